What follows belongs to an exercise in optimizing a design on an open flow for small area and a short achievable clock period; a production flow would make more cautious choices. At most, simulation tests tie the RTL to the original design; equivalence was not proved. Runs are listed by start time; runs that overlapped did not see each other's results, and the first one shown may already differ from the original design. Some runs may be left out. An edit can pass the tests and still lose a function that they never use. No functional check of the RTL was part of runs 7, 8, 14 and 20. In runs 13 to 27 the design's own scripts or RTL, not TritonCTS, make the clock network. The flow treats the clock pin as an ideal source. Dropping or thinning the clock tree relies on that and would not hold on a real chip. Power and IR drop assume default switching activity.

**flow/design.v**
```verilog
`default_nettype none
`timescale 1ns/100ps
package fft_num_pkg;
    localparam int data_w_c        = 5;    
    localparam int acc_w_c         = 12;   
    localparam int out_w_c         = 10;   
    localparam int twiddle_w_c     = 5;
    localparam int twiddle_scale_c = 10;
    localparam int frame_in_w_c  = 8 * 2 * data_w_c;
    localparam int frame_acc_w_c = 8 * 2 * acc_w_c;
    localparam int frame_out_w_c = 8 * 2 * out_w_c;
endpackage
`default_nettype wire
`default_nettype none
`timescale 1ns/100ps
package fft_geom_pkg;
    localparam int fft_n_c      = 8;
    localparam int fft_stages_c = 3;   
    localparam logic [3*fft_n_c-1:0] bitrev_c = {3'd7, 3'd3, 3'd5, 3'd1, 3'd6, 3'd2, 3'd4, 3'd0};
    localparam logic [10*(fft_n_c/2)-1:0] twiddle_rom_c = {
        -5'sd7,  -5'sd7,    
         5'sd0,  -5'sd10,   
         5'sd7,  -5'sd7,    
         5'sd10,  5'sd0     
    };
endpackage
`default_nettype wire
`default_nettype none
`timescale 1ns/100ps
module fft_cmul_scaled #(
    parameter int ACC_W = fft_num_pkg::acc_w_c
) (
    input  logic [2*ACC_W-1:0]                    a,   
    input  logic [2*fft_num_pkg::twiddle_w_c-1:0] w,   
    output logic [2*ACC_W-1:0]                    p    
);
    localparam int TW_W   = fft_num_pkg::twiddle_w_c;
    localparam int PROD_W = ACC_W + TW_W;
    logic signed [ACC_W-1:0] a_re;
    logic signed [ACC_W-1:0] a_im;
    logic signed [TW_W-1:0]  w_re;
    logic signed [TW_W-1:0]  w_im;
    logic signed [ACC_W-1:0] p_re;
    logic signed [ACC_W-1:0] p_im;
    logic signed [PROD_W-1:0] re_re;
    logic signed [PROD_W-1:0] im_im;
    logic signed [PROD_W-1:0] re_im;
    logic signed [PROD_W-1:0] im_re;
    logic signed [PROD_W-1:0] q_re_re;
    logic signed [PROD_W-1:0] q_im_im;
    logic signed [PROD_W-1:0] q_re_im;
    logic signed [PROD_W-1:0] q_im_re;
    assign a_re = a[2*ACC_W-1:ACC_W];
    assign a_im = a[ACC_W-1:0];
    assign w_re = w[2*TW_W-1:TW_W];
    assign w_im = w[TW_W-1:0];
    assign re_re = PROD_W'(a_re) * PROD_W'(w_re);
    assign im_im = PROD_W'(a_im) * PROD_W'(w_im);
    assign re_im = PROD_W'(a_re) * PROD_W'(w_im);
    assign im_re = PROD_W'(a_im) * PROD_W'(w_re);
    assign q_re_re = re_re / PROD_W'(fft_num_pkg::twiddle_scale_c);
    assign q_im_im = im_im / PROD_W'(fft_num_pkg::twiddle_scale_c);
    assign q_re_im = re_im / PROD_W'(fft_num_pkg::twiddle_scale_c);
    assign q_im_re = im_re / PROD_W'(fft_num_pkg::twiddle_scale_c);
    assign p_re = ACC_W'(q_re_re - q_im_im);
    assign p_im = ACC_W'(q_re_im + q_im_re);
    assign p = {p_re, p_im};
endmodule
`default_nettype wire
`default_nettype none
`timescale 1ns/100ps
module fft_input_reorder #(
    parameter int DATA_W = fft_num_pkg::data_w_c,
    parameter int ACC_W  = fft_num_pkg::acc_w_c
) (
    input  logic                                     clk,
    input  logic                                     rst_n,
    input  logic [fft_geom_pkg::fft_n_c*2*DATA_W-1:0] sample,
    output logic [fft_geom_pkg::fft_n_c*2*ACC_W-1:0]  frame
);
    localparam int N = fft_geom_pkg::fft_n_c;
    logic [N*2*ACC_W-1:0] widened;
    logic [N*2*ACC_W-1:0] frame_q;
    for (genvar i = 0; i < N; i++) begin : g_lane
        localparam int SRC = fft_geom_pkg::bitrev_c[3*i +: 3];
        logic signed [DATA_W-1:0] src_re;
        logic signed [DATA_W-1:0] src_im;
        assign src_re = sample[2*DATA_W*SRC+DATA_W +: DATA_W];
        assign src_im = sample[2*DATA_W*SRC +: DATA_W];
        assign widened[2*ACC_W*i+ACC_W +: ACC_W] = ACC_W'(src_re);
        assign widened[2*ACC_W*i +: ACC_W]       = ACC_W'(src_im);
    end
    always_ff @(posedge clk or negedge rst_n) begin
        if (!rst_n) begin
            frame_q <= '0;
        end else begin
            frame_q <= widened;   
        end
    end
    assign frame = frame_q;
endmodule
`default_nettype wire
`default_nettype none
`timescale 1ns/100ps
module fft_radix2_stage #(
    parameter int ACC_W = fft_num_pkg::acc_w_c,
    parameter int STAGE = 0
) (
    input  logic                                    clk,
    input  logic                                    rst_n,
    input  logic [fft_geom_pkg::fft_n_c*2*ACC_W-1:0] frame_in,
    output logic [fft_geom_pkg::fft_n_c*2*ACC_W-1:0] frame_out
);
    localparam int N  = fft_geom_pkg::fft_n_c;
    localparam int CW = 2 * ACC_W;   
    localparam int SPAN   = 1 << STAGE;
    localparam int K_STEP = (N / 2) / SPAN;
    logic [N*CW-1:0] rot_d;
    logic [N*CW-1:0] rot_q;
    logic [N*CW-1:0] bfly_d;
    logic [N*CW-1:0] bfly_q;
    for (genvar p = 0; p < N / 2; p++) begin : g_pair
        localparam int LO = (p / SPAN) * 2 * SPAN + (p % SPAN);
        localparam int HI = LO + SPAN;
        localparam int K  = (p % SPAN) * K_STEP;
        logic signed [ACC_W-1:0] lo_re;
        logic signed [ACC_W-1:0] lo_im;
        logic signed [ACC_W-1:0] hi_re;
        logic signed [ACC_W-1:0] hi_im;
        fft_cmul_scaled #(
            .ACC_W(ACC_W)
        ) cmul_i (
            .a(frame_in[CW*HI +: CW]),
            .w(fft_geom_pkg::twiddle_rom_c[10*K +: 10]),
            .p(rot_d[CW*HI +: CW])
        );
        assign rot_d[CW*LO +: CW] = frame_in[CW*LO +: CW];
        assign lo_re = rot_q[CW*LO+ACC_W +: ACC_W];
        assign lo_im = rot_q[CW*LO +: ACC_W];
        assign hi_re = rot_q[CW*HI+ACC_W +: ACC_W];
        assign hi_im = rot_q[CW*HI +: ACC_W];
        assign bfly_d[CW*LO+ACC_W +: ACC_W] = lo_re + hi_re;
        assign bfly_d[CW*LO +: ACC_W]       = lo_im + hi_im;
        assign bfly_d[CW*HI+ACC_W +: ACC_W] = lo_re - hi_re;
        assign bfly_d[CW*HI +: ACC_W]       = lo_im - hi_im;
    end
    always_ff @(posedge clk or negedge rst_n) begin
        if (!rst_n) begin
            rot_q  <= '0;
            bfly_q <= '0;
        end else begin
            rot_q  <= rot_d;    
            bfly_q <= bfly_d;   
        end
    end
    assign frame_out = bfly_q;
endmodule
`default_nettype wire
`default_nettype none
`timescale 1ns/100ps
module fft8_top #(
    parameter int DATA_W = fft_num_pkg::data_w_c,
    parameter int ACC_W  = fft_num_pkg::acc_w_c,
    parameter int OUT_W  = fft_num_pkg::out_w_c
) (
    input  logic                   clk,
    input  logic                   rst_n,
    input  logic [8*2*DATA_W-1:0]  sample,   
    output logic [8*2*OUT_W-1:0]   result    
);
    localparam int N  = fft_geom_pkg::fft_n_c;
    localparam int NS = fft_geom_pkg::fft_stages_c;
    logic [NS:0][N*2*ACC_W-1:0] stage_frame;
    fft_input_reorder #(
        .DATA_W(DATA_W),
        .ACC_W (ACC_W)
    ) reorder_i (
        .clk   (clk),
        .rst_n (rst_n),
        .sample(sample),
        .frame (stage_frame[0])
    );
    for (genvar s = 0; s < NS; s++) begin : g_stage
        fft_radix2_stage #(
            .ACC_W(ACC_W),
            .STAGE(s)
        ) stage_i (
            .clk      (clk),
            .rst_n    (rst_n),
            .frame_in (stage_frame[s]),
            .frame_out(stage_frame[s+1])
        );
    end
    for (genvar i = 0; i < N; i++) begin : g_narrow
        assign result[2*OUT_W*i+OUT_W +: OUT_W] = stage_frame[NS][2*ACC_W*i+ACC_W +: OUT_W];
        assign result[2*OUT_W*i +: OUT_W]       = stage_frame[NS][2*ACC_W*i +: OUT_W];
    end
endmodule
`default_nettype wire
```
**flow/run.sh**
```bash
#!/bin/bash
# synth_recipe.tcl (not shown) runs the flow's synth.tcl, then flattens the netlist and writes it again
# the make line also repeats each setting of config.mk as NAME=value (left out here)
make -C /OpenROAD-flow-scripts/flow DESIGN_CONFIG=/design/flow/config.mk WORK_HOME=/design/flow/orfs CLKGATE_MAP_FILE= SYNTH_SCRIPT=/design/flow/synth_recipe.tcl finish
```
**flow/config.mk**
```make
export PLATFORM = sky130hd
export DESIGN_NAME = fft8_top
export DESIGN_NICKNAME = fft8_top
export VERILOG_FILES = /design/flow/design.v
export SDC_FILE = /design/flow/constraint.sdc
export NUM_CORES = 4
export LEC_CHECK = 0
export CAP_MARGIN = 20
export CORE_MARGIN = 2
export CORE_UTILIZATION = 40
export SLEW_MARGIN = 20
```
**flow/constraint.sdc**
```tcl
create_clock -name core_clock -period 16.0 [get_ports {clk}]
set_input_delay 3.2000 -clock core_clock [delete_from_list [all_inputs] [get_ports {clk}]]
set_output_delay 3.2000 -clock core_clock [all_outputs]
set_load 0.01 [all_outputs]
```
==> summary.txt, run 1 <==
Route
  • First-pass detailed-route iteration total: 6
  • Final ANT Viol Nets: 0
  • WL/cell: 17.9 µm
  • DRC: 0
  • DR iter-0 viols: 10800
  • Final wirelength: 408000 µm
  • Vias: 132000
  • Drt via density: 5.81

Synth
  • Fraction of synthesized cell area in xor and xnor cells: 0.122
  • Post-Syn Area per Cell: 7.80 µm²
  • Seq/Total Area, Yosys: 0.186
  • Top FF cell, synth: dfrtp_1
  • Largest cells by area after synthesis: dfrtp_1 19%, ha_1 11%, xnor2_1 7.0%
  • Syn nets: 19300
  • Share of synthesized cell area in full adder, half adder and majority cells: 0.133
  • EDFF count, synth: 0
  • Async S/R FF share, synth: 1.00
  • Synth Warn #: 4
  • Compound-Gate Fraction of Synth Area: 0.268
  • Mapped Area: 139000 µm²
  • Largest family of logic cells by synthesized area: compound AO/OA/AOI/OAI gates
  • Synth unique cells: 174
  • Top cell type's share of synthesized area: 0.186
  • Register bit total from synthesis: 1035
  • Mux contribution to synthesized area: 0.0218
  • Post-synthesis cell count: 17900
  • Largest area contributor in the netlist: dfrtp_1
  • Simple-gate share of the synthesized area: 0.220

GRT
  • GRT Total Usage: 0.221
  • First-pass GRT wire length: 657000 µm
  • Largest net degree at the start of global routing: 178
  • Vias in the first global route: 122000
  • Antenna violations before repair: 19
  • Grt ovf: 0

Clock network
  • Clock buffer depth: 4
  • CTS tree: done
  • Cts hold-fix bufs: 0
  • H-tree depth: 4
  • Num CTS Buffers: 136
  • Worst-path clk slew: 0.06 ns
  • Root Driver: clkbuf_16
  • Clk Latency, worst-skew pair: 0.88 ns
  • Sink Count: 1035

Die
  • Number of core rows: 216
  • # IOs: 242
  • Initial Util: 0.402
  • Area of the die: 353000 µm²
  • Core area: 347000 µm²
  • Height of the die: 595 µm
  • Die width: 595 µm

Timing
  • Fmax: 65.4 MHz
  • RSZ-0062 raised after global routing: true
  • Slew Viols, Final: 0
  • Fin. Hold Viols: 0
  • Setup Skew: 0.0805 ns
  • Final Hold Slack: 0.324 ns
  • Max-slew headroom: 0.300
  • Crit path time final: 15.30 ns
  • Final setup violation count: 0
  • Worst slew pin tran: 1.05 ns
  • Final period util: 0.956
  • Final worst setup slack: 0.704 ns

Worst setup path
  • Crit start category: flop
  • Buf+Inv Stages, Crit Path: 8
  • Crit-path max cell delay: 0.65 ns
  • Critical path class: flop to flop
  • WP data required: 16.74 ns
  • Crit path max-delay family: compound AO/OA/AOI/OAI gates
  • CP max stage cell: fa_2
  • Worst Setup End Kind: flop
  • Crit path top cell by count: inv_1
  • CP arrival: 16.04 ns
  • CP Max Fanout: 9

Placement
  • Post-DP HPWL: 325000 µm
  • DP Worst Slack: 0.178 ns
  • Routability congestion estimate: 0.922
  • Port bufs: 241

Finish
  • Share of cells above drive strength 1: 0.0838
  • Final nets: 19500
  • Synthesis-to-layout area growth: 10.8%

Status
  • Status: timing/DRC/antenna clean

Hold path
  • Hold Path Class: flop to flop

Flow run
  • Max Cap Viol: 0
-- metal layers --
layer  track usage  wire [µm]
met5             0         41
met4        0.0521       9500
met3        0.0228      21000
met2         0.350     180000
met1         0.319     197000
-- cell usage after synthesis, types with 175 or more instances --
cell and n:
a21oi_1 1031, mux2i_1 181, nor2_1 2053, xnor2_1 1116
a21o_1 447, o21ai_0 828, nor3_1 564, ha_1 1212
and2_1 198, nand2b_1 193, xor2_1 774, a31oi_1 226
o211ai_1 241, nand3_1 474, dfrtp_1 1035, inv_1 1107
or3_1 236, and3_1 193, o21a_1 175, a211oi_1 235
nand2_1 1285, clkbuf_1 459
-- path summary, 6_finish.rpt --
path | to | from | cells after the start | slack [ns]
max in group asynchronous | g_stage[2].stage_i.bfly_q[160]$_DFF_PN0_ | rst_n | 4 | 10.73
setup reg to reg | g_stage[1].stage_i.rot_q[91]$_DFF_PN0_ | g_stage[0].stage_i.bfly_q[73]$_DFF_PN0_ | 57 | 0.70
hold reg to reg | g_stage[1].stage_i.rot_q[13]$_DFF_PN0_ | g_stage[0].stage_i.bfly_q[13]$_DFF_PN0_ | 0 | 0.32
min in group asynchronous | reorder_i.frame_q[87]$_DFF_PN0_ | rst_n | 1 | 2.29
hold / removal | g_stage[1].stage_i.rot_q[13]$_DFF_PN0_ | g_stage[0].stage_i.bfly_q[13]$_DFF_PN0_ | 0 | 0.32
setup / recovery | g_stage[1].stage_i.rot_q[91]$_DFF_PN0_ | g_stage[0].stage_i.bfly_q[73]$_DFF_PN0_ | 57 | 0.70
-- what timing repair did --
item                                    in CTS  in global routing
endpoints found under the setup margin       0                 84
setup buffers                                0                 36
gates resized for setup                      0                238
-- final cells by class --
class	count	area, µm²
fillers	34600	192000
flip-flops and latches	1035	25900
diodes	31	77.6
clock inverters	63	831
clock buffers	178	3850
well taps	4578	5730
inverters	1112	4170
repair buffers	684	5800
multi-input cells	15100	108000
-- worst reg2reg max path, delay by kind of cell (launching register included) --
kind,cells,cell delay [ns]
AO/OA/AOI/OAI,20,5.55
AND/OR/NAND/NOR,18,4.76
adder cells (fa/ha/maj),5,1.96
multiplexers,4,1.32
buffers and inverters,8,0.84
flip-flops,1,0.40
XOR/XNOR,2,0.34
-- kinds of logic after synthesis --
logic type,after synthesis
flops,1035
simple gates,6258
mux,285
xor+xnor,1917
compound gates,5245
fa+ha+maj,1397
buf+inv,1749
-- registers in the layout (all words and copies together), names as in the netlist --
signal	cells
g_stage.stage_i.bfly_q	496
g_stage.stage_i.rot_q	459
reorder_i.frame_q	80
-- placed cells by master (no fill, tap or decap), drive strengths merged, types with 173 or more instances in the layout --
master         instances
a31oi                232
and2                 211
xor2                 777
inv                 1124
o211ai               250
a21oi               1066
o21ai                972
and3                 193
or3                  238
dfrtp               1035
clkdlybuf4s50        240
o21a                 177
buf                  443
clkbuf               179
or2                  173
a21o                 447
nand2b               194
ha                  1212
a211oi               265
nor3                 598
nand3                480
mux2i                188
nand2               1290
xnor2               1132
nor2                2070
-- through the flow --
step,instances,util,setup TNS [ns],area (µm²)
after floorplan,17900,-,0,139000
after global placement,22500,0.427,0,148000
after detailed placement,22500,0.427,0,148000
after CTS,22700,0.441,0,153000
after global routing,22800,0.446,-0.845,155000
final,22800,0.446,0,155000
Power of run 1 is left out: the tool's default activity adds up to more than one toggle a clock period on the data nets, which glitch-free logic cannot reach.
==> run 2: changes to the inputs <==
==> flow/design.v (replaced) <==
`default_nettype none
`timescale 1ns/100ps
module fft_fa (
    input  logic a,
    input  logic b,
    input  logic ci,
    output logic s,
    output logic co
);
    assign s  = a ^ b ^ ci;
    assign co = (a & b) | (ci & (a ^ b));
endmodule
`default_nettype wire
`default_nettype none
`timescale 1ns/100ps
module fft8_top (
    input  logic         clk,
    input  logic         rst_n,
    input  logic [79:0]  sample,
    output logic [159:0] result
);
    function automatic logic [6:0] f7(input logic [6:0] x);
        case (x)
            7'd0: f7 = 7'd0;
            7'd1: f7 = 7'd0;
            7'd2: f7 = 7'd1;
            7'd3: f7 = 7'd2;
            7'd4: f7 = 7'd2;
            7'd5: f7 = 7'd3;
            7'd6: f7 = 7'd4;
            7'd7: f7 = 7'd4;
            7'd8: f7 = 7'd5;
            7'd9: f7 = 7'd6;
            7'd10: f7 = 7'd7;
            7'd11: f7 = 7'd7;
            7'd12: f7 = 7'd8;
            7'd13: f7 = 7'd9;
            7'd14: f7 = 7'd9;
            7'd15: f7 = 7'd10;
            7'd16: f7 = 7'd11;
            7'd17: f7 = 7'd11;
            7'd18: f7 = 7'd12;
            7'd19: f7 = 7'd13;
            7'd20: f7 = 7'd14;
            7'd21: f7 = 7'd14;
            7'd22: f7 = 7'd15;
            7'd23: f7 = 7'd16;
            7'd24: f7 = 7'd16;
            7'd25: f7 = 7'd17;
            7'd26: f7 = 7'd18;
            7'd27: f7 = 7'd18;
            7'd28: f7 = 7'd19;
            7'd29: f7 = 7'd20;
            7'd30: f7 = 7'd21;
            7'd31: f7 = 7'd21;
            7'd32: f7 = 7'd22;
            7'd33: f7 = 7'd23;
            7'd34: f7 = 7'd23;
            7'd35: f7 = 7'd24;
            7'd36: f7 = 7'd25;
            7'd37: f7 = 7'd25;
            7'd38: f7 = 7'd26;
            7'd39: f7 = 7'd27;
            7'd40: f7 = 7'd28;
            7'd41: f7 = 7'd28;
            7'd42: f7 = 7'd29;
            7'd43: f7 = 7'd30;
            7'd44: f7 = 7'd30;
            7'd45: f7 = 7'd31;
            7'd46: f7 = 7'd32;
            7'd47: f7 = 7'd32;
            7'd48: f7 = 7'd33;
            7'd49: f7 = 7'd34;
            7'd50: f7 = 7'd35;
            7'd51: f7 = 7'd35;
            7'd52: f7 = 7'd36;
            7'd53: f7 = 7'd37;
            7'd54: f7 = 7'd37;
            7'd55: f7 = 7'd38;
            7'd56: f7 = 7'd39;
            7'd57: f7 = 7'd39;
            7'd58: f7 = 7'd40;
            7'd59: f7 = 7'd41;
            7'd60: f7 = 7'd42;
            7'd61: f7 = 7'd42;
            7'd62: f7 = 7'd43;
            7'd63: f7 = 7'd44;
            7'd64: f7 = 7'd84;
            7'd65: f7 = 7'd84;
            7'd66: f7 = 7'd85;
            7'd67: f7 = 7'd86;
            7'd68: f7 = 7'd86;
            7'd69: f7 = 7'd87;
            7'd70: f7 = 7'd88;
            7'd71: f7 = 7'd89;
            7'd72: f7 = 7'd89;
            7'd73: f7 = 7'd90;
            7'd74: f7 = 7'd91;
            7'd75: f7 = 7'd91;
            7'd76: f7 = 7'd92;
            7'd77: f7 = 7'd93;
            7'd78: f7 = 7'd93;
            7'd79: f7 = 7'd94;
            7'd80: f7 = 7'd95;
            7'd81: f7 = 7'd96;
            7'd82: f7 = 7'd96;
            7'd83: f7 = 7'd97;
            7'd84: f7 = 7'd98;
            7'd85: f7 = 7'd98;
            7'd86: f7 = 7'd99;
            7'd87: f7 = 7'd100;
            7'd88: f7 = 7'd100;
            7'd89: f7 = 7'd101;
            7'd90: f7 = 7'd102;
            7'd91: f7 = 7'd103;
            7'd92: f7 = 7'd103;
            7'd93: f7 = 7'd104;
            7'd94: f7 = 7'd105;
            7'd95: f7 = 7'd105;
            7'd96: f7 = 7'd106;
            7'd97: f7 = 7'd107;
            7'd98: f7 = 7'd107;
            7'd99: f7 = 7'd108;
            7'd100: f7 = 7'd109;
            7'd101: f7 = 7'd110;
            7'd102: f7 = 7'd110;
            7'd103: f7 = 7'd111;
            7'd104: f7 = 7'd112;
            7'd105: f7 = 7'd112;
            7'd106: f7 = 7'd113;
            7'd107: f7 = 7'd114;
            7'd108: f7 = 7'd114;
            7'd109: f7 = 7'd115;
            7'd110: f7 = 7'd116;
            7'd111: f7 = 7'd117;
            7'd112: f7 = 7'd117;
            7'd113: f7 = 7'd118;
            7'd114: f7 = 7'd119;
            7'd115: f7 = 7'd119;
            7'd116: f7 = 7'd120;
            7'd117: f7 = 7'd121;
            7'd118: f7 = 7'd121;
            7'd119: f7 = 7'd122;
            7'd120: f7 = 7'd123;
            7'd121: f7 = 7'd124;
            7'd122: f7 = 7'd124;
            7'd123: f7 = 7'd125;
            7'd124: f7 = 7'd126;
            7'd125: f7 = 7'd126;
            7'd126: f7 = 7'd127;
            7'd127: f7 = 7'd0;
            default: f7 = 7'd0;
        endcase
    endfunction
    logic [5:0] v;
    always_ff @(posedge clk or negedge rst_n) begin
        if (!rst_n) v <= '0;
        else        v <= {v[4:0], 1'b1};
    end
    logic [79:0] r1, r2, r3;
    always_ff @(posedge clk) begin
        r1 <= sample;
        r2 <= r1;
        r3 <= r2;
    end
    wire [4:0] x0r = r3[9:5];
    wire [4:0] x0i = r3[4:0];
    wire [4:0] x1r = r3[19:15];
    wire [4:0] x1i = r3[14:10];
    wire [4:0] x2r = r3[29:25];
    wire [4:0] x2i = r3[24:20];
    wire [4:0] x3r = r3[39:35];
    wire [4:0] x3i = r3[34:30];
    wire [4:0] x4r = r3[49:45];
    wire [4:0] x4i = r3[44:40];
    wire [4:0] x5r = r3[59:55];
    wire [4:0] x5i = r3[54:50];
    wire [4:0] x6r = r3[69:65];
    wire [4:0] x6i = r3[64:60];
    wire [4:0] x7r = r3[79:75];
    wire [4:0] x7i = r3[74:70];
    wire [5:0] a0r_d;
    wire [5:1] a0r_d_c;
    assign a0r_d[0] = x0r[0] ^ x4r[0];
    assign a0r_d_c[1] = x0r[0] & x4r[0];
    fft_fa u_a0r_d_1 (.a(x0r[1]), .b(x4r[1]), .ci(a0r_d_c[1]), .s(a0r_d[1]), .co(a0r_d_c[2]));
    fft_fa u_a0r_d_2 (.a(x0r[2]), .b(x4r[2]), .ci(a0r_d_c[2]), .s(a0r_d[2]), .co(a0r_d_c[3]));
    fft_fa u_a0r_d_3 (.a(x0r[3]), .b(x4r[3]), .ci(a0r_d_c[3]), .s(a0r_d[3]), .co(a0r_d_c[4]));
    fft_fa u_a0r_d_4 (.a(x0r[4]), .b(x4r[4]), .ci(a0r_d_c[4]), .s(a0r_d[4]), .co(a0r_d_c[5]));
    assign a0r_d[5] = x0r[4] ^ x4r[4] ^ a0r_d_c[5];
    wire [5:0] a1r_d;
    wire [5:1] a1r_d_c;
    assign a1r_d[0] = x0r[0] ^ x4r[0];
    assign a1r_d_c[1] = x0r[0] | ~x4r[0];
    fft_fa u_a1r_d_1 (.a(x0r[1]), .b(~x4r[1]), .ci(a1r_d_c[1]), .s(a1r_d[1]), .co(a1r_d_c[2]));
    fft_fa u_a1r_d_2 (.a(x0r[2]), .b(~x4r[2]), .ci(a1r_d_c[2]), .s(a1r_d[2]), .co(a1r_d_c[3]));
    fft_fa u_a1r_d_3 (.a(x0r[3]), .b(~x4r[3]), .ci(a1r_d_c[3]), .s(a1r_d[3]), .co(a1r_d_c[4]));
    fft_fa u_a1r_d_4 (.a(x0r[4]), .b(~x4r[4]), .ci(a1r_d_c[4]), .s(a1r_d[4]), .co(a1r_d_c[5]));
    assign a1r_d[5] = x0r[4] ^ ~x4r[4] ^ a1r_d_c[5];
    wire [5:0] a0i_d;
    wire [5:1] a0i_d_c;
    assign a0i_d[0] = x0i[0] ^ x4i[0];
    assign a0i_d_c[1] = x0i[0] & x4i[0];
    fft_fa u_a0i_d_1 (.a(x0i[1]), .b(x4i[1]), .ci(a0i_d_c[1]), .s(a0i_d[1]), .co(a0i_d_c[2]));
    fft_fa u_a0i_d_2 (.a(x0i[2]), .b(x4i[2]), .ci(a0i_d_c[2]), .s(a0i_d[2]), .co(a0i_d_c[3]));
    fft_fa u_a0i_d_3 (.a(x0i[3]), .b(x4i[3]), .ci(a0i_d_c[3]), .s(a0i_d[3]), .co(a0i_d_c[4]));
    fft_fa u_a0i_d_4 (.a(x0i[4]), .b(x4i[4]), .ci(a0i_d_c[4]), .s(a0i_d[4]), .co(a0i_d_c[5]));
    assign a0i_d[5] = x0i[4] ^ x4i[4] ^ a0i_d_c[5];
    wire [5:0] a1i_d;
    wire [5:1] a1i_d_c;
    assign a1i_d[0] = x0i[0] ^ x4i[0];
    assign a1i_d_c[1] = x0i[0] | ~x4i[0];
    fft_fa u_a1i_d_1 (.a(x0i[1]), .b(~x4i[1]), .ci(a1i_d_c[1]), .s(a1i_d[1]), .co(a1i_d_c[2]));
    fft_fa u_a1i_d_2 (.a(x0i[2]), .b(~x4i[2]), .ci(a1i_d_c[2]), .s(a1i_d[2]), .co(a1i_d_c[3]));
    fft_fa u_a1i_d_3 (.a(x0i[3]), .b(~x4i[3]), .ci(a1i_d_c[3]), .s(a1i_d[3]), .co(a1i_d_c[4]));
    fft_fa u_a1i_d_4 (.a(x0i[4]), .b(~x4i[4]), .ci(a1i_d_c[4]), .s(a1i_d[4]), .co(a1i_d_c[5]));
    assign a1i_d[5] = x0i[4] ^ ~x4i[4] ^ a1i_d_c[5];
    wire [5:0] a2r_d;
    wire [5:1] a2r_d_c;
    assign a2r_d[0] = x2r[0] ^ x6r[0];
    assign a2r_d_c[1] = x2r[0] & x6r[0];
    fft_fa u_a2r_d_1 (.a(x2r[1]), .b(x6r[1]), .ci(a2r_d_c[1]), .s(a2r_d[1]), .co(a2r_d_c[2]));
    fft_fa u_a2r_d_2 (.a(x2r[2]), .b(x6r[2]), .ci(a2r_d_c[2]), .s(a2r_d[2]), .co(a2r_d_c[3]));
    fft_fa u_a2r_d_3 (.a(x2r[3]), .b(x6r[3]), .ci(a2r_d_c[3]), .s(a2r_d[3]), .co(a2r_d_c[4]));
    fft_fa u_a2r_d_4 (.a(x2r[4]), .b(x6r[4]), .ci(a2r_d_c[4]), .s(a2r_d[4]), .co(a2r_d_c[5]));
    assign a2r_d[5] = x2r[4] ^ x6r[4] ^ a2r_d_c[5];
    wire [5:0] a3r_d;
    wire [5:1] a3r_d_c;
    assign a3r_d[0] = x2r[0] ^ x6r[0];
    assign a3r_d_c[1] = x2r[0] | ~x6r[0];
    fft_fa u_a3r_d_1 (.a(x2r[1]), .b(~x6r[1]), .ci(a3r_d_c[1]), .s(a3r_d[1]), .co(a3r_d_c[2]));
    fft_fa u_a3r_d_2 (.a(x2r[2]), .b(~x6r[2]), .ci(a3r_d_c[2]), .s(a3r_d[2]), .co(a3r_d_c[3]));
    fft_fa u_a3r_d_3 (.a(x2r[3]), .b(~x6r[3]), .ci(a3r_d_c[3]), .s(a3r_d[3]), .co(a3r_d_c[4]));
    fft_fa u_a3r_d_4 (.a(x2r[4]), .b(~x6r[4]), .ci(a3r_d_c[4]), .s(a3r_d[4]), .co(a3r_d_c[5]));
    assign a3r_d[5] = x2r[4] ^ ~x6r[4] ^ a3r_d_c[5];
    wire [5:0] a2i_d;
    wire [5:1] a2i_d_c;
    assign a2i_d[0] = x2i[0] ^ x6i[0];
    assign a2i_d_c[1] = x2i[0] & x6i[0];
    fft_fa u_a2i_d_1 (.a(x2i[1]), .b(x6i[1]), .ci(a2i_d_c[1]), .s(a2i_d[1]), .co(a2i_d_c[2]));
    fft_fa u_a2i_d_2 (.a(x2i[2]), .b(x6i[2]), .ci(a2i_d_c[2]), .s(a2i_d[2]), .co(a2i_d_c[3]));
    fft_fa u_a2i_d_3 (.a(x2i[3]), .b(x6i[3]), .ci(a2i_d_c[3]), .s(a2i_d[3]), .co(a2i_d_c[4]));
    fft_fa u_a2i_d_4 (.a(x2i[4]), .b(x6i[4]), .ci(a2i_d_c[4]), .s(a2i_d[4]), .co(a2i_d_c[5]));
    assign a2i_d[5] = x2i[4] ^ x6i[4] ^ a2i_d_c[5];
    wire [5:0] a3i_d;
    wire [5:1] a3i_d_c;
    assign a3i_d[0] = x2i[0] ^ x6i[0];
    assign a3i_d_c[1] = x2i[0] | ~x6i[0];
    fft_fa u_a3i_d_1 (.a(x2i[1]), .b(~x6i[1]), .ci(a3i_d_c[1]), .s(a3i_d[1]), .co(a3i_d_c[2]));
    fft_fa u_a3i_d_2 (.a(x2i[2]), .b(~x6i[2]), .ci(a3i_d_c[2]), .s(a3i_d[2]), .co(a3i_d_c[3]));
    fft_fa u_a3i_d_3 (.a(x2i[3]), .b(~x6i[3]), .ci(a3i_d_c[3]), .s(a3i_d[3]), .co(a3i_d_c[4]));
    fft_fa u_a3i_d_4 (.a(x2i[4]), .b(~x6i[4]), .ci(a3i_d_c[4]), .s(a3i_d[4]), .co(a3i_d_c[5]));
    assign a3i_d[5] = x2i[4] ^ ~x6i[4] ^ a3i_d_c[5];
    wire [5:0] a4r_d;
    wire [5:1] a4r_d_c;
    assign a4r_d[0] = x1r[0] ^ x5r[0];
    assign a4r_d_c[1] = x1r[0] & x5r[0];
    fft_fa u_a4r_d_1 (.a(x1r[1]), .b(x5r[1]), .ci(a4r_d_c[1]), .s(a4r_d[1]), .co(a4r_d_c[2]));
    fft_fa u_a4r_d_2 (.a(x1r[2]), .b(x5r[2]), .ci(a4r_d_c[2]), .s(a4r_d[2]), .co(a4r_d_c[3]));
    fft_fa u_a4r_d_3 (.a(x1r[3]), .b(x5r[3]), .ci(a4r_d_c[3]), .s(a4r_d[3]), .co(a4r_d_c[4]));
    fft_fa u_a4r_d_4 (.a(x1r[4]), .b(x5r[4]), .ci(a4r_d_c[4]), .s(a4r_d[4]), .co(a4r_d_c[5]));
    assign a4r_d[5] = x1r[4] ^ x5r[4] ^ a4r_d_c[5];
    wire [5:0] a5r_d;
    wire [5:1] a5r_d_c;
    assign a5r_d[0] = x1r[0] ^ x5r[0];
    assign a5r_d_c[1] = x1r[0] | ~x5r[0];
    fft_fa u_a5r_d_1 (.a(x1r[1]), .b(~x5r[1]), .ci(a5r_d_c[1]), .s(a5r_d[1]), .co(a5r_d_c[2]));
    fft_fa u_a5r_d_2 (.a(x1r[2]), .b(~x5r[2]), .ci(a5r_d_c[2]), .s(a5r_d[2]), .co(a5r_d_c[3]));
    fft_fa u_a5r_d_3 (.a(x1r[3]), .b(~x5r[3]), .ci(a5r_d_c[3]), .s(a5r_d[3]), .co(a5r_d_c[4]));
    fft_fa u_a5r_d_4 (.a(x1r[4]), .b(~x5r[4]), .ci(a5r_d_c[4]), .s(a5r_d[4]), .co(a5r_d_c[5]));
    assign a5r_d[5] = x1r[4] ^ ~x5r[4] ^ a5r_d_c[5];
    wire [5:0] a4i_d;
    wire [5:1] a4i_d_c;
    assign a4i_d[0] = x1i[0] ^ x5i[0];
    assign a4i_d_c[1] = x1i[0] & x5i[0];
    fft_fa u_a4i_d_1 (.a(x1i[1]), .b(x5i[1]), .ci(a4i_d_c[1]), .s(a4i_d[1]), .co(a4i_d_c[2]));
    fft_fa u_a4i_d_2 (.a(x1i[2]), .b(x5i[2]), .ci(a4i_d_c[2]), .s(a4i_d[2]), .co(a4i_d_c[3]));
    fft_fa u_a4i_d_3 (.a(x1i[3]), .b(x5i[3]), .ci(a4i_d_c[3]), .s(a4i_d[3]), .co(a4i_d_c[4]));
    fft_fa u_a4i_d_4 (.a(x1i[4]), .b(x5i[4]), .ci(a4i_d_c[4]), .s(a4i_d[4]), .co(a4i_d_c[5]));
    assign a4i_d[5] = x1i[4] ^ x5i[4] ^ a4i_d_c[5];
    wire [5:0] a5i_d;
    wire [5:1] a5i_d_c;
    assign a5i_d[0] = x1i[0] ^ x5i[0];
    assign a5i_d_c[1] = x1i[0] | ~x5i[0];
    fft_fa u_a5i_d_1 (.a(x1i[1]), .b(~x5i[1]), .ci(a5i_d_c[1]), .s(a5i_d[1]), .co(a5i_d_c[2]));
    fft_fa u_a5i_d_2 (.a(x1i[2]), .b(~x5i[2]), .ci(a5i_d_c[2]), .s(a5i_d[2]), .co(a5i_d_c[3]));
    fft_fa u_a5i_d_3 (.a(x1i[3]), .b(~x5i[3]), .ci(a5i_d_c[3]), .s(a5i_d[3]), .co(a5i_d_c[4]));
    fft_fa u_a5i_d_4 (.a(x1i[4]), .b(~x5i[4]), .ci(a5i_d_c[4]), .s(a5i_d[4]), .co(a5i_d_c[5]));
    assign a5i_d[5] = x1i[4] ^ ~x5i[4] ^ a5i_d_c[5];
    wire [5:0] a6r_d;
    wire [5:1] a6r_d_c;
    assign a6r_d[0] = x3r[0] ^ x7r[0];
    assign a6r_d_c[1] = x3r[0] & x7r[0];
    fft_fa u_a6r_d_1 (.a(x3r[1]), .b(x7r[1]), .ci(a6r_d_c[1]), .s(a6r_d[1]), .co(a6r_d_c[2]));
    fft_fa u_a6r_d_2 (.a(x3r[2]), .b(x7r[2]), .ci(a6r_d_c[2]), .s(a6r_d[2]), .co(a6r_d_c[3]));
    fft_fa u_a6r_d_3 (.a(x3r[3]), .b(x7r[3]), .ci(a6r_d_c[3]), .s(a6r_d[3]), .co(a6r_d_c[4]));
    fft_fa u_a6r_d_4 (.a(x3r[4]), .b(x7r[4]), .ci(a6r_d_c[4]), .s(a6r_d[4]), .co(a6r_d_c[5]));
    assign a6r_d[5] = x3r[4] ^ x7r[4] ^ a6r_d_c[5];
    wire [5:0] a7r_d;
    wire [5:1] a7r_d_c;
    assign a7r_d[0] = x3r[0] ^ x7r[0];
    assign a7r_d_c[1] = x3r[0] | ~x7r[0];
    fft_fa u_a7r_d_1 (.a(x3r[1]), .b(~x7r[1]), .ci(a7r_d_c[1]), .s(a7r_d[1]), .co(a7r_d_c[2]));
    fft_fa u_a7r_d_2 (.a(x3r[2]), .b(~x7r[2]), .ci(a7r_d_c[2]), .s(a7r_d[2]), .co(a7r_d_c[3]));
    fft_fa u_a7r_d_3 (.a(x3r[3]), .b(~x7r[3]), .ci(a7r_d_c[3]), .s(a7r_d[3]), .co(a7r_d_c[4]));
    fft_fa u_a7r_d_4 (.a(x3r[4]), .b(~x7r[4]), .ci(a7r_d_c[4]), .s(a7r_d[4]), .co(a7r_d_c[5]));
    assign a7r_d[5] = x3r[4] ^ ~x7r[4] ^ a7r_d_c[5];
    wire [5:0] a6i_d;
    wire [5:1] a6i_d_c;
    assign a6i_d[0] = x3i[0] ^ x7i[0];
    assign a6i_d_c[1] = x3i[0] & x7i[0];
    fft_fa u_a6i_d_1 (.a(x3i[1]), .b(x7i[1]), .ci(a6i_d_c[1]), .s(a6i_d[1]), .co(a6i_d_c[2]));
    fft_fa u_a6i_d_2 (.a(x3i[2]), .b(x7i[2]), .ci(a6i_d_c[2]), .s(a6i_d[2]), .co(a6i_d_c[3]));
    fft_fa u_a6i_d_3 (.a(x3i[3]), .b(x7i[3]), .ci(a6i_d_c[3]), .s(a6i_d[3]), .co(a6i_d_c[4]));
    fft_fa u_a6i_d_4 (.a(x3i[4]), .b(x7i[4]), .ci(a6i_d_c[4]), .s(a6i_d[4]), .co(a6i_d_c[5]));
    assign a6i_d[5] = x3i[4] ^ x7i[4] ^ a6i_d_c[5];
    wire [5:0] a7i_d;
    wire [5:1] a7i_d_c;
    assign a7i_d[0] = x3i[0] ^ x7i[0];
    assign a7i_d_c[1] = x3i[0] | ~x7i[0];
    fft_fa u_a7i_d_1 (.a(x3i[1]), .b(~x7i[1]), .ci(a7i_d_c[1]), .s(a7i_d[1]), .co(a7i_d_c[2]));
    fft_fa u_a7i_d_2 (.a(x3i[2]), .b(~x7i[2]), .ci(a7i_d_c[2]), .s(a7i_d[2]), .co(a7i_d_c[3]));
    fft_fa u_a7i_d_3 (.a(x3i[3]), .b(~x7i[3]), .ci(a7i_d_c[3]), .s(a7i_d[3]), .co(a7i_d_c[4]));
    fft_fa u_a7i_d_4 (.a(x3i[4]), .b(~x7i[4]), .ci(a7i_d_c[4]), .s(a7i_d[4]), .co(a7i_d_c[5]));
    assign a7i_d[5] = x3i[4] ^ ~x7i[4] ^ a7i_d_c[5];
    logic [5:0] a0r, a0i, a1r, a1i, a2r, a2i, a3r, a3i, a4r, a4i, a5r, a5i, a6r, a6i, a7r, a7i;
    always_ff @(posedge clk) begin
        a0r <= a0r_d;
        a0i <= a0i_d;
        a1r <= a1r_d;
        a1i <= a1i_d;
        a2r <= a2r_d;
        a2i <= a2i_d;
        a3r <= a3r_d;
        a3i <= a3i_d;
        a4r <= a4r_d;
        a4i <= a4i_d;
        a5r <= a5r_d;
        a5i <= a5i_d;
        a6r <= a6r_d;
        a6i <= a6i_d;
        a7r <= a7r_d;
        a7i <= a7i_d;
    end
    wire [6:0] b0r_d;
    wire [6:1] b0r_d_c;
    assign b0r_d[0] = a0r[0] ^ a2r[0];
    assign b0r_d_c[1] = a0r[0] & a2r[0];
    fft_fa u_b0r_d_1 (.a(a0r[1]), .b(a2r[1]), .ci(b0r_d_c[1]), .s(b0r_d[1]), .co(b0r_d_c[2]));
    fft_fa u_b0r_d_2 (.a(a0r[2]), .b(a2r[2]), .ci(b0r_d_c[2]), .s(b0r_d[2]), .co(b0r_d_c[3]));
    fft_fa u_b0r_d_3 (.a(a0r[3]), .b(a2r[3]), .ci(b0r_d_c[3]), .s(b0r_d[3]), .co(b0r_d_c[4]));
    fft_fa u_b0r_d_4 (.a(a0r[4]), .b(a2r[4]), .ci(b0r_d_c[4]), .s(b0r_d[4]), .co(b0r_d_c[5]));
    fft_fa u_b0r_d_5 (.a(a0r[5]), .b(a2r[5]), .ci(b0r_d_c[5]), .s(b0r_d[5]), .co(b0r_d_c[6]));
    assign b0r_d[6] = a0r[5] ^ a2r[5] ^ b0r_d_c[6];
    wire [6:0] b2r_d;
    wire [6:1] b2r_d_c;
    assign b2r_d[0] = a0r[0] ^ a2r[0];
    assign b2r_d_c[1] = a0r[0] | ~a2r[0];
    fft_fa u_b2r_d_1 (.a(a0r[1]), .b(~a2r[1]), .ci(b2r_d_c[1]), .s(b2r_d[1]), .co(b2r_d_c[2]));
    fft_fa u_b2r_d_2 (.a(a0r[2]), .b(~a2r[2]), .ci(b2r_d_c[2]), .s(b2r_d[2]), .co(b2r_d_c[3]));
    fft_fa u_b2r_d_3 (.a(a0r[3]), .b(~a2r[3]), .ci(b2r_d_c[3]), .s(b2r_d[3]), .co(b2r_d_c[4]));
    fft_fa u_b2r_d_4 (.a(a0r[4]), .b(~a2r[4]), .ci(b2r_d_c[4]), .s(b2r_d[4]), .co(b2r_d_c[5]));
    fft_fa u_b2r_d_5 (.a(a0r[5]), .b(~a2r[5]), .ci(b2r_d_c[5]), .s(b2r_d[5]), .co(b2r_d_c[6]));
    assign b2r_d[6] = a0r[5] ^ ~a2r[5] ^ b2r_d_c[6];
    wire [6:0] b0i_d;
    wire [6:1] b0i_d_c;
    assign b0i_d[0] = a0i[0] ^ a2i[0];
    assign b0i_d_c[1] = a0i[0] & a2i[0];
    fft_fa u_b0i_d_1 (.a(a0i[1]), .b(a2i[1]), .ci(b0i_d_c[1]), .s(b0i_d[1]), .co(b0i_d_c[2]));
    fft_fa u_b0i_d_2 (.a(a0i[2]), .b(a2i[2]), .ci(b0i_d_c[2]), .s(b0i_d[2]), .co(b0i_d_c[3]));
    fft_fa u_b0i_d_3 (.a(a0i[3]), .b(a2i[3]), .ci(b0i_d_c[3]), .s(b0i_d[3]), .co(b0i_d_c[4]));
    fft_fa u_b0i_d_4 (.a(a0i[4]), .b(a2i[4]), .ci(b0i_d_c[4]), .s(b0i_d[4]), .co(b0i_d_c[5]));
    fft_fa u_b0i_d_5 (.a(a0i[5]), .b(a2i[5]), .ci(b0i_d_c[5]), .s(b0i_d[5]), .co(b0i_d_c[6]));
    assign b0i_d[6] = a0i[5] ^ a2i[5] ^ b0i_d_c[6];
    wire [6:0] b2i_d;
    wire [6:1] b2i_d_c;
    assign b2i_d[0] = a0i[0] ^ a2i[0];
    assign b2i_d_c[1] = a0i[0] | ~a2i[0];
    fft_fa u_b2i_d_1 (.a(a0i[1]), .b(~a2i[1]), .ci(b2i_d_c[1]), .s(b2i_d[1]), .co(b2i_d_c[2]));
    fft_fa u_b2i_d_2 (.a(a0i[2]), .b(~a2i[2]), .ci(b2i_d_c[2]), .s(b2i_d[2]), .co(b2i_d_c[3]));
    fft_fa u_b2i_d_3 (.a(a0i[3]), .b(~a2i[3]), .ci(b2i_d_c[3]), .s(b2i_d[3]), .co(b2i_d_c[4]));
    fft_fa u_b2i_d_4 (.a(a0i[4]), .b(~a2i[4]), .ci(b2i_d_c[4]), .s(b2i_d[4]), .co(b2i_d_c[5]));
    fft_fa u_b2i_d_5 (.a(a0i[5]), .b(~a2i[5]), .ci(b2i_d_c[5]), .s(b2i_d[5]), .co(b2i_d_c[6]));
    assign b2i_d[6] = a0i[5] ^ ~a2i[5] ^ b2i_d_c[6];
    wire [6:0] b1r_d;
    wire [6:1] b1r_d_c;
    assign b1r_d[0] = a1r[0] ^ a3i[0];
    assign b1r_d_c[1] = a1r[0] & a3i[0];
    fft_fa u_b1r_d_1 (.a(a1r[1]), .b(a3i[1]), .ci(b1r_d_c[1]), .s(b1r_d[1]), .co(b1r_d_c[2]));
    fft_fa u_b1r_d_2 (.a(a1r[2]), .b(a3i[2]), .ci(b1r_d_c[2]), .s(b1r_d[2]), .co(b1r_d_c[3]));
    fft_fa u_b1r_d_3 (.a(a1r[3]), .b(a3i[3]), .ci(b1r_d_c[3]), .s(b1r_d[3]), .co(b1r_d_c[4]));
    fft_fa u_b1r_d_4 (.a(a1r[4]), .b(a3i[4]), .ci(b1r_d_c[4]), .s(b1r_d[4]), .co(b1r_d_c[5]));
    fft_fa u_b1r_d_5 (.a(a1r[5]), .b(a3i[5]), .ci(b1r_d_c[5]), .s(b1r_d[5]), .co(b1r_d_c[6]));
    assign b1r_d[6] = a1r[5] ^ a3i[5] ^ b1r_d_c[6];
    wire [6:0] b1i_d;
    wire [6:1] b1i_d_c;
    assign b1i_d[0] = a1i[0] ^ a3r[0];
    assign b1i_d_c[1] = a1i[0] | ~a3r[0];
    fft_fa u_b1i_d_1 (.a(a1i[1]), .b(~a3r[1]), .ci(b1i_d_c[1]), .s(b1i_d[1]), .co(b1i_d_c[2]));
    fft_fa u_b1i_d_2 (.a(a1i[2]), .b(~a3r[2]), .ci(b1i_d_c[2]), .s(b1i_d[2]), .co(b1i_d_c[3]));
    fft_fa u_b1i_d_3 (.a(a1i[3]), .b(~a3r[3]), .ci(b1i_d_c[3]), .s(b1i_d[3]), .co(b1i_d_c[4]));
    fft_fa u_b1i_d_4 (.a(a1i[4]), .b(~a3r[4]), .ci(b1i_d_c[4]), .s(b1i_d[4]), .co(b1i_d_c[5]));
    fft_fa u_b1i_d_5 (.a(a1i[5]), .b(~a3r[5]), .ci(b1i_d_c[5]), .s(b1i_d[5]), .co(b1i_d_c[6]));
    assign b1i_d[6] = a1i[5] ^ ~a3r[5] ^ b1i_d_c[6];
    wire [6:0] b3r_d;
    wire [6:1] b3r_d_c;
    assign b3r_d[0] = a1r[0] ^ a3i[0];
    assign b3r_d_c[1] = a1r[0] | ~a3i[0];
    fft_fa u_b3r_d_1 (.a(a1r[1]), .b(~a3i[1]), .ci(b3r_d_c[1]), .s(b3r_d[1]), .co(b3r_d_c[2]));
    fft_fa u_b3r_d_2 (.a(a1r[2]), .b(~a3i[2]), .ci(b3r_d_c[2]), .s(b3r_d[2]), .co(b3r_d_c[3]));
    fft_fa u_b3r_d_3 (.a(a1r[3]), .b(~a3i[3]), .ci(b3r_d_c[3]), .s(b3r_d[3]), .co(b3r_d_c[4]));
    fft_fa u_b3r_d_4 (.a(a1r[4]), .b(~a3i[4]), .ci(b3r_d_c[4]), .s(b3r_d[4]), .co(b3r_d_c[5]));
    fft_fa u_b3r_d_5 (.a(a1r[5]), .b(~a3i[5]), .ci(b3r_d_c[5]), .s(b3r_d[5]), .co(b3r_d_c[6]));
    assign b3r_d[6] = a1r[5] ^ ~a3i[5] ^ b3r_d_c[6];
    wire [6:0] b3i_d;
    wire [6:1] b3i_d_c;
    assign b3i_d[0] = a1i[0] ^ a3r[0];
    assign b3i_d_c[1] = a1i[0] & a3r[0];
    fft_fa u_b3i_d_1 (.a(a1i[1]), .b(a3r[1]), .ci(b3i_d_c[1]), .s(b3i_d[1]), .co(b3i_d_c[2]));
    fft_fa u_b3i_d_2 (.a(a1i[2]), .b(a3r[2]), .ci(b3i_d_c[2]), .s(b3i_d[2]), .co(b3i_d_c[3]));
    fft_fa u_b3i_d_3 (.a(a1i[3]), .b(a3r[3]), .ci(b3i_d_c[3]), .s(b3i_d[3]), .co(b3i_d_c[4]));
    fft_fa u_b3i_d_4 (.a(a1i[4]), .b(a3r[4]), .ci(b3i_d_c[4]), .s(b3i_d[4]), .co(b3i_d_c[5]));
    fft_fa u_b3i_d_5 (.a(a1i[5]), .b(a3r[5]), .ci(b3i_d_c[5]), .s(b3i_d[5]), .co(b3i_d_c[6]));
    assign b3i_d[6] = a1i[5] ^ a3r[5] ^ b3i_d_c[6];
    wire [6:0] b4r_d;
    wire [6:1] b4r_d_c;
    assign b4r_d[0] = a4r[0] ^ a6r[0];
    assign b4r_d_c[1] = a4r[0] & a6r[0];
    fft_fa u_b4r_d_1 (.a(a4r[1]), .b(a6r[1]), .ci(b4r_d_c[1]), .s(b4r_d[1]), .co(b4r_d_c[2]));
    fft_fa u_b4r_d_2 (.a(a4r[2]), .b(a6r[2]), .ci(b4r_d_c[2]), .s(b4r_d[2]), .co(b4r_d_c[3]));
    fft_fa u_b4r_d_3 (.a(a4r[3]), .b(a6r[3]), .ci(b4r_d_c[3]), .s(b4r_d[3]), .co(b4r_d_c[4]));
    fft_fa u_b4r_d_4 (.a(a4r[4]), .b(a6r[4]), .ci(b4r_d_c[4]), .s(b4r_d[4]), .co(b4r_d_c[5]));
    fft_fa u_b4r_d_5 (.a(a4r[5]), .b(a6r[5]), .ci(b4r_d_c[5]), .s(b4r_d[5]), .co(b4r_d_c[6]));
    assign b4r_d[6] = a4r[5] ^ a6r[5] ^ b4r_d_c[6];
    wire [6:0] b6r_d;
    wire [6:1] b6r_d_c;
    assign b6r_d[0] = a4r[0] ^ a6r[0];
    assign b6r_d_c[1] = a4r[0] | ~a6r[0];
    fft_fa u_b6r_d_1 (.a(a4r[1]), .b(~a6r[1]), .ci(b6r_d_c[1]), .s(b6r_d[1]), .co(b6r_d_c[2]));
    fft_fa u_b6r_d_2 (.a(a4r[2]), .b(~a6r[2]), .ci(b6r_d_c[2]), .s(b6r_d[2]), .co(b6r_d_c[3]));
    fft_fa u_b6r_d_3 (.a(a4r[3]), .b(~a6r[3]), .ci(b6r_d_c[3]), .s(b6r_d[3]), .co(b6r_d_c[4]));
    fft_fa u_b6r_d_4 (.a(a4r[4]), .b(~a6r[4]), .ci(b6r_d_c[4]), .s(b6r_d[4]), .co(b6r_d_c[5]));
    fft_fa u_b6r_d_5 (.a(a4r[5]), .b(~a6r[5]), .ci(b6r_d_c[5]), .s(b6r_d[5]), .co(b6r_d_c[6]));
    assign b6r_d[6] = a4r[5] ^ ~a6r[5] ^ b6r_d_c[6];
    wire [6:0] b4i_d;
    wire [6:1] b4i_d_c;
    assign b4i_d[0] = a4i[0] ^ a6i[0];
    assign b4i_d_c[1] = a4i[0] & a6i[0];
    fft_fa u_b4i_d_1 (.a(a4i[1]), .b(a6i[1]), .ci(b4i_d_c[1]), .s(b4i_d[1]), .co(b4i_d_c[2]));
    fft_fa u_b4i_d_2 (.a(a4i[2]), .b(a6i[2]), .ci(b4i_d_c[2]), .s(b4i_d[2]), .co(b4i_d_c[3]));
    fft_fa u_b4i_d_3 (.a(a4i[3]), .b(a6i[3]), .ci(b4i_d_c[3]), .s(b4i_d[3]), .co(b4i_d_c[4]));
    fft_fa u_b4i_d_4 (.a(a4i[4]), .b(a6i[4]), .ci(b4i_d_c[4]), .s(b4i_d[4]), .co(b4i_d_c[5]));
    fft_fa u_b4i_d_5 (.a(a4i[5]), .b(a6i[5]), .ci(b4i_d_c[5]), .s(b4i_d[5]), .co(b4i_d_c[6]));
    assign b4i_d[6] = a4i[5] ^ a6i[5] ^ b4i_d_c[6];
    wire [6:0] b6i_d;
    wire [6:1] b6i_d_c;
    assign b6i_d[0] = a4i[0] ^ a6i[0];
    assign b6i_d_c[1] = a4i[0] | ~a6i[0];
    fft_fa u_b6i_d_1 (.a(a4i[1]), .b(~a6i[1]), .ci(b6i_d_c[1]), .s(b6i_d[1]), .co(b6i_d_c[2]));
    fft_fa u_b6i_d_2 (.a(a4i[2]), .b(~a6i[2]), .ci(b6i_d_c[2]), .s(b6i_d[2]), .co(b6i_d_c[3]));
    fft_fa u_b6i_d_3 (.a(a4i[3]), .b(~a6i[3]), .ci(b6i_d_c[3]), .s(b6i_d[3]), .co(b6i_d_c[4]));
    fft_fa u_b6i_d_4 (.a(a4i[4]), .b(~a6i[4]), .ci(b6i_d_c[4]), .s(b6i_d[4]), .co(b6i_d_c[5]));
    fft_fa u_b6i_d_5 (.a(a4i[5]), .b(~a6i[5]), .ci(b6i_d_c[5]), .s(b6i_d[5]), .co(b6i_d_c[6]));
    assign b6i_d[6] = a4i[5] ^ ~a6i[5] ^ b6i_d_c[6];
    wire [6:0] b5r_d;
    wire [6:1] b5r_d_c;
    assign b5r_d[0] = a5r[0] ^ a7i[0];
    assign b5r_d_c[1] = a5r[0] & a7i[0];
    fft_fa u_b5r_d_1 (.a(a5r[1]), .b(a7i[1]), .ci(b5r_d_c[1]), .s(b5r_d[1]), .co(b5r_d_c[2]));
    fft_fa u_b5r_d_2 (.a(a5r[2]), .b(a7i[2]), .ci(b5r_d_c[2]), .s(b5r_d[2]), .co(b5r_d_c[3]));
    fft_fa u_b5r_d_3 (.a(a5r[3]), .b(a7i[3]), .ci(b5r_d_c[3]), .s(b5r_d[3]), .co(b5r_d_c[4]));
    fft_fa u_b5r_d_4 (.a(a5r[4]), .b(a7i[4]), .ci(b5r_d_c[4]), .s(b5r_d[4]), .co(b5r_d_c[5]));
    fft_fa u_b5r_d_5 (.a(a5r[5]), .b(a7i[5]), .ci(b5r_d_c[5]), .s(b5r_d[5]), .co(b5r_d_c[6]));
    assign b5r_d[6] = a5r[5] ^ a7i[5] ^ b5r_d_c[6];
    wire [6:0] b5i_d;
    wire [6:1] b5i_d_c;
    assign b5i_d[0] = a5i[0] ^ a7r[0];
    assign b5i_d_c[1] = a5i[0] | ~a7r[0];
    fft_fa u_b5i_d_1 (.a(a5i[1]), .b(~a7r[1]), .ci(b5i_d_c[1]), .s(b5i_d[1]), .co(b5i_d_c[2]));
    fft_fa u_b5i_d_2 (.a(a5i[2]), .b(~a7r[2]), .ci(b5i_d_c[2]), .s(b5i_d[2]), .co(b5i_d_c[3]));
    fft_fa u_b5i_d_3 (.a(a5i[3]), .b(~a7r[3]), .ci(b5i_d_c[3]), .s(b5i_d[3]), .co(b5i_d_c[4]));
    fft_fa u_b5i_d_4 (.a(a5i[4]), .b(~a7r[4]), .ci(b5i_d_c[4]), .s(b5i_d[4]), .co(b5i_d_c[5]));
    fft_fa u_b5i_d_5 (.a(a5i[5]), .b(~a7r[5]), .ci(b5i_d_c[5]), .s(b5i_d[5]), .co(b5i_d_c[6]));
    assign b5i_d[6] = a5i[5] ^ ~a7r[5] ^ b5i_d_c[6];
    wire [6:0] b7r_d;
    wire [6:1] b7r_d_c;
    assign b7r_d[0] = a5r[0] ^ a7i[0];
    assign b7r_d_c[1] = a5r[0] | ~a7i[0];
    fft_fa u_b7r_d_1 (.a(a5r[1]), .b(~a7i[1]), .ci(b7r_d_c[1]), .s(b7r_d[1]), .co(b7r_d_c[2]));
    fft_fa u_b7r_d_2 (.a(a5r[2]), .b(~a7i[2]), .ci(b7r_d_c[2]), .s(b7r_d[2]), .co(b7r_d_c[3]));
    fft_fa u_b7r_d_3 (.a(a5r[3]), .b(~a7i[3]), .ci(b7r_d_c[3]), .s(b7r_d[3]), .co(b7r_d_c[4]));
    fft_fa u_b7r_d_4 (.a(a5r[4]), .b(~a7i[4]), .ci(b7r_d_c[4]), .s(b7r_d[4]), .co(b7r_d_c[5]));
    fft_fa u_b7r_d_5 (.a(a5r[5]), .b(~a7i[5]), .ci(b7r_d_c[5]), .s(b7r_d[5]), .co(b7r_d_c[6]));
    assign b7r_d[6] = a5r[5] ^ ~a7i[5] ^ b7r_d_c[6];
    wire [6:0] b7i_d;
    wire [6:1] b7i_d_c;
    assign b7i_d[0] = a5i[0] ^ a7r[0];
    assign b7i_d_c[1] = a5i[0] & a7r[0];
    fft_fa u_b7i_d_1 (.a(a5i[1]), .b(a7r[1]), .ci(b7i_d_c[1]), .s(b7i_d[1]), .co(b7i_d_c[2]));
    fft_fa u_b7i_d_2 (.a(a5i[2]), .b(a7r[2]), .ci(b7i_d_c[2]), .s(b7i_d[2]), .co(b7i_d_c[3]));
    fft_fa u_b7i_d_3 (.a(a5i[3]), .b(a7r[3]), .ci(b7i_d_c[3]), .s(b7i_d[3]), .co(b7i_d_c[4]));
    fft_fa u_b7i_d_4 (.a(a5i[4]), .b(a7r[4]), .ci(b7i_d_c[4]), .s(b7i_d[4]), .co(b7i_d_c[5]));
    fft_fa u_b7i_d_5 (.a(a5i[5]), .b(a7r[5]), .ci(b7i_d_c[5]), .s(b7i_d[5]), .co(b7i_d_c[6]));
    assign b7i_d[6] = a5i[5] ^ a7r[5] ^ b7i_d_c[6];
    logic [6:0] b0r, b0i, b1r, b1i, b2r, b2i, b3r, b3i, b4r, b4i, b5r, b5i, b6r, b6i, b7r, b7i;
    always_ff @(posedge clk) begin
        b0r <= b0r_d;
        b0i <= b0i_d;
        b1r <= b1r_d;
        b1i <= b1i_d;
        b2r <= b2r_d;
        b2i <= b2i_d;
        b3r <= b3r_d;
        b3i <= b3i_d;
        b4r <= b4r_d;
        b4i <= b4i_d;
        b5r <= b5r_d;
        b5i <= b5i_d;
        b6r <= b6r_d;
        b6i <= b6i_d;
        b7r <= b7r_d;
        b7i <= b7i_d;
    end
    wire [6:0] f5r = f7(b5r), f5i = f7(b5i), f7r = f7(b7r), f7i = f7(b7i);
    wire [7:0] t1r_d;
    wire [7:1] t1r_d_c;
    assign t1r_d[0] = f5r[0] ^ f5i[0];
    assign t1r_d_c[1] = f5r[0] & f5i[0];
    fft_fa u_t1r_d_1 (.a(f5r[1]), .b(f5i[1]), .ci(t1r_d_c[1]), .s(t1r_d[1]), .co(t1r_d_c[2]));
    fft_fa u_t1r_d_2 (.a(f5r[2]), .b(f5i[2]), .ci(t1r_d_c[2]), .s(t1r_d[2]), .co(t1r_d_c[3]));
    fft_fa u_t1r_d_3 (.a(f5r[3]), .b(f5i[3]), .ci(t1r_d_c[3]), .s(t1r_d[3]), .co(t1r_d_c[4]));
    fft_fa u_t1r_d_4 (.a(f5r[4]), .b(f5i[4]), .ci(t1r_d_c[4]), .s(t1r_d[4]), .co(t1r_d_c[5]));
    fft_fa u_t1r_d_5 (.a(f5r[5]), .b(f5i[5]), .ci(t1r_d_c[5]), .s(t1r_d[5]), .co(t1r_d_c[6]));
    fft_fa u_t1r_d_6 (.a(f5r[6]), .b(f5i[6]), .ci(t1r_d_c[6]), .s(t1r_d[6]), .co(t1r_d_c[7]));
    assign t1r_d[7] = f5r[6] ^ f5i[6] ^ t1r_d_c[7];
    wire [7:0] t1i_d;
    wire [7:1] t1i_d_c;
    assign t1i_d[0] = f5i[0] ^ f5r[0];
    assign t1i_d_c[1] = f5i[0] | ~f5r[0];
    fft_fa u_t1i_d_1 (.a(f5i[1]), .b(~f5r[1]), .ci(t1i_d_c[1]), .s(t1i_d[1]), .co(t1i_d_c[2]));
    fft_fa u_t1i_d_2 (.a(f5i[2]), .b(~f5r[2]), .ci(t1i_d_c[2]), .s(t1i_d[2]), .co(t1i_d_c[3]));
    fft_fa u_t1i_d_3 (.a(f5i[3]), .b(~f5r[3]), .ci(t1i_d_c[3]), .s(t1i_d[3]), .co(t1i_d_c[4]));
    fft_fa u_t1i_d_4 (.a(f5i[4]), .b(~f5r[4]), .ci(t1i_d_c[4]), .s(t1i_d[4]), .co(t1i_d_c[5]));
    fft_fa u_t1i_d_5 (.a(f5i[5]), .b(~f5r[5]), .ci(t1i_d_c[5]), .s(t1i_d[5]), .co(t1i_d_c[6]));
    fft_fa u_t1i_d_6 (.a(f5i[6]), .b(~f5r[6]), .ci(t1i_d_c[6]), .s(t1i_d[6]), .co(t1i_d_c[7]));
    assign t1i_d[7] = f5i[6] ^ ~f5r[6] ^ t1i_d_c[7];
    wire [7:0] t3r_d;
    wire [7:1] t3r_d_c;
    assign t3r_d[0] = f7i[0] ^ f7r[0];
    assign t3r_d_c[1] = f7i[0] | ~f7r[0];
    fft_fa u_t3r_d_1 (.a(f7i[1]), .b(~f7r[1]), .ci(t3r_d_c[1]), .s(t3r_d[1]), .co(t3r_d_c[2]));
    fft_fa u_t3r_d_2 (.a(f7i[2]), .b(~f7r[2]), .ci(t3r_d_c[2]), .s(t3r_d[2]), .co(t3r_d_c[3]));
    fft_fa u_t3r_d_3 (.a(f7i[3]), .b(~f7r[3]), .ci(t3r_d_c[3]), .s(t3r_d[3]), .co(t3r_d_c[4]));
    fft_fa u_t3r_d_4 (.a(f7i[4]), .b(~f7r[4]), .ci(t3r_d_c[4]), .s(t3r_d[4]), .co(t3r_d_c[5]));
    fft_fa u_t3r_d_5 (.a(f7i[5]), .b(~f7r[5]), .ci(t3r_d_c[5]), .s(t3r_d[5]), .co(t3r_d_c[6]));
    fft_fa u_t3r_d_6 (.a(f7i[6]), .b(~f7r[6]), .ci(t3r_d_c[6]), .s(t3r_d[6]), .co(t3r_d_c[7]));
    assign t3r_d[7] = f7i[6] ^ ~f7r[6] ^ t3r_d_c[7];
    wire [7:0] u3_d;
    wire [7:1] u3_d_c;
    assign u3_d[0] = f7r[0] ^ f7i[0];
    assign u3_d_c[1] = f7r[0] & f7i[0];
    fft_fa u_u3_d_1 (.a(f7r[1]), .b(f7i[1]), .ci(u3_d_c[1]), .s(u3_d[1]), .co(u3_d_c[2]));
    fft_fa u_u3_d_2 (.a(f7r[2]), .b(f7i[2]), .ci(u3_d_c[2]), .s(u3_d[2]), .co(u3_d_c[3]));
    fft_fa u_u3_d_3 (.a(f7r[3]), .b(f7i[3]), .ci(u3_d_c[3]), .s(u3_d[3]), .co(u3_d_c[4]));
    fft_fa u_u3_d_4 (.a(f7r[4]), .b(f7i[4]), .ci(u3_d_c[4]), .s(u3_d[4]), .co(u3_d_c[5]));
    fft_fa u_u3_d_5 (.a(f7r[5]), .b(f7i[5]), .ci(u3_d_c[5]), .s(u3_d[5]), .co(u3_d_c[6]));
    fft_fa u_u3_d_6 (.a(f7r[6]), .b(f7i[6]), .ci(u3_d_c[6]), .s(u3_d[6]), .co(u3_d_c[7]));
    assign u3_d[7] = f7r[6] ^ f7i[6] ^ u3_d_c[7];
    logic [6:0] c0r, c0i, c1r, c1i, c2r, c2i, c3r, c3i, c4r, c4i, c6r, c6i;
    logic [7:0] t1r, t1i, t3r, u3;
    always_ff @(posedge clk) begin
        c0r <= b0r;
        c0i <= b0i;
        c1r <= b1r;
        c1i <= b1i;
        c2r <= b2r;
        c2i <= b2i;
        c3r <= b3r;
        c3i <= b3i;
        c4r <= b4r;
        c4i <= b4i;
        c6r <= b6r;
        c6i <= b6i;
        t1r <= t1r_d;
        t1i <= t1i_d;
        t3r <= t3r_d;
        u3  <= u3_d;
    end
    wire [8:0] y0r_d;
    wire [8:1] y0r_d_c;
    assign y0r_d[0] = c0r[0] ^ c4r[0];
    assign y0r_d_c[1] = c0r[0] & c4r[0];
    fft_fa u_y0r_d_1 (.a(c0r[1]), .b(c4r[1]), .ci(y0r_d_c[1]), .s(y0r_d[1]), .co(y0r_d_c[2]));
    fft_fa u_y0r_d_2 (.a(c0r[2]), .b(c4r[2]), .ci(y0r_d_c[2]), .s(y0r_d[2]), .co(y0r_d_c[3]));
    fft_fa u_y0r_d_3 (.a(c0r[3]), .b(c4r[3]), .ci(y0r_d_c[3]), .s(y0r_d[3]), .co(y0r_d_c[4]));
    fft_fa u_y0r_d_4 (.a(c0r[4]), .b(c4r[4]), .ci(y0r_d_c[4]), .s(y0r_d[4]), .co(y0r_d_c[5]));
    fft_fa u_y0r_d_5 (.a(c0r[5]), .b(c4r[5]), .ci(y0r_d_c[5]), .s(y0r_d[5]), .co(y0r_d_c[6]));
    fft_fa u_y0r_d_6 (.a(c0r[6]), .b(c4r[6]), .ci(y0r_d_c[6]), .s(y0r_d[6]), .co(y0r_d_c[7]));
    fft_fa u_y0r_d_7 (.a(c0r[6]), .b(c4r[6]), .ci(y0r_d_c[7]), .s(y0r_d[7]), .co(y0r_d_c[8]));
    assign y0r_d[8] = c0r[6] ^ c4r[6] ^ y0r_d_c[8];
    wire [8:0] y4r_d;
    wire [8:1] y4r_d_c;
    assign y4r_d[0] = c0r[0] ^ c4r[0];
    assign y4r_d_c[1] = c0r[0] | ~c4r[0];
    fft_fa u_y4r_d_1 (.a(c0r[1]), .b(~c4r[1]), .ci(y4r_d_c[1]), .s(y4r_d[1]), .co(y4r_d_c[2]));
    fft_fa u_y4r_d_2 (.a(c0r[2]), .b(~c4r[2]), .ci(y4r_d_c[2]), .s(y4r_d[2]), .co(y4r_d_c[3]));
    fft_fa u_y4r_d_3 (.a(c0r[3]), .b(~c4r[3]), .ci(y4r_d_c[3]), .s(y4r_d[3]), .co(y4r_d_c[4]));
    fft_fa u_y4r_d_4 (.a(c0r[4]), .b(~c4r[4]), .ci(y4r_d_c[4]), .s(y4r_d[4]), .co(y4r_d_c[5]));
    fft_fa u_y4r_d_5 (.a(c0r[5]), .b(~c4r[5]), .ci(y4r_d_c[5]), .s(y4r_d[5]), .co(y4r_d_c[6]));
    fft_fa u_y4r_d_6 (.a(c0r[6]), .b(~c4r[6]), .ci(y4r_d_c[6]), .s(y4r_d[6]), .co(y4r_d_c[7]));
    fft_fa u_y4r_d_7 (.a(c0r[6]), .b(~c4r[6]), .ci(y4r_d_c[7]), .s(y4r_d[7]), .co(y4r_d_c[8]));
    assign y4r_d[8] = c0r[6] ^ ~c4r[6] ^ y4r_d_c[8];
    wire [8:0] y0i_d;
    wire [8:1] y0i_d_c;
    assign y0i_d[0] = c0i[0] ^ c4i[0];
    assign y0i_d_c[1] = c0i[0] & c4i[0];
    fft_fa u_y0i_d_1 (.a(c0i[1]), .b(c4i[1]), .ci(y0i_d_c[1]), .s(y0i_d[1]), .co(y0i_d_c[2]));
    fft_fa u_y0i_d_2 (.a(c0i[2]), .b(c4i[2]), .ci(y0i_d_c[2]), .s(y0i_d[2]), .co(y0i_d_c[3]));
    fft_fa u_y0i_d_3 (.a(c0i[3]), .b(c4i[3]), .ci(y0i_d_c[3]), .s(y0i_d[3]), .co(y0i_d_c[4]));
    fft_fa u_y0i_d_4 (.a(c0i[4]), .b(c4i[4]), .ci(y0i_d_c[4]), .s(y0i_d[4]), .co(y0i_d_c[5]));
    fft_fa u_y0i_d_5 (.a(c0i[5]), .b(c4i[5]), .ci(y0i_d_c[5]), .s(y0i_d[5]), .co(y0i_d_c[6]));
    fft_fa u_y0i_d_6 (.a(c0i[6]), .b(c4i[6]), .ci(y0i_d_c[6]), .s(y0i_d[6]), .co(y0i_d_c[7]));
    fft_fa u_y0i_d_7 (.a(c0i[6]), .b(c4i[6]), .ci(y0i_d_c[7]), .s(y0i_d[7]), .co(y0i_d_c[8]));
    assign y0i_d[8] = c0i[6] ^ c4i[6] ^ y0i_d_c[8];
    wire [8:0] y4i_d;
    wire [8:1] y4i_d_c;
    assign y4i_d[0] = c0i[0] ^ c4i[0];
    assign y4i_d_c[1] = c0i[0] | ~c4i[0];
    fft_fa u_y4i_d_1 (.a(c0i[1]), .b(~c4i[1]), .ci(y4i_d_c[1]), .s(y4i_d[1]), .co(y4i_d_c[2]));
    fft_fa u_y4i_d_2 (.a(c0i[2]), .b(~c4i[2]), .ci(y4i_d_c[2]), .s(y4i_d[2]), .co(y4i_d_c[3]));
    fft_fa u_y4i_d_3 (.a(c0i[3]), .b(~c4i[3]), .ci(y4i_d_c[3]), .s(y4i_d[3]), .co(y4i_d_c[4]));
    fft_fa u_y4i_d_4 (.a(c0i[4]), .b(~c4i[4]), .ci(y4i_d_c[4]), .s(y4i_d[4]), .co(y4i_d_c[5]));
    fft_fa u_y4i_d_5 (.a(c0i[5]), .b(~c4i[5]), .ci(y4i_d_c[5]), .s(y4i_d[5]), .co(y4i_d_c[6]));
    fft_fa u_y4i_d_6 (.a(c0i[6]), .b(~c4i[6]), .ci(y4i_d_c[6]), .s(y4i_d[6]), .co(y4i_d_c[7]));
    fft_fa u_y4i_d_7 (.a(c0i[6]), .b(~c4i[6]), .ci(y4i_d_c[7]), .s(y4i_d[7]), .co(y4i_d_c[8]));
    assign y4i_d[8] = c0i[6] ^ ~c4i[6] ^ y4i_d_c[8];
    wire [8:0] y2r_d;
    wire [8:1] y2r_d_c;
    assign y2r_d[0] = c2r[0] ^ c6i[0];
    assign y2r_d_c[1] = c2r[0] & c6i[0];
    fft_fa u_y2r_d_1 (.a(c2r[1]), .b(c6i[1]), .ci(y2r_d_c[1]), .s(y2r_d[1]), .co(y2r_d_c[2]));
    fft_fa u_y2r_d_2 (.a(c2r[2]), .b(c6i[2]), .ci(y2r_d_c[2]), .s(y2r_d[2]), .co(y2r_d_c[3]));
    fft_fa u_y2r_d_3 (.a(c2r[3]), .b(c6i[3]), .ci(y2r_d_c[3]), .s(y2r_d[3]), .co(y2r_d_c[4]));
    fft_fa u_y2r_d_4 (.a(c2r[4]), .b(c6i[4]), .ci(y2r_d_c[4]), .s(y2r_d[4]), .co(y2r_d_c[5]));
    fft_fa u_y2r_d_5 (.a(c2r[5]), .b(c6i[5]), .ci(y2r_d_c[5]), .s(y2r_d[5]), .co(y2r_d_c[6]));
    fft_fa u_y2r_d_6 (.a(c2r[6]), .b(c6i[6]), .ci(y2r_d_c[6]), .s(y2r_d[6]), .co(y2r_d_c[7]));
    fft_fa u_y2r_d_7 (.a(c2r[6]), .b(c6i[6]), .ci(y2r_d_c[7]), .s(y2r_d[7]), .co(y2r_d_c[8]));
    assign y2r_d[8] = c2r[6] ^ c6i[6] ^ y2r_d_c[8];
    wire [8:0] y6r_d;
    wire [8:1] y6r_d_c;
    assign y6r_d[0] = c2r[0] ^ c6i[0];
    assign y6r_d_c[1] = c2r[0] | ~c6i[0];
    fft_fa u_y6r_d_1 (.a(c2r[1]), .b(~c6i[1]), .ci(y6r_d_c[1]), .s(y6r_d[1]), .co(y6r_d_c[2]));
    fft_fa u_y6r_d_2 (.a(c2r[2]), .b(~c6i[2]), .ci(y6r_d_c[2]), .s(y6r_d[2]), .co(y6r_d_c[3]));
    fft_fa u_y6r_d_3 (.a(c2r[3]), .b(~c6i[3]), .ci(y6r_d_c[3]), .s(y6r_d[3]), .co(y6r_d_c[4]));
    fft_fa u_y6r_d_4 (.a(c2r[4]), .b(~c6i[4]), .ci(y6r_d_c[4]), .s(y6r_d[4]), .co(y6r_d_c[5]));
    fft_fa u_y6r_d_5 (.a(c2r[5]), .b(~c6i[5]), .ci(y6r_d_c[5]), .s(y6r_d[5]), .co(y6r_d_c[6]));
    fft_fa u_y6r_d_6 (.a(c2r[6]), .b(~c6i[6]), .ci(y6r_d_c[6]), .s(y6r_d[6]), .co(y6r_d_c[7]));
    fft_fa u_y6r_d_7 (.a(c2r[6]), .b(~c6i[6]), .ci(y6r_d_c[7]), .s(y6r_d[7]), .co(y6r_d_c[8]));
    assign y6r_d[8] = c2r[6] ^ ~c6i[6] ^ y6r_d_c[8];
    wire [8:0] y2i_d;
    wire [8:1] y2i_d_c;
    assign y2i_d[0] = c2i[0] ^ c6r[0];
    assign y2i_d_c[1] = c2i[0] | ~c6r[0];
    fft_fa u_y2i_d_1 (.a(c2i[1]), .b(~c6r[1]), .ci(y2i_d_c[1]), .s(y2i_d[1]), .co(y2i_d_c[2]));
    fft_fa u_y2i_d_2 (.a(c2i[2]), .b(~c6r[2]), .ci(y2i_d_c[2]), .s(y2i_d[2]), .co(y2i_d_c[3]));
    fft_fa u_y2i_d_3 (.a(c2i[3]), .b(~c6r[3]), .ci(y2i_d_c[3]), .s(y2i_d[3]), .co(y2i_d_c[4]));
    fft_fa u_y2i_d_4 (.a(c2i[4]), .b(~c6r[4]), .ci(y2i_d_c[4]), .s(y2i_d[4]), .co(y2i_d_c[5]));
    fft_fa u_y2i_d_5 (.a(c2i[5]), .b(~c6r[5]), .ci(y2i_d_c[5]), .s(y2i_d[5]), .co(y2i_d_c[6]));
    fft_fa u_y2i_d_6 (.a(c2i[6]), .b(~c6r[6]), .ci(y2i_d_c[6]), .s(y2i_d[6]), .co(y2i_d_c[7]));
    fft_fa u_y2i_d_7 (.a(c2i[6]), .b(~c6r[6]), .ci(y2i_d_c[7]), .s(y2i_d[7]), .co(y2i_d_c[8]));
    assign y2i_d[8] = c2i[6] ^ ~c6r[6] ^ y2i_d_c[8];
    wire [8:0] y6i_d;
    wire [8:1] y6i_d_c;
    assign y6i_d[0] = c2i[0] ^ c6r[0];
    assign y6i_d_c[1] = c2i[0] & c6r[0];
    fft_fa u_y6i_d_1 (.a(c2i[1]), .b(c6r[1]), .ci(y6i_d_c[1]), .s(y6i_d[1]), .co(y6i_d_c[2]));
    fft_fa u_y6i_d_2 (.a(c2i[2]), .b(c6r[2]), .ci(y6i_d_c[2]), .s(y6i_d[2]), .co(y6i_d_c[3]));
    fft_fa u_y6i_d_3 (.a(c2i[3]), .b(c6r[3]), .ci(y6i_d_c[3]), .s(y6i_d[3]), .co(y6i_d_c[4]));
    fft_fa u_y6i_d_4 (.a(c2i[4]), .b(c6r[4]), .ci(y6i_d_c[4]), .s(y6i_d[4]), .co(y6i_d_c[5]));
    fft_fa u_y6i_d_5 (.a(c2i[5]), .b(c6r[5]), .ci(y6i_d_c[5]), .s(y6i_d[5]), .co(y6i_d_c[6]));
    fft_fa u_y6i_d_6 (.a(c2i[6]), .b(c6r[6]), .ci(y6i_d_c[6]), .s(y6i_d[6]), .co(y6i_d_c[7]));
    fft_fa u_y6i_d_7 (.a(c2i[6]), .b(c6r[6]), .ci(y6i_d_c[7]), .s(y6i_d[7]), .co(y6i_d_c[8]));
    assign y6i_d[8] = c2i[6] ^ c6r[6] ^ y6i_d_c[8];
    wire [8:0] y1r_d;
    wire [8:1] y1r_d_c;
    assign y1r_d[0] = c1r[0] ^ t1r[0];
    assign y1r_d_c[1] = c1r[0] & t1r[0];
    fft_fa u_y1r_d_1 (.a(c1r[1]), .b(t1r[1]), .ci(y1r_d_c[1]), .s(y1r_d[1]), .co(y1r_d_c[2]));
    fft_fa u_y1r_d_2 (.a(c1r[2]), .b(t1r[2]), .ci(y1r_d_c[2]), .s(y1r_d[2]), .co(y1r_d_c[3]));
    fft_fa u_y1r_d_3 (.a(c1r[3]), .b(t1r[3]), .ci(y1r_d_c[3]), .s(y1r_d[3]), .co(y1r_d_c[4]));
    fft_fa u_y1r_d_4 (.a(c1r[4]), .b(t1r[4]), .ci(y1r_d_c[4]), .s(y1r_d[4]), .co(y1r_d_c[5]));
    fft_fa u_y1r_d_5 (.a(c1r[5]), .b(t1r[5]), .ci(y1r_d_c[5]), .s(y1r_d[5]), .co(y1r_d_c[6]));
    fft_fa u_y1r_d_6 (.a(c1r[6]), .b(t1r[6]), .ci(y1r_d_c[6]), .s(y1r_d[6]), .co(y1r_d_c[7]));
    fft_fa u_y1r_d_7 (.a(c1r[6]), .b(t1r[7]), .ci(y1r_d_c[7]), .s(y1r_d[7]), .co(y1r_d_c[8]));
    assign y1r_d[8] = c1r[6] ^ t1r[7] ^ y1r_d_c[8];
    wire [8:0] y5r_d;
    wire [8:1] y5r_d_c;
    assign y5r_d[0] = c1r[0] ^ t1r[0];
    assign y5r_d_c[1] = c1r[0] | ~t1r[0];
    fft_fa u_y5r_d_1 (.a(c1r[1]), .b(~t1r[1]), .ci(y5r_d_c[1]), .s(y5r_d[1]), .co(y5r_d_c[2]));
    fft_fa u_y5r_d_2 (.a(c1r[2]), .b(~t1r[2]), .ci(y5r_d_c[2]), .s(y5r_d[2]), .co(y5r_d_c[3]));
    fft_fa u_y5r_d_3 (.a(c1r[3]), .b(~t1r[3]), .ci(y5r_d_c[3]), .s(y5r_d[3]), .co(y5r_d_c[4]));
    fft_fa u_y5r_d_4 (.a(c1r[4]), .b(~t1r[4]), .ci(y5r_d_c[4]), .s(y5r_d[4]), .co(y5r_d_c[5]));
    fft_fa u_y5r_d_5 (.a(c1r[5]), .b(~t1r[5]), .ci(y5r_d_c[5]), .s(y5r_d[5]), .co(y5r_d_c[6]));
    fft_fa u_y5r_d_6 (.a(c1r[6]), .b(~t1r[6]), .ci(y5r_d_c[6]), .s(y5r_d[6]), .co(y5r_d_c[7]));
    fft_fa u_y5r_d_7 (.a(c1r[6]), .b(~t1r[7]), .ci(y5r_d_c[7]), .s(y5r_d[7]), .co(y5r_d_c[8]));
    assign y5r_d[8] = c1r[6] ^ ~t1r[7] ^ y5r_d_c[8];
    wire [8:0] y1i_d;
    wire [8:1] y1i_d_c;
    assign y1i_d[0] = c1i[0] ^ t1i[0];
    assign y1i_d_c[1] = c1i[0] & t1i[0];
    fft_fa u_y1i_d_1 (.a(c1i[1]), .b(t1i[1]), .ci(y1i_d_c[1]), .s(y1i_d[1]), .co(y1i_d_c[2]));
    fft_fa u_y1i_d_2 (.a(c1i[2]), .b(t1i[2]), .ci(y1i_d_c[2]), .s(y1i_d[2]), .co(y1i_d_c[3]));
    fft_fa u_y1i_d_3 (.a(c1i[3]), .b(t1i[3]), .ci(y1i_d_c[3]), .s(y1i_d[3]), .co(y1i_d_c[4]));
    fft_fa u_y1i_d_4 (.a(c1i[4]), .b(t1i[4]), .ci(y1i_d_c[4]), .s(y1i_d[4]), .co(y1i_d_c[5]));
    fft_fa u_y1i_d_5 (.a(c1i[5]), .b(t1i[5]), .ci(y1i_d_c[5]), .s(y1i_d[5]), .co(y1i_d_c[6]));
    fft_fa u_y1i_d_6 (.a(c1i[6]), .b(t1i[6]), .ci(y1i_d_c[6]), .s(y1i_d[6]), .co(y1i_d_c[7]));
    fft_fa u_y1i_d_7 (.a(c1i[6]), .b(t1i[7]), .ci(y1i_d_c[7]), .s(y1i_d[7]), .co(y1i_d_c[8]));
    assign y1i_d[8] = c1i[6] ^ t1i[7] ^ y1i_d_c[8];
    wire [8:0] y5i_d;
    wire [8:1] y5i_d_c;
    assign y5i_d[0] = c1i[0] ^ t1i[0];
    assign y5i_d_c[1] = c1i[0] | ~t1i[0];
    fft_fa u_y5i_d_1 (.a(c1i[1]), .b(~t1i[1]), .ci(y5i_d_c[1]), .s(y5i_d[1]), .co(y5i_d_c[2]));
    fft_fa u_y5i_d_2 (.a(c1i[2]), .b(~t1i[2]), .ci(y5i_d_c[2]), .s(y5i_d[2]), .co(y5i_d_c[3]));
    fft_fa u_y5i_d_3 (.a(c1i[3]), .b(~t1i[3]), .ci(y5i_d_c[3]), .s(y5i_d[3]), .co(y5i_d_c[4]));
    fft_fa u_y5i_d_4 (.a(c1i[4]), .b(~t1i[4]), .ci(y5i_d_c[4]), .s(y5i_d[4]), .co(y5i_d_c[5]));
    fft_fa u_y5i_d_5 (.a(c1i[5]), .b(~t1i[5]), .ci(y5i_d_c[5]), .s(y5i_d[5]), .co(y5i_d_c[6]));
    fft_fa u_y5i_d_6 (.a(c1i[6]), .b(~t1i[6]), .ci(y5i_d_c[6]), .s(y5i_d[6]), .co(y5i_d_c[7]));
    fft_fa u_y5i_d_7 (.a(c1i[6]), .b(~t1i[7]), .ci(y5i_d_c[7]), .s(y5i_d[7]), .co(y5i_d_c[8]));
    assign y5i_d[8] = c1i[6] ^ ~t1i[7] ^ y5i_d_c[8];
    wire [8:0] y3r_d;
    wire [8:1] y3r_d_c;
    assign y3r_d[0] = c3r[0] ^ t3r[0];
    assign y3r_d_c[1] = c3r[0] & t3r[0];
    fft_fa u_y3r_d_1 (.a(c3r[1]), .b(t3r[1]), .ci(y3r_d_c[1]), .s(y3r_d[1]), .co(y3r_d_c[2]));
    fft_fa u_y3r_d_2 (.a(c3r[2]), .b(t3r[2]), .ci(y3r_d_c[2]), .s(y3r_d[2]), .co(y3r_d_c[3]));
    fft_fa u_y3r_d_3 (.a(c3r[3]), .b(t3r[3]), .ci(y3r_d_c[3]), .s(y3r_d[3]), .co(y3r_d_c[4]));
    fft_fa u_y3r_d_4 (.a(c3r[4]), .b(t3r[4]), .ci(y3r_d_c[4]), .s(y3r_d[4]), .co(y3r_d_c[5]));
    fft_fa u_y3r_d_5 (.a(c3r[5]), .b(t3r[5]), .ci(y3r_d_c[5]), .s(y3r_d[5]), .co(y3r_d_c[6]));
    fft_fa u_y3r_d_6 (.a(c3r[6]), .b(t3r[6]), .ci(y3r_d_c[6]), .s(y3r_d[6]), .co(y3r_d_c[7]));
    fft_fa u_y3r_d_7 (.a(c3r[6]), .b(t3r[7]), .ci(y3r_d_c[7]), .s(y3r_d[7]), .co(y3r_d_c[8]));
    assign y3r_d[8] = c3r[6] ^ t3r[7] ^ y3r_d_c[8];
    wire [8:0] y7r_d;
    wire [8:1] y7r_d_c;
    assign y7r_d[0] = c3r[0] ^ t3r[0];
    assign y7r_d_c[1] = c3r[0] | ~t3r[0];
    fft_fa u_y7r_d_1 (.a(c3r[1]), .b(~t3r[1]), .ci(y7r_d_c[1]), .s(y7r_d[1]), .co(y7r_d_c[2]));
    fft_fa u_y7r_d_2 (.a(c3r[2]), .b(~t3r[2]), .ci(y7r_d_c[2]), .s(y7r_d[2]), .co(y7r_d_c[3]));
    fft_fa u_y7r_d_3 (.a(c3r[3]), .b(~t3r[3]), .ci(y7r_d_c[3]), .s(y7r_d[3]), .co(y7r_d_c[4]));
    fft_fa u_y7r_d_4 (.a(c3r[4]), .b(~t3r[4]), .ci(y7r_d_c[4]), .s(y7r_d[4]), .co(y7r_d_c[5]));
    fft_fa u_y7r_d_5 (.a(c3r[5]), .b(~t3r[5]), .ci(y7r_d_c[5]), .s(y7r_d[5]), .co(y7r_d_c[6]));
    fft_fa u_y7r_d_6 (.a(c3r[6]), .b(~t3r[6]), .ci(y7r_d_c[6]), .s(y7r_d[6]), .co(y7r_d_c[7]));
    fft_fa u_y7r_d_7 (.a(c3r[6]), .b(~t3r[7]), .ci(y7r_d_c[7]), .s(y7r_d[7]), .co(y7r_d_c[8]));
    assign y7r_d[8] = c3r[6] ^ ~t3r[7] ^ y7r_d_c[8];
    wire [8:0] y3i_d;
    wire [8:1] y3i_d_c;
    assign y3i_d[0] = c3i[0] ^ u3[0];
    assign y3i_d_c[1] = c3i[0] | ~u3[0];
    fft_fa u_y3i_d_1 (.a(c3i[1]), .b(~u3[1]), .ci(y3i_d_c[1]), .s(y3i_d[1]), .co(y3i_d_c[2]));
    fft_fa u_y3i_d_2 (.a(c3i[2]), .b(~u3[2]), .ci(y3i_d_c[2]), .s(y3i_d[2]), .co(y3i_d_c[3]));
    fft_fa u_y3i_d_3 (.a(c3i[3]), .b(~u3[3]), .ci(y3i_d_c[3]), .s(y3i_d[3]), .co(y3i_d_c[4]));
    fft_fa u_y3i_d_4 (.a(c3i[4]), .b(~u3[4]), .ci(y3i_d_c[4]), .s(y3i_d[4]), .co(y3i_d_c[5]));
    fft_fa u_y3i_d_5 (.a(c3i[5]), .b(~u3[5]), .ci(y3i_d_c[5]), .s(y3i_d[5]), .co(y3i_d_c[6]));
    fft_fa u_y3i_d_6 (.a(c3i[6]), .b(~u3[6]), .ci(y3i_d_c[6]), .s(y3i_d[6]), .co(y3i_d_c[7]));
    fft_fa u_y3i_d_7 (.a(c3i[6]), .b(~u3[7]), .ci(y3i_d_c[7]), .s(y3i_d[7]), .co(y3i_d_c[8]));
    assign y3i_d[8] = c3i[6] ^ ~u3[7] ^ y3i_d_c[8];
    wire [8:0] y7i_d;
    wire [8:1] y7i_d_c;
    assign y7i_d[0] = c3i[0] ^ u3[0];
    assign y7i_d_c[1] = c3i[0] & u3[0];
    fft_fa u_y7i_d_1 (.a(c3i[1]), .b(u3[1]), .ci(y7i_d_c[1]), .s(y7i_d[1]), .co(y7i_d_c[2]));
    fft_fa u_y7i_d_2 (.a(c3i[2]), .b(u3[2]), .ci(y7i_d_c[2]), .s(y7i_d[2]), .co(y7i_d_c[3]));
    fft_fa u_y7i_d_3 (.a(c3i[3]), .b(u3[3]), .ci(y7i_d_c[3]), .s(y7i_d[3]), .co(y7i_d_c[4]));
    fft_fa u_y7i_d_4 (.a(c3i[4]), .b(u3[4]), .ci(y7i_d_c[4]), .s(y7i_d[4]), .co(y7i_d_c[5]));
    fft_fa u_y7i_d_5 (.a(c3i[5]), .b(u3[5]), .ci(y7i_d_c[5]), .s(y7i_d[5]), .co(y7i_d_c[6]));
    fft_fa u_y7i_d_6 (.a(c3i[6]), .b(u3[6]), .ci(y7i_d_c[6]), .s(y7i_d[6]), .co(y7i_d_c[7]));
    fft_fa u_y7i_d_7 (.a(c3i[6]), .b(u3[7]), .ci(y7i_d_c[7]), .s(y7i_d[7]), .co(y7i_d_c[8]));
    assign y7i_d[8] = c3i[6] ^ u3[7] ^ y7i_d_c[8];
    logic [8:0] y0r, y0i, y1r, y1i, y2r, y2i, y3r, y3i, y4r, y4i, y5r, y5i, y6r, y6i, y7r, y7i;
    always_ff @(posedge clk or negedge rst_n) begin
        if (!rst_n) begin
            y0r <= '0;
            y0i <= '0;
            y1r <= '0;
            y1i <= '0;
            y2r <= '0;
            y2i <= '0;
            y3r <= '0;
            y3i <= '0;
            y4r <= '0;
            y4i <= '0;
            y5r <= '0;
            y5i <= '0;
            y6r <= '0;
            y6i <= '0;
            y7r <= '0;
            y7i <= '0;
        end else begin
            y0r <= v[5] ? y0r_d : 9'd0;
            y0i <= v[5] ? y0i_d : 9'd0;
            y1r <= v[5] ? y1r_d : 9'd0;
            y1i <= v[5] ? y1i_d : 9'd0;
            y2r <= v[5] ? y2r_d : 9'd0;
            y2i <= v[5] ? y2i_d : 9'd0;
            y3r <= v[5] ? y3r_d : 9'd0;
            y3i <= v[5] ? y3i_d : 9'd0;
            y4r <= v[5] ? y4r_d : 9'd0;
            y4i <= v[5] ? y4i_d : 9'd0;
            y5r <= v[5] ? y5r_d : 9'd0;
            y5i <= v[5] ? y5i_d : 9'd0;
            y6r <= v[5] ? y6r_d : 9'd0;
            y6i <= v[5] ? y6i_d : 9'd0;
            y7r <= v[5] ? y7r_d : 9'd0;
            y7i <= v[5] ? y7i_d : 9'd0;
        end
    end
    assign result[19:10] = {y0r[8], y0r};
    assign result[9:0] = {y0i[8], y0i};
    assign result[39:30] = {y1r[8], y1r};
    assign result[29:20] = {y1i[8], y1i};
    assign result[59:50] = {y2r[8], y2r};
    assign result[49:40] = {y2i[8], y2i};
    assign result[79:70] = {y3r[8], y3r};
    assign result[69:60] = {y3i[8], y3i};
    assign result[99:90] = {y4r[8], y4r};
    assign result[89:80] = {y4i[8], y4i};
    assign result[119:110] = {y5r[8], y5r};
    assign result[109:100] = {y5i[8], y5i};
    assign result[139:130] = {y6r[8], y6r};
    assign result[129:120] = {y6i[8], y6i};
    assign result[159:150] = {y7r[8], y7r};
    assign result[149:140] = {y7i[8], y7i};
endmodule
`default_nettype wire
==> flow/flow/run.sh (new file) <==
#!/bin/bash
# Standard ORFS layout, with the smallest buffer on every port.
export BUFFER_PORTS_ARGS="-buffer_cell sky130_fd_sc_hd__buf_1"
bash standard.sh > standard.log 2>&1
==> flow/standard.sh (new file) <==
#!/bin/bash
# synth_recipe.tcl (not shown) runs the flow's synth.tcl, then flattens the netlist and writes it again
# the make line also repeats each setting of config.mk as NAME=value (left out here)
make -C /OpenROAD-flow-scripts/flow DESIGN_CONFIG=/design/flow/config.mk WORK_HOME=/design/flow/orfs CLKGATE_MAP_FILE= SYNTH_SCRIPT=/design/flow/synth_recipe.tcl "${@:-finish}"
--- a/flow/config.mk
+++ b/flow/config.mk
@@ -9,3 +9,5 @@
 export CORE_MARGIN = 2
 export CORE_UTILIZATION = 40
 export SLEW_MARGIN = 20
+export SYNTH_HIERARCHICAL = 1
+export SYNTH_MINIMUM_KEEP_SIZE = 0
removed: flow/run.sh
==> summary.txt, run 2 <==
Status
  • Status: timing/DRC/antenna clean

Synth
  • Count leader, synth: dfxtp_1
  • Post-Syn Area per Cell: 13.2 µm²
  • Top FF cell, synth: dfxtp_1
  • Mapped Area: 26700 µm²
  • Register bit total from synthesis: 684
  • Post-synthesis cell count: 2024
  • Most instantiated cells after synthesis: 542 x dfxtp_1, 280 x fa_1, 214 x inv_1
  • Syn nets: 2454
  • Largest cells by area after synthesis: dfxtp_1 41%, fa_1 21%, dfrtp_1 13%
  • Synth unique cells: 74
  • EDFF count, synth: 0
  • Async S/R FF share, synth: 0.208
  • Seq/Total Area, Yosys: 0.539
  • Largest area contributor in the netlist: dfxtp_1
  • Synth Warn #: 7
  • Top cell type's share of synthesized area: 0.406

GRT
  • Vias in the first global route: 15200
  • Largest net degree at the start of global routing: 137
  • First-pass GRT wire length: 84600 µm
  • GRT Total Usage: 0.159
  • Antenna violations before repair: 0
  • Grt ovf: 0

Flow run
  • Max Cap Viol: 0

Worst setup path
  • Crit-path max cell delay: 1.15 ns
  • Worst R2R Setup Slack: 11.29 ns
  • Critical path class: flop to flop
  • Crit start category: flop
  • Worst Reg-to-Reg Cells: 11
  • CP Max Fanout: 26
  • Worst Setup End Kind: flop
  • Worst r2r src: a7r[0]$_DFF_P_
  • Crit path top cell by count: fa_1
  • Worst-path cell chain: ha_1 -> inv_1 -> fa_1 -> fa_1 -> fa_1 -> fa_1 -> inv_1 -> o21ai_0 -> o21ai_0 -> a221o_1 -> mux4_2
  • WP data required: 16.46 ns
  • R2r endpoint: f5i[3]$_DFF_P_
  • CP max stage cell: fa_1
  • CP arrival: 5.17 ns

Clock network
  • Clock buffer depth: 3
  • Root Driver: clkbuf_16
  • Post-CTS sizing: 0
  • H-tree depth: 3
  • Num CTS Buffers: 72
  • Worst-path clk slew: 0.06 ns
  • Post-CTS Setup Inserts: 0
  • Clk Latency, worst-skew pair: 0.62 ns
  • CTS tree: done
  • Sink Count: 684
  • Cts hold-fix bufs: 0

Placement
  • Post-DP HPWL: 41700 µm
  • Placed instance count: 3038
  • Routability congestion estimate: 0.837
  • Port bufs: 241

Route
  • DRC: 0
  • Vias: 14500
  • WL/cell: 17.0 µm
  • DR iter-0 viols: 1225
  • Final ANT Viol Nets: 0
  • Drt via density: 4.57
  • Final wirelength: 54100 µm
  • First-pass detailed-route iteration total: 5

Die
  • Core area: 66000 µm²
  • Area of the die: 68900 µm²
  • # IOs: 242
  • Number of core rows: 94
  • Initial Util: 0.405
  • Height of the die: 262 µm
  • Die width: 262 µm

Timing
  • RSZ-0062 raised after global routing: false
  • Setup_tns: 0 ns
  • Final Hold Slack: 0.314 ns
  • Fmax: 212 MHz
  • Fin. Hold Viols: 0
  • Final period util: 0.294
  • Worst slew pin tran: 1.02 ns
  • Max-slew headroom: 0.317
  • Final setup violation count: 0
  • Setup Skew: 0.0317 ns
  • Slew Viols, Final: 0
  • Crit path time final: 4.71 ns

Finish
  • Most frequent cells in the layout: 542 x dfxtp_1, 279 x fa_1, 240 x buf_1
  • Final core occ: 0.465
  • Commonest non-fill, non-tap cell in the layout: dfxtp_1
  • Filler cell count: 5912
  • Final cell count without fillers: 3172
  • Final nets: 2678
  • Share of cells above drive strength 1: 0.0659
  • Biggest regs: r1 x80, r2 x80, r3 x80
  • Synthesis-to-layout area growth: 14.9%

Hold path
  • Worst hold path depth: 0
  • WHS Endpoint: r2[20]$_DFF_P_
  • Hold Path Class: flop to flop
  • Hold_sp: r1[20]$_DFF_P_
[run 2: cell types whose count changed in the layout (fill, tap and decap cells not counted), sizes merged, moves of 542 or more]
cell,change
a21oi,-1009
dfrtp,-893
dfxtp,+542
ha,-1144
inv,-904
nand2,-1239
nor2,-2032
nor3,-582
o21ai,-920
xnor2,-1090
xor2,-740
[run 2: cell type report]
cell class,instances,area [µm²],area share
inverters,215,807,0.0263
repair buffers,250,976,0.0318
diodes,1,2.50,0.0000815
clock buffers,97,2080,0.0677
flip-flops and latches,684,14400,0.469
well taps,864,1080,0.0352
multi-input cells,1025,10900,0.357
clock inverters,36,393,0.0128
[run 2: per-module statistics from Yosys, one instance, submodules excluded]
module,times used,flip-flops and latches,cell area [µm²]
fft8_top,1,684,21100
fft_fa,280,0,20.0
[run 2: cells by family after synthesis]
kind of cell | synth area share
XOR/XNOR | 0.0291
AO/OA/AOI/OAI | 0.0600
adder cells (fa/ha/maj) | 0.242
buffers and inverters | 0.0511
other | 0.000140
multiplexers | 0.00763
AND/OR/NAND/NOR | 0.0712
flip-flops | 0.539
[run 2: worst max-delay path by stage]
stage	start	end	slack (ns)	depth (start not counted)
after floorplan	y5i[0]$_DFF_PN0_	result[100]	12.26	1
after global placement	rst_n	v[5]$_DFF_PN0_	11.06	2
after detailed placement	rst_n	v[5]$_DFF_PN0_	10.97	2
after CTS	a7r[0]$_DFF_P_	f5i[3]$_DFF_P_	11.33	11
after global routing	a7r[0]$_DFF_P_	f5i[3]$_DFF_P_	11.07	11
final	a7r[0]$_DFF_P_	f5i[3]$_DFF_P_	11.29	11
[run 2: worst max-delay path, delay by kind of cell (launching register included)]
kind            cells  cell delay (ns)
compound gates      3             0.67
buf+inv             2             0.49
fa+ha+maj           5             2.54
mux                 1             0.45
flops               1             0.43
[run 2: per-layer routing]
layer  vias to the layer above  track usage  part of all wire
met3                        69       0.0292             0.054
met1                      7130        0.211              0.44
met4                         0       0.0509             0.020
met5                         -            0                 0
li1                       6854            -                 -
met2                       435        0.264              0.49
[run 2: stage by stage]
stage / instance area (µm²) / setup WS (ns)
floorplan: 26700 / 12.26
global placement: 28200 / 11.06
detailed placement: 28200 / 10.97
CTS: 30700 / 11.33
global route: 30700 / 11.07
finish: 30700 / 11.29
Power of run 2 is not shown: the default activity estimate is doubtful for this run.
==> run 3: changes to the inputs <==
--- a/flow/config.mk
+++ b/flow/config.mk
@@ -7,7 +7,7 @@
 export LEC_CHECK = 0
 export CAP_MARGIN = 20
 export CORE_MARGIN = 2
-export CORE_UTILIZATION = 40
+export CORE_UTILIZATION = 60
 export SLEW_MARGIN = 20
 export SYNTH_HIERARCHICAL = 1
 export SYNTH_MINIMUM_KEEP_SIZE = 0
==> summary.txt, run 3 <==
Status
  • Status: timing/DRC/antenna clean

Synth
  • Register bit total from synthesis: 684
  • Post-synthesis cell count: 2024
  • Async S/R FF share, synth: 0.208
  • Synth Warn #: 7
  • EDFF count, synth: 0
  • Top FF cell, synth: dfxtp_1
  • Seq/Total Area, Yosys: 0.539
  • Largest cells by area after synthesis: dfxtp_1 41%, fa_1 21%, dfrtp_1 13%
  • Count leader, synth: dfxtp_1
  • Syn nets: 2454
  • Post-Syn Area per Cell: 13.2 µm²
  • Largest area contributor in the netlist: dfxtp_1
  • Top cell type's share of synthesized area: 0.406
  • Most instantiated cells after synthesis: 542 x dfxtp_1, 280 x fa_1, 214 x inv_1
  • Mapped Area: 26700 µm²
  • Synth unique cells: 74

Worst setup path
  • CP max stage cell: dfrtp_1
  • Worst Setup End Kind: output port
  • Crit start category: flop
  • Worst-path cell chain: buf_1
  • Buf+Inv Stages, Crit Path: 1
  • Crit-path max cell delay: 0.46 ns
  • WP data required: 12.80 ns
  • Crit path max-delay family: flip-flops
  • Critical path class: flop to output port
  • CP arrival: 1.24 ns
  • CP Max Fanout: 1

Die
  • Die width: 215 µm
  • Number of core rows: 77
  • # IOs: 242
  • Area of the die: 46200 µm²
  • Height of the die: 215 µm
  • Core area: 44100 µm²
  • Initial Util: 0.605

Clock network
  • Worst-path clk slew: 0.06 ns
  • Post-CTS sizing: 0
  • Root Driver: clkbuf_16
  • Sink Count: 684
  • Num CTS Buffers: 68
  • H-tree depth: 3
  • Cts hold-fix bufs: 0
  • Post-CTS Setup Inserts: 0
  • CTS tree: done
  • Clock buffer depth: 3
  • Clk Latency, worst-skew pair: 0.60 ns

Timing
  • Final period util: 0.278
  • Max-slew headroom: 0.278
  • Final setup violation count: 0
  • Worst slew pin tran: 1.08 ns
  • Setup Skew: 0.0196 ns
  • Crit path time final: 4.44 ns
  • Slew Viols, Final: 0
  • Setup_tns: 0 ns
  • RSZ-0062 raised after global routing: false
  • Fin. Hold Viols: 0
  • Fmax: 225 MHz
  • Final worst setup slack: 11.56 ns

GRT
  • Largest net degree at the start of global routing: 87
  • Vias in the first global route: 14900
  • First-pass GRT wire length: 81100 µm
  • GRT Total Usage: 0.233
  • Antenna violations before repair: 4
  • Grt ovf: 0

Finish
  • Commonest non-fill, non-tap cell in the layout: dfxtp_1
  • Filler cell count: 3292
  • Final cell count without fillers: 2894
  • Final core occ: 0.686
  • Biggest regs: r1 x80, r2 x80, r3 x80
  • Most frequent cells in the layout: 542 x dfxtp_1, 279 x fa_1, 240 x buf_1
  • Footprint of the multi-input gates: 10900 µm²
  • Final nets: 2676
  • Synthesis-to-layout area growth: 13.2%
  • Share of cells above drive strength 1: 0.0595
  • Seq. cell area: 14400 µm²

Hold path
  • Hold Path Class: flop to flop

Route
  • Top Metal Used: met4
  • WL/cell: 18.2 µm
  • Met1 WL: 23700 µm
  • DRC: 0
  • Drt via density: 5.03
  • DR WL met2: 24400 µm
  • Final ANT Viol Nets: 0
  • DR WL met3: 2770 µm
  • Vias: 14600
  • Final wirelength: 52600 µm
  • First-pass detailed-route iteration total: 6
  • DR iter-0 viols: 998

Flow run
  • Max Cap Viol: 0

Placement
  • DP Worst Slack: 10.95 ns
  • Placed instance count: 2767
  • Post-DP HPWL: 40100 µm
  • Routability congestion estimate: 0.859
  • Port bufs: 241
[run 3: cell types whose count changed in the layout (fill, tap and decap cells not counted)]
| cell | previous run | this run |
|---|---|---|
| inv_8 | 1 | 0 |
| clkinvlp_4 | 5 | 3 |
| clkbuf_16 | 74 | 73 |
| bufinv_16 | 5 | 6 |
| buf_12 | 0 | 1 |
| buf_4 | 9 | 10 |
| clkbuf_8 | 14 | 9 |
| clkbuf_1 | 9 | 17 |
| clkinv_1 | 2 | 3 |
| clkinv_2 | 16 | 8 |
| clkinv_16 | 1 | 0 |
[run 3: cell families after synthesis]
logic type	Yosys count	synth area share
DFF	684	0.539
adders and majority gates	348	0.242
and+or+nand+nor	338	0.0712
buffers and inverters	315	0.0511
AOI/OAI and AO/OA	241	0.0600
xor gates and xnor gates	82	0.0291
muxes	15	0.00763
other	1	0.000140
[run 3: layout make-up]
| type | instances | share of cell area |
|---|---|---|
| Timing Repair Buffer | 252 | 0.0332 |
| Clock buffer | 99 | 0.0666 |
| Multi-Input combinational cell | 1025 | 0.362 |
| Tap cell | 592 | 0.0245 |
| Inverter | 215 | 0.0267 |
| Antenna cell | 1 | 0.0000827 |
| Clock inverter | 26 | 0.0109 |
| Sequential cell | 684 | 0.476 |
[run 3: Yosys stat by module, one instance, submodules excluded]
module    cells inside  times used
fft8_top          1744           1
fft_fa               1         280
[run 3: stage by stage]
| stage | instance area (µm²) | hold WS (ns) |
|---|---|---|
| after floorplan | 26700 | 0.310 |
| after global routing | 30200 | 0.321 |
| after detailed placement | 27900 | 0.312 |
| after CTS | 30200 | 0.321 |
| final | 30300 | 0.323 |
| after global placement | 27900 | 0.310 |
[run 3: final timing paths]
check                                  from                to  slack [ns]  cells past startpoint
setup / recovery           y3i[7]$_DFF_PN0_        result[67]       11.56                      1
hold / removal               b2i[0]$_DFF_P_    c2i[0]$_DFF_P_        0.32                      0
setup reg to reg             a7r[0]$_DFF_P_    f5i[3]$_DFF_P_       11.75                     12
hold reg to reg              b2i[0]$_DFF_P_    c2i[0]$_DFF_P_        0.32                      0
max in group asynchronous             rst_n  y7i[8]$_DFF_PN0_       12.00                      3
min in group asynchronous             rst_n  y6i[1]$_DFF_PN0_        2.73                      1
[run 3: metal layers]
| layer | vias to the layer above | GRT usage |
|---|---|---|
| li1 | 6855 | - |
| met1 | 7175 | 0.328 |
| met2 | 439 | 0.364 |
| met3 | 90 | 0.0399 |
| met4 | 0 | 0.0936 |
| met5 | - | 0 |
Power of run 3 is not shown: the default activity estimate is doubtful for this run.
==> run 4: changes to the inputs <==
==> flow/flow/run.sh (replaced) <==
#!/bin/bash
# Standard ORFS layout, with the smallest buffer on every port; timing repair aims at 4.3 ns.
export BUFFER_PORTS_ARGS="-buffer_cell sky130_fd_sc_hd__buf_1"
export SETUP_SLACK_MARGIN=11.7
bash standard.sh > standard.log 2>&1
==> summary.txt, run 4 <==
Die
  • # IOs: 242
  • Height of the die: 215 µm
  • Initial Util: 0.605
  • Number of core rows: 77
  • Core area: 44100 µm²
  • Die width: 215 µm
  • Area of the die: 46200 µm²

Hold path
  • Hold Path Class: flop to flop
  • Worst hold path depth: 0

Worst setup path
  • Worst setup endpoint: result[67]
  • Buf+Inv Stages, Crit Path: 1
  • CP max stage cell: dfrtp_2
  • CP Max Fanout: 1
  • WP data required: 12.80 ns
  • Crit. Startpoint: y3i[7]$_DFF_PN0_
  • Crit path max-delay family: flip-flops
  • Worst Reg-to-Reg Cells: 12
  • CP Depth: 1
  • Worst Setup End Kind: output port
  • Worst R2R Setup Slack: 11.80 ns
  • Crit start category: flop
  • CP arrival: 1.19 ns
  • Worst r2r src: a7r[0]$_DFF_P_
  • R2r endpoint: f5i[3]$_DFF_P_
  • Crit-path max cell delay: 0.46 ns
  • Worst-path cell chain: buf_6
  • Critical path class: flop to output port

Synth
  • Share of synthesized cell area in full adder, half adder and majority cells: 0.242
  • Seq/Total Area, Yosys: 0.539
  • Top cell type's share of synthesized area: 0.406
  • Post-Syn Area per Cell: 13.2 µm²
  • EDFF count, synth: 0
  • Largest area contributor in the netlist: dfxtp_1
  • Post-synthesis cell count: 2024
  • Fraction of synthesized cell area in xor and xnor cells: 0.0291
  • Largest family of logic cells by synthesized area: adder cells
  • Most instantiated cells after synthesis: 542 x dfxtp_1, 280 x fa_1, 214 x inv_1
  • Async S/R FF share, synth: 0.208
  • Mapped Area: 26700 µm²
  • Syn nets: 2454
  • Mux contribution to synthesized area: 0.00763
  • Compound-Gate Fraction of Synth Area: 0.0600
  • Largest cells by area after synthesis: dfxtp_1 41%, fa_1 21%, dfrtp_1 13%
  • Simple-gate share of the synthesized area: 0.0712
  • Register bit total from synthesis: 684
  • Synth Warn #: 7
  • Top FF cell, synth: dfxtp_1
  • Synth unique cells: 74
  • Count leader, synth: dfxtp_1

Timing
  • Fmax: 228 MHz
  • Max-slew headroom: 0.314
  • Crit path time final: 4.39 ns
  • Final period util: 0.274
  • Fin. Hold Viols: 0
  • Slew Viols, Final: 0
  • Setup Skew: 0.0209 ns
  • RSZ-0062 raised after global routing: true
  • Worst slew pin tran: 1.03 ns
  • Setup_tns: 0 ns
  • Final setup violation count: 0

Clock network
  • Root Driver: clkbuf_16
  • Cts hold-fix bufs: 0
  • Clock buffer depth: 3
  • Clk Latency, worst-skew pair: 0.60 ns
  • CTS tree: done
  • Sink Count: 684
  • Worst-path clk slew: 0.06 ns
  • Num CTS Buffers: 68
  • H-tree depth: 3

Finish
  • Most frequent cells in the layout: 542 x dfxtp_1, 275 x fa_1, 213 x inv_1
  • Share of cells above drive strength 1: 0.116
  • Synthesis-to-layout area growth: 14.2%
  • Final nets: 2679
  • Commonest non-fill, non-tap cell in the layout: dfxtp_1
  • Biggest regs: r1 x80, r2 x80, r3 x80

GRT
  • Grt ovf: 0
  • Antenna violations before repair: 4
  • GRT Total Usage: 0.233
  • First-pass GRT wire length: 81200 µm
  • Largest net degree at the start of global routing: 87
  • Vias in the first global route: 14900

Route
  • Final ANT Viol Nets: 0
  • Vias: 14600
  • First-pass detailed-route iteration total: 5
  • DR iter-0 viols: 933
  • Drt via density: 5.03
  • DRC: 0
  • WL/cell: 18.2 µm
  • Final wirelength: 52800 µm

Placement
  • Post-DP HPWL: 40100 µm
  • Routability congestion estimate: 0.859
  • Port bufs: 241

Status
  • Status: timing/DRC/antenna clean

Flow run
  • Max Cap Viol: 0
-- run 4: area by class of cell --
cell class,count,area [µm²]
clock inverter,26,330
sequential,684,14400
antenna,1,2.50
multi-input combinational,1025,11000
tap,592,741
inverter,215,811
timing repair buffer,255,1240
fill,3265,13600
clock buffer,99,2010
-- run 4: how the worst min path moves through the flow --
stage | end | slack, ns | from
6_report | r3[67]$_DFF_P_ | 0.32 | r2[67]$_DFF_P_
2_1_floorplan | c0i[1]$_DFF_P_ | 0.31 | b0i[1]$_DFF_P_
4_1_cts | r2[37]$_DFF_P_ | 0.32 | r1[37]$_DFF_P_
3_5_place_dp | c0i[1]$_DFF_P_ | 0.31 | b0i[1]$_DFF_P_
3_3_place_gp | r2[7]$_DFF_P_ | 0.31 | r1[7]$_DFF_P_
5_1_grt | r3[67]$_DFF_P_ | 0.32 | r2[67]$_DFF_P_
-- run 4: cells by family after synthesis --
kind of cell             Yosys count
flip-flops                       684
adder cells (fa/ha/maj)          348
AND/OR/NAND/NOR                  338
buffers and inverters            315
AO/OA/AOI/OAI                    241
XOR/XNOR                          82
multiplexers                      15
other                              1
-- run 4: per-module statistics from Yosys (local to each module, per instance) --
module    cells inside  cell area [µm²]  times used  flops+latches
fft8_top          1744            21100           1            684
fft_fa               1             20.0         280              0
-- run 4: repair_timing --
action	4_1_cts	5_1_grt
setup buffers	0	4
resized for setup	32	112
setup endpoints to repair	204	136
-- run 4: per-layer routing --
metal / up-vias / share of wire / track usage
met1: 7200 / 0.45 / 0.328
li1: 6855 / - / -
met2: 430 / 0.46 / 0.365
met5: - / 0 / 0
met3: 99 / 0.051 / 0.0399
met4: 0 / 0.033 / 0.0931
-- run 4: stage by stage --
step,instances,worst slack [ns],instance area (µm²),hold slack (ns),utilization
global placement,2767,11.03,27900,0.310,0.632
global route,2896,11.59,30500,0.321,0.691
floorplan,2024,12.26,26700,0.310,-
CTS,2892,11.59,30300,0.321,0.687
detailed placement,2767,10.95,27900,0.312,0.632
finish,2897,11.61,30500,0.320,0.691
Power of run 4 is not shown: the default activity estimate is doubtful for this run.
==> run 5: changes to the inputs <==
==> flow/flow/run.sh (replaced) <==
#!/bin/bash
# Standard ORFS layout (standard.sh), with the smallest buffer
# (sky130_fd_sc_hd__buf_1) on every input and output port.
# ORFS's full output goes to standard.log; ORFS's own per-step logs are under orfs/logs.
export BUFFER_PORTS_ARGS="-buffer_cell sky130_fd_sc_hd__buf_1"
bash standard.sh > standard.log 2>&1
==> summary.txt, run 5 <==
Clock network
  • Root Driver: clkbuf_16
  • Post-CTS sizing: 0
  • Post-CTS Setup Inserts: 0
  • Cts hold-fix bufs: 0
  • Worst-path clk slew: 0.06 ns
  • H-tree depth: 3
  • Num CTS Buffers: 68
  • Clock buffer depth: 3
  • Clk Latency, worst-skew pair: 0.60 ns
  • CTS tree: done
  • Sink Count: 684

Finish
  • Biggest regs: r1 x80, r2 x80, r3 x80
  • Most frequent cells in the layout: 542 x dfxtp_1, 279 x fa_1, 240 x buf_1
  • Commonest non-fill, non-tap cell in the layout: dfxtp_1
  • Final nets: 2676
  • Share of cells above drive strength 1: 0.0595
  • Synthesis-to-layout area growth: 13.2%
  • Filler cell count: 3292

Timing
  • Slew Viols, Final: 0
  • Final setup violation count: 0
  • Fmax: 225 MHz
  • Setup_tns: 0 ns
  • Crit path time final: 4.44 ns
  • Worst slew pin tran: 1.08 ns
  • Final period util: 0.278
  • Max-slew headroom: 0.278
  • Setup Skew: 0.0196 ns
  • RSZ-0062 raised after global routing: false
  • Fin. Hold Viols: 0

Synth
  • Mapped Area: 26700 µm²
  • Syn nets: 2454
  • Top FF cell, synth: dfxtp_1
  • Async S/R FF share, synth: 0.208
  • Synth unique cells: 74
  • Most instantiated cells after synthesis: 542 x dfxtp_1, 280 x fa_1, 214 x inv_1
  • Largest cells by area after synthesis: dfxtp_1 41%, fa_1 21%, dfrtp_1 13%
  • Count leader, synth: dfxtp_1
  • Synth Warn #: 7
  • EDFF count, synth: 0
  • Post-synthesis cell count: 2024
  • Register bit total from synthesis: 684
  • Seq/Total Area, Yosys: 0.539
  • Top cell type's share of synthesized area: 0.406
  • Largest area contributor in the netlist: dfxtp_1
  • Post-Syn Area per Cell: 13.2 µm²

Die
  • Initial Util: 0.605
  • Die width: 215 µm
  • Number of core rows: 77
  • Core area: 44100 µm²
  • # IOs: 242
  • Area of the die: 46200 µm²
  • Height of the die: 215 µm

GRT
  • GRT Total Usage: 0.233
  • Largest net degree at the start of global routing: 87
  • First-pass GRT wire length: 81100 µm
  • Vias in the first global route: 14900
  • Grt ovf: 0
  • Antenna violations before repair: 4

Worst setup path
  • CP Max Fanout: 1
  • Crit start category: flop
  • Crit-path max cell delay: 0.46 ns
  • CP arrival: 1.24 ns
  • Worst Setup End Kind: output port
  • CP max stage cell: dfrtp_1
  • Critical path class: flop to output port
  • Buf+Inv Stages, Crit Path: 1
  • Worst-path cell chain: buf_1
  • Crit path max-delay family: flip-flops
  • Worst R2R Setup Slack: 11.75 ns
  • WP data required: 12.80 ns

Route
  • Final ANT Viol Nets: 0
  • WL/cell: 18.2 µm
  • DR iter-0 viols: 998
  • Final wirelength: 52600 µm
  • DRC: 0
  • Vias: 14600
  • First-pass detailed-route iteration total: 6
  • Drt via density: 5.03

Placement
  • Port bufs: 241
  • Routability congestion estimate: 0.859
  • Post-DP HPWL: 40100 µm

Flow run
  • Max Cap Viol: 0

Status
  • Status: timing/DRC/antenna clean

Hold path
  • Hold Path Class: flop to flop
-- run 5: cell counts after synthesis --
Identical to the previous run, type by type.
-- run 5: area by class of cell --
| cell class | instances | area (µm²) | area share |
|---|---|---|---|
| multi-input cells | 1025 | 10900 | 0.362 |
| diodes | 1 | 2.50 | 0.0000827 |
| well taps | 592 | 741 | 0.0245 |
| clock inverters | 26 | 330 | 0.0109 |
| clock buffers | 99 | 2010 | 0.0666 |
| flip-flops and latches | 684 | 14400 | 0.476 |
| inverters | 215 | 807 | 0.0267 |
| repair buffers | 252 | 1000 | 0.0332 |
-- run 5: modules after synthesis (local to each module, per instance) --
module    flip-flops and latches  times used  cells inside  cell area [µm²]
fft8_top                     684           1          1744            21100
fft_fa                         0         280             1             20.0
-- run 5: kinds of logic (layout without fill, tap and decap cells) --
logic type	count (synthesis)	in the layout	share of synthesized area
multiplexers	15	15	0.00763
buffers and inverters	315	592	0.0511
adder cells (fa/ha/maj)	348	348	0.242
flip-flops	684	684	0.539
XOR/XNOR	82	82	0.0291
AND/OR/NAND/NOR	338	338	0.0712
other	1	2	0.000140
AO/OA/AOI/OAI	241	241	0.0600
-- run 5: worst reg2reg max path, stage by stage, from the launching register on --
cell	delay, ns
dfxtp_1	0.47
ha_1	0.20
inv_1	0.05
fa_1	0.40
fa_1	0.40
fa_1	0.40
fa_1	0.50
buf_4	0.30
inv_1	0.29
o21ai_0	0.22
o21ai_0	0.10
a221o_1	0.32
mux4_2	0.45
-- run 5: stage by stage --
stage                     setup slack, ns  cells   util  hold slack [ns]  instance area, µm²
after CTS                           11.55   2892  0.685            0.321               30200
final                               11.56   2894  0.686            0.323               30300
after floorplan                     12.26   2024      -            0.310               26700
after detailed placement            10.95   2767  0.632            0.312               27900
after global placement              11.03   2767  0.632            0.310               27900
after global routing                11.53   2893  0.686            0.321               30200
-- run 5: path summary, 6_finish.rpt --
kind | from | endpoint | depth (start not counted)
max | y3i[7]$_DFF_PN0_ | result[67] | 1
min | b2i[0]$_DFF_P_ | c2i[0]$_DFF_P_ | 0
max reg2reg | a7r[0]$_DFF_P_ | f5i[3]$_DFF_P_ | 12
min reg2reg | b2i[0]$_DFF_P_ | c2i[0]$_DFF_P_ | 0
max in group asynchronous | rst_n | y7i[8]$_DFF_PN0_ | 3
min in group asynchronous | rst_n | y6i[1]$_DFF_PN0_ | 1
-- run 5: routing by layer --
layer	GRT usage	vias to the layer above	part of all wire
met1	0.328	7175	0.45
met5	0	-	0
met4	0.0936	0	0.033
met3	0.0399	90	0.053
met2	0.364	439	0.46
li1	-	6855	-
Power of run 5 is not shown: the default activity estimate is doubtful for this run.
==> run 6: changes to the inputs <==
==> flow/flow/run.sh (replaced) <==
#!/bin/bash
export BUFFER_PORTS_ARGS="-buffer_cell sky130_fd_sc_hd__buf_1"
export CTS_ARGS="-sink_clustering_enable -repair_clock_nets -sink_clustering_size 30 -sink_clustering_max_diameter 60"
bash standard.sh > standard.log 2>&1
==> summary.txt, run 6 <==
Timing
  • Setup_tns: 0 ns
  • Fin. Hold Viols: 0
  • Crit path time final: 4.43 ns
  • Worst slew pin tran: 1.02 ns
  • Max-slew headroom: 0.323
  • Final setup violation count: 0
  • Fmax: 226 MHz
  • Final period util: 0.277
  • Final worst setup slack: 11.57 ns
  • Slew Viols, Final: 0
  • RSZ-0062 raised after global routing: false
  • Setup Skew: 0.0270 ns

Status
  • Status: timing/DRC/antenna clean

Synth
  • Compound-Gate Fraction of Synth Area: 0.0600
  • Async S/R FF share, synth: 0.208
  • Seq/Total Area, Yosys: 0.539
  • Top cell type's share of synthesized area: 0.406
  • Largest cells by area after synthesis: dfxtp_1 41%, fa_1 21%, dfrtp_1 13%
  • Mux contribution to synthesized area: 0.00763
  • Largest area contributor in the netlist: dfxtp_1
  • Synth Warn #: 7
  • Most instantiated cells after synthesis: 542 x dfxtp_1, 280 x fa_1, 214 x inv_1
  • Synth unique cells: 74
  • Simple-gate share of the synthesized area: 0.0712
  • Share of synthesized cell area in full adder, half adder and majority cells: 0.242
  • Top FF cell, synth: dfxtp_1
  • Syn nets: 2454
  • Fraction of synthesized cell area in xor and xnor cells: 0.0291
  • Post-Syn Area per Cell: 13.2 µm²
  • Register bit total from synthesis: 684
  • Count leader, synth: dfxtp_1
  • EDFF count, synth: 0
  • Post-synthesis cell count: 2024
  • Largest family of logic cells by synthesized area: adder cells
  • Mapped Area: 26700 µm²

Clock network
  • Root Driver: clkbuf_16
  • Clk Latency, worst-skew pair: 0.60 ns
  • CTS tree: done
  • Cts hold-fix bufs: 0
  • Num CTS Buffers: 37
  • Post-CTS Setup Inserts: 0
  • H-tree depth: 2
  • Worst-path clk slew: 0.10 ns
  • Sink Count: 684
  • Post-CTS sizing: 0
  • Clock buffer depth: 3

GRT
  • Grt ovf: 0
  • Vias in the first global route: 14400
  • First-pass GRT wire length: 79500 µm
  • GRT Total Usage: 0.227
  • Largest net degree at the start of global routing: 87
  • Antenna violations before repair: 4

Finish
  • Biggest regs: r1 x80, r2 x80, r3 x80
  • Most frequent cells in the layout: 542 x dfxtp_1, 278 x fa_1, 240 x buf_1
  • Final nets: 2645
  • Commonest non-fill, non-tap cell in the layout: dfxtp_1
  • Share of cells above drive strength 1: 0.0432
  • Final core occ: 0.664
  • Synthesis-to-layout area growth: 9.65%
  • Filler cell count: 3397

Route
  • Vias: 14300
  • WL/cell: 18.1 µm
  • Final wirelength: 51400 µm
  • DR iter-0 viols: 1150
  • Final ANT Viol Nets: 0
  • Drt via density: 5.05
  • First-pass detailed-route iteration total: 5
  • DRC: 0

Worst setup path
  • Crit path max-delay family: flip-flops
  • Crit start category: flop
  • WP data required: 12.80 ns
  • Crit-path max cell delay: 0.47 ns
  • Worst-path cell chain: buf_1
  • Worst Setup End Kind: output port
  • CP arrival: 1.23 ns
  • CP max stage cell: dfrtp_1
  • Critical path class: flop to output port
  • CP Max Fanout: 1
  • Buf+Inv Stages, Crit Path: 1

Die
  • Die width: 215 µm
  • Height of the die: 215 µm
  • Core area: 44100 µm²
  • Number of core rows: 77
  • Area of the die: 46200 µm²
  • # IOs: 242
  • Initial Util: 0.605

Placement
  • Post-DP HPWL: 40100 µm
  • Port bufs: 241
  • DP Worst Slack: 10.95 ns
  • Routability congestion estimate: 0.859

Hold path
  • Hold Path Class: flop to flop

Flow run
  • Max Cap Viol: 0
==> run 6: metrics by stage <==
stage | hold WS, ns | area [µm²] | std cells
after floorplan | 0.310 | 26700 | 2024
after global placement | 0.310 | 27900 | 2767
after detailed placement | 0.312 | 27900 | 2767
after CTS | 0.322 | 29300 | 2834
after global routing | 0.318 | 29300 | 2835
final | 0.320 | 29300 | 2836
==> run 6: area by class of cell <==
cell class / count / area (µm²) / area share
Sequential cell: 684 / 14400 / 0.492
Clock inverter: 27 / 427 / 0.0146
Inverter: 215 / 807 / 0.0275
Tap cell: 592 / 741 / 0.0253
Antenna cell: 1 / 2.50 / 0.0000854
Multi-Input combinational cell: 1025 / 11000 / 0.374
Clock buffer: 40 / 958 / 0.0327
Timing Repair Buffer: 252 / 1000 / 0.0343
==> run 6: final timing paths <==
kind | depth (start not counted) | slack (ns) | end | start
max in group asynchronous | 3 | 11.97 | y3i[8]$_DFF_PN0_ | rst_n
max reg2reg | 12 | 11.78 | f5i[3]$_DFF_P_ | a7r[0]$_DFF_P_
min in group asynchronous | 1 | 2.73 | y6i[8]$_DFF_PN0_ | rst_n
min | 0 | 0.32 | c6i[3]$_DFF_P_ | b6i[3]$_DFF_P_
max | 1 | 11.57 | result[67] | y3i[7]$_DFF_PN0_
min reg2reg | 0 | 0.32 | c6i[3]$_DFF_P_ | b6i[3]$_DFF_P_
==> run 6: logic make-up after synthesis <==
logic type | Yosys count
AOI/OAI and AO/OA | 241
xor gates and xnor gates | 82
buffers and inverters | 315
and+or+nand+nor | 338
DFF | 684
other | 1
muxes | 15
adders and majority gates | 348
==> run 6: routing by layer <==
layer  wire length [µm]  share of wire  GRT usage  vias up
met1              23500           0.46      0.329     7062
met3               2360          0.046     0.0289       94
met5                  0              0          0        -
met4               1780          0.035     0.0848        0
li1                   -              -          -     6760
met2              23800           0.46      0.357      410
==> run 6: per-module statistics from Yosys (local to each module, per instance) <==
module | cells inside | flops+latches | copies in the design | cell area (µm²)
fft_fa | 1 | 0 | 280 | 20.0
fft8_top | 1744 | 684 | 1 | 21100
Power of run 6 is not shown: the default activity estimate is doubtful for this run.
==> run 7: changes to the inputs <==
--- a/flow/design.v
+++ b/flow/design.v
@@ -10,6 +10,180 @@
     assign s  = a ^ b ^ ci;
     assign co = (a & b) | (ci & (a ^ b));
 endmodule
+module fft_f7 (
+    input  logic [6:0] x,
+    output logic [6:0] f
+);
+    logic _000_;
+    logic _001_;
+    logic _002_;
+    logic _003_;
+    logic _004_;
+    logic _005_;
+    logic _006_;
+    logic _007_;
+    logic _008_;
+    logic _009_;
+    logic _010_;
+    logic _011_;
+    logic _012_;
+    logic _013_;
+    logic _014_;
+    logic _015_;
+    logic _016_;
+    logic _017_;
+    logic _018_;
+    logic _019_;
+    logic _020_;
+    logic _021_;
+    logic _022_;
+    logic _023_;
+    logic _024_;
+    logic _025_;
+    logic _026_;
+    logic _027_;
+    logic _028_;
+    logic _029_;
+    logic _030_;
+    logic _031_;
+    logic _032_;
+    logic _033_;
+    logic _034_;
+    logic _035_;
+    logic _036_;
+    logic _037_;
+    logic _038_;
+    logic _039_;
+    logic _040_;
+    logic _041_;
+    logic _042_;
+    logic _043_;
+    logic _044_;
+    logic _045_;
+    logic _046_;
+    logic _047_;
+    logic _048_;
+    logic _049_;
+    logic _050_;
+    logic _051_;
+    logic _052_;
+    logic _053_;
+    logic _054_;
+    logic _055_;
+    logic _056_;
+    logic _057_;
+    logic _058_;
+    logic _059_;
+    logic _060_;
+    logic _061_;
+    logic _062_;
+    logic _063_;
+    logic _064_;
+    logic _065_;
+    logic _066_;
+    logic _067_;
+    logic _068_;
+    logic _069_;
+    logic _070_;
+    logic _071_;
+    logic _072_;
+    logic _073_;
+    logic _074_;
+    logic _075_;
+    logic _076_;
+    logic _077_;
+    logic _078_;
+    logic _079_;
+    logic _080_;
+    assign _002_ = 4'h8 >> { x[6], x[0] };
+    assign _003_ = 4'h4 >> { _002_, x[1] };
+    assign _004_ = 4'h2 >> { x[5], x[3] };
+    assign _005_ = 4'h4 >> { _004_, _002_ };
+    assign _006_ = 4'h2 >> { x[0], x[1] };
+    assign _007_ = 4'h4 >> { x[4], x[2] };
+    assign _008_ = 4'h4 >> { _007_, _006_ };
+    assign _009_ = 4'h4 >> { _008_, _005_ };
+    assign _010_ = 4'h4 >> { _009_, _003_ };
+    assign _011_ = 4'h2 >> { x[4], x[2] };
+    assign _012_ = 4'h1 >> { _011_, _007_ };
+    assign _013_ = 4'h8 >> { _012_, _006_ };
+    assign _014_ = 4'h4 >> { x[0], x[1] };
+    assign _015_ = 4'h2 >> { _004_, _002_ };
+    assign _016_ = 4'h1 >> { _015_, _014_ };
+    assign _017_ = 4'h2 >> { _016_, _011_ };
+    assign _018_ = 4'h1 >> { _017_, _013_ };
+    assign _019_ = 4'h4 >> { _018_, _010_ };
+    assign _020_ = 4'h4 >> { x[5], x[3] };
+    assign _021_ = 4'h2 >> { _014_, _012_ };
+    assign _022_ = 4'h4 >> { _021_, _006_ };
+    assign _023_ = 4'h2 >> { x[6], x[2] };
+    assign _024_ = 4'h2 >> { _023_, _014_ };
+    assign _025_ = 4'h4 >> { _006_, x[4] };
+    assign _026_ = 4'h1 >> { _025_, _024_ };
+    assign _027_ = 4'h1 >> { _026_, _012_ };
+    assign _028_ = 4'h1 >> { _027_, _022_ };
+    assign _029_ = 4'h1 >> { _028_, _020_ };
+    assign _030_ = 4'h8 >> { _029_, _019_ };
+    assign _031_ = 4'h4 >> x[2:1];
+    assign _032_ = 4'h8 >> { _031_, _021_ };
+    assign _033_ = 4'h4 >> { x[0], x[4] };
+    assign _034_ = 4'h4 >> { _033_, _031_ };
+    assign _035_ = 4'h2 >> x[2:1];
+    assign _036_ = 4'h1 >> { _035_, _034_ };
+    assign _037_ = 4'h4 >> { _036_, _032_ };
+    assign _038_ = 4'h2 >> { _037_, _030_ };
+    assign _039_ = 4'h1 >> { _030_, _004_ };
+    assign _040_ = 4'h8 >> { _039_, _037_ };
+    assign _041_ = 4'h1 >> { _040_, _038_ };
+    assign _042_ = 4'h8 >> { _041_, x[3] };
+    assign _043_ = 4'h8 >> { _033_, x[1] };
+    assign _044_ = 4'h2 >> { _043_, _012_ };
+    assign _045_ = 4'h2 >> { _044_, x[6] };
+    assign _046_ = 4'h4 >> { _044_, x[6] };
+    assign _047_ = 4'h1 >> { _046_, _045_ };
+    assign _048_ = 4'h1 >> { _041_, x[3] };
+    assign _049_ = 4'h1 >> { _042_, _020_ };
+    assign _050_ = 4'h4 >> { _049_, _048_ };
+    assign _051_ = 4'h4 >> { _050_, _047_ };
+    assign _052_ = 4'h1 >> { _051_, _042_ };
+    assign _053_ = 4'h2 >> { _052_, x[5] };
+    assign _054_ = 4'h4 >> { _052_, x[5] };
+    assign _055_ = 4'h1 >> { _054_, _053_ };
+    assign _056_ = 4'h1 >> { x[4], x[5] };
+    assign _057_ = 4'h8 >> { x[4], x[5] };
+    assign _058_ = 4'h1 >> { _057_, _056_ };
+    assign _059_ = 4'h8 >> { _058_, x[6] };
+    assign _060_ = 4'h8 >> { _059_, _055_ };
+    assign _061_ = 4'h1 >> { _058_, x[6] };
+    assign _062_ = 4'h1 >> { _023_, x[4] };
+    assign _063_ = 4'h4 >> { x[6], x[2] };
+    assign _064_ = 4'h1 >> { _063_, _062_ };
+    assign _065_ = 4'h4 >> { _064_, _055_ };
+    assign _066_ = 4'h1 >> { _065_, _061_ };
+    assign f[4] = 4'h4 >> { _066_, _060_ };
+    assign _067_ = 4'h4 >> { f[4], x[5] };
+    assign _068_ = 4'h2 >> { f[4], x[5] };
+    assign _069_ = 4'h8 >> { _068_, x[3] };
+    assign f[6] = 4'h2 >> { _069_, x[6] };
+    assign _070_ = 4'h4 >> { _068_, x[6] };
+    assign _071_ = 4'h1 >> { _070_, f[6] };
+    assign f[5] = 4'h1 >> { _071_, _067_ };
+    assign _072_ = 4'h4 >> { _028_, _020_ };
+    assign _073_ = 4'h1 >> { _028_, _004_ };
+    assign _074_ = 4'h1 >> { _073_, _072_ };
+    assign _075_ = 4'h2 >> { _074_, _039_ };
+    assign _076_ = 4'h2 >> { _075_, _037_ };
+    assign _077_ = 4'h4 >> { _075_, _037_ };
+    assign f[1] = 4'h1 >> { _077_, _076_ };
+    assign _078_ = 4'h2 >> { _050_, _047_ };
+    assign f[2] = 4'h1 >> { _078_, _051_ };
+    assign _079_ = 4'h1 >> { _020_, _019_ };
+    assign f[0] = 4'he >> { _079_, _074_ };
+    assign _080_ = 4'h1 >> { _046_, _007_ };
+    assign _000_ = 4'h4 >> { _080_, _055_ };
+    assign _001_ = 4'h2 >> { _080_, _055_ };
+    assign f[3] = 4'h1 >> { _001_, _000_ };
+endmodule
 `default_nettype wire
 `default_nettype none
 `timescale 1ns/100ps
@@ -19,139 +193,6 @@
     input  logic [79:0]  sample,
     output logic [159:0] result
 );
-    function automatic logic [6:0] f7(input logic [6:0] x);
-        case (x)
-            7'd0: f7 = 7'd0;
-            7'd1: f7 = 7'd0;
-            7'd2: f7 = 7'd1;
-            7'd3: f7 = 7'd2;
-            7'd4: f7 = 7'd2;
-            7'd5: f7 = 7'd3;
-            7'd6: f7 = 7'd4;
-            7'd7: f7 = 7'd4;
-            7'd8: f7 = 7'd5;
-            7'd9: f7 = 7'd6;
-            7'd10: f7 = 7'd7;
-            7'd11: f7 = 7'd7;
-            7'd12: f7 = 7'd8;
-            7'd13: f7 = 7'd9;
-            7'd14: f7 = 7'd9;
-            7'd15: f7 = 7'd10;
-            7'd16: f7 = 7'd11;
-            7'd17: f7 = 7'd11;
-            7'd18: f7 = 7'd12;
-            7'd19: f7 = 7'd13;
-            7'd20: f7 = 7'd14;
-            7'd21: f7 = 7'd14;
-            7'd22: f7 = 7'd15;
-            7'd23: f7 = 7'd16;
-            7'd24: f7 = 7'd16;
-            7'd25: f7 = 7'd17;
-            7'd26: f7 = 7'd18;
-            7'd27: f7 = 7'd18;
-            7'd28: f7 = 7'd19;
-            7'd29: f7 = 7'd20;
-            7'd30: f7 = 7'd21;
-            7'd31: f7 = 7'd21;
-            7'd32: f7 = 7'd22;
-            7'd33: f7 = 7'd23;
-            7'd34: f7 = 7'd23;
-            7'd35: f7 = 7'd24;
-            7'd36: f7 = 7'd25;
-            7'd37: f7 = 7'd25;
-            7'd38: f7 = 7'd26;
-            7'd39: f7 = 7'd27;
-            7'd40: f7 = 7'd28;
-            7'd41: f7 = 7'd28;
-            7'd42: f7 = 7'd29;
-            7'd43: f7 = 7'd30;
-            7'd44: f7 = 7'd30;
-            7'd45: f7 = 7'd31;
-            7'd46: f7 = 7'd32;
-            7'd47: f7 = 7'd32;
-            7'd48: f7 = 7'd33;
-            7'd49: f7 = 7'd34;
-            7'd50: f7 = 7'd35;
-            7'd51: f7 = 7'd35;
-            7'd52: f7 = 7'd36;
-            7'd53: f7 = 7'd37;
-            7'd54: f7 = 7'd37;
-            7'd55: f7 = 7'd38;
-            7'd56: f7 = 7'd39;
-            7'd57: f7 = 7'd39;
-            7'd58: f7 = 7'd40;
-            7'd59: f7 = 7'd41;
-            7'd60: f7 = 7'd42;
-            7'd61: f7 = 7'd42;
-            7'd62: f7 = 7'd43;
-            7'd63: f7 = 7'd44;
-            7'd64: f7 = 7'd84;
-            7'd65: f7 = 7'd84;
-            7'd66: f7 = 7'd85;
-            7'd67: f7 = 7'd86;
-            7'd68: f7 = 7'd86;
-            7'd69: f7 = 7'd87;
-            7'd70: f7 = 7'd88;
-            7'd71: f7 = 7'd89;
-            7'd72: f7 = 7'd89;
-            7'd73: f7 = 7'd90;
-            7'd74: f7 = 7'd91;
-            7'd75: f7 = 7'd91;
-            7'd76: f7 = 7'd92;
-            7'd77: f7 = 7'd93;
-            7'd78: f7 = 7'd93;
-            7'd79: f7 = 7'd94;
-            7'd80: f7 = 7'd95;
-            7'd81: f7 = 7'd96;
-            7'd82: f7 = 7'd96;
-            7'd83: f7 = 7'd97;
-            7'd84: f7 = 7'd98;
-            7'd85: f7 = 7'd98;
-            7'd86: f7 = 7'd99;
-            7'd87: f7 = 7'd100;
-            7'd88: f7 = 7'd100;
-            7'd89: f7 = 7'd101;
-            7'd90: f7 = 7'd102;
-            7'd91: f7 = 7'd103;
-            7'd92: f7 = 7'd103;
-            7'd93: f7 = 7'd104;
-            7'd94: f7 = 7'd105;
-            7'd95: f7 = 7'd105;
-            7'd96: f7 = 7'd106;
-            7'd97: f7 = 7'd107;
-            7'd98: f7 = 7'd107;
-            7'd99: f7 = 7'd108;
-            7'd100: f7 = 7'd109;
-            7'd101: f7 = 7'd110;
-            7'd102: f7 = 7'd110;
-            7'd103: f7 = 7'd111;
-            7'd104: f7 = 7'd112;
-            7'd105: f7 = 7'd112;
-            7'd106: f7 = 7'd113;
-            7'd107: f7 = 7'd114;
-            7'd108: f7 = 7'd114;
-            7'd109: f7 = 7'd115;
-            7'd110: f7 = 7'd116;
-            7'd111: f7 = 7'd117;
-            7'd112: f7 = 7'd117;
-            7'd113: f7 = 7'd118;
-            7'd114: f7 = 7'd119;
-            7'd115: f7 = 7'd119;
-            7'd116: f7 = 7'd120;
-            7'd117: f7 = 7'd121;
-            7'd118: f7 = 7'd121;
-            7'd119: f7 = 7'd122;
-            7'd120: f7 = 7'd123;
-            7'd121: f7 = 7'd124;
-            7'd122: f7 = 7'd124;
-            7'd123: f7 = 7'd125;
-            7'd124: f7 = 7'd126;
-            7'd125: f7 = 7'd126;
-            7'd126: f7 = 7'd127;
-            7'd127: f7 = 7'd0;
-            default: f7 = 7'd0;
-        endcase
-    endfunction
     logic [5:0] v;
     always_ff @(posedge clk or negedge rst_n) begin
         if (!rst_n) v <= '0;
@@ -502,7 +543,16 @@
     fft_fa u_b7i_d_4 (.a(a5i[4]), .b(a7r[4]), .ci(b7i_d_c[4]), .s(b7i_d[4]), .co(b7i_d_c[5]));
     fft_fa u_b7i_d_5 (.a(a5i[5]), .b(a7r[5]), .ci(b7i_d_c[5]), .s(b7i_d[5]), .co(b7i_d_c[6]));
     assign b7i_d[6] = a5i[5] ^ a7r[5] ^ b7i_d_c[6];
-    logic [6:0] b0r, b0i, b1r, b1i, b2r, b2i, b3r, b3i, b4r, b4i, b5r, b5i, b6r, b6i, b7r, b7i;
+    wire [6:0] f5r_d;
+    fft_f7 u_f5r (.x(b5r_d), .f(f5r_d));
+    wire [6:0] f5i_d;
+    fft_f7 u_f5i (.x(b5i_d), .f(f5i_d));
+    wire [6:0] f7r_d;
+    fft_f7 u_f7r (.x(b7r_d), .f(f7r_d));
+    wire [6:0] f7i_d;
+    fft_f7 u_f7i (.x(b7i_d), .f(f7i_d));
+    logic [6:0] b0r, b0i, b1r, b1i, b2r, b2i, b3r, b3i, b4r, b4i, b6r, b6i;
+    logic [6:0] f5r, f5i, f7r, f7i;
     always_ff @(posedge clk) begin
         b0r <= b0r_d;
         b0i <= b0i_d;
@@ -514,14 +564,13 @@
         b3i <= b3i_d;
         b4r <= b4r_d;
         b4i <= b4i_d;
-        b5r <= b5r_d;
-        b5i <= b5i_d;
         b6r <= b6r_d;
         b6i <= b6i_d;
-        b7r <= b7r_d;
-        b7i <= b7i_d;
+        f5r <= f5r_d;
+        f5i <= f5i_d;
+        f7r <= f7r_d;
+        f7i <= f7i_d;
     end
-    wire [6:0] f5r = f7(b5r), f5i = f7(b5i), f7r = f7(b7r), f7i = f7(b7i);
     wire [7:0] t1r_d;
     wire [7:1] t1r_d_c;
     assign t1r_d[0] = f5r[0] ^ f5i[0];
==> summary.txt, run 7 <==
GRT
  • Gr busiest metal: met2
  • Grt ovf: 0
  • GRT Total Usage: 0.211
  • Vias in the first global route: 12800
  • Antenna violations before repair: 0
  • Grt met2 use: 0.343
  • First-pass GRT wire length: 70100 µm
  • M3 GR Usage: 0.0258
  • M1 GR Usage: 0.305
  • Largest net degree at the start of global routing: 153

Finish
  • Most frequent cells in the layout: 542 x dfxtp_1, 280 x fa_1, 240 x buf_1
  • Commonest non-fill, non-tap cell in the layout: dfxtp_1
  • Filler cell count: 3149
  • Biggest regs: r1 x80, r2 x80, r3 x80
  • Share of cells above drive strength 1: 0.0470
  • Final core occ: 0.669
  • Design area: 28100 µm²
  • Synthesis-to-layout area growth: 9.93%
  • Final nets: 2466

Worst setup path
  • R2r endpoint: f5i[5]$_DFF_P_
  • Worst r2r src: a5i[0]$_DFF_P_
  • WP data required: 16.48 ns
  • Worst Reg-to-Reg Cells: 20
  • CP Max Fanout: 10
  • Crit. Startpoint: a5i[0]$_DFF_P_
  • Crit start category: flop
  • Worst Setup End Kind: flop
  • Critical path class: flop to flop
  • Worst setup endpoint: f5i[5]$_DFF_P_
  • Worst R2R Setup Slack: 9.99 ns
  • CP arrival: 6.49 ns

Timing
  • Slew Viols, Final: 0
  • Final Hold Slack: 0.327 ns
  • Crit path time final: 6.01 ns
  • Final period util: 0.376
  • Worst slew pin tran: 0.933 ns
  • Fin. Hold Viols: 0
  • Setup Skew: 0.0348 ns
  • Max-slew headroom: 0.378
  • Final setup violation count: 0
  • RSZ-0062 raised after global routing: false
  • Setup_tns: 0 ns
  • Fmax: 166 MHz

Synth
  • Largest area contributor in the netlist: dfxtp_1
  • Count leader, synth: dfxtp_1
  • Largest cells by area after synthesis: dfxtp_1 43%, fa_1 22%, dfrtp_1 14%
  • Post-Syn Area per Cell: 14.0 µm²
  • Seq/Total Area, Yosys: 0.564
  • Top FF cell, synth: dfxtp_1
  • Post-synthesis cell count: 1817
  • Synth Warn #: 7
  • Top cell type's share of synthesized area: 0.425
  • Synth unique cells: 45
  • EDFF count, synth: 0
  • Syn nets: 2247
  • Async S/R FF share, synth: 0.208
  • Most instantiated cells after synthesis: 542 x dfxtp_1, 280 x fa_1, 214 x inv_1
  • Mapped Area: 25500 µm²
  • Register bit total from synthesis: 684

Clock network
  • Clk Latency, worst-skew pair: 0.59 ns
  • CTS tree: done
  • Root Driver: clkbuf_16
  • Clock buffer depth: 3
  • Worst-path clk slew: 0.10 ns
  • Sink Count: 684
  • Post-CTS sizing: 0
  • Post-CTS Setup Inserts: 0
  • H-tree depth: 2
  • Cts hold-fix bufs: 0
  • Num CTS Buffers: 38

Placement
  • Post-DP HPWL: 36500 µm
  • Port bufs: 241
  • Routability congestion estimate: 0.824
  • Area post-placement: 26700 µm²

Route
  • DR iter-0 viols: 768
  • DRC: 0
  • Final wirelength: 45500 µm
  • WL/cell: 17.5 µm
  • Drt via density: 4.85
  • Final ANT Viol Nets: 0
  • First-pass detailed-route iteration total: 5
  • Vias: 12600

Die
  • Area of the die: 44200 µm²
  • # IOs: 242
  • Number of core rows: 75
  • Core area: 41900 µm²
  • Initial Util: 0.608
  • Height of the die: 210 µm
  • Die width: 210 µm

Status
  • Status: timing/DRC/antenna clean

Flow run
  • Max Cap Viol: 0

Hold path
  • Hold Path Class: flop to flop
## run 7: changes by cell type in the layout (fill, tap and decap cells not counted), moves of 14 or more
cell / before / now
a21oi_1: 57 / 16
nor2_1: 38 / 24
and2_1: 136 / 120
o21ai_0: 52 / 32
nor2b_1: 33 / 12
mux2i_1: 8 / 24
## run 7: worst min-delay path by stage
stage | slack [ns] | start | end | cells past startpoint
after global routing | 0.34 | r1[20]$_DFF_P_ | r2[20]$_DFF_P_ | 0
after floorplan | 0.31 | b0i[1]$_DFF_P_ | c0i[1]$_DFF_P_ | 0
final | 0.33 | r1[9]$_DFF_P_ | r2[9]$_DFF_P_ | 0
after CTS | 0.33 | r1[9]$_DFF_P_ | r2[9]$_DFF_P_ | 0
after detailed placement | 0.31 | b1i[4]$_DFF_P_ | c1i[4]$_DFF_P_ | 0
after global placement | 0.31 | r1[20]$_DFF_P_ | r2[20]$_DFF_P_ | 0
## run 7: routing by layer
metal / vias to the layer above / part of all wire
met1: 6208 / 0.47
met5: - / 0
met4: 0 / 0.021
met2: 333 / 0.47
li1: 6025 / -
met3: 61 / 0.041
## run 7: per-stage QoR
stage / setup WS [ns] / std cells
floorplan: 10.81 / 1817
global placement: 10.25 / 2534
detailed placement: 10.08 / 2534
CTS: 10.06 / 2601
global route: 9.62 / 2602
finish: 9.99 / 2604
## run 7: cells by family (layout without fill, tap and decap cells)
family / after synthesis / after routing / synth area share
flops: 684 / 684 / 0.564
other cells: 1 / 3 / 0.000147
fa+ha+maj: 348 / 348 / 0.253
compound gates: 128 / 128 / 0.0400
xor+xnor: 70 / 70 / 0.0240
buf+inv: 282 / 528 / 0.0484
mux: 24 / 24 / 0.00941
simple gates: 280 / 280 / 0.0606
## run 7: critical path, stage by stage, from the launching register on
cell and delay (ns):
dfxtp_1 0.34, inv_1 0.09, ha_1 0.14, inv_1 0.05, fa_1 0.38, fa_1 0.40, fa_1 0.40, fa_1 0.39
fa_1 0.38, xnor2_1 0.64, inv_2 0.15, a211oi_1 0.26, o22ai_1 0.24, or4_4 0.61, and2_1 0.18, a22o_1 0.22
ha_1 0.29, nor3_1 0.19, a21oi_1 0.06, o311a_1 0.31, o221ai_1 0.16
## run 7: layout make-up
cell class                 instances  area (µm²)  share of cell area
sequential                       684       14400               0.514
multi-input combinational        851        9880               0.352
clock buffer                      42         997              0.0355
timing repair buffer             243         943              0.0336
inverter                         218         818              0.0292
tap                              539         674              0.0240
clock inverter                    25         328              0.0117
antenna                            2        5.00            0.000178
## run 7: per-module statistics from Yosys, one instance, submodules excluded
module | area, µm² | flip-flops and latches | copies in the design | cells inside
fft_fa | 20.0 | 0 | 280 | 1
fft_f7 | 556 | 0 | 4 | 83
fft8_top | 17700 | 684 | 1 | 1205
Power of run 7 is not shown: the default activity estimate is doubtful for this run.
==> run 8: changes to the inputs <==
--- a/flow/config.mk
+++ b/flow/config.mk
@@ -8,6 +8,7 @@
 export CAP_MARGIN = 20
 export CORE_MARGIN = 2
 export CORE_UTILIZATION = 60
+export GPL_TIMING_DRIVEN = 1
 export SLEW_MARGIN = 20
 export SYNTH_HIERARCHICAL = 1
 export SYNTH_MINIMUM_KEEP_SIZE = 0
==> summary.txt, run 8 <==
Status
  • Status: timing/DRC/antenna clean

Worst setup path
  • WP data required: 16.48 ns
  • Crit start category: flop
  • CP Max Fanout: 10
  • Worst Reg-to-Reg Cells: 20
  • Worst Setup End Kind: flop
  • Critical path class: flop to flop
  • Worst r2r src: a5i[0]$_DFF_P_
  • CP arrival: 6.49 ns
  • Crit. Startpoint: a5i[0]$_DFF_P_

Clock network
  • Worst-path clk slew: 0.10 ns
  • Root Driver: clkbuf_16
  • CTS tree: done
  • Sink Count: 684
  • Clk Latency, worst-skew pair: 0.59 ns
  • Cts hold-fix bufs: 0
  • Post-CTS sizing: 0
  • Num CTS Buffers: 38
  • Post-CTS Setup Inserts: 0
  • Clock buffer depth: 3
  • H-tree depth: 2

Synth
  • Largest area contributor in the netlist: dfxtp_1
  • Seq/Total Area, Yosys: 0.564
  • Synth unique cells: 45
  • Register bit total from synthesis: 684
  • EDFF count, synth: 0
  • Count leader, synth: dfxtp_1
  • Top cell type's share of synthesized area: 0.425
  • Synth Warn #: 7
  • Async S/R FF share, synth: 0.208
  • Most instantiated cells after synthesis: 542 x dfxtp_1, 280 x fa_1, 214 x inv_1
  • Syn nets: 2247
  • Post-Syn Area per Cell: 14.0 µm²
  • Post-synthesis cell count: 1817
  • Largest cells by area after synthesis: dfxtp_1 43%, fa_1 22%, dfrtp_1 14%
  • Mapped Area: 25500 µm²
  • Top FF cell, synth: dfxtp_1

Placement
  • Port bufs: 241
  • Routability congestion estimate: 0.824
  • DP Worst Slack: 10.08 ns
  • Post-DP HPWL: 36500 µm
  • Area post-placement: 26700 µm²
  • Placed instance count: 2534

Timing
  • Worst slew pin tran: 0.933 ns
  • Fin. Hold Viols: 0
  • Final period util: 0.376
  • Setup_tns: 0 ns
  • Final setup violation count: 0
  • Fmax: 166 MHz
  • RSZ-0062 raised after global routing: false
  • Crit path time final: 6.01 ns
  • Max-slew headroom: 0.378
  • Final worst setup slack: 9.99 ns
  • Setup Skew: 0.0348 ns
  • Slew Viols, Final: 0

GRT
  • Grt ovf: 0
  • Antenna violations before repair: 0
  • Vias in the first global route: 12800
  • First-pass GRT wire length: 70100 µm
  • Largest net degree at the start of global routing: 153
  • GRT Total Usage: 0.211

Finish
  • Biggest regs: r1 x80, r2 x80, r3 x80
  • Design area: 28100 µm²
  • Share of cells above drive strength 1: 0.0470
  • Most frequent cells in the layout: 542 x dfxtp_1, 280 x fa_1, 240 x buf_1
  • Commonest non-fill, non-tap cell in the layout: dfxtp_1
  • Final cell count without fillers: 2604
  • Final nets: 2466
  • Synthesis-to-layout area growth: 9.93%

Die
  • Height of the die: 210 µm
  • Core area: 41900 µm²
  • Initial Util: 0.608
  • Die width: 210 µm
  • # IOs: 242
  • Area of the die: 44200 µm²
  • Number of core rows: 75

Route
  • Vias: 12600
  • Final ANT Viol Nets: 0
  • DR iter-0 viols: 768
  • WL/cell: 17.5 µm
  • Final wirelength: 45500 µm
  • Drt via density: 4.85
  • First-pass detailed-route iteration total: 5
  • DRC: 0

Hold path
  • Hold_sp: r1[9]$_DFF_P_
  • Worst hold path depth: 0
  • Hold Path Class: flop to flop

Flow run
  • Max Cap Viol: 0
## run 8: cell counts in the layout (fill, tap and decap cells not counted)
No cell type changed its count.
## run 8: logic make-up after synthesis
family          share of synthesized area
flops                               0.564
mux                               0.00941
fa+ha+maj                           0.253
xor+xnor                           0.0240
compound gates                     0.0400
other cells                      0.000147
simple gates                       0.0606
buf+inv                            0.0484
## run 8: stage by stage
stage | hold WS [ns] | util
finish | 0.327 | 0.669
global route | 0.335 | 0.669
CTS | 0.331 | 0.668
detailed placement | 0.312 | 0.636
global placement | 0.310 | 0.636
floorplan | 0.310 | -
## run 8: Yosys stat by module (local to each module, per instance)
module    flops+latches  times used  cell area (µm²)
fft_f7                0           4              556
fft8_top            684           1            17700
fft_fa                0         280             20.0
## run 8: final timing paths
check	slack, ns	endpoint
setup / recovery	9.99	f5i[5]$_DFF_P_
hold / removal	0.33	r2[9]$_DFF_P_
setup reg to reg	9.99	f5i[5]$_DFF_P_
hold reg to reg	0.33	r2[9]$_DFF_P_
max in group asynchronous	11.73	v[5]$_DFF_PN0_
min in group asynchronous	2.75	y6i[8]$_DFF_PN0_
## run 8: metal layers
| metal | track usage | vias to the layer above | wire [µm] |
|---|---|---|---|
| li1 | - | 6025 | - |
| met1 | 0.305 | 6208 | 21200 |
| met3 | 0.0258 | 61 | 1870 |
| met5 | 0 | - | 0 |
| met4 | 0.0567 | 0 | 935 |
| met2 | 0.343 | 333 | 21500 |
## run 8: cell type report
| class | count | area, µm² |
|---|---|---|
| diodes | 2 | 5.00 |
| flip-flops and latches | 684 | 14400 |
| multi-input cells | 851 | 9880 |
| inverters | 218 | 818 |
| clock buffers | 42 | 997 |
| well taps | 539 | 674 |
| clock inverters | 25 | 328 |
| fillers | 3149 | 13900 |
| repair buffers | 243 | 943 |
## run 8: worst max-delay path, stage by stage (launching register included)
cell,delay [ns]
dfxtp_1,0.34
inv_1,0.09
ha_1,0.14
inv_1,0.05
fa_1,0.38
fa_1,0.40
fa_1,0.40
fa_1,0.39
fa_1,0.38
xnor2_1,0.64
inv_2,0.15
a211oi_1,0.26
o22ai_1,0.24
or4_4,0.61
and2_1,0.18
a22o_1,0.22
ha_1,0.29
nor3_1,0.19
a21oi_1,0.06
o311a_1,0.31
o221ai_1,0.16
Power of run 8 is not shown: the default activity estimate is doubtful for this run.
==> run 9: changes to the inputs <==
--- a/flow/design.v
+++ b/flow/design.v
@@ -198,28 +198,27 @@
         if (!rst_n) v <= '0;
         else        v <= {v[4:0], 1'b1};
     end
-    logic [79:0] r1, r2, r3;
+    logic [79:0] r1, r2;
     always_ff @(posedge clk) begin
         r1 <= sample;
         r2 <= r1;
-        r3 <= r2;
     end
-    wire [4:0] x0r = r3[9:5];
-    wire [4:0] x0i = r3[4:0];
-    wire [4:0] x1r = r3[19:15];
-    wire [4:0] x1i = r3[14:10];
-    wire [4:0] x2r = r3[29:25];
-    wire [4:0] x2i = r3[24:20];
-    wire [4:0] x3r = r3[39:35];
-    wire [4:0] x3i = r3[34:30];
-    wire [4:0] x4r = r3[49:45];
-    wire [4:0] x4i = r3[44:40];
-    wire [4:0] x5r = r3[59:55];
-    wire [4:0] x5i = r3[54:50];
-    wire [4:0] x6r = r3[69:65];
-    wire [4:0] x6i = r3[64:60];
-    wire [4:0] x7r = r3[79:75];
-    wire [4:0] x7i = r3[74:70];
+    wire [4:0] x0r = r2[9:5];
+    wire [4:0] x0i = r2[4:0];
+    wire [4:0] x1r = r2[19:15];
+    wire [4:0] x1i = r2[14:10];
+    wire [4:0] x2r = r2[29:25];
+    wire [4:0] x2i = r2[24:20];
+    wire [4:0] x3r = r2[39:35];
+    wire [4:0] x3i = r2[34:30];
+    wire [4:0] x4r = r2[49:45];
+    wire [4:0] x4i = r2[44:40];
+    wire [4:0] x5r = r2[59:55];
+    wire [4:0] x5i = r2[54:50];
+    wire [4:0] x6r = r2[69:65];
+    wire [4:0] x6i = r2[64:60];
+    wire [4:0] x7r = r2[79:75];
+    wire [4:0] x7i = r2[74:70];
     wire [5:0] a0r_d;
     wire [5:1] a0r_d_c;
     assign a0r_d[0] = x0r[0] ^ x4r[0];
@@ -543,16 +542,7 @@
     fft_fa u_b7i_d_4 (.a(a5i[4]), .b(a7r[4]), .ci(b7i_d_c[4]), .s(b7i_d[4]), .co(b7i_d_c[5]));
     fft_fa u_b7i_d_5 (.a(a5i[5]), .b(a7r[5]), .ci(b7i_d_c[5]), .s(b7i_d[5]), .co(b7i_d_c[6]));
     assign b7i_d[6] = a5i[5] ^ a7r[5] ^ b7i_d_c[6];
-    wire [6:0] f5r_d;
-    fft_f7 u_f5r (.x(b5r_d), .f(f5r_d));
-    wire [6:0] f5i_d;
-    fft_f7 u_f5i (.x(b5i_d), .f(f5i_d));
-    wire [6:0] f7r_d;
-    fft_f7 u_f7r (.x(b7r_d), .f(f7r_d));
-    wire [6:0] f7i_d;
-    fft_f7 u_f7i (.x(b7i_d), .f(f7i_d));
-    logic [6:0] b0r, b0i, b1r, b1i, b2r, b2i, b3r, b3i, b4r, b4i, b6r, b6i;
-    logic [6:0] f5r, f5i, f7r, f7i;
+    logic [6:0] b0r, b0i, b1r, b1i, b2r, b2i, b3r, b3i, b4r, b4i, b5r, b5i, b6r, b6i, b7r, b7i;
     always_ff @(posedge clk) begin
         b0r <= b0r_d;
         b0i <= b0i_d;
@@ -564,8 +554,36 @@
         b3i <= b3i_d;
         b4r <= b4r_d;
         b4i <= b4i_d;
+        b5r <= b5r_d;
+        b5i <= b5i_d;
         b6r <= b6r_d;
         b6i <= b6i_d;
+        b7r <= b7r_d;
+        b7i <= b7i_d;
+    end
+    wire [6:0] f5r_d;
+    fft_f7 u_f5r (.x(b5r), .f(f5r_d));
+    wire [6:0] f5i_d;
+    fft_f7 u_f5i (.x(b5i), .f(f5i_d));
+    wire [6:0] f7r_d;
+    fft_f7 u_f7r (.x(b7r), .f(f7r_d));
+    wire [6:0] f7i_d;
+    fft_f7 u_f7i (.x(b7i), .f(f7i_d));
+    logic [6:0] e0r, e0i, e1r, e1i, e2r, e2i, e3r, e3i, e4r, e4i, e6r, e6i;
+    logic [6:0] f5r, f5i, f7r, f7i;
+    always_ff @(posedge clk) begin
+        e0r <= b0r;
+        e0i <= b0i;
+        e1r <= b1r;
+        e1i <= b1i;
+        e2r <= b2r;
+        e2i <= b2i;
+        e3r <= b3r;
+        e3i <= b3i;
+        e4r <= b4r;
+        e4i <= b4i;
+        e6r <= b6r;
+        e6i <= b6i;
         f5r <= f5r_d;
         f5i <= f5i_d;
         f7r <= f7r_d;
@@ -618,18 +636,18 @@
     logic [6:0] c0r, c0i, c1r, c1i, c2r, c2i, c3r, c3i, c4r, c4i, c6r, c6i;
     logic [7:0] t1r, t1i, t3r, u3;
     always_ff @(posedge clk) begin
-        c0r <= b0r;
-        c0i <= b0i;
-        c1r <= b1r;
-        c1i <= b1i;
-        c2r <= b2r;
-        c2i <= b2i;
-        c3r <= b3r;
-        c3i <= b3i;
-        c4r <= b4r;
-        c4i <= b4i;
-        c6r <= b6r;
-        c6i <= b6i;
+        c0r <= e0r;
+        c0i <= e0i;
+        c1r <= e1r;
+        c1i <= e1i;
+        c2r <= e2r;
+        c2i <= e2i;
+        c3r <= e3r;
+        c3i <= e3i;
+        c4r <= e4r;
+        c4i <= e4i;
+        c6r <= e6r;
+        c6i <= e6i;
         t1r <= t1r_d;
         t1i <= t1i_d;
         t3r <= t3r_d;
--- a/flow/config.mk
+++ b/flow/config.mk
@@ -8,7 +8,6 @@
 export CAP_MARGIN = 20
 export CORE_MARGIN = 2
 export CORE_UTILIZATION = 60
-export GPL_TIMING_DRIVEN = 1
 export SLEW_MARGIN = 20
 export SYNTH_HIERARCHICAL = 1
 export SYNTH_MINIMUM_KEEP_SIZE = 0
==> summary.txt, run 9 <==
Worst setup path
  • Crit path max-delay family: flip-flops
  • Crit start category: flop
  • CP Depth: 1
  • R2r endpoint: y2i[8]$_DFF_PN0_
  • Worst-path cell chain: buf_1
  • Worst Setup End Kind: output port
  • CP arrival: 1.18 ns
  • CP max stage cell: dfrtp_1
  • WP data required: 12.80 ns
  • CP Max Fanout: 2
  • Worst Reg-to-Reg Cells: 11
  • Critical path class: flop to output port
  • Worst R2R Setup Slack: 12.03 ns
  • Worst r2r src: c6r[0]$_DFF_P_
  • Crit-path max cell delay: 0.42 ns
  • Buf+Inv Stages, Crit Path: 1
  • Crit. Startpoint: y5r[8]$_DFF_PN0_

Timing
  • Crit path time final: 4.38 ns
  • Worst slew pin tran: 0.741 ns
  • Final Hold Slack: 0.320 ns
  • Max-slew headroom: 0.506
  • Final period util: 0.273
  • Fin. Hold Viols: 0
  • Fmax: 229 MHz
  • Final setup violation count: 0
  • RSZ-0062 raised after global routing: false
  • Setup Skew: 0.0265 ns
  • Slew Viols, Final: 0
  • Setup_tns: 0 ns
  • Final worst setup slack: 11.62 ns

Synth
  • Register bit total from synthesis: 708
  • Mapped Area: 26000 µm²
  • Synth Warn #: 7
  • Post-Syn Area per Cell: 14.1 µm²
  • Count leader, synth: dfxtp_1
  • Largest cells by area after synthesis: dfxtp_1 44%, fa_1 22%, dfrtp_1 14%
  • Most instantiated cells after synthesis: 566 x dfxtp_1, 280 x fa_1, 214 x inv_1
  • Syn nets: 2271
  • Largest area contributor in the netlist: dfxtp_1
  • Post-synthesis cell count: 1841
  • Async S/R FF share, synth: 0.201
  • Seq/Total Area, Yosys: 0.572
  • Synth unique cells: 45
  • Top FF cell, synth: dfxtp_1
  • Top cell type's share of synthesized area: 0.436
  • EDFF count, synth: 0

Hold path
  • Hold Path Class: flop to flop
  • Hold_sp: e0i[5]$_DFF_P_
  • Worst hold path depth: 0
  • WHS Endpoint: c0i[5]$_DFF_P_

Clock network
  • Post-CTS sizing: 0
  • Worst-path clk slew: 0.10 ns
  • Post-CTS Setup Inserts: 0
  • H-tree depth: 2
  • Num CTS Buffers: 40
  • Root Driver: clkbuf_16
  • Clk Latency, worst-skew pair: 0.59 ns
  • Clock buffer depth: 3
  • Cts hold-fix bufs: 0
  • Sink Count: 708
  • CTS tree: done

Placement
  • Routability congestion estimate: 0.838
  • Port bufs: 241
  • Post-DP HPWL: 36900 µm
  • Placed instance count: 2605
  • DP Worst Slack: 10.99 ns

Finish
  • Seq. cell area: 14900 µm²
  • Share of cells above drive strength 1: 0.0479
  • Final cell count without fillers: 2673
  • Synthesis-to-layout area growth: 10.2%
  • Commonest non-fill, non-tap cell in the layout: dfxtp_1
  • Footprint of the multi-input gates: 9880 µm²
  • Biggest regs: r1 x80, r2 x80
  • Most frequent cells in the layout: 566 x dfxtp_1, 280 x fa_1, 240 x buf_1
  • Filler cell count: 3218
  • Ant. Diodes: 0
  • Final nets: 2492

Route
  • Drt via density: 4.77
  • DR iter-0 viols: 773
  • WL/cell: 17.1 µm
  • Top Metal Used: met4
  • Final wirelength: 45700 µm
  • Vias: 12800
  • DR WL met3: 1970 µm
  • DR WL met2: 21800 µm
  • Final ANT Viol Nets: 0
  • Met1 WL: 20900 µm
  • DRC: 0
  • First-pass detailed-route iteration total: 5

GRT
  • Largest net degree at the start of global routing: 90
  • Vias in the first global route: 12900
  • First-pass GRT wire length: 70000 µm
  • Grt ovf: 0
  • Antenna violations before repair: 4
  • GRT Total Usage: 0.209

Flow run
  • Max Cap Viol: 0

Die
  • # IOs: 242
  • Area of the die: 45000 µm²
  • Initial Util: 0.606
  • Core area: 42900 µm²
  • Die width: 212 µm
  • Number of core rows: 76
  • Height of the die: 212 µm

Status
  • Status: timing/DRC/antenna clean
run 9: cell count changes after synthesis, sizes merged:
cell   delta
dfxtp    +24
run 9: final cells by class:
class | count | area share
well taps | 585 | 0.0255
flip-flops and latches | 708 | 0.519
clock buffers | 41 | 0.0358
multi-input cells | 851 | 0.345
repair buffers | 243 | 0.0323
inverters | 218 | 0.0286
clock inverters | 27 | 0.0135
run 9: how the worst max path moves through the flow:
stage / end
floorplan: result[100]
global placement: v[5]$_DFF_PN0_
detailed placement: v[5]$_DFF_PN0_
CTS: result[118]
global route: result[119]
finish: result[118]
run 9: metrics by stage:
step	cell area [µm²]	util
floorplan	26000	-
global placement	27200	0.635
detailed placement	27200	0.635
CTS	28700	0.668
global route	28700	0.668
finish	28700	0.668
run 9: kinds of logic after synthesis:
| logic type | after synthesis | share of synthesized area |
|---|---|---|
| multiplexers | 24 | 0.00924 |
| adder cells (fa/ha/maj) | 348 | 0.248 |
| buffers and inverters | 282 | 0.0475 |
| AND/OR/NAND/NOR | 280 | 0.0595 |
| AO/OA/AOI/OAI | 128 | 0.0393 |
| XOR/XNOR | 70 | 0.0236 |
| other | 1 | 0.000144 |
| flip-flops | 708 | 0.572 |
run 9: metal layers:
| layer | global-route usage | up-vias |
|---|---|---|
| met5 | 0 | - |
| met4 | 0.0629 | 0 |
| met3 | 0.0288 | 66 |
| met2 | 0.341 | 317 |
| met1 | 0.296 | 6281 |
| li1 | - | 6099 |
run 9: Yosys stat by module (local to each module, per instance):
module    cells  copies in the design
fft8_top   1229                     1
fft_f7       83                     4
fft_fa        1                   280
Power of run 9 is not shown: the default activity estimate is doubtful for this run.
==> run 10: changes to the inputs <==
==> flow/flow/run.sh (replaced) <==
#!/bin/bash
# The standard ORFS layout, with three changes:
#  - the smallest buffer (sky130_fd_sc_hd__buf_1) on every port,
#  - larger clock-tree sink clusters,
#  - after placement, each flip-flop that drives an output buffer is moved
#    next to that buffer (flow/pull_out_ffs.tcl) and the placement legalized.
# Each tool's full output goes to a log of its own in this folder.
set -euo pipefail
export BUFFER_PORTS_ARGS="-buffer_cell sky130_fd_sc_hd__buf_1"
export CTS_ARGS="-sink_clustering_enable -repair_clock_nets -sink_clustering_size 30 -sink_clustering_max_diameter 60"
bash standard.sh place > standard_place.log 2>&1
PLACE_ODB=orfs/results/${FLOW_PLATFORM}/fft8_top/base/3_place.odb \
  openroad -no_init -exit flow/pull_out_ffs.tcl > pull_out_ffs.log 2>&1
bash standard.sh > standard.log 2>&1
==> flow/flow/pull_out_ffs.tcl (new file) <==
# Moves every flip-flop that drives an output-port buffer next to that buffer,
# then legalizes the placement. Reads and writes the placed database given in
# the environment (PLACE_ODB).
read_db $::env(PLACE_ODB)
set block [ord::get_db_block]
set moved 0
set sumx [dict create]
set sumy [dict create]
set cnt [dict create]
foreach bterm [$block getBTerms] {
  if {[$bterm getIoType] ne "OUTPUT"} { continue }
  set net [$bterm getNet]
  set buf ""
  foreach it [$net getITerms] {
    if {[$it isOutputSignal]} { set buf [$it getInst] }
  }
  if {$buf eq ""} { continue }
  set innet ""
  foreach it [$buf getITerms] {
    if {[$it isInputSignal]} { set innet [$it getNet] }
  }
  if {$innet eq ""} { continue }
  set ff ""
  foreach it [$innet getITerms] {
    if {[$it isOutputSignal]} { set ff [$it getInst] }
  }
  if {$ff eq ""} { continue }
  if {![string match "*df*" [[$ff getMaster] getName]]} { continue }
  set bb [$buf getBBox]
  set x [expr {([$bb xMin] + [$bb xMax]) / 2}]
  set y [expr {([$bb yMin] + [$bb yMax]) / 2}]
  set name [$ff getName]
  if {![dict exists $cnt $name]} {
    dict set cnt $name 0
    dict set sumx $name 0
    dict set sumy $name 0
  }
  dict incr cnt $name
  dict set sumx $name [expr {[dict get $sumx $name] + $x}]
  dict set sumy $name [expr {[dict get $sumy $name] + $y}]
}
foreach name [dict keys $cnt] {
  set ff [$block findInst $name]
  set n [dict get $cnt $name]
  set x [expr {[dict get $sumx $name] / $n}]
  set y [expr {[dict get $sumy $name] / $n}]
  set m [$ff getMaster]
  $ff setLocation [expr {$x - [$m getWidth] / 2}] [expr {$y - [$m getHeight] / 2}]
  $ff setPlacementStatus PLACED
  incr moved
}
puts "pull_out_ffs: moved $moved flip-flops"
detailed_placement
check_placement -verbose
write_db $::env(PLACE_ODB)
==> summary.txt, run 10 <==
Die
  • Area of the die: 45000 µm²
  • # IOs: 242
  • Number of core rows: 76
  • Initial Util: 0.606
  • Die width: 212 µm
  • Height of the die: 212 µm
  • Core area: 42900 µm²

Clock network
  • Clk Latency, worst-skew pair: 0.59 ns
  • Cts hold-fix bufs: 0
  • Sink Count: 708
  • Clock buffer depth: 3
  • Post-CTS Setup Inserts: 0
  • Num CTS Buffers: 40
  • H-tree depth: 2
  • CTS tree: done
  • Post-CTS sizing: 0
  • Root Driver: clkbuf_16
  • Worst-path clk slew: 0.10 ns

Timing
  • Fmax: 229 MHz
  • Setup Skew: 0.0378 ns
  • Max-slew headroom: 0.503
  • Setup_tns: 0 ns
  • Crit path time final: 4.36 ns
  • Slew Viols, Final: 0
  • Final period util: 0.273
  • Worst slew pin tran: 0.745 ns
  • Final setup violation count: 0
  • Final worst setup slack: 11.64 ns
  • RSZ-0062 raised after global routing: false
  • Final Hold Slack: 0.312 ns
  • Fin. Hold Viols: 0

Route
  • Top Metal Used: met4
  • DR WL met2: 23300 µm
  • Final ANT Viol Nets: 0
  • Drt via density: 4.82
  • Final wirelength: 48200 µm
  • DR iter-0 viols: 907
  • First-pass detailed-route iteration total: 5
  • DRC: 0
  • Met1 WL: 21700 µm
  • Vias: 12900
  • WL/cell: 18.0 µm
  • DR WL met3: 2140 µm

Flow run
  • Max Cap Viol: 0

Synth
  • Syn nets: 2271
  • Register bit total from synthesis: 708
  • Mapped Area: 26000 µm²
  • EDFF count, synth: 0
  • Largest area contributor in the netlist: dfxtp_1
  • Post-Syn Area per Cell: 14.1 µm²
  • Post-synthesis cell count: 1841
  • Most instantiated cells after synthesis: 566 x dfxtp_1, 280 x fa_1, 214 x inv_1
  • Top FF cell, synth: dfxtp_1
  • Seq/Total Area, Yosys: 0.572
  • Async S/R FF share, synth: 0.201
  • Top cell type's share of synthesized area: 0.436
  • Count leader, synth: dfxtp_1
  • Synth Warn #: 7
  • Synth unique cells: 45
  • Largest cells by area after synthesis: dfxtp_1 44%, fa_1 22%, dfrtp_1 14%

Worst setup path
  • Worst r2r src: c6r[0]$_DFF_P_
  • Crit-path max cell delay: 0.40 ns
  • CP Max Fanout: 2
  • Worst Setup End Kind: output port
  • Worst R2R Setup Slack: 11.97 ns
  • Crit. Startpoint: y1r[8]$_DFF_PN0_
  • CP Depth: 1
  • Crit path max-delay family: flip-flops
  • WP data required: 12.80 ns
  • R2r endpoint: y2i[8]$_DFF_PN0_
  • CP max stage cell: dfrtp_1
  • Worst-path cell chain: buf_1
  • Worst Reg-to-Reg Cells: 11
  • CP arrival: 1.16 ns
  • Worst setup endpoint: result[38]
  • Crit start category: flop
  • Critical path class: flop to output port
  • Buf+Inv Stages, Crit Path: 1

Placement
  • Port bufs: 241
  • Routability congestion estimate: 0.838
  • Placed instance count: 2605
  • DP Worst Slack: 10.99 ns
  • Post-DP HPWL: 36900 µm

GRT
  • Grt ovf: 0
  • Antenna violations before repair: 5
  • First-pass GRT wire length: 73800 µm
  • GRT Total Usage: 0.222
  • Vias in the first global route: 13200
  • Largest net degree at the start of global routing: 90

Finish
  • Most frequent cells in the layout: 566 x dfxtp_1, 280 x fa_1, 240 x buf_1
  • Commonest non-fill, non-tap cell in the layout: dfxtp_1
  • Biggest regs: r1 x80, r2 x80
  • Synthesis-to-layout area growth: 10.5%
  • Final nets: 2492
  • Share of cells above drive strength 1: 0.0488
  • Final cell count without fillers: 2677
  • Ant. Diodes: 0

Status
  • Status: timing/DRC/antenna clean

Hold path
  • Hold Path Class: flop to flop
## run 10: cell count changes in the layout (fill, tap and decap cells not counted), moves of 2 or more
cell       delta
clkbuf_1      +2
clkbuf_16     +2
clkinv_8      +6
inv_12        -4
inv_6         -2
inv_8         -2
## run 10: area by class of cell
class | count | area (µm²)
multi-input cells | 851 | 9880
repair buffers | 243 | 927
inverters | 218 | 818
flip-flops and latches | 708 | 14900
well taps | 585 | 732
fillers | 3163 | 14100
clock inverters | 26 | 393
clock buffers | 46 | 1100
## run 10: worst min-delay path by stage
stage | startpoint | to | slack, ns | depth (start not counted)
finish | e6i[1]$_DFF_P_ | c6i[1]$_DFF_P_ | 0.31 | 0
global route | e6i[1]$_DFF_P_ | c6i[1]$_DFF_P_ | 0.32 | 0
CTS | e6i[1]$_DFF_P_ | c6i[1]$_DFF_P_ | 0.32 | 0
detailed placement | e1i[1]$_DFF_P_ | c1i[1]$_DFF_P_ | 0.31 | 0
global placement | e2i[5]$_DFF_P_ | c2i[5]$_DFF_P_ | 0.31 | 0
floorplan | e0i[1]$_DFF_P_ | c0i[1]$_DFF_P_ | 0.31 | 0
## run 10: metrics by stage
| stage | util | instance area (µm²) |
|---|---|---|
| detailed placement | 0.635 | 27200 |
| global placement | 0.635 | 27200 |
| floorplan | - | 26000 |
| CTS | 0.670 | 28700 |
| global route | 0.670 | 28700 |
| finish | 0.670 | 28700 |
## run 10: Yosys stat by module, one instance, submodules excluded
module,copies in the design,cells,flops+latches,area (µm²)
fft8_top,1,1229,708,18200
fft_f7,4,83,0,556
fft_fa,280,1,0,20.0
## run 10: kinds of logic (layout without fill, tap and decap cells)
family	after synthesis	count (layout)	synth area share
adder cells (fa/ha/maj)	348	348	0.248
buffers and inverters	282	533	0.0475
multiplexers	24	24	0.00924
flip-flops	708	708	0.572
AND/OR/NAND/NOR	280	280	0.0595
other	1	1	0.000144
AO/OA/AOI/OAI	128	128	0.0393
XOR/XNOR	70	70	0.0236
## run 10: per-layer routing
metal,track usage,up-vias
li1,-,6104
met1,0.309,6431
met2,0.365,313
met3,0.0347,65
met4,0.0634,0
met5,0,-
Power of run 10 is not shown: the default activity estimate is doubtful for this run.
==> run 11: changes to the inputs <==
--- a/flow/flow/run.sh
+++ b/flow/flow/run.sh
@@ -7,7 +7,7 @@
 # Each tool's full output goes to a log of its own in this folder.
 set -euo pipefail
 export BUFFER_PORTS_ARGS="-buffer_cell sky130_fd_sc_hd__buf_1"
-export CTS_ARGS="-sink_clustering_enable -repair_clock_nets -sink_clustering_size 30 -sink_clustering_max_diameter 60"
+export CTS_ARGS="-sink_clustering_enable -repair_clock_nets -sink_clustering_size 30 -sink_clustering_max_diameter 60 -sink_clustering_levels 1"
 bash standard.sh place > standard_place.log 2>&1
 PLACE_ODB=orfs/results/${FLOW_PLATFORM}/fft8_top/base/3_place.odb \
   openroad -no_init -exit flow/pull_out_ffs.tcl > pull_out_ffs.log 2>&1
==> summary.txt, run 11 <==
Status
  • Status: timing/DRC/antenna clean

Clock network
  • Post-CTS Setup Inserts: 0
  • Clk Latency, worst-skew pair: 0.59 ns
  • Num CTS Buffers: 40
  • Post-CTS sizing: 0
  • H-tree depth: 2
  • Clock buffer depth: 3
  • CTS tree: done
  • Sink Count: 708
  • Worst-path clk slew: 0.10 ns
  • Root Driver: clkbuf_16
  • Cts hold-fix bufs: 0

Finish
  • Share of cells above drive strength 1: 0.0488
  • Final nets: 2492
  • Commonest non-fill, non-tap cell in the layout: dfxtp_1
  • Synthesis-to-layout area growth: 10.5%
  • Biggest regs: r1 x80, r2 x80
  • Filler cell count: 3163
  • Seq. cell area: 14900 µm²
  • Design area: 28700 µm²
  • Footprint of the multi-input gates: 9880 µm²
  • Most frequent cells in the layout: 566 x dfxtp_1, 280 x fa_1, 240 x buf_1
  • Ant. Diodes: 0

Worst setup path
  • CP Depth: 1
  • Buf+Inv Stages, Crit Path: 1
  • CP Max Fanout: 2
  • Critical path class: flop to output port
  • WP data required: 12.80 ns
  • Crit start category: flop
  • Worst Setup End Kind: output port
  • Worst R2R Setup Slack: 11.97 ns
  • Crit path max-delay family: flip-flops
  • Worst-path cell chain: buf_1
  • Crit. Startpoint: y1r[8]$_DFF_PN0_
  • CP arrival: 1.16 ns
  • Crit-path max cell delay: 0.40 ns
  • R2r endpoint: y2i[8]$_DFF_PN0_
  • Worst r2r src: c6r[0]$_DFF_P_
  • CP max stage cell: dfrtp_1
  • Worst Reg-to-Reg Cells: 11

Synth
  • Top cell type's share of synthesized area: 0.436
  • Synth unique cells: 45
  • Count leader, synth: dfxtp_1
  • Seq/Total Area, Yosys: 0.572
  • Syn nets: 2271
  • Post-Syn Area per Cell: 14.1 µm²
  • Register bit total from synthesis: 708
  • Mapped Area: 26000 µm²
  • Post-synthesis cell count: 1841
  • Async S/R FF share, synth: 0.201
  • Largest cells by area after synthesis: dfxtp_1 44%, fa_1 22%, dfrtp_1 14%
  • Synth Warn #: 7
  • Most instantiated cells after synthesis: 566 x dfxtp_1, 280 x fa_1, 214 x inv_1
  • EDFF count, synth: 0
  • Largest area contributor in the netlist: dfxtp_1
  • Top FF cell, synth: dfxtp_1

Timing
  • Crit path time final: 4.36 ns
  • RSZ-0062 raised after global routing: false
  • Final period util: 0.273
  • Final setup violation count: 0
  • Worst slew pin tran: 0.745 ns
  • Setup Skew: 0.0378 ns
  • Setup_tns: 0 ns
  • Fin. Hold Viols: 0
  • Max-slew headroom: 0.503
  • Fmax: 229 MHz
  • Slew Viols, Final: 0

Placement
  • Area post-placement: 27200 µm²
  • Port bufs: 241
  • Routability congestion estimate: 0.838
  • Post-DP HPWL: 36900 µm

Die
  • Area of the die: 45000 µm²
  • Initial Util: 0.606
  • Number of core rows: 76
  • Core area: 42900 µm²
  • Die width: 212 µm
  • Height of the die: 212 µm
  • # IOs: 242

GRT
  • First-pass GRT wire length: 73800 µm
  • Grt ovf: 0
  • GRT Total Usage: 0.222
  • Largest net degree at the start of global routing: 90
  • Vias in the first global route: 13200
  • Antenna violations before repair: 5

Hold path
  • Hold_sp: e6i[1]$_DFF_P_
  • WHS Endpoint: c6i[1]$_DFF_P_
  • Hold Path Class: flop to flop
  • Worst hold path depth: 0

Route
  • DR iter-0 viols: 907
  • Drt via density: 4.82
  • WL/cell: 18.0 µm
  • DRC: 0
  • First-pass detailed-route iteration total: 5
  • Vias: 12900
  • Final ANT Viol Nets: 0
  • Final wirelength: 48200 µm

Flow run
  • Max Cap Viol: 0
-- run 11: stage by stage --
stage,setup WS (ns),cells,util,hold slack [ns]
after floorplan,12.26,1841,-,0.310
after global placement,11.03,2605,0.635,0.310
after detailed placement,10.99,2605,0.635,0.312
after CTS,11.60,2677,0.670,0.316
after global routing,11.57,2677,0.670,0.319
final,11.64,2677,0.670,0.312
-- run 11: routing by layer --
| layer | wire [µm] | global-route usage | up-vias | part of all wire |
|---|---|---|---|---|
| met3 | 2140 | 0.0347 | 65 | 0.044 |
| li1 | - | - | 6104 | - |
| met5 | 0 | 0 | - | 0 |
| met1 | 21700 | 0.309 | 6431 | 0.45 |
| met2 | 23300 | 0.365 | 313 | 0.48 |
| met4 | 1060 | 0.0634 | 0 | 0.022 |
-- run 11: area by class of cell --
class,count,share of cell area
multi-input cells,851,0.344
flip-flops and latches,708,0.518
well taps,585,0.0255
clock buffers,46,0.0382
clock inverters,26,0.0137
inverters,218,0.0285
repair buffers,243,0.0323
-- run 11: modules after synthesis, one instance, submodules excluded --
module | cells | flip-flops and latches | times used
fft8_top | 1229 | 708 | 1
fft_f7 | 83 | 0 | 4
fft_fa | 1 | 0 | 280
-- run 11: how the worst max path moves through the flow --
stage,slack (ns),to
detailed placement,10.99,v[5]$_DFF_PN0_
floorplan,12.26,result[100]
finish,11.64,result[38]
global route,11.57,result[38]
CTS,11.60,result[38]
global placement,11.03,v[5]$_DFF_PN0_
-- run 11: kinds of logic (layout without fill, tap and decap cells) --
group / Yosys count / after routing / share of synthesized area
compound gates: 128 / 128 / 0.0393
xor+xnor: 70 / 70 / 0.0236
other cells: 1 / 1 / 0.000144
mux: 24 / 24 / 0.00924
flops: 708 / 708 / 0.572
buf+inv: 282 / 533 / 0.0475
fa+ha+maj: 348 / 348 / 0.248
simple gates: 280 / 280 / 0.0595
Power of run 11 is not shown: the default activity estimate is doubtful for this run.
==> run 12: changes to the inputs <==
--- a/flow/flow/run.sh
+++ b/flow/flow/run.sh
@@ -7,7 +7,7 @@
 # Each tool's full output goes to a log of its own in this folder.
 set -euo pipefail
 export BUFFER_PORTS_ARGS="-buffer_cell sky130_fd_sc_hd__buf_1"
-export CTS_ARGS="-sink_clustering_enable -repair_clock_nets -sink_clustering_size 30 -sink_clustering_max_diameter 60 -sink_clustering_levels 1"
+export CTS_ARGS="-sink_clustering_enable -repair_clock_nets -sink_clustering_size 30 -sink_clustering_max_diameter 60"
 bash standard.sh place > standard_place.log 2>&1
 PLACE_ODB=orfs/results/${FLOW_PLATFORM}/fft8_top/base/3_place.odb \
   openroad -no_init -exit flow/pull_out_ffs.tcl > pull_out_ffs.log 2>&1
--- a/flow/config.mk
+++ b/flow/config.mk
@@ -5,6 +5,7 @@
 export SDC_FILE = /design/flow/constraint.sdc
 export NUM_CORES = 4
 export LEC_CHECK = 0
+export ABC_AREA = 1
 export CAP_MARGIN = 20
 export CORE_MARGIN = 2
 export CORE_UTILIZATION = 60
==> summary.txt, run 12 <==
Synth
  • Mux contribution to synthesized area: 0
  • Fraction of synthesized cell area in xor and xnor cells: 0.0160
  • Post-Syn Area per Cell: 12.3 µm²
  • EDFF count, synth: 0
  • Top FF cell, synth: dfxtp_1
  • Largest cells by area after synthesis: dfxtp_1 43%, fa_1 21%, dfrtp_1 14%
  • Register bit total from synthesis: 708
  • Mapped Area: 26300 µm²
  • Seq/Total Area, Yosys: 0.566
  • Top cell type's share of synthesized area: 0.431
  • Most instantiated cells after synthesis: 566 x dfxtp_1, 407 x inv_1, 352 x nand2_1
  • Synth Warn #: 7
  • Async S/R FF share, synth: 0.201
  • Syn nets: 2572
  • Largest family of logic cells by synthesized area: adder cells
  • Synth unique cells: 29
  • Share of synthesized cell area in full adder, half adder and majority cells: 0.245
  • Post-synthesis cell count: 2142
  • Simple-gate share of the synthesized area: 0.0901
  • Compound-Gate Fraction of Synth Area: 0.00799
  • Count leader, synth: dfxtp_1
  • Largest area contributor in the netlist: dfxtp_1

Flow run
  • Max Cap Viol: 0

Worst setup path
  • WP data required: 12.80 ns
  • Buf+Inv Stages, Crit Path: 1
  • Crit start category: flop
  • CP arrival: 1.13 ns
  • Worst R2R Setup Slack: 11.98 ns
  • Crit-path max cell delay: 0.37 ns
  • Worst Setup End Kind: output port
  • Critical path class: flop to output port
  • Crit path max-delay family: flip-flops
  • CP Max Fanout: 2
  • Worst-path cell chain: buf_1
  • CP max stage cell: dfrtp_1

Placement
  • Area post-placement: 27600 µm²
  • Port bufs: 241
  • Routability congestion estimate: 0.852
  • Placed instance count: 2928
  • Post-DP HPWL: 35900 µm

Finish
  • Commonest non-fill, non-tap cell in the layout: dfxtp_1
  • Synthesis-to-layout area growth: 10.7%
  • Most frequent cells in the layout: 566 x dfxtp_1, 407 x inv_1, 352 x nand2_1
  • Final core occ: 0.675
  • Final nets: 2816
  • Biggest regs: r1 x80, r2 x80
  • Share of cells above drive strength 1: 0.0645
  • Filler cell count: 3257
  • Design area: 29100 µm²
  • Final cell count without fillers: 3002
  • Ant. Diodes: 0

Clock network
  • Root Driver: clkbuf_16
  • H-tree depth: 2
  • Sink Count: 708
  • Clock buffer depth: 3
  • Cts hold-fix bufs: 0
  • CTS tree: done
  • Worst-path clk slew: 0.10 ns
  • Clk Latency, worst-skew pair: 0.60 ns
  • Post-CTS sizing: 0
  • Num CTS Buffers: 41
  • Post-CTS Setup Inserts: 0

GRT
  • First-pass GRT wire length: 73600 µm
  • Vias in the first global route: 14500
  • GRT Total Usage: 0.214
  • Largest net degree at the start of global routing: 83
  • Grt ovf: 0
  • Antenna violations before repair: 4

Timing
  • Slew Viols, Final: 0
  • Setup_tns: 0 ns
  • Max-slew headroom: 0.469
  • Final setup violation count: 0
  • Final period util: 0.271
  • Fin. Hold Viols: 0
  • Fmax: 231 MHz
  • Setup Skew: 0.0283 ns
  • Worst slew pin tran: 0.797 ns
  • Crit path time final: 4.33 ns
  • RSZ-0062 raised after global routing: false

Route
  • First-pass detailed-route iteration total: 5
  • Vias: 13700
  • Final wirelength: 46000 µm
  • WL/cell: 15.3 µm
  • Final ANT Viol Nets: 0
  • DR iter-0 viols: 717
  • DRC: 0
  • Drt via density: 4.56

Die
  • Initial Util: 0.610
  • Area of the die: 45600 µm²
  • # IOs: 242
  • Die width: 213 µm
  • Core area: 43200 µm²
  • Height of the die: 213 µm
  • Number of core rows: 76

Hold path
  • Hold Path Class: flop to flop

Status
  • Status: timing/DRC/antenna clean
[run 12: Yosys stat by module (local to each module, per instance)]
module,cells inside,copies in the design
fft8_top,1530,1
fft_fa,1,280
fft_f7,83,4
[run 12: logic make-up (layout without fill, tap and decap cells)]
| group | count (synthesis) | count (layout) |
|---|---|---|
| flip-flops | 708 | 708 |
| AND/OR/NAND/NOR | 544 | 544 |
| buffers and inverters | 465 | 740 |
| adder cells (fa/ha/maj) | 348 | 348 |
| XOR/XNOR | 48 | 48 |
| AO/OA/AOI/OAI | 28 | 28 |
| other | 1 | 1 |
[run 12: metrics by stage]
stage	setup slack [ns]	hold WS, ns
finish	11.67	0.312
global route	11.60	0.312
CTS	11.62	0.316
detailed placement	10.97	0.312
global placement	11.04	0.310
floorplan	12.26	0.310
[run 12: layer usage]
layer  vias up  part of all wire  track usage
li1       6685                 -            -
met4         0             0.026       0.0682
met5         -                 0            0
met2       274              0.49        0.364
met3        63             0.040       0.0312
met1      6679              0.44        0.285
[run 12: worst paths after layout]
path | depth (start not counted) | endpoint | from
setup / recovery | 1 | result[99] | y4r[8]$_DFF_PN0_
hold / removal | 0 | c0r[2]$_DFF_P_ | e0r[2]$_DFF_P_
setup reg to reg | 11 | y0r[8]$_DFF_PN0_ | c6r[0]$_DFF_P_
hold reg to reg | 0 | c0r[2]$_DFF_P_ | e0r[2]$_DFF_P_
max in group asynchronous | 2 | v[5]$_DFF_PN0_ | rst_n
min in group asynchronous | 1 | y2i[8]$_DFF_PN0_ | rst_n
[run 12: final cells by class]
class | count | area [µm²] | share of cell area
Timing Repair Buffer | 243 | 927 | 0.0318
Tap cell | 585 | 732 | 0.0251
Multi-Input combinational cell | 969 | 9460 | 0.325
Clock inverter | 29 | 447 | 0.0153
Inverter | 423 | 1600 | 0.0550
Clock buffer | 45 | 1080 | 0.0372
Sequential cell | 708 | 14900 | 0.511
Power of run 12 is not shown: the default activity estimate is doubtful for this run.
==> run 13: changes to the inputs <==
==> flow/flow/run.sh (replaced) <==
#!/bin/bash
# The standard ORFS layout (standard.sh), with these changes:
#  - the smallest buffer (sky130_fd_sc_hd__buf_1) on every port;
#  - after placement, each flip-flop that drives an output-port buffer is
#    moved next to that buffer and the placement legalized (pull_out_ffs.tcl);
#  - the clock tree is built by clock_tree.tcl instead of TritonCTS: clock
#    port -> four root clkbuf_16 -> leaf clkbuf_16 per cluster of about 26
#    flip-flops, every flip-flop behind the same two buffer stages; then hold
#    repair and legalization as ORFS's cts step does;
#  - the rest (global and detailed routing, finishing) is standard.sh again.
# Each tool's full output goes to a log of its own in this folder.
set -euo pipefail
export BUFFER_PORTS_ARGS="-buffer_cell sky130_fd_sc_hd__buf_1"
RES=orfs/results/${FLOW_PLATFORM}/fft8_top/base
bash standard.sh place > standard_place.log 2>&1
PLACE_ODB=$RES/3_place.odb openroad -no_init -exit flow/pull_out_ffs.tcl > pull_out_ffs.log 2>&1
RES=$RES PLATFORM_DIR=$FLOW_HOME/platforms/$FLOW_PLATFORM LEAF_SIZE=26 \
  openroad -no_init -exit flow/clock_tree.tcl > clock_tree.log 2>&1
cp $RES/4_1_cts.odb $RES/4_cts.odb
bash standard.sh > standard.log 2>&1
==> flow/flow/clock_tree.tcl (new file) <==
# Clock tree built by hand in place of TritonCTS: the clock port drives four
# root buffers (one per quadrant of the sinks), each root drives the leaf
# buffers of its quadrant, and each leaf buffer drives one k-means cluster of
# flip-flop clock pins. All buffers are sky130_fd_sc_hd__clkbuf_16, so every
# flip-flop sees the same number of buffer stages. Then the steps that ORFS's
# cts.tcl runs after clock_tree_synthesis: legalization and timing repair.
# Environment: RES (ORFS results folder), PLATFORM_DIR, LEAF_SIZE.
set res $::env(RES)
read_liberty $::env(PLATFORM_DIR)/lib/sky130_fd_sc_hd__tt_025C_1v80.lib
read_db $res/3_place.odb
read_sdc $res/3_place.sdc
source $::env(PLATFORM_DIR)/setRC.tcl
set_dont_use [concat [get_lib_cells */sky130_fd_sc_hd__lpflow_*] [get_lib_cells */sky130_fd_sc_hd__probe*]]

set db [ord::get_db]
set block [ord::get_db_block]
set clknet [[$block findBTerm clk] getNet]
set master [$db findMaster sky130_fd_sc_hd__clkbuf_16]

# sinks: every instance pin on the clock net
set sinks {}
foreach it [$clknet getITerms] {
  set bb [[$it getInst] getBBox]
  lappend sinks [list $it [expr {([$bb xMin] + [$bb xMax]) / 2.0}] [expr {([$bb yMin] + [$bb yMax]) / 2.0}]]
}
set n [llength $sinks]
set k [expr {int(ceil(double($n) / $::env(LEAF_SIZE)))}]
puts "clock_tree: $n sinks, $k leaf clusters"

# k-means on the sink positions, seeded on a grid over their bounding box
proc kmeans {pts k iters} {
  set xs {}; set ys {}
  foreach p $pts { lappend xs [lindex $p 1]; lappend ys [lindex $p 2] }
  set x0 [tcl::mathfunc::min {*}$xs]; set x1 [tcl::mathfunc::max {*}$xs]
  set y0 [tcl::mathfunc::min {*}$ys]; set y1 [tcl::mathfunc::max {*}$ys]
  set cols [expr {int(ceil(sqrt($k)))}]
  set rows [expr {int(ceil(double($k) / $cols))}]
  set cx {}; set cy {}
  for {set i 0} {$i < $k} {incr i} {
    set c [expr {$i % $cols}]; set r [expr {$i / $cols}]
    lappend cx [expr {$x0 + ($c + 0.5) * ($x1 - $x0) / $cols}]
    lappend cy [expr {$y0 + ($r + 0.5) * ($y1 - $y0) / $rows}]
  }
  set assign {}
  for {set it 0} {$it < $iters} {incr it} {
    set assign {}
    set sx [lrepeat $k 0.0]; set sy [lrepeat $k 0.0]; set sn [lrepeat $k 0]
    foreach p $pts {
      set px [lindex $p 1]; set py [lindex $p 2]
      set best 0; set bd 1e30
      for {set i 0} {$i < $k} {incr i} {
        set d [expr {abs($px - [lindex $cx $i]) + abs($py - [lindex $cy $i])}]
        if {$d < $bd} { set bd $d; set best $i }
      }
      lappend assign $best
      lset sx $best [expr {[lindex $sx $best] + $px}]
      lset sy $best [expr {[lindex $sy $best] + $py}]
      lset sn $best [expr {[lindex $sn $best] + 1}]
    }
    for {set i 0} {$i < $k} {incr i} {
      if {[lindex $sn $i] > 0} {
        lset cx $i [expr {[lindex $sx $i] / [lindex $sn $i]}]
        lset cy $i [expr {[lindex $sy $i] / [lindex $sn $i]}]
      }
    }
  }
  return [list $assign $cx $cy]
}

proc place_at {inst x y} {
  set m [$inst getMaster]
  $inst setLocation [expr {int($x - [$m getWidth] / 2)}] [expr {int($y - [$m getHeight] / 2)}]
  $inst setPlacementStatus PLACED
}

lassign [kmeans $sinks $k 20] assign cx cy

# rebalance: nearest-first assignment with a capacity per leaf
set cap [expr {int(ceil(1.1 * $n / $k))}]
set pairs {}
set j 0
foreach p $sinks {
  for {set i 0} {$i < $k} {incr i} {
    lappend pairs [list [expr {abs([lindex $p 1] - [lindex $cx $i]) + abs([lindex $p 2] - [lindex $cy $i])}] $j $i]
  }
  incr j
}
set assign [lrepeat $n -1]
set cnt [lrepeat $k 0]
foreach pr [lsort -real -index 0 $pairs] {
  lassign $pr d j i
  if {[lindex $assign $j] >= 0 || [lindex $cnt $i] >= $cap} { continue }
  lset assign $j $i
  lset cnt $i [expr {[lindex $cnt $i] + 1}]
}
# leaf position: centroid of its sinks
set sx [lrepeat $k 0.0]; set sy [lrepeat $k 0.0]
set j 0
foreach p $sinks {
  set i [lindex $assign $j]
  lset sx $i [expr {[lindex $sx $i] + [lindex $p 1]}]
  lset sy $i [expr {[lindex $sy $i] + [lindex $p 2]}]
  incr j
}
for {set i 0} {$i < $k} {incr i} {
  if {[lindex $cnt $i] > 0} {
    lset cx $i [expr {[lindex $sx $i] / [lindex $cnt $i]}]
    lset cy $i [expr {[lindex $sy $i] / [lindex $cnt $i]}]
  }
}
# leaves that received no sink are dropped
set leaves {}
for {set i 0} {$i < $k} {incr i} {
  set members {}
  set j 0
  foreach p $sinks {
    if {[lindex $assign $j] == $i} { lappend members [lindex $p 0] }
    incr j
  }
  if {[llength $members] > 0} {
    lappend leaves [list $members [lindex $cx $i] [lindex $cy $i]]
  }
}
set sizes {}
foreach l $leaves { lappend sizes [llength [lindex $l 0]] }
puts "clock_tree: leaf sizes $sizes"

# roots: k-means of the leaf positions into four groups
set lpts {}
set j 0
foreach l $leaves { lappend lpts [list $j [lindex $l 1] [lindex $l 2]]; incr j }
lassign [kmeans $lpts 4 20] rassign rcx rcy

set roots {}
for {set r 0} {$r < 4} {incr r} {
  if {[lsearch -exact $rassign $r] < 0} { lappend roots ""; continue }
  set inst [odb::dbInst_create $block $master "cts_root_$r"]
  set net [odb::dbNet_create $block "clk_root_$r"]
  $net setSigType CLOCK
  [$inst findITerm A] connect $clknet
  [$inst findITerm X] connect $net
  place_at $inst [lindex $rcx $r] [lindex $rcy $r]
  lappend roots $net
}
set j 0
foreach l $leaves {
  set inst [odb::dbInst_create $block $master "cts_leaf_$j"]
  set net [odb::dbNet_create $block "clk_leaf_$j"]
  $net setSigType CLOCK
  [$inst findITerm A] connect [lindex $roots [lindex $rassign $j]]
  [$inst findITerm X] connect $net
  foreach it [lindex $l 0] {
    $it disconnect
    $it connect $net
  }
  place_at $inst [lindex $l 1] [lindex $l 2]
  incr j
}

set_propagated_clock [all_clocks]
estimate_parasitics -placement
detailed_placement
estimate_parasitics -placement
report_clock_skew
report_clock_latency
repair_timing -hold -hold_margin 0 -verbose
detailed_placement
check_placement -verbose
estimate_parasitics -placement
report_clock_skew
report_worst_slack -max
report_worst_slack -min
write_db $res/4_1_cts.odb
write_sdc $res/4_cts.sdc
--- a/flow/config.mk
+++ b/flow/config.mk
@@ -5,7 +5,6 @@
 export SDC_FILE = /design/flow/constraint.sdc
 export NUM_CORES = 4
 export LEC_CHECK = 0
-export ABC_AREA = 1
 export CAP_MARGIN = 20
 export CORE_MARGIN = 2
 export CORE_UTILIZATION = 60
==> summary.txt, run 13 <==
Synth
  • Top FF cell, synth: dfxtp_1
  • Synth Warn #: 7
  • Seq/Total Area, Yosys: 0.572
  • Fraction of synthesized cell area in xor and xnor cells: 0.0236
  • Post-Syn Area per Cell: 14.1 µm²
  • Syn nets: 2271
  • Largest cells by area after synthesis: dfxtp_1 44%, fa_1 22%, dfrtp_1 14%
  • Mapped Area: 26000 µm²
  • Most instantiated cells after synthesis: 566 x dfxtp_1, 280 x fa_1, 214 x inv_1
  • Post-synthesis cell count: 1841
  • Async S/R FF share, synth: 0.201
  • Synth unique cells: 45
  • Mux contribution to synthesized area: 0.00924
  • Simple-gate share of the synthesized area: 0.0595
  • Largest family of logic cells by synthesized area: adder cells
  • Count leader, synth: dfxtp_1
  • Compound-Gate Fraction of Synth Area: 0.0393
  • Largest area contributor in the netlist: dfxtp_1
  • EDFF count, synth: 0
  • Register bit total from synthesis: 708
  • Share of synthesized cell area in full adder, half adder and majority cells: 0.248
  • Top cell type's share of synthesized area: 0.436

Finish
  • Share of cells above drive strength 1: 0.0312
  • Filler cell count: 3233
  • Most frequent cells in the layout: 566 x dfxtp_1, 280 x fa_1, 240 x buf_1
  • Final nets: 2484
  • Commonest non-fill, non-tap cell in the layout: dfxtp_1
  • Biggest regs: r1 x80, r2 x80
  • Synthesis-to-layout area growth: 7.87%
  • Ant. Diodes: 0

Route
  • Top Metal Used: met4
  • Met1 WL: 21900 µm
  • DR WL met3: 2310 µm
  • Final ANT Viol Nets: 0
  • First-pass detailed-route iteration total: 5
  • DR WL met2: 23100 µm
  • WL/cell: 18.2 µm
  • DR iter-0 viols: 983
  • Final wirelength: 48100 µm
  • Vias: 12900
  • DRC: 0
  • Drt via density: 4.88

Placement
  • Routability congestion estimate: 0.838
  • DP Worst Slack: 10.99 ns
  • Post-DP HPWL: 36900 µm
  • Port bufs: 241

Hold path
  • Hold Path Class: flop to flop

Die
  • Core area: 42900 µm²
  • Number of core rows: 76
  • Die width: 212 µm
  • # IOs: 242
  • Initial Util: 0.606
  • Height of the die: 212 µm
  • Area of the die: 45000 µm²

Worst setup path
  • Worst R2R Setup Slack: 11.90 ns
  • Crit. Startpoint: rst_n
  • Crit path max-delay family: buffers and inverters
  • WP data required: 16.34 ns
  • Worst setup endpoint: v[5]$_DFF_PN0_
  • CP Max Fanout: 89
  • Crit-path max cell delay: 0.67 ns
  • Worst r2r src: c6r[0]$_DFF_P_
  • Crit start category: primary input
  • R2r endpoint: y2i[8]$_DFF_PN0_
  • Worst Reg-to-Reg Cells: 11
  • CP max stage cell: buf_6
  • Worst Setup End Kind: async pin
  • CP arrival: 4.48 ns
  • CP Depth: 2
  • Critical path class: primary input to async pin
  • Buf+Inv Stages, Crit Path: 2
  • Worst-path cell chain: clkbuf_4 -> buf_6

Timing
  • Fin. Hold Viols: 0
  • Setup_tns: 0 ns
  • Final setup violation count: 0
  • RSZ-0062 raised after global routing: false
  • Slew Viols, Final: 0
  • Crit path time final: 4.14 ns
  • Final worst setup slack: 11.86 ns
  • Setup Skew: 0.0689 ns
  • Fmax: 241 MHz
  • Final Hold Slack: 0.314 ns
  • Final period util: 0.259
  • Max-slew headroom: 0.512
  • Worst slew pin tran: 0.731 ns

GRT
  • Vias in the first global route: 13000
  • First-pass GRT wire length: 73400 µm
  • Largest net degree at the start of global routing: 90
  • Antenna violations before repair: 5
  • Grt ovf: 0
  • GRT Total Usage: 0.216

Flow run
  • Max Cap Viol: 0

Status
  • Status: timing/DRC/antenna clean

Clock network
  • Worst-path clk slew: 0.10 ns
  • Clk Latency, worst-skew pair: 0.39 ns
run 13: worst min path at each step:
stage                         startpoint              to  cells past startpoint
after floorplan           e0i[1]$_DFF_P_  c0i[1]$_DFF_P_                      0
after global placement    e2i[5]$_DFF_P_  c2i[5]$_DFF_P_                      0
after detailed placement  e1i[1]$_DFF_P_  c1i[1]$_DFF_P_                      0
after global routing      b2i[5]$_DFF_P_  e2i[5]$_DFF_P_                      0
final                     b3i[5]$_DFF_P_  e3i[5]$_DFF_P_                      0
run 13: layout make-up:
class | instances | area, µm² | area share
inverter | 218 | 818 | 0.0292
timing repair buffer | 243 | 927 | 0.0331
multi-input combinational | 851 | 9880 | 0.352
buffer | 32 | 801 | 0.0285
tap | 585 | 732 | 0.0261
sequential | 708 | 14900 | 0.531
run 13: logic make-up (layout without fill, tap and decap cells):
logic type / Yosys count / after routing
adder cells (fa/ha/maj): 348 / 348
other: 1 / 1
flip-flops: 708 / 708
AO/OA/AOI/OAI: 128 / 128
XOR/XNOR: 70 / 70
multiplexers: 24 / 24
AND/OR/NAND/NOR: 280 / 280
buffers and inverters: 282 / 493
run 13: per-layer routing:
layer / up-vias / GRT usage
met4: 0 / 0.0325
met3: 51 / 0.0227
li1: 6044 / -
met2: 336 / 0.362
met5: - / 0
met1: 6438 / 0.315
run 13: per-stage QoR:
stage               cells  cell area (µm²)   util
finish               2637            28000  0.654
global route         2637            28000  0.654
detailed placement   2605            27200  0.635
global placement     2605            27200  0.635
floorplan            1841            26000      -
run 13: Yosys stat by module (local to each module, per instance):
module / cell area, µm² / cells inside / flip-flops and latches / copies in the design
fft_fa: 20.0 / 1 / 0 / 280
fft8_top: 18200 / 1229 / 708 / 1
fft_f7: 556 / 83 / 0 / 4
Power of run 13 is not shown: the default activity estimate is doubtful for this run.
==> run 14: changes to the inputs <==
==> flow/design.v (replaced) <==
`default_nettype none
`timescale 1ns/100ps
module fft_fa (
    input  logic a,
    input  logic b,
    input  logic ci,
    output logic s,
    output logic co
);
    assign s  = a ^ b ^ ci;
    assign co = (a & b) | (ci & (a ^ b));
endmodule
module fft_f7 (
    input  logic [6:0] x,
    output logic [6:0] f
);
    logic _000_;
    logic _001_;
    logic _002_;
    logic _003_;
    logic _004_;
    logic _005_;
    logic _006_;
    logic _007_;
    logic _008_;
    logic _009_;
    logic _010_;
    logic _011_;
    logic _012_;
    logic _013_;
    logic _014_;
    logic _015_;
    logic _016_;
    logic _017_;
    logic _018_;
    logic _019_;
    logic _020_;
    logic _021_;
    logic _022_;
    logic _023_;
    logic _024_;
    logic _025_;
    logic _026_;
    logic _027_;
    logic _028_;
    logic _029_;
    logic _030_;
    logic _031_;
    logic _032_;
    logic _033_;
    logic _034_;
    logic _035_;
    logic _036_;
    logic _037_;
    logic _038_;
    logic _039_;
    logic _040_;
    logic _041_;
    logic _042_;
    logic _043_;
    logic _044_;
    logic _045_;
    logic _046_;
    logic _047_;
    logic _048_;
    logic _049_;
    logic _050_;
    logic _051_;
    logic _052_;
    logic _053_;
    logic _054_;
    logic _055_;
    logic _056_;
    logic _057_;
    logic _058_;
    logic _059_;
    logic _060_;
    logic _061_;
    logic _062_;
    logic _063_;
    logic _064_;
    logic _065_;
    logic _066_;
    logic _067_;
    logic _068_;
    logic _069_;
    logic _070_;
    logic _071_;
    logic _072_;
    logic _073_;
    logic _074_;
    logic _075_;
    logic _076_;
    logic _077_;
    logic _078_;
    logic _079_;
    logic _080_;
    assign _002_ = 4'h8 >> { x[6], x[0] };
    assign _003_ = 4'h4 >> { _002_, x[1] };
    assign _004_ = 4'h2 >> { x[5], x[3] };
    assign _005_ = 4'h4 >> { _004_, _002_ };
    assign _006_ = 4'h2 >> { x[0], x[1] };
    assign _007_ = 4'h4 >> { x[4], x[2] };
    assign _008_ = 4'h4 >> { _007_, _006_ };
    assign _009_ = 4'h4 >> { _008_, _005_ };
    assign _010_ = 4'h4 >> { _009_, _003_ };
    assign _011_ = 4'h2 >> { x[4], x[2] };
    assign _012_ = 4'h1 >> { _011_, _007_ };
    assign _013_ = 4'h8 >> { _012_, _006_ };
    assign _014_ = 4'h4 >> { x[0], x[1] };
    assign _015_ = 4'h2 >> { _004_, _002_ };
    assign _016_ = 4'h1 >> { _015_, _014_ };
    assign _017_ = 4'h2 >> { _016_, _011_ };
    assign _018_ = 4'h1 >> { _017_, _013_ };
    assign _019_ = 4'h4 >> { _018_, _010_ };
    assign _020_ = 4'h4 >> { x[5], x[3] };
    assign _021_ = 4'h2 >> { _014_, _012_ };
    assign _022_ = 4'h4 >> { _021_, _006_ };
    assign _023_ = 4'h2 >> { x[6], x[2] };
    assign _024_ = 4'h2 >> { _023_, _014_ };
    assign _025_ = 4'h4 >> { _006_, x[4] };
    assign _026_ = 4'h1 >> { _025_, _024_ };
    assign _027_ = 4'h1 >> { _026_, _012_ };
    assign _028_ = 4'h1 >> { _027_, _022_ };
    assign _029_ = 4'h1 >> { _028_, _020_ };
    assign _030_ = 4'h8 >> { _029_, _019_ };
    assign _031_ = 4'h4 >> x[2:1];
    assign _032_ = 4'h8 >> { _031_, _021_ };
    assign _033_ = 4'h4 >> { x[0], x[4] };
    assign _034_ = 4'h4 >> { _033_, _031_ };
    assign _035_ = 4'h2 >> x[2:1];
    assign _036_ = 4'h1 >> { _035_, _034_ };
    assign _037_ = 4'h4 >> { _036_, _032_ };
    assign _038_ = 4'h2 >> { _037_, _030_ };
    assign _039_ = 4'h1 >> { _030_, _004_ };
    assign _040_ = 4'h8 >> { _039_, _037_ };
    assign _041_ = 4'h1 >> { _040_, _038_ };
    assign _042_ = 4'h8 >> { _041_, x[3] };
    assign _043_ = 4'h8 >> { _033_, x[1] };
    assign _044_ = 4'h2 >> { _043_, _012_ };
    assign _045_ = 4'h2 >> { _044_, x[6] };
    assign _046_ = 4'h4 >> { _044_, x[6] };
    assign _047_ = 4'h1 >> { _046_, _045_ };
    assign _048_ = 4'h1 >> { _041_, x[3] };
    assign _049_ = 4'h1 >> { _042_, _020_ };
    assign _050_ = 4'h4 >> { _049_, _048_ };
    assign _051_ = 4'h4 >> { _050_, _047_ };
    assign _052_ = 4'h1 >> { _051_, _042_ };
    assign _053_ = 4'h2 >> { _052_, x[5] };
    assign _054_ = 4'h4 >> { _052_, x[5] };
    assign _055_ = 4'h1 >> { _054_, _053_ };
    assign _056_ = 4'h1 >> { x[4], x[5] };
    assign _057_ = 4'h8 >> { x[4], x[5] };
    assign _058_ = 4'h1 >> { _057_, _056_ };
    assign _059_ = 4'h8 >> { _058_, x[6] };
    assign _060_ = 4'h8 >> { _059_, _055_ };
    assign _061_ = 4'h1 >> { _058_, x[6] };
    assign _062_ = 4'h1 >> { _023_, x[4] };
    assign _063_ = 4'h4 >> { x[6], x[2] };
    assign _064_ = 4'h1 >> { _063_, _062_ };
    assign _065_ = 4'h4 >> { _064_, _055_ };
    assign _066_ = 4'h1 >> { _065_, _061_ };
    assign f[4] = 4'h4 >> { _066_, _060_ };
    assign _067_ = 4'h4 >> { f[4], x[5] };
    assign _068_ = 4'h2 >> { f[4], x[5] };
    assign _069_ = 4'h8 >> { _068_, x[3] };
    assign f[6] = 4'h2 >> { _069_, x[6] };
    assign _070_ = 4'h4 >> { _068_, x[6] };
    assign _071_ = 4'h1 >> { _070_, f[6] };
    assign f[5] = 4'h1 >> { _071_, _067_ };
    assign _072_ = 4'h4 >> { _028_, _020_ };
    assign _073_ = 4'h1 >> { _028_, _004_ };
    assign _074_ = 4'h1 >> { _073_, _072_ };
    assign _075_ = 4'h2 >> { _074_, _039_ };
    assign _076_ = 4'h2 >> { _075_, _037_ };
    assign _077_ = 4'h4 >> { _075_, _037_ };
    assign f[1] = 4'h1 >> { _077_, _076_ };
    assign _078_ = 4'h2 >> { _050_, _047_ };
    assign f[2] = 4'h1 >> { _078_, _051_ };
    assign _079_ = 4'h1 >> { _020_, _019_ };
    assign f[0] = 4'he >> { _079_, _074_ };
    assign _080_ = 4'h1 >> { _046_, _007_ };
    assign _000_ = 4'h4 >> { _080_, _055_ };
    assign _001_ = 4'h2 >> { _080_, _055_ };
    assign f[3] = 4'h1 >> { _001_, _000_ };
endmodule
`default_nettype wire
`default_nettype none
`timescale 1ns/100ps
module fft8_top (
    input  logic         clk,
    input  logic         rst_n,
    input  logic [79:0]  sample,
    output logic [159:0] result
);
    logic [5:0] v;
    always_ff @(posedge clk or negedge rst_n) begin
        if (!rst_n) v <= '0;
        else        v <= {v[4:0], 1'b1};
    end
    logic [79:0] r1, r2;
    always_ff @(posedge clk) begin
        r1 <= sample;
        r2 <= r1;
    end
    wire [4:0] x0r = r2[9:5];
    wire [4:0] x0i = r2[4:0];
    wire [4:0] x1r = r2[19:15];
    wire [4:0] x1i = r2[14:10];
    wire [4:0] x2r = r2[29:25];
    wire [4:0] x2i = r2[24:20];
    wire [4:0] x3r = r2[39:35];
    wire [4:0] x3i = r2[34:30];
    wire [4:0] x4r = r2[49:45];
    wire [4:0] x4i = r2[44:40];
    wire [4:0] x5r = r2[59:55];
    wire [4:0] x5i = r2[54:50];
    wire [4:0] x6r = r2[69:65];
    wire [4:0] x6i = r2[64:60];
    wire [4:0] x7r = r2[79:75];
    wire [4:0] x7i = r2[74:70];
    wire [5:0] a4r_d;
    wire [5:1] a4r_d_c;
    assign a4r_d[0] = x1r[0] ^ x5r[0];
    assign a4r_d_c[1] = x1r[0] & x5r[0];
    fft_fa u_a4r_d_1 (.a(x1r[1]), .b(x5r[1]), .ci(a4r_d_c[1]), .s(a4r_d[1]), .co(a4r_d_c[2]));
    fft_fa u_a4r_d_2 (.a(x1r[2]), .b(x5r[2]), .ci(a4r_d_c[2]), .s(a4r_d[2]), .co(a4r_d_c[3]));
    fft_fa u_a4r_d_3 (.a(x1r[3]), .b(x5r[3]), .ci(a4r_d_c[3]), .s(a4r_d[3]), .co(a4r_d_c[4]));
    fft_fa u_a4r_d_4 (.a(x1r[4]), .b(x5r[4]), .ci(a4r_d_c[4]), .s(a4r_d[4]), .co(a4r_d_c[5]));
    assign a4r_d[5] = x1r[4] ^ x5r[4] ^ a4r_d_c[5];
    wire [5:0] a5r_d;
    wire [5:1] a5r_d_c;
    assign a5r_d[0] = x1r[0] ^ x5r[0];
    assign a5r_d_c[1] = x1r[0] | ~x5r[0];
    fft_fa u_a5r_d_1 (.a(x1r[1]), .b(~x5r[1]), .ci(a5r_d_c[1]), .s(a5r_d[1]), .co(a5r_d_c[2]));
    fft_fa u_a5r_d_2 (.a(x1r[2]), .b(~x5r[2]), .ci(a5r_d_c[2]), .s(a5r_d[2]), .co(a5r_d_c[3]));
    fft_fa u_a5r_d_3 (.a(x1r[3]), .b(~x5r[3]), .ci(a5r_d_c[3]), .s(a5r_d[3]), .co(a5r_d_c[4]));
    fft_fa u_a5r_d_4 (.a(x1r[4]), .b(~x5r[4]), .ci(a5r_d_c[4]), .s(a5r_d[4]), .co(a5r_d_c[5]));
    assign a5r_d[5] = x1r[4] ^ ~x5r[4] ^ a5r_d_c[5];
    wire [5:0] a4i_d;
    wire [5:1] a4i_d_c;
    assign a4i_d[0] = x1i[0] ^ x5i[0];
    assign a4i_d_c[1] = x1i[0] & x5i[0];
    fft_fa u_a4i_d_1 (.a(x1i[1]), .b(x5i[1]), .ci(a4i_d_c[1]), .s(a4i_d[1]), .co(a4i_d_c[2]));
    fft_fa u_a4i_d_2 (.a(x1i[2]), .b(x5i[2]), .ci(a4i_d_c[2]), .s(a4i_d[2]), .co(a4i_d_c[3]));
    fft_fa u_a4i_d_3 (.a(x1i[3]), .b(x5i[3]), .ci(a4i_d_c[3]), .s(a4i_d[3]), .co(a4i_d_c[4]));
    fft_fa u_a4i_d_4 (.a(x1i[4]), .b(x5i[4]), .ci(a4i_d_c[4]), .s(a4i_d[4]), .co(a4i_d_c[5]));
    assign a4i_d[5] = x1i[4] ^ x5i[4] ^ a4i_d_c[5];
    wire [5:0] a5i_d;
    wire [5:1] a5i_d_c;
    assign a5i_d[0] = x1i[0] ^ x5i[0];
    assign a5i_d_c[1] = x1i[0] | ~x5i[0];
    fft_fa u_a5i_d_1 (.a(x1i[1]), .b(~x5i[1]), .ci(a5i_d_c[1]), .s(a5i_d[1]), .co(a5i_d_c[2]));
    fft_fa u_a5i_d_2 (.a(x1i[2]), .b(~x5i[2]), .ci(a5i_d_c[2]), .s(a5i_d[2]), .co(a5i_d_c[3]));
    fft_fa u_a5i_d_3 (.a(x1i[3]), .b(~x5i[3]), .ci(a5i_d_c[3]), .s(a5i_d[3]), .co(a5i_d_c[4]));
    fft_fa u_a5i_d_4 (.a(x1i[4]), .b(~x5i[4]), .ci(a5i_d_c[4]), .s(a5i_d[4]), .co(a5i_d_c[5]));
    assign a5i_d[5] = x1i[4] ^ ~x5i[4] ^ a5i_d_c[5];
    wire [5:0] a6r_d;
    wire [5:1] a6r_d_c;
    assign a6r_d[0] = x3r[0] ^ x7r[0];
    assign a6r_d_c[1] = x3r[0] & x7r[0];
    fft_fa u_a6r_d_1 (.a(x3r[1]), .b(x7r[1]), .ci(a6r_d_c[1]), .s(a6r_d[1]), .co(a6r_d_c[2]));
    fft_fa u_a6r_d_2 (.a(x3r[2]), .b(x7r[2]), .ci(a6r_d_c[2]), .s(a6r_d[2]), .co(a6r_d_c[3]));
    fft_fa u_a6r_d_3 (.a(x3r[3]), .b(x7r[3]), .ci(a6r_d_c[3]), .s(a6r_d[3]), .co(a6r_d_c[4]));
    fft_fa u_a6r_d_4 (.a(x3r[4]), .b(x7r[4]), .ci(a6r_d_c[4]), .s(a6r_d[4]), .co(a6r_d_c[5]));
    assign a6r_d[5] = x3r[4] ^ x7r[4] ^ a6r_d_c[5];
    wire [5:0] a7r_d;
    wire [5:1] a7r_d_c;
    assign a7r_d[0] = x3r[0] ^ x7r[0];
    assign a7r_d_c[1] = x3r[0] | ~x7r[0];
    fft_fa u_a7r_d_1 (.a(x3r[1]), .b(~x7r[1]), .ci(a7r_d_c[1]), .s(a7r_d[1]), .co(a7r_d_c[2]));
    fft_fa u_a7r_d_2 (.a(x3r[2]), .b(~x7r[2]), .ci(a7r_d_c[2]), .s(a7r_d[2]), .co(a7r_d_c[3]));
    fft_fa u_a7r_d_3 (.a(x3r[3]), .b(~x7r[3]), .ci(a7r_d_c[3]), .s(a7r_d[3]), .co(a7r_d_c[4]));
    fft_fa u_a7r_d_4 (.a(x3r[4]), .b(~x7r[4]), .ci(a7r_d_c[4]), .s(a7r_d[4]), .co(a7r_d_c[5]));
    assign a7r_d[5] = x3r[4] ^ ~x7r[4] ^ a7r_d_c[5];
    wire [5:0] a6i_d;
    wire [5:1] a6i_d_c;
    assign a6i_d[0] = x3i[0] ^ x7i[0];
    assign a6i_d_c[1] = x3i[0] & x7i[0];
    fft_fa u_a6i_d_1 (.a(x3i[1]), .b(x7i[1]), .ci(a6i_d_c[1]), .s(a6i_d[1]), .co(a6i_d_c[2]));
    fft_fa u_a6i_d_2 (.a(x3i[2]), .b(x7i[2]), .ci(a6i_d_c[2]), .s(a6i_d[2]), .co(a6i_d_c[3]));
    fft_fa u_a6i_d_3 (.a(x3i[3]), .b(x7i[3]), .ci(a6i_d_c[3]), .s(a6i_d[3]), .co(a6i_d_c[4]));
    fft_fa u_a6i_d_4 (.a(x3i[4]), .b(x7i[4]), .ci(a6i_d_c[4]), .s(a6i_d[4]), .co(a6i_d_c[5]));
    assign a6i_d[5] = x3i[4] ^ x7i[4] ^ a6i_d_c[5];
    wire [5:0] a7i_d;
    wire [5:1] a7i_d_c;
    assign a7i_d[0] = x3i[0] ^ x7i[0];
    assign a7i_d_c[1] = x3i[0] | ~x7i[0];
    fft_fa u_a7i_d_1 (.a(x3i[1]), .b(~x7i[1]), .ci(a7i_d_c[1]), .s(a7i_d[1]), .co(a7i_d_c[2]));
    fft_fa u_a7i_d_2 (.a(x3i[2]), .b(~x7i[2]), .ci(a7i_d_c[2]), .s(a7i_d[2]), .co(a7i_d_c[3]));
    fft_fa u_a7i_d_3 (.a(x3i[3]), .b(~x7i[3]), .ci(a7i_d_c[3]), .s(a7i_d[3]), .co(a7i_d_c[4]));
    fft_fa u_a7i_d_4 (.a(x3i[4]), .b(~x7i[4]), .ci(a7i_d_c[4]), .s(a7i_d[4]), .co(a7i_d_c[5]));
    assign a7i_d[5] = x3i[4] ^ ~x7i[4] ^ a7i_d_c[5];
    logic [5:0] a4r_3, a4i_3, a5r_3, a5i_3, a6r_3, a6i_3, a7r_3, a7i_3;
    always_ff @(posedge clk) begin
        a4r_3 <= a4r_d;
        a4i_3 <= a4i_d;
        a5r_3 <= a5r_d;
        a5i_3 <= a5i_d;
        a6r_3 <= a6r_d;
        a6i_3 <= a6i_d;
        a7r_3 <= a7r_d;
        a7i_3 <= a7i_d;
    end
    logic [4:0] x0r_3, x0i_3, x2r_3, x2i_3, x4r_3, x4i_3, x6r_3, x6i_3;
    always_ff @(posedge clk) begin
        x0r_3 <= x0r;
        x0i_3 <= x0i;
        x2r_3 <= x2r;
        x2i_3 <= x2i;
        x4r_3 <= x4r;
        x4i_3 <= x4i;
        x6r_3 <= x6r;
        x6i_3 <= x6i;
    end
    wire [5:0] a5r = a5r_3;
    wire [5:0] a5i = a5i_3;
    wire [5:0] a7r = a7r_3;
    wire [5:0] a7i = a7i_3;
    wire [6:0] b5r_d;
    wire [6:1] b5r_d_c;
    assign b5r_d[0] = a5r[0] ^ a7i[0];
    assign b5r_d_c[1] = a5r[0] & a7i[0];
    fft_fa u_b5r_d_1 (.a(a5r[1]), .b(a7i[1]), .ci(b5r_d_c[1]), .s(b5r_d[1]), .co(b5r_d_c[2]));
    fft_fa u_b5r_d_2 (.a(a5r[2]), .b(a7i[2]), .ci(b5r_d_c[2]), .s(b5r_d[2]), .co(b5r_d_c[3]));
    fft_fa u_b5r_d_3 (.a(a5r[3]), .b(a7i[3]), .ci(b5r_d_c[3]), .s(b5r_d[3]), .co(b5r_d_c[4]));
    fft_fa u_b5r_d_4 (.a(a5r[4]), .b(a7i[4]), .ci(b5r_d_c[4]), .s(b5r_d[4]), .co(b5r_d_c[5]));
    fft_fa u_b5r_d_5 (.a(a5r[5]), .b(a7i[5]), .ci(b5r_d_c[5]), .s(b5r_d[5]), .co(b5r_d_c[6]));
    assign b5r_d[6] = a5r[5] ^ a7i[5] ^ b5r_d_c[6];
    wire [6:0] b5i_d;
    wire [6:1] b5i_d_c;
    assign b5i_d[0] = a5i[0] ^ a7r[0];
    assign b5i_d_c[1] = a5i[0] | ~a7r[0];
    fft_fa u_b5i_d_1 (.a(a5i[1]), .b(~a7r[1]), .ci(b5i_d_c[1]), .s(b5i_d[1]), .co(b5i_d_c[2]));
    fft_fa u_b5i_d_2 (.a(a5i[2]), .b(~a7r[2]), .ci(b5i_d_c[2]), .s(b5i_d[2]), .co(b5i_d_c[3]));
    fft_fa u_b5i_d_3 (.a(a5i[3]), .b(~a7r[3]), .ci(b5i_d_c[3]), .s(b5i_d[3]), .co(b5i_d_c[4]));
    fft_fa u_b5i_d_4 (.a(a5i[4]), .b(~a7r[4]), .ci(b5i_d_c[4]), .s(b5i_d[4]), .co(b5i_d_c[5]));
    fft_fa u_b5i_d_5 (.a(a5i[5]), .b(~a7r[5]), .ci(b5i_d_c[5]), .s(b5i_d[5]), .co(b5i_d_c[6]));
    assign b5i_d[6] = a5i[5] ^ ~a7r[5] ^ b5i_d_c[6];
    wire [6:0] b7r_d;
    wire [6:1] b7r_d_c;
    assign b7r_d[0] = a5r[0] ^ a7i[0];
    assign b7r_d_c[1] = a5r[0] | ~a7i[0];
    fft_fa u_b7r_d_1 (.a(a5r[1]), .b(~a7i[1]), .ci(b7r_d_c[1]), .s(b7r_d[1]), .co(b7r_d_c[2]));
    fft_fa u_b7r_d_2 (.a(a5r[2]), .b(~a7i[2]), .ci(b7r_d_c[2]), .s(b7r_d[2]), .co(b7r_d_c[3]));
    fft_fa u_b7r_d_3 (.a(a5r[3]), .b(~a7i[3]), .ci(b7r_d_c[3]), .s(b7r_d[3]), .co(b7r_d_c[4]));
    fft_fa u_b7r_d_4 (.a(a5r[4]), .b(~a7i[4]), .ci(b7r_d_c[4]), .s(b7r_d[4]), .co(b7r_d_c[5]));
    fft_fa u_b7r_d_5 (.a(a5r[5]), .b(~a7i[5]), .ci(b7r_d_c[5]), .s(b7r_d[5]), .co(b7r_d_c[6]));
    assign b7r_d[6] = a5r[5] ^ ~a7i[5] ^ b7r_d_c[6];
    wire [6:0] b7i_d;
    wire [6:1] b7i_d_c;
    assign b7i_d[0] = a5i[0] ^ a7r[0];
    assign b7i_d_c[1] = a5i[0] & a7r[0];
    fft_fa u_b7i_d_1 (.a(a5i[1]), .b(a7r[1]), .ci(b7i_d_c[1]), .s(b7i_d[1]), .co(b7i_d_c[2]));
    fft_fa u_b7i_d_2 (.a(a5i[2]), .b(a7r[2]), .ci(b7i_d_c[2]), .s(b7i_d[2]), .co(b7i_d_c[3]));
    fft_fa u_b7i_d_3 (.a(a5i[3]), .b(a7r[3]), .ci(b7i_d_c[3]), .s(b7i_d[3]), .co(b7i_d_c[4]));
    fft_fa u_b7i_d_4 (.a(a5i[4]), .b(a7r[4]), .ci(b7i_d_c[4]), .s(b7i_d[4]), .co(b7i_d_c[5]));
    fft_fa u_b7i_d_5 (.a(a5i[5]), .b(a7r[5]), .ci(b7i_d_c[5]), .s(b7i_d[5]), .co(b7i_d_c[6]));
    assign b7i_d[6] = a5i[5] ^ a7r[5] ^ b7i_d_c[6];
    logic [6:0] b5r_4, b5i_4, b7r_4, b7i_4;
    always_ff @(posedge clk) begin
        b5r_4 <= b5r_d;
        b5i_4 <= b5i_d;
        b7r_4 <= b7r_d;
        b7i_4 <= b7i_d;
    end
    logic [5:0] a4r_4, a4i_4, a6r_4, a6i_4;
    always_ff @(posedge clk) begin
        a4r_4 <= a4r_3;
        a4i_4 <= a4i_3;
        a6r_4 <= a6r_3;
        a6i_4 <= a6i_3;
    end
    logic [4:0] x0r_4, x0i_4, x2r_4, x2i_4, x4r_4, x4i_4, x6r_4, x6i_4;
    always_ff @(posedge clk) begin
        x0r_4 <= x0r_3;
        x0i_4 <= x0i_3;
        x2r_4 <= x2r_3;
        x2i_4 <= x2i_3;
        x4r_4 <= x4r_3;
        x4i_4 <= x4i_3;
        x6r_4 <= x6r_3;
        x6i_4 <= x6i_3;
    end
    wire [6:0] f5r_d;
    fft_f7 u_f5r (.x(b5r_4), .f(f5r_d));
    wire [6:0] f5i_d;
    fft_f7 u_f5i (.x(b5i_4), .f(f5i_d));
    wire [6:0] f7r_d;
    fft_f7 u_f7r (.x(b7r_4), .f(f7r_d));
    wire [6:0] f7i_d;
    fft_f7 u_f7i (.x(b7i_4), .f(f7i_d));
    wire [5:0] a0r_d;
    wire [5:1] a0r_d_c;
    assign a0r_d[0] = x0r_4[0] ^ x4r_4[0];
    assign a0r_d_c[1] = x0r_4[0] & x4r_4[0];
    fft_fa u_a0r_d_1 (.a(x0r_4[1]), .b(x4r_4[1]), .ci(a0r_d_c[1]), .s(a0r_d[1]), .co(a0r_d_c[2]));
    fft_fa u_a0r_d_2 (.a(x0r_4[2]), .b(x4r_4[2]), .ci(a0r_d_c[2]), .s(a0r_d[2]), .co(a0r_d_c[3]));
    fft_fa u_a0r_d_3 (.a(x0r_4[3]), .b(x4r_4[3]), .ci(a0r_d_c[3]), .s(a0r_d[3]), .co(a0r_d_c[4]));
    fft_fa u_a0r_d_4 (.a(x0r_4[4]), .b(x4r_4[4]), .ci(a0r_d_c[4]), .s(a0r_d[4]), .co(a0r_d_c[5]));
    assign a0r_d[5] = x0r_4[4] ^ x4r_4[4] ^ a0r_d_c[5];
    wire [5:0] a1r_d;
    wire [5:1] a1r_d_c;
    assign a1r_d[0] = x0r_4[0] ^ x4r_4[0];
    assign a1r_d_c[1] = x0r_4[0] | ~x4r_4[0];
    fft_fa u_a1r_d_1 (.a(x0r_4[1]), .b(~x4r_4[1]), .ci(a1r_d_c[1]), .s(a1r_d[1]), .co(a1r_d_c[2]));
    fft_fa u_a1r_d_2 (.a(x0r_4[2]), .b(~x4r_4[2]), .ci(a1r_d_c[2]), .s(a1r_d[2]), .co(a1r_d_c[3]));
    fft_fa u_a1r_d_3 (.a(x0r_4[3]), .b(~x4r_4[3]), .ci(a1r_d_c[3]), .s(a1r_d[3]), .co(a1r_d_c[4]));
    fft_fa u_a1r_d_4 (.a(x0r_4[4]), .b(~x4r_4[4]), .ci(a1r_d_c[4]), .s(a1r_d[4]), .co(a1r_d_c[5]));
    assign a1r_d[5] = x0r_4[4] ^ ~x4r_4[4] ^ a1r_d_c[5];
    wire [5:0] a0i_d;
    wire [5:1] a0i_d_c;
    assign a0i_d[0] = x0i_4[0] ^ x4i_4[0];
    assign a0i_d_c[1] = x0i_4[0] & x4i_4[0];
    fft_fa u_a0i_d_1 (.a(x0i_4[1]), .b(x4i_4[1]), .ci(a0i_d_c[1]), .s(a0i_d[1]), .co(a0i_d_c[2]));
    fft_fa u_a0i_d_2 (.a(x0i_4[2]), .b(x4i_4[2]), .ci(a0i_d_c[2]), .s(a0i_d[2]), .co(a0i_d_c[3]));
    fft_fa u_a0i_d_3 (.a(x0i_4[3]), .b(x4i_4[3]), .ci(a0i_d_c[3]), .s(a0i_d[3]), .co(a0i_d_c[4]));
    fft_fa u_a0i_d_4 (.a(x0i_4[4]), .b(x4i_4[4]), .ci(a0i_d_c[4]), .s(a0i_d[4]), .co(a0i_d_c[5]));
    assign a0i_d[5] = x0i_4[4] ^ x4i_4[4] ^ a0i_d_c[5];
    wire [5:0] a1i_d;
    wire [5:1] a1i_d_c;
    assign a1i_d[0] = x0i_4[0] ^ x4i_4[0];
    assign a1i_d_c[1] = x0i_4[0] | ~x4i_4[0];
    fft_fa u_a1i_d_1 (.a(x0i_4[1]), .b(~x4i_4[1]), .ci(a1i_d_c[1]), .s(a1i_d[1]), .co(a1i_d_c[2]));
    fft_fa u_a1i_d_2 (.a(x0i_4[2]), .b(~x4i_4[2]), .ci(a1i_d_c[2]), .s(a1i_d[2]), .co(a1i_d_c[3]));
    fft_fa u_a1i_d_3 (.a(x0i_4[3]), .b(~x4i_4[3]), .ci(a1i_d_c[3]), .s(a1i_d[3]), .co(a1i_d_c[4]));
    fft_fa u_a1i_d_4 (.a(x0i_4[4]), .b(~x4i_4[4]), .ci(a1i_d_c[4]), .s(a1i_d[4]), .co(a1i_d_c[5]));
    assign a1i_d[5] = x0i_4[4] ^ ~x4i_4[4] ^ a1i_d_c[5];
    wire [5:0] a2r_d;
    wire [5:1] a2r_d_c;
    assign a2r_d[0] = x2r_4[0] ^ x6r_4[0];
    assign a2r_d_c[1] = x2r_4[0] & x6r_4[0];
    fft_fa u_a2r_d_1 (.a(x2r_4[1]), .b(x6r_4[1]), .ci(a2r_d_c[1]), .s(a2r_d[1]), .co(a2r_d_c[2]));
    fft_fa u_a2r_d_2 (.a(x2r_4[2]), .b(x6r_4[2]), .ci(a2r_d_c[2]), .s(a2r_d[2]), .co(a2r_d_c[3]));
    fft_fa u_a2r_d_3 (.a(x2r_4[3]), .b(x6r_4[3]), .ci(a2r_d_c[3]), .s(a2r_d[3]), .co(a2r_d_c[4]));
    fft_fa u_a2r_d_4 (.a(x2r_4[4]), .b(x6r_4[4]), .ci(a2r_d_c[4]), .s(a2r_d[4]), .co(a2r_d_c[5]));
    assign a2r_d[5] = x2r_4[4] ^ x6r_4[4] ^ a2r_d_c[5];
    wire [5:0] a3r_d;
    wire [5:1] a3r_d_c;
    assign a3r_d[0] = x2r_4[0] ^ x6r_4[0];
    assign a3r_d_c[1] = x2r_4[0] | ~x6r_4[0];
    fft_fa u_a3r_d_1 (.a(x2r_4[1]), .b(~x6r_4[1]), .ci(a3r_d_c[1]), .s(a3r_d[1]), .co(a3r_d_c[2]));
    fft_fa u_a3r_d_2 (.a(x2r_4[2]), .b(~x6r_4[2]), .ci(a3r_d_c[2]), .s(a3r_d[2]), .co(a3r_d_c[3]));
    fft_fa u_a3r_d_3 (.a(x2r_4[3]), .b(~x6r_4[3]), .ci(a3r_d_c[3]), .s(a3r_d[3]), .co(a3r_d_c[4]));
    fft_fa u_a3r_d_4 (.a(x2r_4[4]), .b(~x6r_4[4]), .ci(a3r_d_c[4]), .s(a3r_d[4]), .co(a3r_d_c[5]));
    assign a3r_d[5] = x2r_4[4] ^ ~x6r_4[4] ^ a3r_d_c[5];
    wire [5:0] a2i_d;
    wire [5:1] a2i_d_c;
    assign a2i_d[0] = x2i_4[0] ^ x6i_4[0];
    assign a2i_d_c[1] = x2i_4[0] & x6i_4[0];
    fft_fa u_a2i_d_1 (.a(x2i_4[1]), .b(x6i_4[1]), .ci(a2i_d_c[1]), .s(a2i_d[1]), .co(a2i_d_c[2]));
    fft_fa u_a2i_d_2 (.a(x2i_4[2]), .b(x6i_4[2]), .ci(a2i_d_c[2]), .s(a2i_d[2]), .co(a2i_d_c[3]));
    fft_fa u_a2i_d_3 (.a(x2i_4[3]), .b(x6i_4[3]), .ci(a2i_d_c[3]), .s(a2i_d[3]), .co(a2i_d_c[4]));
    fft_fa u_a2i_d_4 (.a(x2i_4[4]), .b(x6i_4[4]), .ci(a2i_d_c[4]), .s(a2i_d[4]), .co(a2i_d_c[5]));
    assign a2i_d[5] = x2i_4[4] ^ x6i_4[4] ^ a2i_d_c[5];
    wire [5:0] a3i_d;
    wire [5:1] a3i_d_c;
    assign a3i_d[0] = x2i_4[0] ^ x6i_4[0];
    assign a3i_d_c[1] = x2i_4[0] | ~x6i_4[0];
    fft_fa u_a3i_d_1 (.a(x2i_4[1]), .b(~x6i_4[1]), .ci(a3i_d_c[1]), .s(a3i_d[1]), .co(a3i_d_c[2]));
    fft_fa u_a3i_d_2 (.a(x2i_4[2]), .b(~x6i_4[2]), .ci(a3i_d_c[2]), .s(a3i_d[2]), .co(a3i_d_c[3]));
    fft_fa u_a3i_d_3 (.a(x2i_4[3]), .b(~x6i_4[3]), .ci(a3i_d_c[3]), .s(a3i_d[3]), .co(a3i_d_c[4]));
    fft_fa u_a3i_d_4 (.a(x2i_4[4]), .b(~x6i_4[4]), .ci(a3i_d_c[4]), .s(a3i_d[4]), .co(a3i_d_c[5]));
    assign a3i_d[5] = x2i_4[4] ^ ~x6i_4[4] ^ a3i_d_c[5];
    logic [6:0] f5r_5, f5i_5, f7r_5, f7i_5;
    always_ff @(posedge clk) begin
        f5r_5 <= f5r_d;
        f5i_5 <= f5i_d;
        f7r_5 <= f7r_d;
        f7i_5 <= f7i_d;
    end
    logic [5:0] a0r_5, a0i_5, a1r_5, a1i_5, a2r_5, a2i_5, a3r_5, a3i_5, a4r_5, a4i_5, a6r_5, a6i_5;
    always_ff @(posedge clk) begin
        a0r_5 <= a0r_d;
        a0i_5 <= a0i_d;
        a1r_5 <= a1r_d;
        a1i_5 <= a1i_d;
        a2r_5 <= a2r_d;
        a2i_5 <= a2i_d;
        a3r_5 <= a3r_d;
        a3i_5 <= a3i_d;
        a4r_5 <= a4r_4;
        a4i_5 <= a4i_4;
        a6r_5 <= a6r_4;
        a6i_5 <= a6i_4;
    end
    wire [7:0] t1r_d;
    wire [7:1] t1r_d_c;
    assign t1r_d[0] = f5r_5[0] ^ f5i_5[0];
    assign t1r_d_c[1] = f5r_5[0] & f5i_5[0];
    fft_fa u_t1r_d_1 (.a(f5r_5[1]), .b(f5i_5[1]), .ci(t1r_d_c[1]), .s(t1r_d[1]), .co(t1r_d_c[2]));
    fft_fa u_t1r_d_2 (.a(f5r_5[2]), .b(f5i_5[2]), .ci(t1r_d_c[2]), .s(t1r_d[2]), .co(t1r_d_c[3]));
    fft_fa u_t1r_d_3 (.a(f5r_5[3]), .b(f5i_5[3]), .ci(t1r_d_c[3]), .s(t1r_d[3]), .co(t1r_d_c[4]));
    fft_fa u_t1r_d_4 (.a(f5r_5[4]), .b(f5i_5[4]), .ci(t1r_d_c[4]), .s(t1r_d[4]), .co(t1r_d_c[5]));
    fft_fa u_t1r_d_5 (.a(f5r_5[5]), .b(f5i_5[5]), .ci(t1r_d_c[5]), .s(t1r_d[5]), .co(t1r_d_c[6]));
    fft_fa u_t1r_d_6 (.a(f5r_5[6]), .b(f5i_5[6]), .ci(t1r_d_c[6]), .s(t1r_d[6]), .co(t1r_d_c[7]));
    assign t1r_d[7] = f5r_5[6] ^ f5i_5[6] ^ t1r_d_c[7];
    wire [7:0] t1i_d;
    wire [7:1] t1i_d_c;
    assign t1i_d[0] = f5i_5[0] ^ f5r_5[0];
    assign t1i_d_c[1] = f5i_5[0] | ~f5r_5[0];
    fft_fa u_t1i_d_1 (.a(f5i_5[1]), .b(~f5r_5[1]), .ci(t1i_d_c[1]), .s(t1i_d[1]), .co(t1i_d_c[2]));
    fft_fa u_t1i_d_2 (.a(f5i_5[2]), .b(~f5r_5[2]), .ci(t1i_d_c[2]), .s(t1i_d[2]), .co(t1i_d_c[3]));
    fft_fa u_t1i_d_3 (.a(f5i_5[3]), .b(~f5r_5[3]), .ci(t1i_d_c[3]), .s(t1i_d[3]), .co(t1i_d_c[4]));
    fft_fa u_t1i_d_4 (.a(f5i_5[4]), .b(~f5r_5[4]), .ci(t1i_d_c[4]), .s(t1i_d[4]), .co(t1i_d_c[5]));
    fft_fa u_t1i_d_5 (.a(f5i_5[5]), .b(~f5r_5[5]), .ci(t1i_d_c[5]), .s(t1i_d[5]), .co(t1i_d_c[6]));
    fft_fa u_t1i_d_6 (.a(f5i_5[6]), .b(~f5r_5[6]), .ci(t1i_d_c[6]), .s(t1i_d[6]), .co(t1i_d_c[7]));
    assign t1i_d[7] = f5i_5[6] ^ ~f5r_5[6] ^ t1i_d_c[7];
    wire [7:0] t3r_d;
    wire [7:1] t3r_d_c;
    assign t3r_d[0] = f7i_5[0] ^ f7r_5[0];
    assign t3r_d_c[1] = f7i_5[0] | ~f7r_5[0];
    fft_fa u_t3r_d_1 (.a(f7i_5[1]), .b(~f7r_5[1]), .ci(t3r_d_c[1]), .s(t3r_d[1]), .co(t3r_d_c[2]));
    fft_fa u_t3r_d_2 (.a(f7i_5[2]), .b(~f7r_5[2]), .ci(t3r_d_c[2]), .s(t3r_d[2]), .co(t3r_d_c[3]));
    fft_fa u_t3r_d_3 (.a(f7i_5[3]), .b(~f7r_5[3]), .ci(t3r_d_c[3]), .s(t3r_d[3]), .co(t3r_d_c[4]));
    fft_fa u_t3r_d_4 (.a(f7i_5[4]), .b(~f7r_5[4]), .ci(t3r_d_c[4]), .s(t3r_d[4]), .co(t3r_d_c[5]));
    fft_fa u_t3r_d_5 (.a(f7i_5[5]), .b(~f7r_5[5]), .ci(t3r_d_c[5]), .s(t3r_d[5]), .co(t3r_d_c[6]));
    fft_fa u_t3r_d_6 (.a(f7i_5[6]), .b(~f7r_5[6]), .ci(t3r_d_c[6]), .s(t3r_d[6]), .co(t3r_d_c[7]));
    assign t3r_d[7] = f7i_5[6] ^ ~f7r_5[6] ^ t3r_d_c[7];
    wire [7:0] u3_d;
    wire [7:1] u3_d_c;
    assign u3_d[0] = f7r_5[0] ^ f7i_5[0];
    assign u3_d_c[1] = f7r_5[0] & f7i_5[0];
    fft_fa u_u3_d_1 (.a(f7r_5[1]), .b(f7i_5[1]), .ci(u3_d_c[1]), .s(u3_d[1]), .co(u3_d_c[2]));
    fft_fa u_u3_d_2 (.a(f7r_5[2]), .b(f7i_5[2]), .ci(u3_d_c[2]), .s(u3_d[2]), .co(u3_d_c[3]));
    fft_fa u_u3_d_3 (.a(f7r_5[3]), .b(f7i_5[3]), .ci(u3_d_c[3]), .s(u3_d[3]), .co(u3_d_c[4]));
    fft_fa u_u3_d_4 (.a(f7r_5[4]), .b(f7i_5[4]), .ci(u3_d_c[4]), .s(u3_d[4]), .co(u3_d_c[5]));
    fft_fa u_u3_d_5 (.a(f7r_5[5]), .b(f7i_5[5]), .ci(u3_d_c[5]), .s(u3_d[5]), .co(u3_d_c[6]));
    fft_fa u_u3_d_6 (.a(f7r_5[6]), .b(f7i_5[6]), .ci(u3_d_c[6]), .s(u3_d[6]), .co(u3_d_c[7]));
    assign u3_d[7] = f7r_5[6] ^ f7i_5[6] ^ u3_d_c[7];
    wire [5:0] a0r = a0r_5;
    wire [5:0] a0i = a0i_5;
    wire [5:0] a1r = a1r_5;
    wire [5:0] a1i = a1i_5;
    wire [5:0] a2r = a2r_5;
    wire [5:0] a2i = a2i_5;
    wire [5:0] a3r = a3r_5;
    wire [5:0] a3i = a3i_5;
    wire [5:0] a4r = a4r_5;
    wire [5:0] a4i = a4i_5;
    wire [5:0] a6r = a6r_5;
    wire [5:0] a6i = a6i_5;
    wire [6:0] b0r_d;
    wire [6:1] b0r_d_c;
    assign b0r_d[0] = a0r[0] ^ a2r[0];
    assign b0r_d_c[1] = a0r[0] & a2r[0];
    fft_fa u_b0r_d_1 (.a(a0r[1]), .b(a2r[1]), .ci(b0r_d_c[1]), .s(b0r_d[1]), .co(b0r_d_c[2]));
    fft_fa u_b0r_d_2 (.a(a0r[2]), .b(a2r[2]), .ci(b0r_d_c[2]), .s(b0r_d[2]), .co(b0r_d_c[3]));
    fft_fa u_b0r_d_3 (.a(a0r[3]), .b(a2r[3]), .ci(b0r_d_c[3]), .s(b0r_d[3]), .co(b0r_d_c[4]));
    fft_fa u_b0r_d_4 (.a(a0r[4]), .b(a2r[4]), .ci(b0r_d_c[4]), .s(b0r_d[4]), .co(b0r_d_c[5]));
    fft_fa u_b0r_d_5 (.a(a0r[5]), .b(a2r[5]), .ci(b0r_d_c[5]), .s(b0r_d[5]), .co(b0r_d_c[6]));
    assign b0r_d[6] = a0r[5] ^ a2r[5] ^ b0r_d_c[6];
    wire [6:0] b2r_d;
    wire [6:1] b2r_d_c;
    assign b2r_d[0] = a0r[0] ^ a2r[0];
    assign b2r_d_c[1] = a0r[0] | ~a2r[0];
    fft_fa u_b2r_d_1 (.a(a0r[1]), .b(~a2r[1]), .ci(b2r_d_c[1]), .s(b2r_d[1]), .co(b2r_d_c[2]));
    fft_fa u_b2r_d_2 (.a(a0r[2]), .b(~a2r[2]), .ci(b2r_d_c[2]), .s(b2r_d[2]), .co(b2r_d_c[3]));
    fft_fa u_b2r_d_3 (.a(a0r[3]), .b(~a2r[3]), .ci(b2r_d_c[3]), .s(b2r_d[3]), .co(b2r_d_c[4]));
    fft_fa u_b2r_d_4 (.a(a0r[4]), .b(~a2r[4]), .ci(b2r_d_c[4]), .s(b2r_d[4]), .co(b2r_d_c[5]));
    fft_fa u_b2r_d_5 (.a(a0r[5]), .b(~a2r[5]), .ci(b2r_d_c[5]), .s(b2r_d[5]), .co(b2r_d_c[6]));
    assign b2r_d[6] = a0r[5] ^ ~a2r[5] ^ b2r_d_c[6];
    wire [6:0] b0i_d;
    wire [6:1] b0i_d_c;
    assign b0i_d[0] = a0i[0] ^ a2i[0];
    assign b0i_d_c[1] = a0i[0] & a2i[0];
    fft_fa u_b0i_d_1 (.a(a0i[1]), .b(a2i[1]), .ci(b0i_d_c[1]), .s(b0i_d[1]), .co(b0i_d_c[2]));
    fft_fa u_b0i_d_2 (.a(a0i[2]), .b(a2i[2]), .ci(b0i_d_c[2]), .s(b0i_d[2]), .co(b0i_d_c[3]));
    fft_fa u_b0i_d_3 (.a(a0i[3]), .b(a2i[3]), .ci(b0i_d_c[3]), .s(b0i_d[3]), .co(b0i_d_c[4]));
    fft_fa u_b0i_d_4 (.a(a0i[4]), .b(a2i[4]), .ci(b0i_d_c[4]), .s(b0i_d[4]), .co(b0i_d_c[5]));
    fft_fa u_b0i_d_5 (.a(a0i[5]), .b(a2i[5]), .ci(b0i_d_c[5]), .s(b0i_d[5]), .co(b0i_d_c[6]));
    assign b0i_d[6] = a0i[5] ^ a2i[5] ^ b0i_d_c[6];
    wire [6:0] b2i_d;
    wire [6:1] b2i_d_c;
    assign b2i_d[0] = a0i[0] ^ a2i[0];
    assign b2i_d_c[1] = a0i[0] | ~a2i[0];
    fft_fa u_b2i_d_1 (.a(a0i[1]), .b(~a2i[1]), .ci(b2i_d_c[1]), .s(b2i_d[1]), .co(b2i_d_c[2]));
    fft_fa u_b2i_d_2 (.a(a0i[2]), .b(~a2i[2]), .ci(b2i_d_c[2]), .s(b2i_d[2]), .co(b2i_d_c[3]));
    fft_fa u_b2i_d_3 (.a(a0i[3]), .b(~a2i[3]), .ci(b2i_d_c[3]), .s(b2i_d[3]), .co(b2i_d_c[4]));
    fft_fa u_b2i_d_4 (.a(a0i[4]), .b(~a2i[4]), .ci(b2i_d_c[4]), .s(b2i_d[4]), .co(b2i_d_c[5]));
    fft_fa u_b2i_d_5 (.a(a0i[5]), .b(~a2i[5]), .ci(b2i_d_c[5]), .s(b2i_d[5]), .co(b2i_d_c[6]));
    assign b2i_d[6] = a0i[5] ^ ~a2i[5] ^ b2i_d_c[6];
    wire [6:0] b1r_d;
    wire [6:1] b1r_d_c;
    assign b1r_d[0] = a1r[0] ^ a3i[0];
    assign b1r_d_c[1] = a1r[0] & a3i[0];
    fft_fa u_b1r_d_1 (.a(a1r[1]), .b(a3i[1]), .ci(b1r_d_c[1]), .s(b1r_d[1]), .co(b1r_d_c[2]));
    fft_fa u_b1r_d_2 (.a(a1r[2]), .b(a3i[2]), .ci(b1r_d_c[2]), .s(b1r_d[2]), .co(b1r_d_c[3]));
    fft_fa u_b1r_d_3 (.a(a1r[3]), .b(a3i[3]), .ci(b1r_d_c[3]), .s(b1r_d[3]), .co(b1r_d_c[4]));
    fft_fa u_b1r_d_4 (.a(a1r[4]), .b(a3i[4]), .ci(b1r_d_c[4]), .s(b1r_d[4]), .co(b1r_d_c[5]));
    fft_fa u_b1r_d_5 (.a(a1r[5]), .b(a3i[5]), .ci(b1r_d_c[5]), .s(b1r_d[5]), .co(b1r_d_c[6]));
    assign b1r_d[6] = a1r[5] ^ a3i[5] ^ b1r_d_c[6];
    wire [6:0] b1i_d;
    wire [6:1] b1i_d_c;
    assign b1i_d[0] = a1i[0] ^ a3r[0];
    assign b1i_d_c[1] = a1i[0] | ~a3r[0];
    fft_fa u_b1i_d_1 (.a(a1i[1]), .b(~a3r[1]), .ci(b1i_d_c[1]), .s(b1i_d[1]), .co(b1i_d_c[2]));
    fft_fa u_b1i_d_2 (.a(a1i[2]), .b(~a3r[2]), .ci(b1i_d_c[2]), .s(b1i_d[2]), .co(b1i_d_c[3]));
    fft_fa u_b1i_d_3 (.a(a1i[3]), .b(~a3r[3]), .ci(b1i_d_c[3]), .s(b1i_d[3]), .co(b1i_d_c[4]));
    fft_fa u_b1i_d_4 (.a(a1i[4]), .b(~a3r[4]), .ci(b1i_d_c[4]), .s(b1i_d[4]), .co(b1i_d_c[5]));
    fft_fa u_b1i_d_5 (.a(a1i[5]), .b(~a3r[5]), .ci(b1i_d_c[5]), .s(b1i_d[5]), .co(b1i_d_c[6]));
    assign b1i_d[6] = a1i[5] ^ ~a3r[5] ^ b1i_d_c[6];
    wire [6:0] b3r_d;
    wire [6:1] b3r_d_c;
    assign b3r_d[0] = a1r[0] ^ a3i[0];
    assign b3r_d_c[1] = a1r[0] | ~a3i[0];
    fft_fa u_b3r_d_1 (.a(a1r[1]), .b(~a3i[1]), .ci(b3r_d_c[1]), .s(b3r_d[1]), .co(b3r_d_c[2]));
    fft_fa u_b3r_d_2 (.a(a1r[2]), .b(~a3i[2]), .ci(b3r_d_c[2]), .s(b3r_d[2]), .co(b3r_d_c[3]));
    fft_fa u_b3r_d_3 (.a(a1r[3]), .b(~a3i[3]), .ci(b3r_d_c[3]), .s(b3r_d[3]), .co(b3r_d_c[4]));
    fft_fa u_b3r_d_4 (.a(a1r[4]), .b(~a3i[4]), .ci(b3r_d_c[4]), .s(b3r_d[4]), .co(b3r_d_c[5]));
    fft_fa u_b3r_d_5 (.a(a1r[5]), .b(~a3i[5]), .ci(b3r_d_c[5]), .s(b3r_d[5]), .co(b3r_d_c[6]));
    assign b3r_d[6] = a1r[5] ^ ~a3i[5] ^ b3r_d_c[6];
    wire [6:0] b3i_d;
    wire [6:1] b3i_d_c;
    assign b3i_d[0] = a1i[0] ^ a3r[0];
    assign b3i_d_c[1] = a1i[0] & a3r[0];
    fft_fa u_b3i_d_1 (.a(a1i[1]), .b(a3r[1]), .ci(b3i_d_c[1]), .s(b3i_d[1]), .co(b3i_d_c[2]));
    fft_fa u_b3i_d_2 (.a(a1i[2]), .b(a3r[2]), .ci(b3i_d_c[2]), .s(b3i_d[2]), .co(b3i_d_c[3]));
    fft_fa u_b3i_d_3 (.a(a1i[3]), .b(a3r[3]), .ci(b3i_d_c[3]), .s(b3i_d[3]), .co(b3i_d_c[4]));
    fft_fa u_b3i_d_4 (.a(a1i[4]), .b(a3r[4]), .ci(b3i_d_c[4]), .s(b3i_d[4]), .co(b3i_d_c[5]));
    fft_fa u_b3i_d_5 (.a(a1i[5]), .b(a3r[5]), .ci(b3i_d_c[5]), .s(b3i_d[5]), .co(b3i_d_c[6]));
    assign b3i_d[6] = a1i[5] ^ a3r[5] ^ b3i_d_c[6];
    wire [6:0] b4r_d;
    wire [6:1] b4r_d_c;
    assign b4r_d[0] = a4r[0] ^ a6r[0];
    assign b4r_d_c[1] = a4r[0] & a6r[0];
    fft_fa u_b4r_d_1 (.a(a4r[1]), .b(a6r[1]), .ci(b4r_d_c[1]), .s(b4r_d[1]), .co(b4r_d_c[2]));
    fft_fa u_b4r_d_2 (.a(a4r[2]), .b(a6r[2]), .ci(b4r_d_c[2]), .s(b4r_d[2]), .co(b4r_d_c[3]));
    fft_fa u_b4r_d_3 (.a(a4r[3]), .b(a6r[3]), .ci(b4r_d_c[3]), .s(b4r_d[3]), .co(b4r_d_c[4]));
    fft_fa u_b4r_d_4 (.a(a4r[4]), .b(a6r[4]), .ci(b4r_d_c[4]), .s(b4r_d[4]), .co(b4r_d_c[5]));
    fft_fa u_b4r_d_5 (.a(a4r[5]), .b(a6r[5]), .ci(b4r_d_c[5]), .s(b4r_d[5]), .co(b4r_d_c[6]));
    assign b4r_d[6] = a4r[5] ^ a6r[5] ^ b4r_d_c[6];
    wire [6:0] b6r_d;
    wire [6:1] b6r_d_c;
    assign b6r_d[0] = a4r[0] ^ a6r[0];
    assign b6r_d_c[1] = a4r[0] | ~a6r[0];
    fft_fa u_b6r_d_1 (.a(a4r[1]), .b(~a6r[1]), .ci(b6r_d_c[1]), .s(b6r_d[1]), .co(b6r_d_c[2]));
    fft_fa u_b6r_d_2 (.a(a4r[2]), .b(~a6r[2]), .ci(b6r_d_c[2]), .s(b6r_d[2]), .co(b6r_d_c[3]));
    fft_fa u_b6r_d_3 (.a(a4r[3]), .b(~a6r[3]), .ci(b6r_d_c[3]), .s(b6r_d[3]), .co(b6r_d_c[4]));
    fft_fa u_b6r_d_4 (.a(a4r[4]), .b(~a6r[4]), .ci(b6r_d_c[4]), .s(b6r_d[4]), .co(b6r_d_c[5]));
    fft_fa u_b6r_d_5 (.a(a4r[5]), .b(~a6r[5]), .ci(b6r_d_c[5]), .s(b6r_d[5]), .co(b6r_d_c[6]));
    assign b6r_d[6] = a4r[5] ^ ~a6r[5] ^ b6r_d_c[6];
    wire [6:0] b4i_d;
    wire [6:1] b4i_d_c;
    assign b4i_d[0] = a4i[0] ^ a6i[0];
    assign b4i_d_c[1] = a4i[0] & a6i[0];
    fft_fa u_b4i_d_1 (.a(a4i[1]), .b(a6i[1]), .ci(b4i_d_c[1]), .s(b4i_d[1]), .co(b4i_d_c[2]));
    fft_fa u_b4i_d_2 (.a(a4i[2]), .b(a6i[2]), .ci(b4i_d_c[2]), .s(b4i_d[2]), .co(b4i_d_c[3]));
    fft_fa u_b4i_d_3 (.a(a4i[3]), .b(a6i[3]), .ci(b4i_d_c[3]), .s(b4i_d[3]), .co(b4i_d_c[4]));
    fft_fa u_b4i_d_4 (.a(a4i[4]), .b(a6i[4]), .ci(b4i_d_c[4]), .s(b4i_d[4]), .co(b4i_d_c[5]));
    fft_fa u_b4i_d_5 (.a(a4i[5]), .b(a6i[5]), .ci(b4i_d_c[5]), .s(b4i_d[5]), .co(b4i_d_c[6]));
    assign b4i_d[6] = a4i[5] ^ a6i[5] ^ b4i_d_c[6];
    wire [6:0] b6i_d;
    wire [6:1] b6i_d_c;
    assign b6i_d[0] = a4i[0] ^ a6i[0];
    assign b6i_d_c[1] = a4i[0] | ~a6i[0];
    fft_fa u_b6i_d_1 (.a(a4i[1]), .b(~a6i[1]), .ci(b6i_d_c[1]), .s(b6i_d[1]), .co(b6i_d_c[2]));
    fft_fa u_b6i_d_2 (.a(a4i[2]), .b(~a6i[2]), .ci(b6i_d_c[2]), .s(b6i_d[2]), .co(b6i_d_c[3]));
    fft_fa u_b6i_d_3 (.a(a4i[3]), .b(~a6i[3]), .ci(b6i_d_c[3]), .s(b6i_d[3]), .co(b6i_d_c[4]));
    fft_fa u_b6i_d_4 (.a(a4i[4]), .b(~a6i[4]), .ci(b6i_d_c[4]), .s(b6i_d[4]), .co(b6i_d_c[5]));
    fft_fa u_b6i_d_5 (.a(a4i[5]), .b(~a6i[5]), .ci(b6i_d_c[5]), .s(b6i_d[5]), .co(b6i_d_c[6]));
    assign b6i_d[6] = a4i[5] ^ ~a6i[5] ^ b6i_d_c[6];
    logic [7:0] t1r_6, t1i_6, t3r_6, u3_6;
    always_ff @(posedge clk) begin
        t1r_6 <= t1r_d;
        t1i_6 <= t1i_d;
        t3r_6 <= t3r_d;
        u3_6 <= u3_d;
    end
    logic [6:0] b0r_6, b0i_6, b1r_6, b1i_6, b2r_6, b2i_6, b3r_6, b3i_6, b4r_6, b4i_6, b6r_6, b6i_6;
    always_ff @(posedge clk) begin
        b0r_6 <= b0r_d;
        b0i_6 <= b0i_d;
        b1r_6 <= b1r_d;
        b1i_6 <= b1i_d;
        b2r_6 <= b2r_d;
        b2i_6 <= b2i_d;
        b3r_6 <= b3r_d;
        b3i_6 <= b3i_d;
        b4r_6 <= b4r_d;
        b4i_6 <= b4i_d;
        b6r_6 <= b6r_d;
        b6i_6 <= b6i_d;
    end
    wire [8:0] y0r_d;
    wire [8:1] y0r_d_c;
    assign y0r_d[0] = b0r_6[0] ^ b4r_6[0];
    assign y0r_d_c[1] = b0r_6[0] & b4r_6[0];
    fft_fa u_y0r_d_1 (.a(b0r_6[1]), .b(b4r_6[1]), .ci(y0r_d_c[1]), .s(y0r_d[1]), .co(y0r_d_c[2]));
    fft_fa u_y0r_d_2 (.a(b0r_6[2]), .b(b4r_6[2]), .ci(y0r_d_c[2]), .s(y0r_d[2]), .co(y0r_d_c[3]));
    fft_fa u_y0r_d_3 (.a(b0r_6[3]), .b(b4r_6[3]), .ci(y0r_d_c[3]), .s(y0r_d[3]), .co(y0r_d_c[4]));
    fft_fa u_y0r_d_4 (.a(b0r_6[4]), .b(b4r_6[4]), .ci(y0r_d_c[4]), .s(y0r_d[4]), .co(y0r_d_c[5]));
    fft_fa u_y0r_d_5 (.a(b0r_6[5]), .b(b4r_6[5]), .ci(y0r_d_c[5]), .s(y0r_d[5]), .co(y0r_d_c[6]));
    fft_fa u_y0r_d_6 (.a(b0r_6[6]), .b(b4r_6[6]), .ci(y0r_d_c[6]), .s(y0r_d[6]), .co(y0r_d_c[7]));
    fft_fa u_y0r_d_7 (.a(b0r_6[6]), .b(b4r_6[6]), .ci(y0r_d_c[7]), .s(y0r_d[7]), .co(y0r_d_c[8]));
    assign y0r_d[8] = b0r_6[6] ^ b4r_6[6] ^ y0r_d_c[8];
    wire [8:0] y4r_d;
    wire [8:1] y4r_d_c;
    assign y4r_d[0] = b0r_6[0] ^ b4r_6[0];
    assign y4r_d_c[1] = b0r_6[0] | ~b4r_6[0];
    fft_fa u_y4r_d_1 (.a(b0r_6[1]), .b(~b4r_6[1]), .ci(y4r_d_c[1]), .s(y4r_d[1]), .co(y4r_d_c[2]));
    fft_fa u_y4r_d_2 (.a(b0r_6[2]), .b(~b4r_6[2]), .ci(y4r_d_c[2]), .s(y4r_d[2]), .co(y4r_d_c[3]));
    fft_fa u_y4r_d_3 (.a(b0r_6[3]), .b(~b4r_6[3]), .ci(y4r_d_c[3]), .s(y4r_d[3]), .co(y4r_d_c[4]));
    fft_fa u_y4r_d_4 (.a(b0r_6[4]), .b(~b4r_6[4]), .ci(y4r_d_c[4]), .s(y4r_d[4]), .co(y4r_d_c[5]));
    fft_fa u_y4r_d_5 (.a(b0r_6[5]), .b(~b4r_6[5]), .ci(y4r_d_c[5]), .s(y4r_d[5]), .co(y4r_d_c[6]));
    fft_fa u_y4r_d_6 (.a(b0r_6[6]), .b(~b4r_6[6]), .ci(y4r_d_c[6]), .s(y4r_d[6]), .co(y4r_d_c[7]));
    fft_fa u_y4r_d_7 (.a(b0r_6[6]), .b(~b4r_6[6]), .ci(y4r_d_c[7]), .s(y4r_d[7]), .co(y4r_d_c[8]));
    assign y4r_d[8] = b0r_6[6] ^ ~b4r_6[6] ^ y4r_d_c[8];
    wire [8:0] y0i_d;
    wire [8:1] y0i_d_c;
    assign y0i_d[0] = b0i_6[0] ^ b4i_6[0];
    assign y0i_d_c[1] = b0i_6[0] & b4i_6[0];
    fft_fa u_y0i_d_1 (.a(b0i_6[1]), .b(b4i_6[1]), .ci(y0i_d_c[1]), .s(y0i_d[1]), .co(y0i_d_c[2]));
    fft_fa u_y0i_d_2 (.a(b0i_6[2]), .b(b4i_6[2]), .ci(y0i_d_c[2]), .s(y0i_d[2]), .co(y0i_d_c[3]));
    fft_fa u_y0i_d_3 (.a(b0i_6[3]), .b(b4i_6[3]), .ci(y0i_d_c[3]), .s(y0i_d[3]), .co(y0i_d_c[4]));
    fft_fa u_y0i_d_4 (.a(b0i_6[4]), .b(b4i_6[4]), .ci(y0i_d_c[4]), .s(y0i_d[4]), .co(y0i_d_c[5]));
    fft_fa u_y0i_d_5 (.a(b0i_6[5]), .b(b4i_6[5]), .ci(y0i_d_c[5]), .s(y0i_d[5]), .co(y0i_d_c[6]));
    fft_fa u_y0i_d_6 (.a(b0i_6[6]), .b(b4i_6[6]), .ci(y0i_d_c[6]), .s(y0i_d[6]), .co(y0i_d_c[7]));
    fft_fa u_y0i_d_7 (.a(b0i_6[6]), .b(b4i_6[6]), .ci(y0i_d_c[7]), .s(y0i_d[7]), .co(y0i_d_c[8]));
    assign y0i_d[8] = b0i_6[6] ^ b4i_6[6] ^ y0i_d_c[8];
    wire [8:0] y4i_d;
    wire [8:1] y4i_d_c;
    assign y4i_d[0] = b0i_6[0] ^ b4i_6[0];
    assign y4i_d_c[1] = b0i_6[0] | ~b4i_6[0];
    fft_fa u_y4i_d_1 (.a(b0i_6[1]), .b(~b4i_6[1]), .ci(y4i_d_c[1]), .s(y4i_d[1]), .co(y4i_d_c[2]));
    fft_fa u_y4i_d_2 (.a(b0i_6[2]), .b(~b4i_6[2]), .ci(y4i_d_c[2]), .s(y4i_d[2]), .co(y4i_d_c[3]));
    fft_fa u_y4i_d_3 (.a(b0i_6[3]), .b(~b4i_6[3]), .ci(y4i_d_c[3]), .s(y4i_d[3]), .co(y4i_d_c[4]));
    fft_fa u_y4i_d_4 (.a(b0i_6[4]), .b(~b4i_6[4]), .ci(y4i_d_c[4]), .s(y4i_d[4]), .co(y4i_d_c[5]));
    fft_fa u_y4i_d_5 (.a(b0i_6[5]), .b(~b4i_6[5]), .ci(y4i_d_c[5]), .s(y4i_d[5]), .co(y4i_d_c[6]));
    fft_fa u_y4i_d_6 (.a(b0i_6[6]), .b(~b4i_6[6]), .ci(y4i_d_c[6]), .s(y4i_d[6]), .co(y4i_d_c[7]));
    fft_fa u_y4i_d_7 (.a(b0i_6[6]), .b(~b4i_6[6]), .ci(y4i_d_c[7]), .s(y4i_d[7]), .co(y4i_d_c[8]));
    assign y4i_d[8] = b0i_6[6] ^ ~b4i_6[6] ^ y4i_d_c[8];
    wire [8:0] y2r_d;
    wire [8:1] y2r_d_c;
    assign y2r_d[0] = b2r_6[0] ^ b6i_6[0];
    assign y2r_d_c[1] = b2r_6[0] & b6i_6[0];
    fft_fa u_y2r_d_1 (.a(b2r_6[1]), .b(b6i_6[1]), .ci(y2r_d_c[1]), .s(y2r_d[1]), .co(y2r_d_c[2]));
    fft_fa u_y2r_d_2 (.a(b2r_6[2]), .b(b6i_6[2]), .ci(y2r_d_c[2]), .s(y2r_d[2]), .co(y2r_d_c[3]));
    fft_fa u_y2r_d_3 (.a(b2r_6[3]), .b(b6i_6[3]), .ci(y2r_d_c[3]), .s(y2r_d[3]), .co(y2r_d_c[4]));
    fft_fa u_y2r_d_4 (.a(b2r_6[4]), .b(b6i_6[4]), .ci(y2r_d_c[4]), .s(y2r_d[4]), .co(y2r_d_c[5]));
    fft_fa u_y2r_d_5 (.a(b2r_6[5]), .b(b6i_6[5]), .ci(y2r_d_c[5]), .s(y2r_d[5]), .co(y2r_d_c[6]));
    fft_fa u_y2r_d_6 (.a(b2r_6[6]), .b(b6i_6[6]), .ci(y2r_d_c[6]), .s(y2r_d[6]), .co(y2r_d_c[7]));
    fft_fa u_y2r_d_7 (.a(b2r_6[6]), .b(b6i_6[6]), .ci(y2r_d_c[7]), .s(y2r_d[7]), .co(y2r_d_c[8]));
    assign y2r_d[8] = b2r_6[6] ^ b6i_6[6] ^ y2r_d_c[8];
    wire [8:0] y6r_d;
    wire [8:1] y6r_d_c;
    assign y6r_d[0] = b2r_6[0] ^ b6i_6[0];
    assign y6r_d_c[1] = b2r_6[0] | ~b6i_6[0];
    fft_fa u_y6r_d_1 (.a(b2r_6[1]), .b(~b6i_6[1]), .ci(y6r_d_c[1]), .s(y6r_d[1]), .co(y6r_d_c[2]));
    fft_fa u_y6r_d_2 (.a(b2r_6[2]), .b(~b6i_6[2]), .ci(y6r_d_c[2]), .s(y6r_d[2]), .co(y6r_d_c[3]));
    fft_fa u_y6r_d_3 (.a(b2r_6[3]), .b(~b6i_6[3]), .ci(y6r_d_c[3]), .s(y6r_d[3]), .co(y6r_d_c[4]));
    fft_fa u_y6r_d_4 (.a(b2r_6[4]), .b(~b6i_6[4]), .ci(y6r_d_c[4]), .s(y6r_d[4]), .co(y6r_d_c[5]));
    fft_fa u_y6r_d_5 (.a(b2r_6[5]), .b(~b6i_6[5]), .ci(y6r_d_c[5]), .s(y6r_d[5]), .co(y6r_d_c[6]));
    fft_fa u_y6r_d_6 (.a(b2r_6[6]), .b(~b6i_6[6]), .ci(y6r_d_c[6]), .s(y6r_d[6]), .co(y6r_d_c[7]));
    fft_fa u_y6r_d_7 (.a(b2r_6[6]), .b(~b6i_6[6]), .ci(y6r_d_c[7]), .s(y6r_d[7]), .co(y6r_d_c[8]));
    assign y6r_d[8] = b2r_6[6] ^ ~b6i_6[6] ^ y6r_d_c[8];
    wire [8:0] y2i_d;
    wire [8:1] y2i_d_c;
    assign y2i_d[0] = b2i_6[0] ^ b6r_6[0];
    assign y2i_d_c[1] = b2i_6[0] | ~b6r_6[0];
    fft_fa u_y2i_d_1 (.a(b2i_6[1]), .b(~b6r_6[1]), .ci(y2i_d_c[1]), .s(y2i_d[1]), .co(y2i_d_c[2]));
    fft_fa u_y2i_d_2 (.a(b2i_6[2]), .b(~b6r_6[2]), .ci(y2i_d_c[2]), .s(y2i_d[2]), .co(y2i_d_c[3]));
    fft_fa u_y2i_d_3 (.a(b2i_6[3]), .b(~b6r_6[3]), .ci(y2i_d_c[3]), .s(y2i_d[3]), .co(y2i_d_c[4]));
    fft_fa u_y2i_d_4 (.a(b2i_6[4]), .b(~b6r_6[4]), .ci(y2i_d_c[4]), .s(y2i_d[4]), .co(y2i_d_c[5]));
    fft_fa u_y2i_d_5 (.a(b2i_6[5]), .b(~b6r_6[5]), .ci(y2i_d_c[5]), .s(y2i_d[5]), .co(y2i_d_c[6]));
    fft_fa u_y2i_d_6 (.a(b2i_6[6]), .b(~b6r_6[6]), .ci(y2i_d_c[6]), .s(y2i_d[6]), .co(y2i_d_c[7]));
    fft_fa u_y2i_d_7 (.a(b2i_6[6]), .b(~b6r_6[6]), .ci(y2i_d_c[7]), .s(y2i_d[7]), .co(y2i_d_c[8]));
    assign y2i_d[8] = b2i_6[6] ^ ~b6r_6[6] ^ y2i_d_c[8];
    wire [8:0] y6i_d;
    wire [8:1] y6i_d_c;
    assign y6i_d[0] = b2i_6[0] ^ b6r_6[0];
    assign y6i_d_c[1] = b2i_6[0] & b6r_6[0];
    fft_fa u_y6i_d_1 (.a(b2i_6[1]), .b(b6r_6[1]), .ci(y6i_d_c[1]), .s(y6i_d[1]), .co(y6i_d_c[2]));
    fft_fa u_y6i_d_2 (.a(b2i_6[2]), .b(b6r_6[2]), .ci(y6i_d_c[2]), .s(y6i_d[2]), .co(y6i_d_c[3]));
    fft_fa u_y6i_d_3 (.a(b2i_6[3]), .b(b6r_6[3]), .ci(y6i_d_c[3]), .s(y6i_d[3]), .co(y6i_d_c[4]));
    fft_fa u_y6i_d_4 (.a(b2i_6[4]), .b(b6r_6[4]), .ci(y6i_d_c[4]), .s(y6i_d[4]), .co(y6i_d_c[5]));
    fft_fa u_y6i_d_5 (.a(b2i_6[5]), .b(b6r_6[5]), .ci(y6i_d_c[5]), .s(y6i_d[5]), .co(y6i_d_c[6]));
    fft_fa u_y6i_d_6 (.a(b2i_6[6]), .b(b6r_6[6]), .ci(y6i_d_c[6]), .s(y6i_d[6]), .co(y6i_d_c[7]));
    fft_fa u_y6i_d_7 (.a(b2i_6[6]), .b(b6r_6[6]), .ci(y6i_d_c[7]), .s(y6i_d[7]), .co(y6i_d_c[8]));
    assign y6i_d[8] = b2i_6[6] ^ b6r_6[6] ^ y6i_d_c[8];
    wire [8:0] y1r_d;
    wire [8:1] y1r_d_c;
    assign y1r_d[0] = b1r_6[0] ^ t1r_6[0];
    assign y1r_d_c[1] = b1r_6[0] & t1r_6[0];
    fft_fa u_y1r_d_1 (.a(b1r_6[1]), .b(t1r_6[1]), .ci(y1r_d_c[1]), .s(y1r_d[1]), .co(y1r_d_c[2]));
    fft_fa u_y1r_d_2 (.a(b1r_6[2]), .b(t1r_6[2]), .ci(y1r_d_c[2]), .s(y1r_d[2]), .co(y1r_d_c[3]));
    fft_fa u_y1r_d_3 (.a(b1r_6[3]), .b(t1r_6[3]), .ci(y1r_d_c[3]), .s(y1r_d[3]), .co(y1r_d_c[4]));
    fft_fa u_y1r_d_4 (.a(b1r_6[4]), .b(t1r_6[4]), .ci(y1r_d_c[4]), .s(y1r_d[4]), .co(y1r_d_c[5]));
    fft_fa u_y1r_d_5 (.a(b1r_6[5]), .b(t1r_6[5]), .ci(y1r_d_c[5]), .s(y1r_d[5]), .co(y1r_d_c[6]));
    fft_fa u_y1r_d_6 (.a(b1r_6[6]), .b(t1r_6[6]), .ci(y1r_d_c[6]), .s(y1r_d[6]), .co(y1r_d_c[7]));
    fft_fa u_y1r_d_7 (.a(b1r_6[6]), .b(t1r_6[7]), .ci(y1r_d_c[7]), .s(y1r_d[7]), .co(y1r_d_c[8]));
    assign y1r_d[8] = b1r_6[6] ^ t1r_6[7] ^ y1r_d_c[8];
    wire [8:0] y5r_d;
    wire [8:1] y5r_d_c;
    assign y5r_d[0] = b1r_6[0] ^ t1r_6[0];
    assign y5r_d_c[1] = b1r_6[0] | ~t1r_6[0];
    fft_fa u_y5r_d_1 (.a(b1r_6[1]), .b(~t1r_6[1]), .ci(y5r_d_c[1]), .s(y5r_d[1]), .co(y5r_d_c[2]));
    fft_fa u_y5r_d_2 (.a(b1r_6[2]), .b(~t1r_6[2]), .ci(y5r_d_c[2]), .s(y5r_d[2]), .co(y5r_d_c[3]));
    fft_fa u_y5r_d_3 (.a(b1r_6[3]), .b(~t1r_6[3]), .ci(y5r_d_c[3]), .s(y5r_d[3]), .co(y5r_d_c[4]));
    fft_fa u_y5r_d_4 (.a(b1r_6[4]), .b(~t1r_6[4]), .ci(y5r_d_c[4]), .s(y5r_d[4]), .co(y5r_d_c[5]));
    fft_fa u_y5r_d_5 (.a(b1r_6[5]), .b(~t1r_6[5]), .ci(y5r_d_c[5]), .s(y5r_d[5]), .co(y5r_d_c[6]));
    fft_fa u_y5r_d_6 (.a(b1r_6[6]), .b(~t1r_6[6]), .ci(y5r_d_c[6]), .s(y5r_d[6]), .co(y5r_d_c[7]));
    fft_fa u_y5r_d_7 (.a(b1r_6[6]), .b(~t1r_6[7]), .ci(y5r_d_c[7]), .s(y5r_d[7]), .co(y5r_d_c[8]));
    assign y5r_d[8] = b1r_6[6] ^ ~t1r_6[7] ^ y5r_d_c[8];
    wire [8:0] y1i_d;
    wire [8:1] y1i_d_c;
    assign y1i_d[0] = b1i_6[0] ^ t1i_6[0];
    assign y1i_d_c[1] = b1i_6[0] & t1i_6[0];
    fft_fa u_y1i_d_1 (.a(b1i_6[1]), .b(t1i_6[1]), .ci(y1i_d_c[1]), .s(y1i_d[1]), .co(y1i_d_c[2]));
    fft_fa u_y1i_d_2 (.a(b1i_6[2]), .b(t1i_6[2]), .ci(y1i_d_c[2]), .s(y1i_d[2]), .co(y1i_d_c[3]));
    fft_fa u_y1i_d_3 (.a(b1i_6[3]), .b(t1i_6[3]), .ci(y1i_d_c[3]), .s(y1i_d[3]), .co(y1i_d_c[4]));
    fft_fa u_y1i_d_4 (.a(b1i_6[4]), .b(t1i_6[4]), .ci(y1i_d_c[4]), .s(y1i_d[4]), .co(y1i_d_c[5]));
    fft_fa u_y1i_d_5 (.a(b1i_6[5]), .b(t1i_6[5]), .ci(y1i_d_c[5]), .s(y1i_d[5]), .co(y1i_d_c[6]));
    fft_fa u_y1i_d_6 (.a(b1i_6[6]), .b(t1i_6[6]), .ci(y1i_d_c[6]), .s(y1i_d[6]), .co(y1i_d_c[7]));
    fft_fa u_y1i_d_7 (.a(b1i_6[6]), .b(t1i_6[7]), .ci(y1i_d_c[7]), .s(y1i_d[7]), .co(y1i_d_c[8]));
    assign y1i_d[8] = b1i_6[6] ^ t1i_6[7] ^ y1i_d_c[8];
    wire [8:0] y5i_d;
    wire [8:1] y5i_d_c;
    assign y5i_d[0] = b1i_6[0] ^ t1i_6[0];
    assign y5i_d_c[1] = b1i_6[0] | ~t1i_6[0];
    fft_fa u_y5i_d_1 (.a(b1i_6[1]), .b(~t1i_6[1]), .ci(y5i_d_c[1]), .s(y5i_d[1]), .co(y5i_d_c[2]));
    fft_fa u_y5i_d_2 (.a(b1i_6[2]), .b(~t1i_6[2]), .ci(y5i_d_c[2]), .s(y5i_d[2]), .co(y5i_d_c[3]));
    fft_fa u_y5i_d_3 (.a(b1i_6[3]), .b(~t1i_6[3]), .ci(y5i_d_c[3]), .s(y5i_d[3]), .co(y5i_d_c[4]));
    fft_fa u_y5i_d_4 (.a(b1i_6[4]), .b(~t1i_6[4]), .ci(y5i_d_c[4]), .s(y5i_d[4]), .co(y5i_d_c[5]));
    fft_fa u_y5i_d_5 (.a(b1i_6[5]), .b(~t1i_6[5]), .ci(y5i_d_c[5]), .s(y5i_d[5]), .co(y5i_d_c[6]));
    fft_fa u_y5i_d_6 (.a(b1i_6[6]), .b(~t1i_6[6]), .ci(y5i_d_c[6]), .s(y5i_d[6]), .co(y5i_d_c[7]));
    fft_fa u_y5i_d_7 (.a(b1i_6[6]), .b(~t1i_6[7]), .ci(y5i_d_c[7]), .s(y5i_d[7]), .co(y5i_d_c[8]));
    assign y5i_d[8] = b1i_6[6] ^ ~t1i_6[7] ^ y5i_d_c[8];
    wire [8:0] y3r_d;
    wire [8:1] y3r_d_c;
    assign y3r_d[0] = b3r_6[0] ^ t3r_6[0];
    assign y3r_d_c[1] = b3r_6[0] & t3r_6[0];
    fft_fa u_y3r_d_1 (.a(b3r_6[1]), .b(t3r_6[1]), .ci(y3r_d_c[1]), .s(y3r_d[1]), .co(y3r_d_c[2]));
    fft_fa u_y3r_d_2 (.a(b3r_6[2]), .b(t3r_6[2]), .ci(y3r_d_c[2]), .s(y3r_d[2]), .co(y3r_d_c[3]));
    fft_fa u_y3r_d_3 (.a(b3r_6[3]), .b(t3r_6[3]), .ci(y3r_d_c[3]), .s(y3r_d[3]), .co(y3r_d_c[4]));
    fft_fa u_y3r_d_4 (.a(b3r_6[4]), .b(t3r_6[4]), .ci(y3r_d_c[4]), .s(y3r_d[4]), .co(y3r_d_c[5]));
    fft_fa u_y3r_d_5 (.a(b3r_6[5]), .b(t3r_6[5]), .ci(y3r_d_c[5]), .s(y3r_d[5]), .co(y3r_d_c[6]));
    fft_fa u_y3r_d_6 (.a(b3r_6[6]), .b(t3r_6[6]), .ci(y3r_d_c[6]), .s(y3r_d[6]), .co(y3r_d_c[7]));
    fft_fa u_y3r_d_7 (.a(b3r_6[6]), .b(t3r_6[7]), .ci(y3r_d_c[7]), .s(y3r_d[7]), .co(y3r_d_c[8]));
    assign y3r_d[8] = b3r_6[6] ^ t3r_6[7] ^ y3r_d_c[8];
    wire [8:0] y7r_d;
    wire [8:1] y7r_d_c;
    assign y7r_d[0] = b3r_6[0] ^ t3r_6[0];
    assign y7r_d_c[1] = b3r_6[0] | ~t3r_6[0];
    fft_fa u_y7r_d_1 (.a(b3r_6[1]), .b(~t3r_6[1]), .ci(y7r_d_c[1]), .s(y7r_d[1]), .co(y7r_d_c[2]));
    fft_fa u_y7r_d_2 (.a(b3r_6[2]), .b(~t3r_6[2]), .ci(y7r_d_c[2]), .s(y7r_d[2]), .co(y7r_d_c[3]));
    fft_fa u_y7r_d_3 (.a(b3r_6[3]), .b(~t3r_6[3]), .ci(y7r_d_c[3]), .s(y7r_d[3]), .co(y7r_d_c[4]));
    fft_fa u_y7r_d_4 (.a(b3r_6[4]), .b(~t3r_6[4]), .ci(y7r_d_c[4]), .s(y7r_d[4]), .co(y7r_d_c[5]));
    fft_fa u_y7r_d_5 (.a(b3r_6[5]), .b(~t3r_6[5]), .ci(y7r_d_c[5]), .s(y7r_d[5]), .co(y7r_d_c[6]));
    fft_fa u_y7r_d_6 (.a(b3r_6[6]), .b(~t3r_6[6]), .ci(y7r_d_c[6]), .s(y7r_d[6]), .co(y7r_d_c[7]));
    fft_fa u_y7r_d_7 (.a(b3r_6[6]), .b(~t3r_6[7]), .ci(y7r_d_c[7]), .s(y7r_d[7]), .co(y7r_d_c[8]));
    assign y7r_d[8] = b3r_6[6] ^ ~t3r_6[7] ^ y7r_d_c[8];
    wire [8:0] y3i_d;
    wire [8:1] y3i_d_c;
    assign y3i_d[0] = b3i_6[0] ^ u3_6[0];
    assign y3i_d_c[1] = b3i_6[0] | ~u3_6[0];
    fft_fa u_y3i_d_1 (.a(b3i_6[1]), .b(~u3_6[1]), .ci(y3i_d_c[1]), .s(y3i_d[1]), .co(y3i_d_c[2]));
    fft_fa u_y3i_d_2 (.a(b3i_6[2]), .b(~u3_6[2]), .ci(y3i_d_c[2]), .s(y3i_d[2]), .co(y3i_d_c[3]));
    fft_fa u_y3i_d_3 (.a(b3i_6[3]), .b(~u3_6[3]), .ci(y3i_d_c[3]), .s(y3i_d[3]), .co(y3i_d_c[4]));
    fft_fa u_y3i_d_4 (.a(b3i_6[4]), .b(~u3_6[4]), .ci(y3i_d_c[4]), .s(y3i_d[4]), .co(y3i_d_c[5]));
    fft_fa u_y3i_d_5 (.a(b3i_6[5]), .b(~u3_6[5]), .ci(y3i_d_c[5]), .s(y3i_d[5]), .co(y3i_d_c[6]));
    fft_fa u_y3i_d_6 (.a(b3i_6[6]), .b(~u3_6[6]), .ci(y3i_d_c[6]), .s(y3i_d[6]), .co(y3i_d_c[7]));
    fft_fa u_y3i_d_7 (.a(b3i_6[6]), .b(~u3_6[7]), .ci(y3i_d_c[7]), .s(y3i_d[7]), .co(y3i_d_c[8]));
    assign y3i_d[8] = b3i_6[6] ^ ~u3_6[7] ^ y3i_d_c[8];
    wire [8:0] y7i_d;
    wire [8:1] y7i_d_c;
    assign y7i_d[0] = b3i_6[0] ^ u3_6[0];
    assign y7i_d_c[1] = b3i_6[0] & u3_6[0];
    fft_fa u_y7i_d_1 (.a(b3i_6[1]), .b(u3_6[1]), .ci(y7i_d_c[1]), .s(y7i_d[1]), .co(y7i_d_c[2]));
    fft_fa u_y7i_d_2 (.a(b3i_6[2]), .b(u3_6[2]), .ci(y7i_d_c[2]), .s(y7i_d[2]), .co(y7i_d_c[3]));
    fft_fa u_y7i_d_3 (.a(b3i_6[3]), .b(u3_6[3]), .ci(y7i_d_c[3]), .s(y7i_d[3]), .co(y7i_d_c[4]));
    fft_fa u_y7i_d_4 (.a(b3i_6[4]), .b(u3_6[4]), .ci(y7i_d_c[4]), .s(y7i_d[4]), .co(y7i_d_c[5]));
    fft_fa u_y7i_d_5 (.a(b3i_6[5]), .b(u3_6[5]), .ci(y7i_d_c[5]), .s(y7i_d[5]), .co(y7i_d_c[6]));
    fft_fa u_y7i_d_6 (.a(b3i_6[6]), .b(u3_6[6]), .ci(y7i_d_c[6]), .s(y7i_d[6]), .co(y7i_d_c[7]));
    fft_fa u_y7i_d_7 (.a(b3i_6[6]), .b(u3_6[7]), .ci(y7i_d_c[7]), .s(y7i_d[7]), .co(y7i_d_c[8]));
    assign y7i_d[8] = b3i_6[6] ^ u3_6[7] ^ y7i_d_c[8];
    logic [8:0] y0r, y0i, y1r, y1i, y2r, y2i, y3r, y3i, y4r, y4i, y5r, y5i, y6r, y6i, y7r, y7i;
    always_ff @(posedge clk or negedge rst_n) begin
        if (!rst_n) begin
            y0r <= '0;
            y0i <= '0;
            y1r <= '0;
            y1i <= '0;
            y2r <= '0;
            y2i <= '0;
            y3r <= '0;
            y3i <= '0;
            y4r <= '0;
            y4i <= '0;
            y5r <= '0;
            y5i <= '0;
            y6r <= '0;
            y6i <= '0;
            y7r <= '0;
            y7i <= '0;
        end else begin
            y0r <= v[5] ? y0r_d : 9'd0;
            y0i <= v[5] ? y0i_d : 9'd0;
            y1r <= v[5] ? y1r_d : 9'd0;
            y1i <= v[5] ? y1i_d : 9'd0;
            y2r <= v[5] ? y2r_d : 9'd0;
            y2i <= v[5] ? y2i_d : 9'd0;
            y3r <= v[5] ? y3r_d : 9'd0;
            y3i <= v[5] ? y3i_d : 9'd0;
            y4r <= v[5] ? y4r_d : 9'd0;
            y4i <= v[5] ? y4i_d : 9'd0;
            y5r <= v[5] ? y5r_d : 9'd0;
            y5i <= v[5] ? y5i_d : 9'd0;
            y6r <= v[5] ? y6r_d : 9'd0;
            y6i <= v[5] ? y6i_d : 9'd0;
            y7r <= v[5] ? y7r_d : 9'd0;
            y7i <= v[5] ? y7i_d : 9'd0;
        end
    end
    assign result[19:10] = {y0r[8], y0r};
    assign result[9:0] = {y0i[8], y0i};
    assign result[39:30] = {y1r[8], y1r};
    assign result[29:20] = {y1i[8], y1i};
    assign result[59:50] = {y2r[8], y2r};
    assign result[49:40] = {y2i[8], y2i};
    assign result[79:70] = {y3r[8], y3r};
    assign result[69:60] = {y3i[8], y3i};
    assign result[99:90] = {y4r[8], y4r};
    assign result[89:80] = {y4i[8], y4i};
    assign result[119:110] = {y5r[8], y5r};
    assign result[109:100] = {y5i[8], y5i};
    assign result[139:130] = {y6r[8], y6r};
    assign result[129:120] = {y6i[8], y6i};
    assign result[159:150] = {y7r[8], y7r};
    assign result[149:140] = {y7i[8], y7i};
endmodule
`default_nettype wire
--- a/flow/flow/run.sh
+++ b/flow/flow/run.sh
@@ -6,7 +6,8 @@
 #  - the clock tree is built by clock_tree.tcl instead of TritonCTS: clock
 #    port -> four root clkbuf_16 -> leaf clkbuf_16 per cluster of about 26
 #    flip-flops, every flip-flop behind the same two buffer stages; then hold
-#    repair and legalization as ORFS's cts step does;
+#    repair and legalization as ORFS's cts step does; before it, nets
+#    with more than 24 loads (the reset net) are split by repair_design;
 #  - the rest (global and detailed routing, finishing) is standard.sh again.
 # Each tool's full output goes to a log of its own in this folder.
 set -euo pipefail
@@ -14,7 +15,7 @@
 RES=orfs/results/${FLOW_PLATFORM}/fft8_top/base
 bash standard.sh place > standard_place.log 2>&1
 PLACE_ODB=$RES/3_place.odb openroad -no_init -exit flow/pull_out_ffs.tcl > pull_out_ffs.log 2>&1
-RES=$RES PLATFORM_DIR=$FLOW_HOME/platforms/$FLOW_PLATFORM LEAF_SIZE=26 \
+RES=$RES PLATFORM_DIR=$FLOW_HOME/platforms/$FLOW_PLATFORM LEAF_SIZE=26 MAX_FANOUT=24 \
   openroad -no_init -exit flow/clock_tree.tcl > clock_tree.log 2>&1
 cp $RES/4_1_cts.odb $RES/4_cts.odb
 bash standard.sh > standard.log 2>&1
--- a/flow/flow/clock_tree.tcl
+++ b/flow/flow/clock_tree.tcl
@@ -4,13 +4,21 @@
 # flip-flop clock pins. All buffers are sky130_fd_sc_hd__clkbuf_16, so every
 # flip-flop sees the same number of buffer stages. Then the steps that ORFS's
 # cts.tcl runs after clock_tree_synthesis: legalization and timing repair.
-# Environment: RES (ORFS results folder), PLATFORM_DIR, LEAF_SIZE.
+# Environment: RES (ORFS results folder), PLATFORM_DIR, LEAF_SIZE, and
+# optionally MAX_FANOUT, a fanout limit applied by repair_design first.
 set res $::env(RES)
 read_liberty $::env(PLATFORM_DIR)/lib/sky130_fd_sc_hd__tt_025C_1v80.lib
 read_db $res/3_place.odb
 read_sdc $res/3_place.sdc
 source $::env(PLATFORM_DIR)/setRC.tcl
 set_dont_use [concat [get_lib_cells */sky130_fd_sc_hd__lpflow_*] [get_lib_cells */sky130_fd_sc_hd__probe*]]
+
+# split high-fanout nets (the reset net above all) before the tree is built
+if {[info exists ::env(MAX_FANOUT)]} {
+  set_max_fanout $::env(MAX_FANOUT) [current_design]
+  estimate_parasitics -placement
+  repair_design -slew_margin 20 -cap_margin 20 -verbose
+}
 
 set db [ord::get_db]
 set block [ord::get_db_block]
==> summary.txt, run 14 <==
Synth
  • Async S/R FF share, synth: 0.209
  • Count leader, synth: dfxtp_1
  • Syn nets: 2245
  • Largest area contributor in the netlist: dfxtp_1
  • Register bit total from synthesis: 680
  • Mapped Area: 25400 µm²
  • Post-Syn Area per Cell: 14.0 µm²
  • Top FF cell, synth: dfxtp_1
  • Top cell type's share of synthesized area: 0.423
  • Most instantiated cells after synthesis: 538 x dfxtp_1, 280 x fa_1, 216 x inv_1
  • Seq/Total Area, Yosys: 0.563
  • Largest cells by area after synthesis: dfxtp_1 42%, fa_1 22%, dfrtp_1 14%
  • Synth unique cells: 45
  • EDFF count, synth: 0
  • Synth Warn #: 7
  • Post-synthesis cell count: 1815

Route
  • Drt via density: 4.88
  • Final wirelength: 45400 µm
  • DR iter-0 viols: 827
  • WL/cell: 17.6 µm
  • Vias: 12600
  • Final ANT Viol Nets: 0
  • First-pass detailed-route iteration total: 4
  • DRC: 0

GRT
  • Antenna violations before repair: 1
  • Grt ovf: 0
  • Vias in the first global route: 13300
  • Largest net degree at the start of global routing: 29
  • First-pass GRT wire length: 71800 µm
  • GRT Total Usage: 0.212

Worst setup path
  • CP arrival: 7.04 ns
  • CP max stage cell: clkdlybuf4s50_1
  • Crit-path max cell delay: 1.00 ns
  • Worst Setup End Kind: async pin
  • Crit path top cell by count: clkdlybuf4s50_1
  • Worst R2R Setup Slack: 11.93 ns
  • Crit start category: primary input
  • Critical path class: primary input to async pin
  • Worst-path cell chain: clkbuf_4 -> buf_2 -> clkdlybuf4s50_1 -> buf_4 -> clkdlybuf4s50_1 -> clkdlybuf4s50_1
  • Worst Reg-to-Reg Cells: 11
  • R2r endpoint: y6r[8]$_DFF_PN0_
  • Worst r2r src: b6i_6[0]$_DFF_P_
  • CP Max Fanout: 24
  • WP data required: 16.45 ns

Finish
  • Synthesis-to-layout area growth: 8.19%
  • Design area: 27500 µm²
  • Seq. cell area: 14300 µm²
  • Filler cell count: 3099
  • Final nets: 2471
  • Most frequent cells in the layout: 538 x dfxtp_1, 280 x fa_1, 240 x buf_1
  • Footprint of the multi-input gates: 9880 µm²
  • Commonest non-fill, non-tap cell in the layout: dfxtp_1
  • Final cell count without fillers: 2580
  • Share of cells above drive strength 1: 0.0329
  • Biggest regs: r1 x80, r2 x80

Timing
  • Crit path time final: 6.59 ns
  • Fin. Hold Viols: 0
  • Worst slew pin tran: 0.724 ns
  • Setup Skew: 0.0686 ns
  • RSZ-0062 raised after global routing: false
  • Final setup violation count: 0
  • Final period util: 0.412
  • Setup_tns: 0 ns
  • Max-slew headroom: 0.516
  • Fmax: 152 MHz
  • Slew Viols, Final: 0

Die
  • Height of the die: 210 µm
  • Core area: 41900 µm²
  • Die width: 210 µm
  • Number of core rows: 75
  • # IOs: 242
  • Initial Util: 0.607
  • Area of the die: 44100 µm²

Power
  • Static Leak: 12.0 nW
  • Max VDD drop: 0.123 mV
  • Pwr Density: 212 nW/µm²

Flow run
  • Max Cap Viol: 0

Clock network
  • Worst-path clk slew: 0.11 ns
  • Clk Latency, worst-skew pair: 0.38 ns

Placement
  • Routability congestion estimate: 0.838
  • Placed instance count: 2533
  • Port bufs: 241
  • Area post-placement: 26600 µm²
  • Post-DP HPWL: 35000 µm

Status
  • Status: timing/DRC/antenna clean

Hold path
  • Hold_sp: r1[25]$_DFF_P_
  • WHS Endpoint: r2[25]$_DFF_P_
  • Hold Path Class: flop to flop
  • Worst hold path depth: 0
run 14: cell count changes after synthesis, sizes merged:
cell / previous run / this run
inv: 218 / 220
dfxtp: 566 / 538
run 14: layer usage:
layer | vias up | share of wire | GRT usage
met5 | - | 0 | 0
li1 | 6008 | - | -
met1 | 6275 | 0.45 | 0.294
met3 | 52 | 0.037 | 0.0212
met4 | 0 | 0.020 | 0.0357
met2 | 259 | 0.49 | 0.371
run 14: critical path, delay by kind of cell:
family / cells / cell delay, ns
buf+inv: 6 / 3.83
run 14: cells by family after synthesis:
logic type | synth area share
flops | 0.563
fa+ha+maj | 0.254
buf+inv | 0.0489
simple gates | 0.0608
compound gates | 0.0401
xor+xnor | 0.0241
mux | 0.00944
other cells | 0.000147
run 14: how the worst max path moves through the flow:
stage	start	endpoint	slack (ns)	cells after the start
6_report	rst_n	y5r[4]$_DFF_PN0_	9.41	6
3_5_place_dp	rst_n	v[5]$_DFF_PN0_	10.93	2
5_1_grt	rst_n	y5r[4]$_DFF_PN0_	8.89	6
3_3_place_gp	rst_n	v[5]$_DFF_PN0_	10.97	2
2_1_floorplan	y5i[0]$_DFF_PN0_	result[100]	12.26	1
run 14: power by group:
part           internal [mW]  switching [mW]  total [mW]
Combinational           1.07            1.33        2.40
Sequential              2.18           0.440        2.62
Clock                  0.349           0.456       0.805
Total                   3.60            2.23        5.83
run 14: area by class of cell:
class | instances | share of cell area
buffer | 31 | 0.0282
inverter | 220 | 0.0300
multi-input combinational | 851 | 0.359
sequential | 680 | 0.520
timing repair buffer | 257 | 0.0379
antenna | 2 | 0.000182
tap | 539 | 0.0245
run 14: stage by stage:
step	util	hold slack, ns	power, mW	worst slack (ns)
6_report	0.656	0.290	5.83	9.41
5_1_grt	0.656	0.285	6.35	8.89
3_5_place_dp	0.635	0.312	5.05	10.93
3_3_place_gp	0.635	0.310	4.98	10.97
2_1_floorplan	-	0.310	4.19	12.26
run 14: Yosys stat by module (local to each module, per instance):
| module | times used | area, µm² | flops+latches |
|---|---|---|---|
| fft_fa | 280 | 20.0 | 0 |
| fft_f7 | 4 | 556 | 0 |
| fft8_top | 1 | 17600 | 680 |
==> run 15: changes to the inputs <==
--- a/flow/design.v
+++ b/flow/design.v
@@ -682,8 +682,8 @@
         b6r_6 <= b6r_d;
         b6i_6 <= b6i_d;
     end
-    wire [8:0] y0r_d;
-    wire [8:1] y0r_d_c;
+    wire [7:0] y0r_d;
+    wire [7:1] y0r_d_c;
     assign y0r_d[0] = b0r_6[0] ^ b4r_6[0];
     assign y0r_d_c[1] = b0r_6[0] & b4r_6[0];
     fft_fa u_y0r_d_1 (.a(b0r_6[1]), .b(b4r_6[1]), .ci(y0r_d_c[1]), .s(y0r_d[1]), .co(y0r_d_c[2]));
@@ -692,10 +692,9 @@
     fft_fa u_y0r_d_4 (.a(b0r_6[4]), .b(b4r_6[4]), .ci(y0r_d_c[4]), .s(y0r_d[4]), .co(y0r_d_c[5]));
     fft_fa u_y0r_d_5 (.a(b0r_6[5]), .b(b4r_6[5]), .ci(y0r_d_c[5]), .s(y0r_d[5]), .co(y0r_d_c[6]));
     fft_fa u_y0r_d_6 (.a(b0r_6[6]), .b(b4r_6[6]), .ci(y0r_d_c[6]), .s(y0r_d[6]), .co(y0r_d_c[7]));
-    fft_fa u_y0r_d_7 (.a(b0r_6[6]), .b(b4r_6[6]), .ci(y0r_d_c[7]), .s(y0r_d[7]), .co(y0r_d_c[8]));
-    assign y0r_d[8] = b0r_6[6] ^ b4r_6[6] ^ y0r_d_c[8];
-    wire [8:0] y4r_d;
-    wire [8:1] y4r_d_c;
+    assign y0r_d[7] = b0r_6[6] ^ b4r_6[6] ^ y0r_d_c[7];
+    wire [7:0] y4r_d;
+    wire [7:1] y4r_d_c;
     assign y4r_d[0] = b0r_6[0] ^ b4r_6[0];
     assign y4r_d_c[1] = b0r_6[0] | ~b4r_6[0];
     fft_fa u_y4r_d_1 (.a(b0r_6[1]), .b(~b4r_6[1]), .ci(y4r_d_c[1]), .s(y4r_d[1]), .co(y4r_d_c[2]));
@@ -704,10 +703,9 @@
     fft_fa u_y4r_d_4 (.a(b0r_6[4]), .b(~b4r_6[4]), .ci(y4r_d_c[4]), .s(y4r_d[4]), .co(y4r_d_c[5]));
     fft_fa u_y4r_d_5 (.a(b0r_6[5]), .b(~b4r_6[5]), .ci(y4r_d_c[5]), .s(y4r_d[5]), .co(y4r_d_c[6]));
     fft_fa u_y4r_d_6 (.a(b0r_6[6]), .b(~b4r_6[6]), .ci(y4r_d_c[6]), .s(y4r_d[6]), .co(y4r_d_c[7]));
-    fft_fa u_y4r_d_7 (.a(b0r_6[6]), .b(~b4r_6[6]), .ci(y4r_d_c[7]), .s(y4r_d[7]), .co(y4r_d_c[8]));
-    assign y4r_d[8] = b0r_6[6] ^ ~b4r_6[6] ^ y4r_d_c[8];
-    wire [8:0] y0i_d;
-    wire [8:1] y0i_d_c;
+    assign y4r_d[7] = b0r_6[6] ^ ~b4r_6[6] ^ y4r_d_c[7];
+    wire [7:0] y0i_d;
+    wire [7:1] y0i_d_c;
     assign y0i_d[0] = b0i_6[0] ^ b4i_6[0];
     assign y0i_d_c[1] = b0i_6[0] & b4i_6[0];
     fft_fa u_y0i_d_1 (.a(b0i_6[1]), .b(b4i_6[1]), .ci(y0i_d_c[1]), .s(y0i_d[1]), .co(y0i_d_c[2]));
@@ -716,10 +714,9 @@
     fft_fa u_y0i_d_4 (.a(b0i_6[4]), .b(b4i_6[4]), .ci(y0i_d_c[4]), .s(y0i_d[4]), .co(y0i_d_c[5]));
     fft_fa u_y0i_d_5 (.a(b0i_6[5]), .b(b4i_6[5]), .ci(y0i_d_c[5]), .s(y0i_d[5]), .co(y0i_d_c[6]));
     fft_fa u_y0i_d_6 (.a(b0i_6[6]), .b(b4i_6[6]), .ci(y0i_d_c[6]), .s(y0i_d[6]), .co(y0i_d_c[7]));
-    fft_fa u_y0i_d_7 (.a(b0i_6[6]), .b(b4i_6[6]), .ci(y0i_d_c[7]), .s(y0i_d[7]), .co(y0i_d_c[8]));
-    assign y0i_d[8] = b0i_6[6] ^ b4i_6[6] ^ y0i_d_c[8];
-    wire [8:0] y4i_d;
-    wire [8:1] y4i_d_c;
+    assign y0i_d[7] = b0i_6[6] ^ b4i_6[6] ^ y0i_d_c[7];
+    wire [7:0] y4i_d;
+    wire [7:1] y4i_d_c;
     assign y4i_d[0] = b0i_6[0] ^ b4i_6[0];
     assign y4i_d_c[1] = b0i_6[0] | ~b4i_6[0];
     fft_fa u_y4i_d_1 (.a(b0i_6[1]), .b(~b4i_6[1]), .ci(y4i_d_c[1]), .s(y4i_d[1]), .co(y4i_d_c[2]));
@@ -728,10 +725,9 @@
     fft_fa u_y4i_d_4 (.a(b0i_6[4]), .b(~b4i_6[4]), .ci(y4i_d_c[4]), .s(y4i_d[4]), .co(y4i_d_c[5]));
     fft_fa u_y4i_d_5 (.a(b0i_6[5]), .b(~b4i_6[5]), .ci(y4i_d_c[5]), .s(y4i_d[5]), .co(y4i_d_c[6]));
     fft_fa u_y4i_d_6 (.a(b0i_6[6]), .b(~b4i_6[6]), .ci(y4i_d_c[6]), .s(y4i_d[6]), .co(y4i_d_c[7]));
-    fft_fa u_y4i_d_7 (.a(b0i_6[6]), .b(~b4i_6[6]), .ci(y4i_d_c[7]), .s(y4i_d[7]), .co(y4i_d_c[8]));
-    assign y4i_d[8] = b0i_6[6] ^ ~b4i_6[6] ^ y4i_d_c[8];
-    wire [8:0] y2r_d;
-    wire [8:1] y2r_d_c;
+    assign y4i_d[7] = b0i_6[6] ^ ~b4i_6[6] ^ y4i_d_c[7];
+    wire [7:0] y2r_d;
+    wire [7:1] y2r_d_c;
     assign y2r_d[0] = b2r_6[0] ^ b6i_6[0];
     assign y2r_d_c[1] = b2r_6[0] & b6i_6[0];
     fft_fa u_y2r_d_1 (.a(b2r_6[1]), .b(b6i_6[1]), .ci(y2r_d_c[1]), .s(y2r_d[1]), .co(y2r_d_c[2]));
@@ -740,10 +736,9 @@
     fft_fa u_y2r_d_4 (.a(b2r_6[4]), .b(b6i_6[4]), .ci(y2r_d_c[4]), .s(y2r_d[4]), .co(y2r_d_c[5]));
     fft_fa u_y2r_d_5 (.a(b2r_6[5]), .b(b6i_6[5]), .ci(y2r_d_c[5]), .s(y2r_d[5]), .co(y2r_d_c[6]));
     fft_fa u_y2r_d_6 (.a(b2r_6[6]), .b(b6i_6[6]), .ci(y2r_d_c[6]), .s(y2r_d[6]), .co(y2r_d_c[7]));
-    fft_fa u_y2r_d_7 (.a(b2r_6[6]), .b(b6i_6[6]), .ci(y2r_d_c[7]), .s(y2r_d[7]), .co(y2r_d_c[8]));
-    assign y2r_d[8] = b2r_6[6] ^ b6i_6[6] ^ y2r_d_c[8];
-    wire [8:0] y6r_d;
-    wire [8:1] y6r_d_c;
+    assign y2r_d[7] = b2r_6[6] ^ b6i_6[6] ^ y2r_d_c[7];
+    wire [7:0] y6r_d;
+    wire [7:1] y6r_d_c;
     assign y6r_d[0] = b2r_6[0] ^ b6i_6[0];
     assign y6r_d_c[1] = b2r_6[0] | ~b6i_6[0];
     fft_fa u_y6r_d_1 (.a(b2r_6[1]), .b(~b6i_6[1]), .ci(y6r_d_c[1]), .s(y6r_d[1]), .co(y6r_d_c[2]));
@@ -752,10 +747,9 @@
     fft_fa u_y6r_d_4 (.a(b2r_6[4]), .b(~b6i_6[4]), .ci(y6r_d_c[4]), .s(y6r_d[4]), .co(y6r_d_c[5]));
     fft_fa u_y6r_d_5 (.a(b2r_6[5]), .b(~b6i_6[5]), .ci(y6r_d_c[5]), .s(y6r_d[5]), .co(y6r_d_c[6]));
     fft_fa u_y6r_d_6 (.a(b2r_6[6]), .b(~b6i_6[6]), .ci(y6r_d_c[6]), .s(y6r_d[6]), .co(y6r_d_c[7]));
-    fft_fa u_y6r_d_7 (.a(b2r_6[6]), .b(~b6i_6[6]), .ci(y6r_d_c[7]), .s(y6r_d[7]), .co(y6r_d_c[8]));
-    assign y6r_d[8] = b2r_6[6] ^ ~b6i_6[6] ^ y6r_d_c[8];
-    wire [8:0] y2i_d;
-    wire [8:1] y2i_d_c;
+    assign y6r_d[7] = b2r_6[6] ^ ~b6i_6[6] ^ y6r_d_c[7];
+    wire [7:0] y2i_d;
+    wire [7:1] y2i_d_c;
     assign y2i_d[0] = b2i_6[0] ^ b6r_6[0];
     assign y2i_d_c[1] = b2i_6[0] | ~b6r_6[0];
     fft_fa u_y2i_d_1 (.a(b2i_6[1]), .b(~b6r_6[1]), .ci(y2i_d_c[1]), .s(y2i_d[1]), .co(y2i_d_c[2]));
@@ -764,10 +758,9 @@
     fft_fa u_y2i_d_4 (.a(b2i_6[4]), .b(~b6r_6[4]), .ci(y2i_d_c[4]), .s(y2i_d[4]), .co(y2i_d_c[5]));
     fft_fa u_y2i_d_5 (.a(b2i_6[5]), .b(~b6r_6[5]), .ci(y2i_d_c[5]), .s(y2i_d[5]), .co(y2i_d_c[6]));
     fft_fa u_y2i_d_6 (.a(b2i_6[6]), .b(~b6r_6[6]), .ci(y2i_d_c[6]), .s(y2i_d[6]), .co(y2i_d_c[7]));
-    fft_fa u_y2i_d_7 (.a(b2i_6[6]), .b(~b6r_6[6]), .ci(y2i_d_c[7]), .s(y2i_d[7]), .co(y2i_d_c[8]));
-    assign y2i_d[8] = b2i_6[6] ^ ~b6r_6[6] ^ y2i_d_c[8];
-    wire [8:0] y6i_d;
-    wire [8:1] y6i_d_c;
+    assign y2i_d[7] = b2i_6[6] ^ ~b6r_6[6] ^ y2i_d_c[7];
+    wire [7:0] y6i_d;
+    wire [7:1] y6i_d_c;
     assign y6i_d[0] = b2i_6[0] ^ b6r_6[0];
     assign y6i_d_c[1] = b2i_6[0] & b6r_6[0];
     fft_fa u_y6i_d_1 (.a(b2i_6[1]), .b(b6r_6[1]), .ci(y6i_d_c[1]), .s(y6i_d[1]), .co(y6i_d_c[2]));
@@ -776,8 +769,7 @@
     fft_fa u_y6i_d_4 (.a(b2i_6[4]), .b(b6r_6[4]), .ci(y6i_d_c[4]), .s(y6i_d[4]), .co(y6i_d_c[5]));
     fft_fa u_y6i_d_5 (.a(b2i_6[5]), .b(b6r_6[5]), .ci(y6i_d_c[5]), .s(y6i_d[5]), .co(y6i_d_c[6]));
     fft_fa u_y6i_d_6 (.a(b2i_6[6]), .b(b6r_6[6]), .ci(y6i_d_c[6]), .s(y6i_d[6]), .co(y6i_d_c[7]));
-    fft_fa u_y6i_d_7 (.a(b2i_6[6]), .b(b6r_6[6]), .ci(y6i_d_c[7]), .s(y6i_d[7]), .co(y6i_d_c[8]));
-    assign y6i_d[8] = b2i_6[6] ^ b6r_6[6] ^ y6i_d_c[8];
+    assign y6i_d[7] = b2i_6[6] ^ b6r_6[6] ^ y6i_d_c[7];
     wire [8:0] y1r_d;
     wire [8:1] y1r_d_c;
     assign y1r_d[0] = b1r_6[0] ^ t1r_6[0];
@@ -874,7 +866,14 @@
     fft_fa u_y7i_d_6 (.a(b3i_6[6]), .b(u3_6[6]), .ci(y7i_d_c[6]), .s(y7i_d[6]), .co(y7i_d_c[7]));
     fft_fa u_y7i_d_7 (.a(b3i_6[6]), .b(u3_6[7]), .ci(y7i_d_c[7]), .s(y7i_d[7]), .co(y7i_d_c[8]));
     assign y7i_d[8] = b3i_6[6] ^ u3_6[7] ^ y7i_d_c[8];
-    logic [8:0] y0r, y0i, y1r, y1i, y2r, y2i, y3r, y3i, y4r, y4i, y5r, y5i, y6r, y6i, y7r, y7i;
+    logic [7:0] y0r, y0i;
+    logic [8:0] y1r, y1i;
+    logic [7:0] y2r, y2i;
+    logic [8:0] y3r, y3i;
+    logic [7:0] y4r, y4i;
+    logic [8:0] y5r, y5i;
+    logic [7:0] y6r, y6i;
+    logic [8:0] y7r, y7i;
     always_ff @(posedge clk or negedge rst_n) begin
         if (!rst_n) begin
             y0r <= '0;
@@ -894,39 +893,39 @@
             y7r <= '0;
             y7i <= '0;
         end else begin
-            y0r <= v[5] ? y0r_d : 9'd0;
-            y0i <= v[5] ? y0i_d : 9'd0;
+            y0r <= v[5] ? y0r_d : 8'd0;
+            y0i <= v[5] ? y0i_d : 8'd0;
             y1r <= v[5] ? y1r_d : 9'd0;
             y1i <= v[5] ? y1i_d : 9'd0;
-            y2r <= v[5] ? y2r_d : 9'd0;
-            y2i <= v[5] ? y2i_d : 9'd0;
+            y2r <= v[5] ? y2r_d : 8'd0;
+            y2i <= v[5] ? y2i_d : 8'd0;
             y3r <= v[5] ? y3r_d : 9'd0;
             y3i <= v[5] ? y3i_d : 9'd0;
-            y4r <= v[5] ? y4r_d : 9'd0;
-            y4i <= v[5] ? y4i_d : 9'd0;
+            y4r <= v[5] ? y4r_d : 8'd0;
+            y4i <= v[5] ? y4i_d : 8'd0;
             y5r <= v[5] ? y5r_d : 9'd0;
             y5i <= v[5] ? y5i_d : 9'd0;
-            y6r <= v[5] ? y6r_d : 9'd0;
-            y6i <= v[5] ? y6i_d : 9'd0;
+            y6r <= v[5] ? y6r_d : 8'd0;
+            y6i <= v[5] ? y6i_d : 8'd0;
             y7r <= v[5] ? y7r_d : 9'd0;
             y7i <= v[5] ? y7i_d : 9'd0;
         end
     end
-    assign result[19:10] = {y0r[8], y0r};
-    assign result[9:0] = {y0i[8], y0i};
-    assign result[39:30] = {y1r[8], y1r};
-    assign result[29:20] = {y1i[8], y1i};
-    assign result[59:50] = {y2r[8], y2r};
-    assign result[49:40] = {y2i[8], y2i};
-    assign result[79:70] = {y3r[8], y3r};
-    assign result[69:60] = {y3i[8], y3i};
-    assign result[99:90] = {y4r[8], y4r};
-    assign result[89:80] = {y4i[8], y4i};
-    assign result[119:110] = {y5r[8], y5r};
-    assign result[109:100] = {y5i[8], y5i};
-    assign result[139:130] = {y6r[8], y6r};
-    assign result[129:120] = {y6i[8], y6i};
-    assign result[159:150] = {y7r[8], y7r};
-    assign result[149:140] = {y7i[8], y7i};
+    assign result[19:10] = {{2{y0r[7]}}, y0r};
+    assign result[9:0] = {{2{y0i[7]}}, y0i};
+    assign result[39:30] = {{1{y1r[8]}}, y1r};
+    assign result[29:20] = {{1{y1i[8]}}, y1i};
+    assign result[59:50] = {{2{y2r[7]}}, y2r};
+    assign result[49:40] = {{2{y2i[7]}}, y2i};
+    assign result[79:70] = {{1{y3r[8]}}, y3r};
+    assign result[69:60] = {{1{y3i[8]}}, y3i};
+    assign result[99:90] = {{2{y4r[7]}}, y4r};
+    assign result[89:80] = {{2{y4i[7]}}, y4i};
+    assign result[119:110] = {{1{y5r[8]}}, y5r};
+    assign result[109:100] = {{1{y5i[8]}}, y5i};
+    assign result[139:130] = {{2{y6r[7]}}, y6r};
+    assign result[129:120] = {{2{y6i[7]}}, y6i};
+    assign result[159:150] = {{1{y7r[8]}}, y7r};
+    assign result[149:140] = {{1{y7i[8]}}, y7i};
 endmodule
 `default_nettype wire
--- a/flow/flow/run.sh
+++ b/flow/flow/run.sh
@@ -6,8 +6,8 @@
 #  - the clock tree is built by clock_tree.tcl instead of TritonCTS: clock
 #    port -> four root clkbuf_16 -> leaf clkbuf_16 per cluster of about 26
 #    flip-flops, every flip-flop behind the same two buffer stages; then hold
-#    repair and legalization as ORFS's cts step does; before it, nets
-#    with more than 24 loads (the reset net) are split by repair_design;
+#    repair and legalization as ORFS's cts step does; before it, the
+#    reset net is rebuilt as one buffer per cluster of about 24 reset pins;
 #  - the rest (global and detailed routing, finishing) is standard.sh again.
 # Each tool's full output goes to a log of its own in this folder.
 set -euo pipefail
@@ -15,7 +15,7 @@
 RES=orfs/results/${FLOW_PLATFORM}/fft8_top/base
 bash standard.sh place > standard_place.log 2>&1
 PLACE_ODB=$RES/3_place.odb openroad -no_init -exit flow/pull_out_ffs.tcl > pull_out_ffs.log 2>&1
-RES=$RES PLATFORM_DIR=$FLOW_HOME/platforms/$FLOW_PLATFORM LEAF_SIZE=26 MAX_FANOUT=24 \
+RES=$RES PLATFORM_DIR=$FLOW_HOME/platforms/$FLOW_PLATFORM LEAF_SIZE=20 RST_LEAF_SIZE=24 \
   openroad -no_init -exit flow/clock_tree.tcl > clock_tree.log 2>&1
 cp $RES/4_1_cts.odb $RES/4_cts.odb
 bash standard.sh > standard.log 2>&1
--- a/flow/flow/clock_tree.tcl
+++ b/flow/flow/clock_tree.tcl
@@ -4,21 +4,16 @@
 # flip-flop clock pins. All buffers are sky130_fd_sc_hd__clkbuf_16, so every
 # flip-flop sees the same number of buffer stages. Then the steps that ORFS's
 # cts.tcl runs after clock_tree_synthesis: legalization and timing repair.
-# Environment: RES (ORFS results folder), PLATFORM_DIR, LEAF_SIZE, and
-# optionally MAX_FANOUT, a fanout limit applied by repair_design first.
+# Before that, the reset net's buffer tree is rebuilt the same way: the
+# reset port buffer drives one buffer per k-means cluster of reset pins.
+# Environment: RES (ORFS results folder), PLATFORM_DIR, LEAF_SIZE,
+# RST_LEAF_SIZE.
 set res $::env(RES)
 read_liberty $::env(PLATFORM_DIR)/lib/sky130_fd_sc_hd__tt_025C_1v80.lib
 read_db $res/3_place.odb
 read_sdc $res/3_place.sdc
 source $::env(PLATFORM_DIR)/setRC.tcl
 set_dont_use [concat [get_lib_cells */sky130_fd_sc_hd__lpflow_*] [get_lib_cells */sky130_fd_sc_hd__probe*]]
-
-# split high-fanout nets (the reset net above all) before the tree is built
-if {[info exists ::env(MAX_FANOUT)]} {
-  set_max_fanout $::env(MAX_FANOUT) [current_design]
-  estimate_parasitics -placement
-  repair_design -slew_margin 20 -cap_margin 20 -verbose
-}
 
 set db [ord::get_db]
 set block [ord::get_db_block]
@@ -81,6 +76,73 @@
   $inst setPlacementStatus PLACED
 }
 
+
+# ---- reset net: flatten its buffer tree, then one buffer per cluster ----
+proc is_buffer {inst} {
+  return [regexp {__(buf|clkbuf)_[0-9]+$} [[$inst getMaster] getName]]
+}
+proc net_sinks {net bufsVar} {
+  upvar $bufsVar bufs
+  set out {}
+  foreach it [$net getITerms] {
+    if {![$it isInputSignal]} { continue }
+    set inst [$it getInst]
+    if {[is_buffer $inst]} {
+      lappend bufs $inst
+      foreach o [$inst getITerms] {
+        if {[$o isOutputSignal] && [$o getNet] ne "NULL"} {
+          set out [concat $out [net_sinks [$o getNet] bufs]]
+        }
+      }
+    } else {
+      lappend out $it
+    }
+  }
+  return $out
+}
+set rport [$block findBTerm rst_n]
+set rnet [$rport getNet]
+# the port buffer
+set pbuf ""
+foreach it [$rnet getITerms] { if {[$it isInputSignal]} { set pbuf [$it getInst] } }
+set rroot ""
+foreach it [$pbuf getITerms] { if {[$it isOutputSignal]} { set rroot [$it getNet] } }
+set bufs {}
+set rsinks [net_sinks $rroot bufs]
+foreach b $bufs {
+  foreach it [$b getITerms] {
+    set bn [$it getNet]
+    $it disconnect
+    if {$bn ne "NULL" && $bn ne $rroot && [llength [$bn getITerms]] == 0} { odb::dbNet_destroy $bn }
+  }
+  odb::dbInst_destroy $b
+}
+set rpts {}
+foreach it $rsinks {
+  set bb [[$it getInst] getBBox]
+  lappend rpts [list $it [expr {([$bb xMin] + [$bb xMax]) / 2.0}] [expr {([$bb yMin] + [$bb yMax]) / 2.0}]]
+}
+set rk [expr {int(ceil(double([llength $rpts]) / $::env(RST_LEAF_SIZE)))}]
+lassign [kmeans $rpts $rk 20] rassign rcx rcy
+set rmaster [$db findMaster sky130_fd_sc_hd__buf_4]
+$pbuf swapMaster $rmaster
+for {set i 0} {$i < $rk} {incr i} {
+  set members {}
+  set j 0
+  foreach p $rpts {
+    if {[lindex $rassign $j] == $i} { lappend members [lindex $p 0] }
+    incr j
+  }
+  if {[llength $members] == 0} { continue }
+  set inst [odb::dbInst_create $block $rmaster "rst_buf_$i"]
+  set net [odb::dbNet_create $block "rst_net_$i"]
+  [$inst findITerm A] connect $rroot
+  [$inst findITerm X] connect $net
+  foreach it $members { $it disconnect; $it connect $net }
+  place_at $inst [lindex $rcx $i] [lindex $rcy $i]
+}
+puts "reset_tree: removed [llength $bufs] buffers, [llength $rsinks] sinks in $rk clusters"
+
 lassign [kmeans $sinks $k 20] assign cx cy
 
 # rebalance: nearest-first assignment with a capacity per leaf
==> summary.txt, run 15 <==
Synth
  • Mapped Area: 25100 µm²
  • Async S/R FF share, synth: 0.199
  • Synth Warn #: 7
  • Top cell type's share of synthesized area: 0.429
  • Top FF cell, synth: dfxtp_1
  • Register bit total from synthesis: 672
  • Post-Syn Area per Cell: 14.0 µm²
  • Largest area contributor in the netlist: dfxtp_1
  • Count leader, synth: dfxtp_1
  • Largest cells by area after synthesis: dfxtp_1 43%, fa_1 22%, dfrtp_1 13%
  • Synth unique cells: 44
  • Seq/Total Area, Yosys: 0.563
  • EDFF count, synth: 0
  • Most instantiated cells after synthesis: 538 x dfxtp_1, 272 x fa_1, 216 x inv_1
  • Syn nets: 2221
  • Post-synthesis cell count: 1799

Die
  • Initial Util: 0.612
  • # IOs: 242
  • Die width: 209 µm
  • Area of the die: 43500 µm²
  • Number of core rows: 74
  • Core area: 41000 µm²
  • Height of the die: 209 µm

Timing
  • Setup Skew: 0.0879 ns
  • Fin. Hold Viols: 0
  • Final period util: 0.264
  • Max-slew headroom: 0.552
  • Crit path time final: 4.23 ns
  • Setup_tns: 0 ns
  • Slew Viols, Final: 0
  • Worst slew pin tran: 0.670 ns
  • RSZ-0062 raised after global routing: false
  • Final setup violation count: 0
  • Fmax: 237 MHz

Placement
  • Area post-placement: 26200 µm²
  • Routability congestion estimate: 0.855
  • Post-DP HPWL: 34900 µm
  • Port bufs: 241

Worst setup path
  • Worst Setup End Kind: output port
  • Crit-path max cell delay: 0.36 ns
  • CP Max Fanout: 1
  • Crit start category: flop
  • Worst-path cell chain: buf_1
  • Crit path max-delay family: flip-flops
  • Critical path class: flop to output port
  • CP arrival: 1.03 ns
  • Buf+Inv Stages, Crit Path: 1
  • WP data required: 12.80 ns
  • CP max stage cell: dfrtp_1

Route
  • Drt via density: 4.89
  • WL/cell: 18.0 µm
  • DRC: 0
  • Vias: 12400
  • Final ANT Viol Nets: 0
  • DR iter-0 viols: 737
  • First-pass detailed-route iteration total: 5
  • Final wirelength: 45800 µm

GRT
  • GRT Total Usage: 0.214
  • Grt ovf: 0
  • Antenna violations before repair: 0
  • Vias in the first global route: 12800
  • Largest net degree at the start of global routing: 135
  • First-pass GRT wire length: 71400 µm

Finish
  • Design area: 27200 µm²
  • Commonest non-fill, non-tap cell in the layout: dfxtp_1
  • Most frequent cells in the layout: 538 x dfxtp_1, 272 x fa_1, 240 x buf_1
  • Share of cells above drive strength 1: 0.0377
  • Final nets: 2440
  • Synthesis-to-layout area growth: 8.50%
  • Final core occ: 0.664
  • Filler cell count: 2999
  • Biggest regs: r1 x80, r2 x80

Power
  • Static Leak: 11.9 nW
  • Max VDD drop: 0.123 mV
  • Power, Total: 5.85 mW
  • Pwr Density: 215 nW/µm²

Clock network
  • Worst-path clk slew: 0.11 ns
  • Clk Latency, worst-skew pair: 0.42 ns

Flow run
  • Max Cap Viol: 0

Status
  • Status: timing/DRC/antenna clean

Hold path
  • Hold Path Class: flop to flop
==> run 15: cell types whose count changed after synthesis, sizes merged <==
cell    previous run  this run
and2             120       112
buf               46        55
clkbuf            18        17
dfrtp            142       134
fa               280       272
nand2b            27        28
or2b               1         0
==> run 15: power by group <==
part | total [mW] | internal [mW] | switching, mW
sequential | 2.59 | 2.15 | 0.442
clock | 0.915 | 0.424 | 0.491
combinational | 2.34 | 1.05 | 1.29
total | 5.85 | 3.63 | 2.23
==> run 15: worst paths after layout <==
check                            startpoint               end  slack [ns]  depth (start not counted)
max                        y0r[5]$_DFF_PN0_        result[15]       11.77                          1
min                        a4i_4[1]$_DFF_P_  a4i_5[1]$_DFF_P_        0.30                          0
max reg2reg                t1i_6[0]$_DFF_P_  y5i[8]$_DFF_PN0_       12.13                         11
min reg2reg                a4i_4[1]$_DFF_P_  a4i_5[1]$_DFF_P_        0.30                          0
max in group asynchronous             rst_n  y6i[0]$_DFF_PN0_       12.69                          2
min in group asynchronous             rst_n    v[4]$_DFF_PN0_        2.90                          2
==> run 15: cells by family after synthesis <==
| family | share of synthesized area |
|---|---|
| buf+inv | 0.0519 |
| simple gates | 0.0596 |
| fa+ha+maj | 0.251 |
| compound gates | 0.0407 |
| other cells | 0.000149 |
| flops | 0.563 |
| mux | 0.00957 |
| xor+xnor | 0.0244 |
==> run 15: layout make-up <==
| cell class | count | area (µm²) | area share |
|---|---|---|---|
| Sequential cell | 672 | 14100 | 0.519 |
| Multi-Input combinational cell | 835 | 9670 | 0.355 |
| Buffer | 44 | 996 | 0.0366 |
| Timing Repair Buffer | 243 | 943 | 0.0346 |
| Inverter | 220 | 826 | 0.0303 |
| Tap cell | 532 | 666 | 0.0244 |
| Antenna cell | 1 | 2.50 | 0.0000919 |
==> run 15: through the flow <==
| step | worst slack, ns | instances | hold slack (ns) |
|---|---|---|---|
| finish | 11.77 | 2547 | 0.299 |
| global route | 11.66 | 2546 | 0.309 |
| detailed placement | 11.00 | 2503 | 0.312 |
| global placement | 11.10 | 2503 | 0.310 |
| floorplan | 12.25 | 1799 | 0.310 |
==> run 15: metal layers <==
layer  up-vias  track usage  wire length, µm
li1       5924            -                -
met1      6136        0.299            20400
met2       322        0.364            22000
met3        65       0.0276             2300
met4         0       0.0419             1050
met5         -            0                0
==> run 15: modules after synthesis, one instance, submodules excluded <==
module	cells	flip-flops and latches	copies in the design	area (µm²)
fft8_top	1195	672	1	17400
fft_fa	1	0	272	20.0
fft_f7	83	0	4	556
==> run 16: changes to the inputs <==
--- a/flow/flow/run.sh
+++ b/flow/flow/run.sh
@@ -15,7 +15,7 @@
 RES=orfs/results/${FLOW_PLATFORM}/fft8_top/base
 bash standard.sh place > standard_place.log 2>&1
 PLACE_ODB=$RES/3_place.odb openroad -no_init -exit flow/pull_out_ffs.tcl > pull_out_ffs.log 2>&1
-RES=$RES PLATFORM_DIR=$FLOW_HOME/platforms/$FLOW_PLATFORM LEAF_SIZE=20 RST_LEAF_SIZE=24 \
+RES=$RES PLATFORM_DIR=$FLOW_HOME/platforms/$FLOW_PLATFORM LEAF_SIZE=26 RST_LEAF_SIZE=24 \
   openroad -no_init -exit flow/clock_tree.tcl > clock_tree.log 2>&1
 cp $RES/4_1_cts.odb $RES/4_cts.odb
 bash standard.sh > standard.log 2>&1
==> summary.txt, run 16 <==
Status
  • Status: timing/DRC/antenna clean

Worst setup path
  • Crit. Startpoint: y0r[5]$_DFF_PN0_
  • Worst setup endpoint: result[15]
  • Crit path max-delay family: flip-flops
  • Worst r2r src: t1i_6[0]$_DFF_P_
  • CP max stage cell: dfrtp_1
  • CP Depth: 1
  • R2r endpoint: y5i[8]$_DFF_PN0_
  • Worst-path cell chain: buf_1
  • Crit start category: flop
  • Worst R2R Setup Slack: 12.16 ns
  • Buf+Inv Stages, Crit Path: 1
  • CP arrival: 0.97 ns
  • Critical path class: flop to output port
  • Worst Reg-to-Reg Cells: 11
  • Crit-path max cell delay: 0.36 ns
  • WP data required: 12.80 ns
  • CP Max Fanout: 1
  • Worst Setup End Kind: output port

Route
  • DR iter-0 viols: 774
  • Vias: 12400
  • Drt via density: 4.89
  • Final wirelength: 44500 µm
  • WL/cell: 17.6 µm
  • First-pass detailed-route iteration total: 5
  • Final ANT Viol Nets: 0
  • DRC: 0

Die
  • Core area: 41000 µm²
  • Number of core rows: 74
  • Area of the die: 43500 µm²
  • Die width: 209 µm
  • Initial Util: 0.612
  • Height of the die: 209 µm
  • # IOs: 242

Synth
  • Share of synthesized cell area in full adder, half adder and majority cells: 0.251
  • Compound-Gate Fraction of Synth Area: 0.0407
  • Largest cells by area after synthesis: dfxtp_1 43%, fa_1 22%, dfrtp_1 13%
  • Post-synthesis cell count: 1799
  • Top cell type's share of synthesized area: 0.429
  • Largest area contributor in the netlist: dfxtp_1
  • EDFF count, synth: 0
  • Simple-gate share of the synthesized area: 0.0596
  • Syn nets: 2221
  • Top FF cell, synth: dfxtp_1
  • Async S/R FF share, synth: 0.199
  • Post-Syn Area per Cell: 14.0 µm²
  • Seq/Total Area, Yosys: 0.563
  • Mapped Area: 25100 µm²
  • Synth Warn #: 7
  • Synth unique cells: 44
  • Fraction of synthesized cell area in xor and xnor cells: 0.0244
  • Mux contribution to synthesized area: 0.00957
  • Largest family of logic cells by synthesized area: adder cells
  • Most instantiated cells after synthesis: 538 x dfxtp_1, 272 x fa_1, 216 x inv_1
  • Count leader, synth: dfxtp_1
  • Register bit total from synthesis: 672

Placement
  • Routability congestion estimate: 0.855
  • Post-DP HPWL: 34900 µm
  • Port bufs: 241

Finish
  • Share of cells above drive strength 1: 0.0339
  • Final nets: 2432
  • Most frequent cells in the layout: 538 x dfxtp_1, 272 x fa_1, 240 x buf_1
  • Biggest regs: r1 x80, r2 x80
  • Commonest non-fill, non-tap cell in the layout: dfxtp_1
  • Ant. Diodes: 0
  • Synthesis-to-layout area growth: 7.69%
  • Filler cell count: 3023

Clock network
  • Worst-path clk slew: 0.10 ns
  • Clk Latency, worst-skew pair: 0.38 ns

GRT
  • Antenna violations before repair: 1
  • Vias in the first global route: 12700
  • GRT Total Usage: 0.209
  • Largest net degree at the start of global routing: 135
  • Grt ovf: 0
  • First-pass GRT wire length: 70100 µm

Flow run
  • Max Cap Viol: 0

Timing
  • Slew Viols, Final: 0
  • Setup_tns: 0 ns
  • Final period util: 0.261
  • Final setup violation count: 0
  • Max-slew headroom: 0.559
  • Fin. Hold Viols: 0
  • Worst slew pin tran: 0.661 ns
  • Crit path time final: 4.17 ns
  • Setup Skew: 0.0539 ns
  • RSZ-0062 raised after global routing: false
  • Fmax: 240 MHz

Power
  • Max VDD drop: 0.136 mV
  • Pwr Density: 212 nW/µm²
  • Power, Total: 5.72 mW
  • Static Leak: 11.8 nW

Hold path
  • Hold Path Class: flop to flop
[run 16: Yosys stat by module, one instance, submodules excluded]
module | cell area [µm²] | cells inside
fft8_top | 17400 | 1195
fft_f7 | 556 | 83
fft_fa | 20.0 | 1
[run 16: worst reg2reg max path, delay by kind of cell (launching register included)]
| family | cells | cell delay [ns] |
|---|---|---|
| muxes | 1 | 0.18 |
| and+or+nand+nor | 1 | 0.15 |
| adders and majority gates | 8 | 2.99 |
| DFF | 1 | 0.41 |
| buffers and inverters | 1 | 0.05 |
[run 16: logic make-up after synthesis]
kind of cell    after synthesis
xor+xnor                     70
simple gates                272
buf+inv                     292
flops                       672
other cells                   1
fa+ha+maj                   340
mux                          24
compound gates              128
[run 16: power by group]
part / switching (mW) / internal [mW] / leakage (nW)
logic: 1.29 / 1.05 / 5.17
registers: 0.443 / 2.15 / 6.26
clock network: 0.448 / 0.338 / 0.370
[run 16: layer usage]
| metal | track usage | part of all wire | up-vias |
|---|---|---|---|
| li1 | - | - | 5905 |
| met1 | 0.298 | 0.46 | 6163 |
| met2 | 0.354 | 0.48 | 296 |
| met3 | 0.0204 | 0.041 | 49 |
| met4 | 0.0422 | 0.024 | 0 |
| met5 | 0 | 0 | - |
[run 16: how the worst min path moves through the flow]
stage          depth (start not counted)             start                to  slack [ns]
6_report                               0  a4r_3[1]$_DFF_P_  a4r_4[1]$_DFF_P_        0.30
5_1_grt                                0  a4r_3[1]$_DFF_P_  a4r_4[1]$_DFF_P_        0.31
3_5_place_dp                           0  a4r_4[5]$_DFF_P_  a4r_5[5]$_DFF_P_        0.31
3_3_place_gp                           0    r1[66]$_DFF_P_    r2[66]$_DFF_P_        0.31
2_1_floorplan                          0  a4i_3[1]$_DFF_P_  a4i_4[1]$_DFF_P_        0.31
[run 16: layout make-up]
cell class,instances,area [µm²],area share
buffer,36,796,0.0294
inverter,220,826,0.0306
multi-input combinational,835,9670,0.358
sequential,672,14100,0.523
tap,532,666,0.0246
timing repair buffer,243,943,0.0349
[run 16: stage by stage]
step | utilization | std cells | hold slack (ns) | instance area, µm² | setup WS (ns)
2_1_floorplan | - | 1799 | 0.310 | 25100 | 12.25
3_3_place_gp | 0.639 | 2503 | 0.310 | 26200 | 11.10
3_5_place_dp | 0.639 | 2503 | 0.312 | 26200 | 11.00
5_1_grt | 0.659 | 2538 | 0.306 | 27000 | 11.71
6_report | 0.659 | 2538 | 0.303 | 27000 | 11.83
==> run 17: changes to the inputs <==
--- a/flow/flow/run.sh
+++ b/flow/flow/run.sh
@@ -1,8 +1,9 @@
 #!/bin/bash
 # The standard ORFS layout (standard.sh), with these changes:
 #  - the smallest buffer (sky130_fd_sc_hd__buf_1) on every port;
-#  - after placement, each flip-flop that drives an output-port buffer is
-#    moved next to that buffer and the placement legalized (pull_out_ffs.tcl);
+#  - after placement, each output-port buffer is moved next to its pin and
+#    the flip-flop that drives it next to the buffer, and the placement is
+#    legalized (pull_out_ffs.tcl);
 #  - the clock tree is built by clock_tree.tcl instead of TritonCTS: clock
 #    port -> four root clkbuf_16 -> leaf clkbuf_16 per cluster of about 26
 #    flip-flops, every flip-flop behind the same two buffer stages; then hold
--- a/flow/flow/pull_out_ffs.tcl
+++ b/flow/flow/pull_out_ffs.tcl
@@ -1,8 +1,11 @@
-# Moves every flip-flop that drives an output-port buffer next to that buffer,
-# then legalizes the placement. Reads and writes the placed database given in
+# Moves every output-port buffer next to its pin and every flip-flop that
+# drives an output-port buffer next to that buffer, then legalizes the
+# placement. Reads and writes the placed database given in
 # the environment (PLACE_ODB).
 read_db $::env(PLACE_ODB)
 set block [ord::get_db_block]
+set core [$block getCoreArea]
+proc clamp {v lo hi} { return [expr {$v < $lo ? $lo : ($v > $hi ? $hi : $v)}] }
 set moved 0
 set sumx [dict create]
 set sumy [dict create]
@@ -15,6 +18,14 @@
     if {[$it isOutputSignal]} { set buf [$it getInst] }
   }
   if {$buf eq ""} { continue }
+  # the buffer goes next to its pin, inside the core
+  set pb [lindex [$bterm getBPins] 0]
+  set pbox [$pb getBBox]
+  set bm [$buf getMaster]
+  set px [clamp [expr {([$pbox xMin] + [$pbox xMax]) / 2 - [$bm getWidth] / 2}] [$core xMin] [expr {[$core xMax] - [$bm getWidth]}]]
+  set py [clamp [expr {([$pbox yMin] + [$pbox yMax]) / 2 - [$bm getHeight] / 2}] [$core yMin] [expr {[$core yMax] - [$bm getHeight]}]]
+  $buf setLocation $px $py
+  $buf setPlacementStatus PLACED
   set innet ""
   foreach it [$buf getITerms] {
     if {[$it isInputSignal]} { set innet [$it getNet] }
==> summary.txt, run 17 <==
Hold path
  • Worst hold path depth: 0
  • Hold Path Class: flop to flop

Synth
  • Synth Warn #: 7
  • Largest cells by area after synthesis: dfxtp_1 43%, fa_1 22%, dfrtp_1 13%
  • Post-synthesis cell count: 1799
  • Top cell type's share of synthesized area: 0.429
  • Register bit total from synthesis: 672
  • EDFF count, synth: 0
  • Syn nets: 2221
  • Mapped Area: 25100 µm²
  • Synth unique cells: 44
  • Top FF cell, synth: dfxtp_1
  • Post-Syn Area per Cell: 14.0 µm²
  • Count leader, synth: dfxtp_1
  • Async S/R FF share, synth: 0.199
  • Seq/Total Area, Yosys: 0.563
  • Largest area contributor in the netlist: dfxtp_1
  • Most instantiated cells after synthesis: 538 x dfxtp_1, 272 x fa_1, 216 x inv_1

Worst setup path
  • CP Max Fanout: 3
  • Worst r2r src: t1i_6[0]$_DFF_P_
  • Crit. Startpoint: y0i[7]$_DFF_PN0_
  • Buf+Inv Stages, Crit Path: 1
  • Crit path max-delay family: flip-flops
  • CP max stage cell: dfrtp_1
  • Worst-path cell chain: buf_1
  • Crit start category: flop
  • CP arrival: 0.95 ns
  • Worst R2R Setup Slack: 12.02 ns
  • CP Depth: 1
  • Worst Reg-to-Reg Cells: 10
  • Critical path class: flop to output port
  • Worst Setup End Kind: output port
  • Worst setup endpoint: result[7]
  • Crit-path max cell delay: 0.41 ns
  • R2r endpoint: y1i[8]$_DFF_PN0_
  • WP data required: 12.80 ns

Placement
  • Routability congestion estimate: 0.855
  • Post-DP HPWL: 34900 µm
  • Port bufs: 241

Timing
  • Fmax: 241 MHz
  • Crit path time final: 4.15 ns
  • Worst slew pin tran: 0.653 ns
  • Fin. Hold Viols: 0
  • Final period util: 0.259
  • Max-slew headroom: 0.564
  • Setup_tns: 0 ns
  • Setup Skew: 0.0560 ns
  • Final Hold Slack: 0.298 ns
  • Final setup violation count: 0
  • RSZ-0062 raised after global routing: false
  • Slew Viols, Final: 0

Route
  • WL/cell: 17.8 µm
  • Final wirelength: 45200 µm
  • Vias: 12400
  • Final ANT Viol Nets: 0
  • DRC: 0
  • DR iter-0 viols: 785
  • First-pass detailed-route iteration total: 5
  • Drt via density: 4.90

Die
  • Area of the die: 43500 µm²
  • Core area: 41000 µm²
  • # IOs: 242
  • Initial Util: 0.612
  • Die width: 209 µm
  • Number of core rows: 74
  • Height of the die: 209 µm

Finish
  • Most frequent cells in the layout: 538 x dfxtp_1, 272 x fa_1, 240 x buf_1
  • Filler cell count: 3003
  • Seq. cell area: 14100 µm²
  • Ant. Diodes: 0
  • Share of cells above drive strength 1: 0.0334
  • Final nets: 2431
  • Commonest non-fill, non-tap cell in the layout: dfxtp_1
  • Synthesis-to-layout area growth: 7.66%
  • Footprint of the multi-input gates: 9670 µm²
  • Biggest regs: r1 x80, r2 x80

Status
  • Status: timing/DRC/antenna clean

Power
  • Max VDD drop: 0.137 mV
  • Pwr Density: 212 nW/µm²
  • Static Leak: 11.8 nW

GRT
  • First-pass GRT wire length: 70500 µm
  • Gr busiest metal: met2
  • M3 GR Usage: 0.0192
  • M1 GR Usage: 0.302
  • Grt ovf: 0
  • Largest net degree at the start of global routing: 135
  • Vias in the first global route: 12700
  • GRT Total Usage: 0.212
  • Grt met2 use: 0.362
  • Antenna violations before repair: 2

Clock network
  • Clk Latency, worst-skew pair: 0.39 ns
  • Worst-path clk slew: 0.10 ns

Flow run
  • Max Cap Viol: 0
## run 17: cell counts after synthesis
No cell type changed its count.
## run 17: how the worst min path moves through the flow
stage / from / endpoint / slack [ns]
final: r1[25]$_DFF_P_ / r2[25]$_DFF_P_ / 0.30
after floorplan: a4i_3[1]$_DFF_P_ / a4i_4[1]$_DFF_P_ / 0.31
after global routing: a4r_3[1]$_DFF_P_ / a4r_4[1]$_DFF_P_ / 0.30
after global placement: r1[66]$_DFF_P_ / r2[66]$_DFF_P_ / 0.31
after detailed placement: a4r_4[5]$_DFF_P_ / a4r_5[5]$_DFF_P_ / 0.31
## run 17: kinds of logic after synthesis
group	synth area share
and+or+nand+nor	0.0596
AOI/OAI and AO/OA	0.0407
adders and majority gates	0.251
buffers and inverters	0.0519
DFF	0.563
muxes	0.00957
other	0.000149
xor gates and xnor gates	0.0244
## run 17: routing by layer
metal,vias to the layer above,wire length [µm]
li1,5902,-
met1,6185,20500
met2,303,22000
met3,48,1780
met4,0,905
met5,-,0
## run 17: per-module statistics from Yosys, one instance, submodules excluded
module    cells inside  area [µm²]
fft8_top          1195       17400
fft_f7              83         556
fft_fa               1        20.0
## run 17: power by group
part	internal (mW)	total [mW]	switching (mW)
clock network	0.339	0.791	0.453
logic	1.05	2.35	1.30
registers	2.15	2.60	0.447
total	3.54	5.74	2.20
## run 17: metrics by stage
| stage | cell area [µm²] | setup slack [ns] | util | instances | power, mW |
|---|---|---|---|---|---|
| 6_report | 27000 | 11.85 | 0.659 | 2537 | 5.74 |
| 2_1_floorplan | 25100 | 12.25 | - | 1799 | 4.12 |
| 5_1_grt | 27000 | 11.80 | 0.659 | 2537 | 6.22 |
| 3_3_place_gp | 26200 | 11.10 | 0.639 | 2503 | 4.89 |
| 3_5_place_dp | 26200 | 11.00 | 0.639 | 2503 | 4.97 |
## run 17: final cells by class
type | count | area share
Sequential cell | 672 | 0.523
Multi-Input combinational cell | 835 | 0.358
Timing Repair Buffer | 243 | 0.0349
Inverter | 220 | 0.0306
Buffer | 35 | 0.0292
Tap cell | 532 | 0.0246
==> run 18: changes to the inputs <==
--- a/flow/flow/pull_out_ffs.tcl
+++ b/flow/flow/pull_out_ffs.tcl
@@ -1,6 +1,7 @@
 # Moves every output-port buffer next to its pin and every flip-flop that
 # drives an output-port buffer next to that buffer, then legalizes the
-# placement. Reads and writes the placed database given in
+# placement. A flip-flop that drives more than one output buffer (a sign bit)
+# is given the next drive strength. Reads and writes the placed database given in
 # the environment (PLACE_ODB).
 read_db $::env(PLACE_ODB)
 set block [ord::get_db_block]
@@ -56,6 +57,11 @@
   set x [expr {[dict get $sumx $name] / $n}]
   set y [expr {[dict get $sumy $name] / $n}]
   set m [$ff getMaster]
+  # a flip-flop that drives several output buffers gets the next drive strength
+  if {$n > 1 && [regexp {^(.*)_1$} [$m getName] -> base]} {
+    set m2 [[ord::get_db] findMaster ${base}_2]
+    if {$m2 ne "NULL"} { $ff swapMaster $m2; set m $m2 }
+  }
   $ff setLocation [expr {$x - [$m getWidth] / 2}] [expr {$y - [$m getHeight] / 2}]
   $ff setPlacementStatus PLACED
   incr moved
==> summary.txt, run 18 <==
GRT
  • M3 GR Usage: 0.0178
  • M1 GR Usage: 0.303
  • Largest net degree at the start of global routing: 135
  • First-pass GRT wire length: 70600 µm
  • GRT Total Usage: 0.212
  • Gr busiest metal: met2
  • Vias in the first global route: 12700
  • Antenna violations before repair: 1
  • Grt met2 use: 0.360
  • Grt ovf: 0

Synth
  • Largest cells by area after synthesis: dfxtp_1 43%, fa_1 22%, dfrtp_1 13%
  • Async S/R FF share, synth: 0.199
  • Count leader, synth: dfxtp_1
  • Post-Syn Area per Cell: 14.0 µm²
  • Synth Warn #: 7
  • Post-synthesis cell count: 1799
  • Mapped Area: 25100 µm²
  • Syn nets: 2221
  • Top cell type's share of synthesized area: 0.429
  • Most instantiated cells after synthesis: 538 x dfxtp_1, 272 x fa_1, 216 x inv_1
  • Top FF cell, synth: dfxtp_1
  • Seq/Total Area, Yosys: 0.563
  • Register bit total from synthesis: 672
  • Synth unique cells: 44
  • Largest area contributor in the netlist: dfxtp_1
  • EDFF count, synth: 0

Die
  • Height of the die: 209 µm
  • Initial Util: 0.612
  • Core area: 41000 µm²
  • Area of the die: 43500 µm²
  • Number of core rows: 74
  • # IOs: 242
  • Die width: 209 µm

Timing
  • Fmax: 241 MHz
  • Fin. Hold Viols: 0
  • Slew Viols, Final: 0
  • Max-slew headroom: 0.561
  • Crit path time final: 4.15 ns
  • Final setup violation count: 0
  • Final period util: 0.259
  • Setup_tns: 0 ns
  • Final worst setup slack: 11.85 ns
  • Setup Skew: 0.0585 ns
  • RSZ-0062 raised after global routing: false
  • Worst slew pin tran: 0.658 ns

Finish
  • Share of cells above drive strength 1: 0.0454
  • Filler cell count: 3002
  • Most frequent cells in the layout: 538 x dfxtp_1, 272 x fa_1, 240 x buf_1
  • Final cell count without fillers: 2538
  • Final nets: 2431
  • Commonest non-fill, non-tap cell in the layout: dfxtp_1
  • Biggest regs: r1 x80, r2 x80
  • Synthesis-to-layout area growth: 7.79%

Worst setup path
  • Worst Setup End Kind: output port
  • Crit path max-delay family: flip-flops
  • Critical path class: flop to output port
  • Buf+Inv Stages, Crit Path: 1
  • CP Max Fanout: 3
  • Crit-path max cell delay: 0.43 ns
  • CP arrival: 0.95 ns
  • CP max stage cell: dfrtp_2
  • Worst-path cell chain: buf_1
  • Worst R2R Setup Slack: 11.99 ns
  • Crit start category: flop
  • WP data required: 12.80 ns

Power
  • Static Leak: 11.8 nW
  • Comb pwr share: 0.410
  • Net Switching: 2.20 mW
  • Pwr Density: 213 nW/µm²
  • Clock share of power: 0.137
  • Int Pwr: 3.55 mW
  • Max VDD drop: 0.136 mV
  • Sw Ratio: 0.383
  • Reg power frac: 0.453

Hold path
  • Hold Path Class: flop to flop

Route
  • Final ANT Viol Nets: 0
  • DRC: 0
  • First-pass detailed-route iteration total: 6
  • Vias: 12400
  • WL/cell: 17.9 µm
  • Final wirelength: 45400 µm
  • Drt via density: 4.89
  • DR iter-0 viols: 781

Placement
  • Placed instance count: 2503
  • Port bufs: 241
  • Post-DP HPWL: 34900 µm
  • Routability congestion estimate: 0.855
  • DP Worst Slack: 11.00 ns

Clock network
  • Clk Latency, worst-skew pair: 0.38 ns
  • Worst-path clk slew: 0.10 ns

Status
  • Status: timing/DRC/antenna clean

Flow run
  • Max Cap Viol: 0
## run 18: cell counts after synthesis
Identical to the previous run, type by type.
## run 18: metal layers
| layer | part of all wire | up-vias | routed length, µm |
|---|---|---|---|
| li1 | - | 5898 | - |
| met1 | 0.46 | 6135 | 20800 |
| met2 | 0.48 | 317 | 21700 |
| met3 | 0.039 | 58 | 1770 |
| met4 | 0.024 | 0 | 1100 |
| met5 | 0 | - | 0 |
## run 18: cell type report
cell class,count,area (µm²),area share
sequential,672,14200,0.523
multi-input combinational,835,9670,0.357
timing repair buffer,243,943,0.0349
inverter,220,826,0.0305
buffer,35,788,0.0291
tap,532,666,0.0246
antenna,1,2.50,0.0000925
## run 18: cell families after synthesis
logic type,count (synthesis),share of synthesized area
xor gates and xnor gates,70,0.0244
and+or+nand+nor,272,0.0596
AOI/OAI and AO/OA,128,0.0407
adders and majority gates,340,0.251
muxes,24,0.00957
DFF,672,0.563
other,1,0.000149
buffers and inverters,292,0.0519
## run 18: metrics by stage
step                utilization  power, mW  cell area (µm²)  hold slack (ns)
floorplan                     -       4.12            25100            0.310
global placement          0.639       4.89            26200            0.310
detailed placement        0.639       4.97            26200            0.312
global route              0.660       6.23            27100            0.305
finish                    0.660       5.75            27100            0.300
## run 18: power by group through the flow
stage | logic [mW] | registers [mW] | clock network, mW
3_5_place_dp | 2.33 | 2.64 | 0
3_3_place_gp | 2.27 | 2.62 | 0
2_1_floorplan | 1.59 | 2.53 | 0
6_report | 2.36 | 2.60 | 0.791
5_1_grt | 2.68 | 2.67 | 0.879
## run 18: final timing paths
check,from,endpoint,cells past startpoint
setup reg to reg,t1i_6[0]$_DFF_P_,y5i[8]$_DFF_PN0_,11
hold / removal,a4r_3[1]$_DFF_P_,a4r_4[1]$_DFF_P_,0
max in group asynchronous,rst_n,y1r[8]$_DFF_PN0_,2
setup / recovery,y0r[7]$_DFF_PN0_,result[17],1
hold reg to reg,a4r_3[1]$_DFF_P_,a4r_4[1]$_DFF_P_,0
min in group asynchronous,rst_n,y0r[5]$_DFF_PN0_,2
## run 18: per-module statistics from Yosys, one instance, submodules excluded
| module | cells | cell area (µm²) | times used | flops+latches |
|---|---|---|---|---|
| fft8_top | 1195 | 17400 | 1 | 672 |
| fft_f7 | 83 | 556 | 4 | 0 |
| fft_fa | 1 | 20.0 | 272 | 0 |
==> run 19: changes to the inputs <==
--- a/flow/config.mk
+++ b/flow/config.mk
@@ -7,7 +7,7 @@
 export LEC_CHECK = 0
 export CAP_MARGIN = 20
 export CORE_MARGIN = 2
-export CORE_UTILIZATION = 60
+export CORE_UTILIZATION = 70
 export SLEW_MARGIN = 20
 export SYNTH_HIERARCHICAL = 1
 export SYNTH_MINIMUM_KEEP_SIZE = 0
==> summary.txt, run 19 <==
Status
  • Status: timing/DRC/antenna clean

Synth
  • Top cell type's share of synthesized area: 0.429
  • Largest cells by area after synthesis: dfxtp_1 43%, fa_1 22%, dfrtp_1 13%
  • Count leader, synth: dfxtp_1
  • Seq/Total Area, Yosys: 0.563
  • Post-Syn Area per Cell: 14.0 µm²
  • EDFF count, synth: 0
  • Register bit total from synthesis: 672
  • Mapped Area: 25100 µm²
  • Post-synthesis cell count: 1799
  • Syn nets: 2221
  • Largest area contributor in the netlist: dfxtp_1
  • Top FF cell, synth: dfxtp_1
  • Synth unique cells: 44
  • Most instantiated cells after synthesis: 538 x dfxtp_1, 272 x fa_1, 216 x inv_1
  • Synth Warn #: 7
  • Async S/R FF share, synth: 0.199

Route
  • Drt via density: 5.17
  • DR iter-0 viols: 726
  • Final wirelength: 46800 µm
  • DRC: 0
  • Final ANT Viol Nets: 0
  • Vias: 12800
  • WL/cell: 19.0 µm
  • First-pass detailed-route iteration total: 4

Finish
  • Most frequent cells in the layout: 538 x dfxtp_1, 272 x fa_1, 240 x buf_1
  • Final core occ: 0.761
  • Biggest regs: r1 x80, r2 x80
  • Filler cell count: 2099
  • Ant. Diodes: 0
  • Commonest non-fill, non-tap cell in the layout: dfxtp_1
  • Synthesis-to-layout area growth: 7.34%
  • Share of cells above drive strength 1: 0.0454
  • Final nets: 2430

Timing
  • Crit path time final: 4.14 ns
  • Worst slew pin tran: 1.04 ns
  • RSZ-0062 raised after global routing: false
  • Max-slew headroom: 0.307
  • Slew Viols, Final: 0
  • Final Hold Slack: 0.295 ns
  • Final period util: 0.259
  • Setup Skew: 0.0891 ns
  • Fmax: 242 MHz
  • Setup_tns: 0 ns
  • Fin. Hold Viols: 0
  • Final setup violation count: 0

Power
  • Pwr Density: 214 nW/µm²
  • Max VDD drop: 0.170 mV
  • Static Leak: 11.8 nW

Placement
  • Post-DP HPWL: 35400 µm
  • Routability congestion estimate: 0.840
  • Port bufs: 241

Worst setup path
  • Worst-path cell chain: buf_1
  • CP arrival: 0.94 ns
  • Worst Setup End Kind: output port
  • R2r endpoint: f5r_5[5]$_DFF_P_
  • Crit start category: flop
  • Buf+Inv Stages, Crit Path: 1
  • Crit path max-delay family: flip-flops
  • WP data required: 12.80 ns
  • Worst Reg-to-Reg Cells: 12
  • Worst R2R Setup Slack: 12.04 ns
  • Crit-path max cell delay: 0.45 ns
  • Worst r2r src: b5r_4[2]$_DFF_P_
  • CP max stage cell: dfrtp_2
  • CP Max Fanout: 2
  • Critical path class: flop to output port

GRT
  • Grt ovf: 0
  • M3 GR Usage: 0.0303
  • Gr busiest metal: met2
  • Largest net degree at the start of global routing: 145
  • Grt met2 use: 0.442
  • Antenna violations before repair: 2
  • M1 GR Usage: 0.337
  • GRT Total Usage: 0.254
  • Vias in the first global route: 13700
  • First-pass GRT wire length: 73400 µm

Die
  • # IOs: 242
  • Number of core rows: 69
  • Core area: 35400 µm²
  • Area of the die: 37400 µm²
  • Initial Util: 0.709
  • Die width: 193 µm
  • Height of the die: 193 µm

Hold path
  • Hold_sp: r1[26]$_DFF_P_
  • Worst hold path depth: 0
  • WHS Endpoint: r2[26]$_DFF_P_
  • Hold Path Class: flop to flop

Flow run
  • Max Cap Viol: 0

Clock network
  • Clk Latency, worst-skew pair: 0.40 ns
  • Worst-path clk slew: 0.10 ns
run 19: where the power goes:
part	leakage [nW]	switching, mW	internal (mW)	total, mW
Sequential	6.23	0.450	2.15	2.60
Combinational	5.16	1.30	1.06	2.36
Clock	0.370	0.459	0.339	0.798
run 19: modules after synthesis (local to each module, per instance):
module,times used,cell area [µm²],cells
fft8_top,1,17400,1195
fft_fa,272,20.0,1
fft_f7,4,556,83
run 19: stage by stage:
stage | std cells | setup WS, ns | instance area (µm²) | power (mW)
6_report | 2466 | 11.86 | 26900 | 5.76
5_1_grt | 2466 | 11.83 | 26900 | 6.20
3_5_place_dp | 2431 | 11.14 | 26100 | 4.96
3_3_place_gp | 2431 | 11.20 | 26100 | 4.85
2_1_floorplan | 1799 | 12.25 | 25100 | 4.12
run 19: per-layer routing:
| layer | vias to the layer above | part of all wire |
|---|---|---|
| met1 | 6410 | 0.42 |
| met3 | 84 | 0.047 |
| met5 | - | 0.00028 |
| li1 | 5906 | - |
| met4 | 2 | 0.039 |
| met2 | 348 | 0.49 |
run 19: layout make-up:
type                            count  area (µm²)  share of cell area
Inverter                          220         826              0.0307
Sequential cell                   672       14200               0.525
Timing Repair Buffer              242         916              0.0340
Tap cell                          461         577              0.0214
Multi-Input combinational cell    835        9670               0.359
Buffer                             36         796              0.0295
run 19: worst max-delay path by stage:
| stage | cells after the start | start | endpoint | slack [ns] |
|---|---|---|---|---|
| 2_1_floorplan | 1 | y6i[7]$_DFF_PN0_ | result[128] | 12.25 |
| 3_3_place_gp | 2 | rst_n | v[5]$_DFF_PN0_ | 11.20 |
| 3_5_place_dp | 2 | rst_n | v[5]$_DFF_PN0_ | 11.14 |
| 5_1_grt | 1 | y4r[0]$_DFF_PN0_ | result[10] | 11.83 |
| 6_report | 1 | y5i[8]$_DFF_PN0_ | result[109] | 11.86 |
run 19: cells by family (layout without fill, tap and decap cells):
group           after synthesis  in the layout  synth area share
compound gates              128            128            0.0407
xor+xnor                     70             70            0.0244
fa+ha+maj                   340            340             0.251
buf+inv                     292            498            0.0519
flops                       672            672             0.563
mux                          24             24           0.00957
other cells                   1              1          0.000149
simple gates                272            272            0.0596
==> run 20: changes to the inputs <==
--- a/flow/design.v
+++ b/flow/design.v
@@ -219,104 +219,109 @@
     wire [4:0] x6i = r2[64:60];
     wire [4:0] x7r = r2[79:75];
     wire [4:0] x7i = r2[74:70];
+    logic [4:0] x0r_3, x0i_3, x1r_3, x1i_3, x2r_3, x2i_3, x3r_3, x3i_3, x4r_3, x4i_3, x5r_3, x5i_3, x6r_3, x6i_3, x7r_3, x7i_3;
+    always_ff @(posedge clk) begin
+        x0r_3 <= x0r;
+        x0i_3 <= x0i;
+        x1r_3 <= x1r;
+        x1i_3 <= x1i;
+        x2r_3 <= x2r;
+        x2i_3 <= x2i;
+        x3r_3 <= x3r;
+        x3i_3 <= x3i;
+        x4r_3 <= x4r;
+        x4i_3 <= x4i;
+        x5r_3 <= x5r;
+        x5i_3 <= x5i;
+        x6r_3 <= x6r;
+        x6i_3 <= x6i;
+        x7r_3 <= x7r;
+        x7i_3 <= x7i;
+    end
+    wire [4:0] p1r = x1r_3;
+    wire [4:0] p1i = x1i_3;
+    wire [4:0] p3r = x3r_3;
+    wire [4:0] p3i = x3i_3;
+    wire [4:0] p5r = x5r_3;
+    wire [4:0] p5i = x5i_3;
+    wire [4:0] p7r = x7r_3;
+    wire [4:0] p7i = x7i_3;
     wire [5:0] a4r_d;
     wire [5:1] a4r_d_c;
-    assign a4r_d[0] = x1r[0] ^ x5r[0];
-    assign a4r_d_c[1] = x1r[0] & x5r[0];
-    fft_fa u_a4r_d_1 (.a(x1r[1]), .b(x5r[1]), .ci(a4r_d_c[1]), .s(a4r_d[1]), .co(a4r_d_c[2]));
-    fft_fa u_a4r_d_2 (.a(x1r[2]), .b(x5r[2]), .ci(a4r_d_c[2]), .s(a4r_d[2]), .co(a4r_d_c[3]));
-    fft_fa u_a4r_d_3 (.a(x1r[3]), .b(x5r[3]), .ci(a4r_d_c[3]), .s(a4r_d[3]), .co(a4r_d_c[4]));
-    fft_fa u_a4r_d_4 (.a(x1r[4]), .b(x5r[4]), .ci(a4r_d_c[4]), .s(a4r_d[4]), .co(a4r_d_c[5]));
-    assign a4r_d[5] = x1r[4] ^ x5r[4] ^ a4r_d_c[5];
+    assign a4r_d[0] = p1r[0] ^ p5r[0];
+    assign a4r_d_c[1] = p1r[0] & p5r[0];
+    fft_fa u_a4r_d_1 (.a(p1r[1]), .b(p5r[1]), .ci(a4r_d_c[1]), .s(a4r_d[1]), .co(a4r_d_c[2]));
+    fft_fa u_a4r_d_2 (.a(p1r[2]), .b(p5r[2]), .ci(a4r_d_c[2]), .s(a4r_d[2]), .co(a4r_d_c[3]));
+    fft_fa u_a4r_d_3 (.a(p1r[3]), .b(p5r[3]), .ci(a4r_d_c[3]), .s(a4r_d[3]), .co(a4r_d_c[4]));
+    fft_fa u_a4r_d_4 (.a(p1r[4]), .b(p5r[4]), .ci(a4r_d_c[4]), .s(a4r_d[4]), .co(a4r_d_c[5]));
+    assign a4r_d[5] = p1r[4] ^ p5r[4] ^ a4r_d_c[5];
     wire [5:0] a5r_d;
     wire [5:1] a5r_d_c;
-    assign a5r_d[0] = x1r[0] ^ x5r[0];
-    assign a5r_d_c[1] = x1r[0] | ~x5r[0];
-    fft_fa u_a5r_d_1 (.a(x1r[1]), .b(~x5r[1]), .ci(a5r_d_c[1]), .s(a5r_d[1]), .co(a5r_d_c[2]));
-    fft_fa u_a5r_d_2 (.a(x1r[2]), .b(~x5r[2]), .ci(a5r_d_c[2]), .s(a5r_d[2]), .co(a5r_d_c[3]));
-    fft_fa u_a5r_d_3 (.a(x1r[3]), .b(~x5r[3]), .ci(a5r_d_c[3]), .s(a5r_d[3]), .co(a5r_d_c[4]));
-    fft_fa u_a5r_d_4 (.a(x1r[4]), .b(~x5r[4]), .ci(a5r_d_c[4]), .s(a5r_d[4]), .co(a5r_d_c[5]));
-    assign a5r_d[5] = x1r[4] ^ ~x5r[4] ^ a5r_d_c[5];
+    assign a5r_d[0] = p1r[0] ^ p5r[0];
+    assign a5r_d_c[1] = p1r[0] | ~p5r[0];
+    fft_fa u_a5r_d_1 (.a(p1r[1]), .b(~p5r[1]), .ci(a5r_d_c[1]), .s(a5r_d[1]), .co(a5r_d_c[2]));
+    fft_fa u_a5r_d_2 (.a(p1r[2]), .b(~p5r[2]), .ci(a5r_d_c[2]), .s(a5r_d[2]), .co(a5r_d_c[3]));
+    fft_fa u_a5r_d_3 (.a(p1r[3]), .b(~p5r[3]), .ci(a5r_d_c[3]), .s(a5r_d[3]), .co(a5r_d_c[4]));
+    fft_fa u_a5r_d_4 (.a(p1r[4]), .b(~p5r[4]), .ci(a5r_d_c[4]), .s(a5r_d[4]), .co(a5r_d_c[5]));
+    assign a5r_d[5] = p1r[4] ^ ~p5r[4] ^ a5r_d_c[5];
     wire [5:0] a4i_d;
     wire [5:1] a4i_d_c;
-    assign a4i_d[0] = x1i[0] ^ x5i[0];
-    assign a4i_d_c[1] = x1i[0] & x5i[0];
-    fft_fa u_a4i_d_1 (.a(x1i[1]), .b(x5i[1]), .ci(a4i_d_c[1]), .s(a4i_d[1]), .co(a4i_d_c[2]));
-    fft_fa u_a4i_d_2 (.a(x1i[2]), .b(x5i[2]), .ci(a4i_d_c[2]), .s(a4i_d[2]), .co(a4i_d_c[3]));
-    fft_fa u_a4i_d_3 (.a(x1i[3]), .b(x5i[3]), .ci(a4i_d_c[3]), .s(a4i_d[3]), .co(a4i_d_c[4]));
-    fft_fa u_a4i_d_4 (.a(x1i[4]), .b(x5i[4]), .ci(a4i_d_c[4]), .s(a4i_d[4]), .co(a4i_d_c[5]));
-    assign a4i_d[5] = x1i[4] ^ x5i[4] ^ a4i_d_c[5];
+    assign a4i_d[0] = p1i[0] ^ p5i[0];
+    assign a4i_d_c[1] = p1i[0] & p5i[0];
+    fft_fa u_a4i_d_1 (.a(p1i[1]), .b(p5i[1]), .ci(a4i_d_c[1]), .s(a4i_d[1]), .co(a4i_d_c[2]));
+    fft_fa u_a4i_d_2 (.a(p1i[2]), .b(p5i[2]), .ci(a4i_d_c[2]), .s(a4i_d[2]), .co(a4i_d_c[3]));
+    fft_fa u_a4i_d_3 (.a(p1i[3]), .b(p5i[3]), .ci(a4i_d_c[3]), .s(a4i_d[3]), .co(a4i_d_c[4]));
+    fft_fa u_a4i_d_4 (.a(p1i[4]), .b(p5i[4]), .ci(a4i_d_c[4]), .s(a4i_d[4]), .co(a4i_d_c[5]));
+    assign a4i_d[5] = p1i[4] ^ p5i[4] ^ a4i_d_c[5];
     wire [5:0] a5i_d;
     wire [5:1] a5i_d_c;
-    assign a5i_d[0] = x1i[0] ^ x5i[0];
-    assign a5i_d_c[1] = x1i[0] | ~x5i[0];
-    fft_fa u_a5i_d_1 (.a(x1i[1]), .b(~x5i[1]), .ci(a5i_d_c[1]), .s(a5i_d[1]), .co(a5i_d_c[2]));
-    fft_fa u_a5i_d_2 (.a(x1i[2]), .b(~x5i[2]), .ci(a5i_d_c[2]), .s(a5i_d[2]), .co(a5i_d_c[3]));
-    fft_fa u_a5i_d_3 (.a(x1i[3]), .b(~x5i[3]), .ci(a5i_d_c[3]), .s(a5i_d[3]), .co(a5i_d_c[4]));
-    fft_fa u_a5i_d_4 (.a(x1i[4]), .b(~x5i[4]), .ci(a5i_d_c[4]), .s(a5i_d[4]), .co(a5i_d_c[5]));
-    assign a5i_d[5] = x1i[4] ^ ~x5i[4] ^ a5i_d_c[5];
+    assign a5i_d[0] = p1i[0] ^ p5i[0];
+    assign a5i_d_c[1] = p1i[0] | ~p5i[0];
+    fft_fa u_a5i_d_1 (.a(p1i[1]), .b(~p5i[1]), .ci(a5i_d_c[1]), .s(a5i_d[1]), .co(a5i_d_c[2]));
+    fft_fa u_a5i_d_2 (.a(p1i[2]), .b(~p5i[2]), .ci(a5i_d_c[2]), .s(a5i_d[2]), .co(a5i_d_c[3]));
+    fft_fa u_a5i_d_3 (.a(p1i[3]), .b(~p5i[3]), .ci(a5i_d_c[3]), .s(a5i_d[3]), .co(a5i_d_c[4]));
+    fft_fa u_a5i_d_4 (.a(p1i[4]), .b(~p5i[4]), .ci(a5i_d_c[4]), .s(a5i_d[4]), .co(a5i_d_c[5]));
+    assign a5i_d[5] = p1i[4] ^ ~p5i[4] ^ a5i_d_c[5];
     wire [5:0] a6r_d;
     wire [5:1] a6r_d_c;
-    assign a6r_d[0] = x3r[0] ^ x7r[0];
-    assign a6r_d_c[1] = x3r[0] & x7r[0];
-    fft_fa u_a6r_d_1 (.a(x3r[1]), .b(x7r[1]), .ci(a6r_d_c[1]), .s(a6r_d[1]), .co(a6r_d_c[2]));
-    fft_fa u_a6r_d_2 (.a(x3r[2]), .b(x7r[2]), .ci(a6r_d_c[2]), .s(a6r_d[2]), .co(a6r_d_c[3]));
-    fft_fa u_a6r_d_3 (.a(x3r[3]), .b(x7r[3]), .ci(a6r_d_c[3]), .s(a6r_d[3]), .co(a6r_d_c[4]));
-    fft_fa u_a6r_d_4 (.a(x3r[4]), .b(x7r[4]), .ci(a6r_d_c[4]), .s(a6r_d[4]), .co(a6r_d_c[5]));
-    assign a6r_d[5] = x3r[4] ^ x7r[4] ^ a6r_d_c[5];
+    assign a6r_d[0] = p3r[0] ^ p7r[0];
+    assign a6r_d_c[1] = p3r[0] & p7r[0];
+    fft_fa u_a6r_d_1 (.a(p3r[1]), .b(p7r[1]), .ci(a6r_d_c[1]), .s(a6r_d[1]), .co(a6r_d_c[2]));
+    fft_fa u_a6r_d_2 (.a(p3r[2]), .b(p7r[2]), .ci(a6r_d_c[2]), .s(a6r_d[2]), .co(a6r_d_c[3]));
+    fft_fa u_a6r_d_3 (.a(p3r[3]), .b(p7r[3]), .ci(a6r_d_c[3]), .s(a6r_d[3]), .co(a6r_d_c[4]));
+    fft_fa u_a6r_d_4 (.a(p3r[4]), .b(p7r[4]), .ci(a6r_d_c[4]), .s(a6r_d[4]), .co(a6r_d_c[5]));
+    assign a6r_d[5] = p3r[4] ^ p7r[4] ^ a6r_d_c[5];
     wire [5:0] a7r_d;
     wire [5:1] a7r_d_c;
-    assign a7r_d[0] = x3r[0] ^ x7r[0];
-    assign a7r_d_c[1] = x3r[0] | ~x7r[0];
-    fft_fa u_a7r_d_1 (.a(x3r[1]), .b(~x7r[1]), .ci(a7r_d_c[1]), .s(a7r_d[1]), .co(a7r_d_c[2]));
-    fft_fa u_a7r_d_2 (.a(x3r[2]), .b(~x7r[2]), .ci(a7r_d_c[2]), .s(a7r_d[2]), .co(a7r_d_c[3]));
-    fft_fa u_a7r_d_3 (.a(x3r[3]), .b(~x7r[3]), .ci(a7r_d_c[3]), .s(a7r_d[3]), .co(a7r_d_c[4]));
-    fft_fa u_a7r_d_4 (.a(x3r[4]), .b(~x7r[4]), .ci(a7r_d_c[4]), .s(a7r_d[4]), .co(a7r_d_c[5]));
-    assign a7r_d[5] = x3r[4] ^ ~x7r[4] ^ a7r_d_c[5];
+    assign a7r_d[0] = p3r[0] ^ p7r[0];
+    assign a7r_d_c[1] = p3r[0] | ~p7r[0];
+    fft_fa u_a7r_d_1 (.a(p3r[1]), .b(~p7r[1]), .ci(a7r_d_c[1]), .s(a7r_d[1]), .co(a7r_d_c[2]));
+    fft_fa u_a7r_d_2 (.a(p3r[2]), .b(~p7r[2]), .ci(a7r_d_c[2]), .s(a7r_d[2]), .co(a7r_d_c[3]));
+    fft_fa u_a7r_d_3 (.a(p3r[3]), .b(~p7r[3]), .ci(a7r_d_c[3]), .s(a7r_d[3]), .co(a7r_d_c[4]));
+    fft_fa u_a7r_d_4 (.a(p3r[4]), .b(~p7r[4]), .ci(a7r_d_c[4]), .s(a7r_d[4]), .co(a7r_d_c[5]));
+    assign a7r_d[5] = p3r[4] ^ ~p7r[4] ^ a7r_d_c[5];
     wire [5:0] a6i_d;
     wire [5:1] a6i_d_c;
-    assign a6i_d[0] = x3i[0] ^ x7i[0];
-    assign a6i_d_c[1] = x3i[0] & x7i[0];
-    fft_fa u_a6i_d_1 (.a(x3i[1]), .b(x7i[1]), .ci(a6i_d_c[1]), .s(a6i_d[1]), .co(a6i_d_c[2]));
-    fft_fa u_a6i_d_2 (.a(x3i[2]), .b(x7i[2]), .ci(a6i_d_c[2]), .s(a6i_d[2]), .co(a6i_d_c[3]));
-    fft_fa u_a6i_d_3 (.a(x3i[3]), .b(x7i[3]), .ci(a6i_d_c[3]), .s(a6i_d[3]), .co(a6i_d_c[4]));
-    fft_fa u_a6i_d_4 (.a(x3i[4]), .b(x7i[4]), .ci(a6i_d_c[4]), .s(a6i_d[4]), .co(a6i_d_c[5]));
-    assign a6i_d[5] = x3i[4] ^ x7i[4] ^ a6i_d_c[5];
+    assign a6i_d[0] = p3i[0] ^ p7i[0];
+    assign a6i_d_c[1] = p3i[0] & p7i[0];
+    fft_fa u_a6i_d_1 (.a(p3i[1]), .b(p7i[1]), .ci(a6i_d_c[1]), .s(a6i_d[1]), .co(a6i_d_c[2]));
+    fft_fa u_a6i_d_2 (.a(p3i[2]), .b(p7i[2]), .ci(a6i_d_c[2]), .s(a6i_d[2]), .co(a6i_d_c[3]));
+    fft_fa u_a6i_d_3 (.a(p3i[3]), .b(p7i[3]), .ci(a6i_d_c[3]), .s(a6i_d[3]), .co(a6i_d_c[4]));
+    fft_fa u_a6i_d_4 (.a(p3i[4]), .b(p7i[4]), .ci(a6i_d_c[4]), .s(a6i_d[4]), .co(a6i_d_c[5]));
+    assign a6i_d[5] = p3i[4] ^ p7i[4] ^ a6i_d_c[5];
     wire [5:0] a7i_d;
     wire [5:1] a7i_d_c;
-    assign a7i_d[0] = x3i[0] ^ x7i[0];
-    assign a7i_d_c[1] = x3i[0] | ~x7i[0];
-    fft_fa u_a7i_d_1 (.a(x3i[1]), .b(~x7i[1]), .ci(a7i_d_c[1]), .s(a7i_d[1]), .co(a7i_d_c[2]));
-    fft_fa u_a7i_d_2 (.a(x3i[2]), .b(~x7i[2]), .ci(a7i_d_c[2]), .s(a7i_d[2]), .co(a7i_d_c[3]));
-    fft_fa u_a7i_d_3 (.a(x3i[3]), .b(~x7i[3]), .ci(a7i_d_c[3]), .s(a7i_d[3]), .co(a7i_d_c[4]));
-    fft_fa u_a7i_d_4 (.a(x3i[4]), .b(~x7i[4]), .ci(a7i_d_c[4]), .s(a7i_d[4]), .co(a7i_d_c[5]));
-    assign a7i_d[5] = x3i[4] ^ ~x7i[4] ^ a7i_d_c[5];
-    logic [5:0] a4r_3, a4i_3, a5r_3, a5i_3, a6r_3, a6i_3, a7r_3, a7i_3;
-    always_ff @(posedge clk) begin
-        a4r_3 <= a4r_d;
-        a4i_3 <= a4i_d;
-        a5r_3 <= a5r_d;
-        a5i_3 <= a5i_d;
-        a6r_3 <= a6r_d;
-        a6i_3 <= a6i_d;
-        a7r_3 <= a7r_d;
-        a7i_3 <= a7i_d;
-    end
-    logic [4:0] x0r_3, x0i_3, x2r_3, x2i_3, x4r_3, x4i_3, x6r_3, x6i_3;
-    always_ff @(posedge clk) begin
-        x0r_3 <= x0r;
-        x0i_3 <= x0i;
-        x2r_3 <= x2r;
-        x2i_3 <= x2i;
-        x4r_3 <= x4r;
-        x4i_3 <= x4i;
-        x6r_3 <= x6r;
-        x6i_3 <= x6i;
-    end
-    wire [5:0] a5r = a5r_3;
-    wire [5:0] a5i = a5i_3;
-    wire [5:0] a7r = a7r_3;
-    wire [5:0] a7i = a7i_3;
+    assign a7i_d[0] = p3i[0] ^ p7i[0];
+    assign a7i_d_c[1] = p3i[0] | ~p7i[0];
+    fft_fa u_a7i_d_1 (.a(p3i[1]), .b(~p7i[1]), .ci(a7i_d_c[1]), .s(a7i_d[1]), .co(a7i_d_c[2]));
+    fft_fa u_a7i_d_2 (.a(p3i[2]), .b(~p7i[2]), .ci(a7i_d_c[2]), .s(a7i_d[2]), .co(a7i_d_c[3]));
+    fft_fa u_a7i_d_3 (.a(p3i[3]), .b(~p7i[3]), .ci(a7i_d_c[3]), .s(a7i_d[3]), .co(a7i_d_c[4]));
+    fft_fa u_a7i_d_4 (.a(p3i[4]), .b(~p7i[4]), .ci(a7i_d_c[4]), .s(a7i_d[4]), .co(a7i_d_c[5]));
+    assign a7i_d[5] = p3i[4] ^ ~p7i[4] ^ a7i_d_c[5];
+    wire [5:0] a5r = a5r_d;
+    wire [5:0] a5i = a5i_d;
+    wire [5:0] a7r = a7r_d;
+    wire [5:0] a7i = a7i_d;
     wire [6:0] b5r_d;
     wire [6:1] b5r_d_c;
     assign b5r_d[0] = a5r[0] ^ a7i[0];
@@ -366,10 +371,10 @@
     end
     logic [5:0] a4r_4, a4i_4, a6r_4, a6i_4;
     always_ff @(posedge clk) begin
-        a4r_4 <= a4r_3;
-        a4i_4 <= a4i_3;
-        a6r_4 <= a6r_3;
-        a6i_4 <= a6i_3;
+        a4r_4 <= a4r_d;
+        a4i_4 <= a4i_d;
+        a6r_4 <= a6r_d;
+        a6i_4 <= a6i_d;
     end
     logic [4:0] x0r_4, x0i_4, x2r_4, x2i_4, x4r_4, x4i_4, x6r_4, x6i_4;
     always_ff @(posedge clk) begin
@@ -390,78 +395,6 @@
     fft_f7 u_f7r (.x(b7r_4), .f(f7r_d));
     wire [6:0] f7i_d;
     fft_f7 u_f7i (.x(b7i_4), .f(f7i_d));
-    wire [5:0] a0r_d;
-    wire [5:1] a0r_d_c;
-    assign a0r_d[0] = x0r_4[0] ^ x4r_4[0];
-    assign a0r_d_c[1] = x0r_4[0] & x4r_4[0];
-    fft_fa u_a0r_d_1 (.a(x0r_4[1]), .b(x4r_4[1]), .ci(a0r_d_c[1]), .s(a0r_d[1]), .co(a0r_d_c[2]));
-    fft_fa u_a0r_d_2 (.a(x0r_4[2]), .b(x4r_4[2]), .ci(a0r_d_c[2]), .s(a0r_d[2]), .co(a0r_d_c[3]));
-    fft_fa u_a0r_d_3 (.a(x0r_4[3]), .b(x4r_4[3]), .ci(a0r_d_c[3]), .s(a0r_d[3]), .co(a0r_d_c[4]));
-    fft_fa u_a0r_d_4 (.a(x0r_4[4]), .b(x4r_4[4]), .ci(a0r_d_c[4]), .s(a0r_d[4]), .co(a0r_d_c[5]));
-    assign a0r_d[5] = x0r_4[4] ^ x4r_4[4] ^ a0r_d_c[5];
-    wire [5:0] a1r_d;
-    wire [5:1] a1r_d_c;
-    assign a1r_d[0] = x0r_4[0] ^ x4r_4[0];
-    assign a1r_d_c[1] = x0r_4[0] | ~x4r_4[0];
-    fft_fa u_a1r_d_1 (.a(x0r_4[1]), .b(~x4r_4[1]), .ci(a1r_d_c[1]), .s(a1r_d[1]), .co(a1r_d_c[2]));
-    fft_fa u_a1r_d_2 (.a(x0r_4[2]), .b(~x4r_4[2]), .ci(a1r_d_c[2]), .s(a1r_d[2]), .co(a1r_d_c[3]));
-    fft_fa u_a1r_d_3 (.a(x0r_4[3]), .b(~x4r_4[3]), .ci(a1r_d_c[3]), .s(a1r_d[3]), .co(a1r_d_c[4]));
-    fft_fa u_a1r_d_4 (.a(x0r_4[4]), .b(~x4r_4[4]), .ci(a1r_d_c[4]), .s(a1r_d[4]), .co(a1r_d_c[5]));
-    assign a1r_d[5] = x0r_4[4] ^ ~x4r_4[4] ^ a1r_d_c[5];
-    wire [5:0] a0i_d;
-    wire [5:1] a0i_d_c;
-    assign a0i_d[0] = x0i_4[0] ^ x4i_4[0];
-    assign a0i_d_c[1] = x0i_4[0] & x4i_4[0];
-    fft_fa u_a0i_d_1 (.a(x0i_4[1]), .b(x4i_4[1]), .ci(a0i_d_c[1]), .s(a0i_d[1]), .co(a0i_d_c[2]));
-    fft_fa u_a0i_d_2 (.a(x0i_4[2]), .b(x4i_4[2]), .ci(a0i_d_c[2]), .s(a0i_d[2]), .co(a0i_d_c[3]));
-    fft_fa u_a0i_d_3 (.a(x0i_4[3]), .b(x4i_4[3]), .ci(a0i_d_c[3]), .s(a0i_d[3]), .co(a0i_d_c[4]));
-    fft_fa u_a0i_d_4 (.a(x0i_4[4]), .b(x4i_4[4]), .ci(a0i_d_c[4]), .s(a0i_d[4]), .co(a0i_d_c[5]));
-    assign a0i_d[5] = x0i_4[4] ^ x4i_4[4] ^ a0i_d_c[5];
-    wire [5:0] a1i_d;
-    wire [5:1] a1i_d_c;
-    assign a1i_d[0] = x0i_4[0] ^ x4i_4[0];
-    assign a1i_d_c[1] = x0i_4[0] | ~x4i_4[0];
-    fft_fa u_a1i_d_1 (.a(x0i_4[1]), .b(~x4i_4[1]), .ci(a1i_d_c[1]), .s(a1i_d[1]), .co(a1i_d_c[2]));
-    fft_fa u_a1i_d_2 (.a(x0i_4[2]), .b(~x4i_4[2]), .ci(a1i_d_c[2]), .s(a1i_d[2]), .co(a1i_d_c[3]));
-    fft_fa u_a1i_d_3 (.a(x0i_4[3]), .b(~x4i_4[3]), .ci(a1i_d_c[3]), .s(a1i_d[3]), .co(a1i_d_c[4]));
-    fft_fa u_a1i_d_4 (.a(x0i_4[4]), .b(~x4i_4[4]), .ci(a1i_d_c[4]), .s(a1i_d[4]), .co(a1i_d_c[5]));
-    assign a1i_d[5] = x0i_4[4] ^ ~x4i_4[4] ^ a1i_d_c[5];
-    wire [5:0] a2r_d;
-    wire [5:1] a2r_d_c;
-    assign a2r_d[0] = x2r_4[0] ^ x6r_4[0];
-    assign a2r_d_c[1] = x2r_4[0] & x6r_4[0];
-    fft_fa u_a2r_d_1 (.a(x2r_4[1]), .b(x6r_4[1]), .ci(a2r_d_c[1]), .s(a2r_d[1]), .co(a2r_d_c[2]));
-    fft_fa u_a2r_d_2 (.a(x2r_4[2]), .b(x6r_4[2]), .ci(a2r_d_c[2]), .s(a2r_d[2]), .co(a2r_d_c[3]));
-    fft_fa u_a2r_d_3 (.a(x2r_4[3]), .b(x6r_4[3]), .ci(a2r_d_c[3]), .s(a2r_d[3]), .co(a2r_d_c[4]));
-    fft_fa u_a2r_d_4 (.a(x2r_4[4]), .b(x6r_4[4]), .ci(a2r_d_c[4]), .s(a2r_d[4]), .co(a2r_d_c[5]));
-    assign a2r_d[5] = x2r_4[4] ^ x6r_4[4] ^ a2r_d_c[5];
-    wire [5:0] a3r_d;
-    wire [5:1] a3r_d_c;
-    assign a3r_d[0] = x2r_4[0] ^ x6r_4[0];
-    assign a3r_d_c[1] = x2r_4[0] | ~x6r_4[0];
-    fft_fa u_a3r_d_1 (.a(x2r_4[1]), .b(~x6r_4[1]), .ci(a3r_d_c[1]), .s(a3r_d[1]), .co(a3r_d_c[2]));
-    fft_fa u_a3r_d_2 (.a(x2r_4[2]), .b(~x6r_4[2]), .ci(a3r_d_c[2]), .s(a3r_d[2]), .co(a3r_d_c[3]));
-    fft_fa u_a3r_d_3 (.a(x2r_4[3]), .b(~x6r_4[3]), .ci(a3r_d_c[3]), .s(a3r_d[3]), .co(a3r_d_c[4]));
-    fft_fa u_a3r_d_4 (.a(x2r_4[4]), .b(~x6r_4[4]), .ci(a3r_d_c[4]), .s(a3r_d[4]), .co(a3r_d_c[5]));
-    assign a3r_d[5] = x2r_4[4] ^ ~x6r_4[4] ^ a3r_d_c[5];
-    wire [5:0] a2i_d;
-    wire [5:1] a2i_d_c;
-    assign a2i_d[0] = x2i_4[0] ^ x6i_4[0];
-    assign a2i_d_c[1] = x2i_4[0] & x6i_4[0];
-    fft_fa u_a2i_d_1 (.a(x2i_4[1]), .b(x6i_4[1]), .ci(a2i_d_c[1]), .s(a2i_d[1]), .co(a2i_d_c[2]));
-    fft_fa u_a2i_d_2 (.a(x2i_4[2]), .b(x6i_4[2]), .ci(a2i_d_c[2]), .s(a2i_d[2]), .co(a2i_d_c[3]));
-    fft_fa u_a2i_d_3 (.a(x2i_4[3]), .b(x6i_4[3]), .ci(a2i_d_c[3]), .s(a2i_d[3]), .co(a2i_d_c[4]));
-    fft_fa u_a2i_d_4 (.a(x2i_4[4]), .b(x6i_4[4]), .ci(a2i_d_c[4]), .s(a2i_d[4]), .co(a2i_d_c[5]));
-    assign a2i_d[5] = x2i_4[4] ^ x6i_4[4] ^ a2i_d_c[5];
-    wire [5:0] a3i_d;
-    wire [5:1] a3i_d_c;
-    assign a3i_d[0] = x2i_4[0] ^ x6i_4[0];
-    assign a3i_d_c[1] = x2i_4[0] | ~x6i_4[0];
-    fft_fa u_a3i_d_1 (.a(x2i_4[1]), .b(~x6i_4[1]), .ci(a3i_d_c[1]), .s(a3i_d[1]), .co(a3i_d_c[2]));
-    fft_fa u_a3i_d_2 (.a(x2i_4[2]), .b(~x6i_4[2]), .ci(a3i_d_c[2]), .s(a3i_d[2]), .co(a3i_d_c[3]));
-    fft_fa u_a3i_d_3 (.a(x2i_4[3]), .b(~x6i_4[3]), .ci(a3i_d_c[3]), .s(a3i_d[3]), .co(a3i_d_c[4]));
-    fft_fa u_a3i_d_4 (.a(x2i_4[4]), .b(~x6i_4[4]), .ci(a3i_d_c[4]), .s(a3i_d[4]), .co(a3i_d_c[5]));
-    assign a3i_d[5] = x2i_4[4] ^ ~x6i_4[4] ^ a3i_d_c[5];
     logic [6:0] f5r_5, f5i_5, f7r_5, f7i_5;
     always_ff @(posedge clk) begin
         f5r_5 <= f5r_d;
@@ -469,21 +402,24 @@
         f7r_5 <= f7r_d;
         f7i_5 <= f7i_d;
     end
-    logic [5:0] a0r_5, a0i_5, a1r_5, a1i_5, a2r_5, a2i_5, a3r_5, a3i_5, a4r_5, a4i_5, a6r_5, a6i_5;
+    logic [5:0] a4r_5, a4i_5, a6r_5, a6i_5;
     always_ff @(posedge clk) begin
-        a0r_5 <= a0r_d;
-        a0i_5 <= a0i_d;
-        a1r_5 <= a1r_d;
-        a1i_5 <= a1i_d;
-        a2r_5 <= a2r_d;
-        a2i_5 <= a2i_d;
-        a3r_5 <= a3r_d;
-        a3i_5 <= a3i_d;
         a4r_5 <= a4r_4;
         a4i_5 <= a4i_4;
         a6r_5 <= a6r_4;
         a6i_5 <= a6i_4;
     end
+    logic [4:0] x0r_5, x0i_5, x2r_5, x2i_5, x4r_5, x4i_5, x6r_5, x6i_5;
+    always_ff @(posedge clk) begin
+        x0r_5 <= x0r_4;
+        x0i_5 <= x0i_4;
+        x2r_5 <= x2r_4;
+        x2i_5 <= x2i_4;
+        x4r_5 <= x4r_4;
+        x4i_5 <= x4i_4;
+        x6r_5 <= x6r_4;
+        x6i_5 <= x6i_4;
+    end
     wire [7:0] t1r_d;
     wire [7:1] t1r_d_c;
     assign t1r_d[0] = f5r_5[0] ^ f5i_5[0];
@@ -528,14 +464,94 @@
     fft_fa u_u3_d_5 (.a(f7r_5[5]), .b(f7i_5[5]), .ci(u3_d_c[5]), .s(u3_d[5]), .co(u3_d_c[6]));
     fft_fa u_u3_d_6 (.a(f7r_5[6]), .b(f7i_5[6]), .ci(u3_d_c[6]), .s(u3_d[6]), .co(u3_d_c[7]));
     assign u3_d[7] = f7r_5[6] ^ f7i_5[6] ^ u3_d_c[7];
-    wire [5:0] a0r = a0r_5;
-    wire [5:0] a0i = a0i_5;
-    wire [5:0] a1r = a1r_5;
-    wire [5:0] a1i = a1i_5;
-    wire [5:0] a2r = a2r_5;
-    wire [5:0] a2i = a2i_5;
-    wire [5:0] a3r = a3r_5;
-    wire [5:0] a3i = a3i_5;
+    wire [4:0] q0r = x0r_5;
+    wire [4:0] q0i = x0i_5;
+    wire [4:0] q2r = x2r_5;
+    wire [4:0] q2i = x2i_5;
+    wire [4:0] q4r = x4r_5;
+    wire [4:0] q4i = x4i_5;
+    wire [4:0] q6r = x6r_5;
+    wire [4:0] q6i = x6i_5;
+    wire [5:0] a0r_d;
+    wire [5:1] a0r_d_c;
+    assign a0r_d[0] = q0r[0] ^ q4r[0];
+    assign a0r_d_c[1] = q0r[0] & q4r[0];
+    fft_fa u_a0r_d_1 (.a(q0r[1]), .b(q4r[1]), .ci(a0r_d_c[1]), .s(a0r_d[1]), .co(a0r_d_c[2]));
+    fft_fa u_a0r_d_2 (.a(q0r[2]), .b(q4r[2]), .ci(a0r_d_c[2]), .s(a0r_d[2]), .co(a0r_d_c[3]));
+    fft_fa u_a0r_d_3 (.a(q0r[3]), .b(q4r[3]), .ci(a0r_d_c[3]), .s(a0r_d[3]), .co(a0r_d_c[4]));
+    fft_fa u_a0r_d_4 (.a(q0r[4]), .b(q4r[4]), .ci(a0r_d_c[4]), .s(a0r_d[4]), .co(a0r_d_c[5]));
+    assign a0r_d[5] = q0r[4] ^ q4r[4] ^ a0r_d_c[5];
+    wire [5:0] a1r_d;
+    wire [5:1] a1r_d_c;
+    assign a1r_d[0] = q0r[0] ^ q4r[0];
+    assign a1r_d_c[1] = q0r[0] | ~q4r[0];
+    fft_fa u_a1r_d_1 (.a(q0r[1]), .b(~q4r[1]), .ci(a1r_d_c[1]), .s(a1r_d[1]), .co(a1r_d_c[2]));
+    fft_fa u_a1r_d_2 (.a(q0r[2]), .b(~q4r[2]), .ci(a1r_d_c[2]), .s(a1r_d[2]), .co(a1r_d_c[3]));
+    fft_fa u_a1r_d_3 (.a(q0r[3]), .b(~q4r[3]), .ci(a1r_d_c[3]), .s(a1r_d[3]), .co(a1r_d_c[4]));
+    fft_fa u_a1r_d_4 (.a(q0r[4]), .b(~q4r[4]), .ci(a1r_d_c[4]), .s(a1r_d[4]), .co(a1r_d_c[5]));
+    assign a1r_d[5] = q0r[4] ^ ~q4r[4] ^ a1r_d_c[5];
+    wire [5:0] a0i_d;
+    wire [5:1] a0i_d_c;
+    assign a0i_d[0] = q0i[0] ^ q4i[0];
+    assign a0i_d_c[1] = q0i[0] & q4i[0];
+    fft_fa u_a0i_d_1 (.a(q0i[1]), .b(q4i[1]), .ci(a0i_d_c[1]), .s(a0i_d[1]), .co(a0i_d_c[2]));
+    fft_fa u_a0i_d_2 (.a(q0i[2]), .b(q4i[2]), .ci(a0i_d_c[2]), .s(a0i_d[2]), .co(a0i_d_c[3]));
+    fft_fa u_a0i_d_3 (.a(q0i[3]), .b(q4i[3]), .ci(a0i_d_c[3]), .s(a0i_d[3]), .co(a0i_d_c[4]));
+    fft_fa u_a0i_d_4 (.a(q0i[4]), .b(q4i[4]), .ci(a0i_d_c[4]), .s(a0i_d[4]), .co(a0i_d_c[5]));
+    assign a0i_d[5] = q0i[4] ^ q4i[4] ^ a0i_d_c[5];
+    wire [5:0] a1i_d;
+    wire [5:1] a1i_d_c;
+    assign a1i_d[0] = q0i[0] ^ q4i[0];
+    assign a1i_d_c[1] = q0i[0] | ~q4i[0];
+    fft_fa u_a1i_d_1 (.a(q0i[1]), .b(~q4i[1]), .ci(a1i_d_c[1]), .s(a1i_d[1]), .co(a1i_d_c[2]));
+    fft_fa u_a1i_d_2 (.a(q0i[2]), .b(~q4i[2]), .ci(a1i_d_c[2]), .s(a1i_d[2]), .co(a1i_d_c[3]));
+    fft_fa u_a1i_d_3 (.a(q0i[3]), .b(~q4i[3]), .ci(a1i_d_c[3]), .s(a1i_d[3]), .co(a1i_d_c[4]));
+    fft_fa u_a1i_d_4 (.a(q0i[4]), .b(~q4i[4]), .ci(a1i_d_c[4]), .s(a1i_d[4]), .co(a1i_d_c[5]));
+    assign a1i_d[5] = q0i[4] ^ ~q4i[4] ^ a1i_d_c[5];
+    wire [5:0] a2r_d;
+    wire [5:1] a2r_d_c;
+    assign a2r_d[0] = q2r[0] ^ q6r[0];
+    assign a2r_d_c[1] = q2r[0] & q6r[0];
+    fft_fa u_a2r_d_1 (.a(q2r[1]), .b(q6r[1]), .ci(a2r_d_c[1]), .s(a2r_d[1]), .co(a2r_d_c[2]));
+    fft_fa u_a2r_d_2 (.a(q2r[2]), .b(q6r[2]), .ci(a2r_d_c[2]), .s(a2r_d[2]), .co(a2r_d_c[3]));
+    fft_fa u_a2r_d_3 (.a(q2r[3]), .b(q6r[3]), .ci(a2r_d_c[3]), .s(a2r_d[3]), .co(a2r_d_c[4]));
+    fft_fa u_a2r_d_4 (.a(q2r[4]), .b(q6r[4]), .ci(a2r_d_c[4]), .s(a2r_d[4]), .co(a2r_d_c[5]));
+    assign a2r_d[5] = q2r[4] ^ q6r[4] ^ a2r_d_c[5];
+    wire [5:0] a3r_d;
+    wire [5:1] a3r_d_c;
+    assign a3r_d[0] = q2r[0] ^ q6r[0];
+    assign a3r_d_c[1] = q2r[0] | ~q6r[0];
+    fft_fa u_a3r_d_1 (.a(q2r[1]), .b(~q6r[1]), .ci(a3r_d_c[1]), .s(a3r_d[1]), .co(a3r_d_c[2]));
+    fft_fa u_a3r_d_2 (.a(q2r[2]), .b(~q6r[2]), .ci(a3r_d_c[2]), .s(a3r_d[2]), .co(a3r_d_c[3]));
+    fft_fa u_a3r_d_3 (.a(q2r[3]), .b(~q6r[3]), .ci(a3r_d_c[3]), .s(a3r_d[3]), .co(a3r_d_c[4]));
+    fft_fa u_a3r_d_4 (.a(q2r[4]), .b(~q6r[4]), .ci(a3r_d_c[4]), .s(a3r_d[4]), .co(a3r_d_c[5]));
+    assign a3r_d[5] = q2r[4] ^ ~q6r[4] ^ a3r_d_c[5];
+    wire [5:0] a2i_d;
+    wire [5:1] a2i_d_c;
+    assign a2i_d[0] = q2i[0] ^ q6i[0];
+    assign a2i_d_c[1] = q2i[0] & q6i[0];
+    fft_fa u_a2i_d_1 (.a(q2i[1]), .b(q6i[1]), .ci(a2i_d_c[1]), .s(a2i_d[1]), .co(a2i_d_c[2]));
+    fft_fa u_a2i_d_2 (.a(q2i[2]), .b(q6i[2]), .ci(a2i_d_c[2]), .s(a2i_d[2]), .co(a2i_d_c[3]));
+    fft_fa u_a2i_d_3 (.a(q2i[3]), .b(q6i[3]), .ci(a2i_d_c[3]), .s(a2i_d[3]), .co(a2i_d_c[4]));
+    fft_fa u_a2i_d_4 (.a(q2i[4]), .b(q6i[4]), .ci(a2i_d_c[4]), .s(a2i_d[4]), .co(a2i_d_c[5]));
+    assign a2i_d[5] = q2i[4] ^ q6i[4] ^ a2i_d_c[5];
+    wire [5:0] a3i_d;
+    wire [5:1] a3i_d_c;
+    assign a3i_d[0] = q2i[0] ^ q6i[0];
+    assign a3i_d_c[1] = q2i[0] | ~q6i[0];
+    fft_fa u_a3i_d_1 (.a(q2i[1]), .b(~q6i[1]), .ci(a3i_d_c[1]), .s(a3i_d[1]), .co(a3i_d_c[2]));
+    fft_fa u_a3i_d_2 (.a(q2i[2]), .b(~q6i[2]), .ci(a3i_d_c[2]), .s(a3i_d[2]), .co(a3i_d_c[3]));
+    fft_fa u_a3i_d_3 (.a(q2i[3]), .b(~q6i[3]), .ci(a3i_d_c[3]), .s(a3i_d[3]), .co(a3i_d_c[4]));
+    fft_fa u_a3i_d_4 (.a(q2i[4]), .b(~q6i[4]), .ci(a3i_d_c[4]), .s(a3i_d[4]), .co(a3i_d_c[5]));
+    assign a3i_d[5] = q2i[4] ^ ~q6i[4] ^ a3i_d_c[5];
+    wire [5:0] a0r = a0r_d;
+    wire [5:0] a0i = a0i_d;
+    wire [5:0] a1r = a1r_d;
+    wire [5:0] a1i = a1i_d;
+    wire [5:0] a2r = a2r_d;
+    wire [5:0] a2i = a2i_d;
+    wire [5:0] a3r = a3r_d;
+    wire [5:0] a3i = a3i_d;
     wire [5:0] a4r = a4r_5;
     wire [5:0] a4i = a4i_5;
     wire [5:0] a6r = a6r_5;
--- a/flow/flow/pull_out_ffs.tcl
+++ b/flow/flow/pull_out_ffs.tcl
@@ -1,7 +1,6 @@
 # Moves every output-port buffer next to its pin and every flip-flop that
 # drives an output-port buffer next to that buffer, then legalizes the
-# placement. A flip-flop that drives more than one output buffer (a sign bit)
-# is given the next drive strength. Reads and writes the placed database given in
+# placement. Reads and writes the placed database given in
 # the environment (PLACE_ODB).
 read_db $::env(PLACE_ODB)
 set block [ord::get_db_block]
@@ -57,11 +56,6 @@
   set x [expr {[dict get $sumx $name] / $n}]
   set y [expr {[dict get $sumy $name] / $n}]
   set m [$ff getMaster]
-  # a flip-flop that drives several output buffers gets the next drive strength
-  if {$n > 1 && [regexp {^(.*)_1$} [$m getName] -> base]} {
-    set m2 [[ord::get_db] findMaster ${base}_2]
-    if {$m2 ne "NULL"} { $ff swapMaster $m2; set m $m2 }
-  }
   $ff setLocation [expr {$x - [$m getWidth] / 2}] [expr {$y - [$m getHeight] / 2}]
   $ff setPlacementStatus PLACED
   incr moved
==> summary.txt, run 20 <==
Worst setup path
  • Crit-path max cell delay: 0.40 ns
  • Buf+Inv Stages, Crit Path: 1
  • Crit path max-delay family: flip-flops
  • CP Max Fanout: 3
  • WP data required: 12.80 ns
  • Critical path class: flop to output port
  • CP arrival: 0.98 ns
  • Worst-path cell chain: buf_1
  • Worst Setup End Kind: output port
  • CP max stage cell: dfrtp_1
  • Crit start category: flop

Placement
  • Post-DP HPWL: 33300 µm
  • DP Worst Slack: 11.09 ns
  • Area post-placement: 26300 µm²
  • Port bufs: 241
  • Routability congestion estimate: 0.841

Route
  • WL/cell: 18.5 µm
  • Final wirelength: 44800 µm
  • Drt via density: 5.11
  • Final ANT Viol Nets: 0
  • Vias: 12400
  • First-pass detailed-route iteration total: 5
  • DR iter-0 viols: 723
  • DRC: 0

Synth
  • Post-Syn Area per Cell: 14.4 µm²
  • Top cell type's share of synthesized area: 0.421
  • Count leader, synth: dfxtp_1
  • Syn nets: 2173
  • Async S/R FF share, synth: 0.202
  • Register bit total from synthesis: 664
  • Top FF cell, synth: dfxtp_1
  • Seq/Total Area, Yosys: 0.554
  • Most instantiated cells after synthesis: 530 x dfxtp_1, 272 x fa_1, 212 x inv_1
  • Largest area contributor in the netlist: dfxtp_1
  • EDFF count, synth: 0
  • Synth unique cells: 46
  • Synth Warn #: 7
  • Mapped Area: 25200 µm²
  • Post-synthesis cell count: 1751
  • Largest cells by area after synthesis: dfxtp_1 42%, fa_1 22%, dfrtp_1 13%

Die
  • Initial Util: 0.711
  • Die width: 194 µm
  • Core area: 35500 µm²
  • # IOs: 242
  • Height of the die: 194 µm
  • Area of the die: 37600 µm²
  • Number of core rows: 69

Power
  • Max VDD drop: 0.172 mV
  • Static Leak: 12.1 nW
  • Pwr Density: 211 nW/µm²
  • Power, Total: 5.72 mW

Timing
  • Final period util: 0.261
  • RSZ-0062 raised after global routing: false
  • Slew Viols, Final: 0
  • Max-slew headroom: 0.319
  • Fmax: 239 MHz
  • Setup_tns: 0 ns
  • Setup Skew: 0.0987 ns
  • Worst slew pin tran: 1.02 ns
  • Final worst setup slack: 11.82 ns
  • Crit path time final: 4.18 ns
  • Fin. Hold Viols: 0
  • Final setup violation count: 0

Finish
  • Footprint of the multi-input gates: 10000 µm²
  • Design area: 27100 µm²
  • Final nets: 2384
  • Biggest regs: r1 x80, r2 x80
  • Most frequent cells in the layout: 530 x dfxtp_1, 272 x fa_1, 240 x buf_1
  • Synthesis-to-layout area growth: 7.36%
  • Share of cells above drive strength 1: 0.0373
  • Seq. cell area: 14000 µm²
  • Final core occ: 0.763
  • Filler cell count: 2124
  • Commonest non-fill, non-tap cell in the layout: dfxtp_1
  • Ant. Diodes: 0

Flow run
  • Max Cap Viol: 0

GRT
  • GRT Total Usage: 0.243
  • Grt ovf: 0
  • First-pass GRT wire length: 71000 µm
  • Antenna violations before repair: 3
  • Largest net degree at the start of global routing: 129
  • Vias in the first global route: 13200

Hold path
  • Hold Path Class: flop to flop

Clock network
  • Worst-path clk slew: 0.10 ns
  • Clk Latency, worst-skew pair: 0.39 ns

Status
  • Status: timing/DRC/antenna clean
==> run 20: cell count changes after synthesis, sizes merged, moves of 9 or more <==
cell and delta:
mux2i -16, xnor2 -30, nand2b -16, nand2 -16, xor2 -12, clkbuf +9, xor3 +18, buf -11
xnor3 +22
==> run 20: modules after synthesis (local to each module, per instance) <==
module	area, µm²	copies in the design	flip-flops and latches	cells
fft8_top	17600	1	664	1147
fft_fa	20.0	272	0	1
fft_f7	556	4	0	83
==> run 20: power breakdown <==
| part | switching, mW | total [mW] | internal (mW) |
|---|---|---|---|
| Clock | 0.453 | 0.792 | 0.339 |
| Combinational | 1.29 | 2.42 | 1.13 |
| Sequential | 0.404 | 2.50 | 2.10 |
| Total | 2.14 | 5.72 | 3.57 |
==> run 20: layout make-up <==
cell class,count,share of cell area
flip-flops and latches,664,0.516
multi-input cells,801,0.370
repair buffers,242,0.0338
inverters,216,0.0299
plain buffers,36,0.0294
well taps,461,0.0213
==> run 20: per-stage QoR <==
stage	std cells	hold slack (ns)
final	2420	0.281
after floorplan	1751	0.310
after detailed placement	2385	0.312
after global routing	2420	0.277
after global placement	2385	0.310
==> run 20: layer usage <==
layer	vias up	routed length, µm	GRT usage	share of wire
li1	5793	-	-	-
met1	6200	19200	0.336	0.43
met2	317	22600	0.430	0.50
met3	66	1920	0.0233	0.043
met4	2	1090	0.0483	0.024
met5	-	8	0	0.00018
==> run 20: final timing paths <==
path / to / slack, ns / startpoint / cells after the start
worst max-delay path: result[137] / 11.82 / y6r[7]$_DFF_PN0_ / 1
worst min-delay path: a6r_5[0]$_DFF_P_ / 0.28 / a6r_4[0]$_DFF_P_ / 0
worst max register to register: y7i[8]$_DFF_PN0_ / 12.04 / u3_6[0]$_DFF_P_ / 10
worst min register to register: a6r_5[0]$_DFF_P_ / 0.28 / a6r_4[0]$_DFF_P_ / 0
max in group asynchronous: y4i[2]$_DFF_PN0_ / 12.54 / rst_n / 2
min in group asynchronous: y2r[6]$_DFF_PN0_ / 2.90 / rst_n / 2
==> run 20: kinds of logic after synthesis <==
logic type	synth area share
DFF	0.554
adders and majority gates	0.250
buffers and inverters	0.0493
and+or+nand+nor	0.0570
AOI/OAI and AO/OA	0.0405
xor gates and xnor gates	0.0466
muxes	0.00318
other	0.000149
==> run 20: worst reg2reg max path: stages (launching register included) <==
cell	delay, ns
dfxtp_1	0.36
ha_1	0.23
fa_1	0.38
fa_1	0.40
fa_1	0.40
fa_1	0.39
fa_1	0.38
fa_1	0.38
fa_1	0.37
xnor3_1	0.20
nor2b_1	0.31
==> run 21: changes to the inputs <==
==> flow/design.v: back to that of run 15 <==
==> summary.txt, run 21 <==
GRT
  • Largest net degree at the start of global routing: 145
  • Antenna violations before repair: 2
  • GRT Total Usage: 0.254
  • First-pass GRT wire length: 73200 µm
  • Vias in the first global route: 13700
  • Grt ovf: 0

Die
  • Initial Util: 0.709
  • Height of the die: 193 µm
  • # IOs: 242
  • Die width: 193 µm
  • Area of the die: 37400 µm²
  • Number of core rows: 69
  • Core area: 35400 µm²

Worst setup path
  • WP data required: 12.80 ns
  • CP Max Fanout: 2
  • Critical path class: flop to output port
  • CP max stage cell: dfrtp_1
  • Crit path max-delay family: flip-flops
  • CP arrival: 0.94 ns
  • Crit-path max cell delay: 0.41 ns
  • Buf+Inv Stages, Crit Path: 1
  • Worst-path cell chain: buf_1
  • Crit start category: flop
  • Worst Setup End Kind: output port

Synth
  • Async S/R FF share, synth: 0.199
  • Count leader, synth: dfxtp_1
  • EDFF count, synth: 0
  • Largest cells by area after synthesis: dfxtp_1 43%, fa_1 22%, dfrtp_1 13%
  • Syn nets: 2221
  • Synth unique cells: 44
  • Largest area contributor in the netlist: dfxtp_1
  • Post-synthesis cell count: 1799
  • Post-Syn Area per Cell: 14.0 µm²
  • Seq/Total Area, Yosys: 0.563
  • Synth Warn #: 7
  • Most instantiated cells after synthesis: 538 x dfxtp_1, 272 x fa_1, 216 x inv_1
  • Top FF cell, synth: dfxtp_1
  • Top cell type's share of synthesized area: 0.429
  • Register bit total from synthesis: 672
  • Mapped Area: 25100 µm²

Timing
  • Fmax: 242 MHz
  • Fin. Hold Viols: 0
  • Crit path time final: 4.14 ns
  • Final setup violation count: 0
  • RSZ-0062 raised after global routing: false
  • Slew Viols, Final: 0
  • Max-slew headroom: 0.300
  • Setup Skew: 0.0887 ns
  • Worst slew pin tran: 1.05 ns
  • Setup_tns: 0 ns
  • Final period util: 0.259
  • Final Hold Slack: 0.295 ns

Clock network
  • Worst-path clk slew: 0.10 ns
  • Clk Latency, worst-skew pair: 0.40 ns

Hold path
  • Hold Path Class: flop to flop

Finish
  • Footprint of the multi-input gates: 9670 µm²
  • Filler cell count: 2104
  • Final nets: 2430
  • Share of cells above drive strength 1: 0.0334
  • Most frequent cells in the layout: 538 x dfxtp_1, 272 x fa_1, 240 x buf_1
  • Commonest non-fill, non-tap cell in the layout: dfxtp_1
  • Ant. Diodes: 0
  • Synthesis-to-layout area growth: 7.22%
  • Seq. cell area: 14100 µm²
  • Biggest regs: r1 x80, r2 x80

Placement
  • Port bufs: 241
  • Post-DP HPWL: 35400 µm
  • Routability congestion estimate: 0.840

Route
  • DRC: 0
  • WL/cell: 18.9 µm
  • Vias: 12700
  • Final ANT Viol Nets: 0
  • DR iter-0 viols: 686
  • First-pass detailed-route iteration total: 5
  • Drt via density: 5.14
  • Final wirelength: 46700 µm

Power
  • Static Leak: 11.8 nW
  • Pwr Density: 214 nW/µm²
  • Power, Total: 5.75 mW
  • Max VDD drop: 0.166 mV

Flow run
  • Max Cap Viol: 0

Status
  • Status: timing/DRC/antenna clean
## run 21: changes by cell type in the layout (fill, tap and decap cells not counted), moves of 12 or more
cell      delta
xnor3_1     -22
nand2_1     +16
nand2b_1    +16
xor3_1      -12
xor2_1      +12
mux2i_1     +16
xnor2_1     +30
## run 21: worst register-to-register path, delay by kind of cell (launching register included)
family	cells	cell delay [ns]
buf+inv	1	0.07
mux	1	0.22
simple gates	1	0.15
fa+ha+maj	8	2.98
flops	1	0.41
## run 21: Yosys stat by module, one instance, submodules excluded
| module | cell area, µm² | times used |
|---|---|---|
| fft_fa | 20.0 | 272 |
| fft_f7 | 556 | 4 |
| fft8_top | 17400 | 1 |
## run 21: report_power, final
group | internal [mW] | switching (mW)
combinational | 1.06 | 1.30
sequential | 2.15 | 0.448
clock | 0.339 | 0.458
## run 21: area by class of cell
| class | count | area share |
|---|---|---|
| sequential | 672 | 0.525 |
| multi-input combinational | 835 | 0.359 |
| timing repair buffer | 242 | 0.0340 |
| inverter | 220 | 0.0307 |
| buffer | 36 | 0.0296 |
| tap | 461 | 0.0214 |
## run 21: worst paths after layout
check	from	to	cells past startpoint	slack [ns]
worst max-delay path	y1i[8]$_DFF_PN0_	result[29]	1	11.86
worst min-delay path	r1[26]$_DFF_P_	r2[26]$_DFF_P_	0	0.30
worst max register to register	u3_6[0]$_DFF_P_	y3i[8]$_DFF_PN0_	11	12.05
worst min register to register	r1[26]$_DFF_P_	r2[26]$_DFF_P_	0	0.30
max in group asynchronous	rst_n	y5i[5]$_DFF_PN0_	2	12.67
min in group asynchronous	rst_n	y4r[7]$_DFF_PN0_	2	2.87
## run 21: per-stage QoR
stage	cell area, µm²	std cells	setup WS (ns)	utilization
detailed placement	26100	2431	11.14	0.738
floorplan	25100	1799	12.25	-
global route	26900	2466	11.81	0.760
global placement	26100	2431	11.20	0.738
finish	26900	2466	11.86	0.760
## run 21: per-layer routing
| metal | part of all wire | vias up | GRT usage |
|---|---|---|---|
| li1 | - | 5905 | - |
| met1 | 0.41 | 6317 | 0.333 |
| met2 | 0.49 | 375 | 0.443 |
| met3 | 0.053 | 85 | 0.0370 |
| met4 | 0.038 | 2 | 0.0783 |
| met5 | 0.00028 | - | 0 |
## run 21: cell families after synthesis
kind of cell,count (synthesis),share of synthesized area
flops,672,0.563
simple gates,272,0.0596
mux,24,0.00957
xor+xnor,70,0.0244
compound gates,128,0.0407
fa+ha+maj,340,0.251
buf+inv,292,0.0519
other cells,1,0.000149
==> run 22: changes to the inputs <==
--- a/flow/flow/run.sh
+++ b/flow/flow/run.sh
@@ -1,6 +1,7 @@
 #!/bin/bash
 # The standard ORFS layout (standard.sh), with these changes:
 #  - the smallest buffer (sky130_fd_sc_hd__buf_1) on every port;
+#  - the pins that carry one sign bit (copies) are placed as a group;
 #  - after placement, each output-port buffer is moved next to its pin and
 #    the flip-flop that drives it next to the buffer, and the placement is
 #    legalized (pull_out_ffs.tcl);
@@ -13,6 +14,8 @@
 # Each tool's full output goes to a log of its own in this folder.
 set -euo pipefail
 export BUFFER_PORTS_ARGS="-buffer_cell sky130_fd_sc_hd__buf_1"
+# the result pins that carry copies of one sign bit sit next to each other
+export PLACE_PINS_ARGS="-group_pins {result[17] result[18] result[19]} -group_pins {result[7] result[8] result[9]} -group_pins {result[38] result[39]} -group_pins {result[28] result[29]} -group_pins {result[57] result[58] result[59]} -group_pins {result[47] result[48] result[49]} -group_pins {result[78] result[79]} -group_pins {result[68] result[69]} -group_pins {result[97] result[98] result[99]} -group_pins {result[87] result[88] result[89]} -group_pins {result[118] result[119]} -group_pins {result[108] result[109]} -group_pins {result[137] result[138] result[139]} -group_pins {result[127] result[128] result[129]} -group_pins {result[158] result[159]} -group_pins {result[148] result[149]}"
 RES=orfs/results/${FLOW_PLATFORM}/fft8_top/base
 bash standard.sh place > standard_place.log 2>&1
 PLACE_ODB=$RES/3_place.odb openroad -no_init -exit flow/pull_out_ffs.tcl > pull_out_ffs.log 2>&1
==> summary.txt, run 22 <==
Finish
  • Synthesis-to-layout area growth: 7.23%
  • Most frequent cells in the layout: 538 x dfxtp_1, 272 x fa_1, 240 x buf_1
  • Share of cells above drive strength 1: 0.0334
  • Final core occ: 0.760
  • Filler cell count: 2092
  • Seq. cell area: 14100 µm²
  • Design area: 26900 µm²
  • Final nets: 2430
  • Biggest regs: r1 x80, r2 x80
  • Commonest non-fill, non-tap cell in the layout: dfxtp_1
  • Footprint of the multi-input gates: 9670 µm²

Route
  • DRC: 0
  • WL/cell: 18.8 µm
  • Vias: 12700
  • Final ANT Viol Nets: 0
  • Final wirelength: 46500 µm
  • Drt via density: 5.13
  • First-pass detailed-route iteration total: 5
  • DR iter-0 viols: 632

Timing
  • Fmax: 243 MHz
  • Setup_tns: 0 ns
  • Fin. Hold Viols: 0
  • Worst slew pin tran: 1.04 ns
  • Max-slew headroom: 0.308
  • Slew Viols, Final: 0
  • Final setup violation count: 0
  • Final period util: 0.258
  • Crit path time final: 4.12 ns
  • Setup Skew: 0.0769 ns
  • RSZ-0062 raised after global routing: false

Power
  • Power, Total: 5.77 mW
  • Pwr Density: 214 nW/µm²
  • Max VDD drop: 0.170 mV
  • Static Leak: 11.8 nW

Synth
  • Compound-Gate Fraction of Synth Area: 0.0407
  • Synth unique cells: 44
  • Largest area contributor in the netlist: dfxtp_1
  • Simple-gate share of the synthesized area: 0.0596
  • Async S/R FF share, synth: 0.199
  • Post-synthesis cell count: 1799
  • Most instantiated cells after synthesis: 538 x dfxtp_1, 272 x fa_1, 216 x inv_1
  • EDFF count, synth: 0
  • Syn nets: 2221
  • Register bit total from synthesis: 672
  • Mapped Area: 25100 µm²
  • Top FF cell, synth: dfxtp_1
  • Largest family of logic cells by synthesized area: adder cells
  • Share of synthesized cell area in full adder, half adder and majority cells: 0.251
  • Fraction of synthesized cell area in xor and xnor cells: 0.0244
  • Synth Warn #: 7
  • Post-Syn Area per Cell: 14.0 µm²
  • Count leader, synth: dfxtp_1
  • Seq/Total Area, Yosys: 0.563
  • Largest cells by area after synthesis: dfxtp_1 43%, fa_1 22%, dfrtp_1 13%
  • Top cell type's share of synthesized area: 0.429
  • Mux contribution to synthesized area: 0.00957

Die
  • Number of core rows: 69
  • Core area: 35400 µm²
  • Height of the die: 193 µm
  • Initial Util: 0.709
  • Area of the die: 37400 µm²
  • Die width: 193 µm
  • # IOs: 242

Clock network
  • Worst-path clk slew: 0.12 ns
  • Clk Latency, worst-skew pair: 0.39 ns

Worst setup path
  • Buf+Inv Stages, Crit Path: 1
  • Worst Setup End Kind: output port
  • CP arrival: 0.92 ns
  • Worst-path cell chain: buf_1
  • Crit start category: flop
  • WP data required: 12.80 ns
  • Critical path class: flop to output port
  • Crit path max-delay family: flip-flops
  • Crit-path max cell delay: 0.40 ns
  • CP max stage cell: dfrtp_1
  • CP Max Fanout: 2

GRT
  • Grt ovf: 0
  • Vias in the first global route: 13500
  • Largest net degree at the start of global routing: 145
  • First-pass GRT wire length: 72800 µm
  • Antenna violations before repair: 1
  • GRT Total Usage: 0.252

Status
  • Status: timing/DRC/antenna clean

Placement
  • Area post-placement: 26100 µm²
  • Port bufs: 241
  • Routability congestion estimate: 0.839
  • Post-DP HPWL: 35000 µm

Flow run
  • Max Cap Viol: 0

Hold path
  • Hold Path Class: flop to flop
run 22: cell types whose count changed in the layout (fill, tap and decap cells not counted), sizes merged:
cell,delta
diode,+1
run 22: per-stage QoR:
stage	setup WS [ns]	instances	hold WS (ns)
finish	11.88	2467	0.311
global route	11.83	2466	0.321
detailed placement	11.17	2431	0.312
global placement	11.26	2431	0.310
floorplan	12.25	1799	0.310
run 22: cells by family after synthesis:
family,count (synthesis)
flops,672
fa+ha+maj,340
buf+inv,292
simple gates,272
compound gates,128
xor+xnor,70
mux,24
other cells,1
run 22: cell type report:
type,count,share of cell area
diodes,1,0.0000930
flip-flops and latches,672,0.525
plain buffers,36,0.0296
multi-input cells,835,0.359
repair buffers,242,0.0340
well taps,461,0.0214
inverters,220,0.0307
run 22: metal layers:
layer | track usage | part of all wire
met1 | 0.340 | 0.42
met2 | 0.460 | 0.52
met3 | 0.0216 | 0.046
met4 | 0.0359 | 0.017
met5 | 0 | 0
run 22: power by group:
| part | internal, mW | leakage (nW) | switching (mW) |
|---|---|---|---|
| logic | 1.06 | 5.16 | 1.31 |
| registers | 2.15 | 6.26 | 0.447 |
| clock network | 0.339 | 0.370 | 0.460 |
run 22: modules after synthesis, one instance, submodules excluded:
module | times used | flops+latches
fft8_top | 1 | 672
fft_fa | 272 | 0
fft_f7 | 4 | 0
run 22: path summary, 6_finish.rpt:
| check | startpoint | end | slack, ns | cells after the start |
|---|---|---|---|---|
| max | y5i[0]$_DFF_PN0_ | result[100] | 11.88 | 1 |
| min | r1[4]$_DFF_P_ | r2[4]$_DFF_P_ | 0.31 | 0 |
| max reg2reg | b3i_6[0]$_DFF_P_ | y3i[8]$_DFF_PN0_ | 12.06 | 12 |
| min reg2reg | r1[4]$_DFF_P_ | r2[4]$_DFF_P_ | 0.31 | 0 |
| max in group asynchronous | rst_n | y4r[1]$_DFF_PN0_ | 12.72 | 2 |
| min in group asynchronous | rst_n | y0i[1]$_DFF_PN0_ | 2.87 | 2 |
==> run 23: changes to the inputs <==
--- a/flow/config.mk
+++ b/flow/config.mk
@@ -7,7 +7,7 @@
 export LEC_CHECK = 0
 export CAP_MARGIN = 20
 export CORE_MARGIN = 2
-export CORE_UTILIZATION = 70
+export CORE_UTILIZATION = 80
 export SLEW_MARGIN = 20
 export SYNTH_HIERARCHICAL = 1
 export SYNTH_MINIMUM_KEEP_SIZE = 0
==> summary.txt, run 23 <==
Route
  • First-pass detailed-route iteration total: 7
  • Drt via density: 5.60
  • Vias: 13500
  • Final ANT Viol Nets: 0
  • WL/cell: 22.2 µm
  • DR iter-0 viols: 1147
  • DRC: 0
  • Final wirelength: 53400 µm

Worst setup path
  • Worst-path cell chain: buf_1
  • Critical path class: flop to output port
  • Worst Reg-to-Reg Cells: 12
  • Crit. Startpoint: y4r[7]$_DFF_PN0_
  • Buf+Inv Stages, Crit Path: 1
  • CP arrival: 0.95 ns
  • CP Depth: 1
  • Crit-path max cell delay: 0.39 ns
  • Crit path max-delay family: flip-flops
  • Crit start category: flop
  • CP Max Fanout: 3
  • CP max stage cell: dfrtp_1
  • Worst r2r src: b3i_6[0]$_DFF_P_
  • Worst Setup End Kind: output port
  • WP data required: 12.80 ns

Status
  • Status: timing/DRC/antenna clean

GRT
  • GRT Total Usage: 0.331
  • First-pass GRT wire length: 81700 µm
  • Grt ovf: 0
  • Antenna violations before repair: 2
  • Largest net degree at the start of global routing: 145
  • Vias in the first global route: 14800

Clock network
  • Clk Latency, worst-skew pair: 0.39 ns
  • Worst-path clk slew: 0.10 ns

Synth
  • Post-synthesis cell count: 1799
  • Mapped Area: 25100 µm²
  • Top FF cell, synth: dfxtp_1
  • Synth unique cells: 44
  • Syn nets: 2221
  • EDFF count, synth: 0
  • Post-Syn Area per Cell: 14.0 µm²
  • Async S/R FF share, synth: 0.199
  • Register bit total from synthesis: 672
  • Largest cells by area after synthesis: dfxtp_1 43%, fa_1 22%, dfrtp_1 13%
  • Top cell type's share of synthesized area: 0.429
  • Largest area contributor in the netlist: dfxtp_1
  • Seq/Total Area, Yosys: 0.563
  • Most instantiated cells after synthesis: 538 x dfxtp_1, 272 x fa_1, 216 x inv_1
  • Count leader, synth: dfxtp_1
  • Synth Warn #: 7

Power
  • Power, Total: 5.87 mW
  • Pwr Density: 219 nW/µm²
  • Max VDD drop: 0.187 mV
  • Static Leak: 11.8 nW

Finish
  • Share of cells above drive strength 1: 0.0334
  • Final cell count without fillers: 2402
  • Final core occ: 0.873
  • Commonest non-fill, non-tap cell in the layout: dfxtp_1
  • Most frequent cells in the layout: 538 x dfxtp_1, 272 x fa_1, 240 x buf_1
  • Synthesis-to-layout area growth: 6.90%
  • Final nets: 2430
  • Biggest regs: r1 x80, r2 x80
  • Design area: 26800 µm²

Timing
  • Fmax: 241 MHz
  • Final worst setup slack: 11.85 ns
  • Fin. Hold Viols: 0
  • Final Hold Slack: 0.313 ns
  • Setup Skew: 0.0654 ns
  • Final period util: 0.260
  • Crit path time final: 4.15 ns
  • Max-slew headroom: 0.315
  • RSZ-0062 raised after global routing: false
  • Final setup violation count: 0
  • Worst slew pin tran: 1.03 ns
  • Slew Viols, Final: 0
  • Setup_tns: 0 ns

Flow run
  • Max Cap Viol: 0

Placement
  • Port bufs: 241
  • Routability congestion estimate: 0.903
  • DP Worst Slack: 11.15 ns
  • Post-DP HPWL: 36600 µm
  • Placed instance count: 2366
  • Area post-placement: 26000 µm²

Die
  • Area of the die: 32800 µm²
  • # IOs: 242
  • Number of core rows: 64
  • Core area: 30700 µm²
  • Initial Util: 0.816
  • Height of the die: 181 µm
  • Die width: 181 µm

Hold path
  • Hold Path Class: flop to flop
  • Hold_sp: a4r_3[4]$_DFF_P_
  • Worst hold path depth: 0
run 23: cell counts in the layout (fill, tap and decap cells not counted):
Identical to the previous run, type by type.
run 23: where the power goes:
group	internal (mW)	leakage, nW	switching [mW]	total (mW)
sequential	2.15	6.26	0.468	2.62
clock	0.339	0.370	0.471	0.810
combinational	1.08	5.16	1.36	2.44
total	3.57	11.8	2.30	5.87
run 23: layout make-up:
type	count	area (µm²)
buffer	36	796
sequential	672	14100
timing repair buffer	242	916
fill	1257	3920
antenna	1	2.50
multi-input combinational	835	9670
inverter	220	826
tap	396	495
run 23: layer usage:
layer | global-route usage | up-vias | part of all wire
met3 | 0.0369 | 180 | 0.055
li1 | - | 5907 | -
met4 | 0.158 | 0 | 0.058
met1 | 0.399 | 6751 | 0.37
met5 | 0 | - | 0
met2 | 0.600 | 622 | 0.52
run 23: worst reg2reg max path, stage by stage, from the launching register on:
cell      delay, ns
dfxtp_1        0.35
inv_1          0.13
ha_1           0.21
inv_1          0.08
fa_1           0.37
fa_1           0.41
fa_1           0.40
fa_1           0.41
fa_1           0.40
fa_1           0.39
fa_1           0.39
nand2b_1       0.16
mux2i_1        0.24
run 23: cell families (layout without fill, tap and decap cells):
kind of cell	after synthesis	count (layout)	synth area share
AO/OA/AOI/OAI	128	128	0.0407
XOR/XNOR	70	70	0.0244
adder cells (fa/ha/maj)	340	340	0.251
buffers and inverters	292	498	0.0519
flip-flops	672	672	0.563
multiplexers	24	24	0.00957
other	1	2	0.000149
AND/OR/NAND/NOR	272	272	0.0596
run 23: final timing paths:
kind,endpoint,slack [ns]
min reg2reg,a4r_4[4]$_DFF_P_,0.31
min in group asynchronous,y4r[7]$_DFF_PN0_,2.86
max in group asynchronous,v[5]$_DFF_PN0_,12.71
max,result[99],11.85
min,a4r_4[4]$_DFF_P_,0.31
max reg2reg,y3i[8]$_DFF_PN0_,11.96
run 23: per-module statistics from Yosys, one instance, submodules excluded:
module    cells inside  flip-flops and latches
fft_f7              83                       0
fft8_top          1195                     672
fft_fa               1                       0
==> run 24: changes to the inputs <==
--- a/flow/flow/run.sh
+++ b/flow/flow/run.sh
@@ -18,7 +18,7 @@
 export PLACE_PINS_ARGS="-group_pins {result[17] result[18] result[19]} -group_pins {result[7] result[8] result[9]} -group_pins {result[38] result[39]} -group_pins {result[28] result[29]} -group_pins {result[57] result[58] result[59]} -group_pins {result[47] result[48] result[49]} -group_pins {result[78] result[79]} -group_pins {result[68] result[69]} -group_pins {result[97] result[98] result[99]} -group_pins {result[87] result[88] result[89]} -group_pins {result[118] result[119]} -group_pins {result[108] result[109]} -group_pins {result[137] result[138] result[139]} -group_pins {result[127] result[128] result[129]} -group_pins {result[158] result[159]} -group_pins {result[148] result[149]}"
 RES=orfs/results/${FLOW_PLATFORM}/fft8_top/base
 bash standard.sh place > standard_place.log 2>&1
-PLACE_ODB=$RES/3_place.odb openroad -no_init -exit flow/pull_out_ffs.tcl > pull_out_ffs.log 2>&1
+OUT_BUF=sky130_fd_sc_hd__buf_2 PLACE_ODB=$RES/3_place.odb openroad -no_init -exit flow/pull_out_ffs.tcl > pull_out_ffs.log 2>&1
 RES=$RES PLATFORM_DIR=$FLOW_HOME/platforms/$FLOW_PLATFORM LEAF_SIZE=26 RST_LEAF_SIZE=24 \
   openroad -no_init -exit flow/clock_tree.tcl > clock_tree.log 2>&1
 cp $RES/4_1_cts.odb $RES/4_cts.odb
--- a/flow/flow/pull_out_ffs.tcl
+++ b/flow/flow/pull_out_ffs.tcl
@@ -1,6 +1,7 @@
 # Moves every output-port buffer next to its pin and every flip-flop that
 # drives an output-port buffer next to that buffer, then legalizes the
-# placement. Reads and writes the placed database given in
+# placement. With OUT_BUF set, the output-port buffers become that cell.
+# Reads and writes the placed database given in
 # the environment (PLACE_ODB).
 read_db $::env(PLACE_ODB)
 set block [ord::get_db_block]
@@ -18,6 +19,7 @@
     if {[$it isOutputSignal]} { set buf [$it getInst] }
   }
   if {$buf eq ""} { continue }
+  if {[info exists ::env(OUT_BUF)]} { $buf swapMaster [[ord::get_db] findMaster $::env(OUT_BUF)] }
   # the buffer goes next to its pin, inside the core
   set pb [lindex [$bterm getBPins] 0]
   set pbox [$pb getBBox]
--- a/flow/config.mk
+++ b/flow/config.mk
@@ -7,7 +7,7 @@
 export LEC_CHECK = 0
 export CAP_MARGIN = 20
 export CORE_MARGIN = 2
-export CORE_UTILIZATION = 80
+export CORE_UTILIZATION = 70
 export SLEW_MARGIN = 20
 export SYNTH_HIERARCHICAL = 1
 export SYNTH_MINIMUM_KEEP_SIZE = 0
==> summary.txt, run 24 <==
Status
  • Status: timing/DRC/antenna clean

Die
  • Area of the die: 37400 µm²
  • Initial Util: 0.709
  • Core area: 35400 µm²
  • Die width: 193 µm
  • # IOs: 242
  • Height of the die: 193 µm
  • Number of core rows: 69

Timing
  • Final worst setup slack: 11.87 ns
  • Setup Skew: 0.0736 ns
  • Fmax: 242 MHz
  • RSZ-0062 raised after global routing: false
  • Final period util: 0.258
  • Worst slew pin tran: 1.03 ns
  • Setup_tns: 0 ns
  • Fin. Hold Viols: 0
  • Max-slew headroom: 0.311
  • Crit path time final: 4.13 ns
  • Slew Viols, Final: 0
  • Final setup violation count: 0

Worst setup path
  • Buf+Inv Stages, Crit Path: 1
  • Critical path class: flop to output port
  • Worst Reg-to-Reg Cells: 12
  • CP Depth: 1
  • Crit path max-delay family: flip-flops
  • WP data required: 12.80 ns
  • Crit-path max cell delay: 0.42 ns
  • Crit start category: flop
  • Worst Setup End Kind: output port
  • CP Max Fanout: 2
  • CP max stage cell: dfrtp_1
  • CP arrival: 0.93 ns
  • Worst-path cell chain: buf_2

Finish
  • Seq. cell area: 14100 µm²
  • Biggest regs: r1 x80, r2 x80
  • Commonest non-fill, non-tap cell in the layout: dfxtp_1
  • Ant. Diodes: 0
  • Footprint of the multi-input gates: 9670 µm²
  • Most frequent cells in the layout: 538 x dfxtp_1, 272 x fa_1, 216 x inv_1
  • Final nets: 2430
  • Filler cell count: 2080
  • Synthesis-to-layout area growth: 8.02%
  • Share of cells above drive strength 1: 0.113

Synth
  • Count leader, synth: dfxtp_1
  • Largest cells by area after synthesis: dfxtp_1 43%, fa_1 22%, dfrtp_1 13%
  • Async S/R FF share, synth: 0.199
  • EDFF count, synth: 0
  • Post-synthesis cell count: 1799
  • Register bit total from synthesis: 672
  • Seq/Total Area, Yosys: 0.563
  • Syn nets: 2221
  • Top FF cell, synth: dfxtp_1
  • Synth Warn #: 7
  • Largest area contributor in the netlist: dfxtp_1
  • Mapped Area: 25100 µm²
  • Synth unique cells: 44
  • Top cell type's share of synthesized area: 0.429
  • Most instantiated cells after synthesis: 538 x dfxtp_1, 272 x fa_1, 216 x inv_1
  • Post-Syn Area per Cell: 14.0 µm²

Route
  • Vias: 12600
  • Final ANT Viol Nets: 0
  • DR iter-0 viols: 645
  • WL/cell: 19.0 µm
  • Final wirelength: 46800 µm
  • Drt via density: 5.13
  • First-pass detailed-route iteration total: 5
  • DRC: 0

Flow run
  • Max Cap Viol: 0

GRT
  • Largest net degree at the start of global routing: 145
  • Grt ovf: 0
  • Antenna violations before repair: 2
  • GRT Total Usage: 0.253
  • First-pass GRT wire length: 73000 µm
  • Vias in the first global route: 13500

Placement
  • DP Worst Slack: 11.17 ns
  • Port bufs: 241
  • Routability congestion estimate: 0.839
  • Post-DP HPWL: 35000 µm

Hold path
  • Worst hold path depth: 0
  • Hold Path Class: flop to flop

Clock network
  • Worst-path clk slew: 0.12 ns
  • Clk Latency, worst-skew pair: 0.39 ns

Power
  • Max VDD drop: 0.170 mV
  • Pwr Density: 214 nW/µm²
  • Static Leak: 12.4 nW
  • Power, Total: 5.80 mW
## run 24: changes by cell type in the layout (fill, tap and decap cells not counted), sizes merged
cell   delta
diode     -1
## run 24: logic make-up (layout without fill, tap and decap cells)
kind of cell | count (synthesis) | in the layout | share of synthesized area
compound gates | 128 | 128 | 0.0407
xor+xnor | 70 | 70 | 0.0244
fa+ha+maj | 340 | 340 | 0.251
buf+inv | 292 | 498 | 0.0519
flops | 672 | 672 | 0.563
mux | 24 | 24 | 0.00957
other cells | 1 | 1 | 0.000149
simple gates | 272 | 272 | 0.0596
## run 24: final timing paths
check                                 start          endpoint  slack, ns
max in group asynchronous             rst_n  y5i[4]$_DFF_PN0_      12.75
setup reg to reg           b5r_4[2]$_DFF_P_  f5r_5[5]$_DFF_P_      12.07
hold reg to reg              r2[25]$_DFF_P_  x2r_3[0]$_DFF_P_       0.31
min in group asynchronous             rst_n  y0i[2]$_DFF_PN0_       2.86
setup / recovery           y5i[0]$_DFF_PN0_       result[100]      11.87
hold / removal               r2[25]$_DFF_P_  x2r_3[0]$_DFF_P_       0.31
## run 24: final cells by class
| type | count | share of cell area |
|---|---|---|
| Buffer | 36 | 0.0294 |
| Inverter | 220 | 0.0305 |
| Multi-Input combinational cell | 835 | 0.357 |
| Sequential cell | 672 | 0.521 |
| Tap cell | 461 | 0.0213 |
| Timing Repair Buffer | 242 | 0.0412 |
## run 24: stage by stage
step / hold WS (ns) / area, µm² / std cells / utilization
floorplan: 0.310 / 25100 / 1799 / -
global placement: 0.310 / 26100 / 2431 / 0.738
detailed placement: 0.312 / 26100 / 2431 / 0.738
global route: 0.318 / 27100 / 2466 / 0.766
finish: 0.314 / 27100 / 2466 / 0.766
## run 24: per-module statistics from Yosys, one instance, submodules excluded
module / cell area [µm²] / cells / times used / flops+latches
fft8_top: 17400 / 1195 / 1 / 672
fft_f7: 556 / 83 / 4 / 0
fft_fa: 20.0 / 1 / 272 / 0
## run 24: power by group
part / switching, mW / internal, mW / leakage (nW)
registers: 0.444 / 2.15 / 6.26
logic: 1.30 / 1.10 / 5.73
clock network: 0.466 / 0.339 / 0.370
total: 2.21 / 3.59 / 12.4
## run 24: layer usage
metal,vias up,GRT usage,share of wire
li1,5908,-,-
met1,6333,0.344,0.43
met2,346,0.456,0.51
met3,61,0.0223,0.043
met4,0,0.0435,0.022
met5,-,0,0
==> run 25: changes to the inputs <==
==> flow/flow/run.sh (replaced) <==
#!/bin/bash
# The standard ORFS layout (standard.sh), with these changes:
#  - the smallest buffer (sky130_fd_sc_hd__buf_1) on every port;
#  - the pins that carry one sign bit (copies) are placed as a group, and so
#    are the pairs of pins that carry one shared least significant bit;
#  - after placement, each output-port buffer is moved next to its pin and
#    the flip-flop that drives it next to the buffer, and the placement is
#    legalized (pull_out_ffs.tcl);
#  - the clock tree is built by clock_tree.tcl instead of TritonCTS: clock
#    port -> four root clkbuf_16 -> leaf clkbuf_16 per cluster of about 26
#    flip-flops, every flip-flop behind the same two buffer stages; then hold
#    repair and legalization as ORFS's cts step does; before it, the
#    reset net is rebuilt as one buffer per cluster of about 24 reset pins;
#  - the rest (global and detailed routing, finishing) is standard.sh again.
# Each tool's full output goes to a log of its own in this folder.
set -euo pipefail
export BUFFER_PORTS_ARGS="-buffer_cell sky130_fd_sc_hd__buf_1"
# the result pins that carry copies of one sign bit sit next to each other,
# and so do the two pins of bins m and m+4 that share one least significant bit
export PLACE_PINS_ARGS="-group_pins {result[10] result[90]} -group_pins {result[0] result[80]} -group_pins {result[30] result[110]} -group_pins {result[20] result[100]} -group_pins {result[50] result[130]} -group_pins {result[40] result[120]} -group_pins {result[70] result[150]} -group_pins {result[60] result[140]} -group_pins {result[17] result[18] result[19]} -group_pins {result[7] result[8] result[9]} -group_pins {result[38] result[39]} -group_pins {result[28] result[29]} -group_pins {result[57] result[58] result[59]} -group_pins {result[47] result[48] result[49]} -group_pins {result[78] result[79]} -group_pins {result[68] result[69]} -group_pins {result[97] result[98] result[99]} -group_pins {result[87] result[88] result[89]} -group_pins {result[118] result[119]} -group_pins {result[108] result[109]} -group_pins {result[137] result[138] result[139]} -group_pins {result[127] result[128] result[129]} -group_pins {result[158] result[159]} -group_pins {result[148] result[149]}"
RES=orfs/results/${FLOW_PLATFORM}/fft8_top/base
bash standard.sh place > standard_place.log 2>&1
PLACE_ODB=$RES/3_place.odb openroad -no_init -exit flow/pull_out_ffs.tcl > pull_out_ffs.log 2>&1
RES=$RES PLATFORM_DIR=$FLOW_HOME/platforms/$FLOW_PLATFORM LEAF_SIZE=26 RST_LEAF_SIZE=24 \
  openroad -no_init -exit flow/clock_tree.tcl > clock_tree.log 2>&1
cp $RES/4_1_cts.odb $RES/4_cts.odb
bash standard.sh > standard.log 2>&1
--- a/flow/flow/pull_out_ffs.tcl
+++ b/flow/flow/pull_out_ffs.tcl
@@ -1,7 +1,6 @@
 # Moves every output-port buffer next to its pin and every flip-flop that
 # drives an output-port buffer next to that buffer, then legalizes the
-# placement. With OUT_BUF set, the output-port buffers become that cell.
-# Reads and writes the placed database given in
+# placement. Reads and writes the placed database given in
 # the environment (PLACE_ODB).
 read_db $::env(PLACE_ODB)
 set block [ord::get_db_block]
@@ -19,7 +18,6 @@
     if {[$it isOutputSignal]} { set buf [$it getInst] }
   }
   if {$buf eq ""} { continue }
-  if {[info exists ::env(OUT_BUF)]} { $buf swapMaster [[ord::get_db] findMaster $::env(OUT_BUF)] }
   # the buffer goes next to its pin, inside the core
   set pb [lindex [$bterm getBPins] 0]
   set pbox [$pb getBBox]
==> summary.txt, run 25 <==
Status
  • Status: timing/DRC/antenna clean

Timing
  • RSZ-0062 raised after global routing: false
  • Final Hold Slack: 0.313 ns
  • Worst slew pin tran: 0.789 ns
  • Slew Viols, Final: 0
  • Final worst setup slack: 11.90 ns
  • Final setup violation count: 0
  • Setup_tns: 0 ns
  • Fin. Hold Viols: 0
  • Crit path time final: 4.10 ns
  • Fmax: 244 MHz
  • Setup Skew: 0.0615 ns
  • Max-slew headroom: 0.474
  • Final period util: 0.256

Synth
  • Most instantiated cells after synthesis: 538 x dfxtp_1, 272 x fa_1, 216 x inv_1
  • Synth Warn #: 7
  • Top cell type's share of synthesized area: 0.429
  • Mapped Area: 25100 µm²
  • Largest area contributor in the netlist: dfxtp_1
  • Count leader, synth: dfxtp_1
  • Top FF cell, synth: dfxtp_1
  • Register bit total from synthesis: 672
  • EDFF count, synth: 0
  • Largest cells by area after synthesis: dfxtp_1 43%, fa_1 22%, dfrtp_1 13%
  • Synth unique cells: 44
  • Post-synthesis cell count: 1799
  • Seq/Total Area, Yosys: 0.563
  • Post-Syn Area per Cell: 14.0 µm²
  • Syn nets: 2221
  • Async S/R FF share, synth: 0.199

Route
  • Final wirelength: 46700 µm
  • WL/cell: 19.0 µm
  • Final ANT Viol Nets: 0
  • DRC: 0
  • First-pass detailed-route iteration total: 5
  • DR iter-0 viols: 654
  • Vias: 12600
  • Drt via density: 5.09

GRT
  • Antenna violations before repair: 0
  • GRT Total Usage: 0.252
  • Largest net degree at the start of global routing: 145
  • Vias in the first global route: 13500
  • Grt ovf: 0
  • First-pass GRT wire length: 72500 µm

Power
  • Comb pwr share: 0.410
  • Pwr Density: 214 nW/µm²
  • Clock share of power: 0.139
  • Int Pwr: 3.55 mW
  • Static Leak: 11.8 nW
  • Net Switching: 2.21 mW
  • Reg power frac: 0.451
  • Sw Ratio: 0.384
  • Max VDD drop: 0.200 mV

Finish
  • Synthesis-to-layout area growth: 7.23%
  • Final cell count without fillers: 2466
  • Commonest non-fill, non-tap cell in the layout: dfxtp_1
  • Final nets: 2430
  • Share of cells above drive strength 1: 0.0334
  • Biggest regs: r1 x80, r2 x80
  • Ant. Diodes: 0
  • Filler cell count: 2115
  • Most frequent cells in the layout: 538 x dfxtp_1, 272 x fa_1, 240 x buf_1

Die
  • Number of core rows: 69
  • Core area: 35400 µm²
  • Area of the die: 37400 µm²
  • # IOs: 242
  • Initial Util: 0.709
  • Die width: 193 µm
  • Height of the die: 193 µm

Flow run
  • Max Cap Viol: 0

Worst setup path
  • Crit path max-delay family: flip-flops
  • Crit-path max cell delay: 0.36 ns
  • Worst Setup End Kind: output port
  • Buf+Inv Stages, Crit Path: 1
  • CP max stage cell: dfrtp_1
  • WP data required: 12.80 ns
  • Crit start category: flop
  • CP arrival: 0.90 ns
  • Worst-path cell chain: buf_1
  • CP Max Fanout: 1
  • Critical path class: flop to output port

Placement
  • Routability congestion estimate: 0.862
  • Post-DP HPWL: 35000 µm
  • DP Worst Slack: 11.20 ns
  • Port bufs: 241
  • Placed instance count: 2431

Clock network
  • Clk Latency, worst-skew pair: 0.39 ns
  • Worst-path clk slew: 0.11 ns

Hold path
  • Hold Path Class: flop to flop
==> run 25: worst paths after layout <==
check	startpoint	endpoint	slack, ns	depth (start not counted)
max in group asynchronous	rst_n	y6r[5]$_DFF_PN0_	12.73	2
min	x6r_3[4]$_DFF_P_	x6r_4[4]$_DFF_P_	0.31	0
max reg2reg	u3_6[0]$_DFF_P_	y3r[8]$_DFF_PN0_	12.08	10
max	y7i[4]$_DFF_PN0_	result[144]	11.90	1
min reg2reg	x6r_3[4]$_DFF_P_	x6r_4[4]$_DFF_P_	0.31	0
min in group asynchronous	rst_n	y4i[0]$_DFF_PN0_	2.87	2
==> run 25: cells by family after synthesis <==
kind of cell | Yosys count | synth area share
adder cells (fa/ha/maj) | 340 | 0.251
multiplexers | 24 | 0.00957
XOR/XNOR | 70 | 0.0244
flip-flops | 672 | 0.563
other | 1 | 0.000149
AO/OA/AOI/OAI | 128 | 0.0407
buffers and inverters | 292 | 0.0519
AND/OR/NAND/NOR | 272 | 0.0596
==> run 25: per-module statistics from Yosys, one instance, submodules excluded <==
module / cell area, µm² / flip-flops and latches
fft8_top: 17400 / 672
fft_f7: 556 / 0
fft_fa: 20.0 / 0
==> run 25: metal layers <==
metal  wire length [µm]  share of wire  global-route usage  up-vias
li1                   -              -                   -     5894
met5                  0              0                   0        -
met2              23400           0.50               0.444      307
met3               2010          0.043              0.0309       77
met1              19900           0.43               0.336     6272
met4               1380          0.030              0.0625        0
==> run 25: through the flow <==
stage               utilization  power (mW)  cell area, µm²
floorplan                     -        4.12           25100
global placement          0.738        4.86           26100
detailed placement        0.738        4.96           26100
finish                    0.760        5.77           26900
global route              0.760        6.21           26900
==> run 25: power groups by stage <==
| stage | clock network, mW | registers [mW] | logic [mW] |
|---|---|---|---|
| after global routing | 0.876 | 2.67 | 2.67 |
| after detailed placement | 0 | 2.64 | 2.32 |
| after floorplan | 0 | 2.53 | 1.59 |
| after global placement | 0 | 2.61 | 2.25 |
| final | 0.803 | 2.60 | 2.36 |
==> run 25: final cells by class <==
type / count / area, µm² / area share
timing repair buffer: 242 / 920 / 0.0342
tap: 461 / 577 / 0.0214
sequential: 672 / 14100 / 0.525
multi-input combinational: 835 / 9670 / 0.359
buffer: 36 / 796 / 0.0296
inverter: 220 / 826 / 0.0307
==> run 26: changes to the inputs <==
--- a/flow/config.mk
+++ b/flow/config.mk
@@ -7,7 +7,7 @@
 export LEC_CHECK = 0
 export CAP_MARGIN = 20
 export CORE_MARGIN = 2
-export CORE_UTILIZATION = 70
+export CORE_UTILIZATION = 75
 export SLEW_MARGIN = 20
 export SYNTH_HIERARCHICAL = 1
 export SYNTH_MINIMUM_KEEP_SIZE = 0
==> summary.txt, run 26 <==
Finish
  • Commonest non-fill, non-tap cell in the layout: dfxtp_1
  • Final nets: 2430
  • Share of cells above drive strength 1: 0.0334
  • Synthesis-to-layout area growth: 7.13%
  • Final core occ: 0.820
  • Most frequent cells in the layout: 538 x dfxtp_1, 272 x fa_1, 240 x buf_1
  • Design area: 26900 µm²
  • Biggest regs: r1 x80, r2 x80
  • Filler cell count: 1670

Timing
  • Fmax: 242 MHz
  • Fin. Hold Viols: 0
  • Crit path time final: 4.13 ns
  • RSZ-0062 raised after global routing: false
  • Setup_tns: 0 ns
  • Max-slew headroom: 0.453
  • Worst slew pin tran: 0.821 ns
  • Slew Viols, Final: 0
  • Final period util: 0.258
  • Final setup violation count: 0
  • Setup Skew: 0.0499 ns

Hold path
  • Hold_sp: r1[9]$_DFF_P_
  • Hold Path Class: flop to flop

Die
  • Core area: 32800 µm²
  • Die width: 187 µm
  • Initial Util: 0.766
  • Number of core rows: 66
  • Area of the die: 34900 µm²
  • Height of the die: 187 µm
  • # IOs: 242

Synth
  • Seq/Total Area, Yosys: 0.563
  • Post-synthesis cell count: 1799
  • Top FF cell, synth: dfxtp_1
  • Top cell type's share of synthesized area: 0.429
  • Synth unique cells: 44
  • Largest area contributor in the netlist: dfxtp_1
  • Synth Warn #: 7
  • Mapped Area: 25100 µm²
  • Most instantiated cells after synthesis: 538 x dfxtp_1, 272 x fa_1, 216 x inv_1
  • Largest cells by area after synthesis: dfxtp_1 43%, fa_1 22%, dfrtp_1 13%
  • EDFF count, synth: 0
  • Async S/R FF share, synth: 0.199
  • Count leader, synth: dfxtp_1
  • Register bit total from synthesis: 672
  • Syn nets: 2221
  • Post-Syn Area per Cell: 14.0 µm²

Worst setup path
  • CP Depth: 1
  • Worst Setup End Kind: output port
  • Crit start category: flop
  • Crit path max-delay family: flip-flops
  • Worst r2r src: u3_6[0]$_DFF_P_
  • R2r endpoint: y3i[8]$_DFF_PN0_
  • WP data required: 12.80 ns
  • CP Max Fanout: 3
  • Worst setup endpoint: result[7]
  • Worst R2R Setup Slack: 12.02 ns
  • Worst Reg-to-Reg Cells: 11
  • CP arrival: 0.93 ns
  • CP max stage cell: dfrtp_1
  • Buf+Inv Stages, Crit Path: 1
  • Crit-path max cell delay: 0.39 ns
  • Critical path class: flop to output port
  • Worst-path cell chain: buf_1
  • Crit. Startpoint: y0i[7]$_DFF_PN0_

Power
  • Sw Ratio: 0.384
  • Reg power frac: 0.452
  • Pwr Density: 214 nW/µm²
  • Clock share of power: 0.140
  • Max VDD drop: 0.156 mV
  • Power, Total: 5.76 mW
  • Net Switching: 2.21 mW
  • Comb pwr share: 0.408
  • Int Pwr: 3.55 mW
  • Static Leak: 11.8 nW

Placement
  • Area post-placement: 26100 µm²
  • Routability congestion estimate: 0.935
  • Port bufs: 241
  • Post-DP HPWL: 35000 µm

GRT
  • Antenna violations before repair: 3
  • First-pass GRT wire length: 74400 µm
  • GRT Total Usage: 0.279
  • Vias in the first global route: 14000
  • Grt ovf: 0
  • Largest net degree at the start of global routing: 118

Route
  • Final wirelength: 47900 µm
  • Met1 WL: 19000 µm
  • DR iter-0 viols: 826
  • DR WL met3: 2440 µm
  • Final ANT Viol Nets: 0
  • First-pass detailed-route iteration total: 6
  • DR WL met2: 24700 µm
  • Top Metal Used: met5
  • WL/cell: 19.6 µm
  • Drt via density: 5.27
  • Vias: 12900
  • DRC: 0

Clock network
  • Worst-path clk slew: 0.11 ns
  • Clk Latency, worst-skew pair: 0.39 ns

Flow run
  • Max Cap Viol: 0

Status
  • Status: timing/DRC/antenna clean
## run 26: cell counts after synthesis
No cell type changed its count.
## run 26: layout make-up
type / instances / area (µm²) / share of cell area
multi-input combinational: 835 / 9670 / 0.360
sequential: 672 / 14100 / 0.525
timing repair buffer: 242 / 916 / 0.0341
tap: 442 / 553 / 0.0206
antenna: 1 / 2.50 / 0.0000931
inverter: 220 / 826 / 0.0307
buffer: 36 / 796 / 0.0296
## run 26: per-module statistics from Yosys, one instance, submodules excluded
module | cell area (µm²) | cells | flops+latches | times used
fft_f7 | 556 | 83 | 0 | 4
fft8_top | 17400 | 1195 | 672 | 1
fft_fa | 20.0 | 1 | 0 | 272
## run 26: layer usage
metal | track usage | vias to the layer above
li1 | - | 5907
met1 | 0.347 | 6448
met2 | 0.509 | 447
met3 | 0.0379 | 99
met4 | 0.0879 | 4
met5 | 0 | -
## run 26: cells by family (layout without fill, tap and decap cells)
| group | after synthesis | in the layout | share of synthesized area |
|---|---|---|---|
| AO/OA/AOI/OAI | 128 | 128 | 0.0407 |
| XOR/XNOR | 70 | 70 | 0.0244 |
| adder cells (fa/ha/maj) | 340 | 340 | 0.251 |
| buffers and inverters | 292 | 498 | 0.0519 |
| flip-flops | 672 | 672 | 0.563 |
| multiplexers | 24 | 24 | 0.00957 |
| other | 1 | 2 | 0.000149 |
| AND/OR/NAND/NOR | 272 | 272 | 0.0596 |
## run 26: per-stage QoR
stage / std cells / hold slack [ns] / setup slack, ns
5_1_grt: 2447 / 0.324 / 11.83
3_3_place_gp: 2412 / 0.310 / 11.28
2_1_floorplan: 1799 / 0.310 / 12.25
3_5_place_dp: 2412 / 0.312 / 11.23
6_report: 2448 / 0.313 / 11.87
## run 26: power groups by stage
stage / registers, mW / clock network (mW) / logic [mW]
global placement: 2.61 / 0 / 2.20
floorplan: 2.53 / 0 / 1.59
detailed placement: 2.63 / 0 / 2.29
finish: 2.60 / 0.807 / 2.35
global route: 2.67 / 0.874 / 2.64
## run 26: worst reg2reg max path, delay by kind of cell (launching register included)
kind | cells | cell delay [ns]
buffers and inverters | 1 | 0.08
and+or+nand+nor | 1 | 0.16
muxes | 1 | 0.18
adders and majority gates | 8 | 3.03
DFF | 1 | 0.45
## run 26: worst min path at each step
stage,to,slack [ns],cells after the start
2_1_floorplan,a4i_4[1]$_DFF_P_,0.31,0
3_3_place_gp,r2[68]$_DFF_P_,0.31,0
3_5_place_dp,r2[21]$_DFF_P_,0.31,0
5_1_grt,x0i_4[1]$_DFF_P_,0.32,0
6_report,r2[9]$_DFF_P_,0.31,0
==> run 27: changes to the inputs <==
--- a/flow/flow/run.sh
+++ b/flow/flow/run.sh
@@ -7,7 +7,7 @@
 #    the flip-flop that drives it next to the buffer, and the placement is
 #    legalized (pull_out_ffs.tcl);
 #  - the clock tree is built by clock_tree.tcl instead of TritonCTS: clock
-#    port -> four root clkbuf_16 -> leaf clkbuf_16 per cluster of about 26
+#    port -> four root clkbuf_16 -> leaf clkbuf_16 per cluster of about 23
 #    flip-flops, every flip-flop behind the same two buffer stages; then hold
 #    repair and legalization as ORFS's cts step does; before it, the
 #    reset net is rebuilt as one buffer per cluster of about 24 reset pins;
@@ -21,7 +21,7 @@
 RES=orfs/results/${FLOW_PLATFORM}/fft8_top/base
 bash standard.sh place > standard_place.log 2>&1
 PLACE_ODB=$RES/3_place.odb openroad -no_init -exit flow/pull_out_ffs.tcl > pull_out_ffs.log 2>&1
-RES=$RES PLATFORM_DIR=$FLOW_HOME/platforms/$FLOW_PLATFORM LEAF_SIZE=26 RST_LEAF_SIZE=24 \
+RES=$RES PLATFORM_DIR=$FLOW_HOME/platforms/$FLOW_PLATFORM LEAF_SIZE=23 RST_LEAF_SIZE=24 \
   openroad -no_init -exit flow/clock_tree.tcl > clock_tree.log 2>&1
 cp $RES/4_1_cts.odb $RES/4_cts.odb
 bash standard.sh > standard.log 2>&1
--- a/flow/config.mk
+++ b/flow/config.mk
@@ -7,7 +7,7 @@
 export LEC_CHECK = 0
 export CAP_MARGIN = 20
 export CORE_MARGIN = 2
-export CORE_UTILIZATION = 75
+export CORE_UTILIZATION = 70
 export SLEW_MARGIN = 20
 export SYNTH_HIERARCHICAL = 1
 export SYNTH_MINIMUM_KEEP_SIZE = 0
==> summary.txt, run 27 <==
Timing
  • Final period util: 0.256
  • Worst slew pin tran: 0.802 ns
  • Max-slew headroom: 0.465
  • Fmax: 244 MHz
  • RSZ-0062 raised after global routing: false
  • Fin. Hold Viols: 0
  • Crit path time final: 4.10 ns
  • Slew Viols, Final: 0
  • Final Hold Slack: 0.273 ns
  • Setup Skew: 0.0989 ns
  • Setup_tns: 0 ns
  • Final setup violation count: 0

Finish
  • Final nets: 2434
  • Ant. Diodes: 0
  • Final core occ: 0.763
  • Biggest regs: r1 x80, r2 x80
  • Synthesis-to-layout area growth: 7.63%
  • Commonest non-fill, non-tap cell in the layout: dfxtp_1
  • Share of cells above drive strength 1: 0.0353
  • Most frequent cells in the layout: 538 x dfxtp_1, 272 x fa_1, 240 x buf_1

Route
  • DRC: 0
  • First-pass detailed-route iteration total: 5
  • WL/cell: 18.9 µm
  • Final wirelength: 46800 µm
  • Drt via density: 5.14
  • Vias: 12700
  • Final ANT Viol Nets: 0
  • DR iter-0 viols: 763

Die
  • # IOs: 242
  • Core area: 35400 µm²
  • Height of the die: 193 µm
  • Die width: 193 µm
  • Initial Util: 0.709
  • Area of the die: 37400 µm²
  • Number of core rows: 69

GRT
  • Antenna violations before repair: 0
  • Vias in the first global route: 13500
  • Grt ovf: 0
  • First-pass GRT wire length: 72600 µm
  • GRT Total Usage: 0.252
  • Largest net degree at the start of global routing: 145

Worst setup path
  • Buf+Inv Stages, Crit Path: 1
  • Worst r2r src: u3_6[0]$_DFF_P_
  • Crit path max-delay family: flip-flops
  • WP data required: 12.80 ns
  • CP Max Fanout: 2
  • Worst-path cell chain: buf_1
  • Critical path class: flop to output port
  • Crit start category: flop
  • CP arrival: 0.90 ns
  • Crit-path max cell delay: 0.40 ns
  • Worst Setup End Kind: output port
  • Worst R2R Setup Slack: 12.10 ns
  • R2r endpoint: y3r[8]$_DFF_PN0_
  • Worst Reg-to-Reg Cells: 10
  • CP max stage cell: dfrtp_1

Power
  • Pwr Density: 216 nW/µm²
  • Static Leak: 11.8 nW
  • Max VDD drop: 0.171 mV

Clock network
  • Clk Latency, worst-skew pair: 0.40 ns
  • Worst-path clk slew: 0.09 ns

Synth
  • Synth unique cells: 44
  • Async S/R FF share, synth: 0.199
  • EDFF count, synth: 0
  • Mapped Area: 25100 µm²
  • Seq/Total Area, Yosys: 0.563
  • Post-synthesis cell count: 1799
  • Register bit total from synthesis: 672
  • Largest cells by area after synthesis: dfxtp_1 43%, fa_1 22%, dfrtp_1 13%
  • Top FF cell, synth: dfxtp_1
  • Most instantiated cells after synthesis: 538 x dfxtp_1, 272 x fa_1, 216 x inv_1
  • Largest area contributor in the netlist: dfxtp_1
  • Count leader, synth: dfxtp_1
  • Post-Syn Area per Cell: 14.0 µm²
  • Syn nets: 2221
  • Synth Warn #: 7
  • Top cell type's share of synthesized area: 0.429

Hold path
  • WHS Endpoint: r2[33]$_DFF_P_
  • Hold_sp: r1[33]$_DFF_P_
  • Hold Path Class: flop to flop
  • Worst hold path depth: 0

Placement
  • Port bufs: 241
  • Routability congestion estimate: 0.862
  • Post-DP HPWL: 35000 µm

Flow run
  • Max Cap Viol: 0

Status
  • Status: timing/DRC/antenna clean
## run 27: worst max-delay path by stage
stage,startpoint,cells past startpoint,slack (ns),to
6_report,y3r[8]$_DFF_PN0_,1,11.90,result[78]
5_1_grt,b7i_4[2]$_DFF_P_,12,11.75,f7i_5[5]$_DFF_P_
2_1_floorplan,y6i[7]$_DFF_PN0_,1,12.25,result[128]
3_3_place_gp,rst_n,2,11.26,y0r[6]$_DFF_PN0_
3_5_place_dp,rst_n,2,11.20,y0r[7]$_DFF_PN0_
## run 27: layout make-up
type | instances | area [µm²]
Timing Repair Buffer | 242 | 920
Multi-Input combinational cell | 835 | 9670
Fill cell | 2108 | 8380
Sequential cell | 672 | 14100
Tap cell | 461 | 577
Inverter | 220 | 826
Buffer | 40 | 896
## run 27: logic make-up (layout without fill, tap and decap cells)
logic type / after synthesis / count (layout) / synth area share
flip-flops: 672 / 672 / 0.563
adder cells (fa/ha/maj): 340 / 340 / 0.251
buffers and inverters: 292 / 502 / 0.0519
AND/OR/NAND/NOR: 272 / 272 / 0.0596
AO/OA/AOI/OAI: 128 / 128 / 0.0407
XOR/XNOR: 70 / 70 / 0.0244
multiplexers: 24 / 24 / 0.00957
other: 1 / 1 / 0.000149
## run 27: per-module statistics from Yosys, one instance, submodules excluded
module	cells inside	cell area, µm²	flops+latches	times used
fft8_top	1195	17400	672	1
fft_f7	83	556	0	4
fft_fa	1	20.0	0	272
## run 27: per-stage QoR
step	instance area, µm²	worst slack (ns)	total power, mW	instances
after floorplan	25100	12.25	4.12	1799
after global placement	26100	11.26	4.86	2431
after detailed placement	26100	11.20	4.96	2431
after global routing	27000	11.75	6.27	2470
final	27000	11.90	5.84	2470
## run 27: power by group
group	internal [mW]	switching [mW]
logic	1.07	1.30
clock network	0.382	0.480
registers	2.15	0.450
total	3.60	2.23
## run 27: metal layers
| metal | share of wire | GRT usage |
|---|---|---|
| met2 | 0.50 | 0.450 |
| met4 | 0.029 | 0.0605 |
| met5 | 0 | 0 |
| met3 | 0.039 | 0.0227 |
| met1 | 0.43 | 0.340 |

[static timing again, ports no longer ideal]
No port has a modelled driver above. Below, the same layouts with a new extraction and two added sets of constraints.
Step 1, drivers: a clkbuf_16 drives clk and a buf_2 each remaining input, both assumed.
Step 2, shift: input delay + t, output delay - t, t = (earliest + latest rising clock arrival at the registers) / 2. This alone moves slack from input paths to output paths.
Slacks: ideal ports / drivers / drivers and shift; pairs: ideal ports / drivers.
run | t, ns | setup WS [ns] | worst setup path at the end | worst data-port slew with drivers (ns) | cell pins on the clock port's net
run 1 | 0.933 | 0.704 / 0.704 / 0.704 | register to register | 0.15 | 1
run 2 | 0.659 | 11.290 / 11.290 / 11.110 | input, reset recovery | 0.05 | 1
run 3 | 0.644 | 11.557 / 11.499 / 11.389 | input, reset recovery | 0.05 | 1
run 4 | 0.642 | 11.609 / 11.551 / 11.395 | input, reset recovery | 0.05 | 1
run 5 | 0.644 | 11.557 / 11.499 / 11.389 | input, reset recovery | 0.05 | 1
run 6 | 0.643 | 11.567 / 11.508 / 11.363 | input, reset recovery | 0.05 | 1
run 7 | 0.629 | 9.988 / 9.988 / 9.988 | register to register | 0.06 | 1
run 8 | 0.629 | 9.988 / 9.988 / 9.988 | register to register | 0.06 | 1
run 9 | 0.631 | 11.625 / 11.567 / 11.494 | input, reset recovery | 0.05 | 1
run 10 | 0.631 | 11.638 / 11.582 / 11.493 | input, reset recovery | 0.05 | 1
run 11 | 0.631 | 11.638 / 11.582 / 11.493 | input, reset recovery | 0.05 | 1
run 12 | 0.635 | 11.671 / 11.615 / 11.460 | input, reset recovery | 0.04 | 1
run 13 | 0.475 | 11.857 / 11.758 / 11.469 | input, reset recovery | 0.05 | 4
run 14 | 0.470 | 9.407 / 9.482 / 9.013 | input, reset recovery | 0.06 | 4
run 15 | 0.500 | 11.774 / 11.650 / 12.133 | register to register | 0.06 | 4
run 16 | 0.465 | 11.826 / 11.715 / 12.156 | register to register | 0.06 | 4
run 17 | 0.469 | 11.850 / 11.735 / 12.015 | register to register | 0.06 | 4
run 18 | 0.471 | 11.854 / 11.735 / 11.988 | register to register | 0.06 | 4
run 19 | 0.466 | 11.861 / 11.747 / 12.041 | register to register | 0.04 | 4
run 20 | 0.459 | 11.823 / 11.707 / 12.044 | register to register | 0.06 | 4
run 21 | 0.468 | 11.860 / 11.745 / 12.050 | register to register | 0.04 | 4
run 22 | 0.467 | 11.879 / 11.766 / 12.063 | register to register | 0.04 | 4
run 23 | 0.475 | 11.846 / 11.727 / 11.960 | register to register | 0.05 | 4
run 24 | 0.467 | 11.872 / 11.759 / 12.075 | register to register | 0.04 | 4
run 25 | 0.473 | 11.899 / 11.781 / 12.079 | register to register | 0.04 | 4
run 26 | 0.480 | 11.866 / 11.747 / 12.025 | register to register | 0.04 | 4
run 27 | 0.467 | 11.899 / 11.784 / 12.101 | register to register | 0.04 | 4
After both steps setup and hold are still met in every run listed. For run 14, which loses most, drivers alone change the setup slack by +0.075 ns; drivers and shift together by -0.394 ns. The worst setup slack also covers recovery checks on asynchronous resets.
